Source: an optimization exercise on an open RTL-to-GDS flow (aim: small area, a short achievable clock period and few clock cycles per item). Production flows keep margins and buffers that such runs may drop. Where RTL was checked, it was by simulation tests only, not by an equivalence proof against the original. The runs stand in the order in which they began. Some may have run side by side, so a run need not build on the results above it, and the first need not be the original design. The series may have gaps, and a smaller design here may also do less where the tests do not look. The RTL of run 2 was laid out without a check of its function.

## flow/config.mk

```make
export PLATFORM = sky130hd
export DESIGN_NAME = playback_rate_trim_controller
export DESIGN_NICKNAME = playback_rate_trim_controller
export VERILOG_FILES = /design/flow/design.v
export SDC_FILE = /design/flow/constraint.sdc
export NUM_CORES = 4
export LEC_CHECK = 0
export CAP_MARGIN = 20
export CORE_MARGIN = 2
export CORE_UTILIZATION = 40
export PLACE_DENSITY = 0.6
export SLEW_MARGIN = 20
```

## flow/design.v

```verilog
package prtc_pkg;
  localparam int RATIO_W = 17;
  localparam int OCC_W   = 8;
  localparam int DLY_W   = 16;
  localparam int TGT_W   = 7;
  localparam int FPB_W   = 16;
  localparam int GAIN_W  = 16;
  localparam int LVL_W   = 17;
  localparam int PROD_W  = GAIN_W + LVL_W;
  localparam int DVSR_W  = 16;
  localparam int CNT_W   = 6;
  localparam int CFG_IDX_W  = 2;
  localparam int CFG_DATA_W = 16;
  localparam logic [RATIO_W-1:0] RATIO_ONE  = 17'd65536;
  localparam logic [RATIO_W-1:0] RATIO_MIN  = 17'd58982;
  localparam logic [RATIO_W-1:0] RATIO_MAX  = 17'd72090;
  localparam logic [RATIO_W-1:0] SMOOTH_MAX = 17'd131071;
  localparam logic [PROD_W-1:0]  TRIM_LIMIT = 33'd6554;
  localparam logic [OCC_W-1:0]   QUEUE_DEPTH = 8'd128;
  localparam logic [CFG_IDX_W-1:0] CFG_TARGET_LEVEL      = 2'd0;
  localparam logic [CFG_IDX_W-1:0] CFG_FRAMES_PER_BUFFER = 2'd1;
  localparam logic [CFG_IDX_W-1:0] CFG_PROPORTIONAL_GAIN = 2'd2;
  localparam logic [TGT_W-1:0]  TARGET_LEVEL_RST      = 7'd50;
  localparam logic [FPB_W-1:0]  FRAMES_PER_BUFFER_RST = 16'd441;
  localparam logic [GAIN_W-1:0] PROPORTIONAL_GAIN_RST = 16'd6554;
  typedef struct packed {
    logic [OCC_W-1:0] queue_occupancy;
    logic [DLY_W-1:0] driver_delay_frames;
    logic             playing_started;
  } in_item_t;
  typedef struct packed {
    logic [RATIO_W-1:0] smoothed_ratio;
    logic [RATIO_W-1:0] raw_ratio;
    logic               was_clamped;
  } out_item_t;
  typedef struct packed {
    logic              start;
    logic [PROD_W-1:0] dividend;
    logic [DVSR_W-1:0] divisor;
    logic [CNT_W-1:0]  count;
  } div_req_t;
  typedef struct packed {
    logic              start;
    logic [GAIN_W-1:0] gain;
    logic [LVL_W-1:0]  mcand;
  } mul_req_t;
endpackage
module prtc_div (
  input  logic                            clk,
  input  logic                            rst,
  input  prtc_pkg::div_req_t              req,
  output logic                            done,
  output logic [prtc_pkg::PROD_W-1:0]     quotient
);
  logic                            busy;
  logic [prtc_pkg::CNT_W-1:0]      cnt;
  logic [prtc_pkg::PROD_W-1:0]     dvd;
  logic [prtc_pkg::DVSR_W-1:0]     dvsr;
  logic [prtc_pkg::DVSR_W-1:0]     rem;
  logic [prtc_pkg::DVSR_W-1:0]     rem_next;
  logic [prtc_pkg::DVSR_W:0]       rem_sh;
  logic [prtc_pkg::DVSR_W:0]       rem_dif;
  logic                            fits;
  always_comb begin
    rem_sh   = {rem, dvd[prtc_pkg::PROD_W-1]};
    rem_dif  = rem_sh - {1'b0, dvsr};
    fits     = (rem_sh >= {1'b0, dvsr});
    rem_next = fits ? rem_dif[prtc_pkg::DVSR_W-1:0] : rem_sh[prtc_pkg::DVSR_W-1:0];
  end
  always_ff @(posedge clk) begin
    if (rst) begin
      busy <= 1'b0;
      cnt  <= '0;
      done <= 1'b0;
    end else begin
      done <= 1'b0;
      if (req.start) begin
        busy <= 1'b1;
        cnt  <= req.count;
      end else if (busy) begin
        cnt <= cnt - prtc_pkg::CNT_W'(1);
        if (cnt == prtc_pkg::CNT_W'(1)) begin
          busy <= 1'b0;
          done <= 1'b1;
        end
      end
    end
  end
  always_ff @(posedge clk) begin
    if (req.start) begin
      dvd      <= req.dividend;
      dvsr     <= req.divisor;
      rem      <= '0;
      quotient <= '0;
    end else if (busy) begin
      dvd      <= {dvd[prtc_pkg::PROD_W-2:0], 1'b0};
      rem      <= rem_next;
      quotient <= {quotient[prtc_pkg::PROD_W-2:0], fits};
    end
  end
endmodule
module prtc_mul (
  input  logic                        clk,
  input  logic                        rst,
  input  prtc_pkg::mul_req_t          req,
  output logic                        done,
  output logic [prtc_pkg::PROD_W-1:0] product
);
  logic                            busy;
  logic [prtc_pkg::CNT_W-1:0]      cnt;
  logic [prtc_pkg::GAIN_W-1:0]     gain;
  logic [prtc_pkg::LVL_W-1:0]      mcand;
  logic [prtc_pkg::PROD_W-1:0]     addend;
  assign addend = mcand[prtc_pkg::LVL_W-1] ? prtc_pkg::PROD_W'(gain) : '0;
  always_ff @(posedge clk) begin
    if (rst) begin
      busy <= 1'b0;
      cnt  <= '0;
      done <= 1'b0;
    end else begin
      done <= 1'b0;
      if (req.start) begin
        busy <= 1'b1;
        cnt  <= prtc_pkg::CNT_W'(prtc_pkg::LVL_W);
      end else if (busy) begin
        cnt <= cnt - prtc_pkg::CNT_W'(1);
        if (cnt == prtc_pkg::CNT_W'(1)) begin
          busy <= 1'b0;
          done <= 1'b1;
        end
      end
    end
  end
  always_ff @(posedge clk) begin
    if (req.start) begin
      gain    <= req.gain;
      mcand   <= req.mcand;
      product <= '0;
    end else if (busy) begin
      mcand   <= {mcand[prtc_pkg::LVL_W-2:0], 1'b0};
      product <= {product[prtc_pkg::PROD_W-2:0], 1'b0} + addend;
    end
  end
endmodule
module prtc_ring #(
  parameter int AVERAGE_LENGTH = 128,
  localparam int SUM_W = prtc_pkg::RATIO_W + $clog2(AVERAGE_LENGTH)
) (
  input  logic                          clk,
  input  logic                          rst,
  input  logic                          push,
  input  logic [prtc_pkg::RATIO_W-1:0]  raw,
  output logic                          done,
  output logic [SUM_W-1:0]              sum
);
  localparam int AW = $clog2(AVERAGE_LENGTH);
  localparam logic [SUM_W-1:0] SUM_INIT =
    SUM_W'(AVERAGE_LENGTH) * SUM_W'(prtc_pkg::RATIO_ONE);
  logic [prtc_pkg::RATIO_W-1:0] hist [AVERAGE_LENGTH];
  logic [prtc_pkg::RATIO_W-1:0] old;
  logic [AW-1:0]                wi;
  logic [AW-1:0]                wi_next;
  logic                         full;
  logic                         pending;
  assign wi_next = (wi == AW'(AVERAGE_LENGTH - 1)) ? '0 : wi + AW'(1);
  always_ff @(posedge clk) begin
    if (push) begin
      hist[wi] <= raw;
      old      <= hist[wi_next];
    end
  end
  always_ff @(posedge clk) begin
    if (rst) begin
      wi      <= '0;
      full    <= 1'b0;
      pending <= 1'b0;
      done    <= 1'b0;
      sum     <= SUM_INIT;
    end else begin
      pending <= push;
      done    <= pending;
      if (push) begin
        sum <= sum + SUM_W'(raw);
        wi  <= wi_next;
        if (wi_next == '0) begin
          full <= 1'b1;
        end
      end else if (pending) begin
        sum <= sum - (full ? SUM_W'(old) : SUM_W'(prtc_pkg::RATIO_ONE));
      end
    end
  end
endmodule
module playback_rate_trim_controller #(
  parameter int AVERAGE_LENGTH = 128
) (
  input  logic                               clk,
  input  logic                               rst,
  input  logic                               in_valid,
  output logic                               in_stall,
  input  prtc_pkg::in_item_t                 in_data,
  output logic                               out_valid,
  input  logic                               out_stall,
  output prtc_pkg::out_item_t                out_data,
  input  logic                               cfg_valid,
  output logic                               cfg_ready,
  input  logic [prtc_pkg::CFG_IDX_W-1:0]     cfg_index,
  input  logic [prtc_pkg::CFG_DATA_W-1:0]    cfg_data
);
  localparam int SUM_W = prtc_pkg::RATIO_W + $clog2(AVERAGE_LENGTH);
  typedef enum logic [6:0] {
    S_IDLE    = 7'b0000001,
    S_DIV_LVL = 7'b0000010,
    S_MUL     = 7'b0000100,
    S_DIV_MAG = 7'b0001000,
    S_RING    = 7'b0010000,
    S_DIV_AVG = 7'b0100000,
    S_DONE    = 7'b1000000
  } state_t;
  state_t state;
  state_t state_next;
  logic [prtc_pkg::TGT_W-1:0]   target_level;
  logic [prtc_pkg::FPB_W-1:0]   frames_per_buffer;
  logic [prtc_pkg::GAIN_W-1:0]  proportional_gain;
  logic [prtc_pkg::OCC_W-1:0]   occ_sat;
  logic                         level_above;
  logic [prtc_pkg::RATIO_W-1:0] raw_hold;
  logic                         clamp_hold;
  logic                         in_take;
  logic                         load;
  logic [prtc_pkg::TGT_W-1:0]   tgt_eff;
  logic [prtc_pkg::LVL_W-1:0]   level;
  logic [prtc_pkg::LVL_W-1:0]   diff;
  logic                         above;
  logic                         mag_big;
  logic [prtc_pkg::RATIO_W-1:0] mag;
  logic [prtc_pkg::RATIO_W-1:0] raw_calc;
  logic [prtc_pkg::RATIO_W-1:0] smoothed;
  prtc_pkg::div_req_t           div_req;
  logic                         div_done;
  logic [prtc_pkg::PROD_W-1:0]  div_q;
  prtc_pkg::mul_req_t           mul_req;
  logic                         mul_done;
  logic [prtc_pkg::PROD_W-1:0]  product;
  logic                         ring_push;
  logic [prtc_pkg::RATIO_W-1:0] ring_raw;
  logic                         ring_done;
  logic [SUM_W-1:0]             ring_sum;
  prtc_div u_div (
    .clk      (clk),
    .rst      (rst),
    .req      (div_req),
    .done     (div_done),
    .quotient (div_q)
  );
  prtc_mul u_mul (
    .clk     (clk),
    .rst     (rst),
    .req     (mul_req),
    .done    (mul_done),
    .product (product)
  );
  prtc_ring #(
    .AVERAGE_LENGTH (AVERAGE_LENGTH)
  ) u_ring (
    .clk  (clk),
    .rst  (rst),
    .push (ring_push),
    .raw  (ring_raw),
    .done (ring_done),
    .sum  (ring_sum)
  );
  assign cfg_ready = 1'b1;
  assign in_stall  = rst || (state != S_IDLE);
  assign in_take   = in_valid && !in_stall;
  assign load      = (state == S_DONE) && (!out_valid || !out_stall);
  always_comb begin
    tgt_eff  = (target_level == '0) ? prtc_pkg::TGT_W'(1) : target_level;
    level    = prtc_pkg::LVL_W'(occ_sat) + prtc_pkg::LVL_W'(div_q[prtc_pkg::DLY_W-1:0]);
    above    = level > prtc_pkg::LVL_W'(tgt_eff);
    diff     = above ? level - prtc_pkg::LVL_W'(tgt_eff) : prtc_pkg::LVL_W'(tgt_eff) - level;
    mag_big  = div_q > prtc_pkg::TRIM_LIMIT;
    mag      = div_q[prtc_pkg::RATIO_W-1:0];
    if (level_above) begin
      raw_calc = mag_big ? prtc_pkg::RATIO_MIN : prtc_pkg::RATIO_ONE - mag;
    end else begin
      raw_calc = mag_big ? prtc_pkg::RATIO_MAX : prtc_pkg::RATIO_ONE + mag;
    end
    smoothed = (|div_q[prtc_pkg::PROD_W-1:prtc_pkg::RATIO_W]) ? prtc_pkg::SMOOTH_MAX
                                                              : div_q[prtc_pkg::RATIO_W-1:0];
  end
  always_comb begin
    div_req.start    = 1'b0;
    div_req.dividend = '0;
    div_req.divisor  = prtc_pkg::DVSR_W'(1);
    div_req.count    = '0;
    mul_req.start    = 1'b0;
    mul_req.gain     = proportional_gain;
    mul_req.mcand    = diff;
    ring_push        = 1'b0;
    ring_raw         = prtc_pkg::RATIO_ONE;
    case (state)
      S_IDLE: begin
        if (in_take) begin
          if (in_data.playing_started) begin
            div_req.start = 1'b1;
            div_req.count = prtc_pkg::CNT_W'(prtc_pkg::DLY_W);
            if (frames_per_buffer != '0) begin
              div_req.dividend = {in_data.driver_delay_frames,
                                  {(prtc_pkg::PROD_W - prtc_pkg::DLY_W){1'b0}}};
              div_req.divisor  = frames_per_buffer;
            end
          end else begin
            ring_push = 1'b1;
          end
        end
      end
      S_DIV_LVL: begin
        mul_req.start = div_done;
      end
      S_MUL: begin
        if (mul_done) begin
          div_req.start    = 1'b1;
          div_req.dividend = product;
          div_req.divisor  = prtc_pkg::DVSR_W'(tgt_eff);
          div_req.count    = prtc_pkg::CNT_W'(prtc_pkg::PROD_W);
        end
      end
      S_DIV_MAG: begin
        ring_push = div_done;
        ring_raw  = raw_calc;
      end
      S_RING: begin
        if (ring_done) begin
          div_req.start    = 1'b1;
          div_req.dividend = {ring_sum, {(prtc_pkg::PROD_W - SUM_W){1'b0}}};
          div_req.divisor  = prtc_pkg::DVSR_W'(AVERAGE_LENGTH);
          div_req.count    = prtc_pkg::CNT_W'(SUM_W);
        end
      end
      default: begin
      end
    endcase
  end
  always_comb begin
    state_next = state;
    case (state)
      S_IDLE: begin
        if (in_take) begin
          state_next = in_data.playing_started ? S_DIV_LVL : S_RING;
        end
      end
      S_DIV_LVL: begin
        if (div_done) state_next = S_MUL;
      end
      S_MUL: begin
        if (mul_done) state_next = S_DIV_MAG;
      end
      S_DIV_MAG: begin
        if (div_done) state_next = S_RING;
      end
      S_RING: begin
        if (ring_done) state_next = S_DIV_AVG;
      end
      S_DIV_AVG: begin
        if (div_done) state_next = S_DONE;
      end
      S_DONE: begin
        if (load) state_next = S_IDLE;
      end
      default: begin
        state_next = S_IDLE;
      end
    endcase
  end
  always_ff @(posedge clk) begin
    if (rst) begin
      state             <= S_IDLE;
      out_valid         <= 1'b0;
      target_level      <= prtc_pkg::TARGET_LEVEL_RST;
      frames_per_buffer <= prtc_pkg::FRAMES_PER_BUFFER_RST;
      proportional_gain <= prtc_pkg::PROPORTIONAL_GAIN_RST;
    end else begin
      state <= state_next;
      if (load) begin
        out_valid <= 1'b1;
      end else if (!out_stall) begin
        out_valid <= 1'b0;
      end
      if (cfg_valid && cfg_ready) begin
        case (cfg_index)
          prtc_pkg::CFG_TARGET_LEVEL:      target_level      <= cfg_data[prtc_pkg::TGT_W-1:0];
          prtc_pkg::CFG_FRAMES_PER_BUFFER: frames_per_buffer <= cfg_data;
          prtc_pkg::CFG_PROPORTIONAL_GAIN: proportional_gain <= cfg_data;
          default: begin
          end
        endcase
      end
    end
  end
  always_ff @(posedge clk) begin
    if (in_take) begin
      occ_sat    <= (in_data.queue_occupancy > prtc_pkg::QUEUE_DEPTH) ? prtc_pkg::QUEUE_DEPTH
                                                                     : in_data.queue_occupancy;
      raw_hold   <= prtc_pkg::RATIO_ONE;
      clamp_hold <= 1'b0;
    end
    if ((state == S_DIV_LVL) && div_done) begin
      level_above <= above;
    end
    if ((state == S_DIV_MAG) && div_done) begin
      raw_hold   <= raw_calc;
      clamp_hold <= mag_big;
    end
    if (load) begin
      out_data.smoothed_ratio <= smoothed;
      out_data.raw_ratio      <= raw_hold;
      out_data.was_clamped    <= clamp_hold;
    end
  end
endmodule
```

## flow/constraint.sdc

```tcl
create_clock -name core_clock -period 8.0 [get_ports {clk}]
set_input_delay 1.6000 -clock core_clock [delete_from_list [all_inputs] [get_ports {clk}]]
set_output_delay 1.6000 -clock core_clock [all_outputs]
set_load 0.01 [all_outputs]
```

## flow/run.sh

```bash
#!/bin/bash
# synth_recipe.tcl (not shown) runs the flow's synth.tcl, then flattens the netlist and writes it again
# the make line also repeats each setting of config.mk as NAME=value (left out here)
make -C /OpenROAD-flow-scripts/flow DESIGN_CONFIG=/design/flow/config.mk WORK_HOME=/design/flow/orfs CLKGATE_MAP_FILE= SYNTH_SCRIPT=/design/flow/synth_recipe.tcl finish
```

==> summary.txt, run 1 <==
outcome no timing/DRC/antenna violations; cell with the most instances after synthesis edfxtp_1; post-synthesis simple-gate area fraction under 10%; # DRC 0; number of synthesized register bits 2516; Final nets between 6000 and 7000; antenna viol nets, final 0; first-pass detailed-route iteration total 6; mapped cell area a little over 100000 um2; RR Startpoint state[6]; Area Growth Syn to Fin 13.9%; Ys Warns 4; Max Cap Viol 0; worst setup path end u_ring.sum[22]; die width 509 um; io pins 86; vias per cell a little under 6; main combinational cell family by area after synthesis multiplexers; Die Y about 510 um; multiplexer share of the synthesized area roughly an eighth; Layout Skew around 0.08 ns; critical path launch point type flip-flop; slowest cell on the critical path nor4b_1; global-route wire length before repair approximately 410 mm; share of cells above drive strength 1 a little under a fifth; Tcrit/Tclk final a little over 70%; worst hold path type flip-flop to flip-flop; WP buf/inv 3; CP Data Arrival Time 6.58 ns; CTS tree done; clock transition at the registers of the reported paths roughly 0.06 ns; largest net degree at the start of global routing between 100 and 150; total wire length roughly 280 mm; crit-path max FO 31; pre-CTS WS ~1.5 ns; Sink Count ~2500; Overall Global Routing Usage around 21%; adder-cell share of the synthesized area under 10%; WL/cell 28.9 um; grt ovf 0; Async SR Flop Fraction 0%; DP Cell Count around 9300; Fillers between 20000 and 25000; ranking of synthesized cells by area edfxtp_1, mux4_2, dfxtp_1; Final Hold Viols 0; final setup fails 0; setup TNS 0 ns; Via Count around 57000; initial antenna violation count 7; largest delay contributor family on the critical path compound AO/OA/AOI/OAI gates; vias in the first global route 55900; Post-synth EDFFs roughly 2300; # port buffers 84; # resized after CTS 0; Worst Setup Slack, final between 2 and 2.5 ns; post-layout util around 46%; maximum clock frequency 172 MHz; post-synth cell types between 80 and 90; post-route insts no fill between 9000 and 10000; Slew @ Worst Pin around 1.2 ns; gpl congestion 0.905; count of final max-slew check failures 0; worst skew pair latency a little over 0.9 ns; crit-path cells nor2_1 > nor4b_1 > nand3b_1 > nand3b_1 > inv_1 > a21boi_2 > buf_4 > inv_2 > o21bai_1 > ha_1 > fa_1 > a21oi_1 > o22ai_1 > o22ai_1 > o221a_2 > o21ai_0 > a2111o_1 > o2111ai_1 > o211ai_1; Critical Path Start state[6]; initial drt markers about 7500; critical path class flip-flop to flip-flop; Mapped Nets roughly 6100; reg2reg path depth 19; core area 254000 um2; Mapped Cells 5998; post-synth top area cell edfxtp_1; Tmin final approximately 5.8 ns; hold-fix buffer count after cts 0; unrepaired setup endpoints after global routing no; # rows around 190; Req. time, crit path 8.77 ns; number of buffers created by CTS about 280; setup bufs post-CTS 0; r2r setup slk 2.19 ns; CTS root buf clkbuf_16; Worst R2R End u_ring.sum[22]; Synth top area share slightly below 70%; dpl hpwl approximately 170 mm; most common library cells after synthesis edfxtp_1, nand2_1, mux4_2; XOR/XNOR share of the synthesized area less than 1%; clock tree buffer depth 4; Top FF cell, synth edfxtp_1; instance count on the critical path 19; Compound-Gate Fraction of Synth Area under 10%; Synth Area per Inst between 15 and 20 um2; Slew headroom between 10% and 20%; H-tree levels 5; Crit path largest cell delay 0.54 ns; critical path endpoint category flip-flop; starting density of the core 40.2%; DIE AREA roughly 260000 um2; Seq/Total Area, Yosys just over 70%
## cells by family after synthesis
family,Yosys count
buffers and inverters,424
adder cells (fa/ha/maj),91
AO/OA/AOI/OAI,722
XOR/XNOR,102
AND/OR/NAND/NOR,1488
multiplexers,654
other,1
flip-flops,2516
## registers in the layout (all words and copies together) (netlist names), 16 cells and up
name,flops
u_div.rem,16
frames_per_buffer,16
u_div.quotient,33
u_ring.sum,24
u_mul.gain,16
u_ring.hist,2176
u_div.dvd,33
u_ring.old,17
out_data,35
u_mul.mcand,17
raw_hold,17
proportional_gain,16
u_div.dvsr,16
u_mul.product,33
## worst min-delay path by stage
| stage | start | to | depth (start not counted) |
|---|---|---|---|
| global placement | raw_hold[10] | out_data[11] | 0 |
| CTS | raw_hold[10] | out_data[11] | 0 |
| floorplan | clamp_hold | out_data[0] | 0 |
| global route | raw_hold[14] | out_data[15] | 0 |
| finish | raw_hold[10] | out_data[11] | 0 |
| detailed placement | raw_hold[9] | out_data[10] | 0 |
## through the flow
stage	hold slack (ns)	area [um2]
5_1_grt	0.430	116000
6_report	0.424	116000
2_1_floorplan	0.400	102000
3_3_place_gp	0.402	107000
3_5_place_dp	0.410	107000
4_1_cts	0.424	116000
## cell usage in the layout, fill, tap and decap left out, types with 84 or more instances in the layout
| master | n |
|---|---|
| a21oi_1 | 197 |
| buf_4 | 130 |
| clkbuf_16 | 289 |
| dfxtp_1 | 178 |
| edfxtp_1 | 2337 |
| ha_1 | 84 |
| mux2i_1 | 148 |
| mux4_2 | 502 |
| nand2_1 | 663 |
| nand3_1 | 174 |
| nor2_1 | 201 |
| nor2_2 | 84 |
| o21ai_0 | 127 |
## final cells by class
class                           count  area [um2]  area share [%]
Sequential cell                  2516       73800            63.4
Multi-Input combinational cell   3058       27100            23.3
Clock buffer                      356        7570            6.51
Tap cell                         3366        4210            3.62
Timing Repair Buffer              235        2210            1.90
Clock inverter                    124        1220            1.05
Inverter                           82         310           0.267
Antenna cell                        1        2.50         0.00215
## routing by layer
metal	vias up	GRT usage, %	routed length (um)
met5	-	0.347	152
met4	8	7.19	9580
met3	497	4.40	24500
met2	2600	33.1	130000
met1	29800	30.4	118000
li1	24100	-	-
Testbench counts, summed over its fixed seeds: cycles 186,015, items 2,048.
Power of run 1 is not shown: the default activity estimate is doubtful for this run.
==> run 2, diff against run 1 <==
==> flow/design.v (replaced) <==
module playback_rate_trim_controller #(
  parameter int AVERAGE_LENGTH = 128
) (
  input  logic        clk,
  input  logic        rst,
  input  logic        in_valid,
  output logic        in_stall,
  input  logic [24:0] in_data,
  output logic        out_valid,
  input  logic        out_stall,
  output logic [34:0] out_data,
  input  logic        cfg_valid,
  output logic        cfg_ready,
  input  logic [1:0]  cfg_index,
  input  logic [15:0] cfg_data
);
  localparam int HL = AVERAGE_LENGTH - 1;
  logic [6:0]  tgt;       
  logic [7:0]  tgt2;      
  logic [8:0]  tgt3;      
  logic [15:0] fpb;       
  logic [16:0] fpb2;      
  logic [17:0] fpb3;      
  logic [7:0]  fen1, fen2, fen3;   
  logic [7:0]  cfen1, cfen2, cfen3;
  logic [17:0] cfg_f3;
  logic [15:0] gain;      
  logic [15:0] gain_hi;   
  logic [6:0]  cfg_t;
  assign cfg_t = (cfg_data[6:0] == 7'd0) ? 7'd1 : cfg_data[6:0];
  assign fpb2  = {fpb, 1'b0};
  assign cfg_f3 = {2'b0, cfg_data} + {1'b0, cfg_data, 1'b0};
  always_comb begin
    for (int s = 0; s < 8; s++) begin
      cfen1[s] = (cfg_data != 16'd0) && ((18'(cfg_data) >> (2 * s + 2)) == 18'd0);
      cfen2[s] = (cfg_data != 16'd0) && ((18'({cfg_data, 1'b0}) >> (2 * s + 2)) == 18'd0);
      cfen3[s] = (cfg_data != 16'd0) && ((cfg_f3 >> (2 * s + 2)) == 18'd0);
    end
  end
  always_comb begin
    gain_hi[15] = gain[15];
    for (int i = 14; i >= 0; i--) gain_hi[i] = gain_hi[i+1] | gain[i];
  end
  assign cfg_ready = 1'b1;
  always_ff @(posedge clk) begin
    if (rst) begin
      tgt    <= 7'd50;
      tgt2   <= 8'd100;
      tgt3   <= 9'd150;
      fpb    <= 16'd441;
      fpb3   <= 18'd1323;
      fen1   <= 8'b11110000;
      fen2   <= 8'b11110000;
      fen3   <= 8'b11100000;
      gain   <= 16'd6554;
    end else if (cfg_valid) begin
      case (cfg_index)
        2'd0: begin
          tgt  <= cfg_t;
          tgt2 <= {cfg_t, 1'b0};
          tgt3 <= {2'b0, cfg_t} + {1'b0, cfg_t, 1'b0};
        end
        2'd1: begin
          fpb    <= cfg_data;
          fpb3   <= cfg_f3;
          fen1   <= cfen1;
          fen2   <= cfen2;
          fen3   <= cfen3;
        end
        2'd2: gain <= cfg_data;
        default: begin
        end
      endcase
    end
  end
  logic       run;
  logic       in_take;
  logic [8:0] e_in;      
  assign in_stall = ~run;
  assign in_take  = in_valid & run & ~rst;
  assign e_in     = {2'b0, tgt} - ((in_data[24] & |in_data[23:17]) ? 9'd128 : {1'b0, in_data[24:17]});
  logic        x_v;     
  logic [13:0] x_d;     
  logic        x_cl;    
  logic [13:0] p_d;     
  logic [0:0] v_s1;
  always_ff @(posedge clk) if (rst) v_s1 <= 1'b0; else if (run) v_s1 <= in_take;
  logic [0:0] st_s1;
  always_ff @(posedge clk) if (run) st_s1 <= in_data[0];
  logic [8:0] e_s1;
  always_ff @(posedge clk) if (run) e_s1 <= e_in;
  logic [15:0] dr_s1;
  always_ff @(posedge clk) if (run) dr_s1 <= in_data[16:1];
  logic [1:0] rsh_1;
  assign rsh_1 = dr_s1[15:14];
  logic [2:0] t1_2;
  assign t1_2 = {1'b0, rsh_1} - {1'b0, fpb[1:0]};
  logic [0:0] n1_3;
  assign n1_3 = fen1[0] & ~t1_2[2];
  logic [2:0] t2_4;
  assign t2_4 = {1'b0, rsh_1} - {1'b0, fpb2[1:0]};
  logic [0:0] n2_5;
  assign n2_5 = fen2[0] & ~t2_4[2];
  logic [2:0] t3_6;
  assign t3_6 = {1'b0, rsh_1} - {1'b0, fpb3[1:0]};
  logic [0:0] n3_7;
  assign n3_7 = fen3[0] & ~t3_6[2];
  logic [1:0] rem_8;
  assign rem_8 = n3_7 ? t3_6[1:0] : n2_5 ? t2_4[1:0] : n1_3 ? t1_2[1:0] : rsh_1;
  logic [1:0] q1_9;
  assign q1_9 = {n2_5, n3_7 | (n1_3 & ~n2_5)};
  logic [13:0] dr_10;
  assign dr_10 = dr_s1[13:0];
  logic [3:0] rsh_11;
  assign rsh_11 = {rem_8, dr_10[13:12]};
  logic [4:0] t1_12;
  assign t1_12 = {1'b0, rsh_11} - {1'b0, fpb[3:0]};
  logic [0:0] n1_13;
  assign n1_13 = fen1[1] & ~t1_12[4];
  logic [4:0] t2_14;
  assign t2_14 = {1'b0, rsh_11} - {1'b0, fpb2[3:0]};
  logic [0:0] n2_15;
  assign n2_15 = fen2[1] & ~t2_14[4];
  logic [4:0] t3_16;
  assign t3_16 = {1'b0, rsh_11} - {1'b0, fpb3[3:0]};
  logic [0:0] n3_17;
  assign n3_17 = fen3[1] & ~t3_16[4];
  logic [3:0] rem_18;
  assign rem_18 = n3_17 ? t3_16[3:0] : n2_15 ? t2_14[3:0] : n1_13 ? t1_12[3:0] : rsh_11;
  logic [3:0] q1_19;
  assign q1_19 = {q1_9, {n2_15, n3_17 | (n1_13 & ~n2_15)}};
  logic [11:0] dr_20;
  assign dr_20 = dr_10[11:0];
  logic [0:0] v_s2;
  always_ff @(posedge clk) if (rst) v_s2 <= 1'b0; else if (run) v_s2 <= v_s1;
  logic [0:0] st_s2;
  always_ff @(posedge clk) if (run) st_s2 <= st_s1;
  logic [8:0] e_s2;
  always_ff @(posedge clk) if (run) e_s2 <= e_s1;
  logic [11:0] dr_s2;
  always_ff @(posedge clk) if (run) dr_s2 <= dr_20;
  logic [3:0] rem_s2;
  always_ff @(posedge clk) if (run) rem_s2 <= rem_18;
  logic [3:0] q1_s2;
  always_ff @(posedge clk) if (run) q1_s2 <= q1_19;
  logic [5:0] rsh_21;
  assign rsh_21 = {rem_s2, dr_s2[11:10]};
  logic [6:0] t1_22;
  assign t1_22 = {1'b0, rsh_21} - {1'b0, fpb[5:0]};
  logic [0:0] n1_23;
  assign n1_23 = fen1[2] & ~t1_22[6];
  logic [6:0] t2_24;
  assign t2_24 = {1'b0, rsh_21} - {1'b0, fpb2[5:0]};
  logic [0:0] n2_25;
  assign n2_25 = fen2[2] & ~t2_24[6];
  logic [6:0] t3_26;
  assign t3_26 = {1'b0, rsh_21} - {1'b0, fpb3[5:0]};
  logic [0:0] n3_27;
  assign n3_27 = fen3[2] & ~t3_26[6];
  logic [5:0] rem_28;
  assign rem_28 = n3_27 ? t3_26[5:0] : n2_25 ? t2_24[5:0] : n1_23 ? t1_22[5:0] : rsh_21;
  logic [5:0] q1_29;
  assign q1_29 = {q1_s2, {n2_25, n3_27 | (n1_23 & ~n2_25)}};
  logic [9:0] dr_30;
  assign dr_30 = dr_s2[9:0];
  logic [0:0] v_s3;
  always_ff @(posedge clk) if (rst) v_s3 <= 1'b0; else if (run) v_s3 <= v_s2;
  logic [0:0] st_s3;
  always_ff @(posedge clk) if (run) st_s3 <= st_s2;
  logic [8:0] e_s3;
  always_ff @(posedge clk) if (run) e_s3 <= e_s2;
  logic [9:0] dr_s3;
  always_ff @(posedge clk) if (run) dr_s3 <= dr_30;
  logic [5:0] rem_s3;
  always_ff @(posedge clk) if (run) rem_s3 <= rem_28;
  logic [5:0] q1_s3;
  always_ff @(posedge clk) if (run) q1_s3 <= q1_29;
  logic [7:0] rsh_31;
  assign rsh_31 = {rem_s3, dr_s3[9:8]};
  logic [8:0] t1_32;
  assign t1_32 = {1'b0, rsh_31} - {1'b0, fpb[7:0]};
  logic [0:0] n1_33;
  assign n1_33 = fen1[3] & ~t1_32[8];
  logic [8:0] t2_34;
  assign t2_34 = {1'b0, rsh_31} - {1'b0, fpb2[7:0]};
  logic [0:0] n2_35;
  assign n2_35 = fen2[3] & ~t2_34[8];
  logic [8:0] t3_36;
  assign t3_36 = {1'b0, rsh_31} - {1'b0, fpb3[7:0]};
  logic [0:0] n3_37;
  assign n3_37 = fen3[3] & ~t3_36[8];
  logic [7:0] rem_38;
  assign rem_38 = n3_37 ? t3_36[7:0] : n2_35 ? t2_34[7:0] : n1_33 ? t1_32[7:0] : rsh_31;
  logic [7:0] q1_39;
  assign q1_39 = {q1_s3, {n2_35, n3_37 | (n1_33 & ~n2_35)}};
  logic [7:0] dr_40;
  assign dr_40 = dr_s3[7:0];
  logic [0:0] v_s4;
  always_ff @(posedge clk) if (rst) v_s4 <= 1'b0; else if (run) v_s4 <= v_s3;
  logic [0:0] st_s4;
  always_ff @(posedge clk) if (run) st_s4 <= st_s3;
  logic [8:0] e_s4;
  always_ff @(posedge clk) if (run) e_s4 <= e_s3;
  logic [7:0] dr_s4;
  always_ff @(posedge clk) if (run) dr_s4 <= dr_40;
  logic [7:0] rem_s4;
  always_ff @(posedge clk) if (run) rem_s4 <= rem_38;
  logic [7:0] q1_s4;
  always_ff @(posedge clk) if (run) q1_s4 <= q1_39;
  logic [9:0] rsh_41;
  assign rsh_41 = {rem_s4, dr_s4[7:6]};
  logic [10:0] t1_42;
  assign t1_42 = {1'b0, rsh_41} - {1'b0, fpb[9:0]};
  logic [0:0] n1_43;
  assign n1_43 = fen1[4] & ~t1_42[10];
  logic [10:0] t2_44;
  assign t2_44 = {1'b0, rsh_41} - {1'b0, fpb2[9:0]};
  logic [0:0] n2_45;
  assign n2_45 = fen2[4] & ~t2_44[10];
  logic [10:0] t3_46;
  assign t3_46 = {1'b0, rsh_41} - {1'b0, fpb3[9:0]};
  logic [0:0] n3_47;
  assign n3_47 = fen3[4] & ~t3_46[10];
  logic [9:0] rem_48;
  assign rem_48 = n3_47 ? t3_46[9:0] : n2_45 ? t2_44[9:0] : n1_43 ? t1_42[9:0] : rsh_41;
  logic [9:0] q1_49;
  assign q1_49 = {q1_s4, {n2_45, n3_47 | (n1_43 & ~n2_45)}};
  logic [5:0] dr_50;
  assign dr_50 = dr_s4[5:0];
  logic [0:0] v_s5;
  always_ff @(posedge clk) if (rst) v_s5 <= 1'b0; else if (run) v_s5 <= v_s4;
  logic [0:0] st_s5;
  always_ff @(posedge clk) if (run) st_s5 <= st_s4;
  logic [8:0] e_s5;
  always_ff @(posedge clk) if (run) e_s5 <= e_s4;
  logic [5:0] dr_s5;
  always_ff @(posedge clk) if (run) dr_s5 <= dr_50;
  logic [9:0] rem_s5;
  always_ff @(posedge clk) if (run) rem_s5 <= rem_48;
  logic [9:0] q1_s5;
  always_ff @(posedge clk) if (run) q1_s5 <= q1_49;
  logic [11:0] rsh_51;
  assign rsh_51 = {rem_s5, dr_s5[5:4]};
  logic [12:0] t1_52;
  assign t1_52 = {1'b0, rsh_51} - {1'b0, fpb[11:0]};
  logic [0:0] n1_53;
  assign n1_53 = fen1[5] & ~t1_52[12];
  logic [12:0] t2_54;
  assign t2_54 = {1'b0, rsh_51} - {1'b0, fpb2[11:0]};
  logic [0:0] n2_55;
  assign n2_55 = fen2[5] & ~t2_54[12];
  logic [12:0] t3_56;
  assign t3_56 = {1'b0, rsh_51} - {1'b0, fpb3[11:0]};
  logic [0:0] n3_57;
  assign n3_57 = fen3[5] & ~t3_56[12];
  logic [11:0] rem_58;
  assign rem_58 = n3_57 ? t3_56[11:0] : n2_55 ? t2_54[11:0] : n1_53 ? t1_52[11:0] : rsh_51;
  logic [11:0] q1_59;
  assign q1_59 = {q1_s5, {n2_55, n3_57 | (n1_53 & ~n2_55)}};
  logic [3:0] dr_60;
  assign dr_60 = dr_s5[3:0];
  logic [0:0] v_s6;
  always_ff @(posedge clk) if (rst) v_s6 <= 1'b0; else if (run) v_s6 <= v_s5;
  logic [0:0] st_s6;
  always_ff @(posedge clk) if (run) st_s6 <= st_s5;
  logic [8:0] e_s6;
  always_ff @(posedge clk) if (run) e_s6 <= e_s5;
  logic [3:0] dr_s6;
  always_ff @(posedge clk) if (run) dr_s6 <= dr_60;
  logic [11:0] rem_s6;
  always_ff @(posedge clk) if (run) rem_s6 <= rem_58;
  logic [11:0] q1_s6;
  always_ff @(posedge clk) if (run) q1_s6 <= q1_59;
  logic [13:0] rsh_61;
  assign rsh_61 = {rem_s6, dr_s6[3:2]};
  logic [14:0] t1_62;
  assign t1_62 = {1'b0, rsh_61} - {1'b0, fpb[13:0]};
  logic [0:0] n1_63;
  assign n1_63 = fen1[6] & ~t1_62[14];
  logic [14:0] t2_64;
  assign t2_64 = {1'b0, rsh_61} - {1'b0, fpb2[13:0]};
  logic [0:0] n2_65;
  assign n2_65 = fen2[6] & ~t2_64[14];
  logic [14:0] t3_66;
  assign t3_66 = {1'b0, rsh_61} - {1'b0, fpb3[13:0]};
  logic [0:0] n3_67;
  assign n3_67 = fen3[6] & ~t3_66[14];
  logic [13:0] rem_68;
  assign rem_68 = n3_67 ? t3_66[13:0] : n2_65 ? t2_64[13:0] : n1_63 ? t1_62[13:0] : rsh_61;
  logic [13:0] q1_69;
  assign q1_69 = {q1_s6, {n2_65, n3_67 | (n1_63 & ~n2_65)}};
  logic [1:0] dr_70;
  assign dr_70 = dr_s6[1:0];
  logic [0:0] v_s7;
  always_ff @(posedge clk) if (rst) v_s7 <= 1'b0; else if (run) v_s7 <= v_s6;
  logic [0:0] st_s7;
  always_ff @(posedge clk) if (run) st_s7 <= st_s6;
  logic [8:0] e_s7;
  always_ff @(posedge clk) if (run) e_s7 <= e_s6;
  logic [1:0] dr_s7;
  always_ff @(posedge clk) if (run) dr_s7 <= dr_70;
  logic [13:0] rem_s7;
  always_ff @(posedge clk) if (run) rem_s7 <= rem_68;
  logic [13:0] q1_s7;
  always_ff @(posedge clk) if (run) q1_s7 <= q1_69;
  logic [15:0] rsh_71;
  assign rsh_71 = {rem_s7, dr_s7[1:0]};
  logic [16:0] t1_72;
  assign t1_72 = {1'b0, rsh_71} - {1'b0, fpb[15:0]};
  logic [0:0] n1_73;
  assign n1_73 = fen1[7] & ~t1_72[16];
  logic [16:0] t2_74;
  assign t2_74 = {1'b0, rsh_71} - {1'b0, fpb2[15:0]};
  logic [0:0] n2_75;
  assign n2_75 = fen2[7] & ~t2_74[16];
  logic [16:0] t3_76;
  assign t3_76 = {1'b0, rsh_71} - {1'b0, fpb3[15:0]};
  logic [0:0] n3_77;
  assign n3_77 = fen3[7] & ~t3_76[16];
  logic [15:0] q1_78;
  assign q1_78 = {q1_s7, {n2_75, n3_77 | (n1_73 & ~n2_75)}};
  logic [0:0] v_s8;
  always_ff @(posedge clk) if (rst) v_s8 <= 1'b0; else if (run) v_s8 <= v_s7;
  logic [0:0] st_s8;
  always_ff @(posedge clk) if (run) st_s8 <= st_s7;
  logic [8:0] e_s8;
  always_ff @(posedge clk) if (run) e_s8 <= e_s7;
  logic [15:0] q1_s8;
  always_ff @(posedge clk) if (run) q1_s8 <= q1_78;
  logic [17:0] xp_79;
  assign xp_79 = {2'b0, q1_s8} - {{9{e_s8[8]}}, e_s8};
  logic [17:0] xn_80;
  assign xn_80 = {{9{e_s8[8]}}, e_s8} - {2'b0, q1_s8};
  logic [0:0] above_81;
  assign above_81 = xn_80[17];
  logic [16:0] diff_82;
  assign diff_82 = st_s8 ? (xn_80[17] ? xp_79[16:0] : xn_80[16:0]) : 17'd0;
  logic [0:0] v_s9;
  always_ff @(posedge clk) if (rst) v_s9 <= 1'b0; else if (run) v_s9 <= v_s8;
  logic [0:0] above_s9;
  always_ff @(posedge clk) if (run) above_s9 <= above_81;
  logic [16:0] diff_s9;
  always_ff @(posedge clk) if (run) diff_s9 <= diff_82;
  wire pp_1 = gain[0] & diff_s9[0];
  wire pp_2 = gain[0] & diff_s9[1];
  wire pp_3 = gain[0] & diff_s9[2];
  wire pp_4 = gain[0] & diff_s9[3];
  wire pp_5 = gain[0] & diff_s9[4];
  wire pp_6 = gain[0] & diff_s9[5];
  wire pp_7 = gain[0] & diff_s9[6];
  wire pp_8 = gain[0] & diff_s9[7];
  wire pp_9 = gain[0] & diff_s9[8];
  wire pp_10 = gain[0] & diff_s9[9];
  wire pp_11 = gain[0] & diff_s9[10];
  wire pp_12 = gain[0] & diff_s9[11];
  wire pp_13 = gain[0] & diff_s9[12];
  wire pp_14 = gain[0] & diff_s9[13];
  wire pp_15 = gain[0] & diff_s9[14];
  wire pp_16 = gain[0] & diff_s9[15];
  wire pp_17 = gain[0] & diff_s9[16];
  wire pp_18 = gain[1] & diff_s9[0];
  wire pp_19 = gain[1] & diff_s9[1];
  wire pp_20 = gain[1] & diff_s9[2];
  wire pp_21 = gain[1] & diff_s9[3];
  wire pp_22 = gain[1] & diff_s9[4];
  wire pp_23 = gain[1] & diff_s9[5];
  wire pp_24 = gain[1] & diff_s9[6];
  wire pp_25 = gain[1] & diff_s9[7];
  wire pp_26 = gain[1] & diff_s9[8];
  wire pp_27 = gain[1] & diff_s9[9];
  wire pp_28 = gain[1] & diff_s9[10];
  wire pp_29 = gain[1] & diff_s9[11];
  wire pp_30 = gain[1] & diff_s9[12];
  wire pp_31 = gain[1] & diff_s9[13];
  wire pp_32 = gain[1] & diff_s9[14];
  wire pp_33 = gain[1] & diff_s9[15];
  wire pp_34 = gain[1] & diff_s9[16];
  wire pp_35 = gain[2] & diff_s9[0];
  wire pp_36 = gain[2] & diff_s9[1];
  wire pp_37 = gain[2] & diff_s9[2];
  wire pp_38 = gain[2] & diff_s9[3];
  wire pp_39 = gain[2] & diff_s9[4];
  wire pp_40 = gain[2] & diff_s9[5];
  wire pp_41 = gain[2] & diff_s9[6];
  wire pp_42 = gain[2] & diff_s9[7];
  wire pp_43 = gain[2] & diff_s9[8];
  wire pp_44 = gain[2] & diff_s9[9];
  wire pp_45 = gain[2] & diff_s9[10];
  wire pp_46 = gain[2] & diff_s9[11];
  wire pp_47 = gain[2] & diff_s9[12];
  wire pp_48 = gain[2] & diff_s9[13];
  wire pp_49 = gain[2] & diff_s9[14];
  wire pp_50 = gain[2] & diff_s9[15];
  wire pp_51 = gain[2] & diff_s9[16];
  wire pp_52 = gain[3] & diff_s9[0];
  wire pp_53 = gain[3] & diff_s9[1];
  wire pp_54 = gain[3] & diff_s9[2];
  wire pp_55 = gain[3] & diff_s9[3];
  wire pp_56 = gain[3] & diff_s9[4];
  wire pp_57 = gain[3] & diff_s9[5];
  wire pp_58 = gain[3] & diff_s9[6];
  wire pp_59 = gain[3] & diff_s9[7];
  wire pp_60 = gain[3] & diff_s9[8];
  wire pp_61 = gain[3] & diff_s9[9];
  wire pp_62 = gain[3] & diff_s9[10];
  wire pp_63 = gain[3] & diff_s9[11];
  wire pp_64 = gain[3] & diff_s9[12];
  wire pp_65 = gain[3] & diff_s9[13];
  wire pp_66 = gain[3] & diff_s9[14];
  wire pp_67 = gain[3] & diff_s9[15];
  wire pp_68 = gain[3] & diff_s9[16];
  wire pp_69 = gain[4] & diff_s9[0];
  wire pp_70 = gain[4] & diff_s9[1];
  wire pp_71 = gain[4] & diff_s9[2];
  wire pp_72 = gain[4] & diff_s9[3];
  wire pp_73 = gain[4] & diff_s9[4];
  wire pp_74 = gain[4] & diff_s9[5];
  wire pp_75 = gain[4] & diff_s9[6];
  wire pp_76 = gain[4] & diff_s9[7];
  wire pp_77 = gain[4] & diff_s9[8];
  wire pp_78 = gain[4] & diff_s9[9];
  wire pp_79 = gain[4] & diff_s9[10];
  wire pp_80 = gain[4] & diff_s9[11];
  wire pp_81 = gain[4] & diff_s9[12];
  wire pp_82 = gain[4] & diff_s9[13];
  wire pp_83 = gain[4] & diff_s9[14];
  wire pp_84 = gain[4] & diff_s9[15];
  wire pp_85 = gain[5] & diff_s9[0];
  wire pp_86 = gain[5] & diff_s9[1];
  wire pp_87 = gain[5] & diff_s9[2];
  wire pp_88 = gain[5] & diff_s9[3];
  wire pp_89 = gain[5] & diff_s9[4];
  wire pp_90 = gain[5] & diff_s9[5];
  wire pp_91 = gain[5] & diff_s9[6];
  wire pp_92 = gain[5] & diff_s9[7];
  wire pp_93 = gain[5] & diff_s9[8];
  wire pp_94 = gain[5] & diff_s9[9];
  wire pp_95 = gain[5] & diff_s9[10];
  wire pp_96 = gain[5] & diff_s9[11];
  wire pp_97 = gain[5] & diff_s9[12];
  wire pp_98 = gain[5] & diff_s9[13];
  wire pp_99 = gain[5] & diff_s9[14];
  wire pp_100 = gain[6] & diff_s9[0];
  wire pp_101 = gain[6] & diff_s9[1];
  wire pp_102 = gain[6] & diff_s9[2];
  wire pp_103 = gain[6] & diff_s9[3];
  wire pp_104 = gain[6] & diff_s9[4];
  wire pp_105 = gain[6] & diff_s9[5];
  wire pp_106 = gain[6] & diff_s9[6];
  wire pp_107 = gain[6] & diff_s9[7];
  wire pp_108 = gain[6] & diff_s9[8];
  wire pp_109 = gain[6] & diff_s9[9];
  wire pp_110 = gain[6] & diff_s9[10];
  wire pp_111 = gain[6] & diff_s9[11];
  wire pp_112 = gain[6] & diff_s9[12];
  wire pp_113 = gain[6] & diff_s9[13];
  wire pp_114 = gain[7] & diff_s9[0];
  wire pp_115 = gain[7] & diff_s9[1];
  wire pp_116 = gain[7] & diff_s9[2];
  wire pp_117 = gain[7] & diff_s9[3];
  wire pp_118 = gain[7] & diff_s9[4];
  wire pp_119 = gain[7] & diff_s9[5];
  wire pp_120 = gain[7] & diff_s9[6];
  wire pp_121 = gain[7] & diff_s9[7];
  wire pp_122 = gain[7] & diff_s9[8];
  wire pp_123 = gain[7] & diff_s9[9];
  wire pp_124 = gain[7] & diff_s9[10];
  wire pp_125 = gain[7] & diff_s9[11];
  wire pp_126 = gain[7] & diff_s9[12];
  wire pp_127 = gain[8] & diff_s9[0];
  wire pp_128 = gain[8] & diff_s9[1];
  wire pp_129 = gain[8] & diff_s9[2];
  wire pp_130 = gain[8] & diff_s9[3];
  wire pp_131 = gain[8] & diff_s9[4];
  wire pp_132 = gain[8] & diff_s9[5];
  wire pp_133 = gain[8] & diff_s9[6];
  wire pp_134 = gain[8] & diff_s9[7];
  wire pp_135 = gain[8] & diff_s9[8];
  wire pp_136 = gain[8] & diff_s9[9];
  wire pp_137 = gain[8] & diff_s9[10];
  wire pp_138 = gain[8] & diff_s9[11];
  wire pp_139 = gain[9] & diff_s9[0];
  wire pp_140 = gain[9] & diff_s9[1];
  wire pp_141 = gain[9] & diff_s9[2];
  wire pp_142 = gain[9] & diff_s9[3];
  wire pp_143 = gain[9] & diff_s9[4];
  wire pp_144 = gain[9] & diff_s9[5];
  wire pp_145 = gain[9] & diff_s9[6];
  wire pp_146 = gain[9] & diff_s9[7];
  wire pp_147 = gain[9] & diff_s9[8];
  wire pp_148 = gain[9] & diff_s9[9];
  wire pp_149 = gain[9] & diff_s9[10];
  wire pp_150 = gain[10] & diff_s9[0];
  wire pp_151 = gain[10] & diff_s9[1];
  wire pp_152 = gain[10] & diff_s9[2];
  wire pp_153 = gain[10] & diff_s9[3];
  wire pp_154 = gain[10] & diff_s9[4];
  wire pp_155 = gain[10] & diff_s9[5];
  wire pp_156 = gain[10] & diff_s9[6];
  wire pp_157 = gain[10] & diff_s9[7];
  wire pp_158 = gain[10] & diff_s9[8];
  wire pp_159 = gain[10] & diff_s9[9];
  wire pp_160 = gain[11] & diff_s9[0];
  wire pp_161 = gain[11] & diff_s9[1];
  wire pp_162 = gain[11] & diff_s9[2];
  wire pp_163 = gain[11] & diff_s9[3];
  wire pp_164 = gain[11] & diff_s9[4];
  wire pp_165 = gain[11] & diff_s9[5];
  wire pp_166 = gain[11] & diff_s9[6];
  wire pp_167 = gain[11] & diff_s9[7];
  wire pp_168 = gain[11] & diff_s9[8];
  wire pp_169 = gain[12] & diff_s9[0];
  wire pp_170 = gain[12] & diff_s9[1];
  wire pp_171 = gain[12] & diff_s9[2];
  wire pp_172 = gain[12] & diff_s9[3];
  wire pp_173 = gain[12] & diff_s9[4];
  wire pp_174 = gain[12] & diff_s9[5];
  wire pp_175 = gain[12] & diff_s9[6];
  wire pp_176 = gain[12] & diff_s9[7];
  wire pp_177 = gain[13] & diff_s9[0];
  wire pp_178 = gain[13] & diff_s9[1];
  wire pp_179 = gain[13] & diff_s9[2];
  wire pp_180 = gain[13] & diff_s9[3];
  wire pp_181 = gain[13] & diff_s9[4];
  wire pp_182 = gain[13] & diff_s9[5];
  wire pp_183 = gain[13] & diff_s9[6];
  wire pp_184 = gain[14] & diff_s9[0];
  wire pp_185 = gain[14] & diff_s9[1];
  wire pp_186 = gain[14] & diff_s9[2];
  wire pp_187 = gain[14] & diff_s9[3];
  wire pp_188 = gain[14] & diff_s9[4];
  wire pp_189 = gain[14] & diff_s9[5];
  wire pp_190 = gain[15] & diff_s9[0];
  wire pp_191 = gain[15] & diff_s9[1];
  wire pp_192 = gain[15] & diff_s9[2];
  wire pp_193 = gain[15] & diff_s9[3];
  wire pp_194 = gain[15] & diff_s9[4];
  wire pp_195 = pp_14 ^ pp_30;
  wire pp_196 = pp_14 & pp_30;
  wire pp_197 = pp_15 ^ pp_31 ^ pp_47;
  wire pp_198 = (pp_15 & pp_31) | (pp_15 & pp_47) | (pp_31 & pp_47);
  wire pp_199 = pp_63 ^ pp_79;
  wire pp_200 = pp_63 & pp_79;
  wire pp_201 = pp_16 ^ pp_32 ^ pp_48;
  wire pp_202 = (pp_16 & pp_32) | (pp_16 & pp_48) | (pp_32 & pp_48);
  wire pp_203 = pp_64 ^ pp_80 ^ pp_95;
  wire pp_204 = (pp_64 & pp_80) | (pp_64 & pp_95) | (pp_80 & pp_95);
  wire pp_205 = pp_109 ^ pp_122;
  wire pp_206 = pp_109 & pp_122;
  wire pp_207 = pp_17 ^ pp_33 ^ pp_49;
  wire pp_208 = (pp_17 & pp_33) | (pp_17 & pp_49) | (pp_33 & pp_49);
  wire pp_209 = pp_65 ^ pp_81 ^ pp_96;
  wire pp_210 = (pp_65 & pp_81) | (pp_65 & pp_96) | (pp_81 & pp_96);
  wire pp_211 = pp_110 ^ pp_123 ^ pp_135;
  wire pp_212 = (pp_110 & pp_123) | (pp_110 & pp_135) | (pp_123 & pp_135);
  wire pp_213 = pp_34 ^ pp_50 ^ pp_66;
  wire pp_214 = (pp_34 & pp_50) | (pp_34 & pp_66) | (pp_50 & pp_66);
  wire pp_215 = pp_82 ^ pp_97 ^ pp_111;
  wire pp_216 = (pp_82 & pp_97) | (pp_82 & pp_111) | (pp_97 & pp_111);
  wire pp_217 = pp_124 ^ pp_136;
  wire pp_218 = pp_124 & pp_136;
  wire pp_219 = pp_51 ^ pp_67 ^ pp_83;
  wire pp_220 = (pp_51 & pp_67) | (pp_51 & pp_83) | (pp_67 & pp_83);
  wire pp_221 = pp_98 ^ pp_112 ^ pp_125;
  wire pp_222 = (pp_98 & pp_112) | (pp_98 & pp_125) | (pp_112 & pp_125);
  wire pp_223 = pp_68 ^ pp_84 ^ pp_99;
  wire pp_224 = (pp_68 & pp_84) | (pp_68 & pp_99) | (pp_84 & pp_99);
  wire pp_225 = pp_10 ^ pp_26;
  wire pp_226 = pp_10 & pp_26;
  wire pp_227 = pp_11 ^ pp_27 ^ pp_43;
  wire pp_228 = (pp_11 & pp_27) | (pp_11 & pp_43) | (pp_27 & pp_43);
  wire pp_229 = pp_59 ^ pp_75;
  wire pp_230 = pp_59 & pp_75;
  wire pp_231 = pp_12 ^ pp_28 ^ pp_44;
  wire pp_232 = (pp_12 & pp_28) | (pp_12 & pp_44) | (pp_28 & pp_44);
  wire pp_233 = pp_60 ^ pp_76 ^ pp_91;
  wire pp_234 = (pp_60 & pp_76) | (pp_60 & pp_91) | (pp_76 & pp_91);
  wire pp_235 = pp_105 ^ pp_118;
  wire pp_236 = pp_105 & pp_118;
  wire pp_237 = pp_13 ^ pp_29 ^ pp_45;
  wire pp_238 = (pp_13 & pp_29) | (pp_13 & pp_45) | (pp_29 & pp_45);
  wire pp_239 = pp_61 ^ pp_77 ^ pp_92;
  wire pp_240 = (pp_61 & pp_77) | (pp_61 & pp_92) | (pp_77 & pp_92);
  wire pp_241 = pp_106 ^ pp_119 ^ pp_131;
  wire pp_242 = (pp_106 & pp_119) | (pp_106 & pp_131) | (pp_119 & pp_131);
  wire pp_243 = pp_142 ^ pp_152;
  wire pp_244 = pp_142 & pp_152;
  wire pp_245 = pp_195 ^ pp_46 ^ pp_62;
  wire pp_246 = (pp_195 & pp_46) | (pp_195 & pp_62) | (pp_46 & pp_62);
  wire pp_247 = pp_78 ^ pp_93 ^ pp_107;
  wire pp_248 = (pp_78 & pp_93) | (pp_78 & pp_107) | (pp_93 & pp_107);
  wire pp_249 = pp_120 ^ pp_132 ^ pp_143;
  wire pp_250 = (pp_120 & pp_132) | (pp_120 & pp_143) | (pp_132 & pp_143);
  wire pp_251 = pp_153 ^ pp_162 ^ pp_170;
  wire pp_252 = (pp_153 & pp_162) | (pp_153 & pp_170) | (pp_162 & pp_170);
  wire pp_253 = pp_196 ^ pp_197 ^ pp_199;
  wire pp_254 = (pp_196 & pp_197) | (pp_196 & pp_199) | (pp_197 & pp_199);
  wire pp_255 = pp_94 ^ pp_108 ^ pp_121;
  wire pp_256 = (pp_94 & pp_108) | (pp_94 & pp_121) | (pp_108 & pp_121);
  wire pp_257 = pp_133 ^ pp_144 ^ pp_154;
  wire pp_258 = (pp_133 & pp_144) | (pp_133 & pp_154) | (pp_144 & pp_154);
  wire pp_259 = pp_163 ^ pp_171 ^ pp_178;
  wire pp_260 = (pp_163 & pp_171) | (pp_163 & pp_178) | (pp_171 & pp_178);
  wire pp_261 = pp_198 ^ pp_200 ^ pp_201;
  wire pp_262 = (pp_198 & pp_200) | (pp_198 & pp_201) | (pp_200 & pp_201);
  wire pp_263 = pp_203 ^ pp_205 ^ pp_134;
  wire pp_264 = (pp_203 & pp_205) | (pp_203 & pp_134) | (pp_205 & pp_134);
  wire pp_265 = pp_145 ^ pp_155 ^ pp_164;
  wire pp_266 = (pp_145 & pp_155) | (pp_145 & pp_164) | (pp_155 & pp_164);
  wire pp_267 = pp_172 ^ pp_179 ^ pp_185;
  wire pp_268 = (pp_172 & pp_179) | (pp_172 & pp_185) | (pp_179 & pp_185);
  wire pp_269 = pp_202 ^ pp_204 ^ pp_206;
  wire pp_270 = (pp_202 & pp_204) | (pp_202 & pp_206) | (pp_204 & pp_206);
  wire pp_271 = pp_207 ^ pp_209 ^ pp_211;
  wire pp_272 = (pp_207 & pp_209) | (pp_207 & pp_211) | (pp_209 & pp_211);
  wire pp_273 = pp_146 ^ pp_156 ^ pp_165;
  wire pp_274 = (pp_146 & pp_156) | (pp_146 & pp_165) | (pp_156 & pp_165);
  wire pp_275 = pp_173 ^ pp_180 ^ pp_186;
  wire pp_276 = (pp_173 & pp_180) | (pp_173 & pp_186) | (pp_180 & pp_186);
  wire pp_277 = pp_208 ^ pp_210 ^ pp_212;
  wire pp_278 = (pp_208 & pp_210) | (pp_208 & pp_212) | (pp_210 & pp_212);
  wire pp_279 = pp_213 ^ pp_215 ^ pp_217;
  wire pp_280 = (pp_213 & pp_215) | (pp_213 & pp_217) | (pp_215 & pp_217);
  wire pp_281 = pp_147 ^ pp_157 ^ pp_166;
  wire pp_282 = (pp_147 & pp_157) | (pp_147 & pp_166) | (pp_157 & pp_166);
  wire pp_283 = pp_174 ^ pp_181 ^ pp_187;
  wire pp_284 = (pp_174 & pp_181) | (pp_174 & pp_187) | (pp_181 & pp_187);
  wire pp_285 = pp_214 ^ pp_216 ^ pp_218;
  wire pp_286 = (pp_214 & pp_216) | (pp_214 & pp_218) | (pp_216 & pp_218);
  wire pp_287 = pp_219 ^ pp_221 ^ pp_137;
  wire pp_288 = (pp_219 & pp_221) | (pp_219 & pp_137) | (pp_221 & pp_137);
  wire pp_289 = pp_148 ^ pp_158 ^ pp_167;
  wire pp_290 = (pp_148 & pp_158) | (pp_148 & pp_167) | (pp_158 & pp_167);
  wire pp_291 = pp_175 ^ pp_182 ^ pp_188;
  wire pp_292 = (pp_175 & pp_182) | (pp_175 & pp_188) | (pp_182 & pp_188);
  wire pp_293 = pp_220 ^ pp_222 ^ pp_223;
  wire pp_294 = (pp_220 & pp_222) | (pp_220 & pp_223) | (pp_222 & pp_223);
  wire pp_295 = pp_113 ^ pp_126 ^ pp_138;
  wire pp_296 = (pp_113 & pp_126) | (pp_113 & pp_138) | (pp_126 & pp_138);
  wire pp_297 = pp_149 ^ pp_159 ^ pp_168;
  wire pp_298 = (pp_149 & pp_159) | (pp_149 & pp_168) | (pp_159 & pp_168);
  wire pp_299 = pp_176 ^ pp_183 ^ pp_189;
  wire pp_300 = (pp_176 & pp_183) | (pp_176 & pp_189) | (pp_183 & pp_189);
  wire pp_301 = pp_7 ^ pp_23;
  wire pp_302 = pp_7 & pp_23;
  wire pp_303 = pp_8 ^ pp_24 ^ pp_40;
  wire pp_304 = (pp_8 & pp_24) | (pp_8 & pp_40) | (pp_24 & pp_40);
  wire pp_305 = pp_56 ^ pp_72;
  wire pp_306 = pp_56 & pp_72;
  wire pp_307 = pp_9 ^ pp_25 ^ pp_41;
  wire pp_308 = (pp_9 & pp_25) | (pp_9 & pp_41) | (pp_25 & pp_41);
  wire pp_309 = pp_57 ^ pp_73 ^ pp_88;
  wire pp_310 = (pp_57 & pp_73) | (pp_57 & pp_88) | (pp_73 & pp_88);
  wire pp_311 = pp_102 ^ pp_115;
  wire pp_312 = pp_102 & pp_115;
  wire pp_313 = pp_225 ^ pp_42 ^ pp_58;
  wire pp_314 = (pp_225 & pp_42) | (pp_225 & pp_58) | (pp_42 & pp_58);
  wire pp_315 = pp_74 ^ pp_89 ^ pp_103;
  wire pp_316 = (pp_74 & pp_89) | (pp_74 & pp_103) | (pp_89 & pp_103);
  wire pp_317 = pp_116 ^ pp_128 ^ pp_139;
  wire pp_318 = (pp_116 & pp_128) | (pp_116 & pp_139) | (pp_128 & pp_139);
  wire pp_319 = pp_226 ^ pp_227 ^ pp_229;
  wire pp_320 = (pp_226 & pp_227) | (pp_226 & pp_229) | (pp_227 & pp_229);
  wire pp_321 = pp_90 ^ pp_104 ^ pp_117;
  wire pp_322 = (pp_90 & pp_104) | (pp_90 & pp_117) | (pp_104 & pp_117);
  wire pp_323 = pp_129 ^ pp_140 ^ pp_150;
  wire pp_324 = (pp_129 & pp_140) | (pp_129 & pp_150) | (pp_140 & pp_150);
  wire pp_325 = pp_228 ^ pp_230 ^ pp_231;
  wire pp_326 = (pp_228 & pp_230) | (pp_228 & pp_231) | (pp_230 & pp_231);
  wire pp_327 = pp_233 ^ pp_235 ^ pp_130;
  wire pp_328 = (pp_233 & pp_235) | (pp_233 & pp_130) | (pp_235 & pp_130);
  wire pp_329 = pp_141 ^ pp_151 ^ pp_160;
  wire pp_330 = (pp_141 & pp_151) | (pp_141 & pp_160) | (pp_151 & pp_160);
  wire pp_331 = pp_232 ^ pp_234 ^ pp_236;
  wire pp_332 = (pp_232 & pp_234) | (pp_232 & pp_236) | (pp_234 & pp_236);
  wire pp_333 = pp_237 ^ pp_239 ^ pp_241;
  wire pp_334 = (pp_237 & pp_239) | (pp_237 & pp_241) | (pp_239 & pp_241);
  wire pp_335 = pp_243 ^ pp_161 ^ pp_169;
  wire pp_336 = (pp_243 & pp_161) | (pp_243 & pp_169) | (pp_161 & pp_169);
  wire pp_337 = pp_238 ^ pp_240 ^ pp_242;
  wire pp_338 = (pp_238 & pp_240) | (pp_238 & pp_242) | (pp_240 & pp_242);
  wire pp_339 = pp_244 ^ pp_245 ^ pp_247;
  wire pp_340 = (pp_244 & pp_245) | (pp_244 & pp_247) | (pp_245 & pp_247);
  wire pp_341 = pp_249 ^ pp_251 ^ pp_177;
  wire pp_342 = (pp_249 & pp_251) | (pp_249 & pp_177) | (pp_251 & pp_177);
  wire pp_343 = pp_246 ^ pp_248 ^ pp_250;
  wire pp_344 = (pp_246 & pp_248) | (pp_246 & pp_250) | (pp_248 & pp_250);
  wire pp_345 = pp_252 ^ pp_253 ^ pp_255;
  wire pp_346 = (pp_252 & pp_253) | (pp_252 & pp_255) | (pp_253 & pp_255);
  wire pp_347 = pp_257 ^ pp_259 ^ pp_184;
  wire pp_348 = (pp_257 & pp_259) | (pp_257 & pp_184) | (pp_259 & pp_184);
  wire pp_349 = pp_254 ^ pp_256 ^ pp_258;
  wire pp_350 = (pp_254 & pp_256) | (pp_254 & pp_258) | (pp_256 & pp_258);
  wire pp_351 = pp_260 ^ pp_261 ^ pp_263;
  wire pp_352 = (pp_260 & pp_261) | (pp_260 & pp_263) | (pp_261 & pp_263);
  wire pp_353 = pp_265 ^ pp_267 ^ pp_190;
  wire pp_354 = (pp_265 & pp_267) | (pp_265 & pp_190) | (pp_267 & pp_190);
  wire pp_355 = pp_262 ^ pp_264 ^ pp_266;
  wire pp_356 = (pp_262 & pp_264) | (pp_262 & pp_266) | (pp_264 & pp_266);
  wire pp_357 = pp_268 ^ pp_269 ^ pp_271;
  wire pp_358 = (pp_268 & pp_269) | (pp_268 & pp_271) | (pp_269 & pp_271);
  wire pp_359 = pp_273 ^ pp_275 ^ pp_191;
  wire pp_360 = (pp_273 & pp_275) | (pp_273 & pp_191) | (pp_275 & pp_191);
  wire pp_361 = pp_270 ^ pp_272 ^ pp_274;
  wire pp_362 = (pp_270 & pp_272) | (pp_270 & pp_274) | (pp_272 & pp_274);
  wire pp_363 = pp_276 ^ pp_277 ^ pp_279;
  wire pp_364 = (pp_276 & pp_277) | (pp_276 & pp_279) | (pp_277 & pp_279);
  wire pp_365 = pp_281 ^ pp_283 ^ pp_192;
  wire pp_366 = (pp_281 & pp_283) | (pp_281 & pp_192) | (pp_283 & pp_192);
  wire pp_367 = pp_278 ^ pp_280 ^ pp_282;
  wire pp_368 = (pp_278 & pp_280) | (pp_278 & pp_282) | (pp_280 & pp_282);
  wire pp_369 = pp_284 ^ pp_285 ^ pp_287;
  wire pp_370 = (pp_284 & pp_285) | (pp_284 & pp_287) | (pp_285 & pp_287);
  wire pp_371 = pp_289 ^ pp_291 ^ pp_193;
  wire pp_372 = (pp_289 & pp_291) | (pp_289 & pp_193) | (pp_291 & pp_193);
  wire pp_373 = pp_286 ^ pp_288 ^ pp_290;
  wire pp_374 = (pp_286 & pp_288) | (pp_286 & pp_290) | (pp_288 & pp_290);
  wire pp_375 = pp_292 ^ pp_293 ^ pp_295;
  wire pp_376 = (pp_292 & pp_293) | (pp_292 & pp_295) | (pp_293 & pp_295);
  wire pp_377 = pp_297 ^ pp_299 ^ pp_194;
  wire pp_378 = (pp_297 & pp_299) | (pp_297 & pp_194) | (pp_299 & pp_194);
  wire pp_379 = pp_294 ^ pp_296 ^ pp_298;
  wire pp_380 = (pp_294 & pp_296) | (pp_294 & pp_298) | (pp_296 & pp_298);
  wire pp_381 = pp_5 ^ pp_21;
  wire pp_382 = pp_5 & pp_21;
  wire pp_383 = pp_6 ^ pp_22 ^ pp_38;
  wire pp_384 = (pp_6 & pp_22) | (pp_6 & pp_38) | (pp_22 & pp_38);
  wire pp_385 = pp_54 ^ pp_70;
  wire pp_386 = pp_54 & pp_70;
  wire pp_387 = pp_301 ^ pp_39 ^ pp_55;
  wire pp_388 = (pp_301 & pp_39) | (pp_301 & pp_55) | (pp_39 & pp_55);
  wire pp_389 = pp_71 ^ pp_86 ^ pp_100;
  wire pp_390 = (pp_71 & pp_86) | (pp_71 & pp_100) | (pp_86 & pp_100);
  wire pp_391 = pp_302 ^ pp_303 ^ pp_305;
  wire pp_392 = (pp_302 & pp_303) | (pp_302 & pp_305) | (pp_303 & pp_305);
  wire pp_393 = pp_87 ^ pp_101 ^ pp_114;
  wire pp_394 = (pp_87 & pp_101) | (pp_87 & pp_114) | (pp_101 & pp_114);
  wire pp_395 = pp_304 ^ pp_306 ^ pp_307;
  wire pp_396 = (pp_304 & pp_306) | (pp_304 & pp_307) | (pp_306 & pp_307);
  wire pp_397 = pp_309 ^ pp_311 ^ pp_127;
  wire pp_398 = (pp_309 & pp_311) | (pp_309 & pp_127) | (pp_311 & pp_127);
  wire pp_399 = pp_308 ^ pp_310 ^ pp_312;
  wire pp_400 = (pp_308 & pp_310) | (pp_308 & pp_312) | (pp_310 & pp_312);
  wire pp_401 = pp_313 ^ pp_315 ^ pp_317;
  wire pp_402 = (pp_313 & pp_315) | (pp_313 & pp_317) | (pp_315 & pp_317);
  wire pp_403 = pp_314 ^ pp_316 ^ pp_318;
  wire pp_404 = (pp_314 & pp_316) | (pp_314 & pp_318) | (pp_316 & pp_318);
  wire pp_405 = pp_319 ^ pp_321 ^ pp_323;
  wire pp_406 = (pp_319 & pp_321) | (pp_319 & pp_323) | (pp_321 & pp_323);
  wire pp_407 = pp_320 ^ pp_322 ^ pp_324;
  wire pp_408 = (pp_320 & pp_322) | (pp_320 & pp_324) | (pp_322 & pp_324);
  wire pp_409 = pp_325 ^ pp_327 ^ pp_329;
  wire pp_410 = (pp_325 & pp_327) | (pp_325 & pp_329) | (pp_327 & pp_329);
  wire pp_411 = pp_326 ^ pp_328 ^ pp_330;
  wire pp_412 = (pp_326 & pp_328) | (pp_326 & pp_330) | (pp_328 & pp_330);
  wire pp_413 = pp_331 ^ pp_333 ^ pp_335;
  wire pp_414 = (pp_331 & pp_333) | (pp_331 & pp_335) | (pp_333 & pp_335);
  wire pp_415 = pp_332 ^ pp_334 ^ pp_336;
  wire pp_416 = (pp_332 & pp_334) | (pp_332 & pp_336) | (pp_334 & pp_336);
  wire pp_417 = pp_337 ^ pp_339 ^ pp_341;
  wire pp_418 = (pp_337 & pp_339) | (pp_337 & pp_341) | (pp_339 & pp_341);
  wire pp_419 = pp_338 ^ pp_340 ^ pp_342;
  wire pp_420 = (pp_338 & pp_340) | (pp_338 & pp_342) | (pp_340 & pp_342);
  wire pp_421 = pp_343 ^ pp_345 ^ pp_347;
  wire pp_422 = (pp_343 & pp_345) | (pp_343 & pp_347) | (pp_345 & pp_347);
  wire pp_423 = pp_344 ^ pp_346 ^ pp_348;
  wire pp_424 = (pp_344 & pp_346) | (pp_344 & pp_348) | (pp_346 & pp_348);
  wire pp_425 = pp_349 ^ pp_351 ^ pp_353;
  wire pp_426 = (pp_349 & pp_351) | (pp_349 & pp_353) | (pp_351 & pp_353);
  wire pp_427 = pp_350 ^ pp_352 ^ pp_354;
  wire pp_428 = (pp_350 & pp_352) | (pp_350 & pp_354) | (pp_352 & pp_354);
  wire pp_429 = pp_355 ^ pp_357 ^ pp_359;
  wire pp_430 = (pp_355 & pp_357) | (pp_355 & pp_359) | (pp_357 & pp_359);
  wire pp_431 = pp_356 ^ pp_358 ^ pp_360;
  wire pp_432 = (pp_356 & pp_358) | (pp_356 & pp_360) | (pp_358 & pp_360);
  wire pp_433 = pp_361 ^ pp_363 ^ pp_365;
  wire pp_434 = (pp_361 & pp_363) | (pp_361 & pp_365) | (pp_363 & pp_365);
  wire pp_435 = pp_362 ^ pp_364 ^ pp_366;
  wire pp_436 = (pp_362 & pp_364) | (pp_362 & pp_366) | (pp_364 & pp_366);
  wire pp_437 = pp_367 ^ pp_369 ^ pp_371;
  wire pp_438 = (pp_367 & pp_369) | (pp_367 & pp_371) | (pp_369 & pp_371);
  wire pp_439 = pp_368 ^ pp_370 ^ pp_372;
  wire pp_440 = (pp_368 & pp_370) | (pp_368 & pp_372) | (pp_370 & pp_372);
  wire pp_441 = pp_373 ^ pp_375 ^ pp_377;
  wire pp_442 = (pp_373 & pp_375) | (pp_373 & pp_377) | (pp_375 & pp_377);
  wire pp_443 = pp_374 ^ pp_376 ^ pp_378;
  wire pp_444 = (pp_374 & pp_376) | (pp_374 & pp_378) | (pp_376 & pp_378);
  wire pp_445 = pp_379 ^ pp_300 ^ pp_224;
  wire pp_446 = (pp_379 & pp_300) | (pp_379 & pp_224) | (pp_300 & pp_224);
  wire pp_447 = pp_4 ^ pp_20;
  wire pp_448 = pp_4 & pp_20;
  wire pp_449 = pp_381 ^ pp_37 ^ pp_53;
  wire pp_450 = (pp_381 & pp_37) | (pp_381 & pp_53) | (pp_37 & pp_53);
  wire pp_451 = pp_382 ^ pp_383 ^ pp_385;
  wire pp_452 = (pp_382 & pp_383) | (pp_382 & pp_385) | (pp_383 & pp_385);
  wire pp_453 = pp_384 ^ pp_386 ^ pp_387;
  wire pp_454 = (pp_384 & pp_386) | (pp_384 & pp_387) | (pp_386 & pp_387);
  wire pp_455 = pp_388 ^ pp_390 ^ pp_391;
  wire pp_456 = (pp_388 & pp_390) | (pp_388 & pp_391) | (pp_390 & pp_391);
  wire pp_457 = pp_392 ^ pp_394 ^ pp_395;
  wire pp_458 = (pp_392 & pp_394) | (pp_392 & pp_395) | (pp_394 & pp_395);
  wire pp_459 = pp_396 ^ pp_398 ^ pp_399;
  wire pp_460 = (pp_396 & pp_398) | (pp_396 & pp_399) | (pp_398 & pp_399);
  wire pp_461 = pp_400 ^ pp_402 ^ pp_403;
  wire pp_462 = (pp_400 & pp_402) | (pp_400 & pp_403) | (pp_402 & pp_403);
  wire pp_463 = pp_404 ^ pp_406 ^ pp_407;
  wire pp_464 = (pp_404 & pp_406) | (pp_404 & pp_407) | (pp_406 & pp_407);
  wire pp_465 = pp_408 ^ pp_410 ^ pp_411;
  wire pp_466 = (pp_408 & pp_410) | (pp_408 & pp_411) | (pp_410 & pp_411);
  wire pp_467 = pp_412 ^ pp_414 ^ pp_415;
  wire pp_468 = (pp_412 & pp_414) | (pp_412 & pp_415) | (pp_414 & pp_415);
  wire pp_469 = pp_416 ^ pp_418 ^ pp_419;
  wire pp_470 = (pp_416 & pp_418) | (pp_416 & pp_419) | (pp_418 & pp_419);
  wire pp_471 = pp_420 ^ pp_422 ^ pp_423;
  wire pp_472 = (pp_420 & pp_422) | (pp_420 & pp_423) | (pp_422 & pp_423);
  wire pp_473 = pp_424 ^ pp_426 ^ pp_427;
  wire pp_474 = (pp_424 & pp_426) | (pp_424 & pp_427) | (pp_426 & pp_427);
  wire pp_475 = pp_428 ^ pp_430 ^ pp_431;
  wire pp_476 = (pp_428 & pp_430) | (pp_428 & pp_431) | (pp_430 & pp_431);
  wire pp_477 = pp_432 ^ pp_434 ^ pp_435;
  wire pp_478 = (pp_432 & pp_434) | (pp_432 & pp_435) | (pp_434 & pp_435);
  wire pp_479 = pp_436 ^ pp_438 ^ pp_439;
  wire pp_480 = (pp_436 & pp_438) | (pp_436 & pp_439) | (pp_438 & pp_439);
  wire pp_481 = pp_440 ^ pp_442 ^ pp_443;
  wire pp_482 = (pp_440 & pp_442) | (pp_440 & pp_443) | (pp_442 & pp_443);
  wire pp_483 = pp_444 ^ pp_446;
  wire pp_484 = pp_444 & pp_446;
  wire pp_485 = pp_3 ^ pp_19;
  wire pp_486 = pp_3 & pp_19;
  wire pp_487 = pp_447 ^ pp_36 ^ pp_52;
  wire pp_488 = (pp_447 & pp_36) | (pp_447 & pp_52) | (pp_36 & pp_52);
  wire pp_489 = pp_448 ^ pp_449 ^ pp_69;
  wire pp_490 = (pp_448 & pp_449) | (pp_448 & pp_69) | (pp_449 & pp_69);
  wire pp_491 = pp_450 ^ pp_451 ^ pp_85;
  wire pp_492 = (pp_450 & pp_451) | (pp_450 & pp_85) | (pp_451 & pp_85);
  wire pp_493 = pp_452 ^ pp_453 ^ pp_389;
  wire pp_494 = (pp_452 & pp_453) | (pp_452 & pp_389) | (pp_453 & pp_389);
  wire pp_495 = pp_454 ^ pp_455 ^ pp_393;
  wire pp_496 = (pp_454 & pp_455) | (pp_454 & pp_393) | (pp_455 & pp_393);
  wire pp_497 = pp_456 ^ pp_457 ^ pp_397;
  wire pp_498 = (pp_456 & pp_457) | (pp_456 & pp_397) | (pp_457 & pp_397);
  wire pp_499 = pp_458 ^ pp_459 ^ pp_401;
  wire pp_500 = (pp_458 & pp_459) | (pp_458 & pp_401) | (pp_459 & pp_401);
  wire pp_501 = pp_460 ^ pp_461 ^ pp_405;
  wire pp_502 = (pp_460 & pp_461) | (pp_460 & pp_405) | (pp_461 & pp_405);
  wire pp_503 = pp_462 ^ pp_463 ^ pp_409;
  wire pp_504 = (pp_462 & pp_463) | (pp_462 & pp_409) | (pp_463 & pp_409);
  wire pp_505 = pp_464 ^ pp_465 ^ pp_413;
  wire pp_506 = (pp_464 & pp_465) | (pp_464 & pp_413) | (pp_465 & pp_413);
  wire pp_507 = pp_466 ^ pp_467 ^ pp_417;
  wire pp_508 = (pp_466 & pp_467) | (pp_466 & pp_417) | (pp_467 & pp_417);
  wire pp_509 = pp_468 ^ pp_469 ^ pp_421;
  wire pp_510 = (pp_468 & pp_469) | (pp_468 & pp_421) | (pp_469 & pp_421);
  wire pp_511 = pp_470 ^ pp_471 ^ pp_425;
  wire pp_512 = (pp_470 & pp_471) | (pp_470 & pp_425) | (pp_471 & pp_425);
  wire pp_513 = pp_472 ^ pp_473 ^ pp_429;
  wire pp_514 = (pp_472 & pp_473) | (pp_472 & pp_429) | (pp_473 & pp_429);
  wire pp_515 = pp_474 ^ pp_475 ^ pp_433;
  wire pp_516 = (pp_474 & pp_475) | (pp_474 & pp_433) | (pp_475 & pp_433);
  wire pp_517 = pp_476 ^ pp_477 ^ pp_437;
  wire pp_518 = (pp_476 & pp_477) | (pp_476 & pp_437) | (pp_477 & pp_437);
  wire pp_519 = pp_478 ^ pp_479 ^ pp_441;
  wire pp_520 = (pp_478 & pp_479) | (pp_478 & pp_441) | (pp_479 & pp_441);
  wire pp_521 = pp_480 ^ pp_481 ^ pp_445;
  wire pp_522 = (pp_480 & pp_481) | (pp_480 & pp_445) | (pp_481 & pp_445);
  wire pp_523 = pp_482 ^ pp_483 ^ pp_380;
  wire pp_524 = (pp_482 & pp_483) | (pp_482 & pp_380) | (pp_483 & pp_380);
  logic [22:0] ma_83;
  assign ma_83 = {pp_524, pp_522, pp_520, pp_518, pp_516, pp_514, pp_512, pp_510, pp_508, pp_506, pp_504, pp_502, pp_500, pp_498, pp_496, pp_494, pp_492, pp_490, pp_488, pp_486, pp_485, pp_2, pp_1};
  logic [22:0] mb_84;
  assign mb_84 = {pp_484, pp_523, pp_521, pp_519, pp_517, pp_515, pp_513, pp_511, pp_509, pp_507, pp_505, pp_503, pp_501, pp_499, pp_497, pp_495, pp_493, pp_491, pp_489, pp_487, pp_35, pp_18, 1'b0};
  logic [0:0] bighi_85;
  assign bighi_85 = (diff_s9[5] & gain_hi[15]) | (diff_s9[6] & gain_hi[14]) | (diff_s9[7] & gain_hi[13]) | (diff_s9[8] & gain_hi[12]) | (diff_s9[9] & gain_hi[11]) | (diff_s9[10] & gain_hi[10]) | (diff_s9[11] & gain_hi[9]) | (diff_s9[12] & gain_hi[8]) | (diff_s9[13] & gain_hi[7]) | (diff_s9[14] & gain_hi[6]) | (diff_s9[15] & gain_hi[5]) | (diff_s9[16] & gain_hi[4]);
  logic [0:0] v_s10;
  always_ff @(posedge clk) if (rst) v_s10 <= 1'b0; else if (run) v_s10 <= v_s9;
  logic [0:0] above_s10;
  always_ff @(posedge clk) if (run) above_s10 <= above_s9;
  logic [22:0] ma_s10;
  always_ff @(posedge clk) if (run) ma_s10 <= ma_83;
  logic [22:0] mb_s10;
  always_ff @(posedge clk) if (run) mb_s10 <= mb_84;
  logic [0:0] bighi_s10;
  always_ff @(posedge clk) if (run) bighi_s10 <= bighi_85;
  logic [23:0] p_86;
  assign p_86 = {1'b0, ma_s10} + {1'b0, mb_s10};
  logic [0:0] big_87;
  assign big_87 = bighi_s10 | (|p_86[23:20]);
  logic [19:0] pl_88;
  assign pl_88 = p_86[19:0];
  logic [0:0] ovf_89;
  assign ovf_89 = pl_88[19:13] >= tgt;
  logic [7:0] rsh_90;
  assign rsh_90 = {pl_88[19:13], pl_88[12]};
  logic [8:0] t1_91;
  assign t1_91 = {1'b0, rsh_90} - 9'(tgt);
  logic [0:0] n1_92;
  assign n1_92 = ~t1_91[8];
  logic [6:0] r2_93;
  assign r2_93 = n1_92 ? t1_91[6:0] : rsh_90[6:0];
  logic [0:0] q2_94;
  assign q2_94 = n1_92;
  logic [11:0] pr_95;
  assign pr_95 = pl_88[11:0];
  logic [0:0] v_s11;
  always_ff @(posedge clk) if (rst) v_s11 <= 1'b0; else if (run) v_s11 <= v_s10;
  logic [0:0] above_s11;
  always_ff @(posedge clk) if (run) above_s11 <= above_s10;
  logic [0:0] big_s11;
  always_ff @(posedge clk) if (run) big_s11 <= big_87;
  logic [0:0] ovf_s11;
  always_ff @(posedge clk) if (run) ovf_s11 <= ovf_89;
  logic [6:0] r2_s11;
  always_ff @(posedge clk) if (run) r2_s11 <= r2_93;
  logic [0:0] q2_s11;
  always_ff @(posedge clk) if (run) q2_s11 <= q2_94;
  logic [11:0] pr_s11;
  always_ff @(posedge clk) if (run) pr_s11 <= pr_95;
  logic [8:0] rsh_96;
  assign rsh_96 = {r2_s11, pr_s11[11:10]};
  logic [9:0] t1_97;
  assign t1_97 = {1'b0, rsh_96} - 10'(tgt);
  logic [0:0] n1_98;
  assign n1_98 = ~t1_97[9];
  logic [9:0] t2_99;
  assign t2_99 = {1'b0, rsh_96} - 10'(tgt2);
  logic [0:0] n2_100;
  assign n2_100 = ~t2_99[9];
  logic [9:0] t3_101;
  assign t3_101 = {1'b0, rsh_96} - 10'(tgt3);
  logic [0:0] n3_102;
  assign n3_102 = ~t3_101[9];
  logic [6:0] r2_103;
  assign r2_103 = n3_102 ? t3_101[6:0] : n2_100 ? t2_99[6:0] : n1_98 ? t1_97[6:0] : rsh_96[6:0];
  logic [9:0] pr_104;
  assign pr_104 = pr_s11[9:0];
  logic [2:0] q2_105;
  assign q2_105 = {q2_s11, {n2_100, n3_102 | (n1_98 & ~n2_100)}};
  logic [0:0] v_s12;
  always_ff @(posedge clk) if (rst) v_s12 <= 1'b0; else if (run) v_s12 <= v_s11;
  logic [0:0] above_s12;
  always_ff @(posedge clk) if (run) above_s12 <= above_s11;
  logic [0:0] big_s12;
  always_ff @(posedge clk) if (run) big_s12 <= big_s11;
  logic [0:0] ovf_s12;
  always_ff @(posedge clk) if (run) ovf_s12 <= ovf_s11;
  logic [6:0] r2_s12;
  always_ff @(posedge clk) if (run) r2_s12 <= r2_103;
  logic [2:0] q2_s12;
  always_ff @(posedge clk) if (run) q2_s12 <= q2_105;
  logic [9:0] pr_s12;
  always_ff @(posedge clk) if (run) pr_s12 <= pr_104;
  logic [8:0] rsh_106;
  assign rsh_106 = {r2_s12, pr_s12[9:8]};
  logic [9:0] t1_107;
  assign t1_107 = {1'b0, rsh_106} - 10'(tgt);
  logic [0:0] n1_108;
  assign n1_108 = ~t1_107[9];
  logic [9:0] t2_109;
  assign t2_109 = {1'b0, rsh_106} - 10'(tgt2);
  logic [0:0] n2_110;
  assign n2_110 = ~t2_109[9];
  logic [9:0] t3_111;
  assign t3_111 = {1'b0, rsh_106} - 10'(tgt3);
  logic [0:0] n3_112;
  assign n3_112 = ~t3_111[9];
  logic [6:0] r2_113;
  assign r2_113 = n3_112 ? t3_111[6:0] : n2_110 ? t2_109[6:0] : n1_108 ? t1_107[6:0] : rsh_106[6:0];
  logic [7:0] pr_114;
  assign pr_114 = pr_s12[7:0];
  logic [4:0] q2_115;
  assign q2_115 = {q2_s12, {n2_110, n3_112 | (n1_108 & ~n2_110)}};
  logic [0:0] v_s13;
  always_ff @(posedge clk) if (rst) v_s13 <= 1'b0; else if (run) v_s13 <= v_s12;
  logic [0:0] above_s13;
  always_ff @(posedge clk) if (run) above_s13 <= above_s12;
  logic [0:0] big_s13;
  always_ff @(posedge clk) if (run) big_s13 <= big_s12;
  logic [0:0] ovf_s13;
  always_ff @(posedge clk) if (run) ovf_s13 <= ovf_s12;
  logic [6:0] r2_s13;
  always_ff @(posedge clk) if (run) r2_s13 <= r2_113;
  logic [4:0] q2_s13;
  always_ff @(posedge clk) if (run) q2_s13 <= q2_115;
  logic [7:0] pr_s13;
  always_ff @(posedge clk) if (run) pr_s13 <= pr_114;
  logic [8:0] rsh_116;
  assign rsh_116 = {r2_s13, pr_s13[7:6]};
  logic [9:0] t1_117;
  assign t1_117 = {1'b0, rsh_116} - 10'(tgt);
  logic [0:0] n1_118;
  assign n1_118 = ~t1_117[9];
  logic [9:0] t2_119;
  assign t2_119 = {1'b0, rsh_116} - 10'(tgt2);
  logic [0:0] n2_120;
  assign n2_120 = ~t2_119[9];
  logic [9:0] t3_121;
  assign t3_121 = {1'b0, rsh_116} - 10'(tgt3);
  logic [0:0] n3_122;
  assign n3_122 = ~t3_121[9];
  logic [6:0] r2_123;
  assign r2_123 = n3_122 ? t3_121[6:0] : n2_120 ? t2_119[6:0] : n1_118 ? t1_117[6:0] : rsh_116[6:0];
  logic [5:0] pr_124;
  assign pr_124 = pr_s13[5:0];
  logic [6:0] q2_125;
  assign q2_125 = {q2_s13, {n2_120, n3_122 | (n1_118 & ~n2_120)}};
  logic [0:0] v_s14;
  always_ff @(posedge clk) if (rst) v_s14 <= 1'b0; else if (run) v_s14 <= v_s13;
  logic [0:0] above_s14;
  always_ff @(posedge clk) if (run) above_s14 <= above_s13;
  logic [0:0] big_s14;
  always_ff @(posedge clk) if (run) big_s14 <= big_s13;
  logic [0:0] ovf_s14;
  always_ff @(posedge clk) if (run) ovf_s14 <= ovf_s13;
  logic [6:0] r2_s14;
  always_ff @(posedge clk) if (run) r2_s14 <= r2_123;
  logic [6:0] q2_s14;
  always_ff @(posedge clk) if (run) q2_s14 <= q2_125;
  logic [5:0] pr_s14;
  always_ff @(posedge clk) if (run) pr_s14 <= pr_124;
  logic [8:0] rsh_126;
  assign rsh_126 = {r2_s14, pr_s14[5:4]};
  logic [9:0] t1_127;
  assign t1_127 = {1'b0, rsh_126} - 10'(tgt);
  logic [0:0] n1_128;
  assign n1_128 = ~t1_127[9];
  logic [9:0] t2_129;
  assign t2_129 = {1'b0, rsh_126} - 10'(tgt2);
  logic [0:0] n2_130;
  assign n2_130 = ~t2_129[9];
  logic [9:0] t3_131;
  assign t3_131 = {1'b0, rsh_126} - 10'(tgt3);
  logic [0:0] n3_132;
  assign n3_132 = ~t3_131[9];
  logic [6:0] r2_133;
  assign r2_133 = n3_132 ? t3_131[6:0] : n2_130 ? t2_129[6:0] : n1_128 ? t1_127[6:0] : rsh_126[6:0];
  logic [3:0] pr_134;
  assign pr_134 = pr_s14[3:0];
  logic [8:0] q2_135;
  assign q2_135 = {q2_s14, {n2_130, n3_132 | (n1_128 & ~n2_130)}};
  logic [0:0] v_s15;
  always_ff @(posedge clk) if (rst) v_s15 <= 1'b0; else if (run) v_s15 <= v_s14;
  logic [0:0] above_s15;
  always_ff @(posedge clk) if (run) above_s15 <= above_s14;
  logic [0:0] big_s15;
  always_ff @(posedge clk) if (run) big_s15 <= big_s14;
  logic [0:0] ovf_s15;
  always_ff @(posedge clk) if (run) ovf_s15 <= ovf_s14;
  logic [6:0] r2_s15;
  always_ff @(posedge clk) if (run) r2_s15 <= r2_133;
  logic [8:0] q2_s15;
  always_ff @(posedge clk) if (run) q2_s15 <= q2_135;
  logic [3:0] pr_s15;
  always_ff @(posedge clk) if (run) pr_s15 <= pr_134;
  logic [8:0] rsh_136;
  assign rsh_136 = {r2_s15, pr_s15[3:2]};
  logic [9:0] t1_137;
  assign t1_137 = {1'b0, rsh_136} - 10'(tgt);
  logic [0:0] n1_138;
  assign n1_138 = ~t1_137[9];
  logic [9:0] t2_139;
  assign t2_139 = {1'b0, rsh_136} - 10'(tgt2);
  logic [0:0] n2_140;
  assign n2_140 = ~t2_139[9];
  logic [9:0] t3_141;
  assign t3_141 = {1'b0, rsh_136} - 10'(tgt3);
  logic [0:0] n3_142;
  assign n3_142 = ~t3_141[9];
  logic [6:0] r2_143;
  assign r2_143 = n3_142 ? t3_141[6:0] : n2_140 ? t2_139[6:0] : n1_138 ? t1_137[6:0] : rsh_136[6:0];
  logic [1:0] pr_144;
  assign pr_144 = pr_s15[1:0];
  logic [10:0] q2_145;
  assign q2_145 = {q2_s15, {n2_140, n3_142 | (n1_138 & ~n2_140)}};
  logic [0:0] v_s16;
  always_ff @(posedge clk) if (rst) v_s16 <= 1'b0; else if (run) v_s16 <= v_s15;
  logic [0:0] above_s16;
  always_ff @(posedge clk) if (run) above_s16 <= above_s15;
  logic [0:0] big_s16;
  always_ff @(posedge clk) if (run) big_s16 <= big_s15;
  logic [0:0] ovf_s16;
  always_ff @(posedge clk) if (run) ovf_s16 <= ovf_s15;
  logic [6:0] r2_s16;
  always_ff @(posedge clk) if (run) r2_s16 <= r2_143;
  logic [10:0] q2_s16;
  always_ff @(posedge clk) if (run) q2_s16 <= q2_145;
  logic [1:0] pr_s16;
  always_ff @(posedge clk) if (run) pr_s16 <= pr_144;
  logic [8:0] rsh_146;
  assign rsh_146 = {r2_s16, pr_s16[1:0]};
  logic [9:0] t1_147;
  assign t1_147 = {1'b0, rsh_146} - 10'(tgt);
  logic [0:0] n1_148;
  assign n1_148 = ~t1_147[9];
  logic [9:0] t2_149;
  assign t2_149 = {1'b0, rsh_146} - 10'(tgt2);
  logic [0:0] n2_150;
  assign n2_150 = ~t2_149[9];
  logic [9:0] t3_151;
  assign t3_151 = {1'b0, rsh_146} - 10'(tgt3);
  logic [0:0] n3_152;
  assign n3_152 = ~t3_151[9];
  logic [12:0] q2_153;
  assign q2_153 = {q2_s16, {n2_150, n3_152 | (n1_148 & ~n2_150)}};
  logic [0:0] cl_154;
  assign cl_154 = big_s16 | ovf_s16 | (q2_153 > 13'd6554);
  logic [13:0] m_155;
  assign m_155 = cl_154 ? 14'd6554 : {1'b0, q2_153};
  logic [13:0] dd_156;
  assign dd_156 = above_s16 ? (14'd0 - m_155) : m_155;
  logic [0:0] v_s17;
  always_ff @(posedge clk) if (rst) v_s17 <= 1'b0; else if (run) v_s17 <= v_s16;
  logic [0:0] cl_s17;
  always_ff @(posedge clk) if (run) cl_s17 <= cl_154;
  logic [13:0] dd_s17;
  always_ff @(posedge clk) if (run) dd_s17 <= dd_156;
  logic [0:0] v_s18;
  always_ff @(posedge clk) if (rst) v_s18 <= 1'b0; else if (run) v_s18 <= v_s17;
  logic [0:0] cl_s18;
  always_ff @(posedge clk) if (run) cl_s18 <= cl_s17;
  logic [13:0] dd_s18;
  always_ff @(posedge clk) if (run) dd_s18 <= dd_s17;
  assign p_d  = dd_s17;
  assign x_v  = v_s18;
  assign x_d  = dd_s18;
  assign x_cl = cl_s18;
  logic [13:0] hist [HL];
  logic [6:0]  fill;      
  logic        full;      
  logic [20:0] dsum;      
  logic [20:0] dsum_nx;
  logic [14:0] delta;
  logic [13:0] nx_d;
  logic [13:0] nx_old;
  logic        push;
  assign push    = x_v & run;
  assign dsum_nx = dsum + {{6{delta[14]}}, delta};
  assign nx_d    = run ? p_d : x_d;
  always_comb begin
    if (push) nx_old = (fill >= 7'(HL - 1)) ? hist[HL-2] : 14'd0;
    else      nx_old = full ? hist[HL-1] : 14'd0;
  end
  always_ff @(posedge clk) begin
    delta <= {nx_d[13], nx_d} - {nx_old[13], nx_old};
    if (push) begin
      hist[0] <= x_d;
      for (int i = 1; i < HL; i++) hist[i] <= hist[i-1];
    end
  end
  always_ff @(posedge clk) begin
    if (rst) begin
      fill <= 7'd0;
      full <= 1'b0;
      dsum <= 21'd0;
    end else if (push) begin
      if (!full) fill <= fill + 7'd1;
      full <= (fill >= 7'(HL - 1));
      dsum <= dsum_nx;
    end
  end
  logic [28:0] x_res;
  logic [28:0] o_res, k_res;
  logic        o_v, k_v;
  logic        take;
  assign x_res = {dsum_nx[20:7], x_d, x_cl};
  assign take  = o_v & ~out_stall;
  always_ff @(posedge clk) begin
    if (rst) begin
      o_v <= 1'b0;
      k_v <= 1'b0;
      run <= 1'b1;
    end else begin
      if (o_v && !take) begin
        if (!k_v) k_v <= push;
        run <= ~(k_v | push);
      end else begin
        o_v <= k_v | push;
        k_v <= k_v & push;
        run <= 1'b1;
      end
    end
  end
  always_ff @(posedge clk) begin
    if (o_v && !take) begin
      if (!k_v) k_res <= x_res;
    end else begin
      o_res <= k_v ? k_res : x_res;
      k_res <= x_res;
    end
  end
  assign out_valid = o_v;
  assign out_data  = {~o_res[28], {2{o_res[28]}}, o_res[28:15],
                      ~o_res[14], {2{o_res[14]}}, o_res[14:1], o_res[0]};
endmodule
--- a/flow/config.mk
+++ b/flow/config.mk
@@ -6,7 +6,9 @@
 export NUM_CORES = 4
 export LEC_CHECK = 0
+export ABC_CLOCK_PERIOD_IN_PS = 3000
 export CAP_MARGIN = 20
 export CORE_MARGIN = 2
 export CORE_UTILIZATION = 40
 export PLACE_DENSITY = 0.6
+export SETUP_SLACK_MARGIN = 4.5
 export SLEW_MARGIN = 20
==> summary.txt, run 2 <==
Slew @ Worst Pin 0.995 ns (-0.228 ns); initial antenna violation count 11 (+4); Top Registers hist x1778, k_res x29, o_res x29; DIE AREA 256000 um2 (-1.1%); Async SR Flop Fraction 0% (unchanged); worst hold path type flip-flop to flip-flop; global-route wire length before repair 306 mm (-25%); dpl hpwl 124 mm (-28%); Mapped Cells 6342 (+5.7%); antenna viol nets, final 0 (unchanged); Overall Global Routing Usage 15.3% (-6.1 points); total wire length 201 mm (-29%); core area 251000 um2 (-1.1%); Ys Warns 2 (-2); Critical Path Start ma_s10[1]; Seq/Total Area, Yosys 71.9% (-0.32 points); # port buffers 84 (unchanged); Crit path largest cell delay 0.43 ns (-0.11 ns); Tmin final 4.34 ns (-1.47 ns); Tcrit/Tclk final 54.2% (-18 points); HP Start hist[115][3]; Slew headroom 33.7% (+15 points); Req. time, crit path 8.57 ns (-0.20 ns); Largest Register hist; CTS tree done; largest net degree at the start of global routing 214 (+100%); RR Startpoint ma_s10[1]; Via Count 52100 (-8.6%); Synth Area per Inst 15.9 um2 (-6.5%); number of synthesized register bits 2482 (-1.4%); Top FF cell, synth edfxtp_1; maximum clock frequency 230 MHz (+34%); worst setup path end r2_s11[5]; worst skew pair latency 0.89 ns (-0.04 ns); Max Cap Viol 0 (unchanged); Synth top area share 68.0% (-0.66 points); critical path launch point type flip-flop; CTS root buf clkbuf_16; H-tree levels 4 (-1); post-layout util 46.9% (+1.0 points); Area Growth Syn to Fin 16.5%; first-pass detailed-route iteration total 5 (-1); gpl congestion 0.875 (-3.4%); # rows 184 (-0.54%); WL/cell 19.4 um (-33%); Hold WS 0.354 ns (-0.0702 ns); Worst R2R End r2_s11[5]; io pins 86 (unchanged); critical path class flip-flop to flip-flop; Final Hold Viols 0 (unchanged); clock tree buffer depth 3 (-1); crit-path max FO 6 (-81%); Final nets 7555 (+20%); count of final max-slew check failures 0 (unchanged); share of cells above drive strength 1 15.3% (-3.8 points); cell with the most instances after synthesis edfxtp_1; CP Data Arrival Time 4.91 ns (-1.67 ns); Post-synth EDFFs 2288 (-2.1%); Fillers 21300 (-0.15%); # DRC 0 (unchanged); unrepaired setup endpoints after global routing yes; final setup fails 0 (unchanged); number of buffers created by CTS 241 (-14%); die width 506 um (-0.57%); vias in the first global route 51900 (-7.3%); critical path endpoint category flip-flop; Die Y 506 um (-0.57%); Mapped Nets 7075 (+15%); Sink Count 2482 (-1.4%); starting density of the core 40.2% (about the same); crit-path cells ha_4 > fa_2 > a211oi_4 > o21ai_2 > a41o_1 > a21oi_2 > nor2_1 > o21a_1 > nor2_2 > xnor2_2 > fa_2 > a21o_1 > a21oi_2 > o21bai_1 > a21o_1 > a211oi_4 > buf_12 > mux2_4; ranking of synthesized cells by area edfxtp_1, ha_1, dfxtp_1; most common cell after layout, fill and taps aside edfxtp_1; post-synth top area cell edfxtp_1; Worst Setup Slack, final 3.66 ns (+1.47 ns); mapped cell area 101000 um2 (-1.1%); Layout Skew 0.113 ns (+0.0332 ns); Hold Crit Depth 0 (unchanged); outcome no timing/DRC/antenna violations; commonest non-fill, non-tap cells in the layout edfxtp_1, ha_1, inv_1; max reg flops 1778 (-18%); vias per cell 5.02 (-14%); most common library cells after synthesis edfxtp_1, ha_1, inv_1; initial drt markers 4233 (-43%); clock transition at the registers of the reported paths 0.07 ns (about the same); post-synth cell types 85 (-1.2%); grt ovf 0 (unchanged); r2r setup slk 3.66 ns (+1.47 ns); reg2reg path depth 18 (-1); slowest cell on the critical path edfxtp_1; pre-CTS WS 2.02 ns (+0.552 ns)
run 2: cell types whose count changed after synthesis, sizes merged, moves of 144 or more:
cell | before | now
ha | 85 | 492
nand2 | 664 | 350
inv | 82 | 430
nand3 | 176 | 32
fa | 6 | 193
mux4 | 502 | 0
run 2: how the worst min path moves through the flow:
stage	to	slack, ns
floorplan	above_s10	0.40
global placement	hist[64][12]	0.40
detailed placement	e_s3[7]	0.40
CTS	hist[38][7]	0.36
global route	hist[38][7]	0.36
finish	hist[116][3]	0.35
run 2: area by class of cell:
type	instances	area (um2)	area share, %
sequential	2482	72600	61.7
multi-input combinational	3301	27500	23.4
clock buffer	291	6280	5.34
tap	3348	4190	3.56
timing repair buffer	365	3480	2.96
clock inverter	162	1920	1.64
inverter	431	1670	1.42
antenna	7	17.5	0.0149
run 2: per-layer routing:
| metal | share of wire [%] | routed length, um | vias to the layer above | track usage [%] |
|---|---|---|---|---|
| li1 | - | - | 24500 | - |
| met1 | 49 | 97700 | 26200 | 22.8 |
| met2 | 44 | 88700 | 1106 | 22.8 |
| met3 | 4.2 | 8500 | 344 | 2.48 |
| met4 | 3.0 | 6120 | 2 | 5.22 |
| met5 | 0.0065 | 13 | - | 0 |
run 2: worst max-delay path, delay by kind of cell, from the launching register on:
kind	cells	cell delay (ns)
compound gates	10	1.96
flops	1	0.43
simple gates	2	0.20
fa+ha+maj	3	0.95
mux	1	0.30
xor+xnor	1	0.10
buf+inv	1	0.17
run 2: cell families (layout without fill, tap and decap cells):
kind of cell    after synthesis  after routing  share of synthesized area (%)
compound gates             1057           1059                           6.75
xor+xnor                    230            230                           2.00
fa+ha+maj                   685            685                           9.92
buf+inv                     561           1249                           2.10
flops                      2482           2482                           71.9
mux                         164            164                           1.74
other cells                   1              8                        0.00371
simple gates               1162           1162                           5.60
run 2: repair_timing:
action,CTS,global route
gates resized for setup,318,217
pin swaps,112,86
hold buffers,0,0
gates cloned,7,2
endpoints found under the setup margin,659,203
hold endpoints to repair,0,0
setup buffers,126,82
run 2: per-stage QoR:
step           instance area (um2)   TNS, ns  cells
4_1_cts                     116000         0  10300
6_report                    118000         0  10400
2_1_floorplan               101000  -1505.95   6342
5_1_grt                     118000         0  10400
3_5_place_dp                106000         0   9707
3_3_place_gp                106000         0   9707
Power of run 2 is not shown: the default activity estimate is doubtful for this run.
==> run 3: too many edits to list; what changed since run 2 <==
flow/design.v: 1193 -> 1203 lines; modules unchanged: 0
  playback_rate_trim_controller: edited, 1193 -> 1203 lines, shown in part
==> module playback_rate_trim_controller, changes in run 3, first 58 of 1248 lines <==
@@ -23,19 +23,11 @@
   logic [17:0] fpb3;      
   logic [7:0]  fen1, fen2, fen3;   
-  logic [7:0]  cfen1, cfen2, cfen3;
-  logic [17:0] cfg_f3;
   logic [15:0] gain;      
   logic [15:0] gain_hi;   
   logic [6:0]  cfg_t;
+  logic [17:0] f3c;
   assign cfg_t = (cfg_data[6:0] == 7'd0) ? 7'd1 : cfg_data[6:0];
   assign fpb2  = {fpb, 1'b0};
-  assign cfg_f3 = {2'b0, cfg_data} + {1'b0, cfg_data, 1'b0};
-  always_comb begin
-    for (int s = 0; s < 8; s++) begin
-      cfen1[s] = (cfg_data != 16'd0) && ((18'(cfg_data) >> (2 * s + 2)) == 18'd0);
-      cfen2[s] = (cfg_data != 16'd0) && ((18'({cfg_data, 1'b0}) >> (2 * s + 2)) == 18'd0);
-      cfen3[s] = (cfg_data != 16'd0) && ((cfg_f3 >> (2 * s + 2)) == 18'd0);
-    end
-  end
+  assign f3c   = {2'b0, fpb} + {1'b0, fpb, 1'b0};
   always_comb begin
     gain_hi[15] = gain[15];
@@ -45,27 +37,11 @@
   always_ff @(posedge clk) begin
     if (rst) begin
-      tgt    <= 7'd50;
-      tgt2   <= 8'd100;
-      tgt3   <= 9'd150;
-      fpb    <= 16'd441;
-      fpb3   <= 18'd1323;
-      fen1   <= 8'b11110000;
-      fen2   <= 8'b11110000;
-      fen3   <= 8'b11100000;
-      gain   <= 16'd6554;
+      tgt  <= 7'd50;
+      fpb  <= 16'd441;
+      gain <= 16'd6554;
     end else if (cfg_valid) begin
       case (cfg_index)
-        2'd0: begin
-          tgt  <= cfg_t;
-          tgt2 <= {cfg_t, 1'b0};
-          tgt3 <= {2'b0, cfg_t} + {1'b0, cfg_t, 1'b0};
-        end
-        2'd1: begin
-          fpb    <= cfg_data;
-          fpb3   <= cfg_f3;
-          fen1   <= cfen1;
-          fen2   <= cfen2;
-          fen3   <= cfen3;
-        end
+        2'd0: tgt  <= cfg_t;
+        2'd1: fpb  <= cfg_data;
         2'd2: gain <= cfg_data;
         default: begin
@@ -74,250 +50,264 @@
     end
   end
--- a/flow/config.mk
+++ b/flow/config.mk
@@ -11,4 +11,4 @@
 export CORE_UTILIZATION = 40
 export PLACE_DENSITY = 0.6
-export SETUP_SLACK_MARGIN = 4.5
+export SETUP_SLACK_MARGIN = 4.6
 export SLEW_MARGIN = 20
==> summary.txt, run 3 <==
Seq/Total Area, Yosys 72.6% (+0.72 points); cell with the most instances after synthesis edfxtp_1; Compound-Gate Fraction of Synth Area 6.19% (-0.55 points); Mapped Cells 6277 (-1.0%); Hold EP hist[81][5]; # DRC 0 (unchanged); DIE AREA 259000 um2 (+0.84%); Crit path largest cell delay 0.58 ns (+0.15 ns); vias per cell 4.99 (-0.47%); r2r setup slk 4.44 ns (+0.78 ns); maximum clock frequency 281 MHz (+22%); Slew headroom 17.5% (-16 points); RR Startpoint mr2_s10[4]; Final nets 7454 (-1.3%); clock transition at the registers of the reported paths 0.06 ns (about the same); Tcrit/Tclk final 44.4% (-9.8 points); post-synthesis simple-gate area fraction 5.69% (+0.090 points); gpl congestion 0.828 (-5.3%); Max Cap Viol 0 (unchanged); # rows 185 (+0.54%); Final Hold Viols 0 (unchanged); post-route insts no fill 10300 (-1.2%); reg2reg path depth 12 (-6); Req. time, crit path 8.60 ns (+0.03 ns); Synth top area share 69.2% (+1.1 points); most common library cells after synthesis edfxtp_1, ha_1, inv_1; WP buf/inv 1 (unchanged); Slew @ Worst Pin 1.24 ns (+0.242 ns); antenna viol nets, final 0 (unchanged); outcome no timing/DRC/antenna violations; Async SR Flop Fraction 0% (unchanged); number of buffers created by CTS 281 (+17%); Sink Count 2520 (+1.5%); Top FF cell, synth edfxtp_1; worst hold path type flip-flop to flip-flop; unrepaired setup endpoints after global routing yes; crit-path max FO 2 (-4); adder-cell share of the synthesized area 10.3% (+0.39 points); Hold Crit Depth 0 (unchanged); critical path class flip-flop to flip-flop; max reg flops 1778 (unchanged); Die Y 509 um (+0.42%); Post-synth EDFFs 2346 (+2.5%); first-pass detailed-route iteration total 6 (+1); DP Cell Count 9645 (-0.64%); initial antenna violation count 12 (+1); WL/cell 18.4 um (-4.7%); CP Data Arrival Time 4.16 ns (-0.75 ns); count of final max-slew check failures 0 (unchanged); number of synthesized register bits 2520 (+1.5%); H-tree levels 5 (+1); CTS root buf clkbuf_16; share of cells above drive strength 1 12.4% (-2.9 points); # port buffers 84 (unchanged); worst skew pair latency 0.90 ns (about the same); main combinational cell family by area after synthesis adder cells; critical path endpoint category flip-flop; die width 509 um (+0.42%); io pins 86 (unchanged); global-route wire length before repair 292 mm (-4.6%); clock tree buffer depth 4 (+1); Via Count 51200 (-1.6%); Area Growth Syn to Fin 15.9%; Largest Register hist; most common cell after layout, fill and taps aside edfxtp_1; commonest non-fill, non-tap cells in the layout edfxtp_1, ha_1, inv_1; slowest cell on the critical path fa_1; crit-path cells fa_1 > fa_1 > ha_1 > a21o_1 > a21oi_2 > o21bai_1 > a2111o_1 > buf_4 > and3_4 > o21ai_1 > nand2b_1 > xor2_1; vias in the first global route 50800 (-2.1%); post-synth top area cell edfxtp_1; HP Start hist[80][5]; XOR/XNOR share of the synthesized area 2.00% (-0.0069 points); crit-path most repeated cell fa_1; critical path launch point type flip-flop; Top Registers hist x1778, o_res x31, k_res x29; initial drt markers 4199 (-0.80%); Synth Area per Inst 16.2 um2 (+1.9%); grt ovf 0 (unchanged); Ys Warns 2 (unchanged); total wire length 189 mm (-5.8%); largest net degree at the start of global routing 202 (-5.6%); final setup fails 0 (unchanged); Layout Skew 0.0751 ns (-0.0381 ns); largest delay contributor family on the critical path adder cells; post-synth cell types 84 (-1.2%); Overall Global Routing Usage 14.4% (-0.95 points); Tmin final 3.56 ns (-0.783 ns); Mapped Nets 7035 (-0.57%); starting density of the core 40.1% (-0.064 points); Worst R2R End pl_s11[12]; mapped cell area 102000 um2 (+0.84%); dpl hpwl 114 mm (-8.4%); multiplexer share of the synthesized area 1.33% (-0.41 points); CTS tree done; ranking of synthesized cells by area edfxtp_1, ha_1, fa_1; hold-fix buffer count after cts 0 (unchanged); core area 254000 um2 (+1.0%)
==> run 3: worst max-delay path by stage <==
stage,startpoint,to,slack [ns],cells past startpoint
after floorplan,run,hist[0][0],-1.70,6
after global placement,e_s8[8],diff_s9[6],3.33,12
after detailed placement,e_s8[8],diff_s9[6],3.34,12
after CTS,mr2_s10[4],big_s11,4.47,12
after global routing,mr2_s10[4],pl_s11[12],4.29,12
final,mr2_s10[4],pl_s11[12],4.44,12
==> run 3: cells by family (layout without fill, tap and decap cells) <==
| family | after synthesis | after routing |
|---|---|---|
| compound gates | 1008 | 1008 |
| xor+xnor | 232 | 232 |
| fa+ha+maj | 710 | 710 |
| buf+inv | 503 | 1117 |
| flops | 2520 | 2520 |
| mux | 130 | 130 |
| other cells | 1 | 6 |
| simple gates | 1173 | 1175 |
==> run 3: timing repair <==
item	in CTS	in global routing
setup endpoints to repair	1050	225
pin swaps	44	82
cloned	3	3
setup buffers	66	62
resized for setup	191	188
==> run 3: metrics by stage <==
stage          setup TNS, ns  worst slack, ns  hold WS (ns)  util, %  area, um2
2_1_floorplan       -3033.54            -1.70         0.387        -     102000
3_3_place_gp               0             3.33         0.400     42.1     107000
3_5_place_dp               0             3.34         0.405     42.1     107000
4_1_cts                    0             4.47         0.356     46.0     117000
5_1_grt                    0             4.29         0.366     46.5     118000
6_report                   0             4.44         0.366     46.5     118000
==> run 3: worst reg2reg max path, cell delays in order, from the launching register on <==
cell	delay (ns)
edfxtp_1	0.40
fa_1	0.58
fa_1	0.44
ha_1	0.28
a21o_1	0.16
a21oi_2	0.16
o21bai_1	0.11
a2111o_1	0.46
buf_4	0.18
and3_4	0.16
o21ai_1	0.15
nand2b_1	0.09
xor2_1	0.15
==> run 3: area by class of cell <==
type,instances,area [um2]
diodes,5,12.5
flip-flops and latches,2520,74000
repair buffers,252,2330
repair inverters,3,23.8
clock inverters,133,1160
multi-input cells,3256,27200
clock buffers,347,7520
inverters,382,1530
well taps,3366,4210
fillers,21700,136000
==> run 3: metal layers <==
metal / vias to the layer above / share of wire (%) / wire [um] / track usage (%)
li1: 24100 / - / - / -
met1: 25600 / 48 / 90300 / 21.1
met2: 1101 / 44 / 83400 / 21.3
met3: 387 / 5.1 / 9630 / 2.79
met4: 0 / 3.2 / 6000 / 4.99
met5: - / 0 / 0 / 0
Testbench counts for the RTL of run 3, summed over its fixed seeds: cycles 2,200, items 2,048.
Power of run 3 is not shown: the default activity estimate is doubtful for this run.
==> run 4, diff against run 3 <==
==> flow/design.v (replaced) <==
module playback_rate_trim_controller #(
  parameter int AVERAGE_LENGTH = 128
) (
  input  logic        clk,
  input  logic        rst,
  input  logic        in_valid,
  output logic        in_stall,
  input  logic [24:0] in_data,
  output logic        out_valid,
  input  logic        out_stall,
  output logic [34:0] out_data,
  input  logic        cfg_valid,
  output logic        cfg_ready,
  input  logic [1:0]  cfg_index,
  input  logic [15:0] cfg_data
);
  localparam int HL = AVERAGE_LENGTH - 1;
  logic [6:0]  tgt;       
  logic [7:0]  tgt2;      
  logic [8:0]  tgt3;      
  logic [15:0] fpb;       
  logic [16:0] fpb2;      
  logic [17:0] fpb3;      
  logic [7:0]  fen1, fen2, fen3;   
  logic [15:0] gain;      
  logic [15:0] gain_hi;   
  logic [16:0] gain2;     
  logic [17:0] gain3;     
  logic [17:0] g3c;
  logic [8:0]  gh1, gh2, gh3;   
  logic [6:0]  cfg_t;
  logic [17:0] f3c;
  assign cfg_t = (cfg_data[6:0] == 7'd0) ? 7'd1 : cfg_data[6:0];
  assign fpb2  = {fpb, 1'b0};
  assign f3c   = {2'b0, fpb} + {1'b0, fpb, 1'b0};
  assign gain2 = {gain, 1'b0};
  assign g3c   = {2'b0, gain} + {1'b0, gain, 1'b0};
  always_comb begin
    gain_hi[15] = gain[15];
    for (int i = 14; i >= 0; i--) gain_hi[i] = gain_hi[i+1] | gain[i];
  end
  assign cfg_ready = 1'b1;
  always_ff @(posedge clk) begin
    if (rst) begin
      tgt  <= 7'd50;
      fpb  <= 16'd441;
      gain <= 16'd6554;
    end else if (cfg_valid) begin
      case (cfg_index)
        2'd0: tgt  <= cfg_t;
        2'd1: fpb  <= cfg_data;
        2'd2: gain <= cfg_data;
        default: begin
        end
      endcase
    end
  end
  always_ff @(posedge clk) begin
    tgt2 <= {tgt, 1'b0};
    tgt3 <= {2'b0, tgt} + {1'b0, tgt, 1'b0};
    fpb3 <= f3c;
    gain3 <= g3c;
    for (int j = 0; j < 9; j++) begin
      gh1[j] <= (18'(gain) >> (20 - 2 * j)) != 18'd0;
      gh2[j] <= (18'(gain2) >> (20 - 2 * j)) != 18'd0;
      gh3[j] <= (g3c >> (20 - 2 * j)) != 18'd0;
    end
    for (int s = 0; s < 8; s++) begin
      fen1[s] <= (fpb != 16'd0) && ((18'(fpb) >> (2 * s + 2)) == 18'd0);
      fen2[s] <= (fpb != 16'd0) && ((18'(fpb2) >> (2 * s + 2)) == 18'd0);
      fen3[s] <= (fpb != 16'd0) && ((f3c >> (2 * s + 2)) == 18'd0);
    end
  end
  logic       run;
  logic       in_take;
  logic [7:0]  occ_in;
  logic [15:0] dly_in;
  logic        st_in;
  assign in_take  = in_valid & run & ~rst;
  assign dly_in   = in_data[16:1];
  assign st_in    = in_data[0];
  assign occ_in   = in_data[24:17];
  logic        x_v;     
  logic [13:0] x_d;     
  logic        x_cl;    
  logic [0:0] v_s1;
  always_ff @(posedge clk) if (rst) v_s1 <= 1'b0; else if (run) v_s1 <= in_take;
  logic [0:0] st_s1;
  always_ff @(posedge clk) if (run) st_s1 <= st_in;
  logic [7:0] occ_s1;
  always_ff @(posedge clk) if (run) occ_s1 <= occ_in;
  logic [15:0] dr_s1;
  always_ff @(posedge clk) if (run) dr_s1 <= dly_in;
  logic [8:0] e_1;
  assign e_1 = {2'b0, tgt} - ((occ_s1[7] & |occ_s1[6:0]) ? 9'd128 : {1'b0, occ_s1});
  logic [1:0] rsh_2;
  assign rsh_2 = dr_s1[15:14];
  logic [2:0] t1_3;
  assign t1_3 = {1'b0, rsh_2} - {1'b0, fpb[1:0]};
  logic [0:0] n1_4;
  assign n1_4 = fen1[0] & ~t1_3[2];
  logic [2:0] t2_5;
  assign t2_5 = {1'b0, rsh_2} - {1'b0, fpb2[1:0]};
  logic [0:0] n2_6;
  assign n2_6 = fen2[0] & ~t2_5[2];
  logic [2:0] t3_7;
  assign t3_7 = {1'b0, rsh_2} - {1'b0, fpb3[1:0]};
  logic [0:0] n3_8;
  assign n3_8 = fen3[0] & ~t3_7[2];
  logic [1:0] rem_9;
  assign rem_9 = n3_8 ? t3_7[1:0] : n2_6 ? t2_5[1:0] : n1_4 ? t1_3[1:0] : rsh_2;
  logic [1:0] q1_10;
  assign q1_10 = {n2_6, n3_8 | (n1_4 & ~n2_6)};
  logic [13:0] dr_11;
  assign dr_11 = dr_s1[13:0];
  logic [3:0] rsh_12;
  assign rsh_12 = {rem_9, dr_11[13:12]};
  logic [4:0] t1_13;
  assign t1_13 = {1'b0, rsh_12} - {1'b0, fpb[3:0]};
  logic [0:0] n1_14;
  assign n1_14 = fen1[1] & ~t1_13[4];
  logic [4:0] t2_15;
  assign t2_15 = {1'b0, rsh_12} - {1'b0, fpb2[3:0]};
  logic [0:0] n2_16;
  assign n2_16 = fen2[1] & ~t2_15[4];
  logic [4:0] t3_17;
  assign t3_17 = {1'b0, rsh_12} - {1'b0, fpb3[3:0]};
  logic [0:0] n3_18;
  assign n3_18 = fen3[1] & ~t3_17[4];
  logic [3:0] rem_19;
  assign rem_19 = n3_18 ? t3_17[3:0] : n2_16 ? t2_15[3:0] : n1_14 ? t1_13[3:0] : rsh_12;
  logic [3:0] q1_20;
  assign q1_20 = {q1_10, {n2_16, n3_18 | (n1_14 & ~n2_16)}};
  logic [11:0] dr_21;
  assign dr_21 = dr_11[11:0];
  logic [0:0] v_s2;
  always_ff @(posedge clk) if (rst) v_s2 <= 1'b0; else if (run) v_s2 <= v_s1;
  logic [0:0] st_s2;
  always_ff @(posedge clk) if (run) st_s2 <= st_s1;
  logic [11:0] dr_s2;
  always_ff @(posedge clk) if (run) dr_s2 <= dr_21;
  logic [8:0] e_s2;
  always_ff @(posedge clk) if (run) e_s2 <= e_1;
  logic [3:0] rem_s2;
  always_ff @(posedge clk) if (run) rem_s2 <= rem_19;
  logic [3:0] q1_s2;
  always_ff @(posedge clk) if (run) q1_s2 <= q1_20;
  logic [5:0] rsh_22;
  assign rsh_22 = {rem_s2, dr_s2[11:10]};
  logic [6:0] t1_23;
  assign t1_23 = {1'b0, rsh_22} - {1'b0, fpb[5:0]};
  logic [0:0] n1_24;
  assign n1_24 = fen1[2] & ~t1_23[6];
  logic [6:0] t2_25;
  assign t2_25 = {1'b0, rsh_22} - {1'b0, fpb2[5:0]};
  logic [0:0] n2_26;
  assign n2_26 = fen2[2] & ~t2_25[6];
  logic [6:0] t3_27;
  assign t3_27 = {1'b0, rsh_22} - {1'b0, fpb3[5:0]};
  logic [0:0] n3_28;
  assign n3_28 = fen3[2] & ~t3_27[6];
  logic [5:0] rem_29;
  assign rem_29 = n3_28 ? t3_27[5:0] : n2_26 ? t2_25[5:0] : n1_24 ? t1_23[5:0] : rsh_22;
  logic [5:0] q1_30;
  assign q1_30 = {q1_s2, {n2_26, n3_28 | (n1_24 & ~n2_26)}};
  logic [9:0] dr_31;
  assign dr_31 = dr_s2[9:0];
  logic [0:0] v_s3;
  always_ff @(posedge clk) if (rst) v_s3 <= 1'b0; else if (run) v_s3 <= v_s2;
  logic [0:0] st_s3;
  always_ff @(posedge clk) if (run) st_s3 <= st_s2;
  logic [9:0] dr_s3;
  always_ff @(posedge clk) if (run) dr_s3 <= dr_31;
  logic [8:0] e_s3;
  always_ff @(posedge clk) if (run) e_s3 <= e_s2;
  logic [5:0] rem_s3;
  always_ff @(posedge clk) if (run) rem_s3 <= rem_29;
  logic [5:0] q1_s3;
  always_ff @(posedge clk) if (run) q1_s3 <= q1_30;
  logic [7:0] rsh_32;
  assign rsh_32 = {rem_s3, dr_s3[9:8]};
  logic [8:0] t1_33;
  assign t1_33 = {1'b0, rsh_32} - {1'b0, fpb[7:0]};
  logic [0:0] n1_34;
  assign n1_34 = fen1[3] & ~t1_33[8];
  logic [8:0] t2_35;
  assign t2_35 = {1'b0, rsh_32} - {1'b0, fpb2[7:0]};
  logic [0:0] n2_36;
  assign n2_36 = fen2[3] & ~t2_35[8];
  logic [8:0] t3_37;
  assign t3_37 = {1'b0, rsh_32} - {1'b0, fpb3[7:0]};
  logic [0:0] n3_38;
  assign n3_38 = fen3[3] & ~t3_37[8];
  logic [7:0] rem_39;
  assign rem_39 = n3_38 ? t3_37[7:0] : n2_36 ? t2_35[7:0] : n1_34 ? t1_33[7:0] : rsh_32;
  logic [7:0] q1_40;
  assign q1_40 = {q1_s3, {n2_36, n3_38 | (n1_34 & ~n2_36)}};
  logic [7:0] dr_41;
  assign dr_41 = dr_s3[7:0];
  logic [0:0] v_s4;
  always_ff @(posedge clk) if (rst) v_s4 <= 1'b0; else if (run) v_s4 <= v_s3;
  logic [0:0] st_s4;
  always_ff @(posedge clk) if (run) st_s4 <= st_s3;
  logic [7:0] dr_s4;
  always_ff @(posedge clk) if (run) dr_s4 <= dr_41;
  logic [8:0] e_s4;
  always_ff @(posedge clk) if (run) e_s4 <= e_s3;
  logic [7:0] rem_s4;
  always_ff @(posedge clk) if (run) rem_s4 <= rem_39;
  logic [7:0] q1_s4;
  always_ff @(posedge clk) if (run) q1_s4 <= q1_40;
  logic [9:0] rsh_42;
  assign rsh_42 = {rem_s4, dr_s4[7:6]};
  logic [10:0] t1_43;
  assign t1_43 = {1'b0, rsh_42} - {1'b0, fpb[9:0]};
  logic [0:0] n1_44;
  assign n1_44 = fen1[4] & ~t1_43[10];
  logic [10:0] t2_45;
  assign t2_45 = {1'b0, rsh_42} - {1'b0, fpb2[9:0]};
  logic [0:0] n2_46;
  assign n2_46 = fen2[4] & ~t2_45[10];
  logic [10:0] t3_47;
  assign t3_47 = {1'b0, rsh_42} - {1'b0, fpb3[9:0]};
  logic [0:0] n3_48;
  assign n3_48 = fen3[4] & ~t3_47[10];
  logic [9:0] rem_49;
  assign rem_49 = n3_48 ? t3_47[9:0] : n2_46 ? t2_45[9:0] : n1_44 ? t1_43[9:0] : rsh_42;
  logic [9:0] q1_50;
  assign q1_50 = {q1_s4, {n2_46, n3_48 | (n1_44 & ~n2_46)}};
  logic [5:0] dr_51;
  assign dr_51 = dr_s4[5:0];
  logic [0:0] v_s5;
  always_ff @(posedge clk) if (rst) v_s5 <= 1'b0; else if (run) v_s5 <= v_s4;
  logic [0:0] st_s5;
  always_ff @(posedge clk) if (run) st_s5 <= st_s4;
  logic [5:0] dr_s5;
  always_ff @(posedge clk) if (run) dr_s5 <= dr_51;
  logic [8:0] e_s5;
  always_ff @(posedge clk) if (run) e_s5 <= e_s4;
  logic [9:0] rem_s5;
  always_ff @(posedge clk) if (run) rem_s5 <= rem_49;
  logic [9:0] q1_s5;
  always_ff @(posedge clk) if (run) q1_s5 <= q1_50;
  logic [11:0] rsh_52;
  assign rsh_52 = {rem_s5, dr_s5[5:4]};
  logic [12:0] t1_53;
  assign t1_53 = {1'b0, rsh_52} - {1'b0, fpb[11:0]};
  logic [0:0] n1_54;
  assign n1_54 = fen1[5] & ~t1_53[12];
  logic [12:0] t2_55;
  assign t2_55 = {1'b0, rsh_52} - {1'b0, fpb2[11:0]};
  logic [0:0] n2_56;
  assign n2_56 = fen2[5] & ~t2_55[12];
  logic [12:0] t3_57;
  assign t3_57 = {1'b0, rsh_52} - {1'b0, fpb3[11:0]};
  logic [0:0] n3_58;
  assign n3_58 = fen3[5] & ~t3_57[12];
  logic [11:0] rem_59;
  assign rem_59 = n3_58 ? t3_57[11:0] : n2_56 ? t2_55[11:0] : n1_54 ? t1_53[11:0] : rsh_52;
  logic [11:0] q1_60;
  assign q1_60 = {q1_s5, {n2_56, n3_58 | (n1_54 & ~n2_56)}};
  logic [3:0] dr_61;
  assign dr_61 = dr_s5[3:0];
  logic [0:0] v_s6;
  always_ff @(posedge clk) if (rst) v_s6 <= 1'b0; else if (run) v_s6 <= v_s5;
  logic [0:0] st_s6;
  always_ff @(posedge clk) if (run) st_s6 <= st_s5;
  logic [3:0] dr_s6;
  always_ff @(posedge clk) if (run) dr_s6 <= dr_61;
  logic [8:0] e_s6;
  always_ff @(posedge clk) if (run) e_s6 <= e_s5;
  logic [11:0] rem_s6;
  always_ff @(posedge clk) if (run) rem_s6 <= rem_59;
  logic [11:0] q1_s6;
  always_ff @(posedge clk) if (run) q1_s6 <= q1_60;
  logic [13:0] rsh_62;
  assign rsh_62 = {rem_s6, dr_s6[3:2]};
  logic [14:0] t1_63;
  assign t1_63 = {1'b0, rsh_62} - {1'b0, fpb[13:0]};
  logic [0:0] n1_64;
  assign n1_64 = fen1[6] & ~t1_63[14];
  logic [14:0] t2_65;
  assign t2_65 = {1'b0, rsh_62} - {1'b0, fpb2[13:0]};
  logic [0:0] n2_66;
  assign n2_66 = fen2[6] & ~t2_65[14];
  logic [14:0] t3_67;
  assign t3_67 = {1'b0, rsh_62} - {1'b0, fpb3[13:0]};
  logic [0:0] n3_68;
  assign n3_68 = fen3[6] & ~t3_67[14];
  logic [13:0] rem_69;
  assign rem_69 = n3_68 ? t3_67[13:0] : n2_66 ? t2_65[13:0] : n1_64 ? t1_63[13:0] : rsh_62;
  logic [13:0] q1_70;
  assign q1_70 = {q1_s6, {n2_66, n3_68 | (n1_64 & ~n2_66)}};
  logic [1:0] dr_71;
  assign dr_71 = dr_s6[1:0];
  logic [0:0] v_s7;
  always_ff @(posedge clk) if (rst) v_s7 <= 1'b0; else if (run) v_s7 <= v_s6;
  logic [0:0] st_s7;
  always_ff @(posedge clk) if (run) st_s7 <= st_s6;
  logic [1:0] dr_s7;
  always_ff @(posedge clk) if (run) dr_s7 <= dr_71;
  logic [8:0] e_s7;
  always_ff @(posedge clk) if (run) e_s7 <= e_s6;
  logic [13:0] rem_s7;
  always_ff @(posedge clk) if (run) rem_s7 <= rem_69;
  logic [13:0] q1_s7;
  always_ff @(posedge clk) if (run) q1_s7 <= q1_70;
  logic [15:0] rsh_72;
  assign rsh_72 = {rem_s7, dr_s7[1:0]};
  logic [16:0] t1_73;
  assign t1_73 = {1'b0, rsh_72} - {1'b0, fpb[15:0]};
  logic [0:0] n1_74;
  assign n1_74 = fen1[7] & ~t1_73[16];
  logic [16:0] t2_75;
  assign t2_75 = {1'b0, rsh_72} - {1'b0, fpb2[15:0]};
  logic [0:0] n2_76;
  assign n2_76 = fen2[7] & ~t2_75[16];
  logic [16:0] t3_77;
  assign t3_77 = {1'b0, rsh_72} - {1'b0, fpb3[15:0]};
  logic [0:0] n3_78;
  assign n3_78 = fen3[7] & ~t3_77[16];
  logic [15:0] q1_79;
  assign q1_79 = {q1_s7, {n2_76, n3_78 | (n1_74 & ~n2_76)}};
  logic [0:0] v_s8;
  always_ff @(posedge clk) if (rst) v_s8 <= 1'b0; else if (run) v_s8 <= v_s7;
  logic [0:0] st_s8;
  always_ff @(posedge clk) if (run) st_s8 <= st_s7;
  logic [8:0] e_s8;
  always_ff @(posedge clk) if (run) e_s8 <= e_s7;
  logic [15:0] q1_s8;
  always_ff @(posedge clk) if (run) q1_s8 <= q1_79;
  logic [17:0] xp_80;
  assign xp_80 = {2'b0, q1_s8} - {{9{e_s8[8]}}, e_s8};
  logic [17:0] xn_81;
  assign xn_81 = {{9{e_s8[8]}}, e_s8} - {2'b0, q1_s8};
  logic [0:0] above_82;
  assign above_82 = xn_81[17];
  logic [16:0] diff_83;
  assign diff_83 = st_s8 ? (xn_81[17] ? xp_80[16:0] : xn_81[16:0]) : 17'd0;
  logic [0:0] v_s9;
  always_ff @(posedge clk) if (rst) v_s9 <= 1'b0; else if (run) v_s9 <= v_s8;
  logic [0:0] above_s9;
  always_ff @(posedge clk) if (run) above_s9 <= above_82;
  logic [16:0] diff_s9;
  always_ff @(posedge clk) if (run) diff_s9 <= diff_83;
  wire pp_1 = ~diff_s9[1] & diff_s9[0];
  wire pp_2 = diff_s9[1] & ~diff_s9[0];
  wire pp_3 = diff_s9[1] & diff_s9[0];
  wire pp_4 = (pp_1 & gain[0]) | (pp_2 & gain2[0]) | (pp_3 & gain3[0]);
  wire pp_5 = (pp_1 & gain[1]) | (pp_2 & gain2[1]) | (pp_3 & gain3[1]);
  wire pp_6 = (pp_1 & gain[2]) | (pp_2 & gain2[2]) | (pp_3 & gain3[2]);
  wire pp_7 = (pp_1 & gain[3]) | (pp_2 & gain2[3]) | (pp_3 & gain3[3]);
  wire pp_8 = (pp_1 & gain[4]) | (pp_2 & gain2[4]) | (pp_3 & gain3[4]);
  wire pp_9 = (pp_1 & gain[5]) | (pp_2 & gain2[5]) | (pp_3 & gain3[5]);
  wire pp_10 = (pp_1 & gain[6]) | (pp_2 & gain2[6]) | (pp_3 & gain3[6]);
  wire pp_11 = (pp_1 & gain[7]) | (pp_2 & gain2[7]) | (pp_3 & gain3[7]);
  wire pp_12 = (pp_1 & gain[8]) | (pp_2 & gain2[8]) | (pp_3 & gain3[8]);
  wire pp_13 = (pp_1 & gain[9]) | (pp_2 & gain2[9]) | (pp_3 & gain3[9]);
  wire pp_14 = (pp_1 & gain[10]) | (pp_2 & gain2[10]) | (pp_3 & gain3[10]);
  wire pp_15 = (pp_1 & gain[11]) | (pp_2 & gain2[11]) | (pp_3 & gain3[11]);
  wire pp_16 = (pp_1 & gain[12]) | (pp_2 & gain2[12]) | (pp_3 & gain3[12]);
  wire pp_17 = (pp_1 & gain[13]) | (pp_2 & gain2[13]) | (pp_3 & gain3[13]);
  wire pp_18 = (pp_1 & gain[14]) | (pp_2 & gain2[14]) | (pp_3 & gain3[14]);
  wire pp_19 = (pp_1 & gain[15]) | (pp_2 & gain2[15]) | (pp_3 & gain3[15]);
  wire pp_20 = (pp_2 & gain2[16]) | (pp_3 & gain3[16]);
  wire pp_21 = (pp_3 & gain3[17]);
  wire pp_22 = ~diff_s9[3] & diff_s9[2];
  wire pp_23 = diff_s9[3] & ~diff_s9[2];
  wire pp_24 = diff_s9[3] & diff_s9[2];
  wire pp_25 = (pp_22 & gain[0]) | (pp_23 & gain2[0]) | (pp_24 & gain3[0]);
  wire pp_26 = (pp_22 & gain[1]) | (pp_23 & gain2[1]) | (pp_24 & gain3[1]);
  wire pp_27 = (pp_22 & gain[2]) | (pp_23 & gain2[2]) | (pp_24 & gain3[2]);
  wire pp_28 = (pp_22 & gain[3]) | (pp_23 & gain2[3]) | (pp_24 & gain3[3]);
  wire pp_29 = (pp_22 & gain[4]) | (pp_23 & gain2[4]) | (pp_24 & gain3[4]);
  wire pp_30 = (pp_22 & gain[5]) | (pp_23 & gain2[5]) | (pp_24 & gain3[5]);
  wire pp_31 = (pp_22 & gain[6]) | (pp_23 & gain2[6]) | (pp_24 & gain3[6]);
  wire pp_32 = (pp_22 & gain[7]) | (pp_23 & gain2[7]) | (pp_24 & gain3[7]);
  wire pp_33 = (pp_22 & gain[8]) | (pp_23 & gain2[8]) | (pp_24 & gain3[8]);
  wire pp_34 = (pp_22 & gain[9]) | (pp_23 & gain2[9]) | (pp_24 & gain3[9]);
  wire pp_35 = (pp_22 & gain[10]) | (pp_23 & gain2[10]) | (pp_24 & gain3[10]);
  wire pp_36 = (pp_22 & gain[11]) | (pp_23 & gain2[11]) | (pp_24 & gain3[11]);
  wire pp_37 = (pp_22 & gain[12]) | (pp_23 & gain2[12]) | (pp_24 & gain3[12]);
  wire pp_38 = (pp_22 & gain[13]) | (pp_23 & gain2[13]) | (pp_24 & gain3[13]);
  wire pp_39 = (pp_22 & gain[14]) | (pp_23 & gain2[14]) | (pp_24 & gain3[14]);
  wire pp_40 = (pp_22 & gain[15]) | (pp_23 & gain2[15]) | (pp_24 & gain3[15]);
  wire pp_41 = (pp_23 & gain2[16]) | (pp_24 & gain3[16]);
  wire pp_42 = (pp_24 & gain3[17]);
  wire pp_43 = ~diff_s9[5] & diff_s9[4];
  wire pp_44 = diff_s9[5] & ~diff_s9[4];
  wire pp_45 = diff_s9[5] & diff_s9[4];
  wire pp_46 = (pp_43 & gain[0]) | (pp_44 & gain2[0]) | (pp_45 & gain3[0]);
  wire pp_47 = (pp_43 & gain[1]) | (pp_44 & gain2[1]) | (pp_45 & gain3[1]);
  wire pp_48 = (pp_43 & gain[2]) | (pp_44 & gain2[2]) | (pp_45 & gain3[2]);
  wire pp_49 = (pp_43 & gain[3]) | (pp_44 & gain2[3]) | (pp_45 & gain3[3]);
  wire pp_50 = (pp_43 & gain[4]) | (pp_44 & gain2[4]) | (pp_45 & gain3[4]);
  wire pp_51 = (pp_43 & gain[5]) | (pp_44 & gain2[5]) | (pp_45 & gain3[5]);
  wire pp_52 = (pp_43 & gain[6]) | (pp_44 & gain2[6]) | (pp_45 & gain3[6]);
  wire pp_53 = (pp_43 & gain[7]) | (pp_44 & gain2[7]) | (pp_45 & gain3[7]);
  wire pp_54 = (pp_43 & gain[8]) | (pp_44 & gain2[8]) | (pp_45 & gain3[8]);
  wire pp_55 = (pp_43 & gain[9]) | (pp_44 & gain2[9]) | (pp_45 & gain3[9]);
  wire pp_56 = (pp_43 & gain[10]) | (pp_44 & gain2[10]) | (pp_45 & gain3[10]);
  wire pp_57 = (pp_43 & gain[11]) | (pp_44 & gain2[11]) | (pp_45 & gain3[11]);
  wire pp_58 = (pp_43 & gain[12]) | (pp_44 & gain2[12]) | (pp_45 & gain3[12]);
  wire pp_59 = (pp_43 & gain[13]) | (pp_44 & gain2[13]) | (pp_45 & gain3[13]);
  wire pp_60 = (pp_43 & gain[14]) | (pp_44 & gain2[14]) | (pp_45 & gain3[14]);
  wire pp_61 = (pp_43 & gain[15]) | (pp_44 & gain2[15]) | (pp_45 & gain3[15]);
  wire pp_62 = ~diff_s9[7] & diff_s9[6];
  wire pp_63 = diff_s9[7] & ~diff_s9[6];
  wire pp_64 = diff_s9[7] & diff_s9[6];
  wire pp_65 = (pp_62 & gain[0]) | (pp_63 & gain2[0]) | (pp_64 & gain3[0]);
  wire pp_66 = (pp_62 & gain[1]) | (pp_63 & gain2[1]) | (pp_64 & gain3[1]);
  wire pp_67 = (pp_62 & gain[2]) | (pp_63 & gain2[2]) | (pp_64 & gain3[2]);
  wire pp_68 = (pp_62 & gain[3]) | (pp_63 & gain2[3]) | (pp_64 & gain3[3]);
  wire pp_69 = (pp_62 & gain[4]) | (pp_63 & gain2[4]) | (pp_64 & gain3[4]);
  wire pp_70 = (pp_62 & gain[5]) | (pp_63 & gain2[5]) | (pp_64 & gain3[5]);
  wire pp_71 = (pp_62 & gain[6]) | (pp_63 & gain2[6]) | (pp_64 & gain3[6]);
  wire pp_72 = (pp_62 & gain[7]) | (pp_63 & gain2[7]) | (pp_64 & gain3[7]);
  wire pp_73 = (pp_62 & gain[8]) | (pp_63 & gain2[8]) | (pp_64 & gain3[8]);
  wire pp_74 = (pp_62 & gain[9]) | (pp_63 & gain2[9]) | (pp_64 & gain3[9]);
  wire pp_75 = (pp_62 & gain[10]) | (pp_63 & gain2[10]) | (pp_64 & gain3[10]);
  wire pp_76 = (pp_62 & gain[11]) | (pp_63 & gain2[11]) | (pp_64 & gain3[11]);
  wire pp_77 = (pp_62 & gain[12]) | (pp_63 & gain2[12]) | (pp_64 & gain3[12]);
  wire pp_78 = (pp_62 & gain[13]) | (pp_63 & gain2[13]) | (pp_64 & gain3[13]);
  wire pp_79 = ~diff_s9[9] & diff_s9[8];
  wire pp_80 = diff_s9[9] & ~diff_s9[8];
  wire pp_81 = diff_s9[9] & diff_s9[8];
  wire pp_82 = (pp_79 & gain[0]) | (pp_80 & gain2[0]) | (pp_81 & gain3[0]);
  wire pp_83 = (pp_79 & gain[1]) | (pp_80 & gain2[1]) | (pp_81 & gain3[1]);
  wire pp_84 = (pp_79 & gain[2]) | (pp_80 & gain2[2]) | (pp_81 & gain3[2]);
  wire pp_85 = (pp_79 & gain[3]) | (pp_80 & gain2[3]) | (pp_81 & gain3[3]);
  wire pp_86 = (pp_79 & gain[4]) | (pp_80 & gain2[4]) | (pp_81 & gain3[4]);
  wire pp_87 = (pp_79 & gain[5]) | (pp_80 & gain2[5]) | (pp_81 & gain3[5]);
  wire pp_88 = (pp_79 & gain[6]) | (pp_80 & gain2[6]) | (pp_81 & gain3[6]);
  wire pp_89 = (pp_79 & gain[7]) | (pp_80 & gain2[7]) | (pp_81 & gain3[7]);
  wire pp_90 = (pp_79 & gain[8]) | (pp_80 & gain2[8]) | (pp_81 & gain3[8]);
  wire pp_91 = (pp_79 & gain[9]) | (pp_80 & gain2[9]) | (pp_81 & gain3[9]);
  wire pp_92 = (pp_79 & gain[10]) | (pp_80 & gain2[10]) | (pp_81 & gain3[10]);
  wire pp_93 = (pp_79 & gain[11]) | (pp_80 & gain2[11]) | (pp_81 & gain3[11]);
  wire pp_94 = ~diff_s9[11] & diff_s9[10];
  wire pp_95 = diff_s9[11] & ~diff_s9[10];
  wire pp_96 = diff_s9[11] & diff_s9[10];
  wire pp_97 = (pp_94 & gain[0]) | (pp_95 & gain2[0]) | (pp_96 & gain3[0]);
  wire pp_98 = (pp_94 & gain[1]) | (pp_95 & gain2[1]) | (pp_96 & gain3[1]);
  wire pp_99 = (pp_94 & gain[2]) | (pp_95 & gain2[2]) | (pp_96 & gain3[2]);
  wire pp_100 = (pp_94 & gain[3]) | (pp_95 & gain2[3]) | (pp_96 & gain3[3]);
  wire pp_101 = (pp_94 & gain[4]) | (pp_95 & gain2[4]) | (pp_96 & gain3[4]);
  wire pp_102 = (pp_94 & gain[5]) | (pp_95 & gain2[5]) | (pp_96 & gain3[5]);
  wire pp_103 = (pp_94 & gain[6]) | (pp_95 & gain2[6]) | (pp_96 & gain3[6]);
  wire pp_104 = (pp_94 & gain[7]) | (pp_95 & gain2[7]) | (pp_96 & gain3[7]);
  wire pp_105 = (pp_94 & gain[8]) | (pp_95 & gain2[8]) | (pp_96 & gain3[8]);
  wire pp_106 = (pp_94 & gain[9]) | (pp_95 & gain2[9]) | (pp_96 & gain3[9]);
  wire pp_107 = ~diff_s9[13] & diff_s9[12];
  wire pp_108 = diff_s9[13] & ~diff_s9[12];
  wire pp_109 = diff_s9[13] & diff_s9[12];
  wire pp_110 = (pp_107 & gain[0]) | (pp_108 & gain2[0]) | (pp_109 & gain3[0]);
  wire pp_111 = (pp_107 & gain[1]) | (pp_108 & gain2[1]) | (pp_109 & gain3[1]);
  wire pp_112 = (pp_107 & gain[2]) | (pp_108 & gain2[2]) | (pp_109 & gain3[2]);
  wire pp_113 = (pp_107 & gain[3]) | (pp_108 & gain2[3]) | (pp_109 & gain3[3]);
  wire pp_114 = (pp_107 & gain[4]) | (pp_108 & gain2[4]) | (pp_109 & gain3[4]);
  wire pp_115 = (pp_107 & gain[5]) | (pp_108 & gain2[5]) | (pp_109 & gain3[5]);
  wire pp_116 = (pp_107 & gain[6]) | (pp_108 & gain2[6]) | (pp_109 & gain3[6]);
  wire pp_117 = (pp_107 & gain[7]) | (pp_108 & gain2[7]) | (pp_109 & gain3[7]);
  wire pp_118 = ~diff_s9[15] & diff_s9[14];
  wire pp_119 = diff_s9[15] & ~diff_s9[14];
  wire pp_120 = diff_s9[15] & diff_s9[14];
  wire pp_121 = (pp_118 & gain[0]) | (pp_119 & gain2[0]) | (pp_120 & gain3[0]);
  wire pp_122 = (pp_118 & gain[1]) | (pp_119 & gain2[1]) | (pp_120 & gain3[1]);
  wire pp_123 = (pp_118 & gain[2]) | (pp_119 & gain2[2]) | (pp_120 & gain3[2]);
  wire pp_124 = (pp_118 & gain[3]) | (pp_119 & gain2[3]) | (pp_120 & gain3[3]);
  wire pp_125 = (pp_118 & gain[4]) | (pp_119 & gain2[4]) | (pp_120 & gain3[4]);
  wire pp_126 = (pp_118 & gain[5]) | (pp_119 & gain2[5]) | (pp_120 & gain3[5]);
  wire pp_127 = diff_s9[16] & gain[0];
  wire pp_128 = diff_s9[16] & gain[1];
  wire pp_129 = diff_s9[16] & gain[2];
  wire pp_130 = diff_s9[16] & gain[3];
  wire pp_131 = pp_16 ^ pp_35;
  wire pp_132 = pp_16 & pp_35;
  wire pp_133 = pp_17 ^ pp_36 ^ pp_55;
  wire pp_134 = (pp_17 & pp_36) | (pp_17 & pp_55) | (pp_36 & pp_55);
  wire pp_135 = pp_18 ^ pp_37 ^ pp_56;
  wire pp_136 = (pp_18 & pp_37) | (pp_18 & pp_56) | (pp_37 & pp_56);
  wire pp_137 = pp_73 ^ pp_88;
  wire pp_138 = pp_73 & pp_88;
  wire pp_139 = pp_19 ^ pp_38 ^ pp_57;
  wire pp_140 = (pp_19 & pp_38) | (pp_19 & pp_57) | (pp_38 & pp_57);
  wire pp_141 = pp_74 ^ pp_89 ^ pp_102;
  wire pp_142 = (pp_74 & pp_89) | (pp_74 & pp_102) | (pp_89 & pp_102);
  wire pp_143 = pp_20 ^ pp_39 ^ pp_58;
  wire pp_144 = (pp_20 & pp_39) | (pp_20 & pp_58) | (pp_39 & pp_58);
  wire pp_145 = pp_75 ^ pp_90 ^ pp_103;
  wire pp_146 = (pp_75 & pp_90) | (pp_75 & pp_103) | (pp_90 & pp_103);
  wire pp_147 = pp_114 ^ pp_123;
  wire pp_148 = pp_114 & pp_123;
  wire pp_149 = pp_21 ^ pp_40 ^ pp_59;
  wire pp_150 = (pp_21 & pp_40) | (pp_21 & pp_59) | (pp_40 & pp_59);
  wire pp_151 = pp_76 ^ pp_91 ^ pp_104;
  wire pp_152 = (pp_76 & pp_91) | (pp_76 & pp_104) | (pp_91 & pp_104);
  wire pp_153 = pp_115 ^ pp_124 ^ pp_128;
  wire pp_154 = (pp_115 & pp_124) | (pp_115 & pp_128) | (pp_124 & pp_128);
  wire pp_155 = pp_41 ^ pp_60 ^ pp_77;
  wire pp_156 = (pp_41 & pp_60) | (pp_41 & pp_77) | (pp_60 & pp_77);
  wire pp_157 = pp_92 ^ pp_105 ^ pp_116;
  wire pp_158 = (pp_92 & pp_105) | (pp_92 & pp_116) | (pp_105 & pp_116);
  wire pp_159 = pp_125 ^ pp_129;
  wire pp_160 = pp_125 & pp_129;
  wire pp_161 = pp_42 ^ pp_61 ^ pp_78;
  wire pp_162 = (pp_42 & pp_61) | (pp_42 & pp_78) | (pp_61 & pp_78);
  wire pp_163 = pp_93 ^ pp_106 ^ pp_117;
  wire pp_164 = (pp_93 & pp_106) | (pp_93 & pp_117) | (pp_106 & pp_117);
  wire pp_165 = pp_126 ^ pp_130;
  wire pp_166 = pp_126 & pp_130;
  wire pp_167 = pp_12 ^ pp_31;
  wire pp_168 = pp_12 & pp_31;
  wire pp_169 = pp_13 ^ pp_32 ^ pp_51;
  wire pp_170 = (pp_13 & pp_32) | (pp_13 & pp_51) | (pp_32 & pp_51);
  wire pp_171 = pp_14 ^ pp_33 ^ pp_52;
  wire pp_172 = (pp_14 & pp_33) | (pp_14 & pp_52) | (pp_33 & pp_52);
  wire pp_173 = pp_69 ^ pp_84;
  wire pp_174 = pp_69 & pp_84;
  wire pp_175 = pp_15 ^ pp_34 ^ pp_53;
  wire pp_176 = (pp_15 & pp_34) | (pp_15 & pp_53) | (pp_34 & pp_53);
  wire pp_177 = pp_70 ^ pp_85 ^ pp_98;
  wire pp_178 = (pp_70 & pp_85) | (pp_70 & pp_98) | (pp_85 & pp_98);
  wire pp_179 = pp_131 ^ pp_54 ^ pp_71;
  wire pp_180 = (pp_131 & pp_54) | (pp_131 & pp_71) | (pp_54 & pp_71);
  wire pp_181 = pp_86 ^ pp_99 ^ pp_110;
  wire pp_182 = (pp_86 & pp_99) | (pp_86 & pp_110) | (pp_99 & pp_110);
  wire pp_183 = pp_132 ^ pp_133 ^ pp_72;
  wire pp_184 = (pp_132 & pp_133) | (pp_132 & pp_72) | (pp_133 & pp_72);
  wire pp_185 = pp_87 ^ pp_100 ^ pp_111;
  wire pp_186 = (pp_87 & pp_100) | (pp_87 & pp_111) | (pp_100 & pp_111);
  wire pp_187 = pp_134 ^ pp_135 ^ pp_137;
  wire pp_188 = (pp_134 & pp_135) | (pp_134 & pp_137) | (pp_135 & pp_137);
  wire pp_189 = pp_101 ^ pp_112 ^ pp_121;
  wire pp_190 = (pp_101 & pp_112) | (pp_101 & pp_121) | (pp_112 & pp_121);
  wire pp_191 = pp_136 ^ pp_138 ^ pp_139;
  wire pp_192 = (pp_136 & pp_138) | (pp_136 & pp_139) | (pp_138 & pp_139);
  wire pp_193 = pp_141 ^ pp_113 ^ pp_122;
  wire pp_194 = (pp_141 & pp_113) | (pp_141 & pp_122) | (pp_113 & pp_122);
  wire pp_195 = pp_140 ^ pp_142 ^ pp_143;
  wire pp_196 = (pp_140 & pp_142) | (pp_140 & pp_143) | (pp_142 & pp_143);
  wire pp_197 = pp_145 ^ pp_147 ^ pp_127;
  wire pp_198 = (pp_145 & pp_147) | (pp_145 & pp_127) | (pp_147 & pp_127);
  wire pp_199 = pp_144 ^ pp_146 ^ pp_148;
  wire pp_200 = (pp_144 & pp_146) | (pp_144 & pp_148) | (pp_146 & pp_148);
  wire pp_201 = pp_149 ^ pp_151 ^ pp_153;
  wire pp_202 = (pp_149 & pp_151) | (pp_149 & pp_153) | (pp_151 & pp_153);
  wire pp_203 = pp_150 ^ pp_152 ^ pp_154;
  wire pp_204 = (pp_150 & pp_152) | (pp_150 & pp_154) | (pp_152 & pp_154);
  wire pp_205 = pp_155 ^ pp_157 ^ pp_159;
  wire pp_206 = (pp_155 & pp_157) | (pp_155 & pp_159) | (pp_157 & pp_159);
  wire pp_207 = pp_156 ^ pp_158 ^ pp_160;
  wire pp_208 = (pp_156 & pp_158) | (pp_156 & pp_160) | (pp_158 & pp_160);
  wire pp_209 = pp_161 ^ pp_163 ^ pp_165;
  wire pp_210 = (pp_161 & pp_163) | (pp_161 & pp_165) | (pp_163 & pp_165);
  wire pp_211 = pp_162 ^ pp_164;
  wire pp_212 = pp_162 & pp_164;
  wire pp_213 = pp_10 ^ pp_29;
  wire pp_214 = pp_10 & pp_29;
  wire pp_215 = pp_11 ^ pp_30 ^ pp_49;
  wire pp_216 = (pp_11 & pp_30) | (pp_11 & pp_49) | (pp_30 & pp_49);
  wire pp_217 = pp_167 ^ pp_50 ^ pp_67;
  wire pp_218 = (pp_167 & pp_50) | (pp_167 & pp_67) | (pp_50 & pp_67);
  wire pp_219 = pp_168 ^ pp_169 ^ pp_68;
  wire pp_220 = (pp_168 & pp_169) | (pp_168 & pp_68) | (pp_169 & pp_68);
  wire pp_221 = pp_170 ^ pp_171 ^ pp_173;
  wire pp_222 = (pp_170 & pp_171) | (pp_170 & pp_173) | (pp_171 & pp_173);
  wire pp_223 = pp_172 ^ pp_174 ^ pp_175;
  wire pp_224 = (pp_172 & pp_174) | (pp_172 & pp_175) | (pp_174 & pp_175);
  wire pp_225 = pp_176 ^ pp_178 ^ pp_179;
  wire pp_226 = (pp_176 & pp_178) | (pp_176 & pp_179) | (pp_178 & pp_179);
  wire pp_227 = pp_180 ^ pp_182 ^ pp_183;
  wire pp_228 = (pp_180 & pp_182) | (pp_180 & pp_183) | (pp_182 & pp_183);
  wire pp_229 = pp_184 ^ pp_186 ^ pp_187;
  wire pp_230 = (pp_184 & pp_186) | (pp_184 & pp_187) | (pp_186 & pp_187);
  wire pp_231 = pp_188 ^ pp_190 ^ pp_191;
  wire pp_232 = (pp_188 & pp_190) | (pp_188 & pp_191) | (pp_190 & pp_191);
  wire pp_233 = pp_192 ^ pp_194 ^ pp_195;
  wire pp_234 = (pp_192 & pp_194) | (pp_192 & pp_195) | (pp_194 & pp_195);
  wire pp_235 = pp_196 ^ pp_198 ^ pp_199;
  wire pp_236 = (pp_196 & pp_198) | (pp_196 & pp_199) | (pp_198 & pp_199);
  wire pp_237 = pp_200 ^ pp_202 ^ pp_203;
  wire pp_238 = (pp_200 & pp_202) | (pp_200 & pp_203) | (pp_202 & pp_203);
  wire pp_239 = pp_204 ^ pp_206 ^ pp_207;
  wire pp_240 = (pp_204 & pp_206) | (pp_204 & pp_207) | (pp_206 & pp_207);
  wire pp_241 = pp_208 ^ pp_210 ^ pp_211;
  wire pp_242 = (pp_208 & pp_210) | (pp_208 & pp_211) | (pp_210 & pp_211);
  wire pp_243 = pp_8 ^ pp_27;
  wire pp_244 = pp_8 & pp_27;
  wire pp_245 = pp_9 ^ pp_28 ^ pp_47;
  wire pp_246 = (pp_9 & pp_28) | (pp_9 & pp_47) | (pp_28 & pp_47);
  wire pp_247 = pp_213 ^ pp_48 ^ pp_65;
  wire pp_248 = (pp_213 & pp_48) | (pp_213 & pp_65) | (pp_48 & pp_65);
  wire pp_249 = pp_214 ^ pp_215 ^ pp_66;
  wire pp_250 = (pp_214 & pp_215) | (pp_214 & pp_66) | (pp_215 & pp_66);
  wire pp_251 = pp_216 ^ pp_217 ^ pp_82;
  wire pp_252 = (pp_216 & pp_217) | (pp_216 & pp_82) | (pp_217 & pp_82);
  wire pp_253 = pp_218 ^ pp_219 ^ pp_83;
  wire pp_254 = (pp_218 & pp_219) | (pp_218 & pp_83) | (pp_219 & pp_83);
  wire pp_255 = pp_220 ^ pp_221 ^ pp_97;
  wire pp_256 = (pp_220 & pp_221) | (pp_220 & pp_97) | (pp_221 & pp_97);
  wire pp_257 = pp_222 ^ pp_223 ^ pp_177;
  wire pp_258 = (pp_222 & pp_223) | (pp_222 & pp_177) | (pp_223 & pp_177);
  wire pp_259 = pp_224 ^ pp_225 ^ pp_181;
  wire pp_260 = (pp_224 & pp_225) | (pp_224 & pp_181) | (pp_225 & pp_181);
  wire pp_261 = pp_226 ^ pp_227 ^ pp_185;
  wire pp_262 = (pp_226 & pp_227) | (pp_226 & pp_185) | (pp_227 & pp_185);
  wire pp_263 = pp_228 ^ pp_229 ^ pp_189;
  wire pp_264 = (pp_228 & pp_229) | (pp_228 & pp_189) | (pp_229 & pp_189);
  wire pp_265 = pp_230 ^ pp_231 ^ pp_193;
  wire pp_266 = (pp_230 & pp_231) | (pp_230 & pp_193) | (pp_231 & pp_193);
  wire pp_267 = pp_232 ^ pp_233 ^ pp_197;
  wire pp_268 = (pp_232 & pp_233) | (pp_232 & pp_197) | (pp_233 & pp_197);
  wire pp_269 = pp_234 ^ pp_235 ^ pp_201;
  wire pp_270 = (pp_234 & pp_235) | (pp_234 & pp_201) | (pp_235 & pp_201);
  wire pp_271 = pp_236 ^ pp_237 ^ pp_205;
  wire pp_272 = (pp_236 & pp_237) | (pp_236 & pp_205) | (pp_237 & pp_205);
  wire pp_273 = pp_238 ^ pp_239 ^ pp_209;
  wire pp_274 = (pp_238 & pp_239) | (pp_238 & pp_209) | (pp_239 & pp_209);
  wire pp_275 = pp_240 ^ pp_241 ^ pp_166;
  wire pp_276 = (pp_240 & pp_241) | (pp_240 & pp_166) | (pp_241 & pp_166);
  wire pp_277 = pp_242 ^ pp_212;
  wire pp_278 = pp_242 & pp_212;
  logic [22:0] mr0_84;
  assign mr0_84 = {pp_278, pp_276, pp_274, pp_272, pp_270, pp_268, pp_266, pp_264, pp_262, pp_260, pp_258, pp_256, pp_254, pp_252, pp_250, pp_248, pp_246, pp_244, pp_243, pp_7, pp_6, pp_5, pp_4};
  logic [22:0] mr1_85;
  assign mr1_85 = {1'b0, pp_277, pp_275, pp_273, pp_271, pp_269, pp_267, pp_265, pp_263, pp_261, pp_259, pp_257, pp_255, pp_253, pp_251, pp_249, pp_247, pp_245, pp_46, pp_26, pp_25, 1'b0, 1'b0};
  logic [0:0] bighi_86;
  assign bighi_86 = (pp_1 & gh1[0]) | (pp_2 & gh2[0]) | (pp_3 & gh3[0]) | (pp_22 & gh1[1]) | (pp_23 & gh2[1]) | (pp_24 & gh3[1]) | (pp_43 & gh1[2]) | (pp_44 & gh2[2]) | (pp_45 & gh3[2]) | (pp_62 & gh1[3]) | (pp_63 & gh2[3]) | (pp_64 & gh3[3]) | (pp_79 & gh1[4]) | (pp_80 & gh2[4]) | (pp_81 & gh3[4]) | (pp_94 & gh1[5]) | (pp_95 & gh2[5]) | (pp_96 & gh3[5]) | (pp_107 & gh1[6]) | (pp_108 & gh2[6]) | (pp_109 & gh3[6]) | (pp_118 & gh1[7]) | (pp_119 & gh2[7]) | (pp_120 & gh3[7]) | (diff_s9[16] & gh1[8]);
  logic [0:0] v_s10;
  always_ff @(posedge clk) if (rst) v_s10 <= 1'b0; else if (run) v_s10 <= v_s9;
  logic [0:0] above_s10;
  always_ff @(posedge clk) if (run) above_s10 <= above_s9;
  logic [22:0] mr0_s10;
  always_ff @(posedge clk) if (run) mr0_s10 <= mr0_84;
  logic [22:0] mr1_s10;
  always_ff @(posedge clk) if (run) mr1_s10 <= mr1_85;
  logic [0:0] bighi_s10;
  always_ff @(posedge clk) if (run) bighi_s10 <= bighi_86;
  logic [23:0] p_87;
  assign p_87 = {1'b0, {mr0_s10[22], mr0_s10[21], mr0_s10[20], mr0_s10[19], mr0_s10[18], mr0_s10[17], mr0_s10[16], mr0_s10[15], mr0_s10[14], mr0_s10[13], mr0_s10[12], mr0_s10[11], mr0_s10[10], mr0_s10[9], mr0_s10[8], mr0_s10[7], mr0_s10[6], mr0_s10[5], mr0_s10[4], mr0_s10[3], mr0_s10[2], mr0_s10[1], mr0_s10[0]}} + {1'b0, {mr1_s10[22], mr1_s10[21], mr1_s10[20], mr1_s10[19], mr1_s10[18], mr1_s10[17], mr1_s10[16], mr1_s10[15], mr1_s10[14], mr1_s10[13], mr1_s10[12], mr1_s10[11], mr1_s10[10], mr1_s10[9], mr1_s10[8], mr1_s10[7], mr1_s10[6], mr1_s10[5], mr1_s10[4], mr1_s10[3], mr1_s10[2], mr1_s10[1], mr1_s10[0]}};
  logic [0:0] big_88;
  assign big_88 = bighi_s10 | (|p_87[23:20]);
  logic [19:0] pl_89;
  assign pl_89 = p_87[19:0];
  logic [6:0] r2_90;
  assign r2_90 = pl_89[19:13];
  logic [0:0] ovf_91;
  assign ovf_91 = r2_90 >= tgt;
  logic [12:0] pr_92;
  assign pr_92 = pl_89[12:0];
  logic [7:0] rsh_93;
  assign rsh_93 = {r2_90, pr_92[12]};
  logic [8:0] t1_94;
  assign t1_94 = {1'b0, rsh_93} - 9'(tgt);
  logic [0:0] n1_95;
  assign n1_95 = ~t1_94[8];
  logic [6:0] r2_96;
  assign r2_96 = n1_95 ? t1_94[6:0] : rsh_93[6:0];
  logic [11:0] pr_97;
  assign pr_97 = pr_92[11:0];
  logic [0:0] q2_98;
  assign q2_98 = n1_95;
  logic [0:0] v_s11;
  always_ff @(posedge clk) if (rst) v_s11 <= 1'b0; else if (run) v_s11 <= v_s10;
  logic [0:0] above_s11;
  always_ff @(posedge clk) if (run) above_s11 <= above_s10;
  logic [0:0] big_s11;
  always_ff @(posedge clk) if (run) big_s11 <= big_88;
  logic [6:0] r2_s11;
  always_ff @(posedge clk) if (run) r2_s11 <= r2_96;
  logic [0:0] ovf_s11;
  always_ff @(posedge clk) if (run) ovf_s11 <= ovf_91;
  logic [11:0] pr_s11;
  always_ff @(posedge clk) if (run) pr_s11 <= pr_97;
  logic [0:0] q2_s11;
  always_ff @(posedge clk) if (run) q2_s11 <= q2_98;
  logic [8:0] rsh_99;
  assign rsh_99 = {r2_s11, pr_s11[11:10]};
  logic [9:0] t1_100;
  assign t1_100 = {1'b0, rsh_99} - 10'(tgt);
  logic [0:0] n1_101;
  assign n1_101 = ~t1_100[9];
  logic [9:0] t2_102;
  assign t2_102 = {1'b0, rsh_99} - 10'(tgt2);
  logic [0:0] n2_103;
  assign n2_103 = ~t2_102[9];
  logic [9:0] t3_104;
  assign t3_104 = {1'b0, rsh_99} - 10'(tgt3);
  logic [0:0] n3_105;
  assign n3_105 = ~t3_104[9];
  logic [6:0] r2_106;
  assign r2_106 = n3_105 ? t3_104[6:0] : n2_103 ? t2_102[6:0] : n1_101 ? t1_100[6:0] : rsh_99[6:0];
  logic [9:0] pr_107;
  assign pr_107 = pr_s11[9:0];
  logic [2:0] q2_108;
  assign q2_108 = {q2_s11, {n2_103, n3_105 | (n1_101 & ~n2_103)}};
  logic [0:0] v_s12;
  always_ff @(posedge clk) if (rst) v_s12 <= 1'b0; else if (run) v_s12 <= v_s11;
  logic [0:0] above_s12;
  always_ff @(posedge clk) if (run) above_s12 <= above_s11;
  logic [0:0] big_s12;
  always_ff @(posedge clk) if (run) big_s12 <= big_s11;
  logic [6:0] r2_s12;
  always_ff @(posedge clk) if (run) r2_s12 <= r2_106;
  logic [0:0] ovf_s12;
  always_ff @(posedge clk) if (run) ovf_s12 <= ovf_s11;
  logic [9:0] pr_s12;
  always_ff @(posedge clk) if (run) pr_s12 <= pr_107;
  logic [2:0] q2_s12;
  always_ff @(posedge clk) if (run) q2_s12 <= q2_108;
  logic [8:0] rsh_109;
  assign rsh_109 = {r2_s12, pr_s12[9:8]};
  logic [9:0] t1_110;
  assign t1_110 = {1'b0, rsh_109} - 10'(tgt);
  logic [0:0] n1_111;
  assign n1_111 = ~t1_110[9];
  logic [9:0] t2_112;
  assign t2_112 = {1'b0, rsh_109} - 10'(tgt2);
  logic [0:0] n2_113;
  assign n2_113 = ~t2_112[9];
  logic [9:0] t3_114;
  assign t3_114 = {1'b0, rsh_109} - 10'(tgt3);
  logic [0:0] n3_115;
  assign n3_115 = ~t3_114[9];
  logic [6:0] r2_116;
  assign r2_116 = n3_115 ? t3_114[6:0] : n2_113 ? t2_112[6:0] : n1_111 ? t1_110[6:0] : rsh_109[6:0];
  logic [7:0] pr_117;
  assign pr_117 = pr_s12[7:0];
  logic [4:0] q2_118;
  assign q2_118 = {q2_s12, {n2_113, n3_115 | (n1_111 & ~n2_113)}};
  logic [0:0] v_s13;
  always_ff @(posedge clk) if (rst) v_s13 <= 1'b0; else if (run) v_s13 <= v_s12;
  logic [0:0] above_s13;
  always_ff @(posedge clk) if (run) above_s13 <= above_s12;
  logic [0:0] big_s13;
  always_ff @(posedge clk) if (run) big_s13 <= big_s12;
  logic [6:0] r2_s13;
  always_ff @(posedge clk) if (run) r2_s13 <= r2_116;
  logic [0:0] ovf_s13;
  always_ff @(posedge clk) if (run) ovf_s13 <= ovf_s12;
  logic [7:0] pr_s13;
  always_ff @(posedge clk) if (run) pr_s13 <= pr_117;
  logic [4:0] q2_s13;
  always_ff @(posedge clk) if (run) q2_s13 <= q2_118;
  logic [8:0] rsh_119;
  assign rsh_119 = {r2_s13, pr_s13[7:6]};
  logic [9:0] t1_120;
  assign t1_120 = {1'b0, rsh_119} - 10'(tgt);
  logic [0:0] n1_121;
  assign n1_121 = ~t1_120[9];
  logic [9:0] t2_122;
  assign t2_122 = {1'b0, rsh_119} - 10'(tgt2);
  logic [0:0] n2_123;
  assign n2_123 = ~t2_122[9];
  logic [9:0] t3_124;
  assign t3_124 = {1'b0, rsh_119} - 10'(tgt3);
  logic [0:0] n3_125;
  assign n3_125 = ~t3_124[9];
  logic [6:0] r2_126;
  assign r2_126 = n3_125 ? t3_124[6:0] : n2_123 ? t2_122[6:0] : n1_121 ? t1_120[6:0] : rsh_119[6:0];
  logic [5:0] pr_127;
  assign pr_127 = pr_s13[5:0];
  logic [6:0] q2_128;
  assign q2_128 = {q2_s13, {n2_123, n3_125 | (n1_121 & ~n2_123)}};
  logic [0:0] v_s14;
  always_ff @(posedge clk) if (rst) v_s14 <= 1'b0; else if (run) v_s14 <= v_s13;
  logic [0:0] above_s14;
  always_ff @(posedge clk) if (run) above_s14 <= above_s13;
  logic [0:0] big_s14;
  always_ff @(posedge clk) if (run) big_s14 <= big_s13;
  logic [6:0] r2_s14;
  always_ff @(posedge clk) if (run) r2_s14 <= r2_126;
  logic [0:0] ovf_s14;
  always_ff @(posedge clk) if (run) ovf_s14 <= ovf_s13;
  logic [5:0] pr_s14;
  always_ff @(posedge clk) if (run) pr_s14 <= pr_127;
  logic [6:0] q2_s14;
  always_ff @(posedge clk) if (run) q2_s14 <= q2_128;
  logic [8:0] rsh_129;
  assign rsh_129 = {r2_s14, pr_s14[5:4]};
  logic [9:0] t1_130;
  assign t1_130 = {1'b0, rsh_129} - 10'(tgt);
  logic [0:0] n1_131;
  assign n1_131 = ~t1_130[9];
  logic [9:0] t2_132;
  assign t2_132 = {1'b0, rsh_129} - 10'(tgt2);
  logic [0:0] n2_133;
  assign n2_133 = ~t2_132[9];
  logic [9:0] t3_134;
  assign t3_134 = {1'b0, rsh_129} - 10'(tgt3);
  logic [0:0] n3_135;
  assign n3_135 = ~t3_134[9];
  logic [6:0] r2_136;
  assign r2_136 = n3_135 ? t3_134[6:0] : n2_133 ? t2_132[6:0] : n1_131 ? t1_130[6:0] : rsh_129[6:0];
  logic [3:0] pr_137;
  assign pr_137 = pr_s14[3:0];
  logic [8:0] q2_138;
  assign q2_138 = {q2_s14, {n2_133, n3_135 | (n1_131 & ~n2_133)}};
  logic [0:0] v_s15;
  always_ff @(posedge clk) if (rst) v_s15 <= 1'b0; else if (run) v_s15 <= v_s14;
  logic [0:0] above_s15;
  always_ff @(posedge clk) if (run) above_s15 <= above_s14;
  logic [0:0] big_s15;
  always_ff @(posedge clk) if (run) big_s15 <= big_s14;
  logic [6:0] r2_s15;
  always_ff @(posedge clk) if (run) r2_s15 <= r2_136;
  logic [0:0] ovf_s15;
  always_ff @(posedge clk) if (run) ovf_s15 <= ovf_s14;
  logic [3:0] pr_s15;
  always_ff @(posedge clk) if (run) pr_s15 <= pr_137;
  logic [8:0] q2_s15;
  always_ff @(posedge clk) if (run) q2_s15 <= q2_138;
  logic [8:0] rsh_139;
  assign rsh_139 = {r2_s15, pr_s15[3:2]};
  logic [9:0] t1_140;
  assign t1_140 = {1'b0, rsh_139} - 10'(tgt);
  logic [0:0] n1_141;
  assign n1_141 = ~t1_140[9];
  logic [9:0] t2_142;
  assign t2_142 = {1'b0, rsh_139} - 10'(tgt2);
  logic [0:0] n2_143;
  assign n2_143 = ~t2_142[9];
  logic [9:0] t3_144;
  assign t3_144 = {1'b0, rsh_139} - 10'(tgt3);
  logic [0:0] n3_145;
  assign n3_145 = ~t3_144[9];
  logic [6:0] r2_146;
  assign r2_146 = n3_145 ? t3_144[6:0] : n2_143 ? t2_142[6:0] : n1_141 ? t1_140[6:0] : rsh_139[6:0];
  logic [1:0] pr_147;
  assign pr_147 = pr_s15[1:0];
  logic [10:0] q2_148;
  assign q2_148 = {q2_s15, {n2_143, n3_145 | (n1_141 & ~n2_143)}};
  logic [0:0] v_s16;
  always_ff @(posedge clk) if (rst) v_s16 <= 1'b0; else if (run) v_s16 <= v_s15;
  logic [0:0] above_s16;
  always_ff @(posedge clk) if (run) above_s16 <= above_s15;
  logic [0:0] big_s16;
  always_ff @(posedge clk) if (run) big_s16 <= big_s15;
  logic [6:0] r2_s16;
  always_ff @(posedge clk) if (run) r2_s16 <= r2_146;
  logic [0:0] ovf_s16;
  always_ff @(posedge clk) if (run) ovf_s16 <= ovf_s15;
  logic [1:0] pr_s16;
  always_ff @(posedge clk) if (run) pr_s16 <= pr_147;
  logic [10:0] q2_s16;
  always_ff @(posedge clk) if (run) q2_s16 <= q2_148;
  logic [8:0] rsh_149;
  assign rsh_149 = {r2_s16, pr_s16[1:0]};
  logic [9:0] t1_150;
  assign t1_150 = {1'b0, rsh_149} - 10'(tgt);
  logic [0:0] n1_151;
  assign n1_151 = ~t1_150[9];
  logic [9:0] t2_152;
  assign t2_152 = {1'b0, rsh_149} - 10'(tgt2);
  logic [0:0] n2_153;
  assign n2_153 = ~t2_152[9];
  logic [9:0] t3_154;
  assign t3_154 = {1'b0, rsh_149} - 10'(tgt3);
  logic [0:0] n3_155;
  assign n3_155 = ~t3_154[9];
  logic [12:0] q2_156;
  assign q2_156 = {q2_s16, {n2_153, n3_155 | (n1_151 & ~n2_153)}};
  logic [0:0] v_s17;
  always_ff @(posedge clk) if (rst) v_s17 <= 1'b0; else if (run) v_s17 <= v_s16;
  logic [0:0] above_s17;
  always_ff @(posedge clk) if (run) above_s17 <= above_s16;
  logic [0:0] big_s17;
  always_ff @(posedge clk) if (run) big_s17 <= big_s16;
  logic [0:0] ovf_s17;
  always_ff @(posedge clk) if (run) ovf_s17 <= ovf_s16;
  logic [12:0] q2_s17;
  always_ff @(posedge clk) if (run) q2_s17 <= q2_156;
  logic [0:0] cl_157;
  assign cl_157 = big_s17 | ovf_s17 | (q2_s17 > 13'd6554);
  logic [13:0] m_158;
  assign m_158 = cl_157 ? 14'd6554 : {1'b0, q2_s17};
  logic [13:0] dd_159;
  assign dd_159 = above_s17 ? (14'd0 - m_158) : m_158;
  logic [0:0] v_s18;
  always_ff @(posedge clk) if (rst) v_s18 <= 1'b0; else if (run) v_s18 <= v_s17;
  logic [0:0] cl_s18;
  always_ff @(posedge clk) if (run) cl_s18 <= cl_157;
  logic [13:0] dd_s18;
  always_ff @(posedge clk) if (run) dd_s18 <= dd_159;
  assign x_v  = v_s18;
  assign x_d  = dd_s18;
  assign x_cl = cl_s18;
  logic [13:0] hist [HL];
  logic [6:0]  fill;      
  logic [20:0] dsum;      
  logic [20:0] dsum_nx;
  logic        push;
  assign push    = x_v & run;
  assign dsum_nx = dsum + {{7{x_d[13]}}, x_d} - {{7{hist[HL-1][13]}}, hist[HL-1]};
  always_ff @(posedge clk) begin
    if (push) begin
      hist[0] <= x_d;
      for (int i = 1; i < HL - 1; i++) hist[i] <= hist[i-1];
    end
  end
  always_ff @(posedge clk) begin
    if (rst) begin
      fill       <= 7'd0;
      dsum       <= 21'd0;
      hist[HL-1] <= 14'd0;
    end else if (push) begin
      if (fill != 7'(HL - 1)) fill <= fill + 7'd1;
      hist[HL-1] <= (fill == 7'(HL - 1)) ? hist[HL-2] : 14'd0;
      dsum       <= dsum_nx;
    end
  end
  logic [28:0] x_res, k_res;
  logic [34:0] o_res;
  logic        o_v, k_v;
  logic        take;
  logic        stall_q;
  assign x_res = {dsum_nx[20:7], x_d, x_cl};
  assign take  = o_v & ~out_stall;
  logic [28:0] o_nx;
  assign o_nx = k_v ? k_res : x_res;
  always_ff @(posedge clk) begin
    if (rst) begin
      o_v     <= 1'b0;
      k_v     <= 1'b0;
      run     <= 1'b1;
      stall_q <= 1'b0;
    end else begin
      if (o_v && !take) begin
        if (!k_v) k_v <= push;
        run     <= ~(k_v | push);
        stall_q <= k_v | push;
      end else begin
        o_v     <= k_v | push;
        k_v     <= k_v & push;
        run     <= 1'b1;
        stall_q <= 1'b0;
      end
    end
  end
  always_ff @(posedge clk) begin
    if (o_v && !take) begin
      if (!k_v) k_res <= x_res;
    end else begin
      o_res <= {~o_nx[28], {2{o_nx[28]}}, o_nx[28:15], ~o_nx[14], {2{o_nx[14]}}, o_nx[14:1], o_nx[0]};
      k_res <= x_res;
    end
  end
  assign in_stall  = stall_q;
  assign out_valid = o_v;
  assign out_data  = o_res;
endmodule
--- a/flow/config.mk
+++ b/flow/config.mk
@@ -9,6 +9,8 @@
 export CAP_MARGIN = 20
 export CORE_MARGIN = 2
-export CORE_UTILIZATION = 40
-export PLACE_DENSITY = 0.6
+export CORE_UTILIZATION = 60
+export CTS_CLUSTER_DIAMETER = 100
+export CTS_CLUSTER_SIZE = 30
+export PLACE_DENSITY = 0.75
 export SETUP_SLACK_MARGIN = 4.6
 export SLEW_MARGIN = 20
==> summary.txt, run 4 <==
maximum clock frequency 247 MHz (-12%); met3 usage 2.61% (-0.18 points); die width 413 um (-19%); Largest Register hist; Die Y 413 um (-19%); r2r setup slk 3.95 ns (-0.50 ns); initial drt markers 4042 (-3.7%); antenna viol nets, final 0 (unchanged); Seq/Total Area, Yosys 72.7% (+0.15 points); Post-synth EDFFs 2288 (-2.5%); Sink Count 2511 (-0.36%); Synth top area share 68.3% (-0.87 points); dpl hpwl 112 mm (-1.3%); largest net degree at the start of global routing 223 (+10%); clock transition at the registers of the reported paths 0.11 ns (+0.05 ns); CTS tree done; initial antenna violation count 1 (-11); Layout Skew 0.0362 ns (-0.0388 ns); count of final max-slew check failures 0 (unchanged); met1 usage 31.1% (+10 points); mapped cell area 101000 um2 (-1.2%); hold-fix buffer count after cts 0 (unchanged); Ys Warns 2 (unchanged); grt ovf 0 (unchanged); post-synth top area cell edfxtp_1; CP Data Arrival Time 4.57 ns (+0.41 ns); CTS root buf clkbuf_16; Area Growth Syn to Fin 10.0%; ranking of synthesized cells by area edfxtp_1, ha_1, dfxtp_1; Tcrit/Tclk final 50.7% (+6.2 points); most common cell after layout, fill and taps aside edfxtp_1; global-route wire length before repair 278 mm (-4.6%); number of buffers created by CTS 97 (-65%); Tmin final 4.05 ns (+0.497 ns); # rows 150 (-19%); crit-path max FO 7 (+5); Slew @ Worst Pin 1.18 ns (-0.0569 ns); critical path endpoint category flip-flop; worst hold path type flip-flop to flip-flop; final setup fails 0 (unchanged); Hold WS 0.412 ns (+0.0464 ns); post-synthesis simple-gate area fraction 5.08% (-0.61 points); routing usage on met2 33.4% (+12 points); Fillers 11200 (-48%); starting density of the core 60.3% (+20 points); XOR/XNOR share of the synthesized area 2.02% (+0.025 points); Max Cap Viol 0 (unchanged); GRT busiest layer met2; cell with the most instances after synthesis edfxtp_1; Compound-Gate Fraction of Synth Area 7.30% (+1.1 points); # DRC 0 (unchanged); Final Hold Viols 0 (unchanged); vias in the first global route 48500 (-4.4%); DP Cell Count 8562 (-11%); max reg flops 1778 (unchanged); # port buffers 84 (unchanged); worst skew pair latency 0.77 ns (-0.13 ns); post-route insts no fill 8960 (-13%); Via Count 50800 (-0.79%); post-synth cell types 94 (+12%); number of synthesized register bits 2511 (-0.36%); Synth Area per Inst 15.8 um2 (-2.5%); Top FF cell, synth edfxtp_1; clock tree buffer depth 3 (-1); critical path class flip-flop to flip-flop; first-pass detailed-route iteration total 8 (+2); unrepaired setup endpoints after global routing yes; Mapped Cells 6362 (+1.4%); gpl congestion 0.872 (+5.3%); outcome no timing/DRC/antenna violations; Final nets 7375 (-1.1%); core area 167000 um2 (-34%); Top Registers hist x1778, o_res x31, k_res x29; WL/cell 20.5 um (+11%); vias per cell 5.67 (+14%); share of cells above drive strength 1 11.6% (-0.84 points); Overall Global Routing Usage 21.1% (+6.7 points); total wire length 184 mm (-3.0%); Mapped Nets 7052 (+0.24%); Antenna diodes 0 (-5); Req. time, crit path 8.51 ns (-0.09 ns); Slew headroom 21.3% (+3.8 points); main combinational cell family by area after synthesis adder cells; multiplexer share of the synthesized area 1.83% (+0.51 points); Async SR Flop Fraction 0% (unchanged); H-tree levels 3 (-2); commonest non-fill, non-tap cells in the layout edfxtp_1, ha_1, nand2_1; adder-cell share of the synthesized area 8.93% (-1.4 points); critical path launch point type flip-flop; DIE AREA 171000 um2 (-34%); most common library cells after synthesis edfxtp_1, ha_1, nand2_1; io pins 86 (unchanged)
==> run 4: cell types whose count changed after synthesis, sizes merged, moves of 49 or more <==
cell / before / now
nand2: 333 / 406
fa: 215 / 126
dfxtp: 174 / 223
a22o: 1 / 52
and2: 172 / 23
o21ai: 248 / 363
edfxtp: 2346 / 2288
==> run 4: cell families after synthesis <==
kind of cell | after synthesis
DFF | 2511
AOI/OAI and AO/OA | 1151
and+or+nand+nor | 1103
adders and majority gates | 642
buffers and inverters | 548
xor gates and xnor gates | 232
muxes | 174
other | 1
==> run 4: final cells by class <==
type,count,area [um2],area share (%)
sequential,2511,73300,66.2
inverter,405,1600,1.44
clock buffer,153,2680,2.42
tap,2204,2760,2.49
clock inverter,17,320,0.289
multi-input combinational,3305,26600,24.0
timing repair inverter,1,5.00,0.00452
timing repair buffer,364,3480,3.15
==> run 4: metal layers <==
layer / wire length (um) / vias up
met5: 0 / -
met1: 84400 / 25300
li1: - / 24100
met4: 5590 / 0
met2: 85300 / 1127
met3: 8210 / 287
==> run 4: stage by stage <==
stage / worst slack (ns) / area [um2] / TNS [ns] / util, %
detailed placement: 3.20 / 104000 / 0 / 62.4
finish: 3.95 / 111000 / 0 / 66.3
global placement: 3.15 / 104000 / 0 / 62.4
floorplan: -1.32 / 101000 / -2347.93 / -
CTS: 3.97 / 109000 / 0 / 65.3
global route: 3.70 / 111000 / 0 / 66.3
==> run 4: final timing paths <==
| check | startpoint | endpoint | depth (start not counted) |
|---|---|---|---|
| worst min-delay path | hist[71][9] | hist[72][9] | 0 |
| worst min register to register | hist[71][9] | hist[72][9] | 0 |
| worst max-delay path | mr0_s10[2] | r2_s11[6] | 21 |
| worst max register to register | mr0_s10[2] | r2_s11[6] | 21 |
==> run 4: what timing repair did <==
item                                    in CTS  in global routing
gates cloned                                 6                  4
pin swaps                                   51                 97
gates resized for setup                    244                238
setup buffers                              110                107
endpoints found under the setup margin     186                959
==> run 4: critical path: stages (launching register included) <==
cell and delay, ns:
edfxtp_1 0.39, ha_2 0.20, inv_2 0.06, fa_2 0.20, nand2b_4 0.13, a21oi_2 0.06
o31a_1 0.26, o21ai_1 0.16, nor2b_4 0.18, o21bai_1 0.07, a21oi_1 0.15, xor2_1 0.21
ha_2 0.23, fa_2 0.21, nor2b_2 0.04, o21ai_1 0.11, nand2b_1 0.08, a21o_1 0.18
a21o_1 0.19, a211oi_4 0.21, buf_6 0.16, mux2_2 0.34
Testbench counts for the RTL of run 4, summed over its fixed seeds: cycles 2,200, items 2,048.
Power of run 4 is not shown: the default activity estimate is doubtful for this run.
==> run 5, diff against run 4 <==
--- a/flow/config.mk
+++ b/flow/config.mk
@@ -13,4 +13,4 @@
 export CTS_CLUSTER_SIZE = 30
 export PLACE_DENSITY = 0.75
-export SETUP_SLACK_MARGIN = 4.6
+export SETUP_SLACK_MARGIN = 5.0
 export SLEW_MARGIN = 20
==> summary.txt, run 5 <==
Top FF cell, synth edfxtp_1; antenna viol nets, final 0 (unchanged); initial drt markers 4225 (+4.5%); Slew @ Worst Pin 1.03 ns (-0.152 ns); CTS root buf clkbuf_16; most common cell after layout, fill and taps aside edfxtp_1; count of final max-slew check failures 0 (unchanged); starting density of the core 60.3% (unchanged); post-layout util 69.4% (+3.0 points); Area Growth Syn to Fin 15.1%; unrepaired setup endpoints after global routing yes; number of synthesized register bits 2511 (unchanged); share of cells above drive strength 1 20.9% (+9.4 points); Die Y 413 um (unchanged); crit-path max FO 7 (unchanged); critical path class flip-flop to flip-flop; mapped cell area 101000 um2 (unchanged); initial antenna violation count 3 (+2); Overall Global Routing Usage 22.3% (+1.2 points); Fillers 10600 (-5.7%); worst skew pair latency 0.78 ns (about the same); vias in the first global route 51000 (+5.0%); Slew headroom 31.4% (+10 points); Mapped Cells 6362 (unchanged); H-tree levels 3 (unchanged); # port buffers 84 (unchanged); reg2reg path depth 21 (unchanged); Seq/Total Area, Yosys 72.7% (unchanged); Mapped Nets 7052 (unchanged); io pins 86 (unchanged); Synth top area share 68.3% (unchanged); outcome no timing/DRC/antenna violations; total wire length 198 mm (+7.9%); Layout Skew 0.0425 ns (+0.00634 ns); Top Registers hist x1778, o_res x31, k_res x29; Req. time, crit path 8.52 ns (about the same); most common library cells after synthesis edfxtp_1, ha_1, nand2_1; Critical Path Start mr0_s10[2]; post-synth cell types 94 (unchanged); final setup fails 0 (unchanged); # DRC 0 (unchanged); Final Hold Viols 0 (unchanged); Sink Count 2511 (unchanged); post-synth top area cell edfxtp_1; gpl congestion 0.872 (unchanged); worst setup path end r2_s11[6]; critical path endpoint category flip-flop; r2r setup slk 3.95 ns (about the same); die width 413 um (unchanged); cell with the most instances after synthesis edfxtp_1; maximum clock frequency 247 MHz (about the same); Tcrit/Tclk final 50.7% (about the same); Hold Crit Depth 0 (unchanged); ranking of synthesized cells by area edfxtp_1, ha_1, dfxtp_1; clock transition at the registers of the reported paths 0.12 ns (about the same); clock tree buffer depth 3 (unchanged); Tmin final 4.05 ns (+0.00115 ns); CP Data Arrival Time 4.57 ns (about the same); critical path launch point type flip-flop; pre-CTS WS 3.20 ns (unchanged); Final nets 7690 (+4.3%); Worst R2R End r2_s11[6]; hold-fix buffer count after cts 0 (unchanged); # rows 150 (unchanged); grt ovf 0 (unchanged); Largest Register hist; first-pass detailed-route iteration total 9 (+1); WL/cell 21.3 um (+4.2%); Ys Warns 2 (unchanged); Max Cap Viol 0 (unchanged); Via Count 53000 (+4.2%); Worst Setup Slack, final 3.95 ns (-0.00115 ns); Post-synth EDFFs 2288 (unchanged); Async SR Flop Fraction 0% (unchanged); core area 167000 um2 (unchanged); worst hold path type flip-flop to flip-flop; vias per cell 5.71 (+0.64%); CTS tree done; global-route wire length before repair 293 mm (+5.3%); dpl hpwl 112 mm (unchanged); RR Startpoint mr0_s10[2]; largest net degree at the start of global routing 189 (-15%); number of buffers created by CTS 97 (unchanged); max reg flops 1778 (unchanged); Synth Area per Inst 15.8 um2 (unchanged); commonest non-fill, non-tap cells in the layout edfxtp_1, ha_1, buf_4; DIE AREA 171000 um2 (unchanged)
run 5: cell counts after synthesis:
No cell type changed its count.
run 5: repair_timing:
action / CTS / global route
gates cloned: 19 / 9
setup buffers: 375 / 140
endpoints found under the setup margin: 1612 / 1223
pin swaps: 214 / 230
resized for setup: 836 / 494
run 5: through the flow:
stage	hold WS [ns]	setup TNS [ns]	std cells	area (um2)
floorplan	0.353	-2347.93	6362	101000
global placement	0.400	0	8562	104000
detailed placement	0.405	0	8562	104000
CTS	0.409	0	9126	113000
global route	0.419	0	9275	116000
finish	0.404	0	9276	116000
run 5: cell type report:
cell class / count / area, um2 / area share (%)
inverters: 405 / 1670 / 1.44
clock inverters: 17 / 320 / 0.277
well taps: 2204 / 2760 / 2.38
flip-flops and latches: 2511 / 73300 / 63.3
repair inverters: 3 / 22.5 / 0.0195
clock buffers: 153 / 2680 / 2.32
diodes: 1 / 2.50 / 0.00216
multi-input cells: 3308 / 28600 / 24.7
repair buffers: 674 / 6420 / 5.54
run 5: worst min-delay path by stage:
stage,start,end,slack (ns)
after detailed placement,big_s12,big_s13,0.40
after CTS,hist[71][9],hist[72][9],0.41
after global routing,hist[72][5],hist[73][5],0.42
after floorplan,gain[0],gain3[0],0.35
after global placement,q2_s16[6],q2_s17[8],0.40
final,hist[71][9],hist[72][9],0.40
run 5: worst max-delay path, stage by stage (launching register included):
cell and delay [ns]:
edfxtp_1 0.39, ha_2 0.20, inv_2 0.06, fa_2 0.20, nand2b_4 0.13, a21oi_2 0.06, o31a_1 0.26, o21ai_1 0.16
nor2b_4 0.18, o21bai_1 0.07, a21oi_1 0.15, xor2_1 0.21, ha_2 0.23, fa_2 0.21, nor2b_2 0.04, o21ai_1 0.11
nand2b_1 0.09, a21o_1 0.18, a21o_1 0.19, a211oi_4 0.21, buf_6 0.16, mux2_2 0.33
run 5: cell families after synthesis:
| group | count (synthesis) | synth area share, % |
|---|---|---|
| buffers and inverters | 548 | 2.09 |
| DFF | 2511 | 72.7 |
| muxes | 174 | 1.83 |
| other | 1 | 0.00373 |
| and+or+nand+nor | 1103 | 5.08 |
| adders and majority gates | 642 | 8.93 |
| xor gates and xnor gates | 232 | 2.02 |
| AOI/OAI and AO/OA | 1151 | 7.30 |
run 5: layer usage:
layer,global-route usage (%),part of all wire (%),up-vias
li1,-,-,24800
met1,32.3,44,26400
met2,35.5,47,1366
met3,2.90,4.6,379
met4,6.97,3.6,2
met5,0,0.0066,-
Power of run 5 is not shown: the default activity estimate is doubtful for this run.
==> run 6, diff against run 5 <==
--- a/flow/design.v
+++ b/flow/design.v
@@ -33,4 +33,5 @@
   assign cfg_t = (cfg_data[6:0] == 7'd0) ? 7'd1 : cfg_data[6:0];
   assign fpb2  = {fpb, 1'b0};
+  assign tgt2  = {tgt, 1'b0};
   assign f3c   = {2'b0, fpb} + {1'b0, fpb, 1'b0};
   assign gain2 = {gain, 1'b0};
@@ -39,4 +40,9 @@
     gain_hi[15] = gain[15];
     for (int i = 14; i >= 0; i--) gain_hi[i] = gain_hi[i+1] | gain[i];
+    for (int j = 0; j < 9; j++) begin
+      gh1[j] = (18'(gain) >> (20 - 2 * j)) != 18'd0;
+      gh2[j] = (18'(gain2) >> (20 - 2 * j)) != 18'd0;
+      gh3[j] = (gain3 >> (20 - 2 * j)) != 18'd0;
+    end
   end
   assign cfg_ready = 1'b1;
@@ -57,13 +63,7 @@
   end
   always_ff @(posedge clk) begin
-    tgt2 <= {tgt, 1'b0};
     tgt3 <= {2'b0, tgt} + {1'b0, tgt, 1'b0};
     fpb3 <= f3c;
     gain3 <= g3c;
-    for (int j = 0; j < 9; j++) begin
-      gh1[j] <= (18'(gain) >> (20 - 2 * j)) != 18'd0;
-      gh2[j] <= (18'(gain2) >> (20 - 2 * j)) != 18'd0;
-      gh3[j] <= (g3c >> (20 - 2 * j)) != 18'd0;
-    end
     for (int s = 0; s < 8; s++) begin
       fen1[s] <= (fpb != 16'd0) && ((18'(fpb) >> (2 * s + 2)) == 18'd0);
@@ -76,9 +76,7 @@
   logic [7:0]  occ_in;
   logic [15:0] dly_in;
-  logic        st_in;
   assign in_take  = in_valid & run & ~rst;
-  assign dly_in   = in_data[16:1];
-  assign st_in    = in_data[0];
-  assign occ_in   = in_data[24:17];
+  assign dly_in   = in_data[0] ? in_data[16:1] : 16'd0;
+  assign occ_in   = in_data[0] ? in_data[24:17] : {1'b0, tgt};
   logic        x_v;     
   logic [13:0] x_d;     
@@ -86,224 +84,210 @@
   logic [0:0] v_s1;
   always_ff @(posedge clk) if (rst) v_s1 <= 1'b0; else if (run) v_s1 <= in_take;
-  logic [0:0] st_s1;
-  always_ff @(posedge clk) if (run) st_s1 <= st_in;
   logic [7:0] occ_s1;
   always_ff @(posedge clk) if (run) occ_s1 <= occ_in;
   logic [15:0] dr_s1;
   always_ff @(posedge clk) if (run) dr_s1 <= dly_in;
-  logic [8:0] e_1;
-  assign e_1 = {2'b0, tgt} - ((occ_s1[7] & |occ_s1[6:0]) ? 9'd128 : {1'b0, occ_s1});
-  logic [1:0] rsh_2;
-  assign rsh_2 = dr_s1[15:14];
-  logic [2:0] t1_3;
-  assign t1_3 = {1'b0, rsh_2} - {1'b0, fpb[1:0]};
-  logic [0:0] n1_4;
-  assign n1_4 = fen1[0] & ~t1_3[2];
-  logic [2:0] t2_5;
-  assign t2_5 = {1'b0, rsh_2} - {1'b0, fpb2[1:0]};
-  logic [0:0] n2_6;
-  assign n2_6 = fen2[0] & ~t2_5[2];
-  logic [2:0] t3_7;
-  assign t3_7 = {1'b0, rsh_2} - {1'b0, fpb3[1:0]};
-  logic [0:0] n3_8;
-  assign n3_8 = fen3[0] & ~t3_7[2];
-  logic [1:0] rem_9;
-  assign rem_9 = n3_8 ? t3_7[1:0] : n2_6 ? t2_5[1:0] : n1_4 ? t1_3[1:0] : rsh_2;
-  logic [1:0] q1_10;
-  assign q1_10 = {n2_6, n3_8 | (n1_4 & ~n2_6)};
-  logic [13:0] dr_11;
-  assign dr_11 = dr_s1[13:0];
-  logic [3:0] rsh_12;
-  assign rsh_12 = {rem_9, dr_11[13:12]};
-  logic [4:0] t1_13;
-  assign t1_13 = {1'b0, rsh_12} - {1'b0, fpb[3:0]};
-  logic [0:0] n1_14;
-  assign n1_14 = fen1[1] & ~t1_13[4];
-  logic [4:0] t2_15;
-  assign t2_15 = {1'b0, rsh_12} - {1'b0, fpb2[3:0]};
-  logic [0:0] n2_16;
-  assign n2_16 = fen2[1] & ~t2_15[4];
-  logic [4:0] t3_17;
-  assign t3_17 = {1'b0, rsh_12} - {1'b0, fpb3[3:0]};
-  logic [0:0] n3_18;
-  assign n3_18 = fen3[1] & ~t3_17[4];
-  logic [3:0] rem_19;
-  assign rem_19 = n3_18 ? t3_17[3:0] : n2_16 ? t2_15[3:0] : n1_14 ? t1_13[3:0] : rsh_12;
-  logic [3:0] q1_20;
-  assign q1_20 = {q1_10, {n2_16, n3_18 | (n1_14 & ~n2_16)}};
-  logic [11:0] dr_21;
-  assign dr_21 = dr_11[11:0];
+  logic [1:0] rsh_1;
+  assign rsh_1 = dr_s1[15:14];
+  logic [2:0] t1_2;
+  assign t1_2 = {1'b0, rsh_1} - {1'b0, fpb[1:0]};
+  logic [0:0] n1_3;
+  assign n1_3 = fen1[0] & ~t1_2[2];
+  logic [2:0] t2_4;
+  assign t2_4 = {1'b0, rsh_1} - {1'b0, fpb2[1:0]};
+  logic [0:0] n2_5;
+  assign n2_5 = fen2[0] & ~t2_4[2];
+  logic [2:0] t3_6;
+  assign t3_6 = {1'b0, rsh_1} - {1'b0, fpb3[1:0]};
+  logic [0:0] n3_7;
+  assign n3_7 = fen3[0] & ~t3_6[2];
+  logic [1:0] rem_8;
+  assign rem_8 = n3_7 ? t3_6[1:0] : n2_5 ? t2_4[1:0] : n1_3 ? t1_2[1:0] : rsh_1;
+  logic [1:0] q1_9;
+  assign q1_9 = {n2_5, n3_7 | (n1_3 & ~n2_5)};
+  logic [13:0] dr_10;
+  assign dr_10 = dr_s1[13:0];
+  logic [3:0] rsh_11;
+  assign rsh_11 = {rem_8, dr_10[13:12]};
+  logic [4:0] t1_12;
+  assign t1_12 = {1'b0, rsh_11} - {1'b0, fpb[3:0]};
+  logic [0:0] n1_13;
+  assign n1_13 = fen1[1] & ~t1_12[4];
+  logic [4:0] t2_14;
+  assign t2_14 = {1'b0, rsh_11} - {1'b0, fpb2[3:0]};
+  logic [0:0] n2_15;
+  assign n2_15 = fen2[1] & ~t2_14[4];
+  logic [4:0] t3_16;
+  assign t3_16 = {1'b0, rsh_11} - {1'b0, fpb3[3:0]};
+  logic [0:0] n3_17;
+  assign n3_17 = fen3[1] & ~t3_16[4];
+  logic [3:0] rem_18;
+  assign rem_18 = n3_17 ? t3_16[3:0] : n2_15 ? t2_14[3:0] : n1_13 ? t1_12[3:0] : rsh_11;
+  logic [3:0] q1_19;
+  assign q1_19 = {q1_9, {n2_15, n3_17 | (n1_13 & ~n2_15)}};
+  logic [11:0] dr_20;
+  assign dr_20 = dr_10[11:0];
   logic [0:0] v_s2;
   always_ff @(posedge clk) if (rst) v_s2 <= 1'b0; else if (run) v_s2 <= v_s1;
-  logic [0:0] st_s2;
-  always_ff @(posedge clk) if (run) st_s2 <= st_s1;
+  logic [7:0] occ_s2;
+  always_ff @(posedge clk) if (run) occ_s2 <= occ_s1;
   logic [11:0] dr_s2;
-  always_ff @(posedge clk) if (run) dr_s2 <= dr_21;
-  logic [8:0] e_s2;
-  always_ff @(posedge clk) if (run) e_s2 <= e_1;
+  always_ff @(posedge clk) if (run) dr_s2 <= dr_20;
   logic [3:0] rem_s2;
-  always_ff @(posedge clk) if (run) rem_s2 <= rem_19;
+  always_ff @(posedge clk) if (run) rem_s2 <= rem_18;
   logic [3:0] q1_s2;
-  always_ff @(posedge clk) if (run) q1_s2 <= q1_20;
-  logic [5:0] rsh_22;
-  assign rsh_22 = {rem_s2, dr_s2[11:10]};
-  logic [6:0] t1_23;
-  assign t1_23 = {1'b0, rsh_22} - {1'b0, fpb[5:0]};
-  logic [0:0] n1_24;
-  assign n1_24 = fen1[2] & ~t1_23[6];
-  logic [6:0] t2_25;
-  assign t2_25 = {1'b0, rsh_22} - {1'b0, fpb2[5:0]};
-  logic [0:0] n2_26;
-  assign n2_26 = fen2[2] & ~t2_25[6];
-  logic [6:0] t3_27;
-  assign t3_27 = {1'b0, rsh_22} - {1'b0, fpb3[5:0]};
-  logic [0:0] n3_28;
-  assign n3_28 = fen3[2] & ~t3_27[6];
-  logic [5:0] rem_29;
-  assign rem_29 = n3_28 ? t3_27[5:0] : n2_26 ? t2_25[5:0] : n1_24 ? t1_23[5:0] : rsh_22;
-  logic [5:0] q1_30;
-  assign q1_30 = {q1_s2, {n2_26, n3_28 | (n1_24 & ~n2_26)}};
-  logic [9:0] dr_31;
-  assign dr_31 = dr_s2[9:0];
+  always_ff @(posedge clk) if (run) q1_s2 <= q1_19;
+  logic [5:0] rsh_21;
+  assign rsh_21 = {rem_s2, dr_s2[11:10]};
+  logic [6:0] t1_22;
+  assign t1_22 = {1'b0, rsh_21} - {1'b0, fpb[5:0]};
+  logic [0:0] n1_23;
+  assign n1_23 = fen1[2] & ~t1_22[6];
+  logic [6:0] t2_24;
+  assign t2_24 = {1'b0, rsh_21} - {1'b0, fpb2[5:0]};
+  logic [0:0] n2_25;
+  assign n2_25 = fen2[2] & ~t2_24[6];
+  logic [6:0] t3_26;
+  assign t3_26 = {1'b0, rsh_21} - {1'b0, fpb3[5:0]};
+  logic [0:0] n3_27;
+  assign n3_27 = fen3[2] & ~t3_26[6];
+  logic [5:0] rem_28;
+  assign rem_28 = n3_27 ? t3_26[5:0] : n2_25 ? t2_24[5:0] : n1_23 ? t1_22[5:0] : rsh_21;
+  logic [5:0] q1_29;
+  assign q1_29 = {q1_s2, {n2_25, n3_27 | (n1_23 & ~n2_25)}};
+  logic [9:0] dr_30;
+  assign dr_30 = dr_s2[9:0];
   logic [0:0] v_s3;
   always_ff @(posedge clk) if (rst) v_s3 <= 1'b0; else if (run) v_s3 <= v_s2;
-  logic [0:0] st_s3;
-  always_ff @(posedge clk) if (run) st_s3 <= st_s2;
+  logic [7:0] occ_s3;
+  always_ff @(posedge clk) if (run) occ_s3 <= occ_s2;
   logic [9:0] dr_s3;
-  always_ff @(posedge clk) if (run) dr_s3 <= dr_31;
-  logic [8:0] e_s3;
-  always_ff @(posedge clk) if (run) e_s3 <= e_s2;
+  always_ff @(posedge clk) if (run) dr_s3 <= dr_30;
   logic [5:0] rem_s3;
-  always_ff @(posedge clk) if (run) rem_s3 <= rem_29;
+  always_ff @(posedge clk) if (run) rem_s3 <= rem_28;
   logic [5:0] q1_s3;
-  always_ff @(posedge clk) if (run) q1_s3 <= q1_30;
-  logic [7:0] rsh_32;
-  assign rsh_32 = {rem_s3, dr_s3[9:8]};
-  logic [8:0] t1_33;
-  assign t1_33 = {1'b0, rsh_32} - {1'b0, fpb[7:0]};
-  logic [0:0] n1_34;
-  assign n1_34 = fen1[3] & ~t1_33[8];
-  logic [8:0] t2_35;
-  assign t2_35 = {1'b0, rsh_32} - {1'b0, fpb2[7:0]};
-  logic [0:0] n2_36;
-  assign n2_36 = fen2[3] & ~t2_35[8];
-  logic [8:0] t3_37;
-  assign t3_37 = {1'b0, rsh_32} - {1'b0, fpb3[7:0]};
-  logic [0:0] n3_38;
-  assign n3_38 = fen3[3] & ~t3_37[8];
-  logic [7:0] rem_39;
-  assign rem_39 = n3_38 ? t3_37[7:0] : n2_36 ? t2_35[7:0] : n1_34 ? t1_33[7:0] : rsh_32;
-  logic [7:0] q1_40;
-  assign q1_40 = {q1_s3, {n2_36, n3_38 | (n1_34 & ~n2_36)}};
-  logic [7:0] dr_41;
-  assign dr_41 = dr_s3[7:0];
+  always_ff @(posedge clk) if (run) q1_s3 <= q1_29;
+  logic [7:0] rsh_31;
+  assign rsh_31 = {rem_s3, dr_s3[9:8]};
+  logic [8:0] t1_32;
+  assign t1_32 = {1'b0, rsh_31} - {1'b0, fpb[7:0]};
+  logic [0:0] n1_33;
+  assign n1_33 = fen1[3] & ~t1_32[8];
+  logic [8:0] t2_34;
+  assign t2_34 = {1'b0, rsh_31} - {1'b0, fpb2[7:0]};
+  logic [0:0] n2_35;
+  assign n2_35 = fen2[3] & ~t2_34[8];
+  logic [8:0] t3_36;
+  assign t3_36 = {1'b0, rsh_31} - {1'b0, fpb3[7:0]};
+  logic [0:0] n3_37;
+  assign n3_37 = fen3[3] & ~t3_36[8];
+  logic [7:0] rem_38;
+  assign rem_38 = n3_37 ? t3_36[7:0] : n2_35 ? t2_34[7:0] : n1_33 ? t1_32[7:0] : rsh_31;
+  logic [7:0] q1_39;
+  assign q1_39 = {q1_s3, {n2_35, n3_37 | (n1_33 & ~n2_35)}};
+  logic [7:0] dr_40;
+  assign dr_40 = dr_s3[7:0];
   logic [0:0] v_s4;
   always_ff @(posedge clk) if (rst) v_s4 <= 1'b0; else if (run) v_s4 <= v_s3;
-  logic [0:0] st_s4;
-  always_ff @(posedge clk) if (run) st_s4 <= st_s3;
+  logic [7:0] occ_s4;
+  always_ff @(posedge clk) if (run) occ_s4 <= occ_s3;
   logic [7:0] dr_s4;
-  always_ff @(posedge clk) if (run) dr_s4 <= dr_41;
-  logic [8:0] e_s4;
-  always_ff @(posedge clk) if (run) e_s4 <= e_s3;
+  always_ff @(posedge clk) if (run) dr_s4 <= dr_40;
   logic [7:0] rem_s4;
-  always_ff @(posedge clk) if (run) rem_s4 <= rem_39;
+  always_ff @(posedge clk) if (run) rem_s4 <= rem_38;
   logic [7:0] q1_s4;
-  always_ff @(posedge clk) if (run) q1_s4 <= q1_40;
-  logic [9:0] rsh_42;
-  assign rsh_42 = {rem_s4, dr_s4[7:6]};
-  logic [10:0] t1_43;
-  assign t1_43 = {1'b0, rsh_42} - {1'b0, fpb[9:0]};
-  logic [0:0] n1_44;
-  assign n1_44 = fen1[4] & ~t1_43[10];
-  logic [10:0] t2_45;
-  assign t2_45 = {1'b0, rsh_42} - {1'b0, fpb2[9:0]};
-  logic [0:0] n2_46;
-  assign n2_46 = fen2[4] & ~t2_45[10];
-  logic [10:0] t3_47;
-  assign t3_47 = {1'b0, rsh_42} - {1'b0, fpb3[9:0]};
-  logic [0:0] n3_48;
-  assign n3_48 = fen3[4] & ~t3_47[10];
-  logic [9:0] rem_49;
-  assign rem_49 = n3_48 ? t3_47[9:0] : n2_46 ? t2_45[9:0] : n1_44 ? t1_43[9:0] : rsh_42;
-  logic [9:0] q1_50;
-  assign q1_50 = {q1_s4, {n2_46, n3_48 | (n1_44 & ~n2_46)}};
-  logic [5:0] dr_51;
-  assign dr_51 = dr_s4[5:0];
+  always_ff @(posedge clk) if (run) q1_s4 <= q1_39;
+  logic [9:0] rsh_41;
+  assign rsh_41 = {rem_s4, dr_s4[7:6]};
+  logic [10:0] t1_42;
+  assign t1_42 = {1'b0, rsh_41} - {1'b0, fpb[9:0]};
+  logic [0:0] n1_43;
+  assign n1_43 = fen1[4] & ~t1_42[10];
+  logic [10:0] t2_44;
+  assign t2_44 = {1'b0, rsh_41} - {1'b0, fpb2[9:0]};
+  logic [0:0] n2_45;
+  assign n2_45 = fen2[4] & ~t2_44[10];
+  logic [10:0] t3_46;
+  assign t3_46 = {1'b0, rsh_41} - {1'b0, fpb3[9:0]};
+  logic [0:0] n3_47;
+  assign n3_47 = fen3[4] & ~t3_46[10];
+  logic [9:0] rem_48;
+  assign rem_48 = n3_47 ? t3_46[9:0] : n2_45 ? t2_44[9:0] : n1_43 ? t1_42[9:0] : rsh_41;
+  logic [9:0] q1_49;
+  assign q1_49 = {q1_s4, {n2_45, n3_47 | (n1_43 & ~n2_45)}};
+  logic [5:0] dr_50;
+  assign dr_50 = dr_s4[5:0];
   logic [0:0] v_s5;
   always_ff @(posedge clk) if (rst) v_s5 <= 1'b0; else if (run) v_s5 <= v_s4;
-  logic [0:0] st_s5;
-  always_ff @(posedge clk) if (run) st_s5 <= st_s4;
+  logic [7:0] occ_s5;
+  always_ff @(posedge clk) if (run) occ_s5 <= occ_s4;
   logic [5:0] dr_s5;
-  always_ff @(posedge clk) if (run) dr_s5 <= dr_51;
-  logic [8:0] e_s5;
-  always_ff @(posedge clk) if (run) e_s5 <= e_s4;
+  always_ff @(posedge clk) if (run) dr_s5 <= dr_50;
   logic [9:0] rem_s5;
-  always_ff @(posedge clk) if (run) rem_s5 <= rem_49;
+  always_ff @(posedge clk) if (run) rem_s5 <= rem_48;
   logic [9:0] q1_s5;
-  always_ff @(posedge clk) if (run) q1_s5 <= q1_50;
-  logic [11:0] rsh_52;
-  assign rsh_52 = {rem_s5, dr_s5[5:4]};
-  logic [12:0] t1_53;
-  assign t1_53 = {1'b0, rsh_52} - {1'b0, fpb[11:0]};
-  logic [0:0] n1_54;
-  assign n1_54 = fen1[5] & ~t1_53[12];
-  logic [12:0] t2_55;
-  assign t2_55 = {1'b0, rsh_52} - {1'b0, fpb2[11:0]};
-  logic [0:0] n2_56;
-  assign n2_56 = fen2[5] & ~t2_55[12];
-  logic [12:0] t3_57;
-  assign t3_57 = {1'b0, rsh_52} - {1'b0, fpb3[11:0]};
-  logic [0:0] n3_58;
-  assign n3_58 = fen3[5] & ~t3_57[12];
-  logic [11:0] rem_59;
-  assign rem_59 = n3_58 ? t3_57[11:0] : n2_56 ? t2_55[11:0] : n1_54 ? t1_53[11:0] : rsh_52;
-  logic [11:0] q1_60;
-  assign q1_60 = {q1_s5, {n2_56, n3_58 | (n1_54 & ~n2_56)}};
-  logic [3:0] dr_61;
-  assign dr_61 = dr_s5[3:0];
+  always_ff @(posedge clk) if (run) q1_s5 <= q1_49;
+  logic [11:0] rsh_51;
+  assign rsh_51 = {rem_s5, dr_s5[5:4]};
+  logic [12:0] t1_52;
+  assign t1_52 = {1'b0, rsh_51} - {1'b0, fpb[11:0]};
+  logic [0:0] n1_53;
+  assign n1_53 = fen1[5] & ~t1_52[12];
+  logic [12:0] t2_54;
+  assign t2_54 = {1'b0, rsh_51} - {1'b0, fpb2[11:0]};
+  logic [0:0] n2_55;
+  assign n2_55 = fen2[5] & ~t2_54[12];
+  logic [12:0] t3_56;
+  assign t3_56 = {1'b0, rsh_51} - {1'b0, fpb3[11:0]};
+  logic [0:0] n3_57;
+  assign n3_57 = fen3[5] & ~t3_56[12];
+  logic [11:0] rem_58;
+  assign rem_58 = n3_57 ? t3_56[11:0] : n2_55 ? t2_54[11:0] : n1_53 ? t1_52[11:0] : rsh_51;
+  logic [11:0] q1_59;
+  assign q1_59 = {q1_s5, {n2_55, n3_57 | (n1_53 & ~n2_55)}};
+  logic [3:0] dr_60;
+  assign dr_60 = dr_s5[3:0];
   logic [0:0] v_s6;
   always_ff @(posedge clk) if (rst) v_s6 <= 1'b0; else if (run) v_s6 <= v_s5;
-  logic [0:0] st_s6;
-  always_ff @(posedge clk) if (run) st_s6 <= st_s5;
+  logic [7:0] occ_s6;
+  always_ff @(posedge clk) if (run) occ_s6 <= occ_s5;
   logic [3:0] dr_s6;
-  always_ff @(posedge clk) if (run) dr_s6 <= dr_61;
-  logic [8:0] e_s6;
-  always_ff @(posedge clk) if (run) e_s6 <= e_s5;
+  always_ff @(posedge clk) if (run) dr_s6 <= dr_60;
   logic [11:0] rem_s6;
-  always_ff @(posedge clk) if (run) rem_s6 <= rem_59;
+  always_ff @(posedge clk) if (run) rem_s6 <= rem_58;
   logic [11:0] q1_s6;
-  always_ff @(posedge clk) if (run) q1_s6 <= q1_60;
-  logic [13:0] rsh_62;
-  assign rsh_62 = {rem_s6, dr_s6[3:2]};
-  logic [14:0] t1_63;
-  assign t1_63 = {1'b0, rsh_62} - {1'b0, fpb[13:0]};
-  logic [0:0] n1_64;
-  assign n1_64 = fen1[6] & ~t1_63[14];
-  logic [14:0] t2_65;
-  assign t2_65 = {1'b0, rsh_62} - {1'b0, fpb2[13:0]};
-  logic [0:0] n2_66;
-  assign n2_66 = fen2[6] & ~t2_65[14];
-  logic [14:0] t3_67;
-  assign t3_67 = {1'b0, rsh_62} - {1'b0, fpb3[13:0]};
-  logic [0:0] n3_68;
-  assign n3_68 = fen3[6] & ~t3_67[14];
-  logic [13:0] rem_69;
-  assign rem_69 = n3_68 ? t3_67[13:0] : n2_66 ? t2_65[13:0] : n1_64 ? t1_63[13:0] : rsh_62;
-  logic [13:0] q1_70;
-  assign q1_70 = {q1_s6, {n2_66, n3_68 | (n1_64 & ~n2_66)}};
-  logic [1:0] dr_71;
-  assign dr_71 = dr_s6[1:0];
+  always_ff @(posedge clk) if (run) q1_s6 <= q1_59;
+  logic [13:0] rsh_61;
+  assign rsh_61 = {rem_s6, dr_s6[3:2]};
+  logic [14:0] t1_62;
+  assign t1_62 = {1'b0, rsh_61} - {1'b0, fpb[13:0]};
+  logic [0:0] n1_63;
+  assign n1_63 = fen1[6] & ~t1_62[14];
+  logic [14:0] t2_64;
+  assign t2_64 = {1'b0, rsh_61} - {1'b0, fpb2[13:0]};
+  logic [0:0] n2_65;
+  assign n2_65 = fen2[6] & ~t2_64[14];
+  logic [14:0] t3_66;
+  assign t3_66 = {1'b0, rsh_61} - {1'b0, fpb3[13:0]};
+  logic [0:0] n3_67;
+  assign n3_67 = fen3[6] & ~t3_66[14];
+  logic [13:0] rem_68;
+  assign rem_68 = n3_67 ? t3_66[13:0] : n2_65 ? t2_64[13:0] : n1_63 ? t1_62[13:0] : rsh_61;
+  logic [13:0] q1_69;
+  assign q1_69 = {q1_s6, {n2_65, n3_67 | (n1_63 & ~n2_65)}};
+  logic [1:0] dr_70;
+  assign dr_70 = dr_s6[1:0];
+  logic [8:0] e_71;
+  assign e_71 = {2'b0, tgt} - ((occ_s6[7] & |occ_s6[6:0]) ? 9'd128 : {1'b0, occ_s6});
   logic [0:0] v_s7;
   always_ff @(posedge clk) if (rst) v_s7 <= 1'b0; else if (run) v_s7 <= v_s6;
-  logic [0:0] st_s7;
-  always_ff @(posedge clk) if (run) st_s7 <= st_s6;
   logic [1:0] dr_s7;
-  always_ff @(posedge clk) if (run) dr_s7 <= dr_71;
-  logic [8:0] e_s7;
-  always_ff @(posedge clk) if (run) e_s7 <= e_s6;
+  always_ff @(posedge clk) if (run) dr_s7 <= dr_70;
   logic [13:0] rem_s7;
-  always_ff @(posedge clk) if (run) rem_s7 <= rem_69;
+  always_ff @(posedge clk) if (run) rem_s7 <= rem_68;
   logic [13:0] q1_s7;
-  always_ff @(posedge clk) if (run) q1_s7 <= q1_70;
+  always_ff @(posedge clk) if (run) q1_s7 <= q1_69;
+  logic [8:0] e_s7;
+  always_ff @(posedge clk) if (run) e_s7 <= e_71;
   logic [15:0] rsh_72;
   assign rsh_72 = {rem_s7, dr_s7[1:0]};
@@ -324,10 +308,8 @@
   logic [0:0] v_s8;
   always_ff @(posedge clk) if (rst) v_s8 <= 1'b0; else if (run) v_s8 <= v_s7;
-  logic [0:0] st_s8;
-  always_ff @(posedge clk) if (run) st_s8 <= st_s7;
-  logic [8:0] e_s8;
-  always_ff @(posedge clk) if (run) e_s8 <= e_s7;
   logic [15:0] q1_s8;
   always_ff @(posedge clk) if (run) q1_s8 <= q1_79;
+  logic [8:0] e_s8;
+  always_ff @(posedge clk) if (run) e_s8 <= e_s7;
   logic [17:0] xp_80;
   assign xp_80 = {2'b0, q1_s8} - {{9{e_s8[8]}}, e_s8};
@@ -337,5 +319,5 @@
   assign above_82 = xn_81[17];
   logic [16:0] diff_83;
-  assign diff_83 = st_s8 ? (xn_81[17] ? xp_80[16:0] : xn_81[16:0]) : 17'd0;
+  assign diff_83 = xn_81[17] ? xp_80[16:0] : xn_81[16:0];
   logic [0:0] v_s9;
   always_ff @(posedge clk) if (rst) v_s9 <= 1'b0; else if (run) v_s9 <= v_s8;
@@ -647,239 +629,227 @@
   assign r2_90 = pl_89[19:13];
   logic [0:0] ovf_91;
-  assign ovf_91 = r2_90 >= tgt;
+  assign ovf_91 = (r2_90 >= tgt) | big_88;
   logic [12:0] pr_92;
   assign pr_92 = pl_89[12:0];
-  logic [7:0] rsh_93;
-  assign rsh_93 = {r2_90, pr_92[12]};
-  logic [8:0] t1_94;
-  assign t1_94 = {1'b0, rsh_93} - 9'(tgt);
-  logic [0:0] n1_95;
-  assign n1_95 = ~t1_94[8];
-  logic [6:0] r2_96;
-  assign r2_96 = n1_95 ? t1_94[6:0] : rsh_93[6:0];
-  logic [11:0] pr_97;
-  assign pr_97 = pr_92[11:0];
-  logic [0:0] q2_98;
-  assign q2_98 = n1_95;
   logic [0:0] v_s11;
   always_ff @(posedge clk) if (rst) v_s11 <= 1'b0; else if (run) v_s11 <= v_s10;
   logic [0:0] above_s11;
   always_ff @(posedge clk) if (run) above_s11 <= above_s10;
-  logic [0:0] big_s11;
-  always_ff @(posedge clk) if (run) big_s11 <= big_88;
   logic [6:0] r2_s11;
-  always_ff @(posedge clk) if (run) r2_s11 <= r2_96;
+  always_ff @(posedge clk) if (run) r2_s11 <= r2_90;
   logic [0:0] ovf_s11;
   always_ff @(posedge clk) if (run) ovf_s11 <= ovf_91;
-  logic [11:0] pr_s11;
-  always_ff @(posedge clk) if (run) pr_s11 <= pr_97;
-  logic [0:0] q2_s11;
-  always_ff @(posedge clk) if (run) q2_s11 <= q2_98;
-  logic [8:0] rsh_99;
-  assign rsh_99 = {r2_s11, pr_s11[11:10]};
-  logic [9:0] t1_100;
-  assign t1_100 = {1'b0, rsh_99} - 10'(tgt);
-  logic [0:0] n1_101;
-  assign n1_101 = ~t1_100[9];
-  logic [9:0] t2_102;
-  assign t2_102 = {1'b0, rsh_99} - 10'(tgt2);
-  logic [0:0] n2_103;
-  assign n2_103 = ~t2_102[9];
-  logic [9:0] t3_104;
-  assign t3_104 = {1'b0, rsh_99} - 10'(tgt3);
-  logic [0:0] n3_105;
-  assign n3_105 = ~t3_104[9];
-  logic [6:0] r2_106;
-  assign r2_106 = n3_105 ? t3_104[6:0] : n2_103 ? t2_102[6:0] : n1_101 ? t1_100[6:0] : rsh_99[6:0];
-  logic [9:0] pr_107;
-  assign pr_107 = pr_s11[9:0];
-  logic [2:0] q2_108;
-  assign q2_108 = {q2_s11, {n2_103, n3_105 | (n1_101 & ~n2_103)}};
+  logic [12:0] pr_s11;
+  always_ff @(posedge clk) if (run) pr_s11 <= pr_92;
+  logic [8:0] rsh_93;
+  assign rsh_93 = {r2_s11, pr_s11[12:11]};
+  logic [9:0] t1_94;
+  assign t1_94 = {1'b0, rsh_93} - 10'(tgt);
+  logic [0:0] n1_95;
+  assign n1_95 = ~t1_94[9];
+  logic [9:0] t2_96;
+  assign t2_96 = {1'b0, rsh_93} - 10'(tgt2);
+  logic [0:0] n2_97;
+  assign n2_97 = ~t2_96[9];
+  logic [9:0] t3_98;
+  assign t3_98 = {1'b0, rsh_93} - 10'(tgt3);
+  logic [0:0] n3_99;
+  assign n3_99 = ~t3_98[9];
+  logic [6:0] r2_100;
+  assign r2_100 = n3_99 ? t3_98[6:0] : n2_97 ? t2_96[6:0] : n1_95 ? t1_94[6:0] : rsh_93[6:0];
+  logic [10:0] pr_101;
+  assign pr_101 = pr_s11[10:0];
+  logic [1:0] q2_102;
+  assign q2_102 = {n2_97, n3_99 | (n1_95 & ~n2_97)};
   logic [0:0] v_s12;
   always_ff @(posedge clk) if (rst) v_s12 <= 1'b0; else if (run) v_s12 <= v_s11;
   logic [0:0] above_s12;
   always_ff @(posedge clk) if (run) above_s12 <= above_s11;
-  logic [0:0] big_s12;
-  always_ff @(posedge clk) if (run) big_s12 <= big_s11;
   logic [6:0] r2_s12;
-  always_ff @(posedge clk) if (run) r2_s12 <= r2_106;
+  always_ff @(posedge clk) if (run) r2_s12 <= r2_100;
   logic [0:0] ovf_s12;
   always_ff @(posedge clk) if (run) ovf_s12 <= ovf_s11;
-  logic [9:0] pr_s12;
-  always_ff @(posedge clk) if (run) pr_s12 <= pr_107;
-  logic [2:0] q2_s12;
-  always_ff @(posedge clk) if (run) q2_s12 <= q2_108;
-  logic [8:0] rsh_109;
-  assign rsh_109 = {r2_s12, pr_s12[9:8]};
-  logic [9:0] t1_110;
-  assign t1_110 = {1'b0, rsh_109} - 10'(tgt);
-  logic [0:0] n1_111;
-  assign n1_111 = ~t1_110[9];
-  logic [9:0] t2_112;
-  assign t2_112 = {1'b0, rsh_109} - 10'(tgt2);
-  logic [0:0] n2_113;
-  assign n2_113 = ~t2_112[9];
-  logic [9:0] t3_114;
-  assign t3_114 = {1'b0, rsh_109} - 10'(tgt3);
-  logic [0:0] n3_115;
-  assign n3_115 = ~t3_114[9];
-  logic [6:0] r2_116;
-  assign r2_116 = n3_115 ? t3_114[6:0] : n2_113 ? t2_112[6:0] : n1_111 ? t1_110[6:0] : rsh_109[6:0];
-  logic [7:0] pr_117;
-  assign pr_117 = pr_s12[7:0];
-  logic [4:0] q2_118;
-  assign q2_118 = {q2_s12, {n2_113, n3_115 | (n1_111 & ~n2_113)}};
+  logic [10:0] pr_s12;
+  always_ff @(posedge clk) if (run) pr_s12 <= pr_101;
+  logic [1:0] q2_s12;
+  always_ff @(posedge clk) if (run) q2_s12 <= q2_102;
+  logic [8:0] rsh_103;
+  assign rsh_103 = {r2_s12, pr_s12[10:9]};
+  logic [9:0] t1_104;
+  assign t1_104 = {1'b0, rsh_103} - 10'(tgt);
+  logic [0:0] n1_105;
+  assign n1_105 = ~t1_104[9];
+  logic [9:0] t2_106;
+  assign t2_106 = {1'b0, rsh_103} - 10'(tgt2);
+  logic [0:0] n2_107;
+  assign n2_107 = ~t2_106[9];
+  logic [9:0] t3_108;
+  assign t3_108 = {1'b0, rsh_103} - 10'(tgt3);
+  logic [0:0] n3_109;
+  assign n3_109 = ~t3_108[9];
+  logic [6:0] r2_110;
+  assign r2_110 = n3_109 ? t3_108[6:0] : n2_107 ? t2_106[6:0] : n1_105 ? t1_104[6:0] : rsh_103[6:0];
+  logic [8:0] pr_111;
+  assign pr_111 = pr_s12[8:0];
+  logic [3:0] q2_112;
+  assign q2_112 = {q2_s12, {n2_107, n3_109 | (n1_105 & ~n2_107)}};
   logic [0:0] v_s13;
   always_ff @(posedge clk) if (rst) v_s13 <= 1'b0; else if (run) v_s13 <= v_s12;
   logic [0:0] above_s13;
   always_ff @(posedge clk) if (run) above_s13 <= above_s12;
-  logic [0:0] big_s13;
-  always_ff @(posedge clk) if (run) big_s13 <= big_s12;
   logic [6:0] r2_s13;
-  always_ff @(posedge clk) if (run) r2_s13 <= r2_116;
+  always_ff @(posedge clk) if (run) r2_s13 <= r2_110;
   logic [0:0] ovf_s13;
   always_ff @(posedge clk) if (run) ovf_s13 <= ovf_s12;
-  logic [7:0] pr_s13;
-  always_ff @(posedge clk) if (run) pr_s13 <= pr_117;
-  logic [4:0] q2_s13;
-  always_ff @(posedge clk) if (run) q2_s13 <= q2_118;
-  logic [8:0] rsh_119;
-  assign rsh_119 = {r2_s13, pr_s13[7:6]};
-  logic [9:0] t1_120;
-  assign t1_120 = {1'b0, rsh_119} - 10'(tgt);
-  logic [0:0] n1_121;
-  assign n1_121 = ~t1_120[9];
-  logic [9:0] t2_122;
-  assign t2_122 = {1'b0, rsh_119} - 10'(tgt2);
-  logic [0:0] n2_123;
-  assign n2_123 = ~t2_122[9];
-  logic [9:0] t3_124;
-  assign t3_124 = {1'b0, rsh_119} - 10'(tgt3);
-  logic [0:0] n3_125;
-  assign n3_125 = ~t3_124[9];
-  logic [6:0] r2_126;
-  assign r2_126 = n3_125 ? t3_124[6:0] : n2_123 ? t2_122[6:0] : n1_121 ? t1_120[6:0] : rsh_119[6:0];
-  logic [5:0] pr_127;
-  assign pr_127 = pr_s13[5:0];
-  logic [6:0] q2_128;
-  assign q2_128 = {q2_s13, {n2_123, n3_125 | (n1_121 & ~n2_123)}};
+  logic [8:0] pr_s13;
+  always_ff @(posedge clk) if (run) pr_s13 <= pr_111;
+  logic [3:0] q2_s13;
+  always_ff @(posedge clk) if (run) q2_s13 <= q2_112;
+  logic [8:0] rsh_113;
+  assign rsh_113 = {r2_s13, pr_s13[8:7]};
+  logic [9:0] t1_114;
+  assign t1_114 = {1'b0, rsh_113} - 10'(tgt);
+  logic [0:0] n1_115;
+  assign n1_115 = ~t1_114[9];
+  logic [9:0] t2_116;
+  assign t2_116 = {1'b0, rsh_113} - 10'(tgt2);
+  logic [0:0] n2_117;
+  assign n2_117 = ~t2_116[9];
+  logic [9:0] t3_118;
+  assign t3_118 = {1'b0, rsh_113} - 10'(tgt3);
+  logic [0:0] n3_119;
+  assign n3_119 = ~t3_118[9];
+  logic [6:0] r2_120;
+  assign r2_120 = n3_119 ? t3_118[6:0] : n2_117 ? t2_116[6:0] : n1_115 ? t1_114[6:0] : rsh_113[6:0];
+  logic [6:0] pr_121;
+  assign pr_121 = pr_s13[6:0];
+  logic [5:0] q2_122;
+  assign q2_122 = {q2_s13, {n2_117, n3_119 | (n1_115 & ~n2_117)}};
   logic [0:0] v_s14;
   always_ff @(posedge clk) if (rst) v_s14 <= 1'b0; else if (run) v_s14 <= v_s13;
   logic [0:0] above_s14;
   always_ff @(posedge clk) if (run) above_s14 <= above_s13;
-  logic [0:0] big_s14;
-  always_ff @(posedge clk) if (run) big_s14 <= big_s13;
   logic [6:0] r2_s14;
-  always_ff @(posedge clk) if (run) r2_s14 <= r2_126;
+  always_ff @(posedge clk) if (run) r2_s14 <= r2_120;
   logic [0:0] ovf_s14;
   always_ff @(posedge clk) if (run) ovf_s14 <= ovf_s13;
-  logic [5:0] pr_s14;
-  always_ff @(posedge clk) if (run) pr_s14 <= pr_127;
-  logic [6:0] q2_s14;
-  always_ff @(posedge clk) if (run) q2_s14 <= q2_128;
-  logic [8:0] rsh_129;
-  assign rsh_129 = {r2_s14, pr_s14[5:4]};
-  logic [9:0] t1_130;
-  assign t1_130 = {1'b0, rsh_129} - 10'(tgt);
-  logic [0:0] n1_131;
-  assign n1_131 = ~t1_130[9];
-  logic [9:0] t2_132;
-  assign t2_132 = {1'b0, rsh_129} - 10'(tgt2);
-  logic [0:0] n2_133;
-  assign n2_133 = ~t2_132[9];
-  logic [9:0] t3_134;
-  assign t3_134 = {1'b0, rsh_129} - 10'(tgt3);
-  logic [0:0] n3_135;
-  assign n3_135 = ~t3_134[9];
-  logic [6:0] r2_136;
-  assign r2_136 = n3_135 ? t3_134[6:0] : n2_133 ? t2_132[6:0] : n1_131 ? t1_130[6:0] : rsh_129[6:0];
-  logic [3:0] pr_137;
-  assign pr_137 = pr_s14[3:0];
-  logic [8:0] q2_138;
-  assign q2_138 = {q2_s14, {n2_133, n3_135 | (n1_131 & ~n2_133)}};
+  logic [6:0] pr_s14;
+  always_ff @(posedge clk) if (run) pr_s14 <= pr_121;
+  logic [5:0] q2_s14;
+  always_ff @(posedge clk) if (run) q2_s14 <= q2_122;
+  logic [8:0] rsh_123;
+  assign rsh_123 = {r2_s14, pr_s14[6:5]};
+  logic [9:0] t1_124;
+  assign t1_124 = {1'b0, rsh_123} - 10'(tgt);
+  logic [0:0] n1_125;
+  assign n1_125 = ~t1_124[9];
+  logic [9:0] t2_126;
+  assign t2_126 = {1'b0, rsh_123} - 10'(tgt2);
+  logic [0:0] n2_127;
+  assign n2_127 = ~t2_126[9];
+  logic [9:0] t3_128;
+  assign t3_128 = {1'b0, rsh_123} - 10'(tgt3);
+  logic [0:0] n3_129;
+  assign n3_129 = ~t3_128[9];
+  logic [6:0] r2_130;
+  assign r2_130 = n3_129 ? t3_128[6:0] : n2_127 ? t2_126[6:0] : n1_125 ? t1_124[6:0] : rsh_123[6:0];
+  logic [4:0] pr_131;
+  assign pr_131 = pr_s14[4:0];
+  logic [7:0] q2_132;
+  assign q2_132 = {q2_s14, {n2_127, n3_129 | (n1_125 & ~n2_127)}};
   logic [0:0] v_s15;
   always_ff @(posedge clk) if (rst) v_s15 <= 1'b0; else if (run) v_s15 <= v_s14;
   logic [0:0] above_s15;
   always_ff @(posedge clk) if (run) above_s15 <= above_s14;
-  logic [0:0] big_s15;
-  always_ff @(posedge clk) if (run) big_s15 <= big_s14;
   logic [6:0] r2_s15;
-  always_ff @(posedge clk) if (run) r2_s15 <= r2_136;
+  always_ff @(posedge clk) if (run) r2_s15 <= r2_130;
   logic [0:0] ovf_s15;
   always_ff @(posedge clk) if (run) ovf_s15 <= ovf_s14;
-  logic [3:0] pr_s15;
-  always_ff @(posedge clk) if (run) pr_s15 <= pr_137;
-  logic [8:0] q2_s15;
-  always_ff @(posedge clk) if (run) q2_s15 <= q2_138;
-  logic [8:0] rsh_139;
-  assign rsh_139 = {r2_s15, pr_s15[3:2]};
-  logic [9:0] t1_140;
-  assign t1_140 = {1'b0, rsh_139} - 10'(tgt);
-  logic [0:0] n1_141;
-  assign n1_141 = ~t1_140[9];
-  logic [9:0] t2_142;
-  assign t2_142 = {1'b0, rsh_139} - 10'(tgt2);
-  logic [0:0] n2_143;
-  assign n2_143 = ~t2_142[9];
-  logic [9:0] t3_144;
-  assign t3_144 = {1'b0, rsh_139} - 10'(tgt3);
-  logic [0:0] n3_145;
-  assign n3_145 = ~t3_144[9];
-  logic [6:0] r2_146;
-  assign r2_146 = n3_145 ? t3_144[6:0] : n2_143 ? t2_142[6:0] : n1_141 ? t1_140[6:0] : rsh_139[6:0];
-  logic [1:0] pr_147;
-  assign pr_147 = pr_s15[1:0];
-  logic [10:0] q2_148;
-  assign q2_148 = {q2_s15, {n2_143, n3_145 | (n1_141 & ~n2_143)}};
+  logic [4:0] pr_s15;
+  always_ff @(posedge clk) if (run) pr_s15 <= pr_131;
+  logic [7:0] q2_s15;
+  always_ff @(posedge clk) if (run) q2_s15 <= q2_132;
+  logic [8:0] rsh_133;
+  assign rsh_133 = {r2_s15, pr_s15[4:3]};
+  logic [9:0] t1_134;
+  assign t1_134 = {1'b0, rsh_133} - 10'(tgt);
+  logic [0:0] n1_135;
+  assign n1_135 = ~t1_134[9];
+  logic [9:0] t2_136;
+  assign t2_136 = {1'b0, rsh_133} - 10'(tgt2);
+  logic [0:0] n2_137;
+  assign n2_137 = ~t2_136[9];
+  logic [9:0] t3_138;
+  assign t3_138 = {1'b0, rsh_133} - 10'(tgt3);
+  logic [0:0] n3_139;
+  assign n3_139 = ~t3_138[9];
+  logic [6:0] r2_140;
+  assign r2_140 = n3_139 ? t3_138[6:0] : n2_137 ? t2_136[6:0] : n1_135 ? t1_134[6:0] : rsh_133[6:0];
+  logic [2:0] pr_141;
+  assign pr_141 = pr_s15[2:0];
+  logic [9:0] q2_142;
+  assign q2_142 = {q2_s15, {n2_137, n3_139 | (n1_135 & ~n2_137)}};
   logic [0:0] v_s16;
   always_ff @(posedge clk) if (rst) v_s16 <= 1'b0; else if (run) v_s16 <= v_s15;
   logic [0:0] above_s16;
   always_ff @(posedge clk) if (run) above_s16 <= above_s15;
-  logic [0:0] big_s16;
-  always_ff @(posedge clk) if (run) big_s16 <= big_s15;
   logic [6:0] r2_s16;
-  always_ff @(posedge clk) if (run) r2_s16 <= r2_146;
+  always_ff @(posedge clk) if (run) r2_s16 <= r2_140;
   logic [0:0] ovf_s16;
   always_ff @(posedge clk) if (run) ovf_s16 <= ovf_s15;
-  logic [1:0] pr_s16;
-  always_ff @(posedge clk) if (run) pr_s16 <= pr_147;
-  logic [10:0] q2_s16;
-  always_ff @(posedge clk) if (run) q2_s16 <= q2_148;
-  logic [8:0] rsh_149;
-  assign rsh_149 = {r2_s16, pr_s16[1:0]};
-  logic [9:0] t1_150;
-  assign t1_150 = {1'b0, rsh_149} - 10'(tgt);
-  logic [0:0] n1_151;
-  assign n1_151 = ~t1_150[9];
-  logic [9:0] t2_152;
-  assign t2_152 = {1'b0, rsh_149} - 10'(tgt2);
-  logic [0:0] n2_153;
-  assign n2_153 = ~t2_152[9];
-  logic [9:0] t3_154;
-  assign t3_154 = {1'b0, rsh_149} - 10'(tgt3);
-  logic [0:0] n3_155;
-  assign n3_155 = ~t3_154[9];
-  logic [12:0] q2_156;
-  assign q2_156 = {q2_s16, {n2_153, n3_155 | (n1_151 & ~n2_153)}};
+  logic [2:0] pr_s16;
+  always_ff @(posedge clk) if (run) pr_s16 <= pr_141;
+  logic [9:0] q2_s16;
+  always_ff @(posedge clk) if (run) q2_s16 <= q2_142;
+  logic [8:0] rsh_143;
+  assign rsh_143 = {r2_s16, pr_s16[2:1]};
+  logic [9:0] t1_144;
+  assign t1_144 = {1'b0, rsh_143} - 10'(tgt);
+  logic [0:0] n1_145;
+  assign n1_145 = ~t1_144[9];
+  logic [9:0] t2_146;
+  assign t2_146 = {1'b0, rsh_143} - 10'(tgt2);
+  logic [0:0] n2_147;
+  assign n2_147 = ~t2_146[9];
+  logic [9:0] t3_148;
+  assign t3_148 = {1'b0, rsh_143} - 10'(tgt3);
+  logic [0:0] n3_149;
+  assign n3_149 = ~t3_148[9];
+  logic [6:0] r2_150;
+  assign r2_150 = n3_149 ? t3_148[6:0] : n2_147 ? t2_146[6:0] : n1_145 ? t1_144[6:0] : rsh_143[6:0];
+  logic [0:0] pr_151;
+  assign pr_151 = pr_s16[0:0];
+  logic [11:0] q2_152;
+  assign q2_152 = {q2_s16, {n2_147, n3_149 | (n1_145 & ~n2_147)}};
   logic [0:0] v_s17;
   always_ff @(posedge clk) if (rst) v_s17 <= 1'b0; else if (run) v_s17 <= v_s16;
   logic [0:0] above_s17;
   always_ff @(posedge clk) if (run) above_s17 <= above_s16;
-  logic [0:0] big_s17;
-  always_ff @(posedge clk) if (run) big_s17 <= big_s16;
+  logic [6:0] r2_s17;
+  always_ff @(posedge clk) if (run) r2_s17 <= r2_150;
   logic [0:0] ovf_s17;
   always_ff @(posedge clk) if (run) ovf_s17 <= ovf_s16;
-  logic [12:0] q2_s17;
-  always_ff @(posedge clk) if (run) q2_s17 <= q2_156;
-  logic [0:0] cl_157;
-  assign cl_157 = big_s17 | ovf_s17 | (q2_s17 > 13'd6554);
-  logic [13:0] m_158;
-  assign m_158 = cl_157 ? 14'd6554 : {1'b0, q2_s17};
+  logic [0:0] pr_s17;
+  always_ff @(posedge clk) if (run) pr_s17 <= pr_151;
+  logic [11:0] q2_s17;
+  always_ff @(posedge clk) if (run) q2_s17 <= q2_152;
+  logic [7:0] rsh_153;
+  assign rsh_153 = {r2_s17, pr_s17[0]};
+  logic [8:0] t1_154;
+  assign t1_154 = {1'b0, rsh_153} - 9'(tgt);
+  logic [0:0] qb_155;
+  assign qb_155 = ~t1_154[8];
+  logic [0:0] cl_156;
+  assign cl_156 = ovf_s17 | (q2_s17 > 12'd3277) | ((q2_s17 == 12'd3277) & qb_155);
+  logic [12:0] hn_157;
+  assign hn_157 = 13'd0 - {1'b0, q2_s17};
+  logic [13:0] neg_158;
+  assign neg_158 = qb_155 ? {1'b1, ~q2_s17, 1'b1} : {hn_157, 1'b0};
   logic [13:0] dd_159;
-  assign dd_159 = above_s17 ? (14'd0 - m_158) : m_158;
+  assign dd_159 = cl_156 ? (above_s17 ? -14'sd6554 : 14'd6554) : (above_s17 ? neg_158 : {1'b0, q2_s17, qb_155});
   logic [0:0] v_s18;
   always_ff @(posedge clk) if (rst) v_s18 <= 1'b0; else if (run) v_s18 <= v_s17;
   logic [0:0] cl_s18;
-  always_ff @(posedge clk) if (run) cl_s18 <= cl_157;
+  always_ff @(posedge clk) if (run) cl_s18 <= cl_156;
   logic [13:0] dd_s18;
   always_ff @(posedge clk) if (run) dd_s18 <= dd_159;
--- a/flow/config.mk
+++ b/flow/config.mk
@@ -10,7 +10,7 @@
 export CORE_MARGIN = 2
 export CORE_UTILIZATION = 60
-export CTS_CLUSTER_DIAMETER = 100
-export CTS_CLUSTER_SIZE = 30
+export CTS_CLUSTER_DIAMETER = 80
+export CTS_CLUSTER_SIZE = 24
 export PLACE_DENSITY = 0.75
-export SETUP_SLACK_MARGIN = 5.0
+export SETUP_SLACK_MARGIN = 4.6
 export SLEW_MARGIN = 20
==> summary.txt, run 6 <==
die width 413 um (about the same); gpl congestion 0.888 (+1.8%); number of synthesized register bits 2474 (-1.5%); max reg flops 1778 (unchanged); # DRC 0 (unchanged); CTS root buf clkbuf_16; vias per cell 5.72 (about the same); Tcrit/Tclk final 48.6% (-2.1 points); ranking of synthesized cells by area edfxtp_1, ha_1, dfxtp_1; global-route wire length before repair 291 mm (-0.78%); critical path endpoint category flip-flop; Sink Count 2474 (-1.5%); final instance area 111000 um2 (-3.9%); Final nets 7448 (-3.1%); r2r setup slk 4.11 ns (+0.17 ns); Seq/Total Area, Yosys 71.9% (-0.84 points); core area 167000 um2 (unchanged); DIE AREA 171000 um2 (about the same); H-tree levels 4 (+1); maximum clock frequency 257 MHz (+4.3%); Final Hold Viols 0 (unchanged); CTS tree done; critical path launch point type flip-flop; Hold EP e_s8[7]; io pins 86 (unchanged); Area Growth Syn to Fin 10.6%; crit-path cells buf_4 > fa_2 > a21o_1 > a21oi_2 > o21a_1 > nor3_1 > a41o_1 > or4_4 > a31o_1 > a21oi_2 > xnor2_1 > ha_2 > nand2_1 > nand3_1 > nor4_2 > o21ai_1 > or4_1; Synth Area per Inst 15.7 um2 (-0.70%); Post-synth EDFFs 2275 (-0.57%); crit-path max FO 2 (-5); clock tree buffer depth 3 (unchanged); critical path class flip-flop to flip-flop; slowest cell on the critical path or4_4; Largest Register hist; met3 usage 2.76% (-0.14 points); Slew @ Worst Pin 1.09 ns (+0.0625 ns); initial antenna violation count 4 (+1); Crit path largest cell delay 0.43 ns (+0.04 ns); Async SR Flop Fraction 0% (unchanged); mapped cell area 101000 um2 (about the same); Critical Path Start mr0_s10[3]; share of cells above drive strength 1 11.1% (-9.8 points); Layout Skew 0.0393 ns (-0.00327 ns); Req. time, crit path 8.55 ns (+0.03 ns); total wire length 192 mm (-3.1%); Via Count 51600 (-2.6%); reg2reg path depth 17 (-19%); Worst R2R End ovf_s11; final setup fails 0 (unchanged); most common library cells after synthesis edfxtp_1, ha_1, inv_1; Die Y 413 um (about the same); Max Cap Viol 0 (unchanged); GRT busiest layer met2; met1 usage 31.8% (-0.46 points); post-synth cell types 78 (-17%); number of buffers created by CTS 133 (+37%); post-synth top area cell edfxtp_1; Cell Area, Placed 104000 um2 (about the same); CP Data Arrival Time 4.44 ns (-0.13 ns); # port buffers 84 (unchanged); most common cell after layout, fill and taps aside edfxtp_1; count of final max-slew check failures 0 (unchanged); first-pass detailed-route iteration total 6 (-3); post-layout util 66.7% (-2.7 points); Top FF cell, synth edfxtp_1; commonest non-fill, non-tap cells in the layout edfxtp_1, ha_1, nand2_1; cell with the most instances after synthesis edfxtp_1; RR Startpoint mr0_s10[3]; unrepaired setup endpoints after global routing yes; Hold WS 0.394 ns (-0.0104 ns); Slew headroom 27.3% (-4.2 points); largest net degree at the start of global routing 197 (+4.2%); antenna viol nets, final 0 (unchanged); routing usage on met2 35.9% (+0.37 points); worst hold path type flip-flop to flip-flop; Tmin final 3.89 ns (-0.168 ns); initial drt markers 4280 (+1.3%); Top Registers hist x1778, o_res x31, k_res x29; starting density of the core 60.3% (about the same); grt ovf 0 (unchanged); crit-path most repeated cell a21oi_2; setup TNS 0 ns (unchanged); dpl hpwl 118 mm (+4.9%); vias in the first global route 50500 (-0.97%); Synth top area share 67.9% (-0.37 points); worst skew pair latency 0.83 ns (+0.05 ns); # rows 150 (unchanged); Ys Warns 2 (unchanged); Overall Global Routing Usage 22.3% (-0.024 points); Mapped Nets 7100 (+0.68%); clock transition at the registers of the reported paths 0.09 ns (-0.03 ns); outcome no timing/DRC/antenna violations; WL/cell 21.3 um (-0.37%); HP Start e_s7[7]; Mapped Cells 6405 (+0.68%); Antenna diodes 0 (-1); Hold Crit Depth 0 (unchanged)
## run 6: cell count changes after synthesis, moves of 18 or more
cell,before,now
o21bai_1,9,34
dfxtp_1,223,199
a211o_1,28,10
nand2_1,406,378
nor2_1,284,258
mux2i_1,94,162
a21oi_1,282,326
## run 6: cell type report
type                       count  area, um2
timing repair inverter         2       13.8
inverter                     397       1580
sequential                  2474      72400
clock buffer                 161       3430
multi-input combinational   3396      27200
clock inverter                43        696
timing repair buffer         349       3230
fill                       11300      55600
tap                         2204       2760
## run 6: worst max-delay path: cells and delay by family, from the launching register on
kind	cells	cell delay, ns
compound gates	7	1.20
simple gates	6	1.19
fa+ha+maj	2	0.56
flops	1	0.42
buf+inv	1	0.16
xor+xnor	1	0.09
## run 6: layer usage
layer / up-vias / part of all wire, %
met3: 292 / 4.0
met1: 25700 / 45
met5: - / 0.0068
met2: 1137 / 48
met4: 2 / 3.0
li1: 24400 / -
## run 6: worst max-delay path by stage
stage	slack, ns	endpoint	depth (start not counted)
after floorplan	-1.10	hist[0][0]	4
after global placement	3.81	r2_s17[6]	12
after detailed placement	3.70	r2_s15[6]	12
after CTS	4.17	ovf_s11	17
after global routing	3.89	ovf_s11	17
final	4.11	ovf_s11	17
## run 6: logic make-up after synthesis
kind of cell | Yosys count | synth area share [%]
flip-flops | 2474 | 71.9
AO/OA/AOI/OAI | 1175 | 7.32
AND/OR/NAND/NOR | 1083 | 5.07
adder cells (fa/ha/maj) | 647 | 9.01
buffers and inverters | 536 | 2.04
XOR/XNOR | 248 | 2.16
multiplexers | 241 | 2.50
other | 1 | 0.00373
## run 6: timing repair
action                                  4_1_cts  5_1_grt
hold buffers                                  0        0
resized for setup                           169      191
pin swaps                                    34       56
gates cloned                                  5        2
endpoints found under the setup margin     1879      571
setup buffers                               106       93
## run 6: per-stage QoR
stage | instances | setup slack, ns
CTS | 8931 | 4.17
global route | 9026 | 3.89
finish | 9026 | 4.11
global placement | 8616 | 3.81
detailed placement | 8616 | 3.70
floorplan | 6405 | -1.10
Testbench counts for the RTL of run 6, summed over its fixed seeds: cycles 2,200, items 2,048.
Power of run 6 is not shown: the default activity estimate is doubtful for this run.
==> run 7, diff against run 6 <==
--- a/flow/design.v
+++ b/flow/design.v
@@ -857,11 +857,13 @@
   assign x_d  = dd_s18;
   assign x_cl = cl_s18;
-  logic [13:0] hist [HL];
+  logic [13:0] hist [HL-1];
   logic [6:0]  fill;      
-  logic [20:0] dsum;      
-  logic [20:0] dsum_nx;
+  logic [13:0] nx_old;    
+  logic [20:0] dsum_m;
+  logic [20:0] dsum_nx;   
   logic        push;
   assign push    = x_v & run;
-  assign dsum_nx = dsum + {{7{x_d[13]}}, x_d} - {{7{hist[HL-1][13]}}, hist[HL-1]};
+  assign nx_old  = (fill == 7'(HL - 1)) ? hist[HL-2] : 14'd0;
+  assign dsum_nx = dsum_m + {{7{x_d[13]}}, x_d};
   always_ff @(posedge clk) begin
     if (push) begin
@@ -872,11 +874,9 @@
   always_ff @(posedge clk) begin
     if (rst) begin
-      fill       <= 7'd0;
-      dsum       <= 21'd0;
-      hist[HL-1] <= 14'd0;
+      fill   <= 7'd0;
+      dsum_m <= 21'd0;
     end else if (push) begin
       if (fill != 7'(HL - 1)) fill <= fill + 7'd1;
-      hist[HL-1] <= (fill == 7'(HL - 1)) ? hist[HL-2] : 14'd0;
-      dsum       <= dsum_nx;
+      dsum_m <= dsum_m + {{7{x_d[13]}}, x_d} - {{7{nx_old[13]}}, nx_old};
     end
   end
==> summary.txt, run 7 <==
largest net degree at the start of global routing 221 (+12%); Area Growth Syn to Fin 10.7% (about the same); CTS root buf clkbuf_16; Top Registers hist x1764, o_res x31, k_res x29; Async SR Flop Fraction 0% (unchanged); number of synthesized register bits 2460 (-0.57%); vias per cell 5.71 (-0.15%); clock transition at the registers of the reported paths 0.09 ns (about the same); H-tree levels 4 (unchanged); outcome no timing/DRC/antenna violations; hold-fix buffer count after cts 0 (unchanged); Via Count 50700 (-1.8%); total wire length 185 mm (-3.5%); Overall Global Routing Usage 21.7% (-0.57 points); post-synth cell types 86 (+10%); worst skew pair latency 0.82 ns (about the same); DIE AREA 169000 um2 (-0.86%); # rows 149 (-0.67%); Largest Register hist; critical path class flip-flop to flip-flop; WL/cell 20.9 um (-1.9%); grt ovf 0 (unchanged); post-layout util 66.9% (+0.19 points); vias in the first global route 49300 (-2.3%); # port buffers 84 (unchanged); clock tree buffer depth 3 (unchanged); Post-synth EDFFs 2275 (unchanged); most common cell after layout, fill and taps aside edfxtp_1; Crit path largest cell delay 0.42 ns (about the same); # DRC 0 (unchanged); initial drt markers 4326 (+1.1%); first-pass detailed-route iteration total 6 (unchanged); Max Cap Viol 0 (unchanged); slowest cell on the critical path edfxtp_1; global-route wire length before repair 283 mm (-2.5%); Slew @ Worst Pin 1.03 ns (-0.0657 ns); Die Y 412 um (-0.43%); CTS tree done; final setup fails 0 (unchanged); Top FF cell, synth edfxtp_1; die width 412 um (-0.43%); ranking of synthesized cells by area edfxtp_1, ha_1, dfxtp_1; cell with the most instances after synthesis edfxtp_1; critical path endpoint category flip-flop; most common library cells after synthesis edfxtp_1, ha_1, nand2_1; Final nets 7322 (-1.7%); Mapped Cells 6316 (-1.4%); Mapped Nets 7011 (-1.3%); commonest non-fill, non-tap cells in the layout edfxtp_1, ha_1, nand2_1; antenna viol nets, final 0 (unchanged); crit-path max FO 3 (+1); Synth Area per Inst 15.8 um2 (+0.53%); io pins 86 (unchanged); Sink Count 2460 (-0.57%); CP Data Arrival Time 4.78 ns (+0.34 ns); critical path launch point type flip-flop; Ys Warns 2 (unchanged); count of final max-slew check failures 0 (unchanged); setup TNS 0 ns (unchanged); Hold WS 0.405 ns (+0.0115 ns); Seq/Total Area, Yosys 72.3% (+0.35 points); starting density of the core 60.4% (+0.15 points); gpl congestion 0.886 (-0.26%); max reg flops 1764 (-0.79%); maximum clock frequency 248 MHz (-3.7%); dpl hpwl 114 mm (-3.5%); number of buffers created by CTS 132 (-0.75%); unrepaired setup endpoints after global routing yes; Layout Skew 0.0354 ns (-0.00388 ns); crit-path most repeated cell a21oi_2; Final Hold Viols 0 (unchanged); Tmin final 4.03 ns (+0.148 ns); Synth top area share 68.5% (+0.60 points); post-synth top area cell edfxtp_1; worst hold path type flip-flop to flip-flop; Slew headroom 31.6% (+4.4 points); crit-path cells ha_1 > a21o_1 > a21o_1 > a2111oi_4 > nor2_1 > nor2_2 > o21bai_1 > a21oi_1 > xnor2_1 > ha_1 > a21oi_2 > nand3_1 > a311o_1 > nand2_1 > o21ai_2 > a21oi_2 > o21ai_1 > xor2_1 > nand2_1 > a21oi_2; Tcrit/Tclk final 50.4% (+1.8 points); Antenna diodes 0 (unchanged); share of cells above drive strength 1 11.1% (+0.036 points); Req. time, crit path 8.74 ns (+0.19 ns); initial antenna violation count 2 (-2); mapped cell area 99700 um2 (-0.87%); core area 165000 um2 (-1.1%)
run 7: logic make-up (layout without fill, tap and decap cells):
kind of cell	Yosys count	after routing	share of synthesized area [%]
and+or+nand+nor	1115	1115	5.25
adders and majority gates	647	647	8.95
buffers and inverters	461	837	1.76
muxes	191	191	2.03
other	1	1	0.00376
AOI/OAI and AO/OA	1180	1180	7.47
DFF	2460	2460	72.3
xor gates and xnor gates	261	261	2.29
run 7: worst paths after layout:
check	from	endpoint	slack, ns	cells after the start
min reg2reg	hist[77][0]	hist[78][0]	0.41	0
max	dd_s18[1]	dsum_m[18]	3.97	20
min	hist[77][0]	hist[78][0]	0.41	0
max reg2reg	dd_s18[1]	dsum_m[18]	3.97	20
run 7: area by class of cell:
type                    count  area (um2)
clock buffers             160        3510
well taps                2189        2740
flip-flops and latches   2460       72100
repair buffers            312        3050
fillers                 11300       54700
inverters                 326        1280
multi-input cells        3395       27100
clock inverters            39         553
run 7: critical path, delay by kind of cell, from the launching register on:
family                     cells  cell delay [ns]
AOI/OAI and AO/OA             11             2.07
adders and majority gates      2             0.63
and+or+nand+nor                5             0.50
DFF                            1             0.42
xor gates and xnor gates       2             0.35
run 7: layer usage:
metal | wire length, um | up-vias | track usage (%)
li1 | - | 24100 | -
met3 | 7830 | 276 | 2.79
met1 | 86200 | 25200 | 32.4
met4 | 4930 | 0 | 6.38
met5 | 0 | - | 0
met2 | 86200 | 1125 | 33.8
run 7: repair_timing:
action / in CTS / in global routing
pin swaps: 82 / 94
resized for setup: 173 / 201
cloned: 3 / 5
endpoints found under the setup margin: 175 / 234
setup buffers: 87 / 66
run 7: per-stage QoR:
step | instances | area [um2] | worst slack (ns)
final | 8881 | 110000 | 3.97
after global routing | 8881 | 110000 | 3.69
after CTS | 8808 | 109000 | 4.14
after detailed placement | 8519 | 103000 | 3.44
after global placement | 8519 | 103000 | 3.58
after floorplan | 6316 | 99700 | -1.05
Testbench counts for the RTL of run 7, summed over its fixed seeds: cycles 2,200, items 2,048.
Power of run 7 is not shown: the default activity estimate is doubtful for this run.
==> run 8, diff against run 7 <==
--- a/flow/design.v
+++ b/flow/design.v
@@ -626,22 +626,20 @@
   logic [19:0] pl_89;
   assign pl_89 = p_87[19:0];
-  logic [6:0] r2_90;
-  assign r2_90 = pl_89[19:13];
-  logic [0:0] ovf_91;
-  assign ovf_91 = (r2_90 >= tgt) | big_88;
-  logic [12:0] pr_92;
-  assign pr_92 = pl_89[12:0];
   logic [0:0] v_s11;
   always_ff @(posedge clk) if (rst) v_s11 <= 1'b0; else if (run) v_s11 <= v_s10;
   logic [0:0] above_s11;
   always_ff @(posedge clk) if (run) above_s11 <= above_s10;
-  logic [6:0] r2_s11;
-  always_ff @(posedge clk) if (run) r2_s11 <= r2_90;
-  logic [0:0] ovf_s11;
-  always_ff @(posedge clk) if (run) ovf_s11 <= ovf_91;
-  logic [12:0] pr_s11;
-  always_ff @(posedge clk) if (run) pr_s11 <= pr_92;
+  logic [0:0] big_s11;
+  always_ff @(posedge clk) if (run) big_s11 <= big_88;
+  logic [19:0] pl_s11;
+  always_ff @(posedge clk) if (run) pl_s11 <= pl_89;
+  logic [6:0] r2_90;
+  assign r2_90 = pl_s11[19:13];
+  logic [0:0] ovf_91;
+  assign ovf_91 = (r2_90 >= tgt) | big_s11;
+  logic [12:0] pr_92;
+  assign pr_92 = pl_s11[12:0];
   logic [8:0] rsh_93;
-  assign rsh_93 = {r2_s11, pr_s11[12:11]};
+  assign rsh_93 = {r2_90, pr_92[12:11]};
   logic [9:0] t1_94;
   assign t1_94 = {1'b0, rsh_93} - 10'(tgt);
@@ -659,5 +657,5 @@
   assign r2_100 = n3_99 ? t3_98[6:0] : n2_97 ? t2_96[6:0] : n1_95 ? t1_94[6:0] : rsh_93[6:0];
   logic [10:0] pr_101;
-  assign pr_101 = pr_s11[10:0];
+  assign pr_101 = pr_92[10:0];
   logic [1:0] q2_102;
   assign q2_102 = {n2_97, n3_99 | (n1_95 & ~n2_97)};
@@ -669,5 +667,5 @@
   always_ff @(posedge clk) if (run) r2_s12 <= r2_100;
   logic [0:0] ovf_s12;
-  always_ff @(posedge clk) if (run) ovf_s12 <= ovf_s11;
+  always_ff @(posedge clk) if (run) ovf_s12 <= ovf_91;
   logic [10:0] pr_s12;
   always_ff @(posedge clk) if (run) pr_s12 <= pr_101;
==> summary.txt, run 8 <==
Overall Global Routing Usage 22.6% (+0.94 points); Post-synth EDFFs 2275 (unchanged); Hold Crit Depth 0 (unchanged); most common library cells after synthesis edfxtp_1, ha_1, nand2_1; # DRC 0 (unchanged); initial antenna violation count 5 (+3); Sink Count 2460 (unchanged); HP Start q1_s3[1]; worst hold path type flip-flop to flip-flop; clock transition at the registers of the reported paths 0.09 ns (about the same); met1 usage 32.3% (-0.058 points); DP Cell Count 8479 (-0.47%); critical path class flip-flop to flip-flop; Die Y 412 um (+0.10%); post-synth cell types 82 (-4.7%); max reg flops 1764 (unchanged); critical path endpoint category flip-flop; share of cells above drive strength 1 12.7% (+1.6 points); die width 412 um (+0.10%); cell with the most instances after synthesis edfxtp_1; Slew headroom 23.2% (-8.5 points); initial drt markers 4415 (+2.1%); Mapped Nets 6985 (-0.37%); WL/cell 21.6 um (+3.7%); H-tree levels 4 (unchanged); unrepaired setup endpoints after global routing yes; io pins 86 (unchanged); final setup fails 0 (unchanged); Seq/Total Area, Yosys 72.1% (-0.15 points); Largest Register hist; Top Registers hist x1764, o_res x31, k_res x29; largest net degree at the start of global routing 214 (-3.2%); DIE AREA 170000 um2 (+0.20%); dpl hpwl 115 mm (+1.6%); Ys Warns 2 (unchanged); Area Growth Syn to Fin 11.8%; CTS root buf clkbuf_16; RR Startpoint dd_s18[0]; Tmin final 4.42 ns (+0.383 ns); # port buffers 84 (unchanged); met3 usage 3.16% (+0.37 points); Hold EP q1_s4[3]; global-route wire length before repair 294 mm (+3.6%); CTS tree done; most common cell after layout, fill and taps aside edfxtp_1; gpl congestion 0.869 (-1.9%); maximum clock frequency 226 MHz (-8.7%); Antenna diodes 0 (unchanged); mapped cell area 99900 um2 (+0.21%); r2r setup slk 3.58 ns (-0.38 ns); count of final max-slew check failures 0 (unchanged); Max Cap Viol 0 (unchanged); reg2reg path depth 20 (unchanged); core area 165000 um2 (+0.11%); number of synthesized register bits 2460 (unchanged); total wire length 194 mm (+4.7%); number of buffers created by CTS 139 (+5.3%); commonest non-fill, non-tap cells in the layout edfxtp_1, ha_1, nand2_1; crit-path max FO 3 (unchanged); critical path launch point type flip-flop; Cell Area, Placed 103000 um2 (+0.14%); starting density of the core 60.5% (about the same); post-layout util 67.6% (+0.75 points); antenna viol nets, final 0 (unchanged); Mapped Cells 6290 (-0.41%); CP Data Arrival Time 5.14 ns (+0.36 ns); post-synth top area cell edfxtp_1; final instance area 112000 um2 (+1.2%); outcome no timing/DRC/antenna violations; routing usage on met2 35.9% (+2.1 points); post-route insts no fill 8963 (+0.92%); Synth Area per Inst 15.9 um2 (+0.62%); clock tree buffer depth 3 (unchanged); worst skew pair latency 0.83 ns (about the same); vias per cell 5.75 (+0.73%); Worst R2R End dsum_m[20]; Slew @ Worst Pin 1.15 ns (+0.127 ns); first-pass detailed-route iteration total 5 (-1); Req. time, crit path 8.72 ns (-0.02 ns); vias in the first global route 50500 (+2.5%); ranking of synthesized cells by area edfxtp_1, ha_1, dfxtp_1; Final Hold Viols 0 (unchanged); GRT busiest layer met2; Final nets 7387 (+0.89%); Tcrit/Tclk final 55.2% (+4.8 points); Top FF cell, synth edfxtp_1; grt ovf 0 (unchanged); Async SR Flop Fraction 0% (unchanged); Synth top area share 68.4% (-0.14 points); Critical Path Start dd_s18[0]; Layout Skew 0.0524 ns (+0.0170 ns); # rows 149 (unchanged); Via Count 51500 (+1.7%)
-- run 8: changes by cell type in the layout (fill, tap and decap cells not counted), sizes merged, moves of 14 or more --
cell	change
a211oi	+16
clkbuf	+18
buf	+86
o21bai	+15
nor2	-43
inv	+14
o211ai	-32
nand2	-39
a211o	+19
mux2i	+17
-- run 8: metal layers --
metal | up-vias | share of wire (%)
met1 | 25500 | 45
met4 | 2 | 3.7
met2 | 1331 | 47
met3 | 347 | 5.0
li1 | 24300 | -
met5 | - | 0.0067
-- run 8: final cells by class --
| cell class | instances | area (um2) |
|---|---|---|
| sequential | 2460 | 72100 |
| clock buffer | 179 | 3670 |
| fill | 11100 | 53500 |
| tap | 2189 | 2740 |
| timing repair buffer | 399 | 3860 |
| multi-input combinational | 3351 | 27300 |
| clock inverter | 44 | 666 |
| inverter | 341 | 1370 |
-- run 8: kinds of logic (layout without fill, tap and decap cells) --
family / count (synthesis) / after routing / share of synthesized area (%)
adders and majority gates: 647 / 647 / 8.93
muxes: 216 / 216 / 2.28
xor gates and xnor gates: 257 / 257 / 2.27
buffers and inverters: 480 / 963 / 1.83
DFF: 2460 / 2460 / 72.1
AOI/OAI and AO/OA: 1186 / 1187 / 7.59
and+or+nand+nor: 1043 / 1043 / 4.99
other: 1 / 1 / 0.00375
-- run 8: repair_timing --
| item | in CTS | in global routing |
|---|---|---|
| setup endpoints to repair | 409 | 382 |
| setup buffers | 131 | 117 |
| hold buffers | 0 | 0 |
| pin swaps | 45 | 97 |
| gates resized for setup | 205 | 258 |
| cloned | 5 | 8 |
-- run 8: stage by stage --
step | hold slack, ns | setup TNS, ns | setup WS [ns]
after floorplan | 0.353 | -1876.16 | -1.06
after global placement | 0.400 | 0 | 3.15
after detailed placement | 0.405 | 0 | 3.09
after CTS | 0.393 | 0 | 3.59
after global routing | 0.401 | 0 | 3.37
final | 0.392 | 0 | 3.58
-- run 8: worst max path at each step --
stage                       endpoint  slack (ns)  cells after the start
after global placement    dsum_m[20]        3.15                     20
after global routing      dsum_m[20]        3.37                     21
after floorplan           hist[0][0]       -1.06                      4
after CTS                 dsum_m[20]        3.59                     20
after detailed placement  dsum_m[20]        3.09                     20
final                     dsum_m[20]        3.58                     20
-- run 8: worst max-delay path, cell delays in order, from the launching register on --
cell and delay [ns]:
edfxtp_1 0.41, ha_2 0.21, inv_2 0.06, fa_2 0.21, nor2b_2 0.05, o31a_1 0.30, o41a_1 0.38, a31oi_4 0.26
nor2_2 0.06, o21a_1 0.18, o21ai_2 0.13, a211oi_2 0.10, ha_1 0.32, a211o_1 0.34, o211ai_1 0.20, a22oi_2 0.12
a21o_1 0.19, a21bo_2 0.20, a21oi_2 0.14, xor3_1 0.25, a211oi_2 0.19
Testbench counts for the RTL of run 8, summed over its fixed seeds: cycles 2,200, items 2,048.
Power of run 8 is not shown: the default activity estimate is doubtful for this run.
==> run 9, diff against run 8 <==
--- a/flow/design.v
+++ b/flow/design.v
@@ -93,13 +93,13 @@
   assign t1_2 = {1'b0, rsh_1} - {1'b0, fpb[1:0]};
   logic [0:0] n1_3;
-  assign n1_3 = fen1[0] & ~t1_2[2];
+  assign n1_3 = (fpb[15:2] == 14'd0) & (fpb[1:0] != 2'd0) & ~t1_2[2];
   logic [2:0] t2_4;
-  assign t2_4 = {1'b0, rsh_1} - {1'b0, fpb2[1:0]};
+  assign t2_4 = {1'b0, rsh_1} - {1'b0, {fpb[0], 1'b0}};
   logic [0:0] n2_5;
-  assign n2_5 = fen2[0] & ~t2_4[2];
+  assign n2_5 = (fpb == 16'd1) & ~t2_4[2];
   logic [2:0] t3_6;
-  assign t3_6 = {1'b0, rsh_1} - {1'b0, fpb3[1:0]};
+  assign t3_6 = {1'b0, rsh_1} - {1'b0, {fpb[1] ^ fpb[0], fpb[0]}};
   logic [0:0] n3_7;
-  assign n3_7 = fen3[0] & ~t3_6[2];
+  assign n3_7 = (fpb == 16'd1) & ~t3_6[2];
   logic [1:0] rem_8;
   assign rem_8 = n3_7 ? t3_6[1:0] : n2_5 ? t2_4[1:0] : n1_3 ? t1_2[1:0] : rsh_1;
@@ -864,4 +864,10 @@
   assign nx_old  = (fill == 7'(HL - 1)) ? hist[HL-2] : 14'd0;
   assign dsum_nx = dsum_m + {{7{x_d[13]}}, x_d};
+  logic [20:0] cs_a, cs_b, cs_n, cs_s, cs_c;
+  assign cs_a = dsum_m;
+  assign cs_b = {{7{x_d[13]}}, x_d};
+  assign cs_n = ~{{7{nx_old[13]}}, nx_old};
+  assign cs_s = cs_a ^ cs_b ^ cs_n;
+  assign cs_c = {(cs_a[19:0] & cs_b[19:0]) | (cs_a[19:0] & cs_n[19:0]) | (cs_b[19:0] & cs_n[19:0]), 1'b1};
   always_ff @(posedge clk) begin
     if (push) begin
@@ -876,5 +882,5 @@
     end else if (push) begin
       if (fill != 7'(HL - 1)) fill <= fill + 7'd1;
-      dsum_m <= dsum_m + {{7{x_d[13]}}, x_d} - {{7{nx_old[13]}}, nx_old};
+      dsum_m <= cs_s + cs_c;
     end
   end
==> summary.txt, run 9 <==
outcome no timing/DRC/antenna violations; CTS root buf clkbuf_16; io pins 86 (unchanged); mapped cell area 101000 um2 (+0.69%); # DRC 0 (unchanged); Final Hold Viols 0 (unchanged); first-pass detailed-route iteration total 8 (+3); gpl congestion 0.927 (+6.6%); most common library cells after synthesis edfxtp_1, ha_1, inv_1; unrepaired setup endpoints after global routing yes; worst hold path type flip-flop to flip-flop; vias in the first global route 50400 (-0.16%); Slew @ Worst Pin 1.14 ns (-0.0129 ns); critical path endpoint category flip-flop; Top FF cell, synth edfxtp_1; Crit path largest cell delay 0.42 ns (about the same); share of cells above drive strength 1 11.1% (-1.6 points); DIE AREA 171000 um2 (+0.68%); post-layout util 66.6% (-1.0 points); total wire length 194 mm (about the same); Tcrit/Tclk final 44.0% (-11 points); largest net degree at the start of global routing 310 (+45%); Sink Count 2457 (-0.12%); GRT busiest layer met2; met1 usage 32.9% (+0.60 points); HP Start pl_s11[5]; worst skew pair latency 0.82 ns (about the same); commonest non-fill, non-tap cells in the layout edfxtp_1, ha_1, nand2_1; Critical Path Start fill[0]; slowest cell on the critical path fa_1; die width 413 um (+0.34%); crit-path max FO 5 (+2); critical path launch point type flip-flop; maximum clock frequency 284 MHz (+25%); hold-fix buffer count after cts 0 (unchanged); clock tree buffer depth 3 (unchanged); Final nets 7454 (+0.91%); number of buffers created by CTS 132 (-5.0%); Area Growth Syn to Fin 10.5%; Synth top area share 67.9% (-0.47 points); Largest Register hist; WL/cell 21.5 um (-0.47%); Req. time, crit path 8.77 ns (+0.05 ns); Hold WS 0.404 ns (+0.0112 ns); CTS tree done; vias per cell 5.79 (+0.79%); initial antenna violation count 1 (-4); # rows 150 (+0.67%); routing usage on met2 35.1% (-0.77 points); critical path class flip-flop to flip-flop; crit-path cells inv_2 > ha_4 > nand2_4 > nor2_4 > and2_4 > fa_1 > inv_2 > ha_4 > a211oi_4 > o21bai_2 > a211oi_2 > o221ai_2 > a311o_1 > a22o_1 > nor3_2 > a21oi_1 > nor2_1; number of synthesized register bits 2457 (-0.12%); met3 usage 3.14% (-0.022 points); Mapped Cells 6442 (+2.4%); largest delay contributor family on the critical path compound AO/OA/AOI/OAI gates; Mapped Nets 7154 (+2.4%); max reg flops 1764 (unchanged); dpl hpwl 117 mm (+1.3%); Worst Setup Slack, final 4.48 ns (+0.897 ns); global-route wire length before repair 293 mm (-0.22%); ranking of synthesized cells by area edfxtp_1, ha_1, dfxtp_1; most common cell after layout, fill and taps aside edfxtp_1; RR Startpoint fill[0]; core area 167000 um2 (+1.0%); H-tree levels 4 (unchanged); Synth Area per Inst 15.6 um2 (-1.7%); Async SR Flop Fraction 0% (unchanged); Ys Warns 2 (unchanged); Overall Global Routing Usage 22.4% (-0.25 points); Antenna diodes 0 (unchanged); grt ovf 0 (unchanged); initial drt markers 4721 (+6.9%); Die Y 413 um (+0.34%); pre-CTS WS 3.49 ns (+0.403 ns); Seq/Total Area, Yosys 71.6% (-0.55 points); WP buf/inv 2 (+1); final setup fails 0 (unchanged); Slew headroom 24.0% (+0.86 points); Layout Skew 0.0349 ns (-0.0175 ns); CP Data Arrival Time 4.29 ns (-0.85 ns); cell with the most instances after synthesis edfxtp_1; starting density of the core 60.3% (-0.19 points); Tmin final 3.52 ns (-0.897 ns); post-synth cell types 96 (+17%); clock transition at the registers of the reported paths 0.10 ns (about the same); Top Registers hist x1764, o_res x31, k_res x29; antenna viol nets, final 0 (unchanged); count of final max-slew check failures 0 (unchanged); Max Cap Viol 0 (unchanged); Via Count 52200 (+1.3%); Post-synth EDFFs 2275 (unchanged); post-synth top area cell edfxtp_1; # port buffers 84 (unchanged)
-- run 9: changes by cell type after synthesis, sizes merged, moves of 23 or more --
| cell | previous run | this run |
|---|---|---|
| nor2 | 229 | 262 |
| xnor2 | 146 | 175 |
| nor3 | 46 | 69 |
| inv | 339 | 382 |
| a21oi | 256 | 322 |
| mux2 | 94 | 58 |
-- run 9: final timing paths --
kind / end / slack (ns) / cells past startpoint
setup / recovery: dsum_m[15] / 4.48 / 17
hold / removal: pr_s12[5] / 0.40 / 0
setup reg to reg: dsum_m[15] / 4.48 / 17
hold reg to reg: pr_s12[5] / 0.40 / 0
-- run 9: kinds of logic (layout without fill, tap and decap cells) --
group           count (synthesis)  in the layout  share of synthesized area (%)
flops                        2457           2457                           71.6
compound gates               1229           1231                           7.83
simple gates                 1125           1125                           5.35
fa+ha+maj                     664            664                           9.22
buf+inv                       538            901                           2.05
xor+xnor                      270            270                           2.35
mux                           158            158                           1.64
other cells                     1              1                        0.00373
-- run 9: metrics by stage --
step                      instance area (um2)  cells  TNS (ns)
after global routing                   111000   9011         0
after detailed placement               104000   8635         0
final                                  111000   9011         0
after global placement                 104000   8635         0
after floorplan                        101000   6442  -1890.51
after CTS                              110000   8916         0
-- run 9: area by class of cell --
class	count	area (um2)
tap	2204	2760
timing repair buffer	316	3110
sequential	2457	72000
fill	11300	55700
multi-input combinational	3449	27600
clock buffer	160	3500
inverter	386	1550
clock inverter	39	522
-- run 9: routing by layer --
layer	share of wire, %	vias to the layer above	wire length, um
li1	-	24500	-
met1	46	25900	89000
met2	46	1461	90000
met3	5.0	318	9730
met4	2.7	0	5290
met5	0	-	0
-- run 9: repair_timing --
item	CTS	global route
setup buffers	77	92
pin swaps	46	85
resized for setup	194	211
gates cloned	5	3
endpoints found under the setup margin	190	419
Testbench counts for the RTL of run 9, summed over its fixed seeds: cycles 2,200, items 2,048.
Power of run 9 is not shown: the default activity estimate is doubtful for this run.
==> run 10, diff against run 9 <==
--- a/flow/design.v
+++ b/flow/design.v
@@ -69,5 +69,5 @@
       fen1[s] <= (fpb != 16'd0) && ((18'(fpb) >> (2 * s + 2)) == 18'd0);
       fen2[s] <= (fpb != 16'd0) && ((18'(fpb2) >> (2 * s + 2)) == 18'd0);
-      fen3[s] <= (fpb != 16'd0) && ((f3c >> (2 * s + 2)) == 18'd0);
+      fen3[s] <= (fpb != 16'd0) && (18'(fpb) <= ((18'd1 << (2 * s + 2)) - 18'd1) / 18'd3);
     end
   end
==> summary.txt, run 10 <==
Fillers 11400 (+1.7%); Cell Area, Placed 105000 um2 (+0.61%); clock transition at the registers of the reported paths 0.10 ns (about the same); H-tree levels 4 (unchanged); multiplexer share of the synthesized area 2.18% (+0.54 points); XOR/XNOR share of the synthesized area 2.05% (-0.30 points); number of synthesized register bits 2457 (unchanged); Sink Count 2457 (unchanged); Tcrit/Tclk final 43.9% (-0.13 points); Mapped Nets 7269 (+1.6%); pre-CTS WS 3.33 ns (-0.162 ns); grt ovf 0 (unchanged); Top Registers hist x1764, o_res x31, k_res x29; CP Data Arrival Time 4.07 ns (-0.22 ns); final setup fails 0 (unchanged); clock tree buffer depth 3 (unchanged); Async SR Flop Fraction 0% (unchanged); initial antenna violation count 1 (unchanged); Final nets 7554 (+1.3%); first-pass detailed-route iteration total 5 (-3); post-synth top area cell edfxtp_1; final instance area 111000 um2 (+0.10%); commonest non-fill, non-tap cells in the layout edfxtp_1, ha_1, inv_1; post-synthesis simple-gate area fraction 5.48% (+0.13 points); # rows 150 (unchanged); unrepaired setup endpoints after global routing yes; Area Growth Syn to Fin 9.92%; hold-fix buffer count after cts 0 (unchanged); Layout Skew 0.0703 ns (+0.0354 ns); Slew headroom 20.6% (-3.4 points); CTS root buf clkbuf_16; Overall Global Routing Usage 23.6% (+1.2 points); Max Cap Viol 0 (unchanged); Mapped Cells 6550 (+1.7%); count of final max-slew check failures 0 (unchanged); antenna viol nets, final 0 (unchanged); # port buffers 84 (unchanged); DIE AREA 172000 um2 (+0.61%); most common cell after layout, fill and taps aside edfxtp_1; main combinational cell family by area after synthesis adder cells; Ys Warns 2 (unchanged); adder-cell share of the synthesized area 9.25% (+0.030 points); Compound-Gate Fraction of Synth Area 7.70% (-0.12 points); crit-path max FO 7 (+2); Top FF cell, synth edfxtp_1; Final Hold Viols 0 (unchanged); max reg flops 1764 (unchanged); Seq/Total Area, Yosys 71.1% (-0.44 points); starting density of the core 60.4% (+0.17 points); Req. time, crit path 8.56 ns (-0.21 ns); critical path launch point type flip-flop; gpl congestion 0.908 (-2.1%); setup TNS 0 ns (unchanged); Largest Register hist; Die Y 415 um (+0.30%); cell with the most instances after synthesis edfxtp_1; number of buffers created by CTS 131 (-0.76%); share of cells above drive strength 1 10.3% (-0.77 points); mapped cell area 101000 um2 (+0.62%); r2r setup slk 4.49 ns (about the same); # DRC 0 (unchanged); vias per cell 5.83 (+0.61%); core area 167000 um2 (+0.34%); Post-synth EDFFs 2275 (unchanged); io pins 86 (unchanged); Tmin final 3.51 ns (-0.0103 ns); Worst Setup Slack, final 4.49 ns (+0.0103 ns); Synth top area share 67.5% (-0.42 points); Synth Area per Inst 15.4 um2 (-1.0%); post-synth cell types 90 (-6.3%); total wire length 205 mm (+5.4%); CTS tree done; dpl hpwl 126 mm (+7.9%); die width 415 um (+0.30%); largest net degree at the start of global routing 200 (-35%); vias in the first global route 52400 (+3.9%); WL/cell 22.5 um (+4.3%); Via Count 53100 (+1.7%); Slew @ Worst Pin 1.19 ns (+0.0512 ns); outcome no timing/DRC/antenna violations; post-layout util 66.4% (-0.16 points); maximum clock frequency 285 MHz (+0.29%); initial drt markers 4819 (+2.1%); most common library cells after synthesis edfxtp_1, ha_1, inv_1; ranking of synthesized cells by area edfxtp_1, ha_1, dfxtp_1; global-route wire length before repair 310 mm (+6.0%); worst skew pair latency 0.83 ns (about the same); critical path class flip-flop to flip-flop; worst hold path type flip-flop to flip-flop; critical path endpoint category flip-flop
-- run 10: changes by cell type after synthesis, moves of 20 or more --
cell,before,now
xor2_1,95,64
nor2_1,261,291
nand2b_1,99,48
a21oi_1,321,301
mux2i_1,100,143
nor3_1,69,91
inv_1,381,439
-- run 10: timing repair --
item	CTS	global route
setup endpoints to repair	432	407
resized for setup	185	166
setup buffers	88	58
endpoints found under the hold margin	0	0
gates cloned	6	2
pin swaps	30	54
-- run 10: worst max-delay path, stage by stage, from the launching register on --
cell and delay (ns):
edfxtp_1 0.42, buf_6 0.14, buf_12 0.13, nor2b_4 0.12, buf_6 0.15, a22o_1 0.24
fa_2 0.54, inv_2 0.04, fa_2 0.53, fa_1 0.42, inv_2 0.07, fa_2 0.42
-- run 10: path summary, 6_finish.rpt --
check | endpoint | startpoint | cells after the start
min | q1_s8[2] | q1_s7[0] | 0
min reg2reg | q1_s8[2] | q1_s7[0] | 0
max reg2reg | mr1_s10[16] | diff_s9[2] | 11
max | mr1_s10[16] | diff_s9[2] | 11
-- run 10: cell type report --
cell class / count / area [um2] / area share [%]
antenna: 2 / 5.00 / 0.00450
clock buffer: 159 / 3400 / 3.06
clock inverter: 44 / 657 / 0.591
inverter: 442 / 1760 / 1.59
multi-input combinational: 3511 / 27900 / 25.1
sequential: 2457 / 72000 / 64.7
tap: 2204 / 2760 / 2.48
timing repair buffer: 291 / 2680 / 2.41
timing repair inverter: 1 / 16.3 / 0.0146
-- run 10: cells by family after synthesis --
group | Yosys count
compound gates | 1216
buf+inv | 587
xor+xnor | 237
flops | 2457
simple gates | 1169
other cells | 1
fa+ha+maj | 671
mux | 212
-- run 10: routing by layer --
layer	share of wire (%)	global-route usage [%]	vias to the layer above	wire, um
met5	0	0	-	0
met4	3.7	8.47	0	7550
li1	-	-	24900	-
met3	4.2	2.74	380	8550
met2	47	38.1	1344	96900
met1	45	33.5	26500	91600
-- run 10: stage by stage --
step	hold WS (ns)	std cells
global route	0.362	9110
detailed placement	0.405	8752
finish	0.370	9111
global placement	0.400	8752
floorplan	0.353	6550
CTS	0.369	9049
Testbench counts for the RTL of run 10, summed over its fixed seeds: cycles 2,200, items 2,048.
Power of run 10 is not shown: the default activity estimate is doubtful for this run.
==> run 11, diff against run 10 <==
--- a/flow/design.v
+++ b/flow/design.v
@@ -80,4 +80,5 @@
   assign occ_in   = in_data[0] ? in_data[24:17] : {1'b0, tgt};
   logic        x_v;     
+  logic        xv_d;    
   logic [13:0] x_d;     
   logic        x_cl;    
@@ -852,4 +853,5 @@
   logic [13:0] dd_s18;
   always_ff @(posedge clk) if (run) dd_s18 <= dd_159;
+  assign xv_d = v_s17;
   assign x_v  = v_s18;
   assign x_d  = dd_s18;
@@ -857,10 +859,13 @@
   logic [13:0] hist [HL-1];
   logic [6:0]  fill;      
+  logic        full;      
   logic [13:0] nx_old;    
   logic [20:0] dsum_m;
   logic [20:0] dsum_nx;   
   logic        push;
-  assign push    = x_v & run;
-  assign nx_old  = (fill == 7'(HL - 1)) ? hist[HL-2] : 14'd0;
+  logic        push_q;
+  logic        run_nx;
+  assign push    = push_q;
+  assign nx_old  = full ? hist[HL-2] : 14'd0;
   assign dsum_nx = dsum_m + {{7{x_d[13]}}, x_d};
   logic [20:0] cs_a, cs_b, cs_n, cs_s, cs_c;
@@ -879,7 +884,9 @@
     if (rst) begin
       fill   <= 7'd0;
+      full   <= 1'b0;
       dsum_m <= 21'd0;
     end else if (push) begin
-      if (fill != 7'(HL - 1)) fill <= fill + 7'd1;
+      if (!full) fill <= fill + 7'd1;
+      if (fill == 7'(HL - 2)) full <= 1'b1;
       dsum_m <= cs_s + cs_c;
     end
@@ -894,4 +901,8 @@
   logic [28:0] o_nx;
   assign o_nx = k_v ? k_res : x_res;
+  always_comb begin
+    if (o_v && !take) run_nx = ~(k_v | push);
+    else              run_nx = 1'b1;
+  end
   always_ff @(posedge clk) begin
     if (rst) begin
@@ -900,14 +911,14 @@
       run     <= 1'b1;
       stall_q <= 1'b0;
+      push_q  <= 1'b0;
     end else begin
+      run     <= run_nx;
+      stall_q <= ~run_nx;
+      push_q  <= run_nx & (run ? xv_d : x_v);
       if (o_v && !take) begin
         if (!k_v) k_v <= push;
-        run     <= ~(k_v | push);
-        stall_q <= k_v | push;
       end else begin
-        o_v     <= k_v | push;
-        k_v     <= k_v & push;
-        run     <= 1'b1;
-        stall_q <= 1'b0;
+        o_v <= k_v | push;
+        k_v <= k_v & push;
       end
     end
==> summary.txt, run 11 <==
outcome no timing/DRC/antenna violations; critical path class flip-flop to flip-flop; number of synthesized register bits 2459 (+0.081%); io pins 86 (unchanged); count of final max-slew check failures 0 (unchanged); Via Count 51500 (-3.1%); vias in the first global route 50500 (-3.6%); Slew headroom 22.0% (+1.4 points); most common library cells after synthesis edfxtp_1, ha_1, inv_1; mapped cell area 101000 um2 (-0.59%); number of buffers created by CTS 132 (+0.76%); grt ovf 0 (unchanged); commonest non-fill, non-tap cells in the layout edfxtp_1, ha_1, inv_1; Worst R2R End mr1_s10[15]; post-synth top area cell edfxtp_1; antenna viol nets, final 0 (unchanged); reg2reg path depth 10 (-1); clock transition at the registers of the reported paths 0.09 ns (about the same); # rows 150 (unchanged); Ys Warns 2 (unchanged); clock tree buffer depth 3 (unchanged); Max Cap Viol 0 (unchanged); initial antenna violation count 3 (+2); # DRC 0 (unchanged); maximum clock frequency 289 MHz (+1.2%); Post-synth EDFFs 2275 (unchanged); H-tree levels 4 (unchanged); most common cell after layout, fill and taps aside edfxtp_1; Slew @ Worst Pin 1.17 ns (-0.0213 ns); Req. time, crit path 8.54 ns (-0.02 ns); share of cells above drive strength 1 10.6% (+0.30 points); Area Growth Syn to Fin 10.3%; Hold WS 0.386 ns (+0.0162 ns); worst hold path type flip-flop to flip-flop; Die Y 413 um (-0.29%); Layout Skew 0.0612 ns (-0.00917 ns); Crit path largest cell delay 0.49 ns (-0.05 ns); post-layout util 66.5% (+0.076 points); Worst Setup Slack, final 4.53 ns (+0.0427 ns); cell with the most instances after synthesis edfxtp_1; setup TNS 0 ns (unchanged); Fillers 11200 (-1.8%); CTS root buf clkbuf_16; total wire length 193 mm (-5.6%); slowest cell on the critical path fa_1; unrepaired setup endpoints after global routing yes; dpl hpwl 118 mm (-6.0%); RR Startpoint diff_s9[0]; Mapped Nets 7112 (-2.2%); initial drt markers 4423 (-8.2%); core area 167000 um2 (-0.34%); largest net degree at the start of global routing 222 (+11%); Mapped Cells 6393 (-2.4%); Top FF cell, synth edfxtp_1; max reg flops 1764 (unchanged); Synth Area per Inst 15.7 um2 (+1.9%); Largest Register hist; Tcrit/Tclk final 43.3% (-0.53 points); WL/cell 21.5 um (-4.1%); r2r setup slk 4.53 ns (+0.04 ns); Final nets 7418 (-1.8%); Top Registers hist x1764, o_res x31, k_res x29; vias per cell 5.74 (-1.6%); starting density of the core 60.3% (-0.15 points); Async SR Flop Fraction 0% (unchanged); crit-path cells buf_12 > buf_4 > o21ai_1 > a22o_1 > fa_1 > fa_1 > inv_1 > fa_1 > inv_1 > fa_2; DIE AREA 171000 um2 (-0.58%); crit-path most repeated cell fa_1; first-pass detailed-route iteration total 5 (unchanged); Critical Path Start diff_s9[0]; Overall Global Routing Usage 22.5% (-1.1 points); # port buffers 84 (unchanged); Tmin final 3.47 ns (-0.0427 ns); ranking of synthesized cells by area edfxtp_1, ha_1, dfxtp_1; global-route wire length before repair 294 mm (-5.3%); gpl congestion 0.890 (-1.9%); Final Hold Viols 0 (unchanged); pre-CTS WS 3.24 ns (-0.0886 ns); worst setup path end mr1_s10[15]; Antenna diodes 0 (-2); hold-fix buffer count after cts 0 (unchanged); Sink Count 2459 (+0.081%); critical path launch point type flip-flop; CP Data Arrival Time 4.01 ns (-0.06 ns); Synth top area share 67.9% (+0.40 points); post-synth cell types 98 (+8.9%); CTS tree done; worst skew pair latency 0.82 ns (about the same); die width 413 um (-0.29%); Seq/Total Area, Yosys 71.6% (+0.46 points); crit-path max FO 6 (-1); critical path endpoint category flip-flop; final setup fails 0 (unchanged)
run 11: final cells by class:
| class | instances | area, um2 | share of cell area, % |
|---|---|---|---|
| sequential | 2459 | 72100 | 64.9 |
| clock inverter | 40 | 639 | 0.576 |
| tap | 2204 | 2760 | 2.48 |
| multi-input combinational | 3382 | 27400 | 24.7 |
| timing repair buffer | 308 | 2970 | 2.67 |
| clock buffer | 163 | 3490 | 3.15 |
| inverter | 416 | 1640 | 1.48 |
run 11: layer usage:
metal | global-route usage, % | wire (um) | part of all wire (%) | up-vias
li1 | - | - | - | 24400
met1 | 32.6 | 87500 | 45 | 25700
met2 | 36.4 | 92200 | 48 | 1186
met3 | 2.80 | 8610 | 4.5 | 280
met4 | 6.16 | 4780 | 2.5 | 0
met5 | 0 | 0 | 0 | -
run 11: cell families (layout without fill, tap and decap cells):
group,count (synthesis),after routing,share of synthesized area (%)
mux,200,200,2.07
flops,2459,2459,71.6
buf+inv,554,927,2.14
fa+ha+maj,671,671,9.31
simple gates,1053,1053,4.99
xor+xnor,248,248,2.16
other cells,1,1,0.00373
compound gates,1207,1209,7.77
run 11: through the flow:
step | std cells | cell area (um2)
global route | 8972 | 111000
CTS | 8916 | 110000
detailed placement | 8599 | 104000
floorplan | 6393 | 101000
global placement | 8599 | 104000
finish | 8972 | 111000
run 11: worst min path at each step:
| stage | slack, ns | from | cells past startpoint | to |
|---|---|---|---|---|
| 2_1_floorplan | 0.35 | gain[0] | 0 | gain3[0] |
| 3_3_place_gp | 0.40 | hist[113][13] | 0 | hist[114][13] |
| 3_5_place_dp | 0.40 | dr_s1[4] | 0 | dr_s2[4] |
| 4_1_cts | 0.37 | occ_s3[1] | 0 | occ_s4[1] |
| 5_1_grt | 0.38 | occ_s3[1] | 0 | occ_s4[1] |
| 6_report | 0.39 | occ_s3[1] | 0 | occ_s4[1] |
run 11: worst max-delay path, delay by kind of cell, from the launching register on:
family / cells / cell delay [ns]
AO/OA/AOI/OAI: 2 / 0.47
adder cells (fa/ha/maj): 4 / 1.83
buffers and inverters: 4 / 0.47
flip-flops: 1 / 0.44
run 11: timing repair:
item / CTS / global route
endpoints found under the setup margin: 175 / 152
resized for setup: 183 / 168
cloned: 5 / 1
setup buffers: 109 / 54
pin swaps: 38 / 50
Testbench counts for the RTL of run 11, summed over its fixed seeds: cycles 2,200, items 2,048.
Power of run 11 is not shown: the default activity estimate is doubtful for this run.
==> run 12, diff against run 11 <==
--- a/flow/design.v
+++ b/flow/design.v
@@ -94,13 +94,13 @@
   assign t1_2 = {1'b0, rsh_1} - {1'b0, fpb[1:0]};
   logic [0:0] n1_3;
-  assign n1_3 = (fpb[15:2] == 14'd0) & (fpb[1:0] != 2'd0) & ~t1_2[2];
+  assign n1_3 = fen1[0] & ~t1_2[2];
   logic [2:0] t2_4;
-  assign t2_4 = {1'b0, rsh_1} - {1'b0, {fpb[0], 1'b0}};
+  assign t2_4 = {1'b0, rsh_1} - {1'b0, fpb2[1:0]};
   logic [0:0] n2_5;
-  assign n2_5 = (fpb == 16'd1) & ~t2_4[2];
+  assign n2_5 = fen2[0] & ~t2_4[2];
   logic [2:0] t3_6;
-  assign t3_6 = {1'b0, rsh_1} - {1'b0, {fpb[1] ^ fpb[0], fpb[0]}};
+  assign t3_6 = {1'b0, rsh_1} - {1'b0, fpb3[1:0]};
   logic [0:0] n3_7;
-  assign n3_7 = (fpb == 16'd1) & ~t3_6[2];
+  assign n3_7 = fen3[0] & ~t3_6[2];
   logic [1:0] rem_8;
   assign rem_8 = n3_7 ? t3_6[1:0] : n2_5 ? t2_4[1:0] : n1_3 ? t1_2[1:0] : rsh_1;
@@ -569,62 +569,74 @@
   wire pp_241 = pp_208 ^ pp_210 ^ pp_211;
   wire pp_242 = (pp_208 & pp_210) | (pp_208 & pp_211) | (pp_210 & pp_211);
-  wire pp_243 = pp_8 ^ pp_27;
-  wire pp_244 = pp_8 & pp_27;
-  wire pp_245 = pp_9 ^ pp_28 ^ pp_47;
-  wire pp_246 = (pp_9 & pp_28) | (pp_9 & pp_47) | (pp_28 & pp_47);
-  wire pp_247 = pp_213 ^ pp_48 ^ pp_65;
-  wire pp_248 = (pp_213 & pp_48) | (pp_213 & pp_65) | (pp_48 & pp_65);
-  wire pp_249 = pp_214 ^ pp_215 ^ pp_66;
-  wire pp_250 = (pp_214 & pp_215) | (pp_214 & pp_66) | (pp_215 & pp_66);
-  wire pp_251 = pp_216 ^ pp_217 ^ pp_82;
-  wire pp_252 = (pp_216 & pp_217) | (pp_216 & pp_82) | (pp_217 & pp_82);
-  wire pp_253 = pp_218 ^ pp_219 ^ pp_83;
-  wire pp_254 = (pp_218 & pp_219) | (pp_218 & pp_83) | (pp_219 & pp_83);
-  wire pp_255 = pp_220 ^ pp_221 ^ pp_97;
-  wire pp_256 = (pp_220 & pp_221) | (pp_220 & pp_97) | (pp_221 & pp_97);
-  wire pp_257 = pp_222 ^ pp_223 ^ pp_177;
-  wire pp_258 = (pp_222 & pp_223) | (pp_222 & pp_177) | (pp_223 & pp_177);
-  wire pp_259 = pp_224 ^ pp_225 ^ pp_181;
-  wire pp_260 = (pp_224 & pp_225) | (pp_224 & pp_181) | (pp_225 & pp_181);
-  wire pp_261 = pp_226 ^ pp_227 ^ pp_185;
-  wire pp_262 = (pp_226 & pp_227) | (pp_226 & pp_185) | (pp_227 & pp_185);
-  wire pp_263 = pp_228 ^ pp_229 ^ pp_189;
-  wire pp_264 = (pp_228 & pp_229) | (pp_228 & pp_189) | (pp_229 & pp_189);
-  wire pp_265 = pp_230 ^ pp_231 ^ pp_193;
-  wire pp_266 = (pp_230 & pp_231) | (pp_230 & pp_193) | (pp_231 & pp_193);
-  wire pp_267 = pp_232 ^ pp_233 ^ pp_197;
-  wire pp_268 = (pp_232 & pp_233) | (pp_232 & pp_197) | (pp_233 & pp_197);
-  wire pp_269 = pp_234 ^ pp_235 ^ pp_201;
-  wire pp_270 = (pp_234 & pp_235) | (pp_234 & pp_201) | (pp_235 & pp_201);
-  wire pp_271 = pp_236 ^ pp_237 ^ pp_205;
-  wire pp_272 = (pp_236 & pp_237) | (pp_236 & pp_205) | (pp_237 & pp_205);
-  wire pp_273 = pp_238 ^ pp_239 ^ pp_209;
-  wire pp_274 = (pp_238 & pp_239) | (pp_238 & pp_209) | (pp_239 & pp_209);
-  wire pp_275 = pp_240 ^ pp_241 ^ pp_166;
-  wire pp_276 = (pp_240 & pp_241) | (pp_240 & pp_166) | (pp_241 & pp_166);
-  wire pp_277 = pp_242 ^ pp_212;
-  wire pp_278 = pp_242 & pp_212;
-  logic [22:0] mr0_84;
-  assign mr0_84 = {pp_278, pp_276, pp_274, pp_272, pp_270, pp_268, pp_266, pp_264, pp_262, pp_260, pp_258, pp_256, pp_254, pp_252, pp_250, pp_248, pp_246, pp_244, pp_243, pp_7, pp_6, pp_5, pp_4};
-  logic [22:0] mr1_85;
-  assign mr1_85 = {1'b0, pp_277, pp_275, pp_273, pp_271, pp_269, pp_267, pp_265, pp_263, pp_261, pp_259, pp_257, pp_255, pp_253, pp_251, pp_249, pp_247, pp_245, pp_46, pp_26, pp_25, 1'b0, 1'b0};
-  logic [0:0] bighi_86;
-  assign bighi_86 = (pp_1 & gh1[0]) | (pp_2 & gh2[0]) | (pp_3 & gh3[0]) | (pp_22 & gh1[1]) | (pp_23 & gh2[1]) | (pp_24 & gh3[1]) | (pp_43 & gh1[2]) | (pp_44 & gh2[2]) | (pp_45 & gh3[2]) | (pp_62 & gh1[3]) | (pp_63 & gh2[3]) | (pp_64 & gh3[3]) | (pp_79 & gh1[4]) | (pp_80 & gh2[4]) | (pp_81 & gh3[4]) | (pp_94 & gh1[5]) | (pp_95 & gh2[5]) | (pp_96 & gh3[5]) | (pp_107 & gh1[6]) | (pp_108 & gh2[6]) | (pp_109 & gh3[6]) | (pp_118 & gh1[7]) | (pp_119 & gh2[7]) | (pp_120 & gh3[7]) | (diff_s9[16] & gh1[8]);
+  logic [21:0] mr0_84;
+  assign mr0_84 = {pp_242, pp_240, pp_238, pp_236, pp_234, pp_232, pp_230, pp_228, pp_226, pp_224, pp_222, pp_220, pp_218, pp_216, pp_214, pp_213, pp_9, pp_8, pp_7, pp_6, pp_5, pp_4};
+  logic [21:0] mr1_85;
+  assign mr1_85 = {pp_212, pp_241, pp_239, pp_237, pp_235, pp_233, pp_231, pp_229, pp_227, pp_225, pp_223, pp_221, pp_219, pp_217, pp_215, pp_48, pp_28, pp_27, pp_26, pp_25, 1'b0, 1'b0};
+  logic [21:0] mr2_86;
+  assign mr2_86 = {1'b0, pp_166, pp_209, pp_205, pp_201, pp_197, pp_193, pp_189, pp_185, pp_181, pp_177, pp_97, pp_83, pp_82, pp_66, pp_65, pp_47, pp_46, 1'b0, 1'b0, 1'b0, 1'b0};
+  logic [0:0] bighi_87;
+  assign bighi_87 = (pp_1 & gh1[0]) | (pp_2 & gh2[0]) | (pp_3 & gh3[0]) | (pp_22 & gh1[1]) | (pp_23 & gh2[1]) | (pp_24 & gh3[1]) | (pp_43 & gh1[2]) | (pp_44 & gh2[2]) | (pp_45 & gh3[2]) | (pp_62 & gh1[3]) | (pp_63 & gh2[3]) | (pp_64 & gh3[3]) | (pp_79 & gh1[4]) | (pp_80 & gh2[4]) | (pp_81 & gh3[4]) | (pp_94 & gh1[5]) | (pp_95 & gh2[5]) | (pp_96 & gh3[5]) | (pp_107 & gh1[6]) | (pp_108 & gh2[6]) | (pp_109 & gh3[6]) | (pp_118 & gh1[7]) | (pp_119 & gh2[7]) | (pp_120 & gh3[7]) | (diff_s9[16] & gh1[8]);
   logic [0:0] v_s10;
   always_ff @(posedge clk) if (rst) v_s10 <= 1'b0; else if (run) v_s10 <= v_s9;
   logic [0:0] above_s10;
   always_ff @(posedge clk) if (run) above_s10 <= above_s9;
-  logic [22:0] mr0_s10;
+  logic [21:0] mr0_s10;
   always_ff @(posedge clk) if (run) mr0_s10 <= mr0_84;
-  logic [22:0] mr1_s10;
+  logic [21:0] mr1_s10;
   always_ff @(posedge clk) if (run) mr1_s10 <= mr1_85;
+  logic [21:0] mr2_s10;
+  always_ff @(posedge clk) if (run) mr2_s10 <= mr2_86;
   logic [0:0] bighi_s10;
-  always_ff @(posedge clk) if (run) bighi_s10 <= bighi_86;
-  logic [23:0] p_87;
-  assign p_87 = {1'b0, {mr0_s10[22], mr0_s10[21], mr0_s10[20], mr0_s10[19], mr0_s10[18], mr0_s10[17], mr0_s10[16], mr0_s10[15], mr0_s10[14], mr0_s10[13], mr0_s10[12], mr0_s10[11], mr0_s10[10], mr0_s10[9], mr0_s10[8], mr0_s10[7], mr0_s10[6], mr0_s10[5], mr0_s10[4], mr0_s10[3], mr0_s10[2], mr0_s10[1], mr0_s10[0]}} + {1'b0, {mr1_s10[22], mr1_s10[21], mr1_s10[20], mr1_s10[19], mr1_s10[18], mr1_s10[17], mr1_s10[16], mr1_s10[15], mr1_s10[14], mr1_s10[13], mr1_s10[12], mr1_s10[11], mr1_s10[10], mr1_s10[9], mr1_s10[8], mr1_s10[7], mr1_s10[6], mr1_s10[5], mr1_s10[4], mr1_s10[3], mr1_s10[2], mr1_s10[1], mr1_s10[0]}};
-  logic [0:0] big_88;
-  assign big_88 = bighi_s10 | (|p_87[23:20]);
-  logic [19:0] pl_89;
-  assign pl_89 = p_87[19:0];
+  always_ff @(posedge clk) if (run) bighi_s10 <= bighi_87;
+  wire pp_243 = mr0_s10[0] ^ mr1_s10[0];
+  wire pp_244 = mr0_s10[0] & mr1_s10[0];
+  wire pp_245 = mr0_s10[1] ^ mr1_s10[1] ^ mr2_s10[1];
+  wire pp_246 = (mr0_s10[1] & mr1_s10[1]) | (mr0_s10[1] & mr2_s10[1]) | (mr1_s10[1] & mr2_s10[1]);
+  wire pp_247 = mr0_s10[2] ^ mr1_s10[2] ^ mr2_s10[2];
+  wire pp_248 = (mr0_s10[2] & mr1_s10[2]) | (mr0_s10[2] & mr2_s10[2]) | (mr1_s10[2] & mr2_s10[2]);
+  wire pp_249 = mr0_s10[3] ^ mr1_s10[3] ^ mr2_s10[3];
+  wire pp_250 = (mr0_s10[3] & mr1_s10[3]) | (mr0_s10[3] & mr2_s10[3]) | (mr1_s10[3] & mr2_s10[3]);
+  wire pp_251 = mr0_s10[4] ^ mr1_s10[4] ^ mr2_s10[4];
+  wire pp_252 = (mr0_s10[4] & mr1_s10[4]) | (mr0_s10[4] & mr2_s10[4]) | (mr1_s10[4] & mr2_s10[4]);
+  wire pp_253 = mr0_s10[5] ^ mr1_s10[5] ^ mr2_s10[5];
+  wire pp_254 = (mr0_s10[5] & mr1_s10[5]) | (mr0_s10[5] & mr2_s10[5]) | (mr1_s10[5] & mr2_s10[5]);
+  wire pp_255 = mr0_s10[6] ^ mr1_s10[6] ^ mr2_s10[6];
+  wire pp_256 = (mr0_s10[6] & mr1_s10[6]) | (mr0_s10[6] & mr2_s10[6]) | (mr1_s10[6] & mr2_s10[6]);
+  wire pp_257 = mr0_s10[7] ^ mr1_s10[7] ^ mr2_s10[7];
+  wire pp_258 = (mr0_s10[7] & mr1_s10[7]) | (mr0_s10[7] & mr2_s10[7]) | (mr1_s10[7] & mr2_s10[7]);
+  wire pp_259 = mr0_s10[8] ^ mr1_s10[8] ^ mr2_s10[8];
+  wire pp_260 = (mr0_s10[8] & mr1_s10[8]) | (mr0_s10[8] & mr2_s10[8]) | (mr1_s10[8] & mr2_s10[8]);
+  wire pp_261 = mr0_s10[9] ^ mr1_s10[9] ^ mr2_s10[9];
+  wire pp_262 = (mr0_s10[9] & mr1_s10[9]) | (mr0_s10[9] & mr2_s10[9]) | (mr1_s10[9] & mr2_s10[9]);
+  wire pp_263 = mr0_s10[10] ^ mr1_s10[10] ^ mr2_s10[10];
+  wire pp_264 = (mr0_s10[10] & mr1_s10[10]) | (mr0_s10[10] & mr2_s10[10]) | (mr1_s10[10] & mr2_s10[10]);
+  wire pp_265 = mr0_s10[11] ^ mr1_s10[11] ^ mr2_s10[11];
+  wire pp_266 = (mr0_s10[11] & mr1_s10[11]) | (mr0_s10[11] & mr2_s10[11]) | (mr1_s10[11] & mr2_s10[11]);
+  wire pp_267 = mr0_s10[12] ^ mr1_s10[12] ^ mr2_s10[12];
+  wire pp_268 = (mr0_s10[12] & mr1_s10[12]) | (mr0_s10[12] & mr2_s10[12]) | (mr1_s10[12] & mr2_s10[12]);
+  wire pp_269 = mr0_s10[13] ^ mr1_s10[13] ^ mr2_s10[13];
+  wire pp_270 = (mr0_s10[13] & mr1_s10[13]) | (mr0_s10[13] & mr2_s10[13]) | (mr1_s10[13] & mr2_s10[13]);
+  wire pp_271 = mr0_s10[14] ^ mr1_s10[14] ^ mr2_s10[14];
+  wire pp_272 = (mr0_s10[14] & mr1_s10[14]) | (mr0_s10[14] & mr2_s10[14]) | (mr1_s10[14] & mr2_s10[14]);
+  wire pp_273 = mr0_s10[15] ^ mr1_s10[15] ^ mr2_s10[15];
+  wire pp_274 = (mr0_s10[15] & mr1_s10[15]) | (mr0_s10[15] & mr2_s10[15]) | (mr1_s10[15] & mr2_s10[15]);
+  wire pp_275 = mr0_s10[16] ^ mr1_s10[16] ^ mr2_s10[16];
+  wire pp_276 = (mr0_s10[16] & mr1_s10[16]) | (mr0_s10[16] & mr2_s10[16]) | (mr1_s10[16] & mr2_s10[16]);
+  wire pp_277 = mr0_s10[17] ^ mr1_s10[17] ^ mr2_s10[17];
+  wire pp_278 = (mr0_s10[17] & mr1_s10[17]) | (mr0_s10[17] & mr2_s10[17]) | (mr1_s10[17] & mr2_s10[17]);
+  wire pp_279 = mr0_s10[18] ^ mr1_s10[18] ^ mr2_s10[18];
+  wire pp_280 = (mr0_s10[18] & mr1_s10[18]) | (mr0_s10[18] & mr2_s10[18]) | (mr1_s10[18] & mr2_s10[18]);
+  wire pp_281 = mr0_s10[19] ^ mr1_s10[19] ^ mr2_s10[19];
+  wire pp_282 = (mr0_s10[19] & mr1_s10[19]) | (mr0_s10[19] & mr2_s10[19]) | (mr1_s10[19] & mr2_s10[19]);
+  wire pp_283 = mr0_s10[20] ^ mr1_s10[20] ^ mr2_s10[20];
+  wire pp_284 = (mr0_s10[20] & mr1_s10[20]) | (mr0_s10[20] & mr2_s10[20]) | (mr1_s10[20] & mr2_s10[20]);
+  wire pp_285 = mr0_s10[21] ^ mr1_s10[21] ^ mr2_s10[21];
+  wire pp_286 = (mr0_s10[21] & mr1_s10[21]) | (mr0_s10[21] & mr2_s10[21]) | (mr1_s10[21] & mr2_s10[21]);
+  logic [23:0] p_88;
+  assign p_88 = {1'b0, {pp_286, pp_284, pp_282, pp_280, pp_278, pp_276, pp_274, pp_272, pp_270, pp_268, pp_266, pp_264, pp_262, pp_260, pp_258, pp_256, pp_254, pp_252, pp_250, pp_248, pp_246, pp_244, pp_243}} + {1'b0, {1'b0, pp_285, pp_283, pp_281, pp_279, pp_277, pp_275, pp_273, pp_271, pp_269, pp_267, pp_265, pp_263, pp_261, pp_259, pp_257, pp_255, pp_253, pp_251, pp_249, pp_247, pp_245, mr2_s10[0]}};
+  logic [0:0] big_89;
+  assign big_89 = bighi_s10 | (|p_88[23:20]);
+  logic [19:0] pl_90;
+  assign pl_90 = p_88[19:0];
   logic [0:0] v_s11;
   always_ff @(posedge clk) if (rst) v_s11 <= 1'b0; else if (run) v_s11 <= v_s10;
@@ -632,33 +644,33 @@
   always_ff @(posedge clk) if (run) above_s11 <= above_s10;
   logic [0:0] big_s11;
-  always_ff @(posedge clk) if (run) big_s11 <= big_88;
+  always_ff @(posedge clk) if (run) big_s11 <= big_89;
   logic [19:0] pl_s11;
-  always_ff @(posedge clk) if (run) pl_s11 <= pl_89;
-  logic [6:0] r2_90;
-  assign r2_90 = pl_s11[19:13];
-  logic [0:0] ovf_91;
-  assign ovf_91 = (r2_90 >= tgt) | big_s11;
-  logic [12:0] pr_92;
-  assign pr_92 = pl_s11[12:0];
-  logic [8:0] rsh_93;
-  assign rsh_93 = {r2_90, pr_92[12:11]};
-  logic [9:0] t1_94;
-  assign t1_94 = {1'b0, rsh_93} - 10'(tgt);
-  logic [0:0] n1_95;
-  assign n1_95 = ~t1_94[9];
-  logic [9:0] t2_96;
-  assign t2_96 = {1'b0, rsh_93} - 10'(tgt2);
-  logic [0:0] n2_97;
-  assign n2_97 = ~t2_96[9];
-  logic [9:0] t3_98;
-  assign t3_98 = {1'b0, rsh_93} - 10'(tgt3);
-  logic [0:0] n3_99;
-  assign n3_99 = ~t3_98[9];
-  logic [6:0] r2_100;
-  assign r2_100 = n3_99 ? t3_98[6:0] : n2_97 ? t2_96[6:0] : n1_95 ? t1_94[6:0] : rsh_93[6:0];
-  logic [10:0] pr_101;
-  assign pr_101 = pr_92[10:0];
-  logic [1:0] q2_102;
-  assign q2_102 = {n2_97, n3_99 | (n1_95 & ~n2_97)};
+  always_ff @(posedge clk) if (run) pl_s11 <= pl_90;
+  logic [6:0] r2_91;
+  assign r2_91 = pl_s11[19:13];
+  logic [0:0] ovf_92;
+  assign ovf_92 = (r2_91 >= tgt) | big_s11;
+  logic [12:0] pr_93;
+  assign pr_93 = pl_s11[12:0];
+  logic [8:0] rsh_94;
+  assign rsh_94 = {r2_91, pr_93[12:11]};
+  logic [9:0] t1_95;
+  assign t1_95 = {1'b0, rsh_94} - 10'(tgt);
+  logic [0:0] n1_96;
+  assign n1_96 = ~t1_95[9];
+  logic [9:0] t2_97;
+  assign t2_97 = {1'b0, rsh_94} - 10'(tgt2);
+  logic [0:0] n2_98;
+  assign n2_98 = ~t2_97[9];
+  logic [9:0] t3_99;
+  assign t3_99 = {1'b0, rsh_94} - 10'(tgt3);
+  logic [0:0] n3_100;
+  assign n3_100 = ~t3_99[9];
+  logic [6:0] r2_101;
+  assign r2_101 = n3_100 ? t3_99[6:0] : n2_98 ? t2_97[6:0] : n1_96 ? t1_95[6:0] : rsh_94[6:0];
+  logic [10:0] pr_102;
+  assign pr_102 = pr_93[10:0];
+  logic [1:0] q2_103;
+  assign q2_103 = {n2_98, n3_100 | (n1_96 & ~n2_98)};
   logic [0:0] v_s12;
   always_ff @(posedge clk) if (rst) v_s12 <= 1'b0; else if (run) v_s12 <= v_s11;
@@ -666,31 +678,31 @@
   always_ff @(posedge clk) if (run) above_s12 <= above_s11;
   logic [6:0] r2_s12;
-  always_ff @(posedge clk) if (run) r2_s12 <= r2_100;
+  always_ff @(posedge clk) if (run) r2_s12 <= r2_101;
   logic [0:0] ovf_s12;
-  always_ff @(posedge clk) if (run) ovf_s12 <= ovf_91;
+  always_ff @(posedge clk) if (run) ovf_s12 <= ovf_92;
   logic [10:0] pr_s12;
-  always_ff @(posedge clk) if (run) pr_s12 <= pr_101;
+  always_ff @(posedge clk) if (run) pr_s12 <= pr_102;
   logic [1:0] q2_s12;
-  always_ff @(posedge clk) if (run) q2_s12 <= q2_102;
-  logic [8:0] rsh_103;
-  assign rsh_103 = {r2_s12, pr_s12[10:9]};
-  logic [9:0] t1_104;
-  assign t1_104 = {1'b0, rsh_103} - 10'(tgt);
-  logic [0:0] n1_105;
-  assign n1_105 = ~t1_104[9];
-  logic [9:0] t2_106;
-  assign t2_106 = {1'b0, rsh_103} - 10'(tgt2);
-  logic [0:0] n2_107;
-  assign n2_107 = ~t2_106[9];
-  logic [9:0] t3_108;
-  assign t3_108 = {1'b0, rsh_103} - 10'(tgt3);
-  logic [0:0] n3_109;
-  assign n3_109 = ~t3_108[9];
-  logic [6:0] r2_110;
-  assign r2_110 = n3_109 ? t3_108[6:0] : n2_107 ? t2_106[6:0] : n1_105 ? t1_104[6:0] : rsh_103[6:0];
-  logic [8:0] pr_111;
-  assign pr_111 = pr_s12[8:0];
-  logic [3:0] q2_112;
-  assign q2_112 = {q2_s12, {n2_107, n3_109 | (n1_105 & ~n2_107)}};
+  always_ff @(posedge clk) if (run) q2_s12 <= q2_103;
+  logic [8:0] rsh_104;
+  assign rsh_104 = {r2_s12, pr_s12[10:9]};
+  logic [9:0] t1_105;
+  assign t1_105 = {1'b0, rsh_104} - 10'(tgt);
+  logic [0:0] n1_106;
+  assign n1_106 = ~t1_105[9];
+  logic [9:0] t2_107;
+  assign t2_107 = {1'b0, rsh_104} - 10'(tgt2);
+  logic [0:0] n2_108;
+  assign n2_108 = ~t2_107[9];
+  logic [9:0] t3_109;
+  assign t3_109 = {1'b0, rsh_104} - 10'(tgt3);
+  logic [0:0] n3_110;
+  assign n3_110 = ~t3_109[9];
+  logic [6:0] r2_111;
+  assign r2_111 = n3_110 ? t3_109[6:0] : n2_108 ? t2_107[6:0] : n1_106 ? t1_105[6:0] : rsh_104[6:0];
+  logic [8:0] pr_112;
+  assign pr_112 = pr_s12[8:0];
+  logic [3:0] q2_113;
+  assign q2_113 = {q2_s12, {n2_108, n3_110 | (n1_106 & ~n2_108)}};
   logic [0:0] v_s13;
   always_ff @(posedge clk) if (rst) v_s13 <= 1'b0; else if (run) v_s13 <= v_s12;
@@ -698,31 +710,31 @@
   always_ff @(posedge clk) if (run) above_s13 <= above_s12;
   logic [6:0] r2_s13;
-  always_ff @(posedge clk) if (run) r2_s13 <= r2_110;
+  always_ff @(posedge clk) if (run) r2_s13 <= r2_111;
   logic [0:0] ovf_s13;
   always_ff @(posedge clk) if (run) ovf_s13 <= ovf_s12;
   logic [8:0] pr_s13;
-  always_ff @(posedge clk) if (run) pr_s13 <= pr_111;
+  always_ff @(posedge clk) if (run) pr_s13 <= pr_112;
   logic [3:0] q2_s13;
-  always_ff @(posedge clk) if (run) q2_s13 <= q2_112;
-  logic [8:0] rsh_113;
-  assign rsh_113 = {r2_s13, pr_s13[8:7]};
-  logic [9:0] t1_114;
-  assign t1_114 = {1'b0, rsh_113} - 10'(tgt);
-  logic [0:0] n1_115;
-  assign n1_115 = ~t1_114[9];
-  logic [9:0] t2_116;
-  assign t2_116 = {1'b0, rsh_113} - 10'(tgt2);
-  logic [0:0] n2_117;
-  assign n2_117 = ~t2_116[9];
-  logic [9:0] t3_118;
-  assign t3_118 = {1'b0, rsh_113} - 10'(tgt3);
-  logic [0:0] n3_119;
-  assign n3_119 = ~t3_118[9];
-  logic [6:0] r2_120;
-  assign r2_120 = n3_119 ? t3_118[6:0] : n2_117 ? t2_116[6:0] : n1_115 ? t1_114[6:0] : rsh_113[6:0];
-  logic [6:0] pr_121;
-  assign pr_121 = pr_s13[6:0];
-  logic [5:0] q2_122;
-  assign q2_122 = {q2_s13, {n2_117, n3_119 | (n1_115 & ~n2_117)}};
+  always_ff @(posedge clk) if (run) q2_s13 <= q2_113;
+  logic [8:0] rsh_114;
+  assign rsh_114 = {r2_s13, pr_s13[8:7]};
+  logic [9:0] t1_115;
+  assign t1_115 = {1'b0, rsh_114} - 10'(tgt);
+  logic [0:0] n1_116;
+  assign n1_116 = ~t1_115[9];
+  logic [9:0] t2_117;
+  assign t2_117 = {1'b0, rsh_114} - 10'(tgt2);
+  logic [0:0] n2_118;
+  assign n2_118 = ~t2_117[9];
+  logic [9:0] t3_119;
+  assign t3_119 = {1'b0, rsh_114} - 10'(tgt3);
+  logic [0:0] n3_120;
+  assign n3_120 = ~t3_119[9];
+  logic [6:0] r2_121;
+  assign r2_121 = n3_120 ? t3_119[6:0] : n2_118 ? t2_117[6:0] : n1_116 ? t1_115[6:0] : rsh_114[6:0];
+  logic [6:0] pr_122;
+  assign pr_122 = pr_s13[6:0];
+  logic [5:0] q2_123;
+  assign q2_123 = {q2_s13, {n2_118, n3_120 | (n1_116 & ~n2_118)}};
   logic [0:0] v_s14;
   always_ff @(posedge clk) if (rst) v_s14 <= 1'b0; else if (run) v_s14 <= v_s13;
@@ -730,31 +742,31 @@
   always_ff @(posedge clk) if (run) above_s14 <= above_s13;
   logic [6:0] r2_s14;
-  always_ff @(posedge clk) if (run) r2_s14 <= r2_120;
+  always_ff @(posedge clk) if (run) r2_s14 <= r2_121;
   logic [0:0] ovf_s14;
   always_ff @(posedge clk) if (run) ovf_s14 <= ovf_s13;
   logic [6:0] pr_s14;
-  always_ff @(posedge clk) if (run) pr_s14 <= pr_121;
+  always_ff @(posedge clk) if (run) pr_s14 <= pr_122;
   logic [5:0] q2_s14;
-  always_ff @(posedge clk) if (run) q2_s14 <= q2_122;
-  logic [8:0] rsh_123;
-  assign rsh_123 = {r2_s14, pr_s14[6:5]};
-  logic [9:0] t1_124;
-  assign t1_124 = {1'b0, rsh_123} - 10'(tgt);
-  logic [0:0] n1_125;
-  assign n1_125 = ~t1_124[9];
-  logic [9:0] t2_126;
-  assign t2_126 = {1'b0, rsh_123} - 10'(tgt2);
-  logic [0:0] n2_127;
-  assign n2_127 = ~t2_126[9];
-  logic [9:0] t3_128;
-  assign t3_128 = {1'b0, rsh_123} - 10'(tgt3);
-  logic [0:0] n3_129;
-  assign n3_129 = ~t3_128[9];
-  logic [6:0] r2_130;
-  assign r2_130 = n3_129 ? t3_128[6:0] : n2_127 ? t2_126[6:0] : n1_125 ? t1_124[6:0] : rsh_123[6:0];
-  logic [4:0] pr_131;
-  assign pr_131 = pr_s14[4:0];
-  logic [7:0] q2_132;
-  assign q2_132 = {q2_s14, {n2_127, n3_129 | (n1_125 & ~n2_127)}};
+  always_ff @(posedge clk) if (run) q2_s14 <= q2_123;
+  logic [8:0] rsh_124;
+  assign rsh_124 = {r2_s14, pr_s14[6:5]};
+  logic [9:0] t1_125;
+  assign t1_125 = {1'b0, rsh_124} - 10'(tgt);
+  logic [0:0] n1_126;
+  assign n1_126 = ~t1_125[9];
+  logic [9:0] t2_127;
+  assign t2_127 = {1'b0, rsh_124} - 10'(tgt2);
+  logic [0:0] n2_128;
+  assign n2_128 = ~t2_127[9];
+  logic [9:0] t3_129;
+  assign t3_129 = {1'b0, rsh_124} - 10'(tgt3);
+  logic [0:0] n3_130;
+  assign n3_130 = ~t3_129[9];
+  logic [6:0] r2_131;
+  assign r2_131 = n3_130 ? t3_129[6:0] : n2_128 ? t2_127[6:0] : n1_126 ? t1_125[6:0] : rsh_124[6:0];
+  logic [4:0] pr_132;
+  assign pr_132 = pr_s14[4:0];
+  logic [7:0] q2_133;
+  assign q2_133 = {q2_s14, {n2_128, n3_130 | (n1_126 & ~n2_128)}};
   logic [0:0] v_s15;
   always_ff @(posedge clk) if (rst) v_s15 <= 1'b0; else if (run) v_s15 <= v_s14;
@@ -762,31 +774,31 @@
   always_ff @(posedge clk) if (run) above_s15 <= above_s14;
   logic [6:0] r2_s15;
-  always_ff @(posedge clk) if (run) r2_s15 <= r2_130;
+  always_ff @(posedge clk) if (run) r2_s15 <= r2_131;
   logic [0:0] ovf_s15;
   always_ff @(posedge clk) if (run) ovf_s15 <= ovf_s14;
   logic [4:0] pr_s15;
-  always_ff @(posedge clk) if (run) pr_s15 <= pr_131;
+  always_ff @(posedge clk) if (run) pr_s15 <= pr_132;
   logic [7:0] q2_s15;
-  always_ff @(posedge clk) if (run) q2_s15 <= q2_132;
-  logic [8:0] rsh_133;
-  assign rsh_133 = {r2_s15, pr_s15[4:3]};
-  logic [9:0] t1_134;
-  assign t1_134 = {1'b0, rsh_133} - 10'(tgt);
-  logic [0:0] n1_135;
-  assign n1_135 = ~t1_134[9];
-  logic [9:0] t2_136;
-  assign t2_136 = {1'b0, rsh_133} - 10'(tgt2);
-  logic [0:0] n2_137;
-  assign n2_137 = ~t2_136[9];
-  logic [9:0] t3_138;
-  assign t3_138 = {1'b0, rsh_133} - 10'(tgt3);
-  logic [0:0] n3_139;
-  assign n3_139 = ~t3_138[9];
-  logic [6:0] r2_140;
-  assign r2_140 = n3_139 ? t3_138[6:0] : n2_137 ? t2_136[6:0] : n1_135 ? t1_134[6:0] : rsh_133[6:0];
-  logic [2:0] pr_141;
-  assign pr_141 = pr_s15[2:0];
-  logic [9:0] q2_142;
-  assign q2_142 = {q2_s15, {n2_137, n3_139 | (n1_135 & ~n2_137)}};
+  always_ff @(posedge clk) if (run) q2_s15 <= q2_133;
+  logic [8:0] rsh_134;
+  assign rsh_134 = {r2_s15, pr_s15[4:3]};
+  logic [9:0] t1_135;
+  assign t1_135 = {1'b0, rsh_134} - 10'(tgt);
+  logic [0:0] n1_136;
+  assign n1_136 = ~t1_135[9];
+  logic [9:0] t2_137;
+  assign t2_137 = {1'b0, rsh_134} - 10'(tgt2);
+  logic [0:0] n2_138;
+  assign n2_138 = ~t2_137[9];
+  logic [9:0] t3_139;
+  assign t3_139 = {1'b0, rsh_134} - 10'(tgt3);
+  logic [0:0] n3_140;
+  assign n3_140 = ~t3_139[9];
+  logic [6:0] r2_141;
+  assign r2_141 = n3_140 ? t3_139[6:0] : n2_138 ? t2_137[6:0] : n1_136 ? t1_135[6:0] : rsh_134[6:0];
+  logic [2:0] pr_142;
+  assign pr_142 = pr_s15[2:0];
+  logic [9:0] q2_143;
+  assign q2_143 = {q2_s15, {n2_138, n3_140 | (n1_136 & ~n2_138)}};
   logic [0:0] v_s16;
   always_ff @(posedge clk) if (rst) v_s16 <= 1'b0; else if (run) v_s16 <= v_s15;
@@ -794,31 +806,31 @@
   always_ff @(posedge clk) if (run) above_s16 <= above_s15;
   logic [6:0] r2_s16;
-  always_ff @(posedge clk) if (run) r2_s16 <= r2_140;
+  always_ff @(posedge clk) if (run) r2_s16 <= r2_141;
   logic [0:0] ovf_s16;
   always_ff @(posedge clk) if (run) ovf_s16 <= ovf_s15;
   logic [2:0] pr_s16;
-  always_ff @(posedge clk) if (run) pr_s16 <= pr_141;
+  always_ff @(posedge clk) if (run) pr_s16 <= pr_142;
   logic [9:0] q2_s16;
-  always_ff @(posedge clk) if (run) q2_s16 <= q2_142;
-  logic [8:0] rsh_143;
-  assign rsh_143 = {r2_s16, pr_s16[2:1]};
-  logic [9:0] t1_144;
-  assign t1_144 = {1'b0, rsh_143} - 10'(tgt);
-  logic [0:0] n1_145;
-  assign n1_145 = ~t1_144[9];
-  logic [9:0] t2_146;
-  assign t2_146 = {1'b0, rsh_143} - 10'(tgt2);
-  logic [0:0] n2_147;
-  assign n2_147 = ~t2_146[9];
-  logic [9:0] t3_148;
-  assign t3_148 = {1'b0, rsh_143} - 10'(tgt3);
-  logic [0:0] n3_149;
-  assign n3_149 = ~t3_148[9];
-  logic [6:0] r2_150;
-  assign r2_150 = n3_149 ? t3_148[6:0] : n2_147 ? t2_146[6:0] : n1_145 ? t1_144[6:0] : rsh_143[6:0];
-  logic [0:0] pr_151;
-  assign pr_151 = pr_s16[0:0];
-  logic [11:0] q2_152;
-  assign q2_152 = {q2_s16, {n2_147, n3_149 | (n1_145 & ~n2_147)}};
+  always_ff @(posedge clk) if (run) q2_s16 <= q2_143;
+  logic [8:0] rsh_144;
+  assign rsh_144 = {r2_s16, pr_s16[2:1]};
+  logic [9:0] t1_145;
+  assign t1_145 = {1'b0, rsh_144} - 10'(tgt);
+  logic [0:0] n1_146;
+  assign n1_146 = ~t1_145[9];
+  logic [9:0] t2_147;
+  assign t2_147 = {1'b0, rsh_144} - 10'(tgt2);
+  logic [0:0] n2_148;
+  assign n2_148 = ~t2_147[9];
+  logic [9:0] t3_149;
+  assign t3_149 = {1'b0, rsh_144} - 10'(tgt3);
+  logic [0:0] n3_150;
+  assign n3_150 = ~t3_149[9];
+  logic [6:0] r2_151;
+  assign r2_151 = n3_150 ? t3_149[6:0] : n2_148 ? t2_147[6:0] : n1_146 ? t1_145[6:0] : rsh_144[6:0];
+  logic [0:0] pr_152;
+  assign pr_152 = pr_s16[0:0];
+  logic [11:0] q2_153;
+  assign q2_153 = {q2_s16, {n2_148, n3_150 | (n1_146 & ~n2_148)}};
   logic [0:0] v_s17;
   always_ff @(posedge clk) if (rst) v_s17 <= 1'b0; else if (run) v_s17 <= v_s16;
@@ -826,31 +838,31 @@
   always_ff @(posedge clk) if (run) above_s17 <= above_s16;
   logic [6:0] r2_s17;
-  always_ff @(posedge clk) if (run) r2_s17 <= r2_150;
+  always_ff @(posedge clk) if (run) r2_s17 <= r2_151;
   logic [0:0] ovf_s17;
   always_ff @(posedge clk) if (run) ovf_s17 <= ovf_s16;
   logic [0:0] pr_s17;
-  always_ff @(posedge clk) if (run) pr_s17 <= pr_151;
+  always_ff @(posedge clk) if (run) pr_s17 <= pr_152;
   logic [11:0] q2_s17;
-  always_ff @(posedge clk) if (run) q2_s17 <= q2_152;
-  logic [7:0] rsh_153;
-  assign rsh_153 = {r2_s17, pr_s17[0]};
-  logic [8:0] t1_154;
-  assign t1_154 = {1'b0, rsh_153} - 9'(tgt);
-  logic [0:0] qb_155;
-  assign qb_155 = ~t1_154[8];
-  logic [0:0] cl_156;
-  assign cl_156 = ovf_s17 | (q2_s17 > 12'd3277) | ((q2_s17 == 12'd3277) & qb_155);
-  logic [12:0] hn_157;
-  assign hn_157 = 13'd0 - {1'b0, q2_s17};
-  logic [13:0] neg_158;
-  assign neg_158 = qb_155 ? {1'b1, ~q2_s17, 1'b1} : {hn_157, 1'b0};
-  logic [13:0] dd_159;
-  assign dd_159 = cl_156 ? (above_s17 ? -14'sd6554 : 14'd6554) : (above_s17 ? neg_158 : {1'b0, q2_s17, qb_155});
+  always_ff @(posedge clk) if (run) q2_s17 <= q2_153;
+  logic [7:0] rsh_154;
+  assign rsh_154 = {r2_s17, pr_s17[0]};
+  logic [8:0] t1_155;
+  assign t1_155 = {1'b0, rsh_154} - 9'(tgt);
+  logic [0:0] qb_156;
+  assign qb_156 = ~t1_155[8];
+  logic [0:0] cl_157;
+  assign cl_157 = ovf_s17 | (q2_s17 > 12'd3277) | ((q2_s17 == 12'd3277) & qb_156);
+  logic [12:0] hn_158;
+  assign hn_158 = 13'd0 - {1'b0, q2_s17};
+  logic [13:0] neg_159;
+  assign neg_159 = qb_156 ? {1'b1, ~q2_s17, 1'b1} : {hn_158, 1'b0};
+  logic [13:0] dd_160;
+  assign dd_160 = cl_157 ? (above_s17 ? -14'sd6554 : 14'd6554) : (above_s17 ? neg_159 : {1'b0, q2_s17, qb_156});
   logic [0:0] v_s18;
   always_ff @(posedge clk) if (rst) v_s18 <= 1'b0; else if (run) v_s18 <= v_s17;
   logic [0:0] cl_s18;
-  always_ff @(posedge clk) if (run) cl_s18 <= cl_156;
+  always_ff @(posedge clk) if (run) cl_s18 <= cl_157;
   logic [13:0] dd_s18;
-  always_ff @(posedge clk) if (run) dd_s18 <= dd_159;
+  always_ff @(posedge clk) if (run) dd_s18 <= dd_160;
   assign xv_d = v_s17;
   assign x_v  = v_s18;
==> summary.txt, run 12 <==
outcome no timing/DRC/antenna violations; Hold WS 0.395 ns (+0.00940 ns); post-synth cell types 95 (-3.1%); Final Hold Viols 0 (unchanged); largest net degree at the start of global routing 226 (+1.8%); Sink Count 2478 (+0.77%); number of synthesized register bits 2478 (+0.77%); maximum clock frequency 286 MHz (-1.0%); grt ovf 0 (unchanged); mapped cell area 101000 um2 (+0.86%); worst hold path type flip-flop to flip-flop; critical path class flip-flop to flip-flop; global-route wire length before repair 297 mm (+1.1%); Tmin final 3.50 ns (+0.0350 ns); Via Count 51800 (+0.60%); share of cells above drive strength 1 8.27% (-2.4 points); Mapped Cells 6443 (+0.78%); count of final max-slew check failures 0 (unchanged); crit-path max FO 2 (-4); clock transition at the registers of the reported paths 0.10 ns (about the same); Area Growth Syn to Fin 8.97%; max reg flops 1764 (unchanged); vias per cell 5.79 (+0.93%); Overall Global Routing Usage 22.4% (-0.14 points); vias in the first global route 51200 (+1.3%); critical path endpoint category flip-flop; Async SR Flop Fraction 0% (unchanged); most common library cells after synthesis edfxtp_1, ha_1, inv_1; unrepaired setup endpoints after global routing yes; number of buffers created by CTS 138 (+4.5%); io pins 86 (unchanged); Top FF cell, synth edfxtp_1; H-tree levels 4 (unchanged); # rows 150 (unchanged); initial drt markers 4609 (+4.2%); final setup fails 0 (unchanged); post-route insts no fill 8943 (-0.32%); clock tree buffer depth 3 (unchanged); Final nets 7381 (-0.50%); setup TNS 0 ns (unchanged); post-synth top area cell edfxtp_1; Fillers 11400 (+1.5%); total wire length 195 mm (+0.74%); gpl congestion 0.905 (+1.6%); dpl hpwl 120 mm (+1.3%); Synth Area per Inst 15.7 um2 (about the same); Crit path largest cell delay 0.52 ns (+0.03 ns); Largest Register hist; Max Cap Viol 0 (unchanged); CTS tree done; DIE AREA 172000 um2 (+0.85%); Ys Warns 2 (unchanged); Seq/Total Area, Yosys 71.5% (-0.078 points); cell with the most instances after synthesis edfxtp_1; Layout Skew 0.0460 ns (-0.0152 ns); Die Y 415 um (+0.42%); Synth top area share 67.8% (-0.11 points); CP Data Arrival Time 4.20 ns (+0.19 ns); first-pass detailed-route iteration total 7 (+2); crit-path cells and2_1 > fa_1 > inv_2 > fa_2 > a211o_1 > a21oi_2 > o211ai_2 > a31oi_4 > a2111oi_4 > o21ai_1 > mux2i_1 > mux2_2; DP Cell Count 8645 (+0.53%); ranking of synthesized cells by area edfxtp_1, ha_1, dfxtp_1; CTS root buf clkbuf_16; core area 168000 um2 (+0.45%); commonest non-fill, non-tap cells in the layout edfxtp_1, ha_1, inv_1; worst skew pair latency 0.83 ns (about the same); Top Registers hist x1764, o_res x31, k_res x29; Mapped Nets 7162 (+0.70%); antenna viol nets, final 0 (unchanged); Post-synth EDFFs 2291 (+0.70%); die width 415 um (+0.42%); initial antenna violation count 5 (+2); critical path launch point type flip-flop; most common cell after layout, fill and taps aside edfxtp_1; # DRC 0 (unchanged); WL/cell 21.8 um (+1.1%); # port buffers 84 (unchanged); slowest cell on the critical path fa_1; Slew headroom 24.6% (+2.6 points); Req. time, crit path 8.69 ns (+0.15 ns); post-layout util 66.0% (-0.55 points); starting density of the core 60.5% (+0.25 points); Tcrit/Tclk final 43.8% (+0.44 points); Slew @ Worst Pin 1.13 ns (-0.0388 ns)
-- run 12: cell types whose count changed in the layout (fill, tap and decap cells not counted), moves of 19 or more --
cell and change:
nor3_1 +21, dfxtp_1 +26, xor2_1 -33, o21ai_0 -57, buf_4 -67, xnor2_1 +25
o21a_1 +32, a211oi_1 +21, a21oi_1 -19, nand2b_1 -27
-- run 12: repair_timing --
| action | in CTS | in global routing |
|---|---|---|
| gates resized for setup | 71 | 111 |
| gates cloned | 1 | 3 |
| setup buffers | 43 | 33 |
| hold buffers | 0 | 0 |
| endpoints found under the setup margin | 130 | 108 |
| pin swaps | 13 | 19 |
-- run 12: per-layer routing --
layer	part of all wire [%]	GRT usage (%)	wire, um
met5	0.018	0	35
met4	2.6	6.55	4990
met3	4.5	3.13	8710
met2	47	35.9	92200
met1	46	32.2	88600
-- run 12: metrics by stage --
step | cell area (um2) | worst slack, ns
6_report | 111000 | 4.50
5_1_grt | 111000 | 4.40
4_1_cts | 110000 | 4.54
3_5_place_dp | 105000 | 3.87
3_3_place_gp | 105000 | 3.76
2_1_floorplan | 101000 | -5.50
-- run 12: final timing paths --
path / from / to / slack, ns / cells past startpoint
worst max-delay path: hist[125][1] / dsum_m[20] / 4.50 / 12
worst min-delay path: hist[110][9] / hist[111][9] / 0.40 / 0
worst max register to register: hist[125][1] / dsum_m[20] / 4.50 / 12
worst min register to register: hist[110][9] / hist[111][9] / 0.40 / 0
-- run 12: cell families (layout without fill, tap and decap cells) --
group	Yosys count	count (layout)	synth area share (%)
DFF	2478	2478	71.5
AOI/OAI and AO/OA	1208	1210	7.86
and+or+nand+nor	1097	1097	5.17
adders and majority gates	671	671	9.24
buffers and inverters	546	839	2.08
xor gates and xnor gates	239	239	2.06
muxes	203	203	2.09
other	1	2	0.00370
-- run 12: final cells by class --
type,instances,area (um2),area share [%]
antenna,1,2.50,0.00226
clock inverter,48,548,0.496
timing repair buffer,218,2130,1.92
tap,2204,2760,2.49
multi-input combinational,3421,27400,24.7
sequential,2478,72600,65.6
clock buffer,168,3630,3.28
inverter,405,1580,1.43
-- run 12: critical path, delay by kind of cell (launching register included) --
| family | cells | cell delay [ns] |
|---|---|---|
| buffers and inverters | 1 | 0.07 |
| AND/OR/NAND/NOR | 1 | 0.19 |
| adder cells (fa/ha/maj) | 2 | 0.92 |
| flip-flops | 1 | 0.39 |
| AO/OA/AOI/OAI | 6 | 1.23 |
| multiplexers | 2 | 0.57 |
Testbench counts for the RTL of run 12, summed over its fixed seeds: cycles 2,200, items 2,048.
Power of run 12 is not shown: the default activity estimate is doubtful for this run.
==> run 13, diff against run 12 <==
--- a/flow/design.v
+++ b/flow/design.v
@@ -879,5 +879,5 @@
   logic        run_nx;
   assign push    = push_q;
-  assign nx_old  = full ? hist[HL-2] : 14'd0;
+  assign nx_old  = hist[HL-2];
   assign dsum_nx = dsum_m + {{7{x_d[13]}}, x_d};
   logic [20:0] cs_a, cs_b, cs_n, cs_s, cs_c;
@@ -890,16 +890,18 @@
     if (push) begin
       hist[0] <= x_d;
-      for (int i = 1; i < HL - 1; i++) hist[i] <= hist[i-1];
+      for (int i = 1; i < HL - 2; i++) hist[i] <= hist[i-1];
     end
   end
   always_ff @(posedge clk) begin
     if (rst) begin
-      fill   <= 7'd0;
-      full   <= 1'b0;
-      dsum_m <= 21'd0;
+      fill       <= 7'd0;
+      full       <= 1'b0;
+      dsum_m     <= 21'd0;
+      hist[HL-2] <= 14'd0;
     end else if (push) begin
       if (!full) fill <= fill + 7'd1;
       if (fill == 7'(HL - 2)) full <= 1'b1;
-      dsum_m <= cs_s + cs_c;
+      hist[HL-2] <= (full || fill == 7'(HL - 2)) ? hist[HL-3] : 14'd0;
+      dsum_m     <= cs_s + cs_c;
     end
   end
==> summary.txt, run 13 <==
critical path class flip-flop to flip-flop; DIE AREA 172000 um2 (-0.43%); dpl hpwl 118 mm (-1.8%); worst skew pair latency 0.81 ns (-0.02 ns); Area Growth Syn to Fin 8.51%; crit-path most repeated cell fa_1; vias in the first global route 51000 (-0.22%); clock transition at the registers of the reported paths 0.09 ns (about the same); initial antenna violation count 3 (-2); worst hold path type flip-flop to flip-flop; global-route wire length before repair 292 mm (-1.6%); Max Cap Viol 0 (unchanged); setup TNS 0 ns (unchanged); gpl congestion 0.912 (+0.80%); number of synthesized register bits 2478 (unchanged); Async SR Flop Fraction 0% (unchanged); critical path endpoint category flip-flop; Largest Register hist; hold-fix buffer count after cts 0 (unchanged); mapped cell area 101000 um2 (-0.44%); Ys Warns 2 (unchanged); most common library cells after synthesis edfxtp_1, ha_1, inv_1; Sink Count 2478 (unchanged); die width 414 um (-0.22%); multiplexer share of the synthesized area 1.85% (-0.24 points); commonest non-fill, non-tap cells in the layout edfxtp_1, ha_1, inv_1; core area 167000 um2 (-0.22%); Via Count 51200 (-1.1%); post-synth cell types 99 (+4.2%); ranking of synthesized cells by area edfxtp_1, ha_1, dfxtp_1; pre-CTS WS 3.98 ns (+0.116 ns); Layout Skew 0.0339 ns (-0.0121 ns); Top Registers hist x1764, o_res x31, k_res x29; outcome no timing/DRC/antenna violations; cell with the most instances after synthesis edfxtp_1; Worst Setup Slack, final 4.63 ns (+0.136 ns); Seq/Total Area, Yosys 71.7% (+0.18 points); # port buffers 84 (unchanged); Overall Global Routing Usage 21.9% (-0.45 points); CP Data Arrival Time 3.93 ns (-0.27 ns); Post-synth EDFFs 2277 (-0.61%); Slew headroom 28.0% (+3.4 points); # DRC 0 (unchanged); io pins 86 (unchanged); starting density of the core 60.4% (-0.13 points); Req. time, crit path 8.57 ns (-0.12 ns); final instance area 110000 um2 (-0.86%); Final nets 7346 (-0.47%); max reg flops 1764 (unchanged); # rows 150 (unchanged); adder-cell share of the synthesized area 9.28% (+0.041 points); crit-path max FO 3 (+1); post-synth top area cell edfxtp_1; Synth top area share 67.7% (-0.12 points); Tcrit/Tclk final 42.1% (-1.7 points); Cell Area, Placed 105000 um2 (-0.43%); slowest cell on the critical path fa_1; Compound-Gate Fraction of Synth Area 7.64% (-0.23 points); main combinational cell family by area after synthesis adder cells; Crit path largest cell delay 0.62 ns (+0.10 ns); first-pass detailed-route iteration total 6 (-1); Slew @ Worst Pin 1.08 ns (-0.0512 ns); post-synthesis simple-gate area fraction 5.27% (+0.10 points); share of cells above drive strength 1 6.80% (-1.5 points); CTS tree done; Mapped Nets 7159 (-0.042%); vias per cell 5.75 (-0.63%); critical path launch point type flip-flop; Mapped Cells 6440 (-0.047%); Tmin final 3.37 ns (-0.136 ns); Top FF cell, synth edfxtp_1; maximum clock frequency 297 MHz (+4.0%); Hold Crit Depth 0 (unchanged); most common cell after layout, fill and taps aside edfxtp_1; crit-path cells fa_1 > inv_1 > fa_1 > nor2b_1 > o21ai_0 > a21boi_1 > o31ai_2 > a31oi_2 > a41oi_1 > nand2b_1 > a21oi_1 > xnor2_1; final setup fails 0 (unchanged); initial drt markers 4393 (-4.7%); Final Hold Viols 0 (unchanged); count of final max-slew check failures 0 (unchanged); unrepaired setup endpoints after global routing yes; Die Y 414 um (-0.22%); CTS root buf clkbuf_16; grt ovf 0 (unchanged); antenna viol nets, final 0 (unchanged); XOR/XNOR share of the synthesized area 2.33% (+0.27 points); H-tree levels 4 (unchanged); reg2reg path depth 12 (unchanged); number of buffers created by CTS 133 (-3.6%); Antenna diodes 0 (-1); total wire length 189 mm (-2.6%); Synth Area per Inst 15.7 um2 (-0.39%); WL/cell 21.3 um (-2.2%); largest net degree at the start of global routing 224 (-0.88%); clock tree buffer depth 3 (unchanged)
run 13: changes by cell type in the layout (fill, tap and decap cells not counted), sizes merged, moves of 19 or more:
cell / delta
o21ai: +19
a21oi: +102
mux2: -22
inv: -43
nor2: +21
nand3: -19
nand2b: +41
o21a: -43
run 13: critical path: cells and delay by family (launching register included):
kind	cells	cell delay, ns
adders and majority gates	2	1.08
DFF	1	0.41
and+or+nand+nor	2	0.26
AOI/OAI and AO/OA	6	1.20
buffers and inverters	1	0.08
xor gates and xnor gates	1	0.13
run 13: cells by family (layout without fill, tap and decap cells):
kind of cell | count (synthesis) | count (layout)
and+or+nand+nor | 1110 | 1110
buffers and inverters | 515 | 775
xor gates and xnor gates | 269 | 269
DFF | 2478 | 2478
other | 1 | 1
muxes | 181 | 181
AOI/OAI and AO/OA | 1215 | 1216
adders and majority gates | 671 | 671
run 13: layer usage:
| layer | vias to the layer above | track usage [%] | share of wire [%] | routed length (um) |
|---|---|---|---|---|
| met5 | - | 0 | 0 | 0 |
| met4 | 0 | 6.98 | 3.1 | 5810 |
| met3 | 304 | 3.01 | 4.3 | 8100 |
| met2 | 1121 | 35.3 | 47 | 89300 |
| met1 | 25600 | 31.3 | 46 | 86200 |
| li1 | 24200 | - | - | - |
run 13: worst paths after layout:
| kind | start | slack [ns] | to |
|---|---|---|---|
| worst max-delay path | mr0_s10[4] | 4.63 | pl_s11[19] |
| worst min-delay path | hist[77][11] | 0.40 | hist[78][11] |
| worst max register to register | mr0_s10[4] | 4.63 | pl_s11[19] |
| worst min register to register | hist[77][11] | 0.40 | hist[78][11] |
run 13: repair_timing:
item                                   4_1_cts  5_1_grt
setup endpoints to repair                  129      100
endpoints found under the hold margin        0        0
pin swaps                                    1        8
gates resized for setup                     27       66
gates cloned                                 0        1
setup buffers                               28       33
run 13: layout make-up:
class | count | area (um2)
timing repair buffer | 202 | 1940
multi-input combinational | 3448 | 27000
clock buffer | 170 | 3510
fill | 11400 | 57600
clock inverter | 39 | 617
inverter | 364 | 1390
sequential | 2478 | 72400
tap | 2204 | 2760
run 13: stage by stage:
step           hold WS [ns]  std cells  utilization (%)
4_1_cts               0.406       8870             65.2
6_report              0.405       8905             65.5
3_3_place_gp          0.400       8633             62.5
5_1_grt               0.410       8905             65.5
2_1_floorplan         0.353       6440                -
3_5_place_dp          0.405       8633             62.5
Testbench counts for the RTL of run 13, summed over its fixed seeds: cycles 2,200, items 2,048.
Power of run 13 is not shown: the default activity estimate is doubtful for this run.
==> run 14, diff against run 13 <==
--- a/flow/config.mk
+++ b/flow/config.mk
@@ -9,8 +9,8 @@
 export CAP_MARGIN = 20
 export CORE_MARGIN = 2
-export CORE_UTILIZATION = 60
-export CTS_CLUSTER_DIAMETER = 80
-export CTS_CLUSTER_SIZE = 24
-export PLACE_DENSITY = 0.75
+export CORE_UTILIZATION = 65
+export CTS_CLUSTER_DIAMETER = 90
+export CTS_CLUSTER_SIZE = 28
+export PLACE_DENSITY = 0.8
 export SETUP_SLACK_MARGIN = 4.6
 export SLEW_MARGIN = 20
==> summary.txt, run 14 <==
outcome no timing/DRC/antenna violations; # port buffers 84 (unchanged); Crit path largest cell delay 0.57 ns (-0.05 ns); Ys Warns 2 (unchanged); CTS tree done; vias per cell 5.94 (+3.1%); Tmin final 3.34 ns (-0.0278 ns); Area Growth Syn to Fin 7.72%; antenna viol nets, final 0 (unchanged); Req. time, crit path 6.40 ns (-2.17 ns); critical path endpoint category output pin; hold-fix buffer count after cts 0 (unchanged); most common library cells after synthesis edfxtp_1, ha_1, inv_1; count of final max-slew check failures 0 (unchanged); RR Startpoint mr0_s10[4]; WP buf/inv 1 (unchanged); first-pass detailed-route iteration total 6 (unchanged); Overall Global Routing Usage 24.5% (+2.6 points); total wire length 195 mm (+3.1%); # rows 144 (-4.0%); Hold Crit Depth 0 (unchanged); starting density of the core 65.5% (+5.1 points); Tcrit/Tclk final 41.7% (-0.35 points); largest net degree at the start of global routing 198 (-12%); WL/cell 22.4 um (+5.4%); Mapped Nets 7159 (unchanged); global-route wire length before repair 296 mm (+1.4%); cell with the most instances after synthesis edfxtp_1; share of cells above drive strength 1 6.65% (-0.15 points); die width 398 um (-3.9%); Die Y 398 um (-3.9%); clock tree buffer depth 3 (unchanged); instance count on the critical path 1 (-11); clock transition at the registers of the reported paths 0.10 ns (about the same); mapped cell area 101000 um2 (unchanged); slowest cell on the critical path clkdlybuf4s50_1; number of buffers created by CTS 106 (-20%); Seq/Total Area, Yosys 71.7% (unchanged); Antenna diodes 0 (unchanged); Synth Area per Inst 15.7 um2 (unchanged); Sink Count 2478 (unchanged); Mapped Cells 6440 (unchanged); initial drt markers 4539 (+3.3%); Top Registers hist x1764, o_res x31, k_res x29; r2r setup slk 4.70 ns (+0.07 ns); dpl hpwl 124 mm (+4.8%); HP Start dr_s1[1]; # DRC 0 (unchanged); largest delay contributor family on the critical path buffers and inverters; Worst R2R End pl_s11[19]; commonest non-fill, non-tap cells in the layout edfxtp_1, ha_1, inv_1; Layout Skew 0.0351 ns (+0.00118 ns); unrepaired setup endpoints after global routing no; reg2reg path depth 12 (unchanged); Final Hold Viols 0 (unchanged); crit-path cells clkdlybuf4s50_1; Largest Register hist; Async SR Flop Fraction 0% (unchanged); number of synthesized register bits 2478 (unchanged); setup TNS 0 ns (unchanged); vias in the first global route 50500 (-1.0%); maximum clock frequency 300 MHz (+0.83%); worst hold path type flip-flop to flip-flop; Hold EP dr_s2[1]; Fillers 9776 (-14%); ranking of synthesized cells by area edfxtp_1, ha_1, dfxtp_1; most common cell after layout, fill and taps aside edfxtp_1; Post-synth EDFFs 2277 (unchanged); critical path launch point type flip-flop; Max Cap Viol 0 (unchanged); initial antenna violation count 6 (+3); Synth top area share 67.7% (unchanged); H-tree levels 3 (-1); post-route insts no fill 8717 (-2.1%); CTS root buf clkbuf_16; Top FF cell, synth edfxtp_1; DP Cell Count 8469 (-1.9%); post-synth cell types 99 (unchanged); crit-path max FO 3 (unchanged); critical path class flip-flop to output pin; gpl congestion 0.913 (+0.15%); max reg flops 1764 (unchanged); grt ovf 0 (unchanged); Final nets 7317 (-0.39%); core area 154000 um2 (-7.8%); CP Data Arrival Time 1.74 ns (-2.19 ns); Slew @ Worst Pin 1.08 ns (-0.00452 ns); DIE AREA 159000 um2 (-7.6%); post-synth top area cell edfxtp_1; final setup fails 0 (unchanged); Slew headroom 28.3% (+0.30 points); io pins 86 (unchanged); Via Count 51700 (+0.97%); worst skew pair latency 0.79 ns (-0.02 ns)
==> run 14: per-stage QoR <==
| stage | setup WS (ns) | area, um2 | hold slack [ns] | util, % |
|---|---|---|---|---|
| detailed placement | 3.98 | 104000 | 0.405 | 67.7 |
| floorplan | -5.24 | 101000 | 0.353 | - |
| finish | 4.66 | 109000 | 0.404 | 70.6 |
| CTS | 4.60 | 108000 | 0.404 | 70.1 |
| global route | 4.51 | 109000 | 0.416 | 70.6 |
| global placement | 3.98 | 104000 | 0.401 | 67.7 |
==> run 14: how the worst max path moves through the flow <==
stage,from,endpoint,slack [ns]
after detailed placement,tgt[1],dd_s18[13],3.98
after global routing,fpb[2],fpb3[15],4.51
after floorplan,push_q,fill[6],-5.24
after global placement,tgt[1],dd_s18[13],3.98
final,o_res[33],out_data[33],4.66
after CTS,fpb[1],q1_s8[0],4.60
==> run 14: repair_timing <==
item | CTS | global route
endpoints found under the hold margin | 0 | 0
gates cloned | 0 | 2
setup buffers | 29 | 33
pin swaps | 8 | 24
setup endpoints to repair | 141 | 107
gates resized for setup | 56 | 89
==> run 14: area by class of cell <==
cell class | instances | area (um2) | area share (%)
clock inverter | 25 | 435 | 0.400
timing repair buffer | 199 | 1910 | 1.76
tap | 2044 | 2560 | 2.35
sequential | 2478 | 72400 | 66.6
inverter | 364 | 1410 | 1.29
clock buffer | 158 | 2890 | 2.66
multi-input combinational | 3449 | 27200 | 25.0
==> run 14: layer usage <==
layer | routed length [um] | share of wire (%) | up-vias | track usage [%]
met4 | 6010 | 3.1 | 2 | 7.63
met2 | 95400 | 49 | 1464 | 40.5
li1 | - | - | 24200 | -
met5 | 12 | 0.0061 | - | 0
met1 | 84600 | 43 | 25700 | 34.7
met3 | 9280 | 4.8 | 366 | 2.65
==> run 14: cells by family (layout without fill, tap and decap cells) <==
kind of cell | Yosys count | in the layout | share of synthesized area [%]
AOI/OAI and AO/OA | 1215 | 1217 | 7.64
xor gates and xnor gates | 269 | 269 | 2.33
adders and majority gates | 671 | 671 | 9.28
buffers and inverters | 515 | 746 | 1.96
DFF | 2478 | 2478 | 71.7
muxes | 181 | 181 | 1.85
other | 1 | 1 | 0.00371
and+or+nand+nor | 1110 | 1110 | 5.27
Power of run 14 is not shown: the default activity estimate is doubtful for this run.
==> run 15, diff against run 14 <==
--- a/flow/config.mk
+++ b/flow/config.mk
@@ -9,8 +9,9 @@
 export CAP_MARGIN = 20
 export CORE_MARGIN = 2
-export CORE_UTILIZATION = 65
-export CTS_CLUSTER_DIAMETER = 90
-export CTS_CLUSTER_SIZE = 28
-export PLACE_DENSITY = 0.8
+export CORE_UTILIZATION = 60
+export CTS_CLUSTER_DIAMETER = 80
+export CTS_CLUSTER_SIZE = 24
+export PLACE_DENSITY = 0.75
 export SETUP_SLACK_MARGIN = 4.6
 export SLEW_MARGIN = 20
+export TNS_END_PERCENT = 30
==> summary.txt, run 15 <==
antenna viol nets, final 0 (unchanged); Seq/Total Area, Yosys 71.7% (unchanged); Synth top area share 67.7% (unchanged); die width 414 um (+4.0%); share of cells above drive strength 1 6.22% (-0.43 points); Multi-input gate area 26800 um2 (-1.3%); CP Data Arrival Time 4.14 ns (+2.40 ns); Crit path largest cell delay 0.56 ns (about the same); Largest Register hist; # DRC 0 (unchanged); final instance area 109000 um2 (+0.48%); largest net degree at the start of global routing 224 (+13%); gpl congestion 0.912 (-0.15%); Compound-Gate Fraction of Synth Area 7.64% (unchanged); number of buffers created by CTS 133 (+25%); maximum clock frequency 290 MHz (-3.1%); crit-path most repeated cell o21ai_0; ranking of synthesized cells by area edfxtp_1, ha_1, dfxtp_1; post-synthesis simple-gate area fraction 5.27% (unchanged); Via Count 51000 (-1.4%); vias per cell 5.74 (-3.3%); outcome no timing/DRC/antenna violations; Slew headroom 29.6% (+1.2 points); post-synth cell types 99 (unchanged); Slew @ Worst Pin 1.06 ns (-0.0184 ns); Final nets 7331 (+0.19%); initial drt markers 4363 (-3.9%); clock transition at the registers of the reported paths 0.09 ns (about the same); Final Hold Viols 0 (unchanged); main combinational cell family by area after synthesis adder cells; WP buf/inv 2 (+1); Mapped Cells 6440 (unchanged); Worst Setup Slack, final 4.56 ns (-0.106 ns); CTS tree done; crit-path max FO 3 (unchanged); pre-CTS WS 3.98 ns (+0.00358 ns); Die Y 414 um (+4.0%); most common library cells after synthesis edfxtp_1, ha_1, inv_1; core area 167000 um2 (+8.4%); slowest cell on the critical path fa_1; critical path class flip-flop to flip-flop; multiplexer share of the synthesized area 1.85% (unchanged); H-tree levels 4 (+1); post-route insts no fill 8890 (+2.0%); worst skew pair latency 0.81 ns (+0.02 ns); vias in the first global route 51000 (+0.93%); Antenna diodes 0 (unchanged); Cell Area, Placed 105000 um2 (+0.21%); crit-path cells inv_1 > fa_1 > inv_1 > ha_1 > a21o_1 > a21oi_1 > o21ai_0 > a31oi_1 > o21ai_0 > a21oi_1 > o21ai_0 > xor2_1 > a22o_1; # rows 150 (+4.2%); Post-synth EDFFs 2277 (unchanged); cell with the most instances after synthesis edfxtp_1; Mapped Nets 7159 (unchanged); starting density of the core 60.4% (-5.1 points); post-synth top area cell edfxtp_1; mapped cell area 101000 um2 (unchanged); initial antenna violation count 3 (-3); DP Cell Count 8633 (+1.9%); first-pass detailed-route iteration total 5 (-1); total wire length 189 mm (-3.4%); Async SR Flop Fraction 0% (unchanged); adder-cell share of the synthesized area 9.28% (unchanged); setup TNS 0 ns (unchanged); clock tree buffer depth 3 (unchanged); worst hold path type flip-flop to flip-flop; Layout Skew 0.0340 ns (-0.00104 ns); Req. time, crit path 8.70 ns (+2.30 ns); commonest non-fill, non-tap cells in the layout edfxtp_1, ha_1, inv_1; Top FF cell, synth edfxtp_1; # port buffers 84 (unchanged); final setup fails 0 (unchanged); unrepaired setup endpoints after global routing yes; Synth Area per Inst 15.7 um2 (unchanged); critical path endpoint category flip-flop; max reg flops 1764 (unchanged); Max Cap Viol 0 (unchanged); largest delay contributor family on the critical path compound AO/OA/AOI/OAI gates; Ys Warns 2 (unchanged); XOR/XNOR share of the synthesized area 2.33% (unchanged); most common cell after layout, fill and taps aside edfxtp_1; Area Growth Syn to Fin 8.25%; Top Registers hist x1764, o_res x31, k_res x29; global-route wire length before repair 292 mm (-1.5%); Fillers 11400 (+17%); number of synthesized register bits 2478 (unchanged); Sink Count 2478 (unchanged); CTS root buf clkbuf_16; WL/cell 21.2 um (-5.3%); Reg area 72400 um2 (about the same); Tmin final 3.44 ns (+0.106 ns); DIE AREA 172000 um2 (+8.2%); dpl hpwl 118 mm (-4.6%); grt ovf 0 (unchanged); Tcrit/Tclk final 43.0% (+1.3 points); count of final max-slew check failures 0 (unchanged); critical path launch point type flip-flop; io pins 86 (unchanged); Overall Global Routing Usage 21.9% (-2.6 points)
run 15: changes by cell type in the layout (fill, tap and decap cells not counted), moves of 5 or more:
| cell | delta |
|---|---|
| buf_4 | -12 |
| inv_1 | +5 |
| dfxtp_1 | +11 |
| clkinvlp_4 | -6 |
| clkinv_8 | +6 |
| a21oi_4 | -8 |
| clkbuf_16 | +27 |
| dfxtp_2 | -12 |
| clkbuf_1 | -15 |
| a21oi_1 | +11 |
run 15: metal layers:
layer | vias up | global-route usage [%] | routed length (um)
met5 | - | 0 | 0
met4 | 0 | 6.96 | 5740
met3 | 302 | 3.05 | 8150
met2 | 1084 | 35.2 | 89000
met1 | 25400 | 31.3 | 85800
li1 | 24200 | - | -
run 15: final timing paths:
| path | start | to | slack [ns] | depth (start not counted) |
|---|---|---|---|---|
| max | dd_s18[1] | dsum_m[19] | 4.56 | 13 |
| min reg2reg | hist[77][11] | hist[78][11] | 0.41 | 0 |
| min | hist[77][11] | hist[78][11] | 0.41 | 0 |
| max reg2reg | dd_s18[1] | dsum_m[19] | 4.56 | 13 |
run 15: worst register-to-register path, delay by kind of cell, from the launching register on:
family | cells | cell delay [ns]
AO/OA/AOI/OAI | 8 | 1.74
XOR/XNOR | 1 | 0.16
adder cells (fa/ha/maj) | 2 | 0.83
buffers and inverters | 2 | 0.19
flip-flops | 1 | 0.44
run 15: kinds of logic (layout without fill, tap and decap cells):
| group | Yosys count | count (layout) |
|---|---|---|
| AOI/OAI and AO/OA | 1215 | 1215 |
| xor gates and xnor gates | 269 | 269 |
| adders and majority gates | 671 | 671 |
| buffers and inverters | 515 | 761 |
| DFF | 2478 | 2478 |
| muxes | 181 | 181 |
| other | 1 | 1 |
| and+or+nand+nor | 1110 | 1110 |
run 15: what timing repair did:
action / 4_1_cts / 5_1_grt
resized for setup: 18 / 39
gates cloned: 0 / 0
endpoints found under the setup margin: 129 / 152
hold buffers: 0 / 0
pin swaps: 1 / 5
setup buffers: 23 / 24
run 15: layout make-up:
type / instances / area share (%)
tap: 2204 / 2.52
multi-input combinational: 3447 / 24.5
timing repair buffer: 188 / 1.68
clock buffer: 170 / 3.21
sequential: 2478 / 66.2
inverter: 364 / 1.26
clock inverter: 39 / 0.564
run 15: stage by stage:
step	util (%)	hold slack, ns
5_1_grt	65.4	0.410
2_1_floorplan	-	0.353
4_1_cts	65.2	0.406
3_5_place_dp	62.5	0.405
6_report	65.4	0.406
3_3_place_gp	62.5	0.400
Power of run 15 is not shown: the default activity estimate is doubtful for this run.
==> run 16, diff against run 15 <==
--- a/flow/config.mk
+++ b/flow/config.mk
@@ -9,9 +9,8 @@
 export CAP_MARGIN = 20
 export CORE_MARGIN = 2
-export CORE_UTILIZATION = 60
-export CTS_CLUSTER_DIAMETER = 80
-export CTS_CLUSTER_SIZE = 24
-export PLACE_DENSITY = 0.75
+export CORE_UTILIZATION = 70
+export CTS_CLUSTER_DIAMETER = 90
+export CTS_CLUSTER_SIZE = 28
+export PLACE_DENSITY = 0.85
 export SETUP_SLACK_MARGIN = 4.6
 export SLEW_MARGIN = 20
-export TNS_END_PERCENT = 30
==> summary.txt, run 16 <==
reg2reg path depth 12 (-1); io pins 86 (unchanged); vias in the first global route 53300 (+4.5%); Slew @ Worst Pin 1.22 ns (+0.166 ns); H-tree levels 3 (-1); # rows 139 (-7.3%); critical path launch point type flip-flop; HP Start hist[27][11]; WL/cell 24.4 um (+15%); number of buffers created by CTS 101 (-24%); Final nets 7336 (+0.068%); Worst R2R End big_s11; maximum clock frequency 290 MHz (-0.20%); Seq/Total Area, Yosys 71.7% (unchanged); commonest non-fill, non-tap cells in the layout edfxtp_1, ha_1, inv_1; Fillers 8190 (-28%); Post-synth EDFFs 2277 (unchanged); outcome no timing/DRC/antenna violations; most common cell after layout, fill and taps aside edfxtp_1; Top FF cell, synth edfxtp_1; crit-path cells fa_1 > buf_4 > ha_1 > a21o_1 > a21oi_2 > o21ai_1 > a31oi_4 > o21ai_2 > o41ai_4 > nor2_1 > and4b_1 > o21ai_1; CP Data Arrival Time 3.91 ns (-0.23 ns); mapped cell area 101000 um2 (unchanged); crit-path max FO 2 (-1); worst hold path type flip-flop to flip-flop; critical path class flip-flop to flip-flop; grt ovf 0 (unchanged); # DRC 0 (unchanged); total wire length 210 mm (+11%); CTS root buf clkbuf_16; r2r setup slk 4.55 ns (about the same); initial antenna violation count 4 (+1); setup TNS 0 ns (unchanged); Sink Count 2478 (unchanged); count of final max-slew check failures 0 (unchanged); critical path endpoint category flip-flop; Largest Register hist; Final Hold Viols 0 (unchanged); clock transition at the registers of the reported paths 0.12 ns (+0.03 ns); Cell Area, Placed 104000 um2 (-0.35%); most common library cells after synthesis edfxtp_1, ha_1, inv_1; ranking of synthesized cells by area edfxtp_1, ha_1, dfxtp_1; Mapped Cells 6440 (unchanged); Die Y 384 um (-7.3%); DIE AREA 147000 um2 (-14%); Top Registers hist x1764, o_res x31, k_res x29; Hold Crit Depth 0 (unchanged); Crit path largest cell delay 0.52 ns (-0.04 ns); unrepaired setup endpoints after global routing yes; Hold EP hist[28][11]; CTS tree done; Req. time, crit path 8.46 ns (-0.24 ns); crit-path most repeated cell o21ai_1; gpl congestion 0.929 (+1.9%); initial drt markers 5869 (+35%); Via Count 53800 (+5.6%); Synth Area per Inst 15.7 um2 (unchanged); largest net degree at the start of global routing 223 (-0.45%); Tmin final 3.45 ns (+0.00702 ns); Synth top area share 67.7% (unchanged); Layout Skew 0.0378 ns (+0.00381 ns); slowest cell on the critical path fa_1; Area Growth Syn to Fin 7.39%; Overall Global Routing Usage 28.1% (+6.2 points); first-pass detailed-route iteration total 8 (+3); post-synth top area cell edfxtp_1; Tcrit/Tclk final 43.1% (+0.088 points); worst skew pair latency 0.78 ns (-0.03 ns); final instance area 108000 um2 (-0.79%); antenna viol nets, final 0 (unchanged); Slew headroom 18.5% (-11 points); cell with the most instances after synthesis edfxtp_1; global-route wire length before repair 313 mm (+7.2%); die width 384 um (-7.3%); dpl hpwl 130 mm (+10%); number of synthesized register bits 2478 (unchanged); # port buffers 84 (unchanged); share of cells above drive strength 1 6.72% (+0.50 points); core area 143000 um2 (-14%); Async SR Flop Fraction 0% (unchanged); Mapped Nets 7159 (unchanged); Ys Warns 2 (unchanged); vias per cell 6.26 (+9.2%); Max Cap Viol 0 (unchanged); RR Startpoint mr2_s10[4]; post-synth cell types 99 (unchanged); final setup fails 0 (unchanged); hold-fix buffer count after cts 0 (unchanged); max reg flops 1764 (unchanged); clock tree buffer depth 3 (unchanged); starting density of the core 70.4% (+10 points)
run 16: cell counts after synthesis:
No cell type changed its count.
run 16: kinds of logic (layout without fill, tap and decap cells):
| family | after synthesis | in the layout | share of synthesized area, % |
|---|---|---|---|
| mux | 181 | 181 | 1.85 |
| compound gates | 1215 | 1216 | 7.64 |
| buf+inv | 515 | 766 | 1.96 |
| flops | 2478 | 2478 | 71.7 |
| simple gates | 1110 | 1110 | 5.27 |
| xor+xnor | 269 | 269 | 2.33 |
| fa+ha+maj | 671 | 671 | 9.28 |
| other cells | 1 | 3 | 0.00371 |
run 16: worst max path at each step:
stage	end	slack (ns)	from
floorplan	fill[6]	-5.24	push_q
global placement	dd_s18[13]	4.39	tgt[2]
detailed placement	rem_s2[2]	4.22	fpb[0]
CTS	mr1_s10[19]	4.54	diff_s9[4]
global route	rem_s2[2]	4.47	fpb[0]
finish	big_s11	4.55	mr2_s10[4]
run 16: worst max-delay path, delay by kind of cell (launching register included):
family          cells  cell delay (ns)
compound gates      7             1.29
fa+ha+maj           2             0.82
simple gates        2             0.46
flops               1             0.43
buf+inv             1             0.16
run 16: layout make-up:
cell class                      count  area (um2)  share of cell area (%)
Clock inverter                     20         310                   0.286
Clock buffer                      158        2740                    2.53
Multi-Input combinational cell   3448       27100                    25.0
Inverter                          364        1400                    1.29
Timing Repair Buffer              224        2120                    1.95
Sequential cell                  2478       72400                    66.8
Tap cell                         1903        2380                    2.19
Antenna cell                        2        5.00                 0.00461
run 16: timing repair:
action	in CTS	in global routing
setup buffers	26	55
endpoints found under the setup margin	103	103
resized for setup	44	92
gates cloned	0	1
pin swaps	7	22
run 16: layer usage:
metal	part of all wire, %	global-route usage (%)	up-vias
li1	-	-	24200
met1	40	38.2	26600
met2	49	46.6	2404
met3	6.7	3.67	604
met4	4.6	11.2	2
met5	0.0048	0	-
run 16: through the flow:
step	utilization (%)	cells	hold slack (ns)	setup WS, ns
detailed placement	72.6	8333	0.405	4.22
global route	75.6	8595	0.413	4.47
CTS	75.0	8537	0.401	4.54
finish	75.6	8597	0.398	4.55
global placement	72.6	8333	0.400	4.39
floorplan	-	6440	0.353	-5.24
Power of run 16 is not shown: the default activity estimate is doubtful for this run.
==> run 17, diff against run 16 <==
--- a/flow/config.mk
+++ b/flow/config.mk
@@ -9,8 +9,8 @@
 export CAP_MARGIN = 20
 export CORE_MARGIN = 2
-export CORE_UTILIZATION = 70
+export CORE_UTILIZATION = 65
 export CTS_CLUSTER_DIAMETER = 90
 export CTS_CLUSTER_SIZE = 28
-export PLACE_DENSITY = 0.85
-export SETUP_SLACK_MARGIN = 4.6
+export PLACE_DENSITY = 0.8
+export SETUP_SLACK_MARGIN = 4.7
 export SLEW_MARGIN = 20
==> summary.txt, run 17 <==
outcome no timing/DRC/antenna violations; vias in the first global route 50800 (-4.8%); CP Data Arrival Time 3.90 ns (about the same); post-synth cell types 99 (unchanged); Synth top area share 67.7% (unchanged); crit-path max FO 7 (+5); initial antenna violation count 5 (+1); Post-synth EDFFs 2277 (unchanged); # rows 144 (+3.6%); total wire length 198 mm (-5.8%); Overall Global Routing Usage 24.6% (-3.4 points); crit-path cells buf_12 > ha_4 > fa_2 > nor2b_4 > nand2b_4 > nor2_4 > a21oi_4 > mux2i_2 > buf_4 > buf_6 > ha_4 > a21oi_2 > nor2b_4 > o21ai_4 > o211ai_1 > o211ai_1 > o21ai_0; post-route insts no fill 8762 (+1.9%); # DRC 0 (unchanged); initial drt markers 4792 (-18%); maximum clock frequency 294 MHz (+1.5%); post-synth top area cell edfxtp_1; Die Y 398 um (+3.7%); max reg flops 1764 (unchanged); Final nets 7361 (+0.34%); Synth Area per Inst 15.7 um2 (unchanged); hold-fix buffer count after cts 0 (unchanged); # port buffers 84 (unchanged); share of cells above drive strength 1 8.04% (+1.3 points); Tcrit/Tclk final 42.5% (-0.63 points); CTS tree done; most common cell after layout, fill and taps aside edfxtp_1; worst hold path type flip-flop to flip-flop; Slew @ Worst Pin 1.07 ns (-0.148 ns); H-tree levels 3 (unchanged); DP Cell Count 8469 (+1.6%); Mapped Nets 7159 (unchanged); Ys Warns 2 (unchanged); Final Hold Viols 0 (unchanged); pre-CTS WS 3.98 ns (-0.241 ns); Mapped Cells 6440 (unchanged); final setup fails 0 (unchanged); critical path launch point type flip-flop; Largest Register hist; mapped cell area 101000 um2 (unchanged); gpl congestion 0.913 (-1.7%); Req. time, crit path 8.51 ns (+0.05 ns); Area Growth Syn to Fin 8.51%; slowest cell on the critical path fa_2; count of final max-slew check failures 0 (unchanged); core area 154000 um2 (+7.5%); Async SR Flop Fraction 0% (unchanged); vias per cell 5.95 (-5.0%); die width 398 um (+3.7%); clock transition at the registers of the reported paths 0.11 ns (about the same); io pins 86 (unchanged); Max Cap Viol 0 (unchanged); Via Count 52100 (-3.2%); critical path class flip-flop to flip-flop; most common library cells after synthesis edfxtp_1, ha_1, inv_1; ranking of synthesized cells by area edfxtp_1, ha_1, dfxtp_1; Top Registers hist x1764, o_res x31, k_res x29; clock tree buffer depth 3 (unchanged); Worst Setup Slack, final 4.60 ns (+0.0507 ns); WL/cell 22.5 um (-7.6%); worst skew pair latency 0.78 ns (about the same); Slew headroom 28.4% (+9.9 points); Reg area 72400 um2 (about the same); Crit path largest cell delay 0.40 ns (-0.12 ns); Seq/Total Area, Yosys 71.7% (unchanged); commonest non-fill, non-tap cells in the layout edfxtp_1, ha_1, inv_1; starting density of the core 65.5% (-4.9 points); largest net degree at the start of global routing 198 (-11%); cell with the most instances after synthesis edfxtp_1; Sink Count 2478 (unchanged); antenna viol nets, final 0 (unchanged); unrepaired setup endpoints after global routing yes; number of synthesized register bits 2478 (unchanged); number of buffers created by CTS 106 (+5.0%); global-route wire length before repair 298 mm (-4.9%); DIE AREA 159000 um2 (+7.6%); Fillers 9704 (+18%); first-pass detailed-route iteration total 6 (-2); dpl hpwl 124 mm (-4.8%); Layout Skew 0.0326 ns (-0.00521 ns); setup TNS 0 ns (unchanged); Multi-input gate area 27500 um2 (+1.6%); critical path endpoint category flip-flop; grt ovf 0 (unchanged); CTS root buf clkbuf_16; Top FF cell, synth edfxtp_1; Tmin final 3.40 ns (-0.0507 ns)
run 17: cells by family (layout without fill, tap and decap cells):
family                     Yosys count  after routing  share of synthesized area (%)
buffers and inverters              515            790                           1.96
DFF                               2478           2478                           71.7
adders and majority gates          671            671                           9.28
other                                1              2                        0.00371
xor gates and xnor gates           269            269                           2.33
muxes                              181            181                           1.85
and+or+nand+nor                   1110           1110                           5.27
AOI/OAI and AO/OA                 1215           1217                           7.64
run 17: per-layer routing:
layer | track usage [%] | vias to the layer above | wire length (um)
met5 | 0 | - | 12
met1 | 34.8 | 26000 | 85200
li1 | - | 24300 | -
met3 | 2.76 | 367 | 9700
met2 | 40.7 | 1513 | 96500
met4 | 7.60 | 2 | 6120
run 17: worst paths after layout:
path / from / to / slack, ns / depth (start not counted)
max: fpb[0] / rem_s2[3] / 4.60 / 17
min: dr_s1[1] / dr_s2[1] / 0.40 / 0
max reg2reg: fpb[0] / rem_s2[3] / 4.60 / 17
min reg2reg: dr_s1[1] / dr_s2[1] / 0.40 / 0
run 17: metrics by stage:
step                      cell area [um2]  utilization [%]  hold slack (ns)
after global placement             104000             67.7            0.401
after detailed placement           104000             67.7            0.405
after CTS                          108000             70.3            0.404
final                              110000             71.1            0.403
after floorplan                    101000                -            0.353
after global routing               110000             71.1            0.415
run 17: repair_timing:
action                     4_1_cts  5_1_grt
resized for setup              107      153
setup endpoints to repair      185      129
pin swaps                       19       39
cloned                           0        8
setup buffers                   48       52
run 17: cell type report:
class / instances / share of cell area [%]
clock inverter: 25 / 0.397
multi-input combinational: 3449 / 25.1
timing repair inverter: 1 / 0.00685
clock buffer: 158 / 2.64
antenna: 1 / 0.00228
inverter: 364 / 1.29
tap: 2044 / 2.33
sequential: 2478 / 66.1
timing repair buffer: 242 / 2.14
run 17: worst max-delay path, delay by kind of cell, from the launching register on:
kind / cells / cell delay [ns]
adder cells (fa/ha/maj): 3 / 0.76
multiplexers: 1 / 0.17
AO/OA/AOI/OAI: 6 / 0.92
AND/OR/NAND/NOR: 4 / 0.46
flip-flops: 1 / 0.38
buffers and inverters: 3 / 0.44
Power of run 17 is not shown: the default activity estimate is doubtful for this run.

## static timing again, ports no longer ideal
In the flow no input, the clock included, has a driving cell. The finished layouts below were timed again as built, in two steps.
Step 1 sets driving cells, clkbuf_16 on the clock port and buf_2 on the other inputs (assumed; they add their load-dependent delay and slew).
Step 2 adds t to the input delays and takes it off the output delays; t is the mean of the earliest and latest rising clock arrival at the registers after step 1. Input paths then give back, and output paths get back, about the clock's delay inside the block.
a / b / c = ideal ports / drivers / drivers and shift; a / b = the first two.
| run | t (ns) | slack for setup (ns) | clock arrival spread, ns |
|---|---|---|---|
| run 1 | 0.991 | 2.189 / 2.189 / 1.446 | 0.091 / 0.091 |
| run 2 | 0.935 | 3.661 / 3.661 / 3.661 | 0.138 / 0.138 |
| run 3 | 0.951 | 4.444 / 4.444 / 4.444 | 0.077 / 0.077 |
| run 4 | 0.839 | 3.948 / 3.948 / 3.948 | 0.038 / 0.037 |
| run 5 | 0.848 | 3.946 / 3.946 / 3.946 | 0.045 / 0.044 |
| run 6 | 0.901 | 4.115 / 4.115 / 4.115 | 0.048 / 0.048 |
| run 7 | 0.887 | 3.967 / 3.967 / 3.967 | 0.048 / 0.049 |
| run 8 | 0.886 | 3.584 / 3.584 / 3.584 | 0.052 / 0.052 |
| run 9 | 0.885 | 4.481 / 4.481 / 4.481 | 0.037 / 0.037 |
| run 10 | 0.883 | 4.491 / 4.491 / 4.491 | 0.074 / 0.074 |
| run 11 | 0.869 | 4.534 / 4.534 / 4.502 | 0.065 / 0.064 |
| run 12 | 0.892 | 4.499 / 4.499 / 4.377 | 0.048 / 0.048 |
| run 13 | 0.879 | 4.635 / 4.592 / 4.560 | 0.046 / 0.046 |
| run 14 | 0.861 | 4.663 / 4.572 / 4.503 | 0.044 / 0.044 |
| run 15 | 0.879 | 4.557 / 4.522 / 4.557 | 0.044 / 0.044 |
| run 16 | 0.839 | 4.550 / 4.550 / 4.543 | 0.042 / 0.041 |
| run 17 | 0.859 | 4.601 / 4.601 / 4.496 | 0.045 / 0.045 |
After both steps every run listed still meets setup and hold. For run 1, which loses most, drivers alone change the setup slack by 0.000 ns; drivers and shift together by -0.743 ns.
